Background: an optimization exercise with open tools, aiming at small area and a short achievable clock period. Do not read the settings as production practice.
Function was checked by simulation only, so behaviour that the tests miss may differ from the original.
Runs are listed by start time; runs that overlapped did not see each other's results, and the first one shown may already differ from the original design.
Not every run is shown, and edits may drop behaviour that the tests do not exercise.
Power figures rest on the tool's default switching activity, not on a simulated workload.

==> design.v <==
module priority_scan_encoder #(
    parameter int WIDTH     = 256,
    parameter int IDXW      = $clog2(WIDTH),
    parameter bit MSB_FIRST = 1'b1
) (
    input  logic              clk,
    input  logic              rst_n,
    input  logic              in_valid,
    output logic              in_ready,
    input  logic [WIDTH-1:0]  in_vec,
    input  logic              abort,
    output logic              out_valid,
    input  logic              out_ready,
    output logic [IDXW-1:0]   out_index,
    output logic              out_last,
    output logic [IDXW:0]     out_remaining,
    output logic              zero_pulse
);
    typedef enum logic {IDLE, SCAN} state_t;
    state_t           state;
    logic             alive;        
    logic [WIDTH-1:0] pending;
    logic [WIDTH-1:0] win_onehot;
    logic [WIDTH-1:0] pending_nxt;
    logic [IDXW-1:0]  out_index_q;
    logic             out_last_q;
    logic [IDXW:0]    remaining_q;
    logic             zero_pulse_q;
    function automatic logic [IDXW-1:0] pick(input logic [WIDTH-1:0] v);
        logic [IDXW-1:0] r;
        r = '0;
        if (MSB_FIRST) begin
            for (int i = 0; i < WIDTH; i++) if (v[i]) r = IDXW'(i);
        end else begin
            for (int i = WIDTH - 1; i >= 0; i--) if (v[i]) r = IDXW'(i);
        end
        pick = r;
    endfunction
    function automatic logic [IDXW:0] popcount(input logic [WIDTH-1:0] v);
        logic [IDXW:0] c;
        c = '0;
        for (int i = 0; i < WIDTH; i++) c = c + (IDXW+1)'(v[i]);
        popcount = c;
    endfunction
    always_comb begin
        win_onehot = '0;
        win_onehot[out_index_q] = 1'b1;
        pending_nxt = pending & ~win_onehot;
    end
    always_ff @(posedge clk or negedge rst_n) begin
        if (!rst_n) begin
            state        <= IDLE;
            alive        <= 1'b0;
            pending      <= '0;
            out_index_q  <= '0;
            out_last_q   <= 1'b0;
            remaining_q  <= '0;
            zero_pulse_q <= 1'b0;
        end else begin
            alive        <= 1'b1;
            zero_pulse_q <= 1'b0;
            case (state)
                IDLE: begin
                    if (in_valid && alive && !abort) begin
                        pending     <= in_vec;
                        remaining_q <= popcount(in_vec);
                        if (in_vec == '0) begin
                            zero_pulse_q <= 1'b1;
                        end else begin
                            state       <= SCAN;
                            out_index_q <= pick(in_vec);
                            out_last_q  <= (popcount(in_vec) == (IDXW+1)'(1));
                        end
                    end
                end
                SCAN: begin
                    if (abort) begin
                        state       <= IDLE;
                        pending     <= '0;
                        remaining_q <= '0;
                        out_last_q  <= 1'b0;
                    end else if (out_ready) begin
                        pending     <= pending_nxt;
                        remaining_q <= remaining_q - 1'b1;
                        out_index_q <= pick(pending_nxt);
                        out_last_q  <= (remaining_q == (IDXW+1)'(2));
                        if (remaining_q == (IDXW+1)'(1)) begin
                            state      <= IDLE;
                            out_last_q <= 1'b0;
                        end
                    end
                end
                default: state <= IDLE;
            endcase
        end
    end
    assign in_ready      = alive && (state == IDLE);
    assign out_valid     = (state == SCAN);
    assign out_index     = out_index_q;
    assign out_last      = out_last_q;
    assign out_remaining = remaining_q;
    assign zero_pulse    = zero_pulse_q;
endmodule
==> run.sh <==
#!/bin/bash
# synth_recipe.tcl (not shown) runs the flow's synth.tcl, then flattens the netlist and writes it again
# the make line also repeats each setting of config.mk as NAME=value (left out here)
make -C /OpenROAD-flow-scripts/flow DESIGN_CONFIG=/design/flow/config.mk WORK_HOME=/design/flow/orfs CLKGATE_MAP_FILE= SYNTH_SCRIPT=/design/flow/synth_recipe.tcl finish
==> config.mk <==
export PLATFORM = sky130hd
export DESIGN_NAME = priority_scan_encoder
export DESIGN_NICKNAME = priority_scan_encoder
export VERILOG_FILES = /design/flow/design.v
export SDC_FILE = /design/flow/constraint.sdc
export NUM_CORES = 4
export LEC_CHECK = 0
export CAP_MARGIN = 20
export CORE_MARGIN = 2
export CORE_UTILIZATION = 30
export SLEW_MARGIN = 20
==> constraint.sdc <==
create_clock -name core_clock -period 10.0 [get_ports {clk}]
set_input_delay 2.0000 -clock core_clock [delete_from_list [all_inputs] [get_ports {clk}]]
set_output_delay 2.0000 -clock core_clock [all_outputs]
set_load 0.01 [all_outputs]
==> impl.org, run 1 <==
** Drt
- In this run, the number of DRC markers left after iteration 0 of detailed routing was 4840.
- Once detail routing completed, the nets flagged for antenna violations numbered 0.
- Via-to-Cell Ratio :: 6.16
- Summed over all layers, the routed wires come to 161 mm.
- After detailed routing, the average wire length per cell comes to 30.4 µm.
- Across all layers, the routed design uses 32500 vias.
- Remaining routing DRC violations :: 0
- Total iterations of the first detailed-routing run :: 7

** Timing
- Worst Hold Slack :: 0.478 ns
- Final number of setup-violating endpoints :: 0
- Maximum clock skew at final layout :: 0.0265 ns
- Slew HR :: 19.3%
- Shortest clock period the worst path allows after layout :: 9.71 ns
- Share of the clock period used by the worst path after layout :: 97.1%
- Number of hold-slack violations in the final timing report :: 0
- The number of max-slew violations in the final report was 0.
- Total negative slack for setup checks :: 0 ns
- Static timing analysis puts the maximum clock frequency at 0.103 GHz.
- Worst-margin pin slew :: 1.20 ns

** Min path
- The min-delay analysis places its worst path in the category reg2reg.

** Global routing
- Global-route wire length before repair :: 227 mm
- Remaining global-route overflow :: 0
- Number of antenna violations at the first check in global routing :: 12
- For this run, the total global-route usage over all layers was measured as 32.2%.
- Pin count of the biggest net entering global routing :: 192
- The via count of the first global-routing pass is 30400.

** Finish
- Proportion of layout cells with a drive suffix above 1 :: 12.1%
- Finished layout cell area :: 0.0361 mm²
- The filler cells instantiated in the layout total 9656.
- Cells fill 38.6% of the core in the end.
- The area growth from synthesis to layout is 27.2%.
- Leaving out fill and tap cells, the most frequent cell in the layout is sky130_fd_sc_hd__o21ai_0.
- Commonest cells after routing, fill and taps aside :: sky130_fd_sc_hd__o21ai_0, sky130_fd_sc_hd__nand2_1, sky130_fd_sc_hd__inv_1
- Nets@finish :: 4539

** Worst setup path
- The kind of cell with the highest combined delay along the critical path is adder cells.
- By startpoint and endpoint, the worst setup path is classified as in2reg.
- STA classifies the critical path startpoint as an input pin.
- Sum of buffers and inverters on the critical path :: 6
- The largest individual stage delay along the critical path comes from the cell sky130_fd_sc_hd__fa_1.
- Critical Path RT :: 10.47 ns
- Delay of the slowest critical-path stage :: 0.61 ns
- Data on the critical path arrives at its endpoint at 10.18 ns.
- STA classifies the critical path endpoint as a flip-flop.
- Maximum fanout along the worst path :: 2
- Worst path most repeated cell :: sky130_fd_sc_hd__fa_1

** Logic synthesis
- When the netlist entered floorplanning its net count stood at 4084.
- Post-synthesis instance area :: 0.0284 mm²
- Cell variety after synth :: 93
- For this run, the number of Yosys warnings is 1.
- Among all flip-flop cells after synthesis, the most frequent one is sky130_fd_sc_hd__dfrtp_1.
- After synthesis, the cell types taking the most area are sky130_fd_sc_hd__dfrtp_1, sky130_fd_sc_hd__fa_1, sky130_fd_sc_hd__o21ai_0, sky130_fd_sc_hd__inv_1, sky130_fd_sc_hd__nand2_1.
- Flop and latch count out of synthesis :: 276
- Largest area contributor in the netlist :: sky130_fd_sc_hd__dfrtp_1
- Counting flops with an async set or reset pin after synthesis yields a share of 100%.
- Summed over its instances, the top area cell type makes up 24.4% of the synthesized netlist area.
- The share of the Yosys chip area taken by registers is 24.4%.
- Yosys mapped a number of flops with a built-in enable equal to 0.
- Synthesis produced 3534 cells.
- Post-synthesis average cell area :: 8.02 µm²

** Die
- Floorplan row count :: 112
- For this design the top-level I/O count stands at 282.
- Height of the die :: 311 µm
- Die footprint :: 0.0970 mm²
- Starting density of the core :: 30.3%
- The die is 311 µm wide.
- The total area inside the core boundary comes to 0.0935 mm².

** Clocking
- Insertion delay of the later-clocked pin in the worst-skew pair :: 0.58 ns
- TritonCTS built the clock tree.
- No sink is reached through more buffers than the 3 on the longest clock path.
- Root Buffer :: sky130_fd_sc_hd__clkbuf_16
- The clock net in this run drives a total of 276 sinks.
- The H-tree was split into 2 levels.
- Inserted Clock Buffers :: 36
- Hold repair after CTS inserted 0 buffers.
- Post-CTS clock slew at the launch and capture registers of the worst setup and hold paths :: 0.06 ns

** Flow run
- Max-cap violations in this run came to 0.

** Outcome
- Result of the run :: complete, no violations

** Place
- GP Congestion :: 1.07
- IO Port Bufs :: 281
- The HPWL after detailed placement is 126 mm.
- Post-place instance area :: 0.0346 mm²
-- registers in the layout (all words and copies together), names as in the netlist --
name          flops
out_last_q        1
pending         255
zero_pulse_q      1
remaining_q       9
state             1
alive             1
out_index_q       8
-- logic make-up after synthesis --
kind of cell	share of synthesized area, %
XOR/XNOR	0.340
AO/OA/AOI/OAI	29.4
buffers and inverters	8.04
other	0.0132
multiplexers	0.110
AND/OR/NAND/NOR	18.6
flip-flops	24.4
adder cells (fa/ha/maj)	19.2
-- what timing repair did --
item	CTS	global route
setup buffers	0	1
endpoints found under the setup margin	1	5
gates cloned	0	0
gates resized for setup	8	105
pin swaps	7	51
-- cell usage after synthesis (7+ instances only) --
master                      instances
sky130_fd_sc_hd__a21o_1            13
sky130_fd_sc_hd__a221oi_1           9
sky130_fd_sc_hd__ha_1              47
sky130_fd_sc_hd__a21oi_1          148
sky130_fd_sc_hd__o2111ai_1         19
sky130_fd_sc_hd__nor3_1            70
sky130_fd_sc_hd__a2111oi_0         11
sky130_fd_sc_hd__o21ai_1           14
sky130_fd_sc_hd__o31ai_1          113
sky130_fd_sc_hd__a21boi_0          18
sky130_fd_sc_hd__a311o_1            7
sky130_fd_sc_hd__buf_1              9
sky130_fd_sc_hd__o21bai_1          14
sky130_fd_sc_hd__o22ai_1            9
sky130_fd_sc_hd__nor2b_1           11
sky130_fd_sc_hd__nor2_1           213
sky130_fd_sc_hd__nor4_1           109
sky130_fd_sc_hd__a31oi_1           32
sky130_fd_sc_hd__o311ai_0           8
sky130_fd_sc_hd__o31a_1            17
sky130_fd_sc_hd__or3_1             14
sky130_fd_sc_hd__inv_1            397
sky130_fd_sc_hd__a22o_1            73
sky130_fd_sc_hd__nand2b_1          34
sky130_fd_sc_hd__nand3_1           61
sky130_fd_sc_hd__nand4_1          101
sky130_fd_sc_hd__o221ai_1          73
sky130_fd_sc_hd__o21ai_0          463
sky130_fd_sc_hd__and3_1             8
sky130_fd_sc_hd__or4_1             14
sky130_fd_sc_hd__fa_1             242
sky130_fd_sc_hd__nand2_1          396
sky130_fd_sc_hd__o21a_1           104
sky130_fd_sc_hd__dfrtp_1          276
sky130_fd_sc_hd__a211oi_1          27
sky130_fd_sc_hd__a22oi_1           10
sky130_fd_sc_hd__buf_2             16
sky130_fd_sc_hd__clkbuf_1         167
sky130_fd_sc_hd__o211ai_1          27
sky130_fd_sc_hd__and2_1            14
-- layer usage --
layer | vias to the layer above | GRT usage [%] | wire, µm
li1 | 13700 | - | -
met1 | 15900 | 43.6 | 62800
met2 | 2496 | 44.3 | 63100
met3 | 441 | 11.2 | 23000
met4 | 14 | 17.9 | 11500
met5 | - | 0 | 98
-- worst min-delay path, cell delays in order, from the launching register on --
cell                      delay [ns]
sky130_fd_sc_hd__dfrtp_1        0.34
sky130_fd_sc_hd__nand2_1        0.05
sky130_fd_sc_hd__o21ai_0        0.06
-- worst paths after layout --
path | from | end | slack (ns) | cells after the start
worst max-delay path | in_vec[119] | out_last_q | 0.29 | 26
worst min-delay path | pending[200] | pending[200] | 0.48 | 2
worst max register to register | out_index_q[1] | out_index_q[0] | 3.97 | 13
worst min register to register | pending[200] | pending[200] | 0.48 | 2
max in group asynchronous | rst_n | state | 7.07 | 2
min in group asynchronous | rst_n | pending[185] | 1.43 | 1
-- layout make-up --
cell class	count	area (µm²)	share of cell area, %
Timing Repair Buffer	613	5520	15.3
Tap cell	1254	1570	4.35
Clock buffer	48	1040	2.87
Sequential cell	276	6910	19.2
Antenna cell	6	15.0	0.0416
Multi-Input combinational cell	2664	19300	53.5
Inverter	398	1490	4.14
Clock inverter	16	228	0.631
-- per-stage QoR --
| stage | cells | worst slack [ns] |
|---|---|---|
| 6_report | 5275 | 0.287 |
| 4_1_cts | 5267 | 0.0286 |
| 2_1_floorplan | 3534 | 0.423 |
| 3_3_place_gp | 5203 | -0.637 |
| 3_5_place_dp | 5203 | -0.641 |
| 5_1_grt | 5269 | -0.00459 |
Power of run 1 is left out: the tool's default activity adds up to more than one toggle a clock period on the data nets, which glitch-free logic cannot reach.
==> run 2, diff against run 1 <==
==> design.v (replaced) <==
module priority_scan_encoder #(
    parameter int WIDTH     = 256,
    parameter int IDXW      = $clog2(WIDTH),
    parameter bit MSB_FIRST = 1'b1
) (
    input  logic              clk,
    input  logic              rst_n,
    input  logic              in_valid,
    output logic              in_ready,
    input  logic [WIDTH-1:0]  in_vec,
    input  logic              abort,
    output logic              out_valid,
    input  logic              out_ready,
    output logic [IDXW-1:0]   out_index,
    output logic              out_last,
    output logic [IDXW:0]     out_remaining,
    output logic              zero_pulse
);
    localparam int NCUT = 30;
    logic             alive;       
    logic             busy;        
    logic             zp;          
    logic [WIDTH-1:0] pend;        
    logic [IDXW:0]    cur;         
    logic [NCUT-1:0]  cq;          
    logic ps_1;
    logic ps_2;
    logic ps_3;
    logic ps_4;
    logic ps_5;
    logic ps_6;
    logic ps_7;
    logic ps_8;
    logic ps_9;
    logic ps_10;
    logic ps_11;
    logic ps_12;
    logic ps_13;
    logic ps_14;
    logic ps_15;
    logic ps_16;
    logic ps_17;
    logic ps_18;
    logic ps_19;
    logic ps_20;
    logic ps_21;
    logic ps_22;
    logic ps_23;
    logic ps_24;
    logic ps_25;
    logic ps_26;
    logic ps_27;
    logic ps_28;
    logic ps_29;
    logic ps_30;
    logic ps_31;
    logic ps_32;
    logic ps_33;
    logic ps_34;
    logic ps_35;
    logic ps_36;
    logic ps_37;
    logic ps_38;
    logic ps_39;
    logic ps_40;
    logic ps_41;
    logic ps_42;
    logic ps_43;
    logic ps_44;
    logic ps_45;
    logic ps_46;
    logic ps_47;
    logic ps_48;
    logic ps_49;
    logic ps_50;
    logic ps_51;
    logic ps_52;
    logic ps_53;
    logic ps_54;
    logic ps_55;
    logic ps_56;
    logic ps_57;
    logic ps_58;
    logic ps_59;
    logic ps_60;
    logic ps_61;
    logic ps_62;
    logic ps_63;
    logic ps_64;
    logic ps_65;
    logic ps_66;
    logic ps_67;
    logic ps_68;
    logic ps_69;
    logic ps_70;
    logic ps_71;
    logic ps_72;
    logic ps_73;
    logic ps_74;
    logic ps_75;
    logic ps_76;
    logic ps_77;
    logic ps_78;
    logic ps_79;
    logic ps_80;
    logic ps_81;
    logic ps_82;
    logic ps_83;
    logic ps_84;
    logic ps_85;
    logic ps_86;
    logic ps_87;
    logic ps_88;
    logic ps_89;
    logic ps_90;
    logic ps_91;
    logic ps_92;
    logic ps_93;
    logic ps_94;
    logic ps_95;
    logic ps_96;
    logic ps_97;
    logic ps_98;
    logic ps_99;
    logic ps_100;
    logic ps_101;
    logic ps_102;
    logic ps_103;
    logic ps_104;
    logic ps_105;
    logic ps_106;
    logic ps_107;
    logic ps_108;
    logic ps_109;
    logic ps_110;
    logic ps_111;
    logic ps_112;
    logic ps_113;
    logic ps_114;
    logic ps_115;
    logic ps_116;
    logic ps_117;
    logic ps_118;
    logic ps_119;
    logic ps_120;
    logic ps_121;
    logic ps_122;
    logic ps_123;
    logic ps_124;
    logic ps_125;
    logic ps_126;
    logic ps_127;
    logic ps_128;
    logic ps_129;
    logic ps_130;
    logic ps_131;
    logic ps_132;
    logic ps_133;
    logic ps_134;
    logic ps_135;
    logic ps_136;
    logic ps_137;
    logic ps_138;
    logic ps_139;
    logic ps_140;
    logic ps_141;
    logic ps_142;
    logic ps_143;
    logic ps_144;
    logic ps_145;
    logic ps_146;
    logic ps_147;
    logic ps_148;
    logic ps_149;
    logic ps_150;
    logic ps_151;
    logic ps_152;
    logic ps_153;
    logic ps_154;
    logic ps_155;
    logic ps_156;
    logic ps_157;
    logic ps_158;
    logic ps_159;
    logic ps_160;
    logic ps_161;
    logic ps_162;
    logic ps_163;
    logic ps_164;
    logic ps_165;
    logic ps_166;
    logic ps_167;
    logic ps_168;
    logic ps_169;
    logic ps_170;
    logic ps_171;
    logic ps_172;
    logic ps_173;
    logic ps_174;
    logic ps_175;
    logic ps_176;
    logic ps_177;
    logic ps_178;
    logic ps_179;
    logic ps_180;
    logic ps_181;
    logic ps_182;
    logic ps_183;
    logic ps_184;
    logic ps_185;
    logic ps_186;
    logic ps_187;
    logic ps_188;
    logic ps_189;
    logic ps_190;
    logic ps_191;
    logic ps_192;
    logic ps_193;
    logic ps_194;
    logic ps_195;
    logic ps_196;
    logic ps_197;
    logic ps_198;
    logic ps_199;
    logic ps_200;
    logic ps_201;
    logic ps_202;
    logic ps_203;
    logic ps_204;
    logic ps_205;
    logic ps_206;
    logic ps_207;
    logic ps_208;
    logic ps_209;
    logic ps_210;
    logic ps_211;
    logic ps_212;
    logic ps_213;
    logic ps_214;
    logic ps_215;
    logic ps_216;
    logic ps_217;
    logic ps_218;
    logic ps_219;
    logic ps_220;
    logic ps_221;
    logic ps_222;
    logic ps_223;
    logic ps_224;
    logic ps_225;
    logic ps_226;
    logic ps_227;
    logic ps_228;
    logic ps_229;
    logic ps_230;
    logic ps_231;
    logic ps_232;
    logic ps_233;
    logic ps_234;
    logic ps_235;
    logic ps_236;
    logic ps_237;
    logic ps_238;
    logic ps_239;
    logic ps_240;
    logic ps_241;
    logic ps_242;
    logic ps_243;
    logic ps_244;
    logic ps_245;
    logic ps_246;
    logic ps_247;
    logic ps_248;
    logic ps_249;
    logic ps_250;
    logic ps_251;
    logic ps_252;
    logic ps_253;
    logic ps_254;
    logic ps_255;
    logic ps_256;
    logic ps_257;
    logic ps_258;
    logic ps_259;
    logic ps_260;
    logic ps_261;
    logic ps_262;
    logic ps_263;
    logic ps_264;
    logic ps_265;
    logic ps_266;
    logic ps_267;
    logic ps_268;
    logic ps_269;
    logic ps_270;
    logic ps_271;
    logic ps_272;
    logic ps_273;
    logic ps_274;
    logic ps_275;
    logic ps_276;
    logic ps_277;
    logic ps_278;
    logic ps_279;
    logic ps_280;
    logic ps_281;
    logic ps_282;
    logic ps_283;
    logic ps_284;
    logic ps_285;
    logic ps_286;
    logic ps_287;
    logic ps_288;
    logic ps_289;
    logic ps_290;
    logic ps_291;
    logic ps_292;
    logic ps_293;
    logic ps_294;
    logic ps_295;
    logic ps_296;
    logic ps_297;
    logic ps_298;
    logic ps_299;
    logic ps_300;
    logic ps_301;
    logic ps_302;
    logic ps_303;
    logic ps_304;
    logic ps_305;
    logic ps_306;
    logic ps_307;
    logic ps_308;
    logic ps_309;
    logic ps_310;
    logic ps_311;
    logic ps_312;
    logic ps_313;
    logic ps_314;
    logic ps_315;
    logic ps_316;
    logic ps_317;
    logic ps_318;
    logic ps_319;
    logic ps_320;
    logic ps_321;
    logic ps_322;
    logic ps_323;
    logic ps_324;
    logic ps_325;
    logic ps_326;
    logic ps_327;
    logic ps_328;
    logic ps_329;
    logic ps_330;
    logic ps_331;
    logic ps_332;
    logic ps_333;
    logic ps_334;
    logic ps_335;
    logic ps_336;
    logic ps_337;
    logic ps_338;
    logic ps_339;
    logic ps_340;
    logic ps_341;
    logic ps_342;
    logic ps_343;
    logic ps_344;
    logic ps_345;
    logic ps_346;
    logic ps_347;
    logic ps_348;
    logic ps_349;
    logic ps_350;
    logic ps_351;
    logic ps_352;
    logic ps_353;
    logic ps_354;
    logic ps_355;
    logic ps_356;
    logic ps_357;
    logic ps_358;
    logic ps_359;
    logic ps_360;
    logic ps_361;
    logic ps_362;
    logic ps_363;
    logic ps_364;
    logic ps_365;
    logic ps_366;
    logic ps_367;
    logic ps_368;
    logic ps_369;
    logic ps_370;
    logic ps_371;
    logic ps_372;
    logic ps_373;
    logic ps_374;
    logic ps_375;
    logic ps_376;
    logic ps_377;
    logic ps_378;
    logic ps_379;
    logic ps_380;
    logic ps_381;
    logic ps_382;
    logic ps_383;
    logic ps_384;
    logic ps_385;
    logic ps_386;
    logic ps_387;
    logic ps_388;
    logic ps_389;
    logic ps_390;
    logic ps_391;
    logic ps_392;
    logic ps_393;
    logic ps_394;
    logic ps_395;
    logic ps_396;
    logic ps_397;
    logic ps_398;
    logic ps_399;
    logic ps_400;
    logic ps_401;
    logic ps_402;
    logic ps_403;
    logic ps_404;
    logic ps_405;
    logic ps_406;
    logic ps_407;
    logic ps_408;
    logic ps_409;
    logic ps_410;
    logic ps_411;
    logic ps_412;
    logic ps_413;
    logic ps_414;
    logic ps_415;
    logic ps_416;
    logic ps_417;
    logic ps_418;
    logic ps_419;
    logic ps_420;
    logic ps_421;
    logic ps_422;
    logic ps_423;
    logic ps_424;
    logic ps_425;
    logic ps_426;
    logic ps_427;
    logic ps_428;
    logic ps_429;
    logic ps_430;
    logic ps_431;
    logic ps_432;
    logic ps_433;
    logic ps_434;
    logic ps_435;
    logic ps_436;
    logic ps_437;
    logic ps_438;
    logic ps_439;
    logic ps_440;
    logic ps_441;
    logic ps_442;
    logic ps_443;
    logic ps_444;
    logic ps_445;
    logic ps_446;
    logic ps_447;
    logic ps_448;
    logic ps_449;
    logic ps_450;
    logic ps_451;
    logic ps_452;
    logic ps_453;
    logic ps_454;
    logic ps_455;
    logic ps_456;
    logic ps_457;
    logic ps_458;
    assign ps_1 = in_vec[0] ^ in_vec[100] ^ in_vec[101];
    assign ps_2 = (in_vec[0] & in_vec[100]) | (in_vec[0] & in_vec[101]) | (in_vec[100] & in_vec[101]);
    assign ps_3 = in_vec[102] ^ in_vec[103] ^ in_vec[104];
    assign ps_4 = (in_vec[102] & in_vec[103]) | (in_vec[102] & in_vec[104]) | (in_vec[103] & in_vec[104]);
    assign ps_5 = in_vec[105] ^ in_vec[106] ^ in_vec[107];
    assign ps_6 = (in_vec[105] & in_vec[106]) | (in_vec[105] & in_vec[107]) | (in_vec[106] & in_vec[107]);
    assign ps_7 = in_vec[108] ^ in_vec[109] ^ in_vec[10];
    assign ps_8 = (in_vec[108] & in_vec[109]) | (in_vec[108] & in_vec[10]) | (in_vec[109] & in_vec[10]);
    assign ps_9 = in_vec[110] ^ in_vec[111] ^ in_vec[112];
    assign ps_10 = (in_vec[110] & in_vec[111]) | (in_vec[110] & in_vec[112]) | (in_vec[111] & in_vec[112]);
    assign ps_11 = in_vec[113] ^ in_vec[114] ^ in_vec[115];
    assign ps_12 = (in_vec[113] & in_vec[114]) | (in_vec[113] & in_vec[115]) | (in_vec[114] & in_vec[115]);
    assign ps_13 = in_vec[116] ^ in_vec[117] ^ in_vec[118];
    assign ps_14 = (in_vec[116] & in_vec[117]) | (in_vec[116] & in_vec[118]) | (in_vec[117] & in_vec[118]);
    assign ps_15 = in_vec[119] ^ in_vec[11] ^ in_vec[120];
    assign ps_16 = (in_vec[119] & in_vec[11]) | (in_vec[119] & in_vec[120]) | (in_vec[11] & in_vec[120]);
    assign ps_17 = in_vec[121] ^ in_vec[122] ^ in_vec[123];
    assign ps_18 = (in_vec[121] & in_vec[122]) | (in_vec[121] & in_vec[123]) | (in_vec[122] & in_vec[123]);
    assign ps_19 = in_vec[124] ^ in_vec[125] ^ in_vec[126];
    assign ps_20 = (in_vec[124] & in_vec[125]) | (in_vec[124] & in_vec[126]) | (in_vec[125] & in_vec[126]);
    assign ps_21 = in_vec[127] ^ in_vec[128] ^ in_vec[129];
    assign ps_22 = (in_vec[127] & in_vec[128]) | (in_vec[127] & in_vec[129]) | (in_vec[128] & in_vec[129]);
    assign ps_23 = in_vec[12] ^ in_vec[130] ^ in_vec[131];
    assign ps_24 = (in_vec[12] & in_vec[130]) | (in_vec[12] & in_vec[131]) | (in_vec[130] & in_vec[131]);
    assign ps_25 = in_vec[132] ^ in_vec[133] ^ in_vec[134];
    assign ps_26 = (in_vec[132] & in_vec[133]) | (in_vec[132] & in_vec[134]) | (in_vec[133] & in_vec[134]);
    assign ps_27 = in_vec[135] ^ in_vec[136] ^ in_vec[137];
    assign ps_28 = (in_vec[135] & in_vec[136]) | (in_vec[135] & in_vec[137]) | (in_vec[136] & in_vec[137]);
    assign ps_29 = in_vec[138] ^ in_vec[139] ^ in_vec[13];
    assign ps_30 = (in_vec[138] & in_vec[139]) | (in_vec[138] & in_vec[13]) | (in_vec[139] & in_vec[13]);
    assign ps_31 = in_vec[140] ^ in_vec[141] ^ in_vec[142];
    assign ps_32 = (in_vec[140] & in_vec[141]) | (in_vec[140] & in_vec[142]) | (in_vec[141] & in_vec[142]);
    assign ps_33 = in_vec[143] ^ in_vec[144] ^ in_vec[145];
    assign ps_34 = (in_vec[143] & in_vec[144]) | (in_vec[143] & in_vec[145]) | (in_vec[144] & in_vec[145]);
    assign ps_35 = in_vec[146] ^ in_vec[147] ^ in_vec[148];
    assign ps_36 = (in_vec[146] & in_vec[147]) | (in_vec[146] & in_vec[148]) | (in_vec[147] & in_vec[148]);
    assign ps_37 = in_vec[149] ^ in_vec[14] ^ in_vec[150];
    assign ps_38 = (in_vec[149] & in_vec[14]) | (in_vec[149] & in_vec[150]) | (in_vec[14] & in_vec[150]);
    assign ps_39 = in_vec[151] ^ in_vec[152] ^ in_vec[153];
    assign ps_40 = (in_vec[151] & in_vec[152]) | (in_vec[151] & in_vec[153]) | (in_vec[152] & in_vec[153]);
    assign ps_41 = in_vec[154] ^ in_vec[155] ^ in_vec[156];
    assign ps_42 = (in_vec[154] & in_vec[155]) | (in_vec[154] & in_vec[156]) | (in_vec[155] & in_vec[156]);
    assign ps_43 = in_vec[157] ^ in_vec[158] ^ in_vec[159];
    assign ps_44 = (in_vec[157] & in_vec[158]) | (in_vec[157] & in_vec[159]) | (in_vec[158] & in_vec[159]);
    assign ps_45 = in_vec[15] ^ in_vec[160] ^ in_vec[161];
    assign ps_46 = (in_vec[15] & in_vec[160]) | (in_vec[15] & in_vec[161]) | (in_vec[160] & in_vec[161]);
    assign ps_47 = in_vec[162] ^ in_vec[163] ^ in_vec[164];
    assign ps_48 = (in_vec[162] & in_vec[163]) | (in_vec[162] & in_vec[164]) | (in_vec[163] & in_vec[164]);
    assign ps_49 = in_vec[165] ^ in_vec[166] ^ in_vec[167];
    assign ps_50 = (in_vec[165] & in_vec[166]) | (in_vec[165] & in_vec[167]) | (in_vec[166] & in_vec[167]);
    assign ps_51 = in_vec[168] ^ in_vec[169] ^ in_vec[16];
    assign ps_52 = (in_vec[168] & in_vec[169]) | (in_vec[168] & in_vec[16]) | (in_vec[169] & in_vec[16]);
    assign ps_53 = in_vec[170] ^ in_vec[171] ^ in_vec[172];
    assign ps_54 = (in_vec[170] & in_vec[171]) | (in_vec[170] & in_vec[172]) | (in_vec[171] & in_vec[172]);
    assign ps_55 = in_vec[173] ^ in_vec[174] ^ in_vec[175];
    assign ps_56 = (in_vec[173] & in_vec[174]) | (in_vec[173] & in_vec[175]) | (in_vec[174] & in_vec[175]);
    assign ps_57 = in_vec[176] ^ in_vec[177] ^ in_vec[178];
    assign ps_58 = (in_vec[176] & in_vec[177]) | (in_vec[176] & in_vec[178]) | (in_vec[177] & in_vec[178]);
    assign ps_59 = in_vec[179] ^ in_vec[17] ^ in_vec[180];
    assign ps_60 = (in_vec[179] & in_vec[17]) | (in_vec[179] & in_vec[180]) | (in_vec[17] & in_vec[180]);
    assign ps_61 = in_vec[181] ^ in_vec[182] ^ in_vec[183];
    assign ps_62 = (in_vec[181] & in_vec[182]) | (in_vec[181] & in_vec[183]) | (in_vec[182] & in_vec[183]);
    assign ps_63 = in_vec[184] ^ in_vec[185] ^ in_vec[186];
    assign ps_64 = (in_vec[184] & in_vec[185]) | (in_vec[184] & in_vec[186]) | (in_vec[185] & in_vec[186]);
    assign ps_65 = in_vec[187] ^ in_vec[188] ^ in_vec[189];
    assign ps_66 = (in_vec[187] & in_vec[188]) | (in_vec[187] & in_vec[189]) | (in_vec[188] & in_vec[189]);
    assign ps_67 = in_vec[18] ^ in_vec[190] ^ in_vec[191];
    assign ps_68 = (in_vec[18] & in_vec[190]) | (in_vec[18] & in_vec[191]) | (in_vec[190] & in_vec[191]);
    assign ps_69 = in_vec[192] ^ in_vec[193] ^ in_vec[194];
    assign ps_70 = (in_vec[192] & in_vec[193]) | (in_vec[192] & in_vec[194]) | (in_vec[193] & in_vec[194]);
    assign ps_71 = in_vec[195] ^ in_vec[196] ^ in_vec[197];
    assign ps_72 = (in_vec[195] & in_vec[196]) | (in_vec[195] & in_vec[197]) | (in_vec[196] & in_vec[197]);
    assign ps_73 = in_vec[198] ^ in_vec[199] ^ in_vec[19];
    assign ps_74 = (in_vec[198] & in_vec[199]) | (in_vec[198] & in_vec[19]) | (in_vec[199] & in_vec[19]);
    assign ps_75 = in_vec[1] ^ in_vec[200] ^ in_vec[201];
    assign ps_76 = (in_vec[1] & in_vec[200]) | (in_vec[1] & in_vec[201]) | (in_vec[200] & in_vec[201]);
    assign ps_77 = in_vec[202] ^ in_vec[203] ^ in_vec[204];
    assign ps_78 = (in_vec[202] & in_vec[203]) | (in_vec[202] & in_vec[204]) | (in_vec[203] & in_vec[204]);
    assign ps_79 = in_vec[205] ^ in_vec[206] ^ in_vec[207];
    assign ps_80 = (in_vec[205] & in_vec[206]) | (in_vec[205] & in_vec[207]) | (in_vec[206] & in_vec[207]);
    assign ps_81 = in_vec[208] ^ in_vec[209] ^ in_vec[20];
    assign ps_82 = (in_vec[208] & in_vec[209]) | (in_vec[208] & in_vec[20]) | (in_vec[209] & in_vec[20]);
    assign ps_83 = in_vec[210] ^ in_vec[211] ^ in_vec[212];
    assign ps_84 = (in_vec[210] & in_vec[211]) | (in_vec[210] & in_vec[212]) | (in_vec[211] & in_vec[212]);
    assign ps_85 = in_vec[213] ^ in_vec[214] ^ in_vec[215];
    assign ps_86 = (in_vec[213] & in_vec[214]) | (in_vec[213] & in_vec[215]) | (in_vec[214] & in_vec[215]);
    assign ps_87 = in_vec[216] ^ in_vec[217] ^ in_vec[218];
    assign ps_88 = (in_vec[216] & in_vec[217]) | (in_vec[216] & in_vec[218]) | (in_vec[217] & in_vec[218]);
    assign ps_89 = in_vec[219] ^ in_vec[21] ^ in_vec[220];
    assign ps_90 = (in_vec[219] & in_vec[21]) | (in_vec[219] & in_vec[220]) | (in_vec[21] & in_vec[220]);
    assign ps_91 = in_vec[221] ^ in_vec[222] ^ in_vec[223];
    assign ps_92 = (in_vec[221] & in_vec[222]) | (in_vec[221] & in_vec[223]) | (in_vec[222] & in_vec[223]);
    assign ps_93 = in_vec[224] ^ in_vec[225] ^ in_vec[226];
    assign ps_94 = (in_vec[224] & in_vec[225]) | (in_vec[224] & in_vec[226]) | (in_vec[225] & in_vec[226]);
    assign ps_95 = in_vec[227] ^ in_vec[228] ^ in_vec[229];
    assign ps_96 = (in_vec[227] & in_vec[228]) | (in_vec[227] & in_vec[229]) | (in_vec[228] & in_vec[229]);
    assign ps_97 = in_vec[22] ^ in_vec[230] ^ in_vec[231];
    assign ps_98 = (in_vec[22] & in_vec[230]) | (in_vec[22] & in_vec[231]) | (in_vec[230] & in_vec[231]);
    assign ps_99 = in_vec[232] ^ in_vec[233] ^ in_vec[234];
    assign ps_100 = (in_vec[232] & in_vec[233]) | (in_vec[232] & in_vec[234]) | (in_vec[233] & in_vec[234]);
    assign ps_101 = in_vec[235] ^ in_vec[236] ^ in_vec[237];
    assign ps_102 = (in_vec[235] & in_vec[236]) | (in_vec[235] & in_vec[237]) | (in_vec[236] & in_vec[237]);
    assign ps_103 = in_vec[238] ^ in_vec[239] ^ in_vec[23];
    assign ps_104 = (in_vec[238] & in_vec[239]) | (in_vec[238] & in_vec[23]) | (in_vec[239] & in_vec[23]);
    assign ps_105 = in_vec[240] ^ in_vec[241] ^ in_vec[242];
    assign ps_106 = (in_vec[240] & in_vec[241]) | (in_vec[240] & in_vec[242]) | (in_vec[241] & in_vec[242]);
    assign ps_107 = in_vec[243] ^ in_vec[244] ^ in_vec[245];
    assign ps_108 = (in_vec[243] & in_vec[244]) | (in_vec[243] & in_vec[245]) | (in_vec[244] & in_vec[245]);
    assign ps_109 = in_vec[246] ^ in_vec[247] ^ in_vec[248];
    assign ps_110 = (in_vec[246] & in_vec[247]) | (in_vec[246] & in_vec[248]) | (in_vec[247] & in_vec[248]);
    assign ps_111 = in_vec[249] ^ in_vec[24] ^ in_vec[250];
    assign ps_112 = (in_vec[249] & in_vec[24]) | (in_vec[249] & in_vec[250]) | (in_vec[24] & in_vec[250]);
    assign ps_113 = in_vec[251] ^ in_vec[252] ^ in_vec[253];
    assign ps_114 = (in_vec[251] & in_vec[252]) | (in_vec[251] & in_vec[253]) | (in_vec[252] & in_vec[253]);
    assign ps_115 = in_vec[254] ^ in_vec[255] ^ in_vec[25];
    assign ps_116 = (in_vec[254] & in_vec[255]) | (in_vec[254] & in_vec[25]) | (in_vec[255] & in_vec[25]);
    assign ps_117 = in_vec[26] ^ in_vec[27] ^ in_vec[28];
    assign ps_118 = (in_vec[26] & in_vec[27]) | (in_vec[26] & in_vec[28]) | (in_vec[27] & in_vec[28]);
    assign ps_119 = in_vec[29] ^ in_vec[2] ^ in_vec[30];
    assign ps_120 = (in_vec[29] & in_vec[2]) | (in_vec[29] & in_vec[30]) | (in_vec[2] & in_vec[30]);
    assign ps_121 = in_vec[31] ^ in_vec[32] ^ in_vec[33];
    assign ps_122 = (in_vec[31] & in_vec[32]) | (in_vec[31] & in_vec[33]) | (in_vec[32] & in_vec[33]);
    assign ps_123 = in_vec[34] ^ in_vec[35] ^ in_vec[36];
    assign ps_124 = (in_vec[34] & in_vec[35]) | (in_vec[34] & in_vec[36]) | (in_vec[35] & in_vec[36]);
    assign ps_125 = in_vec[37] ^ in_vec[38] ^ in_vec[39];
    assign ps_126 = (in_vec[37] & in_vec[38]) | (in_vec[37] & in_vec[39]) | (in_vec[38] & in_vec[39]);
    assign ps_127 = in_vec[3] ^ in_vec[40] ^ in_vec[41];
    assign ps_128 = (in_vec[3] & in_vec[40]) | (in_vec[3] & in_vec[41]) | (in_vec[40] & in_vec[41]);
    assign ps_129 = in_vec[42] ^ in_vec[43] ^ in_vec[44];
    assign ps_130 = (in_vec[42] & in_vec[43]) | (in_vec[42] & in_vec[44]) | (in_vec[43] & in_vec[44]);
    assign ps_131 = in_vec[45] ^ in_vec[46] ^ in_vec[47];
    assign ps_132 = (in_vec[45] & in_vec[46]) | (in_vec[45] & in_vec[47]) | (in_vec[46] & in_vec[47]);
    assign ps_133 = in_vec[48] ^ in_vec[49] ^ in_vec[4];
    assign ps_134 = (in_vec[48] & in_vec[49]) | (in_vec[48] & in_vec[4]) | (in_vec[49] & in_vec[4]);
    assign ps_135 = in_vec[50] ^ in_vec[51] ^ in_vec[52];
    assign ps_136 = (in_vec[50] & in_vec[51]) | (in_vec[50] & in_vec[52]) | (in_vec[51] & in_vec[52]);
    assign ps_137 = in_vec[53] ^ in_vec[54] ^ in_vec[55];
    assign ps_138 = (in_vec[53] & in_vec[54]) | (in_vec[53] & in_vec[55]) | (in_vec[54] & in_vec[55]);
    assign ps_139 = in_vec[56] ^ in_vec[57] ^ in_vec[58];
    assign ps_140 = (in_vec[56] & in_vec[57]) | (in_vec[56] & in_vec[58]) | (in_vec[57] & in_vec[58]);
    assign ps_141 = in_vec[59] ^ in_vec[5] ^ in_vec[60];
    assign ps_142 = (in_vec[59] & in_vec[5]) | (in_vec[59] & in_vec[60]) | (in_vec[5] & in_vec[60]);
    assign ps_143 = in_vec[61] ^ in_vec[62] ^ in_vec[63];
    assign ps_144 = (in_vec[61] & in_vec[62]) | (in_vec[61] & in_vec[63]) | (in_vec[62] & in_vec[63]);
    assign ps_145 = in_vec[64] ^ in_vec[65] ^ in_vec[66];
    assign ps_146 = (in_vec[64] & in_vec[65]) | (in_vec[64] & in_vec[66]) | (in_vec[65] & in_vec[66]);
    assign ps_147 = in_vec[67] ^ in_vec[68] ^ in_vec[69];
    assign ps_148 = (in_vec[67] & in_vec[68]) | (in_vec[67] & in_vec[69]) | (in_vec[68] & in_vec[69]);
    assign ps_149 = in_vec[6] ^ in_vec[70] ^ in_vec[71];
    assign ps_150 = (in_vec[6] & in_vec[70]) | (in_vec[6] & in_vec[71]) | (in_vec[70] & in_vec[71]);
    assign ps_151 = in_vec[72] ^ in_vec[73] ^ in_vec[74];
    assign ps_152 = (in_vec[72] & in_vec[73]) | (in_vec[72] & in_vec[74]) | (in_vec[73] & in_vec[74]);
    assign ps_153 = in_vec[75] ^ in_vec[76] ^ in_vec[77];
    assign ps_154 = (in_vec[75] & in_vec[76]) | (in_vec[75] & in_vec[77]) | (in_vec[76] & in_vec[77]);
    assign ps_155 = in_vec[78] ^ in_vec[79] ^ in_vec[7];
    assign ps_156 = (in_vec[78] & in_vec[79]) | (in_vec[78] & in_vec[7]) | (in_vec[79] & in_vec[7]);
    assign ps_157 = in_vec[80] ^ in_vec[81] ^ in_vec[82];
    assign ps_158 = (in_vec[80] & in_vec[81]) | (in_vec[80] & in_vec[82]) | (in_vec[81] & in_vec[82]);
    assign ps_159 = in_vec[83] ^ in_vec[84] ^ in_vec[85];
    assign ps_160 = (in_vec[83] & in_vec[84]) | (in_vec[83] & in_vec[85]) | (in_vec[84] & in_vec[85]);
    assign ps_161 = in_vec[86] ^ in_vec[87] ^ in_vec[88];
    assign ps_162 = (in_vec[86] & in_vec[87]) | (in_vec[86] & in_vec[88]) | (in_vec[87] & in_vec[88]);
    assign ps_163 = in_vec[89] ^ in_vec[8] ^ in_vec[90];
    assign ps_164 = (in_vec[89] & in_vec[8]) | (in_vec[89] & in_vec[90]) | (in_vec[8] & in_vec[90]);
    assign ps_165 = in_vec[91] ^ in_vec[92] ^ in_vec[93];
    assign ps_166 = (in_vec[91] & in_vec[92]) | (in_vec[91] & in_vec[93]) | (in_vec[92] & in_vec[93]);
    assign ps_167 = in_vec[94] ^ in_vec[95] ^ in_vec[96];
    assign ps_168 = (in_vec[94] & in_vec[95]) | (in_vec[94] & in_vec[96]) | (in_vec[95] & in_vec[96]);
    assign ps_169 = in_vec[97] ^ in_vec[98] ^ in_vec[99];
    assign ps_170 = (in_vec[97] & in_vec[98]) | (in_vec[97] & in_vec[99]) | (in_vec[98] & in_vec[99]);
    assign ps_171 = in_vec[9] ^ ps_1 ^ ps_101;
    assign ps_172 = (in_vec[9] & ps_1) | (in_vec[9] & ps_101) | (ps_1 & ps_101);
    assign ps_173 = ps_103 ^ ps_105 ^ ps_107;
    assign ps_174 = (ps_103 & ps_105) | (ps_103 & ps_107) | (ps_105 & ps_107);
    assign ps_175 = ps_109 ^ ps_11 ^ ps_111;
    assign ps_176 = (ps_109 & ps_11) | (ps_109 & ps_111) | (ps_11 & ps_111);
    assign ps_177 = ps_113 ^ ps_115 ^ ps_117;
    assign ps_178 = (ps_113 & ps_115) | (ps_113 & ps_117) | (ps_115 & ps_117);
    assign ps_179 = ps_119 ^ ps_121 ^ ps_123;
    assign ps_180 = (ps_119 & ps_121) | (ps_119 & ps_123) | (ps_121 & ps_123);
    assign ps_181 = ps_125 ^ ps_127 ^ ps_129;
    assign ps_182 = (ps_125 & ps_127) | (ps_125 & ps_129) | (ps_127 & ps_129);
    assign ps_183 = ps_13 ^ ps_131 ^ ps_133;
    assign ps_184 = (ps_13 & ps_131) | (ps_13 & ps_133) | (ps_131 & ps_133);
    assign ps_185 = ps_135 ^ ps_137 ^ ps_139;
    assign ps_186 = (ps_135 & ps_137) | (ps_135 & ps_139) | (ps_137 & ps_139);
    assign ps_187 = ps_141 ^ ps_143 ^ ps_145;
    assign ps_188 = (ps_141 & ps_143) | (ps_141 & ps_145) | (ps_143 & ps_145);
    assign ps_189 = ps_147 ^ ps_149 ^ ps_15;
    assign ps_190 = (ps_147 & ps_149) | (ps_147 & ps_15) | (ps_149 & ps_15);
    assign ps_191 = ps_151 ^ ps_153 ^ ps_155;
    assign ps_192 = (ps_151 & ps_153) | (ps_151 & ps_155) | (ps_153 & ps_155);
    assign ps_193 = ps_157 ^ ps_159 ^ ps_161;
    assign ps_194 = (ps_157 & ps_159) | (ps_157 & ps_161) | (ps_159 & ps_161);
    assign ps_195 = ps_163 ^ ps_165 ^ ps_167;
    assign ps_196 = (ps_163 & ps_165) | (ps_163 & ps_167) | (ps_165 & ps_167);
    assign ps_197 = ps_169 ^ ps_17 ^ ps_19;
    assign ps_198 = (ps_169 & ps_17) | (ps_169 & ps_19) | (ps_17 & ps_19);
    assign ps_199 = ps_21 ^ ps_23 ^ ps_25;
    assign ps_200 = (ps_21 & ps_23) | (ps_21 & ps_25) | (ps_23 & ps_25);
    assign ps_201 = ps_27 ^ ps_29 ^ ps_3;
    assign ps_202 = (ps_27 & ps_29) | (ps_27 & ps_3) | (ps_29 & ps_3);
    assign ps_203 = ps_31 ^ ps_33 ^ ps_35;
    assign ps_204 = (ps_31 & ps_33) | (ps_31 & ps_35) | (ps_33 & ps_35);
    assign ps_205 = ps_37 ^ ps_39 ^ ps_41;
    assign ps_206 = (ps_37 & ps_39) | (ps_37 & ps_41) | (ps_39 & ps_41);
    assign ps_207 = ps_43 ^ ps_45 ^ ps_47;
    assign ps_208 = (ps_43 & ps_45) | (ps_43 & ps_47) | (ps_45 & ps_47);
    assign ps_209 = ps_49 ^ ps_5 ^ ps_51;
    assign ps_210 = (ps_49 & ps_5) | (ps_49 & ps_51) | (ps_5 & ps_51);
    assign ps_211 = ps_53 ^ ps_55 ^ ps_57;
    assign ps_212 = (ps_53 & ps_55) | (ps_53 & ps_57) | (ps_55 & ps_57);
    assign ps_213 = ps_59 ^ ps_61 ^ ps_63;
    assign ps_214 = (ps_59 & ps_61) | (ps_59 & ps_63) | (ps_61 & ps_63);
    assign ps_215 = ps_65 ^ ps_67 ^ ps_69;
    assign ps_216 = (ps_65 & ps_67) | (ps_65 & ps_69) | (ps_67 & ps_69);
    assign ps_217 = ps_7 ^ ps_71 ^ ps_73;
    assign ps_218 = (ps_7 & ps_71) | (ps_7 & ps_73) | (ps_71 & ps_73);
    assign ps_219 = ps_75 ^ ps_77 ^ ps_79;
    assign ps_220 = (ps_75 & ps_77) | (ps_75 & ps_79) | (ps_77 & ps_79);
    assign ps_221 = ps_81 ^ ps_83 ^ ps_85;
    assign ps_222 = (ps_81 & ps_83) | (ps_81 & ps_85) | (ps_83 & ps_85);
    assign ps_223 = ps_87 ^ ps_89 ^ ps_9;
    assign ps_224 = (ps_87 & ps_89) | (ps_87 & ps_9) | (ps_89 & ps_9);
    assign ps_225 = ps_91 ^ ps_93 ^ ps_95;
    assign ps_226 = (ps_91 & ps_93) | (ps_91 & ps_95) | (ps_93 & ps_95);
    assign ps_227 = ps_97 ^ ps_99 ^ ps_171;
    assign ps_228 = (ps_97 & ps_99) | (ps_97 & ps_171) | (ps_99 & ps_171);
    assign ps_229 = ps_173 ^ ps_175 ^ ps_177;
    assign ps_230 = (ps_173 & ps_175) | (ps_173 & ps_177) | (ps_175 & ps_177);
    assign ps_231 = ps_179 ^ ps_181 ^ ps_183;
    assign ps_232 = (ps_179 & ps_181) | (ps_179 & ps_183) | (ps_181 & ps_183);
    assign ps_233 = ps_185 ^ ps_187 ^ ps_189;
    assign ps_234 = (ps_185 & ps_187) | (ps_185 & ps_189) | (ps_187 & ps_189);
    assign ps_235 = ps_191 ^ ps_193 ^ ps_195;
    assign ps_236 = (ps_191 & ps_193) | (ps_191 & ps_195) | (ps_193 & ps_195);
    assign ps_237 = ps_197 ^ ps_199 ^ ps_201;
    assign ps_238 = (ps_197 & ps_199) | (ps_197 & ps_201) | (ps_199 & ps_201);
    assign ps_239 = ps_203 ^ ps_205 ^ ps_207;
    assign ps_240 = (ps_203 & ps_205) | (ps_203 & ps_207) | (ps_205 & ps_207);
    assign ps_241 = ps_209 ^ ps_211 ^ ps_213;
    assign ps_242 = (ps_209 & ps_211) | (ps_209 & ps_213) | (ps_211 & ps_213);
    assign ps_243 = ps_215 ^ ps_217 ^ ps_219;
    assign ps_244 = (ps_215 & ps_217) | (ps_215 & ps_219) | (ps_217 & ps_219);
    assign ps_245 = ps_221 ^ ps_223 ^ ps_225;
    assign ps_246 = (ps_221 & ps_223) | (ps_221 & ps_225) | (ps_223 & ps_225);
    assign ps_247 = ps_227 ^ ps_229 ^ ps_231;
    assign ps_248 = (ps_227 & ps_229) | (ps_227 & ps_231) | (ps_229 & ps_231);
    assign ps_249 = ps_233 ^ ps_235 ^ ps_237;
    assign ps_250 = (ps_233 & ps_235) | (ps_233 & ps_237) | (ps_235 & ps_237);
    assign ps_251 = ps_239 ^ ps_241 ^ ps_243;
    assign ps_252 = (ps_239 & ps_241) | (ps_239 & ps_243) | (ps_241 & ps_243);
    assign ps_253 = ps_245 ^ ps_247 ^ ps_249;
    assign ps_254 = (ps_245 & ps_247) | (ps_245 & ps_249) | (ps_247 & ps_249);
    assign ps_255 = ps_10 ^ ps_100 ^ ps_102;
    assign ps_256 = (ps_10 & ps_100) | (ps_10 & ps_102) | (ps_100 & ps_102);
    assign ps_257 = ps_104 ^ ps_106 ^ ps_108;
    assign ps_258 = (ps_104 & ps_106) | (ps_104 & ps_108) | (ps_106 & ps_108);
    assign ps_259 = ps_110 ^ ps_112 ^ ps_114;
    assign ps_260 = (ps_110 & ps_112) | (ps_110 & ps_114) | (ps_112 & ps_114);
    assign ps_261 = ps_116 ^ ps_118 ^ ps_12;
    assign ps_262 = (ps_116 & ps_118) | (ps_116 & ps_12) | (ps_118 & ps_12);
    assign ps_263 = ps_120 ^ ps_122 ^ ps_124;
    assign ps_264 = (ps_120 & ps_122) | (ps_120 & ps_124) | (ps_122 & ps_124);
    assign ps_265 = ps_126 ^ ps_128 ^ ps_130;
    assign ps_266 = (ps_126 & ps_128) | (ps_126 & ps_130) | (ps_128 & ps_130);
    assign ps_267 = ps_132 ^ ps_134 ^ ps_136;
    assign ps_268 = (ps_132 & ps_134) | (ps_132 & ps_136) | (ps_134 & ps_136);
    assign ps_269 = ps_138 ^ ps_14 ^ ps_140;
    assign ps_270 = (ps_138 & ps_14) | (ps_138 & ps_140) | (ps_14 & ps_140);
    assign ps_271 = ps_142 ^ ps_144 ^ ps_146;
    assign ps_272 = (ps_142 & ps_144) | (ps_142 & ps_146) | (ps_144 & ps_146);
    assign ps_273 = ps_148 ^ ps_150 ^ ps_152;
    assign ps_274 = (ps_148 & ps_150) | (ps_148 & ps_152) | (ps_150 & ps_152);
    assign ps_275 = ps_154 ^ ps_156 ^ ps_158;
    assign ps_276 = (ps_154 & ps_156) | (ps_154 & ps_158) | (ps_156 & ps_158);
    assign ps_277 = ps_16 ^ ps_160 ^ ps_162;
    assign ps_278 = (ps_16 & ps_160) | (ps_16 & ps_162) | (ps_160 & ps_162);
    assign ps_279 = ps_164 ^ ps_166 ^ ps_168;
    assign ps_280 = (ps_164 & ps_166) | (ps_164 & ps_168) | (ps_166 & ps_168);
    assign ps_281 = ps_170 ^ ps_18 ^ ps_2;
    assign ps_282 = (ps_170 & ps_18) | (ps_170 & ps_2) | (ps_18 & ps_2);
    assign ps_283 = ps_20 ^ ps_22 ^ ps_24;
    assign ps_284 = (ps_20 & ps_22) | (ps_20 & ps_24) | (ps_22 & ps_24);
    assign ps_285 = ps_26 ^ ps_28 ^ ps_30;
    assign ps_286 = (ps_26 & ps_28) | (ps_26 & ps_30) | (ps_28 & ps_30);
    assign ps_287 = ps_32 ^ ps_34 ^ ps_36;
    assign ps_288 = (ps_32 & ps_34) | (ps_32 & ps_36) | (ps_34 & ps_36);
    assign ps_289 = ps_38 ^ ps_4 ^ ps_40;
    assign ps_290 = (ps_38 & ps_4) | (ps_38 & ps_40) | (ps_4 & ps_40);
    assign ps_291 = ps_42 ^ ps_44 ^ ps_46;
    assign ps_292 = (ps_42 & ps_44) | (ps_42 & ps_46) | (ps_44 & ps_46);
    assign ps_293 = ps_48 ^ ps_50 ^ ps_52;
    assign ps_294 = (ps_48 & ps_50) | (ps_48 & ps_52) | (ps_50 & ps_52);
    assign ps_295 = ps_54 ^ ps_56 ^ ps_58;
    assign ps_296 = (ps_54 & ps_56) | (ps_54 & ps_58) | (ps_56 & ps_58);
    assign ps_297 = ps_6 ^ ps_60 ^ ps_62;
    assign ps_298 = (ps_6 & ps_60) | (ps_6 & ps_62) | (ps_60 & ps_62);
    assign ps_299 = ps_64 ^ ps_66 ^ ps_68;
    assign ps_300 = (ps_64 & ps_66) | (ps_64 & ps_68) | (ps_66 & ps_68);
    assign ps_301 = ps_70 ^ ps_72 ^ ps_74;
    assign ps_302 = (ps_70 & ps_72) | (ps_70 & ps_74) | (ps_72 & ps_74);
    assign ps_303 = ps_76 ^ ps_78 ^ ps_8;
    assign ps_304 = (ps_76 & ps_78) | (ps_76 & ps_8) | (ps_78 & ps_8);
    assign ps_305 = ps_80 ^ ps_82 ^ ps_84;
    assign ps_306 = (ps_80 & ps_82) | (ps_80 & ps_84) | (ps_82 & ps_84);
    assign ps_307 = ps_86 ^ ps_88 ^ ps_90;
    assign ps_308 = (ps_86 & ps_88) | (ps_86 & ps_90) | (ps_88 & ps_90);
    assign ps_309 = ps_92 ^ ps_94 ^ ps_96;
    assign ps_310 = (ps_92 & ps_94) | (ps_92 & ps_96) | (ps_94 & ps_96);
    assign ps_311 = ps_98 ^ ps_172 ^ ps_174;
    assign ps_312 = (ps_98 & ps_172) | (ps_98 & ps_174) | (ps_172 & ps_174);
    assign ps_313 = ps_176 ^ ps_178 ^ ps_180;
    assign ps_314 = (ps_176 & ps_178) | (ps_176 & ps_180) | (ps_178 & ps_180);
    assign ps_315 = ps_182 ^ ps_184 ^ ps_186;
    assign ps_316 = (ps_182 & ps_184) | (ps_182 & ps_186) | (ps_184 & ps_186);
    assign ps_317 = ps_188 ^ ps_190 ^ ps_192;
    assign ps_318 = (ps_188 & ps_190) | (ps_188 & ps_192) | (ps_190 & ps_192);
    assign ps_319 = ps_194 ^ ps_196 ^ ps_198;
    assign ps_320 = (ps_194 & ps_196) | (ps_194 & ps_198) | (ps_196 & ps_198);
    assign ps_321 = ps_200 ^ ps_202 ^ ps_204;
    assign ps_322 = (ps_200 & ps_202) | (ps_200 & ps_204) | (ps_202 & ps_204);
    assign ps_323 = ps_206 ^ ps_208 ^ ps_210;
    assign ps_324 = (ps_206 & ps_208) | (ps_206 & ps_210) | (ps_208 & ps_210);
    assign ps_325 = ps_212 ^ ps_214 ^ ps_216;
    assign ps_326 = (ps_212 & ps_214) | (ps_212 & ps_216) | (ps_214 & ps_216);
    assign ps_327 = ps_218 ^ ps_220 ^ ps_222;
    assign ps_328 = (ps_218 & ps_220) | (ps_218 & ps_222) | (ps_220 & ps_222);
    assign ps_329 = ps_224 ^ ps_226 ^ ps_255;
    assign ps_330 = (ps_224 & ps_226) | (ps_224 & ps_255) | (ps_226 & ps_255);
    assign ps_331 = ps_257 ^ ps_259 ^ ps_261;
    assign ps_332 = (ps_257 & ps_259) | (ps_257 & ps_261) | (ps_259 & ps_261);
    assign ps_333 = ps_263 ^ ps_265 ^ ps_267;
    assign ps_334 = (ps_263 & ps_265) | (ps_263 & ps_267) | (ps_265 & ps_267);
    assign ps_335 = ps_269 ^ ps_271 ^ ps_273;
    assign ps_336 = (ps_269 & ps_271) | (ps_269 & ps_273) | (ps_271 & ps_273);
    assign ps_337 = ps_275 ^ ps_277 ^ ps_279;
    assign ps_338 = (ps_275 & ps_277) | (ps_275 & ps_279) | (ps_277 & ps_279);
    assign ps_339 = ps_281 ^ ps_283 ^ ps_285;
    assign ps_340 = (ps_281 & ps_283) | (ps_281 & ps_285) | (ps_283 & ps_285);
    assign ps_341 = ps_287 ^ ps_289 ^ ps_291;
    assign ps_342 = (ps_287 & ps_289) | (ps_287 & ps_291) | (ps_289 & ps_291);
    assign ps_343 = ps_293 ^ ps_295 ^ ps_297;
    assign ps_344 = (ps_293 & ps_295) | (ps_293 & ps_297) | (ps_295 & ps_297);
    assign ps_345 = ps_299 ^ ps_301 ^ ps_303;
    assign ps_346 = (ps_299 & ps_301) | (ps_299 & ps_303) | (ps_301 & ps_303);
    assign ps_347 = ps_305 ^ ps_307 ^ ps_309;
    assign ps_348 = (ps_305 & ps_307) | (ps_305 & ps_309) | (ps_307 & ps_309);
    assign ps_349 = ps_228 ^ ps_230 ^ ps_232;
    assign ps_350 = (ps_228 & ps_230) | (ps_228 & ps_232) | (ps_230 & ps_232);
    assign ps_351 = ps_234 ^ ps_236 ^ ps_238;
    assign ps_352 = (ps_234 & ps_236) | (ps_234 & ps_238) | (ps_236 & ps_238);
    assign ps_353 = ps_240 ^ ps_242 ^ ps_244;
    assign ps_354 = (ps_240 & ps_242) | (ps_240 & ps_244) | (ps_242 & ps_244);
    assign ps_355 = ps_246 ^ ps_311 ^ ps_313;
    assign ps_356 = (ps_246 & ps_311) | (ps_246 & ps_313) | (ps_311 & ps_313);
    assign ps_357 = ps_315 ^ ps_317 ^ ps_319;
    assign ps_358 = (ps_315 & ps_317) | (ps_315 & ps_319) | (ps_317 & ps_319);
    assign ps_359 = ps_321 ^ ps_323 ^ ps_325;
    assign ps_360 = (ps_321 & ps_323) | (ps_321 & ps_325) | (ps_323 & ps_325);
    assign ps_361 = ps_327 ^ ps_329 ^ ps_331;
    assign ps_362 = (ps_327 & ps_329) | (ps_327 & ps_331) | (ps_329 & ps_331);
    assign ps_363 = ps_333 ^ ps_335 ^ ps_337;
    assign ps_364 = (ps_333 & ps_335) | (ps_333 & ps_337) | (ps_335 & ps_337);
    assign ps_365 = ps_339 ^ ps_341 ^ ps_343;
    assign ps_366 = (ps_339 & ps_341) | (ps_339 & ps_343) | (ps_341 & ps_343);
    assign ps_367 = ps_345 ^ ps_347 ^ ps_248;
    assign ps_368 = (ps_345 & ps_347) | (ps_345 & ps_248) | (ps_347 & ps_248);
    assign ps_369 = ps_250 ^ ps_252 ^ ps_349;
    assign ps_370 = (ps_250 & ps_252) | (ps_250 & ps_349) | (ps_252 & ps_349);
    assign ps_371 = ps_351 ^ ps_353 ^ ps_355;
    assign ps_372 = (ps_351 & ps_353) | (ps_351 & ps_355) | (ps_353 & ps_355);
    assign ps_373 = ps_357 ^ ps_359 ^ ps_361;
    assign ps_374 = (ps_357 & ps_359) | (ps_357 & ps_361) | (ps_359 & ps_361);
    assign ps_375 = ps_363 ^ ps_365 ^ ps_254;
    assign ps_376 = (ps_363 & ps_365) | (ps_363 & ps_254) | (ps_365 & ps_254);
    assign ps_377 = ps_367 ^ ps_369 ^ ps_371;
    assign ps_378 = (ps_367 & ps_369) | (ps_367 & ps_371) | (ps_369 & ps_371);
    assign ps_379 = ps_256 ^ ps_258 ^ ps_260;
    assign ps_380 = (ps_256 & ps_258) | (ps_256 & ps_260) | (ps_258 & ps_260);
    assign ps_381 = ps_262 ^ ps_264 ^ ps_266;
    assign ps_382 = (ps_262 & ps_264) | (ps_262 & ps_266) | (ps_264 & ps_266);
    assign ps_383 = ps_268 ^ ps_270 ^ ps_272;
    assign ps_384 = (ps_268 & ps_270) | (ps_268 & ps_272) | (ps_270 & ps_272);
    assign ps_385 = ps_274 ^ ps_276 ^ ps_278;
    assign ps_386 = (ps_274 & ps_276) | (ps_274 & ps_278) | (ps_276 & ps_278);
    assign ps_387 = ps_280 ^ ps_282 ^ ps_284;
    assign ps_388 = (ps_280 & ps_282) | (ps_280 & ps_284) | (ps_282 & ps_284);
    assign ps_389 = ps_286 ^ ps_288 ^ ps_290;
    assign ps_390 = (ps_286 & ps_288) | (ps_286 & ps_290) | (ps_288 & ps_290);
    assign ps_391 = ps_292 ^ ps_294 ^ ps_296;
    assign ps_392 = (ps_292 & ps_294) | (ps_292 & ps_296) | (ps_294 & ps_296);
    assign ps_393 = ps_298 ^ ps_300 ^ ps_302;
    assign ps_394 = (ps_298 & ps_300) | (ps_298 & ps_302) | (ps_300 & ps_302);
    assign ps_395 = ps_304 ^ ps_306 ^ ps_308;
    assign ps_396 = (ps_304 & ps_306) | (ps_304 & ps_308) | (ps_306 & ps_308);
    assign ps_397 = ps_310 ^ ps_312 ^ ps_314;
    assign ps_398 = (ps_310 & ps_312) | (ps_310 & ps_314) | (ps_312 & ps_314);
    assign ps_399 = ps_316 ^ ps_318 ^ ps_320;
    assign ps_400 = (ps_316 & ps_318) | (ps_316 & ps_320) | (ps_318 & ps_320);
    assign ps_401 = ps_322 ^ ps_324 ^ ps_326;
    assign ps_402 = (ps_322 & ps_324) | (ps_322 & ps_326) | (ps_324 & ps_326);
    assign ps_403 = ps_328 ^ ps_330 ^ ps_332;
    assign ps_404 = (ps_328 & ps_330) | (ps_328 & ps_332) | (ps_330 & ps_332);
    assign ps_405 = ps_334 ^ ps_336 ^ ps_338;
    assign ps_406 = (ps_334 & ps_336) | (ps_334 & ps_338) | (ps_336 & ps_338);
    assign ps_407 = ps_340 ^ ps_342 ^ ps_344;
    assign ps_408 = (ps_340 & ps_342) | (ps_340 & ps_344) | (ps_342 & ps_344);
    assign ps_409 = ps_346 ^ ps_348 ^ ps_379;
    assign ps_410 = (ps_346 & ps_348) | (ps_346 & ps_379) | (ps_348 & ps_379);
    assign ps_411 = ps_381 ^ ps_383 ^ ps_385;
    assign ps_412 = (ps_381 & ps_383) | (ps_381 & ps_385) | (ps_383 & ps_385);
    assign ps_413 = ps_387 ^ ps_389 ^ ps_391;
    assign ps_414 = (ps_387 & ps_389) | (ps_387 & ps_391) | (ps_389 & ps_391);
    assign ps_415 = ps_393 ^ ps_395 ^ ps_350;
    assign ps_416 = (ps_393 & ps_395) | (ps_393 & ps_350) | (ps_395 & ps_350);
    assign ps_417 = ps_352 ^ ps_354 ^ ps_356;
    assign ps_418 = (ps_352 & ps_354) | (ps_352 & ps_356) | (ps_354 & ps_356);
    assign ps_419 = ps_358 ^ ps_360 ^ ps_362;
    assign ps_420 = (ps_358 & ps_360) | (ps_358 & ps_362) | (ps_360 & ps_362);
    assign ps_421 = ps_364 ^ ps_366 ^ ps_397;
    assign ps_422 = (ps_364 & ps_366) | (ps_364 & ps_397) | (ps_366 & ps_397);
    assign ps_423 = ps_399 ^ ps_401 ^ ps_403;
    assign ps_424 = (ps_399 & ps_401) | (ps_399 & ps_403) | (ps_401 & ps_403);
    assign ps_425 = ps_405 ^ ps_407 ^ ps_409;
    assign ps_426 = (ps_405 & ps_407) | (ps_405 & ps_409) | (ps_407 & ps_409);
    assign ps_427 = ps_411 ^ ps_413 ^ ps_368;
    assign ps_428 = (ps_411 & ps_413) | (ps_411 & ps_368) | (ps_413 & ps_368);
    assign ps_429 = ps_370 ^ ps_372 ^ ps_374;
    assign ps_430 = (ps_370 & ps_372) | (ps_370 & ps_374) | (ps_372 & ps_374);
    assign ps_431 = ps_415 ^ ps_417 ^ ps_419;
    assign ps_432 = (ps_415 & ps_417) | (ps_415 & ps_419) | (ps_417 & ps_419);
    assign ps_433 = ps_421 ^ ps_423 ^ ps_425;
    assign ps_434 = (ps_421 & ps_423) | (ps_421 & ps_425) | (ps_423 & ps_425);
    assign ps_435 = ps_380 ^ ps_382 ^ ps_384;
    assign ps_436 = (ps_380 & ps_382) | (ps_380 & ps_384) | (ps_382 & ps_384);
    assign ps_437 = ps_386 ^ ps_388 ^ ps_390;
    assign ps_438 = (ps_386 & ps_388) | (ps_386 & ps_390) | (ps_388 & ps_390);
    assign ps_439 = ps_392 ^ ps_394 ^ ps_396;
    assign ps_440 = (ps_392 & ps_394) | (ps_392 & ps_396) | (ps_394 & ps_396);
    assign ps_441 = ps_398 ^ ps_400 ^ ps_402;
    assign ps_442 = (ps_398 & ps_400) | (ps_398 & ps_402) | (ps_400 & ps_402);
    assign ps_443 = ps_404 ^ ps_406 ^ ps_408;
    assign ps_444 = (ps_404 & ps_406) | (ps_404 & ps_408) | (ps_406 & ps_408);
    assign ps_445 = ps_410 ^ ps_412 ^ ps_414;
    assign ps_446 = (ps_410 & ps_412) | (ps_410 & ps_414) | (ps_412 & ps_414);
    assign ps_447 = ps_435 ^ ps_437 ^ ps_439;
    assign ps_448 = (ps_435 & ps_437) | (ps_435 & ps_439) | (ps_437 & ps_439);
    assign ps_449 = ps_416 ^ ps_418 ^ ps_420;
    assign ps_450 = (ps_416 & ps_418) | (ps_416 & ps_420) | (ps_418 & ps_420);
    assign ps_451 = ps_422 ^ ps_424 ^ ps_426;
    assign ps_452 = (ps_422 & ps_424) | (ps_422 & ps_426) | (ps_424 & ps_426);
    assign ps_453 = ps_441 ^ ps_443 ^ ps_445;
    assign ps_454 = (ps_441 & ps_443) | (ps_441 & ps_445) | (ps_443 & ps_445);
    assign ps_455 = ps_436 ^ ps_438 ^ ps_440;
    assign ps_456 = (ps_436 & ps_438) | (ps_436 & ps_440) | (ps_438 & ps_440);
    assign ps_457 = ps_442 ^ ps_444 ^ ps_446;
    assign ps_458 = (ps_442 & ps_444) | (ps_442 & ps_446) | (ps_444 & ps_446);
    logic [NCUT-1:0] cd;    
    assign cd[0] = ps_251;    
    assign cd[1] = ps_253;    
    assign cd[2] = ps_373;    
    assign cd[3] = ps_375;    
    assign cd[4] = ps_377;    
    assign cd[5] = ps_376;    
    assign cd[6] = ps_378;    
    assign cd[7] = ps_427;    
    assign cd[8] = ps_429;    
    assign cd[9] = ps_431;    
    assign cd[10] = ps_433;    
    assign cd[11] = ps_447;    
    assign cd[12] = ps_428;    
    assign cd[13] = ps_430;    
    assign cd[14] = ps_432;    
    assign cd[15] = ps_434;    
    assign cd[16] = ps_449;    
    assign cd[17] = ps_451;    
    assign cd[18] = ps_453;    
    assign cd[19] = ps_455;    
    assign cd[20] = ps_448;    
    assign cd[21] = ps_450;    
    assign cd[22] = ps_452;    
    assign cd[23] = ps_454;    
    assign cd[24] = ps_457;    
    assign cd[25] = ps_456;    
    assign cd[26] = ps_458;    
    assign cd[27] = 1'b0;    
    assign cd[28] = 1'b0;    
    assign cd[29] = 1'b0;    
    logic qs_1;
    logic qs_2;
    logic qs_3;
    logic qs_4;
    logic qs_5;
    logic qs_6;
    logic qs_7;
    logic qs_8;
    logic qs_9;
    logic qs_10;
    logic qs_11;
    logic qs_12;
    logic qs_13;
    logic qs_14;
    logic qs_15;
    logic qs_16;
    logic qs_17;
    logic qs_18;
    logic qs_19;
    logic qs_20;
    logic qs_21;
    logic qs_22;
    logic qs_23;
    logic qs_24;
    logic qs_25;
    logic qs_26;
    logic qs_27;
    logic qs_28;
    logic qs_29;
    logic qs_30;
    logic qs_31;
    logic qs_32;
    logic qs_33;
    logic qs_34;
    logic qs_35;
    logic qs_36;
    assign qs_1 = cq[2] ^ cq[3] ^ cq[4];
    assign qs_2 = (cq[2] & cq[3]) | (cq[2] & cq[4]) | (cq[3] & cq[4]);
    assign qs_3 = cq[10] ^ cq[5] ^ cq[6];
    assign qs_4 = (cq[10] & cq[5]) | (cq[10] & cq[6]) | (cq[5] & cq[6]);
    assign qs_5 = cq[7] ^ cq[8] ^ cq[9];
    assign qs_6 = (cq[7] & cq[8]) | (cq[7] & cq[9]) | (cq[8] & cq[9]);
    assign qs_7 = qs_2 ^ qs_3 ^ qs_5;
    assign qs_8 = (qs_2 & qs_3) | (qs_2 & qs_5) | (qs_3 & qs_5);
    assign qs_9 = cq[11] ^ cq[12] ^ cq[13];
    assign qs_10 = (cq[11] & cq[12]) | (cq[11] & cq[13]) | (cq[12] & cq[13]);
    assign qs_11 = cq[14] ^ cq[15] ^ cq[16];
    assign qs_12 = (cq[14] & cq[15]) | (cq[14] & cq[16]) | (cq[15] & cq[16]);
    assign qs_13 = cq[17] ^ cq[18] ^ qs_4;
    assign qs_14 = (cq[17] & cq[18]) | (cq[17] & qs_4) | (cq[18] & qs_4);
    assign qs_15 = qs_6 ^ qs_11 ^ qs_9;
    assign qs_16 = (qs_6 & qs_11) | (qs_6 & qs_9) | (qs_11 & qs_9);
    assign qs_17 = qs_13 ^ qs_8 ^ qs_15;
    assign qs_18 = (qs_13 & qs_8) | (qs_13 & qs_15) | (qs_8 & qs_15);
    assign qs_19 = cq[19] ^ cq[20] ^ cq[21];
    assign qs_20 = (cq[19] & cq[20]) | (cq[19] & cq[21]) | (cq[20] & cq[21]);
    assign qs_21 = cq[22] ^ cq[23] ^ cq[24];
    assign qs_22 = (cq[22] & cq[23]) | (cq[22] & cq[24]) | (cq[23] & cq[24]);
    assign qs_23 = qs_10 ^ qs_12 ^ qs_19;
    assign qs_24 = (qs_10 & qs_12) | (qs_10 & qs_19) | (qs_12 & qs_19);
    assign qs_25 = qs_21 ^ qs_14 ^ qs_16;
    assign qs_26 = (qs_21 & qs_14) | (qs_21 & qs_16) | (qs_14 & qs_16);
    assign qs_27 = qs_23 ^ qs_18 ^ qs_25;
    assign qs_28 = (qs_23 & qs_18) | (qs_23 & qs_25) | (qs_18 & qs_25);
    assign qs_29 = cq[25] ^ cq[26] ^ qs_20;
    assign qs_30 = (cq[25] & cq[26]) | (cq[25] & qs_20) | (cq[26] & qs_20);
    assign qs_31 = qs_22 ^ qs_24 ^ qs_29;
    assign qs_32 = (qs_22 & qs_24) | (qs_22 & qs_29) | (qs_24 & qs_29);
    assign qs_33 = qs_26 ^ qs_31 ^ qs_28;
    assign qs_34 = (qs_26 & qs_31) | (qs_26 & qs_28) | (qs_31 & qs_28);
    assign qs_35 = cq[27] ^ qs_30 ^ qs_32;
    assign qs_36 = (cq[27] & qs_30) | (cq[27] & qs_32) | (qs_30 & qs_32);
    logic [IDXW:0] sum_a, sum_b, total, total_m1;
    assign sum_a = {cq[29], cq[28], qs_35, qs_33, qs_27, qs_17, qs_7, qs_1, cq[0]};
    assign sum_b = {1'b0, qs_36, qs_34, 1'b0, 1'b0, 1'b0, 1'b0, 1'b0, cq[1]};
    logic [IDXW:0] g0, p0;
    assign g0 = sum_a & sum_b;
    assign p0 = sum_a ^ sum_b;
    logic [IDXW:0] gk [0:4];
    logic [IDXW:0] pk [0:4];
    always_comb begin
        gk[0] = g0;
        pk[0] = p0;
        for (int k = 0; k < 4; k++) begin
            for (int i = 0; i <= IDXW; i++) begin
                if (i >= (1 << k)) begin
                    gk[k+1][i] = gk[k][i] | (pk[k][i] & gk[k][i - (1 << k)]);
                    pk[k+1][i] = pk[k][i] & pk[k][i - (1 << k)];
                end else begin
                    gk[k+1][i] = gk[k][i];
                    pk[k+1][i] = pk[k][i];
                end
            end
        end
    end
    assign total    = p0 ^ {gk[4][IDXW-1:0], 1'b0};
    assign total_m1 = total - 1'b1;
    localparam logic [IDXW:0] ONE = (IDXW+1)'(1);
    logic last;
    assign last = ((sum_a ^ sum_b ^ ONE) ==
                   {((sum_a[IDXW-1:0] & sum_b[IDXW-1:0]) |
                     ((sum_a[IDXW-1:0] | sum_b[IDXW-1:0]) & ~ONE[IDXW-1:0])), 1'b0});
    logic [15:0] g_lt, g_eq, k_lt;
    always_comb begin
        for (int g = 0; g < 16; g++) begin
            g_lt[g] = cur[IDXW] || (4'(g) < cur[7:4]);
            g_eq[g] = !cur[IDXW] && (4'(g) == cur[7:4]);
            k_lt[g] = (4'(g) < cur[3:0]);
        end
    end
    logic [WIDTH-1:0] cand;
    logic [15:0]      g_any;
    logic [3:0]       g_idx [0:15];
    always_comb begin
        for (int g = 0; g < 16; g++) begin
            for (int k = 0; k < 16; k++)
                cand[16*g+k] = pend[16*g+k] && (g_lt[g] || (g_eq[g] && k_lt[k]));
            g_any[g] = |cand[16*g +: 16];
            g_idx[g] = '0;
            for (int k = 0; k < 16; k++) if (cand[16*g+k]) g_idx[g] = 4'(k);
        end
    end
    logic [15:0] g_win;
    logic [3:0]  win_hi, win_lo;
    always_comb begin
        win_hi = '0;
        win_lo = '0;
        for (int g = 0; g < 16; g++) begin
            g_win[g] = g_any[g];
            for (int h = g + 1; h < 16; h++) if (g_any[h]) g_win[g] = 1'b0;
            if (g_any[g]) win_hi = 4'(g);
            win_lo = win_lo | (g_idx[g] & {4{g_win[g]}});
        end
    end
    logic [IDXW-1:0] win;
    assign win = {win_hi, win_lo};
    wire accept  = in_valid && alive && !busy && !abort;
    wire deliver = busy && out_ready && !abort;
    wire nonzero = |in_vec;
    always_ff @(posedge clk or negedge rst_n) begin
        if (!rst_n) begin
            alive <= 1'b0;
            busy  <= 1'b0;
            zp    <= 1'b0;
        end else begin
            alive <= 1'b1;
            zp    <= accept && !nonzero;
            if (accept)
                busy <= nonzero;
            else if (busy && abort)
                busy <= 1'b0;
            else if (deliver && last)
                busy <= 1'b0;
        end
    end
    logic [NCUT-1:0] cq_nxt;
    assign cq_nxt[0] = total_m1[0];
    assign cq_nxt[1] = 1'b0;
    assign cq_nxt[2] = total_m1[1];
    assign cq_nxt[3] = 1'b0;
    assign cq_nxt[4] = 1'b0;
    assign cq_nxt[5] = total_m1[2];
    assign cq_nxt[6] = 1'b0;
    assign cq_nxt[7] = 1'b0;
    assign cq_nxt[8] = 1'b0;
    assign cq_nxt[9] = 1'b0;
    assign cq_nxt[10] = 1'b0;
    assign cq_nxt[11] = total_m1[3];
    assign cq_nxt[12] = 1'b0;
    assign cq_nxt[13] = 1'b0;
    assign cq_nxt[14] = 1'b0;
    assign cq_nxt[15] = 1'b0;
    assign cq_nxt[16] = 1'b0;
    assign cq_nxt[17] = 1'b0;
    assign cq_nxt[18] = 1'b0;
    assign cq_nxt[19] = total_m1[4];
    assign cq_nxt[20] = 1'b0;
    assign cq_nxt[21] = 1'b0;
    assign cq_nxt[22] = 1'b0;
    assign cq_nxt[23] = 1'b0;
    assign cq_nxt[24] = 1'b0;
    assign cq_nxt[25] = total_m1[5];
    assign cq_nxt[26] = 1'b0;
    assign cq_nxt[27] = total_m1[6];
    assign cq_nxt[28] = total_m1[7];
    assign cq_nxt[29] = total_m1[8];
    always_ff @(posedge clk) begin
        if (!busy) begin
            pend <= in_vec;
            cur  <= (IDXW+1)'(WIDTH);
            cq   <= cd;
        end else if (deliver) begin
            cur  <= {1'b0, win};
            cq   <= cq_nxt;
        end
    end
    assign in_ready      = alive && !busy;
    assign out_valid     = busy;
    assign out_index     = win;
    assign out_last      = busy && last;
    assign out_remaining = busy ? total : '0;
    assign zero_pulse    = zp;
endmodule
--- a/config.mk
+++ b/config.mk
@@ -9,3 +9,5 @@
 export CORE_MARGIN = 2
-export CORE_UTILIZATION = 30
+export CORE_UTILIZATION = 35
+export SETUP_SLACK_MARGIN = 4.5
 export SLEW_MARGIN = 20
+export TNS_END_PERCENT = 100
==> impl.org, run 2 <==
** Drt
- The detailed-router iteration count before antenna repair was 6 (-1).
- Number of nets with antenna violations after detailed routing :: 0 (unchanged)
- Total Wirelength :: 130 mm (-19%)
- The average wire per cell in the routed design came to 32.9 µm (+8.1%).
- The number of vias per cell after detailed routing was 6.03 (-2.2%).
- The final routed DRC violation total is 0 (unchanged).
- The initial detailed-routing violation count came to 3131 (-35%).
- The overall via count from detail_route is 23800 (-27%).

** Global routing
- The total routing resource utilization after global routing was 34.3% (+2.1 points).
- Pin count of the biggest net entering global routing :: 181 (-5.7%)
- The wire length of the first global-routing pass was 178 mm (-21%).
- The initial antenna violation count is 7 (-5).
- Vias in the first global route :: 23400 (-23%)
- Remaining global-route overflow :: 0 (unchanged)

** Logic synthesis
- Post-synth top flop :: sky130_fd_sc_hd__edfxtp_1
- Most common library cells after synthesis :: sky130_fd_sc_hd__inv_1, sky130_fd_sc_hd__edfxtp_1, sky130_fd_sc_hd__fa_1
- The synthesized net count is 2999 (-27%).
- Cell variety after synth :: 121 (+30%)
- The proportion of synthesized chip area in sequential cells was 35.2% (+11 points).
- Summed over all instances, the cell type with the most area after synthesis is sky130_fd_sc_hd__edfxtp_1.
- Ranked by total cell area, the synthesized netlist is headed by sky130_fd_sc_hd__edfxtp_1, sky130_fd_sc_hd__fa_1, sky130_fd_sc_hd__inv_1, sky130_fd_sc_hd__o21ai_0, sky130_fd_sc_hd__ha_1.
- The share of async-settable or async-resettable flops after synthesis came to 1.01% (-99 points).
- The portion of synthesized cell area occupied by the leading cell type came to 34.0% (+9.6 points).
- Post-synthesis instance area :: 0.0250 mm² (-12%)
- Post-Syn Instances :: 2439 (-31%)
- Flop and latch count out of synthesis :: 298 (+8.0%)
- Warnings, synthesis :: 4 (+3)
- The mean instance size in the synthesized netlist was 10.3 µm² (+28%).
- Cell with the most instances after synthesis :: sky130_fd_sc_hd__inv_1
- Number of enable-type register cells in the synthesized netlist :: 283 (+283)

** Clocking
- Post-CTS clock slew at the launch and capture registers of the worst setup and hold paths :: 0.06 ns (about the same)
- The count of hold-fix buffers inserted at cts was 0 (unchanged).
- Clock tree from TritonCTS :: done
- Root Buffer :: sky130_fd_sc_hd__clkbuf_16
- The depth of the CTS H-tree was 2 (unchanged).
- Insertion delay of the later-clocked pin in the worst-skew pair :: 0.59 ns (about the same)
- Inserted Clock Buffers :: 40 (+11%)
- Maximum number of buffers from clock root to sink :: 3 (unchanged)
- The total number of clock tree sinks is 298 (+8.0%).

** Timing
- Shortest clock period the worst path allows after layout :: 6.33 ns (-3.38 ns)
- Maximum clock skew at final layout :: 0.0121 ns (-0.0144 ns)
- RSZ-0062 raised after global routing :: true
- Max Fclk :: 0.158 GHz (+53%)
- The measured slew at the worst slew-check pin came to 1.17 ns (-0.0253 ns).
- The count of endpoints failing hold in the final timing report is 0 (unchanged).
- Final number of setup-violating endpoints :: 0 (unchanged)
- The part of the cycle the worst path needs was 63.3% (-34 points).
- The relative slew slack came to 21.7% (+2.4 points).
- The summed negative setup slack over all endpoints is 0 ns (unchanged).
- Final Max Slew Viols :: 0 (unchanged)

** Finish
- The fraction of layout instances using a drive strength above 1 is 27.3% (+15 points).
- Nets@finish :: 3529 (-22%)
- Layout overhead on the synthesized area :: 40.6%
- Finished layout cell area :: 0.0352 mm² (-2.5%)
- Number of filler cells placed in the layout :: 6552 (-32%)
- The library cell used most frequently in the layout, excluding fill and tap cells, is sky130_fd_sc_hd__inv_1.
- More flip-flops sit in one register than any other, and that register is pend.
- The final core area utilization was 49.4% (+11 points).
- The library cells used most frequently in the layout, excluding fill and tap cells, are sky130_fd_sc_hd__inv_1, sky130_fd_sc_hd__edfxtp_1, sky130_fd_sc_hd__buf_4.
- Largest registers :: pend x256, cq x30, cur x9
- The flip-flop count of the largest register, all copies and words added was 256 (+0.39%).

** Worst setup path
- Launching point of the worst reg2reg path :: cq[11]
- Reg2Reg Capture Point :: cq[29]
- Kind of start point of the critical path :: flip-flop
- The data arrival time of the critical path was 4.33 ns (-5.85 ns).
- The data required time of the critical path was 8.00 ns (-2.47 ns).
- The highest fanout seen on the critical path came to 3 (+1).
- Critical path start-end classification :: reg2out
- Length in cells of the worst reg-to-reg path :: 19 (+6)
- Register-to-register setup slack :: 5.74 ns (+1.77 ns)
- The worst setup path is captured at an output pin.

** Pwr
- Leakage power :: 0.0151 µW
- Power density relative to cell area :: 329 mW/mm²
- Across the VDD grid, the largest voltage drop is 1.12 mV.

** Place
- GP Congestion :: 1.02 (-4.7%)
- The count of input and output buffers is 281 (unchanged).
- Post-place instance area :: 0.0287 mm² (-17%)
- Total half-perimeter wirelength after legalization and detailed placement :: 96.3 mm (-24%)

** Die
- The initial standard-cell utilization of the core is 35.2% (+4.8 points).
- Height of the die :: 271 µm (-13%)
- Top-Level Pins :: 282 (unchanged)
- The x dimension of the die is 271 µm (-13%).
- The standard-cell row count is 98 (-13%).
- The area of the core region was 0.0711 mm² (-24%).
- Die footprint :: 0.0736 mm² (-24%)

** Min path
- Hold Crit Depth :: 2 (unchanged)
- The min-delay analysis places its worst path in the category reg2reg.
- The startpoint identified for the worst hold timing path is cq[28].
- The path with the worst hold slack has its endpoint at cq[28].

** Flow run
- The max-capacitance violation count came to 0 (unchanged).

** Outcome
- Result of the run :: complete, no violations
run 2: changes by cell type in the layout (fill, tap and decap cells not counted), sizes merged, moves of 70 or more:
cell           delta
edfxtp          +283
o21ai           -281
dfrtp           -273
nand2           -247
clkdlybuf4s50   -156
nor2            -128
o21a             -80
a21oi            -73
o31ai            -71
o221ai           -70
run 2: worst max-delay path by stage:
stage	slack, ns	cells after the start	from	endpoint
finish	3.67	13	cq[11]	out_remaining[8]
global route	3.55	13	cq[16]	out_remaining[8]
CTS	3.60	15	cq[16]	out_remaining[8]
detailed placement	2.64	12	cur[6]	out_index[0]
global placement	2.73	12	cur[6]	out_index[0]
floorplan	4.46	11	cq[16]	out_last
run 2: logic make-up after synthesis:
kind of cell	after synthesis	synth area share (%)
compound gates	662	18.4
simple gates	628	14.1
buf+inv	531	9.09
fa+ha+maj	300	22.4
flops	298	35.2
xor+xnor	16	0.560
mux	3	0.135
other cells	1	0.0150
run 2: layout make-up:
class	count	area, µm²	area share [%]
clock buffer	43	1010	2.88
multi-input combinational	1615	15800	45.0
clock inverter	30	360	1.02
timing repair buffer	603	6370	18.1
sequential	298	8850	25.2
tap	950	1190	3.38
antenna	2	5.00	0.0142
inverter	411	1570	4.48
run 2: power breakdown:
group | switching [µW] | leakage (µW) | internal, µW
logic | 4310 | 0.0114 | 3830
registers | 141 | 0.00306 | 1730
clock network | 645 | 0.000664 | 901
run 2: critical path: stages, from the launching register on:
cell and delay (ns):
sky130_fd_sc_hd__edfxtp_1 0.39, sky130_fd_sc_hd__inv_1 0.09, sky130_fd_sc_hd__fa_1 0.45, sky130_fd_sc_hd__fa_2 0.41
sky130_fd_sc_hd__fa_1 0.46, sky130_fd_sc_hd__fa_2 0.35, sky130_fd_sc_hd__inv_2 0.06, sky130_fd_sc_hd__fa_2 0.47
sky130_fd_sc_hd__ha_4 0.18, sky130_fd_sc_hd__a41o_1 0.26, sky130_fd_sc_hd__a21oi_2 0.19, sky130_fd_sc_hd__xnor2_2 0.14
sky130_fd_sc_hd__and2_1 0.15, sky130_fd_sc_hd__buf_2 0.13
run 2: through the flow:
step	hold WS [ns]	total power (µW)	std cells	setup slack, ns
after floorplan	0.482	5300	2439	4.46
after global placement	0.505	7490	3590	2.73
after detailed placement	0.507	7500	3590	2.64
after CTS	0.520	10800	3856	3.60
after global routing	0.561	12200	3951	3.55
final	0.522	11600	3952	3.67
run 2: repair_timing:
action	4_1_cts	5_1_grt
pin swaps	116	131
cloned	11	7
setup endpoints to repair	34	28
resized for setup	477	365
setup buffers	182	87
run 2: routing by layer:
| layer | GRT usage, % | share of wire (%) | vias up |
|---|---|---|---|
| met3 | 7.91 | 10 | 434 |
| li1 | - | - | 9845 |
| met5 | 0 | 0.0092 | - |
| met2 | 52.9 | 44 | 1589 |
| met4 | 20.1 | 7.7 | 2 |
| met1 | 44.2 | 38 | 12000 |
==> run 3, diff against run 2 <==
--- a/design.v
+++ b/design.v
@@ -18,3 +18,3 @@
 );
-    localparam int NCUT = 30;
+    localparam int NCUT = 23;
     logic             alive;       
@@ -23,3 +23,2 @@
     logic [WIDTH-1:0] pend;        
-    logic [IDXW:0]    cur;         
     logic [NCUT-1:0]  cq;          
@@ -483,2 +482,16 @@
     logic ps_458;
+    logic ps_459;
+    logic ps_460;
+    logic ps_461;
+    logic ps_462;
+    logic ps_463;
+    logic ps_464;
+    logic ps_465;
+    logic ps_466;
+    logic ps_467;
+    logic ps_468;
+    logic ps_469;
+    logic ps_470;
+    logic ps_471;
+    logic ps_472;
     assign ps_1 = in_vec[0] ^ in_vec[100] ^ in_vec[101];
@@ -861,82 +874,96 @@
     assign ps_378 = (ps_367 & ps_369) | (ps_367 & ps_371) | (ps_369 & ps_371);
-    assign ps_379 = ps_256 ^ ps_258 ^ ps_260;
-    assign ps_380 = (ps_256 & ps_258) | (ps_256 & ps_260) | (ps_258 & ps_260);
-    assign ps_381 = ps_262 ^ ps_264 ^ ps_266;
-    assign ps_382 = (ps_262 & ps_264) | (ps_262 & ps_266) | (ps_264 & ps_266);
-    assign ps_383 = ps_268 ^ ps_270 ^ ps_272;
-    assign ps_384 = (ps_268 & ps_270) | (ps_268 & ps_272) | (ps_270 & ps_272);
-    assign ps_385 = ps_274 ^ ps_276 ^ ps_278;
-    assign ps_386 = (ps_274 & ps_276) | (ps_274 & ps_278) | (ps_276 & ps_278);
-    assign ps_387 = ps_280 ^ ps_282 ^ ps_284;
-    assign ps_388 = (ps_280 & ps_282) | (ps_280 & ps_284) | (ps_282 & ps_284);
-    assign ps_389 = ps_286 ^ ps_288 ^ ps_290;
-    assign ps_390 = (ps_286 & ps_288) | (ps_286 & ps_290) | (ps_288 & ps_290);
-    assign ps_391 = ps_292 ^ ps_294 ^ ps_296;
-    assign ps_392 = (ps_292 & ps_294) | (ps_292 & ps_296) | (ps_294 & ps_296);
-    assign ps_393 = ps_298 ^ ps_300 ^ ps_302;
-    assign ps_394 = (ps_298 & ps_300) | (ps_298 & ps_302) | (ps_300 & ps_302);
-    assign ps_395 = ps_304 ^ ps_306 ^ ps_308;
-    assign ps_396 = (ps_304 & ps_306) | (ps_304 & ps_308) | (ps_306 & ps_308);
-    assign ps_397 = ps_310 ^ ps_312 ^ ps_314;
-    assign ps_398 = (ps_310 & ps_312) | (ps_310 & ps_314) | (ps_312 & ps_314);
-    assign ps_399 = ps_316 ^ ps_318 ^ ps_320;
-    assign ps_400 = (ps_316 & ps_318) | (ps_316 & ps_320) | (ps_318 & ps_320);
-    assign ps_401 = ps_322 ^ ps_324 ^ ps_326;
-    assign ps_402 = (ps_322 & ps_324) | (ps_322 & ps_326) | (ps_324 & ps_326);
-    assign ps_403 = ps_328 ^ ps_330 ^ ps_332;
-    assign ps_404 = (ps_328 & ps_330) | (ps_328 & ps_332) | (ps_330 & ps_332);
-    assign ps_405 = ps_334 ^ ps_336 ^ ps_338;
-    assign ps_406 = (ps_334 & ps_336) | (ps_334 & ps_338) | (ps_336 & ps_338);
-    assign ps_407 = ps_340 ^ ps_342 ^ ps_344;
-    assign ps_408 = (ps_340 & ps_342) | (ps_340 & ps_344) | (ps_342 & ps_344);
-    assign ps_409 = ps_346 ^ ps_348 ^ ps_379;
-    assign ps_410 = (ps_346 & ps_348) | (ps_346 & ps_379) | (ps_348 & ps_379);
-    assign ps_411 = ps_381 ^ ps_383 ^ ps_385;
-    assign ps_412 = (ps_381 & ps_383) | (ps_381 & ps_385) | (ps_383 & ps_385);
-    assign ps_413 = ps_387 ^ ps_389 ^ ps_391;
-    assign ps_414 = (ps_387 & ps_389) | (ps_387 & ps_391) | (ps_389 & ps_391);
-    assign ps_415 = ps_393 ^ ps_395 ^ ps_350;
-    assign ps_416 = (ps_393 & ps_395) | (ps_393 & ps_350) | (ps_395 & ps_350);
-    assign ps_417 = ps_352 ^ ps_354 ^ ps_356;
-    assign ps_418 = (ps_352 & ps_354) | (ps_352 & ps_356) | (ps_354 & ps_356);
-    assign ps_419 = ps_358 ^ ps_360 ^ ps_362;
-    assign ps_420 = (ps_358 & ps_360) | (ps_358 & ps_362) | (ps_360 & ps_362);
-    assign ps_421 = ps_364 ^ ps_366 ^ ps_397;
-    assign ps_422 = (ps_364 & ps_366) | (ps_364 & ps_397) | (ps_366 & ps_397);
-    assign ps_423 = ps_399 ^ ps_401 ^ ps_403;
-    assign ps_424 = (ps_399 & ps_401) | (ps_399 & ps_403) | (ps_401 & ps_403);
-    assign ps_425 = ps_405 ^ ps_407 ^ ps_409;
-    assign ps_426 = (ps_405 & ps_407) | (ps_405 & ps_409) | (ps_407 & ps_409);
-    assign ps_427 = ps_411 ^ ps_413 ^ ps_368;
-    assign ps_428 = (ps_411 & ps_413) | (ps_411 & ps_368) | (ps_413 & ps_368);
-    assign ps_429 = ps_370 ^ ps_372 ^ ps_374;
-    assign ps_430 = (ps_370 & ps_372) | (ps_370 & ps_374) | (ps_372 & ps_374);
-    assign ps_431 = ps_415 ^ ps_417 ^ ps_419;
-    assign ps_432 = (ps_415 & ps_417) | (ps_415 & ps_419) | (ps_417 & ps_419);
-    assign ps_433 = ps_421 ^ ps_423 ^ ps_425;
-    assign ps_434 = (ps_421 & ps_423) | (ps_421 & ps_425) | (ps_423 & ps_425);
-    assign ps_435 = ps_380 ^ ps_382 ^ ps_384;
-    assign ps_436 = (ps_380 & ps_382) | (ps_380 & ps_384) | (ps_382 & ps_384);
-    assign ps_437 = ps_386 ^ ps_388 ^ ps_390;
-    assign ps_438 = (ps_386 & ps_388) | (ps_386 & ps_390) | (ps_388 & ps_390);
-    assign ps_439 = ps_392 ^ ps_394 ^ ps_396;
-    assign ps_440 = (ps_392 & ps_394) | (ps_392 & ps_396) | (ps_394 & ps_396);
-    assign ps_441 = ps_398 ^ ps_400 ^ ps_402;
-    assign ps_442 = (ps_398 & ps_400) | (ps_398 & ps_402) | (ps_400 & ps_402);
-    assign ps_443 = ps_404 ^ ps_406 ^ ps_408;
-    assign ps_444 = (ps_404 & ps_406) | (ps_404 & ps_408) | (ps_406 & ps_408);
-    assign ps_445 = ps_410 ^ ps_412 ^ ps_414;
-    assign ps_446 = (ps_410 & ps_412) | (ps_410 & ps_414) | (ps_412 & ps_414);
-    assign ps_447 = ps_435 ^ ps_437 ^ ps_439;
-    assign ps_448 = (ps_435 & ps_437) | (ps_435 & ps_439) | (ps_437 & ps_439);
-    assign ps_449 = ps_416 ^ ps_418 ^ ps_420;
-    assign ps_450 = (ps_416 & ps_418) | (ps_416 & ps_420) | (ps_418 & ps_420);
-    assign ps_451 = ps_422 ^ ps_424 ^ ps_426;
-    assign ps_452 = (ps_422 & ps_424) | (ps_422 & ps_426) | (ps_424 & ps_426);
+    assign ps_379 = ps_373 ^ ps_375 ^ ps_377;
+    assign ps_380 = (ps_373 & ps_375) | (ps_373 & ps_377) | (ps_375 & ps_377);
+    assign ps_381 = ps_256 ^ ps_258 ^ ps_260;
+    assign ps_382 = (ps_256 & ps_258) | (ps_256 & ps_260) | (ps_258 & ps_260);
+    assign ps_383 = ps_262 ^ ps_264 ^ ps_266;
+    assign ps_384 = (ps_262 & ps_264) | (ps_262 & ps_266) | (ps_264 & ps_266);
+    assign ps_385 = ps_268 ^ ps_270 ^ ps_272;
+    assign ps_386 = (ps_268 & ps_270) | (ps_268 & ps_272) | (ps_270 & ps_272);
+    assign ps_387 = ps_274 ^ ps_276 ^ ps_278;
+    assign ps_388 = (ps_274 & ps_276) | (ps_274 & ps_278) | (ps_276 & ps_278);
+    assign ps_389 = ps_280 ^ ps_282 ^ ps_284;
+    assign ps_390 = (ps_280 & ps_282) | (ps_280 & ps_284) | (ps_282 & ps_284);
+    assign ps_391 = ps_286 ^ ps_288 ^ ps_290;
+    assign ps_392 = (ps_286 & ps_288) | (ps_286 & ps_290) | (ps_288 & ps_290);
+    assign ps_393 = ps_292 ^ ps_294 ^ ps_296;
+    assign ps_394 = (ps_292 & ps_294) | (ps_292 & ps_296) | (ps_294 & ps_296);
+    assign ps_395 = ps_298 ^ ps_300 ^ ps_302;
+    assign ps_396 = (ps_298 & ps_300) | (ps_298 & ps_302) | (ps_300 & ps_302);
+    assign ps_397 = ps_304 ^ ps_306 ^ ps_308;
+    assign ps_398 = (ps_304 & ps_306) | (ps_304 & ps_308) | (ps_306 & ps_308);
+    assign ps_399 = ps_310 ^ ps_312 ^ ps_314;
+    assign ps_400 = (ps_310 & ps_312) | (ps_310 & ps_314) | (ps_312 & ps_314);
+    assign ps_401 = ps_316 ^ ps_318 ^ ps_320;
+    assign ps_402 = (ps_316 & ps_318) | (ps_316 & ps_320) | (ps_318 & ps_320);
+    assign ps_403 = ps_322 ^ ps_324 ^ ps_326;
+    assign ps_404 = (ps_322 & ps_324) | (ps_322 & ps_326) | (ps_324 & ps_326);
+    assign ps_405 = ps_328 ^ ps_330 ^ ps_332;
+    assign ps_406 = (ps_328 & ps_330) | (ps_328 & ps_332) | (ps_330 & ps_332);
+    assign ps_407 = ps_334 ^ ps_336 ^ ps_338;
+    assign ps_408 = (ps_334 & ps_336) | (ps_334 & ps_338) | (ps_336 & ps_338);
+    assign ps_409 = ps_340 ^ ps_342 ^ ps_344;
+    assign ps_410 = (ps_340 & ps_342) | (ps_340 & ps_344) | (ps_342 & ps_344);
+    assign ps_411 = ps_346 ^ ps_348 ^ ps_381;
+    assign ps_412 = (ps_346 & ps_348) | (ps_346 & ps_381) | (ps_348 & ps_381);
+    assign ps_413 = ps_383 ^ ps_385 ^ ps_387;
+    assign ps_414 = (ps_383 & ps_385) | (ps_383 & ps_387) | (ps_385 & ps_387);
+    assign ps_415 = ps_389 ^ ps_391 ^ ps_393;
+    assign ps_416 = (ps_389 & ps_391) | (ps_389 & ps_393) | (ps_391 & ps_393);
+    assign ps_417 = ps_395 ^ ps_397 ^ ps_350;
+    assign ps_418 = (ps_395 & ps_397) | (ps_395 & ps_350) | (ps_397 & ps_350);
+    assign ps_419 = ps_352 ^ ps_354 ^ ps_356;
+    assign ps_420 = (ps_352 & ps_354) | (ps_352 & ps_356) | (ps_354 & ps_356);
+    assign ps_421 = ps_358 ^ ps_360 ^ ps_362;
+    assign ps_422 = (ps_358 & ps_360) | (ps_358 & ps_362) | (ps_360 & ps_362);
+    assign ps_423 = ps_364 ^ ps_366 ^ ps_399;
+    assign ps_424 = (ps_364 & ps_366) | (ps_364 & ps_399) | (ps_366 & ps_399);
+    assign ps_425 = ps_401 ^ ps_403 ^ ps_405;
+    assign ps_426 = (ps_401 & ps_403) | (ps_401 & ps_405) | (ps_403 & ps_405);
+    assign ps_427 = ps_407 ^ ps_409 ^ ps_411;
+    assign ps_428 = (ps_407 & ps_409) | (ps_407 & ps_411) | (ps_409 & ps_411);
+    assign ps_429 = ps_413 ^ ps_415 ^ ps_368;
+    assign ps_430 = (ps_413 & ps_415) | (ps_413 & ps_368) | (ps_415 & ps_368);
+    assign ps_431 = ps_370 ^ ps_372 ^ ps_374;
+    assign ps_432 = (ps_370 & ps_372) | (ps_370 & ps_374) | (ps_372 & ps_374);
+    assign ps_433 = ps_417 ^ ps_419 ^ ps_421;
+    assign ps_434 = (ps_417 & ps_419) | (ps_417 & ps_421) | (ps_419 & ps_421);
+    assign ps_435 = ps_423 ^ ps_425 ^ ps_427;
+    assign ps_436 = (ps_423 & ps_425) | (ps_423 & ps_427) | (ps_425 & ps_427);
+    assign ps_437 = ps_376 ^ ps_378 ^ ps_429;
+    assign ps_438 = (ps_376 & ps_378) | (ps_376 & ps_429) | (ps_378 & ps_429);
+    assign ps_439 = ps_431 ^ ps_433 ^ ps_435;
+    assign ps_440 = (ps_431 & ps_433) | (ps_431 & ps_435) | (ps_433 & ps_435);
+    assign ps_441 = ps_382 ^ ps_384 ^ ps_386;
+    assign ps_442 = (ps_382 & ps_384) | (ps_382 & ps_386) | (ps_384 & ps_386);
+    assign ps_443 = ps_388 ^ ps_390 ^ ps_392;
+    assign ps_444 = (ps_388 & ps_390) | (ps_388 & ps_392) | (ps_390 & ps_392);
+    assign ps_445 = ps_394 ^ ps_396 ^ ps_398;
+    assign ps_446 = (ps_394 & ps_396) | (ps_394 & ps_398) | (ps_396 & ps_398);
+    assign ps_447 = ps_400 ^ ps_402 ^ ps_404;
+    assign ps_448 = (ps_400 & ps_402) | (ps_400 & ps_404) | (ps_402 & ps_404);
+    assign ps_449 = ps_406 ^ ps_408 ^ ps_410;
+    assign ps_450 = (ps_406 & ps_408) | (ps_406 & ps_410) | (ps_408 & ps_410);
+    assign ps_451 = ps_412 ^ ps_414 ^ ps_416;
+    assign ps_452 = (ps_412 & ps_414) | (ps_412 & ps_416) | (ps_414 & ps_416);
     assign ps_453 = ps_441 ^ ps_443 ^ ps_445;
     assign ps_454 = (ps_441 & ps_443) | (ps_441 & ps_445) | (ps_443 & ps_445);
-    assign ps_455 = ps_436 ^ ps_438 ^ ps_440;
-    assign ps_456 = (ps_436 & ps_438) | (ps_436 & ps_440) | (ps_438 & ps_440);
-    assign ps_457 = ps_442 ^ ps_444 ^ ps_446;
-    assign ps_458 = (ps_442 & ps_444) | (ps_442 & ps_446) | (ps_444 & ps_446);
+    assign ps_455 = ps_418 ^ ps_420 ^ ps_422;
+    assign ps_456 = (ps_418 & ps_420) | (ps_418 & ps_422) | (ps_420 & ps_422);
+    assign ps_457 = ps_424 ^ ps_426 ^ ps_428;
+    assign ps_458 = (ps_424 & ps_426) | (ps_424 & ps_428) | (ps_426 & ps_428);
+    assign ps_459 = ps_447 ^ ps_449 ^ ps_451;
+    assign ps_460 = (ps_447 & ps_449) | (ps_447 & ps_451) | (ps_449 & ps_451);
+    assign ps_461 = ps_453 ^ ps_430 ^ ps_432;
+    assign ps_462 = (ps_453 & ps_430) | (ps_453 & ps_432) | (ps_430 & ps_432);
+    assign ps_463 = ps_434 ^ ps_436 ^ ps_455;
+    assign ps_464 = (ps_434 & ps_436) | (ps_434 & ps_455) | (ps_436 & ps_455);
+    assign ps_465 = ps_442 ^ ps_444 ^ ps_446;
+    assign ps_466 = (ps_442 & ps_444) | (ps_442 & ps_446) | (ps_444 & ps_446);
+    assign ps_467 = ps_448 ^ ps_450 ^ ps_452;
+    assign ps_468 = (ps_448 & ps_450) | (ps_448 & ps_452) | (ps_450 & ps_452);
+    assign ps_469 = ps_465 ^ ps_454 ^ ps_456;
+    assign ps_470 = (ps_465 & ps_454) | (ps_465 & ps_456) | (ps_454 & ps_456);
+    assign ps_471 = ps_458 ^ ps_460 ^ ps_467;
+    assign ps_472 = (ps_458 & ps_460) | (ps_458 & ps_467) | (ps_460 & ps_467);
     logic [NCUT-1:0] cd;    
@@ -944,30 +971,23 @@
     assign cd[1] = ps_253;    
-    assign cd[2] = ps_373;    
-    assign cd[3] = ps_375;    
-    assign cd[4] = ps_377;    
-    assign cd[5] = ps_376;    
-    assign cd[6] = ps_378;    
-    assign cd[7] = ps_427;    
-    assign cd[8] = ps_429;    
-    assign cd[9] = ps_431;    
-    assign cd[10] = ps_433;    
-    assign cd[11] = ps_447;    
-    assign cd[12] = ps_428;    
-    assign cd[13] = ps_430;    
-    assign cd[14] = ps_432;    
-    assign cd[15] = ps_434;    
-    assign cd[16] = ps_449;    
-    assign cd[17] = ps_451;    
-    assign cd[18] = ps_453;    
-    assign cd[19] = ps_455;    
-    assign cd[20] = ps_448;    
-    assign cd[21] = ps_450;    
-    assign cd[22] = ps_452;    
-    assign cd[23] = ps_454;    
-    assign cd[24] = ps_457;    
-    assign cd[25] = ps_456;    
-    assign cd[26] = ps_458;    
-    assign cd[27] = 1'b0;    
-    assign cd[28] = 1'b0;    
-    assign cd[29] = 1'b0;    
+    assign cd[2] = ps_379;    
+    assign cd[3] = ps_380;    
+    assign cd[4] = ps_437;    
+    assign cd[5] = ps_439;    
+    assign cd[6] = ps_457;    
+    assign cd[7] = ps_459;    
+    assign cd[8] = ps_438;    
+    assign cd[9] = ps_440;    
+    assign cd[10] = ps_461;    
+    assign cd[11] = ps_463;    
+    assign cd[12] = ps_462;    
+    assign cd[13] = ps_464;    
+    assign cd[14] = ps_469;    
+    assign cd[15] = ps_471;    
+    assign cd[16] = ps_466;    
+    assign cd[17] = ps_468;    
+    assign cd[18] = ps_470;    
+    assign cd[19] = ps_472;    
+    assign cd[20] = 1'b0;    
+    assign cd[21] = 1'b0;    
+    assign cd[22] = 1'b0;    
     logic qs_1;
@@ -994,20 +1014,6 @@
     logic qs_22;
-    logic qs_23;
-    logic qs_24;
-    logic qs_25;
-    logic qs_26;
-    logic qs_27;
-    logic qs_28;
-    logic qs_29;
-    logic qs_30;
-    logic qs_31;
-    logic qs_32;
-    logic qs_33;
-    logic qs_34;
-    logic qs_35;
-    logic qs_36;
-    assign qs_1 = cq[2] ^ cq[3] ^ cq[4];
-    assign qs_2 = (cq[2] & cq[3]) | (cq[2] & cq[4]) | (cq[3] & cq[4]);
-    assign qs_3 = cq[10] ^ cq[5] ^ cq[6];
-    assign qs_4 = (cq[10] & cq[5]) | (cq[10] & cq[6]) | (cq[5] & cq[6]);
+    assign qs_1 = cq[3] ^ cq[4] ^ cq[5];
+    assign qs_2 = (cq[3] & cq[4]) | (cq[3] & cq[5]) | (cq[4] & cq[5]);
+    assign qs_3 = cq[10] ^ cq[11] ^ cq[6];
+    assign qs_4 = (cq[10] & cq[11]) | (cq[10] & cq[6]) | (cq[11] & cq[6]);
     assign qs_5 = cq[7] ^ cq[8] ^ cq[9];
@@ -1016,33 +1022,19 @@
     assign qs_8 = (qs_2 & qs_3) | (qs_2 & qs_5) | (qs_3 & qs_5);
-    assign qs_9 = cq[11] ^ cq[12] ^ cq[13];
-    assign qs_10 = (cq[11] & cq[12]) | (cq[11] & cq[13]) | (cq[12] & cq[13]);
-    assign qs_11 = cq[14] ^ cq[15] ^ cq[16];
-    assign qs_12 = (cq[14] & cq[15]) | (cq[14] & cq[16]) | (cq[15] & cq[16]);
-    assign qs_13 = cq[17] ^ cq[18] ^ qs_4;
-    assign qs_14 = (cq[17] & cq[18]) | (cq[17] & qs_4) | (cq[18] & qs_4);
-    assign qs_15 = qs_6 ^ qs_11 ^ qs_9;
-    assign qs_16 = (qs_6 & qs_11) | (qs_6 & qs_9) | (qs_11 & qs_9);
-    assign qs_17 = qs_13 ^ qs_8 ^ qs_15;
-    assign qs_18 = (qs_13 & qs_8) | (qs_13 & qs_15) | (qs_8 & qs_15);
-    assign qs_19 = cq[19] ^ cq[20] ^ cq[21];
-    assign qs_20 = (cq[19] & cq[20]) | (cq[19] & cq[21]) | (cq[20] & cq[21]);
-    assign qs_21 = cq[22] ^ cq[23] ^ cq[24];
-    assign qs_22 = (cq[22] & cq[23]) | (cq[22] & cq[24]) | (cq[23] & cq[24]);
-    assign qs_23 = qs_10 ^ qs_12 ^ qs_19;
-    assign qs_24 = (qs_10 & qs_12) | (qs_10 & qs_19) | (qs_12 & qs_19);
-    assign qs_25 = qs_21 ^ qs_14 ^ qs_16;
-    assign qs_26 = (qs_21 & qs_14) | (qs_21 & qs_16) | (qs_14 & qs_16);
-    assign qs_27 = qs_23 ^ qs_18 ^ qs_25;
-    assign qs_28 = (qs_23 & qs_18) | (qs_23 & qs_25) | (qs_18 & qs_25);
-    assign qs_29 = cq[25] ^ cq[26] ^ qs_20;
-    assign qs_30 = (cq[25] & cq[26]) | (cq[25] & qs_20) | (cq[26] & qs_20);
-    assign qs_31 = qs_22 ^ qs_24 ^ qs_29;
-    assign qs_32 = (qs_22 & qs_24) | (qs_22 & qs_29) | (qs_24 & qs_29);
-    assign qs_33 = qs_26 ^ qs_31 ^ qs_28;
-    assign qs_34 = (qs_26 & qs_31) | (qs_26 & qs_28) | (qs_31 & qs_28);
-    assign qs_35 = cq[27] ^ qs_30 ^ qs_32;
-    assign qs_36 = (cq[27] & qs_30) | (cq[27] & qs_32) | (qs_30 & qs_32);
+    assign qs_9 = cq[12] ^ cq[13] ^ cq[14];
+    assign qs_10 = (cq[12] & cq[13]) | (cq[12] & cq[14]) | (cq[13] & cq[14]);
+    assign qs_11 = cq[15] ^ qs_4 ^ qs_6;
+    assign qs_12 = (cq[15] & qs_4) | (cq[15] & qs_6) | (qs_4 & qs_6);
+    assign qs_13 = qs_9 ^ qs_11 ^ qs_8;
+    assign qs_14 = (qs_9 & qs_11) | (qs_9 & qs_8) | (qs_11 & qs_8);
+    assign qs_15 = cq[16] ^ cq[17] ^ cq[18];
+    assign qs_16 = (cq[16] & cq[17]) | (cq[16] & cq[18]) | (cq[17] & cq[18]);
+    assign qs_17 = cq[19] ^ qs_10 ^ qs_15;
+    assign qs_18 = (cq[19] & qs_10) | (cq[19] & qs_15) | (qs_10 & qs_15);
+    assign qs_19 = qs_12 ^ qs_17 ^ qs_14;
+    assign qs_20 = (qs_12 & qs_17) | (qs_12 & qs_14) | (qs_17 & qs_14);
+    assign qs_21 = cq[20] ^ qs_16 ^ qs_18;
+    assign qs_22 = (cq[20] & qs_16) | (cq[20] & qs_18) | (qs_16 & qs_18);
     logic [IDXW:0] sum_a, sum_b, total, total_m1;
-    assign sum_a = {cq[29], cq[28], qs_35, qs_33, qs_27, qs_17, qs_7, qs_1, cq[0]};
-    assign sum_b = {1'b0, qs_36, qs_34, 1'b0, 1'b0, 1'b0, 1'b0, 1'b0, cq[1]};
+    assign sum_a = {cq[22], cq[21], qs_21, qs_19, qs_13, qs_7, qs_1, cq[2], cq[0]};
+    assign sum_b = {1'b0, qs_22, qs_20, 1'b0, 1'b0, 1'b0, 1'b0, 1'b0, cq[1]};
     logic [IDXW:0] g0, p0;
@@ -1075,9 +1067,2 @@
     logic [15:0] g_lt, g_eq, k_lt;
-    always_comb begin
-        for (int g = 0; g < 16; g++) begin
-            g_lt[g] = cur[IDXW] || (4'(g) < cur[7:4]);
-            g_eq[g] = !cur[IDXW] && (4'(g) == cur[7:4]);
-            k_lt[g] = (4'(g) < cur[3:0]);
-        end
-    end
     logic [WIDTH-1:0] cand;
@@ -1131,6 +1116,6 @@
     assign cq_nxt[2] = total_m1[1];
-    assign cq_nxt[3] = 1'b0;
+    assign cq_nxt[3] = total_m1[2];
     assign cq_nxt[4] = 1'b0;
-    assign cq_nxt[5] = total_m1[2];
-    assign cq_nxt[6] = 1'b0;
+    assign cq_nxt[5] = 1'b0;
+    assign cq_nxt[6] = total_m1[3];
     assign cq_nxt[7] = 1'b0;
@@ -1139,4 +1124,4 @@
     assign cq_nxt[10] = 1'b0;
-    assign cq_nxt[11] = total_m1[3];
-    assign cq_nxt[12] = 1'b0;
+    assign cq_nxt[11] = 1'b0;
+    assign cq_nxt[12] = total_m1[4];
     assign cq_nxt[13] = 1'b0;
@@ -1144,16 +1129,9 @@
     assign cq_nxt[15] = 1'b0;
-    assign cq_nxt[16] = 1'b0;
+    assign cq_nxt[16] = total_m1[5];
     assign cq_nxt[17] = 1'b0;
     assign cq_nxt[18] = 1'b0;
-    assign cq_nxt[19] = total_m1[4];
-    assign cq_nxt[20] = 1'b0;
-    assign cq_nxt[21] = 1'b0;
-    assign cq_nxt[22] = 1'b0;
-    assign cq_nxt[23] = 1'b0;
-    assign cq_nxt[24] = 1'b0;
-    assign cq_nxt[25] = total_m1[5];
-    assign cq_nxt[26] = 1'b0;
-    assign cq_nxt[27] = total_m1[6];
-    assign cq_nxt[28] = total_m1[7];
-    assign cq_nxt[29] = total_m1[8];
+    assign cq_nxt[19] = 1'b0;
+    assign cq_nxt[20] = total_m1[6];
+    assign cq_nxt[21] = total_m1[7];
+    assign cq_nxt[22] = total_m1[8];
     always_ff @(posedge clk) begin
@@ -1161,6 +1139,12 @@
             pend <= in_vec;
-            cur  <= (IDXW+1)'(WIDTH);
+            g_lt <= '1;
+            g_eq <= '0;
+            k_lt <= '1;
             cq   <= cd;
         end else if (deliver) begin
-            cur  <= {1'b0, win};
+            for (int g = 0; g < 16; g++) begin
+                g_lt[g] <= (4'(g) < win_hi);
+                g_eq[g] <= (4'(g) == win_hi);
+                k_lt[g] <= (4'(g) < win_lo);
+            end
             cq   <= cq_nxt;
==> flow/run.sh (new file) <==
#!/bin/bash
# The standard layout, with one change: no full/half adder cells are
# extracted in synthesis (ADDER_MAP_FILE empty), so abc maps the popcount
# tree to plain gates, which are faster than the library's adder cells.
# The synthesis script itself (standard.sh synth) is otherwise unchanged.
set -euo pipefail
export ADDER_MAP_FILE=
bash standard.sh > standard_flow.log 2>&1
==> standard.sh (new file) <==
#!/bin/bash
# synth_recipe.tcl (not shown) runs the flow's synth.tcl, then flattens the netlist and writes it again
# the make line also repeats each setting of config.mk as NAME=value (left out here)
make -C /OpenROAD-flow-scripts/flow DESIGN_CONFIG=/design/flow/config.mk WORK_HOME=/design/flow/orfs CLKGATE_MAP_FILE= SYNTH_SCRIPT=/design/flow/synth_recipe.tcl "${@:-finish}"
--- a/config.mk
+++ b/config.mk
@@ -10,3 +10,3 @@
 export CORE_UTILIZATION = 35
-export SETUP_SLACK_MARGIN = 4.5
+export SETUP_SLACK_MARGIN = 4.7
 export SLEW_MARGIN = 20
removed: run.sh
==> impl.org, run 3 <==
** Worst setup path
- Delay of the slowest critical-path stage :: 0.51 ns (+0.04 ns)
- Critical Path RT :: 8.00 ns (about the same)
- Worst setup EP type :: output pin
- The data arrival time of the critical path is 3.81 ns (-0.52 ns).
- Slowest-stage cell, CP :: sky130_fd_sc_hd__or4b_4
- Worst path most repeated cell :: sky130_fd_sc_hd__a21oi_2
- Top delay family on crit path :: simple AND/OR/NAND/NOR gates
- Sum of buffers and inverters on the critical path :: 5 (+2)
- Critical path start-end classification :: reg2out
- The worst setup path is launched from a flip-flop.
- Maximum fanout along the worst path :: 7 (+4)
- Cell-by-cell listing of the critical path :: buf_12 -> buf_12 -> a22o_1 -> a21oi_2 -> nand4_1 -> buf_4 -> nor4_4 -> nand3_2 -> or4b_4 -> a21oi_2 -> o21ai_2 -> a21oi_2 -> a211oi_4 -> inv_2 -> buf_6

** Die
- Die footprint :: 0.0762 mm² (+3.5%)
- X dimension of the die :: 276 µm (+1.7%)
- Height of the die :: 276 µm (+1.7%)
- Starting density of the core :: 35.4% (+0.27 points)
- The area of the core region was 0.0731 mm² (+2.8%).
- The number of top-level pins was 282 (unchanged).
- The standard-cell row count came to 99 (+1.0%).

** Place
- The worst slack at placement came to 3.35 ns (+0.710 ns).
- The number of placed cells counting well taps came to 3867 (+7.7%).
- GP Congestion :: 0.992 (-2.9%)
- The detailed-placement wirelength estimate is 94.4 mm (-2.0%).
- IO Port Bufs :: 281 (unchanged)

** Drt
- Number of DRC markers in iteration 0 :: 3458 (+10%)
- The number of vias per cell after detailed routing was 6.19 (+2.7%).
- The total wire length is 126 mm (-3.2%).
- The average wire per cell in the routed design is 31.1 µm (-5.7%).
- The detailed-router iteration count before antenna repair came to 19 (+13).
- Remaining routing DRC violations :: 0 (unchanged)
- Total via count in the routed design :: 25100 (+5.4%)
- Number of nets with antenna violations after detailed routing :: 0 (unchanged)

** Clocking
- TritonCTS built the clock tree.
- The count of hold-fix buffers inserted at cts came to 0 (unchanged).
- Insertion delay of the later-clocked pin in the worst-skew pair :: 0.60 ns (about the same)
- Post-CTS clock slew at the launch and capture registers of the worst setup and hold paths :: 0.06 ns (about the same)
- The number of buffers inserted during clock tree synthesis is 42 (+5.0%).
- The total number of clock tree sinks was 329 (+10%).
- The clock tree buffer depth was 3 (unchanged).
- H-tree depth :: 2 (unchanged)
- Root Buffer :: sky130_fd_sc_hd__clkbuf_16

** Timing
- The part of the cycle the worst path needs came to 58.1% (-5.2 points).
- Total negative slack for setup checks :: 0 ns (unchanged)
- Worst-margin pin slew :: 1.16 ns (-0.0167 ns)
- Shortest clock period the worst path allows after layout :: 5.81 ns (-0.520 ns)
- Setup repair after global routing could not meet its margin everywhere.
- Maximum clock skew at final layout :: 0.0348 ns (+0.0227 ns)
- The relative slew slack was 22.1% (+0.40 points).
- The final critical-path setup slack is 4.19 ns (+0.520 ns).
- Final Max Slew Viols :: 0 (unchanged)
- Max Fclk :: 0.172 GHz (+9.0%)
- The count of endpoints failing hold in the final timing report was 0 (unchanged).
- The total setup violations reported at the end of the flow came to 0 (unchanged).

** Pwr
- The clock network fraction of design power is 16.6% (+3.2 points).
- Maximum ir drop on the vdd rail :: 0.533 mV (-53%)
- The total leakage power is 0.0127 µW (-16%).
- The power density of the placed cells was 293 mW/mm² (-11%).
- Register share of total power :: 20.2% (+4.0 points)
- P_int :: 5800 µW (-10%)
- Psw :: 4070 µW (-20%)
- The fraction of power spent switching nets was 41.2% (-2.9 points).
- Combinational fraction of design power :: 63.2% (-7.2 points)

** Global routing
- Global-route wire length before repair :: 172 mm (-3.4%)
- Pin count of the biggest net entering global routing :: 87 (-52%)
- The via count of the first global-routing pass came to 23500 (+0.10%).
- Remaining global-route overflow :: 0 (unchanged)
- The total routing resource utilization after global routing is 31.8% (-2.5 points).
- Number of antenna violations at the first check in global routing :: 10 (+3)

** Logic synthesis
- Post-synth top flop :: sky130_fd_sc_hd__edfxtp_1
- The cell count after synthesis was 2717 (+11%).
- Sorting the synthesized cells by how often they occur yields sky130_fd_sc_hd__xnor2_1, sky130_fd_sc_hd__edfxtp_1, sky130_fd_sc_hd__maj3_1.
- Largest area contributor in the netlist :: sky130_fd_sc_hd__edfxtp_1
- The mean instance size in the synthesized netlist came to 9.53 µm² (-7.1%).
- The number of distinct library cells after synthesis was 91 (-25%).
- By area the synthesized netlist is led by sky130_fd_sc_hd__edfxtp_1, sky130_fd_sc_hd__xnor2_1, sky130_fd_sc_hd__maj3_1, sky130_fd_sc_hd__xor2_1, sky130_fd_sc_hd__a21o_1.
- Area share of the largest cell type after synthesis :: 32.0% (-2.0 points)
- Post-synthesis instance area :: 0.0259 mm² (+3.5%)
- The synthesized net count came to 2978 (-0.70%).
- The most common cell in the synthesized netlist is sky130_fd_sc_hd__xnor2_1.
- Warnings, synthesis :: 4 (unchanged)
- The flop and latch count out of synthesis was 329 (+10%).
- The share of async-settable or async-resettable flops after synthesis came to 0.912% (-0.095 points).
- The proportion of synthesized chip area in sequential cells came to 36.2% (+0.92 points).
- The number of enable flip-flop cells after synthesis was 276 (-2.5%).

** Finish
- The count of placed standard cells in the final layout, fillers left out came to 4055 (+2.6%).
- Number of flip-flops under the largest register name :: 256 (unchanged)
- Nets@finish :: 3320 (-5.9%)
- The largest registers in the layout are pend x256, cq x23.
- Most common cell after layout, fill and taps aside :: sky130_fd_sc_hd__edfxtp_1
- The library cells used most frequently in the layout, excluding fill and tap cells, are sky130_fd_sc_hd__edfxtp_1, sky130_fd_sc_hd__xnor2_1, sky130_fd_sc_hd__maj3_1.
- The fraction of layout instances using a drive strength above 1 is 17.1% (-10 points).
- Layout overhead on the synthesized area :: 30.3%
- Ranked by flip-flop count, first place goes to pend.
- Number of filler cells placed in the layout :: 6927 (+5.7%)

** Min path
- Kind of path behind the tightest hold check :: reg2reg

** Outcome
- The flow ran to the end and the layout has no timing, DRC or antenna violations.

** Flow run
- The max-capacitance violation count came to 0 (unchanged).
## run 3: cell count changes after synthesis, moves of 93 or more
cell	before	now
sky130_fd_sc_hd__a22oi_1	31	124
sky130_fd_sc_hd__a21o_1	9	135
sky130_fd_sc_hd__a21oi_1	74	183
sky130_fd_sc_hd__xnor2_1	11	282
sky130_fd_sc_hd__inv_1	410	90
sky130_fd_sc_hd__xor2_1	5	200
sky130_fd_sc_hd__fa_1	247	0
sky130_fd_sc_hd__maj3_1	1	223
## run 3: cells by family (layout without fill, tap and decap cells)
| kind of cell | Yosys count | count (layout) | share of synthesized area [%] |
|---|---|---|---|
| buf+inv | 220 | 596 | 3.38 |
| xor+xnor | 495 | 495 | 17.4 |
| flops | 329 | 329 | 36.2 |
| compound gates | 927 | 927 | 23.6 |
| other cells | 1 | 4 | 0.0145 |
| simple gates | 511 | 511 | 10.4 |
| mux | 1 | 1 | 0.0387 |
| fa+ha+maj | 233 | 233 | 9.06 |
## run 3: worst min-delay path: stages (launching register included)
cell	delay [ns]
sky130_fd_sc_hd__dfxtp_1	0.34
sky130_fd_sc_hd__nor2_1	0.11
sky130_fd_sc_hd__a311oi_1	0.06
## run 3: final timing paths
kind | end | cells after the start | slack, ns | startpoint
worst min-delay path | cq[20] | 2 | 0.55 | cq[20]
worst max-delay path | out_index[3] | 15 | 4.19 | k_lt[2]
max in group asynchronous | zp | 1 | 8.25 | rst_n
worst min register to register | cq[20] | 2 | 0.55 | cq[20]
worst max register to register | k_lt[12] | 16 | 6.12 | k_lt[2]
min in group asynchronous | busy | 1 | 1.60 | rst_n
## run 3: per-layer routing
metal / global-route usage, % / vias to the layer above / part of all wire, % / wire (µm)
li1: - / 10900 / - / -
met1: 42.8 / 12500 / 41 / 51300
met2: 49.5 / 1463 / 45 / 56200
met3: 6.72 / 267 / 10 / 12800
met4: 13.0 / 4 / 4.5 / 5620
met5: 0 / - / 0.023 / 29
## run 3: area by class of cell
cell class | instances | area (µm²) | share of cell area (%)
sequential | 329 | 9460 | 28.0
clock buffer | 53 | 1190 | 3.52
antenna | 3 | 7.51 | 0.0223
timing repair buffer | 424 | 4290 | 12.7
inverter | 94 | 369 | 1.09
clock inverter | 25 | 277 | 0.820
multi-input combinational | 2168 | 17000 | 50.3
tap | 959 | 1200 | 3.56
## run 3: timing repair
action,CTS,global route
gates cloned,3,3
hold endpoints to repair,0,0
endpoints found under the setup margin,27,27
setup buffers,61,40
pin swaps,50,69
gates resized for setup,303,218
## run 3: power groups by stage
stage               Sequential (µW)  Combinational, µW  Clock [µW]
finish                         2000               6230        1640
global route                   2010               6660        1690
CTS                            1980               5770        1650
detailed placement             2010               5300           0
global placement               2010               5230           0
floorplan                      1930               4090           0
## run 3: metrics by stage
step | power, µW | hold WS (ns) | instance area (µm²) | utilization, %
3_3_place_gp | 7240 | 0.521 | 29700 | 40.6
5_1_grt | 10400 | 0.559 | 33700 | 46.1
4_1_cts | 9400 | 0.552 | 32600 | 44.6
3_5_place_dp | 7310 | 0.535 | 29700 | 40.6
2_1_floorplan | 6020 | 0.500 | 25900 | -
6_report | 9870 | 0.553 | 33700 | 46.2
==> run 4, diff against run 3 <==
--- a/design.v
+++ b/design.v
@@ -18,3 +18,3 @@
 );
-    localparam int NCUT = 23;
+    localparam int NCUT = 17;
     logic             alive;       
@@ -496,2 +496,12 @@
     logic ps_472;
+    logic ps_473;
+    logic ps_474;
+    logic ps_475;
+    logic ps_476;
+    logic ps_477;
+    logic ps_478;
+    logic ps_479;
+    logic ps_480;
+    logic ps_481;
+    logic ps_482;
     assign ps_1 = in_vec[0] ^ in_vec[100] ^ in_vec[101];
@@ -936,34 +946,44 @@
     assign ps_440 = (ps_431 & ps_433) | (ps_431 & ps_435) | (ps_433 & ps_435);
-    assign ps_441 = ps_382 ^ ps_384 ^ ps_386;
-    assign ps_442 = (ps_382 & ps_384) | (ps_382 & ps_386) | (ps_384 & ps_386);
-    assign ps_443 = ps_388 ^ ps_390 ^ ps_392;
-    assign ps_444 = (ps_388 & ps_390) | (ps_388 & ps_392) | (ps_390 & ps_392);
-    assign ps_445 = ps_394 ^ ps_396 ^ ps_398;
-    assign ps_446 = (ps_394 & ps_396) | (ps_394 & ps_398) | (ps_396 & ps_398);
-    assign ps_447 = ps_400 ^ ps_402 ^ ps_404;
-    assign ps_448 = (ps_400 & ps_402) | (ps_400 & ps_404) | (ps_402 & ps_404);
-    assign ps_449 = ps_406 ^ ps_408 ^ ps_410;
-    assign ps_450 = (ps_406 & ps_408) | (ps_406 & ps_410) | (ps_408 & ps_410);
-    assign ps_451 = ps_412 ^ ps_414 ^ ps_416;
-    assign ps_452 = (ps_412 & ps_414) | (ps_412 & ps_416) | (ps_414 & ps_416);
-    assign ps_453 = ps_441 ^ ps_443 ^ ps_445;
-    assign ps_454 = (ps_441 & ps_443) | (ps_441 & ps_445) | (ps_443 & ps_445);
-    assign ps_455 = ps_418 ^ ps_420 ^ ps_422;
-    assign ps_456 = (ps_418 & ps_420) | (ps_418 & ps_422) | (ps_420 & ps_422);
-    assign ps_457 = ps_424 ^ ps_426 ^ ps_428;
-    assign ps_458 = (ps_424 & ps_426) | (ps_424 & ps_428) | (ps_426 & ps_428);
-    assign ps_459 = ps_447 ^ ps_449 ^ ps_451;
-    assign ps_460 = (ps_447 & ps_449) | (ps_447 & ps_451) | (ps_449 & ps_451);
-    assign ps_461 = ps_453 ^ ps_430 ^ ps_432;
-    assign ps_462 = (ps_453 & ps_430) | (ps_453 & ps_432) | (ps_430 & ps_432);
-    assign ps_463 = ps_434 ^ ps_436 ^ ps_455;
-    assign ps_464 = (ps_434 & ps_436) | (ps_434 & ps_455) | (ps_436 & ps_455);
-    assign ps_465 = ps_442 ^ ps_444 ^ ps_446;
-    assign ps_466 = (ps_442 & ps_444) | (ps_442 & ps_446) | (ps_444 & ps_446);
-    assign ps_467 = ps_448 ^ ps_450 ^ ps_452;
-    assign ps_468 = (ps_448 & ps_450) | (ps_448 & ps_452) | (ps_450 & ps_452);
-    assign ps_469 = ps_465 ^ ps_454 ^ ps_456;
-    assign ps_470 = (ps_465 & ps_454) | (ps_465 & ps_456) | (ps_454 & ps_456);
-    assign ps_471 = ps_458 ^ ps_460 ^ ps_467;
-    assign ps_472 = (ps_458 & ps_460) | (ps_458 & ps_467) | (ps_460 & ps_467);
+    assign ps_441 = ps_380 ^ ps_437 ^ ps_439;
+    assign ps_442 = (ps_380 & ps_437) | (ps_380 & ps_439) | (ps_437 & ps_439);
+    assign ps_443 = ps_382 ^ ps_384 ^ ps_386;
+    assign ps_444 = (ps_382 & ps_384) | (ps_382 & ps_386) | (ps_384 & ps_386);
+    assign ps_445 = ps_388 ^ ps_390 ^ ps_392;
+    assign ps_446 = (ps_388 & ps_390) | (ps_388 & ps_392) | (ps_390 & ps_392);
+    assign ps_447 = ps_394 ^ ps_396 ^ ps_398;
+    assign ps_448 = (ps_394 & ps_396) | (ps_394 & ps_398) | (ps_396 & ps_398);
+    assign ps_449 = ps_400 ^ ps_402 ^ ps_404;
+    assign ps_450 = (ps_400 & ps_402) | (ps_400 & ps_404) | (ps_402 & ps_404);
+    assign ps_451 = ps_406 ^ ps_408 ^ ps_410;
+    assign ps_452 = (ps_406 & ps_408) | (ps_406 & ps_410) | (ps_408 & ps_410);
+    assign ps_453 = ps_412 ^ ps_414 ^ ps_416;
+    assign ps_454 = (ps_412 & ps_414) | (ps_412 & ps_416) | (ps_414 & ps_416);
+    assign ps_455 = ps_443 ^ ps_445 ^ ps_447;
+    assign ps_456 = (ps_443 & ps_445) | (ps_443 & ps_447) | (ps_445 & ps_447);
+    assign ps_457 = ps_418 ^ ps_420 ^ ps_422;
+    assign ps_458 = (ps_418 & ps_420) | (ps_418 & ps_422) | (ps_420 & ps_422);
+    assign ps_459 = ps_424 ^ ps_426 ^ ps_428;
+    assign ps_460 = (ps_424 & ps_426) | (ps_424 & ps_428) | (ps_426 & ps_428);
+    assign ps_461 = ps_449 ^ ps_451 ^ ps_453;
+    assign ps_462 = (ps_449 & ps_451) | (ps_449 & ps_453) | (ps_451 & ps_453);
+    assign ps_463 = ps_455 ^ ps_430 ^ ps_432;
+    assign ps_464 = (ps_455 & ps_430) | (ps_455 & ps_432) | (ps_430 & ps_432);
+    assign ps_465 = ps_434 ^ ps_436 ^ ps_457;
+    assign ps_466 = (ps_434 & ps_436) | (ps_434 & ps_457) | (ps_436 & ps_457);
+    assign ps_467 = ps_459 ^ ps_461 ^ ps_438;
+    assign ps_468 = (ps_459 & ps_461) | (ps_459 & ps_438) | (ps_461 & ps_438);
+    assign ps_469 = ps_440 ^ ps_463 ^ ps_465;
+    assign ps_470 = (ps_440 & ps_463) | (ps_440 & ps_465) | (ps_463 & ps_465);
+    assign ps_471 = ps_444 ^ ps_446 ^ ps_448;
+    assign ps_472 = (ps_444 & ps_446) | (ps_444 & ps_448) | (ps_446 & ps_448);
+    assign ps_473 = ps_450 ^ ps_452 ^ ps_454;
+    assign ps_474 = (ps_450 & ps_452) | (ps_450 & ps_454) | (ps_452 & ps_454);
+    assign ps_475 = ps_471 ^ ps_456 ^ ps_458;
+    assign ps_476 = (ps_471 & ps_456) | (ps_471 & ps_458) | (ps_456 & ps_458);
+    assign ps_477 = ps_460 ^ ps_462 ^ ps_473;
+    assign ps_478 = (ps_460 & ps_462) | (ps_460 & ps_473) | (ps_462 & ps_473);
+    assign ps_479 = ps_464 ^ ps_466 ^ ps_475;
+    assign ps_480 = (ps_464 & ps_466) | (ps_464 & ps_475) | (ps_466 & ps_475);
+    assign ps_481 = ps_472 ^ ps_474 ^ ps_476;
+    assign ps_482 = (ps_472 & ps_474) | (ps_472 & ps_476) | (ps_474 & ps_476);
     logic [NCUT-1:0] cd;    
@@ -972,22 +992,16 @@
     assign cd[2] = ps_379;    
-    assign cd[3] = ps_380;    
-    assign cd[4] = ps_437;    
-    assign cd[5] = ps_439;    
-    assign cd[6] = ps_457;    
-    assign cd[7] = ps_459;    
-    assign cd[8] = ps_438;    
-    assign cd[9] = ps_440;    
-    assign cd[10] = ps_461;    
-    assign cd[11] = ps_463;    
-    assign cd[12] = ps_462;    
-    assign cd[13] = ps_464;    
-    assign cd[14] = ps_469;    
-    assign cd[15] = ps_471;    
-    assign cd[16] = ps_466;    
-    assign cd[17] = ps_468;    
-    assign cd[18] = ps_470;    
-    assign cd[19] = ps_472;    
-    assign cd[20] = 1'b0;    
-    assign cd[21] = 1'b0;    
-    assign cd[22] = 1'b0;    
+    assign cd[3] = ps_441;    
+    assign cd[4] = ps_442;    
+    assign cd[5] = ps_467;    
+    assign cd[6] = ps_469;    
+    assign cd[7] = ps_477;    
+    assign cd[8] = ps_468;    
+    assign cd[9] = ps_470;    
+    assign cd[10] = ps_479;    
+    assign cd[11] = ps_478;    
+    assign cd[12] = ps_480;    
+    assign cd[13] = ps_481;    
+    assign cd[14] = ps_482;    
+    assign cd[15] = 1'b0;    
+    assign cd[16] = 1'b0;    
     logic qs_1;
@@ -1004,37 +1018,17 @@
     logic qs_12;
-    logic qs_13;
-    logic qs_14;
-    logic qs_15;
-    logic qs_16;
-    logic qs_17;
-    logic qs_18;
-    logic qs_19;
-    logic qs_20;
-    logic qs_21;
-    logic qs_22;
-    assign qs_1 = cq[3] ^ cq[4] ^ cq[5];
-    assign qs_2 = (cq[3] & cq[4]) | (cq[3] & cq[5]) | (cq[4] & cq[5]);
-    assign qs_3 = cq[10] ^ cq[11] ^ cq[6];
-    assign qs_4 = (cq[10] & cq[11]) | (cq[10] & cq[6]) | (cq[11] & cq[6]);
-    assign qs_5 = cq[7] ^ cq[8] ^ cq[9];
-    assign qs_6 = (cq[7] & cq[8]) | (cq[7] & cq[9]) | (cq[8] & cq[9]);
-    assign qs_7 = qs_2 ^ qs_3 ^ qs_5;
-    assign qs_8 = (qs_2 & qs_3) | (qs_2 & qs_5) | (qs_3 & qs_5);
-    assign qs_9 = cq[12] ^ cq[13] ^ cq[14];
-    assign qs_10 = (cq[12] & cq[13]) | (cq[12] & cq[14]) | (cq[13] & cq[14]);
-    assign qs_11 = cq[15] ^ qs_4 ^ qs_6;
-    assign qs_12 = (cq[15] & qs_4) | (cq[15] & qs_6) | (qs_4 & qs_6);
-    assign qs_13 = qs_9 ^ qs_11 ^ qs_8;
-    assign qs_14 = (qs_9 & qs_11) | (qs_9 & qs_8) | (qs_11 & qs_8);
-    assign qs_15 = cq[16] ^ cq[17] ^ cq[18];
-    assign qs_16 = (cq[16] & cq[17]) | (cq[16] & cq[18]) | (cq[17] & cq[18]);
-    assign qs_17 = cq[19] ^ qs_10 ^ qs_15;
-    assign qs_18 = (cq[19] & qs_10) | (cq[19] & qs_15) | (qs_10 & qs_15);
-    assign qs_19 = qs_12 ^ qs_17 ^ qs_14;
-    assign qs_20 = (qs_12 & qs_17) | (qs_12 & qs_14) | (qs_17 & qs_14);
-    assign qs_21 = cq[20] ^ qs_16 ^ qs_18;
-    assign qs_22 = (cq[20] & qs_16) | (cq[20] & qs_18) | (qs_16 & qs_18);
+    assign qs_1 = cq[4] ^ cq[5] ^ cq[6];
+    assign qs_2 = (cq[4] & cq[5]) | (cq[4] & cq[6]) | (cq[5] & cq[6]);
+    assign qs_3 = cq[10] ^ cq[7] ^ cq[8];
+    assign qs_4 = (cq[10] & cq[7]) | (cq[10] & cq[8]) | (cq[7] & cq[8]);
+    assign qs_5 = cq[9] ^ qs_2 ^ qs_3;
+    assign qs_6 = (cq[9] & qs_2) | (cq[9] & qs_3) | (qs_2 & qs_3);
+    assign qs_7 = cq[11] ^ cq[12] ^ cq[13];
+    assign qs_8 = (cq[11] & cq[12]) | (cq[11] & cq[13]) | (cq[12] & cq[13]);
+    assign qs_9 = qs_4 ^ qs_7 ^ qs_6;
+    assign qs_10 = (qs_4 & qs_7) | (qs_4 & qs_6) | (qs_7 & qs_6);
+    assign qs_11 = cq[14] ^ qs_8 ^ qs_10;
+    assign qs_12 = (cq[14] & qs_8) | (cq[14] & qs_10) | (qs_8 & qs_10);
     logic [IDXW:0] sum_a, sum_b, total, total_m1;
-    assign sum_a = {cq[22], cq[21], qs_21, qs_19, qs_13, qs_7, qs_1, cq[2], cq[0]};
-    assign sum_b = {1'b0, qs_22, qs_20, 1'b0, 1'b0, 1'b0, 1'b0, 1'b0, cq[1]};
+    assign sum_a = {cq[16], cq[15], qs_11, qs_9, qs_5, qs_1, cq[3], cq[2], cq[0]};
+    assign sum_b = {1'b0, qs_12, 1'b0, 1'b0, 1'b0, 1'b0, 1'b0, 1'b0, cq[1]};
     logic [IDXW:0] g0, p0;
@@ -1066,29 +1060,48 @@
                      ((sum_a[IDXW-1:0] | sum_b[IDXW-1:0]) & ~ONE[IDXW-1:0])), 1'b0});
-    logic [15:0] g_lt, g_eq, k_lt;
-    logic [WIDTH-1:0] cand;
-    logic [15:0]      g_any;
-    logic [3:0]       g_idx [0:15];
-    always_comb begin
-        for (int g = 0; g < 16; g++) begin
-            for (int k = 0; k < 16; k++)
-                cand[16*g+k] = pend[16*g+k] && (g_lt[g] || (g_eq[g] && k_lt[k]));
-            g_any[g] = |cand[16*g +: 16];
-            g_idx[g] = '0;
-            for (int k = 0; k < 16; k++) if (cand[16*g+k]) g_idx[g] = 4'(k);
+    logic [3:0]  c_grp;
+    logic [15:0] g_lt;
+    logic [15:0] c_bits;
+    function automatic logic [4:0] pe16(input logic [15:0] v);
+        logic [7:0] a1; logic       i1 [0:7];
+        logic [3:0] a2; logic [1:0] i2 [0:3];
+        logic [1:0] a3; logic [2:0] i3 [0:1];
+        for (int i = 0; i < 8; i++) begin
+            a1[i] = v[2*i+1] | v[2*i];
+            i1[i] = v[2*i+1];
         end
-    end
-    logic [15:0] g_win;
-    logic [3:0]  win_hi, win_lo;
+        for (int i = 0; i < 4; i++) begin
+            a2[i] = a1[2*i+1] | a1[2*i];
+            i2[i] = a1[2*i+1] ? {1'b1, i1[2*i+1]} : {1'b0, i1[2*i]};
+        end
+        for (int i = 0; i < 2; i++) begin
+            a3[i] = a2[2*i+1] | a2[2*i];
+            i3[i] = a2[2*i+1] ? {1'b1, i2[2*i+1]} : {1'b0, i2[2*i]};
+        end
+        pe16 = {a3[1] | a3[0], a3[1] ? {1'b1, i3[1]} : {1'b0, i3[0]}};
+    endfunction
+    logic [15:0] g_any;           
+    logic [3:0]  g_idx [0:15];    
     always_comb begin
-        win_hi = '0;
-        win_lo = '0;
         for (int g = 0; g < 16; g++) begin
-            g_win[g] = g_any[g];
-            for (int h = g + 1; h < 16; h++) if (g_any[h]) g_win[g] = 1'b0;
-            if (g_any[g]) win_hi = 4'(g);
-            win_lo = win_lo | (g_idx[g] & {4{g_win[g]}});
+            logic [4:0] r;
+            r = pe16(pend[16*g +: 16]);
+            g_any[g] = r[4];
+            g_idx[g] = r[3:0];
         end
     end
+    logic [4:0]      c_pe, g_pe;
     logic [IDXW-1:0] win;
-    assign win = {win_hi, win_lo};
+    logic [3:0]      win_hi, win_lo;
+    assign c_pe   = pe16(c_bits);
+    assign g_pe   = pe16(g_any & g_lt);
+    assign win_hi = c_pe[4] ? c_grp : g_pe[3:0];
+    assign win_lo = c_pe[4] ? c_pe[3:0] : g_idx[g_pe[3:0]];
+    assign win    = {win_hi, win_lo};
+    logic [15:0] c_bits_nxt, g_lt_nxt;
+    always_comb begin
+        logic [15:0] grp;
+        grp = pend[16*win_hi +: 16];
+        for (int k = 0; k < 16; k++) c_bits_nxt[k] = grp[k] && (4'(k) < win_lo);
+        for (int g = 0; g < 16; g++) g_lt_nxt[g] = (4'(g) < win_hi);
+    end
     wire accept  = in_valid && alive && !busy && !abort;
@@ -1112,26 +1125,23 @@
     end
+    logic [IDXW:0]   total_nxt;
+    assign total_nxt = deliver ? total_m1 : total;
     logic [NCUT-1:0] cq_nxt;
-    assign cq_nxt[0] = total_m1[0];
-    assign cq_nxt[1] = 1'b0;
-    assign cq_nxt[2] = total_m1[1];
-    assign cq_nxt[3] = total_m1[2];
-    assign cq_nxt[4] = 1'b0;
-    assign cq_nxt[5] = 1'b0;
-    assign cq_nxt[6] = total_m1[3];
-    assign cq_nxt[7] = 1'b0;
-    assign cq_nxt[8] = 1'b0;
-    assign cq_nxt[9] = 1'b0;
-    assign cq_nxt[10] = 1'b0;
-    assign cq_nxt[11] = 1'b0;
-    assign cq_nxt[12] = total_m1[4];
-    assign cq_nxt[13] = 1'b0;
-    assign cq_nxt[14] = 1'b0;
-    assign cq_nxt[15] = 1'b0;
-    assign cq_nxt[16] = total_m1[5];
-    assign cq_nxt[17] = 1'b0;
-    assign cq_nxt[18] = 1'b0;
-    assign cq_nxt[19] = 1'b0;
-    assign cq_nxt[20] = total_m1[6];
-    assign cq_nxt[21] = total_m1[7];
-    assign cq_nxt[22] = total_m1[8];
+    assign cq_nxt[0] = busy ? total_nxt[0] : cd[0];
+    assign cq_nxt[1] = !busy && cd[1];
+    assign cq_nxt[2] = busy ? total_nxt[1] : cd[2];
+    assign cq_nxt[3] = busy ? total_nxt[2] : cd[3];
+    assign cq_nxt[4] = busy ? total_nxt[3] : cd[4];
+    assign cq_nxt[5] = !busy && cd[5];
+    assign cq_nxt[6] = !busy && cd[6];
+    assign cq_nxt[7] = busy ? total_nxt[4] : cd[7];
+    assign cq_nxt[8] = !busy && cd[8];
+    assign cq_nxt[9] = !busy && cd[9];
+    assign cq_nxt[10] = !busy && cd[10];
+    assign cq_nxt[11] = busy ? total_nxt[5] : cd[11];
+    assign cq_nxt[12] = !busy && cd[12];
+    assign cq_nxt[13] = !busy && cd[13];
+    assign cq_nxt[14] = busy ? total_nxt[6] : cd[14];
+    assign cq_nxt[15] = busy ? total_nxt[7] : cd[15];
+    assign cq_nxt[16] = busy ? total_nxt[8] : cd[16];
+    always_ff @(posedge clk) cq <= cq_nxt;
     always_ff @(posedge clk) begin
@@ -1139,13 +1149,9 @@
             pend <= in_vec;
-            g_lt <= '1;
-            g_eq <= '0;
-            k_lt <= '1;
-            cq   <= cd;
+            c_grp  <= '0;
+            g_lt   <= '1;
+            c_bits <= '0;
         end else if (deliver) begin
-            for (int g = 0; g < 16; g++) begin
-                g_lt[g] <= (4'(g) < win_hi);
-                g_eq[g] <= (4'(g) == win_hi);
-                k_lt[g] <= (4'(g) < win_lo);
-            end
-            cq   <= cq_nxt;
+            c_grp  <= win_hi;
+            g_lt   <= g_lt_nxt;
+            c_bits <= c_bits_nxt;
         end
--- a/config.mk
+++ b/config.mk
@@ -10,3 +10,3 @@
 export CORE_UTILIZATION = 35
-export SETUP_SLACK_MARGIN = 4.7
+export SETUP_SLACK_MARGIN = 4.0
 export SLEW_MARGIN = 20
==> impl.org, run 4 <==
** Outcome
- Result of the run :: complete, no violations

** Clocking
- TritonCTS built the clock tree.
- The total number of clock tree sinks came to 310 (-5.8%).
- Root Buffer :: sky130_fd_sc_hd__clkbuf_16
- Maximum number of buffers from clock root to sink :: 3 (unchanged)
- H-tree depth :: 2 (unchanged)
- The number of buffers inserted during clock tree synthesis came to 40 (-4.8%).
- The clock latency on the worst-skew pair came to 0.58 ns (-0.02 ns).
- The clock-pin transition on the worst setup and hold timing paths came to 0.06 ns (about the same).
- Hold-fix buffers at CTS :: 0 (unchanged)

** Worst setup path
- Arrival time of the worst setup path :: 4.28 ns (+0.47 ns)
- By instance count, the cell type seen most on the critical path is sky130_fd_sc_hd__buf_4.
- The signal on the critical path passes through or4_4 -> o41ai_4 -> buf_4 -> and4_4 -> buf_12 -> buf_4 -> buf_4 -> nor2_4 -> o31ai_1 -> o21bai_1 -> o21ai_0 -> nand4_1 -> a311o_1 -> buf_2.
- Slowest-stage cell, CP :: sky130_fd_sc_hd__or4_4
- Kind of start point of the critical path :: flip-flop
- The number of cell instances on the worst register-to-register path is 18 (+2).
- STA classifies the critical path endpoint as an output pin.
- Critical Path RT :: 8.00 ns (about the same)
- The setup path with the least slack is of type reg2out.
- Delay of the slowest critical-path stage :: 0.61 ns (+0.10 ns)
- The highest fanout seen on the critical path is 6 (-1).

** Logic synthesis
- The number of distinct library cells after synthesis came to 96 (+5.5%).
- The number of enable flip-flop cells after synthesis was 256 (-7.2%).
- In the post-synthesis netlist, the biggest area contributors are sky130_fd_sc_hd__edfxtp_1, sky130_fd_sc_hd__xnor3_1, sky130_fd_sc_hd__maj3_1, sky130_fd_sc_hd__xnor2_1, sky130_fd_sc_hd__dfxtp_1.
- Cell with the most instances after synthesis :: sky130_fd_sc_hd__edfxtp_1
- Number of nets produced by synthesis :: 2426 (-19%)
- The proportion of synthesized chip area in sequential cells was 36.3% (+0.10 points).
- The total number of yosys warnings came to 58 (+54).
- Flop and latch count out of synthesis :: 310 (-5.8%)
- Post-synth ARST share :: 0.968% (+0.056 points)
- Post-synthesis instance area :: 0.0242 mm² (-6.5%)
- Most common library cells after synthesis :: sky130_fd_sc_hd__edfxtp_1, sky130_fd_sc_hd__maj3_1, sky130_fd_sc_hd__nor2_1
- Largest area contributor in the netlist :: sky130_fd_sc_hd__edfxtp_1
- For this run, the leading register cell type out of synthesis is sky130_fd_sc_hd__edfxtp_1.
- Area share of the largest cell type after synthesis :: 31.7% (-0.27 points)
- The mean instance size in the synthesized netlist came to 11.2 µm² (+17%).
- The cell count after synthesis is 2165 (-20%).

** Die
- The initial standard-cell utilization of the core is 35.3% (-0.12 points).
- The die outline area was 0.0713 mm² (-6.4%).
- Top-Level Pins :: 282 (unchanged)
- The floorplan die height is 267 µm (-3.2%).
- Floorplan row count :: 96 (-3.0%)
- The x dimension of the die is 267 µm (-3.2%).
- Core Area :: 0.0686 mm² (-6.2%)

** Min path
- Hold Crit Depth :: 2 (unchanged)
- Kind of path behind the tightest hold check :: reg2reg

** Timing
- Total negative slack for setup checks :: 0 ns (unchanged)
- The final critical path time including I/O delays and setup is 6.28 ns (+0.467 ns).
- Final number of setup-violating endpoints :: 0 (unchanged)
- The measured slew at the worst slew-check pin is 1.16 ns (+0.00381 ns).
- The fmax was 0.159 GHz (-7.4%).
- The part of the cycle the worst path needs came to 62.8% (+4.7 points).
- The count of endpoints failing hold in the final timing report was 0 (unchanged).
- Slew HR :: 21.9% (-0.26 points)
- Maximum clock skew at final layout :: 0.0256 ns (-0.00914 ns)
- Final Max Slew Viols :: 0 (unchanged)
- RSZ-0062 raised after global routing :: true

** Drt
- The initial detailed-routing violation count came to 2416 (-30%).
- Number of nets with antenna violations after detailed routing :: 0 (unchanged)
- The total wire length came to 112 mm (-11%).
- Via-to-Cell Ratio :: 6.05 (-2.3%)
- Total via count in the routed design :: 21100 (-16%)
- Wire length per cell after detailed routing :: 32.1 µm (+3.4%)
- Total iterations of the first detailed-routing run :: 5 (-14)
- Remaining routing DRC violations :: 0 (unchanged)

** Pwr
- The power density of the placed cells was 325 mW/mm² (+11%).
- Maximum ir drop on the vdd rail :: 1.02 mV (+92%)
- The total leakage power came to 0.0120 µW (-5.3%).

** Finish
- Proportion of layout cells with a drive suffix above 1 :: 11.4% (-5.7 points)
- The total of fill cells in the finished design is 6466 (-6.7%).
- Largest register by flop count :: pend
- The final net count is 2793 (-16%).
- The library cell used most frequently in the layout, excluding fill and tap cells, is sky130_fd_sc_hd__clkdlybuf4s50_1.
- Relative to the synthesized area, the layout overhead comes to 26.9%.
- The top cell types in the final layout, fill and taps aside, are sky130_fd_sc_hd__clkdlybuf4s50_1, sky130_fd_sc_hd__edfxtp_1, sky130_fd_sc_hd__maj3_1.
- Number of flip-flops under the largest register name :: 256 (unchanged)
- Largest registers :: pend x256, cq x17
- The final core area utilization came to 44.8% (-1.3 points).

** Global routing
- Number of antenna violations at the first check in global routing :: 6 (-4)
- The total grt overflow is 0 (unchanged).
- The maximum number of pins on one net before global-route repair was 102 (+17%).
- The total routing resource utilization after global routing is 31.0% (-0.79 points).
- Global-route wire length before repair :: 155 mm (-9.8%)
- The via count of the first global-routing pass came to 20600 (-12%).

** Flow run
- The max-capacitance violation count was 0 (unchanged).

** Place
- Total half-perimeter wirelength after legalization and detailed placement :: 89.9 mm (-4.8%)
- IO Port Bufs :: 281 (unchanged)
- The final weighted congestion in routability-driven placement came to 1.02 (+3.2%).
-- run 4: per-layer routing --
layer / routed length, µm / part of all wire (%) / global-route usage (%) / vias to the layer above
met4: 5620 / 5.0 / 13.0 / 6
met3: 8710 / 7.8 / 5.12 / 248
met5: 38 / 0.034 / 0 / -
li1: - / - / - / 9108
met1: 45800 / 41 / 40.6 / 10600
met2: 52100 / 46 / 50.7 / 1151
-- run 4: repair_timing --
action                     in CTS  in global routing
setup buffers                  66                 20
pin swaps                      46                 26
resized for setup             118                 41
setup endpoints to repair      26                 24
gates cloned                    6                  0
-- run 4: layout make-up --
cell class | count | area [µm²] | area share (%)
multi-input cells | 1710 | 15500 | 50.4
flip-flops and latches | 310 | 8780 | 28.6
inverters | 82 | 328 | 1.07
clock buffers | 46 | 1020 | 3.33
well taps | 931 | 1160 | 3.79
clock inverters | 25 | 236 | 0.769
repair buffers | 388 | 3710 | 12.1
diodes | 3 | 7.51 | 0.0244
-- run 4: path summary, 6_finish.rpt --
check | startpoint | to | slack [ns]
max | pend[166] | out_index[1] | 3.72
min | c_grp[3] | c_grp[3] | 0.46
max reg2reg | pend[166] | c_bits[6] | 3.99
min reg2reg | c_grp[3] | c_grp[3] | 0.46
max in group asynchronous | rst_n | busy | 8.24
min in group asynchronous | rst_n | zp | 1.60
-- run 4: logic make-up (layout without fill, tap and decap cells) --
| family | Yosys count | after routing | synth area share [%] |
|---|---|---|---|
| and+or+nand+nor | 628 | 628 | 13.5 |
| AOI/OAI and AO/OA | 423 | 427 | 12.6 |
| xor gates and xnor gates | 340 | 340 | 22.0 |
| DFF | 310 | 310 | 36.3 |
| adders and majority gates | 232 | 232 | 9.59 |
| buffers and inverters | 149 | 541 | 2.57 |
| muxes | 82 | 82 | 3.41 |
| other | 1 | 4 | 0.0155 |
-- run 4: worst max-delay path, delay by kind of cell, from the launching register on --
| family | cells | cell delay (ns) |
|---|---|---|
| flip-flops | 1 | 0.45 |
| AO/OA/AOI/OAI | 5 | 1.38 |
| AND/OR/NAND/NOR | 4 | 1.06 |
| buffers and inverters | 5 | 0.80 |
-- run 4: where the power goes --
group | internal, µW | switching [µW] | leakage (µW)
Sequential | 1630 | 175 | 0.00310
Combinational | 3240 | 3510 | 0.00832
Clock | 801 | 628 | 0.000607
-- run 4: metrics by stage --
stage	setup slack, ns	area (µm²)	power, µW	instances	hold slack, ns
5_1_grt	3.61	30700	10500	3492	0.487
4_1_cts	3.76	30400	9890	3472	0.465
2_1_floorplan	4.53	24200	6820	2165	0.434
6_report	3.72	30700	9990	3495	0.460
3_5_place_dp	3.05	28100	8310	3329	0.457
3_3_place_gp	2.86	28100	8280	3329	0.443
==> run 5, diff against run 4 <==
--- a/design.v
+++ b/design.v
@@ -18,3 +18,3 @@
 );
-    localparam int NCUT = 17;
+    localparam int NCUT = 30;
     logic             alive;       
@@ -482,26 +482,2 @@
     logic ps_458;
-    logic ps_459;
-    logic ps_460;
-    logic ps_461;
-    logic ps_462;
-    logic ps_463;
-    logic ps_464;
-    logic ps_465;
-    logic ps_466;
-    logic ps_467;
-    logic ps_468;
-    logic ps_469;
-    logic ps_470;
-    logic ps_471;
-    logic ps_472;
-    logic ps_473;
-    logic ps_474;
-    logic ps_475;
-    logic ps_476;
-    logic ps_477;
-    logic ps_478;
-    logic ps_479;
-    logic ps_480;
-    logic ps_481;
-    logic ps_482;
     assign ps_1 = in_vec[0] ^ in_vec[100] ^ in_vec[101];
@@ -884,106 +860,82 @@
     assign ps_378 = (ps_367 & ps_369) | (ps_367 & ps_371) | (ps_369 & ps_371);
-    assign ps_379 = ps_373 ^ ps_375 ^ ps_377;
-    assign ps_380 = (ps_373 & ps_375) | (ps_373 & ps_377) | (ps_375 & ps_377);
-    assign ps_381 = ps_256 ^ ps_258 ^ ps_260;
-    assign ps_382 = (ps_256 & ps_258) | (ps_256 & ps_260) | (ps_258 & ps_260);
-    assign ps_383 = ps_262 ^ ps_264 ^ ps_266;
-    assign ps_384 = (ps_262 & ps_264) | (ps_262 & ps_266) | (ps_264 & ps_266);
-    assign ps_385 = ps_268 ^ ps_270 ^ ps_272;
-    assign ps_386 = (ps_268 & ps_270) | (ps_268 & ps_272) | (ps_270 & ps_272);
-    assign ps_387 = ps_274 ^ ps_276 ^ ps_278;
-    assign ps_388 = (ps_274 & ps_276) | (ps_274 & ps_278) | (ps_276 & ps_278);
-    assign ps_389 = ps_280 ^ ps_282 ^ ps_284;
-    assign ps_390 = (ps_280 & ps_282) | (ps_280 & ps_284) | (ps_282 & ps_284);
-    assign ps_391 = ps_286 ^ ps_288 ^ ps_290;
-    assign ps_392 = (ps_286 & ps_288) | (ps_286 & ps_290) | (ps_288 & ps_290);
-    assign ps_393 = ps_292 ^ ps_294 ^ ps_296;
-    assign ps_394 = (ps_292 & ps_294) | (ps_292 & ps_296) | (ps_294 & ps_296);
-    assign ps_395 = ps_298 ^ ps_300 ^ ps_302;
-    assign ps_396 = (ps_298 & ps_300) | (ps_298 & ps_302) | (ps_300 & ps_302);
-    assign ps_397 = ps_304 ^ ps_306 ^ ps_308;
-    assign ps_398 = (ps_304 & ps_306) | (ps_304 & ps_308) | (ps_306 & ps_308);
-    assign ps_399 = ps_310 ^ ps_312 ^ ps_314;
-    assign ps_400 = (ps_310 & ps_312) | (ps_310 & ps_314) | (ps_312 & ps_314);
-    assign ps_401 = ps_316 ^ ps_318 ^ ps_320;
-    assign ps_402 = (ps_316 & ps_318) | (ps_316 & ps_320) | (ps_318 & ps_320);
-    assign ps_403 = ps_322 ^ ps_324 ^ ps_326;
-    assign ps_404 = (ps_322 & ps_324) | (ps_322 & ps_326) | (ps_324 & ps_326);
-    assign ps_405 = ps_328 ^ ps_330 ^ ps_332;
-    assign ps_406 = (ps_328 & ps_330) | (ps_328 & ps_332) | (ps_330 & ps_332);
-    assign ps_407 = ps_334 ^ ps_336 ^ ps_338;
-    assign ps_408 = (ps_334 & ps_336) | (ps_334 & ps_338) | (ps_336 & ps_338);
-    assign ps_409 = ps_340 ^ ps_342 ^ ps_344;
-    assign ps_410 = (ps_340 & ps_342) | (ps_340 & ps_344) | (ps_342 & ps_344);
-    assign ps_411 = ps_346 ^ ps_348 ^ ps_381;
-    assign ps_412 = (ps_346 & ps_348) | (ps_346 & ps_381) | (ps_348 & ps_381);
-    assign ps_413 = ps_383 ^ ps_385 ^ ps_387;
-    assign ps_414 = (ps_383 & ps_385) | (ps_383 & ps_387) | (ps_385 & ps_387);
-    assign ps_415 = ps_389 ^ ps_391 ^ ps_393;
-    assign ps_416 = (ps_389 & ps_391) | (ps_389 & ps_393) | (ps_391 & ps_393);
-    assign ps_417 = ps_395 ^ ps_397 ^ ps_350;
-    assign ps_418 = (ps_395 & ps_397) | (ps_395 & ps_350) | (ps_397 & ps_350);
-    assign ps_419 = ps_352 ^ ps_354 ^ ps_356;
-    assign ps_420 = (ps_352 & ps_354) | (ps_352 & ps_356) | (ps_354 & ps_356);
-    assign ps_421 = ps_358 ^ ps_360 ^ ps_362;
-    assign ps_422 = (ps_358 & ps_360) | (ps_358 & ps_362) | (ps_360 & ps_362);
-    assign ps_423 = ps_364 ^ ps_366 ^ ps_399;
-    assign ps_424 = (ps_364 & ps_366) | (ps_364 & ps_399) | (ps_366 & ps_399);
-    assign ps_425 = ps_401 ^ ps_403 ^ ps_405;
-    assign ps_426 = (ps_401 & ps_403) | (ps_401 & ps_405) | (ps_403 & ps_405);
-    assign ps_427 = ps_407 ^ ps_409 ^ ps_411;
-    assign ps_428 = (ps_407 & ps_409) | (ps_407 & ps_411) | (ps_409 & ps_411);
-    assign ps_429 = ps_413 ^ ps_415 ^ ps_368;
-    assign ps_430 = (ps_413 & ps_415) | (ps_413 & ps_368) | (ps_415 & ps_368);
-    assign ps_431 = ps_370 ^ ps_372 ^ ps_374;
-    assign ps_432 = (ps_370 & ps_372) | (ps_370 & ps_374) | (ps_372 & ps_374);
-    assign ps_433 = ps_417 ^ ps_419 ^ ps_421;
-    assign ps_434 = (ps_417 & ps_419) | (ps_417 & ps_421) | (ps_419 & ps_421);
-    assign ps_435 = ps_423 ^ ps_425 ^ ps_427;
-    assign ps_436 = (ps_423 & ps_425) | (ps_423 & ps_427) | (ps_425 & ps_427);
-    assign ps_437 = ps_376 ^ ps_378 ^ ps_429;
-    assign ps_438 = (ps_376 & ps_378) | (ps_376 & ps_429) | (ps_378 & ps_429);
-    assign ps_439 = ps_431 ^ ps_433 ^ ps_435;
-    assign ps_440 = (ps_431 & ps_433) | (ps_431 & ps_435) | (ps_433 & ps_435);
-    assign ps_441 = ps_380 ^ ps_437 ^ ps_439;
-    assign ps_442 = (ps_380 & ps_437) | (ps_380 & ps_439) | (ps_437 & ps_439);
-    assign ps_443 = ps_382 ^ ps_384 ^ ps_386;
-    assign ps_444 = (ps_382 & ps_384) | (ps_382 & ps_386) | (ps_384 & ps_386);
-    assign ps_445 = ps_388 ^ ps_390 ^ ps_392;
-    assign ps_446 = (ps_388 & ps_390) | (ps_388 & ps_392) | (ps_390 & ps_392);
-    assign ps_447 = ps_394 ^ ps_396 ^ ps_398;
-    assign ps_448 = (ps_394 & ps_396) | (ps_394 & ps_398) | (ps_396 & ps_398);
-    assign ps_449 = ps_400 ^ ps_402 ^ ps_404;
-    assign ps_450 = (ps_400 & ps_402) | (ps_400 & ps_404) | (ps_402 & ps_404);
-    assign ps_451 = ps_406 ^ ps_408 ^ ps_410;
-    assign ps_452 = (ps_406 & ps_408) | (ps_406 & ps_410) | (ps_408 & ps_410);
-    assign ps_453 = ps_412 ^ ps_414 ^ ps_416;
-    assign ps_454 = (ps_412 & ps_414) | (ps_412 & ps_416) | (ps_414 & ps_416);
-    assign ps_455 = ps_443 ^ ps_445 ^ ps_447;
-    assign ps_456 = (ps_443 & ps_445) | (ps_443 & ps_447) | (ps_445 & ps_447);
-    assign ps_457 = ps_418 ^ ps_420 ^ ps_422;
-    assign ps_458 = (ps_418 & ps_420) | (ps_418 & ps_422) | (ps_420 & ps_422);
-    assign ps_459 = ps_424 ^ ps_426 ^ ps_428;
-    assign ps_460 = (ps_424 & ps_426) | (ps_424 & ps_428) | (ps_426 & ps_428);
-    assign ps_461 = ps_449 ^ ps_451 ^ ps_453;
-    assign ps_462 = (ps_449 & ps_451) | (ps_449 & ps_453) | (ps_451 & ps_453);
-    assign ps_463 = ps_455 ^ ps_430 ^ ps_432;
-    assign ps_464 = (ps_455 & ps_430) | (ps_455 & ps_432) | (ps_430 & ps_432);
-    assign ps_465 = ps_434 ^ ps_436 ^ ps_457;
-    assign ps_466 = (ps_434 & ps_436) | (ps_434 & ps_457) | (ps_436 & ps_457);
-    assign ps_467 = ps_459 ^ ps_461 ^ ps_438;
-    assign ps_468 = (ps_459 & ps_461) | (ps_459 & ps_438) | (ps_461 & ps_438);
-    assign ps_469 = ps_440 ^ ps_463 ^ ps_465;
-    assign ps_470 = (ps_440 & ps_463) | (ps_440 & ps_465) | (ps_463 & ps_465);
-    assign ps_471 = ps_444 ^ ps_446 ^ ps_448;
-    assign ps_472 = (ps_444 & ps_446) | (ps_444 & ps_448) | (ps_446 & ps_448);
-    assign ps_473 = ps_450 ^ ps_452 ^ ps_454;
-    assign ps_474 = (ps_450 & ps_452) | (ps_450 & ps_454) | (ps_452 & ps_454);
-    assign ps_475 = ps_471 ^ ps_456 ^ ps_458;
-    assign ps_476 = (ps_471 & ps_456) | (ps_471 & ps_458) | (ps_456 & ps_458);
-    assign ps_477 = ps_460 ^ ps_462 ^ ps_473;
-    assign ps_478 = (ps_460 & ps_462) | (ps_460 & ps_473) | (ps_462 & ps_473);
-    assign ps_479 = ps_464 ^ ps_466 ^ ps_475;
-    assign ps_480 = (ps_464 & ps_466) | (ps_464 & ps_475) | (ps_466 & ps_475);
-    assign ps_481 = ps_472 ^ ps_474 ^ ps_476;
-    assign ps_482 = (ps_472 & ps_474) | (ps_472 & ps_476) | (ps_474 & ps_476);
+    assign ps_379 = ps_256 ^ ps_258 ^ ps_260;
+    assign ps_380 = (ps_256 & ps_258) | (ps_256 & ps_260) | (ps_258 & ps_260);
+    assign ps_381 = ps_262 ^ ps_264 ^ ps_266;
+    assign ps_382 = (ps_262 & ps_264) | (ps_262 & ps_266) | (ps_264 & ps_266);
+    assign ps_383 = ps_268 ^ ps_270 ^ ps_272;
+    assign ps_384 = (ps_268 & ps_270) | (ps_268 & ps_272) | (ps_270 & ps_272);
+    assign ps_385 = ps_274 ^ ps_276 ^ ps_278;
+    assign ps_386 = (ps_274 & ps_276) | (ps_274 & ps_278) | (ps_276 & ps_278);
+    assign ps_387 = ps_280 ^ ps_282 ^ ps_284;
+    assign ps_388 = (ps_280 & ps_282) | (ps_280 & ps_284) | (ps_282 & ps_284);
+    assign ps_389 = ps_286 ^ ps_288 ^ ps_290;
+    assign ps_390 = (ps_286 & ps_288) | (ps_286 & ps_290) | (ps_288 & ps_290);
+    assign ps_391 = ps_292 ^ ps_294 ^ ps_296;
+    assign ps_392 = (ps_292 & ps_294) | (ps_292 & ps_296) | (ps_294 & ps_296);
+    assign ps_393 = ps_298 ^ ps_300 ^ ps_302;
+    assign ps_394 = (ps_298 & ps_300) | (ps_298 & ps_302) | (ps_300 & ps_302);
+    assign ps_395 = ps_304 ^ ps_306 ^ ps_308;
+    assign ps_396 = (ps_304 & ps_306) | (ps_304 & ps_308) | (ps_306 & ps_308);
+    assign ps_397 = ps_310 ^ ps_312 ^ ps_314;
+    assign ps_398 = (ps_310 & ps_312) | (ps_310 & ps_314) | (ps_312 & ps_314);
+    assign ps_399 = ps_316 ^ ps_318 ^ ps_320;
+    assign ps_400 = (ps_316 & ps_318) | (ps_316 & ps_320) | (ps_318 & ps_320);
+    assign ps_401 = ps_322 ^ ps_324 ^ ps_326;
+    assign ps_402 = (ps_322 & ps_324) | (ps_322 & ps_326) | (ps_324 & ps_326);
+    assign ps_403 = ps_328 ^ ps_330 ^ ps_332;
+    assign ps_404 = (ps_328 & ps_330) | (ps_328 & ps_332) | (ps_330 & ps_332);
+    assign ps_405 = ps_334 ^ ps_336 ^ ps_338;
+    assign ps_406 = (ps_334 & ps_336) | (ps_334 & ps_338) | (ps_336 & ps_338);
+    assign ps_407 = ps_340 ^ ps_342 ^ ps_344;
+    assign ps_408 = (ps_340 & ps_342) | (ps_340 & ps_344) | (ps_342 & ps_344);
+    assign ps_409 = ps_346 ^ ps_348 ^ ps_379;
+    assign ps_410 = (ps_346 & ps_348) | (ps_346 & ps_379) | (ps_348 & ps_379);
+    assign ps_411 = ps_381 ^ ps_383 ^ ps_385;
+    assign ps_412 = (ps_381 & ps_383) | (ps_381 & ps_385) | (ps_383 & ps_385);
+    assign ps_413 = ps_387 ^ ps_389 ^ ps_391;
+    assign ps_414 = (ps_387 & ps_389) | (ps_387 & ps_391) | (ps_389 & ps_391);
+    assign ps_415 = ps_393 ^ ps_395 ^ ps_350;
+    assign ps_416 = (ps_393 & ps_395) | (ps_393 & ps_350) | (ps_395 & ps_350);
+    assign ps_417 = ps_352 ^ ps_354 ^ ps_356;
+    assign ps_418 = (ps_352 & ps_354) | (ps_352 & ps_356) | (ps_354 & ps_356);
+    assign ps_419 = ps_358 ^ ps_360 ^ ps_362;
+    assign ps_420 = (ps_358 & ps_360) | (ps_358 & ps_362) | (ps_360 & ps_362);
+    assign ps_421 = ps_364 ^ ps_366 ^ ps_397;
+    assign ps_422 = (ps_364 & ps_366) | (ps_364 & ps_397) | (ps_366 & ps_397);
+    assign ps_423 = ps_399 ^ ps_401 ^ ps_403;
+    assign ps_424 = (ps_399 & ps_401) | (ps_399 & ps_403) | (ps_401 & ps_403);
+    assign ps_425 = ps_405 ^ ps_407 ^ ps_409;
+    assign ps_426 = (ps_405 & ps_407) | (ps_405 & ps_409) | (ps_407 & ps_409);
+    assign ps_427 = ps_411 ^ ps_413 ^ ps_368;
+    assign ps_428 = (ps_411 & ps_413) | (ps_411 & ps_368) | (ps_413 & ps_368);
+    assign ps_429 = ps_370 ^ ps_372 ^ ps_374;
+    assign ps_430 = (ps_370 & ps_372) | (ps_370 & ps_374) | (ps_372 & ps_374);
+    assign ps_431 = ps_415 ^ ps_417 ^ ps_419;
+    assign ps_432 = (ps_415 & ps_417) | (ps_415 & ps_419) | (ps_417 & ps_419);
+    assign ps_433 = ps_421 ^ ps_423 ^ ps_425;
+    assign ps_434 = (ps_421 & ps_423) | (ps_421 & ps_425) | (ps_423 & ps_425);
+    assign ps_435 = ps_380 ^ ps_382 ^ ps_384;
+    assign ps_436 = (ps_380 & ps_382) | (ps_380 & ps_384) | (ps_382 & ps_384);
+    assign ps_437 = ps_386 ^ ps_388 ^ ps_390;
+    assign ps_438 = (ps_386 & ps_388) | (ps_386 & ps_390) | (ps_388 & ps_390);
+    assign ps_439 = ps_392 ^ ps_394 ^ ps_396;
+    assign ps_440 = (ps_392 & ps_394) | (ps_392 & ps_396) | (ps_394 & ps_396);
+    assign ps_441 = ps_398 ^ ps_400 ^ ps_402;
+    assign ps_442 = (ps_398 & ps_400) | (ps_398 & ps_402) | (ps_400 & ps_402);
+    assign ps_443 = ps_404 ^ ps_406 ^ ps_408;
+    assign ps_444 = (ps_404 & ps_406) | (ps_404 & ps_408) | (ps_406 & ps_408);
+    assign ps_445 = ps_410 ^ ps_412 ^ ps_414;
+    assign ps_446 = (ps_410 & ps_412) | (ps_410 & ps_414) | (ps_412 & ps_414);
+    assign ps_447 = ps_435 ^ ps_437 ^ ps_439;
+    assign ps_448 = (ps_435 & ps_437) | (ps_435 & ps_439) | (ps_437 & ps_439);
+    assign ps_449 = ps_416 ^ ps_418 ^ ps_420;
+    assign ps_450 = (ps_416 & ps_418) | (ps_416 & ps_420) | (ps_418 & ps_420);
+    assign ps_451 = ps_422 ^ ps_424 ^ ps_426;
+    assign ps_452 = (ps_422 & ps_424) | (ps_422 & ps_426) | (ps_424 & ps_426);
+    assign ps_453 = ps_441 ^ ps_443 ^ ps_445;
+    assign ps_454 = (ps_441 & ps_443) | (ps_441 & ps_445) | (ps_443 & ps_445);
+    assign ps_455 = ps_436 ^ ps_438 ^ ps_440;
+    assign ps_456 = (ps_436 & ps_438) | (ps_436 & ps_440) | (ps_438 & ps_440);
+    assign ps_457 = ps_442 ^ ps_444 ^ ps_446;
+    assign ps_458 = (ps_442 & ps_444) | (ps_442 & ps_446) | (ps_444 & ps_446);
     logic [NCUT-1:0] cd;    
@@ -991,17 +943,30 @@
     assign cd[1] = ps_253;    
-    assign cd[2] = ps_379;    
-    assign cd[3] = ps_441;    
-    assign cd[4] = ps_442;    
-    assign cd[5] = ps_467;    
-    assign cd[6] = ps_469;    
-    assign cd[7] = ps_477;    
-    assign cd[8] = ps_468;    
-    assign cd[9] = ps_470;    
-    assign cd[10] = ps_479;    
-    assign cd[11] = ps_478;    
-    assign cd[12] = ps_480;    
-    assign cd[13] = ps_481;    
-    assign cd[14] = ps_482;    
-    assign cd[15] = 1'b0;    
-    assign cd[16] = 1'b0;    
+    assign cd[2] = ps_373;    
+    assign cd[3] = ps_375;    
+    assign cd[4] = ps_377;    
+    assign cd[5] = ps_376;    
+    assign cd[6] = ps_378;    
+    assign cd[7] = ps_427;    
+    assign cd[8] = ps_429;    
+    assign cd[9] = ps_431;    
+    assign cd[10] = ps_433;    
+    assign cd[11] = ps_447;    
+    assign cd[12] = ps_428;    
+    assign cd[13] = ps_430;    
+    assign cd[14] = ps_432;    
+    assign cd[15] = ps_434;    
+    assign cd[16] = ps_449;    
+    assign cd[17] = ps_451;    
+    assign cd[18] = ps_453;    
+    assign cd[19] = ps_455;    
+    assign cd[20] = ps_448;    
+    assign cd[21] = ps_450;    
+    assign cd[22] = ps_452;    
+    assign cd[23] = ps_454;    
+    assign cd[24] = ps_457;    
+    assign cd[25] = ps_456;    
+    assign cd[26] = ps_458;    
+    assign cd[27] = 1'b0;    
+    assign cd[28] = 1'b0;    
+    assign cd[29] = 1'b0;    
     logic qs_1;
@@ -1018,17 +983,65 @@
     logic qs_12;
-    assign qs_1 = cq[4] ^ cq[5] ^ cq[6];
-    assign qs_2 = (cq[4] & cq[5]) | (cq[4] & cq[6]) | (cq[5] & cq[6]);
-    assign qs_3 = cq[10] ^ cq[7] ^ cq[8];
-    assign qs_4 = (cq[10] & cq[7]) | (cq[10] & cq[8]) | (cq[7] & cq[8]);
-    assign qs_5 = cq[9] ^ qs_2 ^ qs_3;
-    assign qs_6 = (cq[9] & qs_2) | (cq[9] & qs_3) | (qs_2 & qs_3);
-    assign qs_7 = cq[11] ^ cq[12] ^ cq[13];
-    assign qs_8 = (cq[11] & cq[12]) | (cq[11] & cq[13]) | (cq[12] & cq[13]);
-    assign qs_9 = qs_4 ^ qs_7 ^ qs_6;
-    assign qs_10 = (qs_4 & qs_7) | (qs_4 & qs_6) | (qs_7 & qs_6);
-    assign qs_11 = cq[14] ^ qs_8 ^ qs_10;
-    assign qs_12 = (cq[14] & qs_8) | (cq[14] & qs_10) | (qs_8 & qs_10);
+    logic qs_13;
+    logic qs_14;
+    logic qs_15;
+    logic qs_16;
+    logic qs_17;
+    logic qs_18;
+    logic qs_19;
+    logic qs_20;
+    logic qs_21;
+    logic qs_22;
+    logic qs_23;
+    logic qs_24;
+    logic qs_25;
+    logic qs_26;
+    logic qs_27;
+    logic qs_28;
+    logic qs_29;
+    logic qs_30;
+    logic qs_31;
+    logic qs_32;
+    logic qs_33;
+    logic qs_34;
+    logic qs_35;
+    logic qs_36;
+    assign qs_1 = cq[2] ^ cq[3] ^ cq[4];
+    assign qs_2 = (cq[2] & cq[3]) | (cq[2] & cq[4]) | (cq[3] & cq[4]);
+    assign qs_3 = cq[10] ^ cq[5] ^ cq[6];
+    assign qs_4 = (cq[10] & cq[5]) | (cq[10] & cq[6]) | (cq[5] & cq[6]);
+    assign qs_5 = cq[7] ^ cq[8] ^ cq[9];
+    assign qs_6 = (cq[7] & cq[8]) | (cq[7] & cq[9]) | (cq[8] & cq[9]);
+    assign qs_7 = qs_2 ^ qs_3 ^ qs_5;
+    assign qs_8 = (qs_2 & qs_3) | (qs_2 & qs_5) | (qs_3 & qs_5);
+    assign qs_9 = cq[11] ^ cq[12] ^ cq[13];
+    assign qs_10 = (cq[11] & cq[12]) | (cq[11] & cq[13]) | (cq[12] & cq[13]);
+    assign qs_11 = cq[14] ^ cq[15] ^ cq[16];
+    assign qs_12 = (cq[14] & cq[15]) | (cq[14] & cq[16]) | (cq[15] & cq[16]);
+    assign qs_13 = cq[17] ^ cq[18] ^ qs_4;
+    assign qs_14 = (cq[17] & cq[18]) | (cq[17] & qs_4) | (cq[18] & qs_4);
+    assign qs_15 = qs_6 ^ qs_11 ^ qs_9;
+    assign qs_16 = (qs_6 & qs_11) | (qs_6 & qs_9) | (qs_11 & qs_9);
+    assign qs_17 = qs_13 ^ qs_8 ^ qs_15;
+    assign qs_18 = (qs_13 & qs_8) | (qs_13 & qs_15) | (qs_8 & qs_15);
+    assign qs_19 = cq[19] ^ cq[20] ^ cq[21];
+    assign qs_20 = (cq[19] & cq[20]) | (cq[19] & cq[21]) | (cq[20] & cq[21]);
+    assign qs_21 = cq[22] ^ cq[23] ^ cq[24];
+    assign qs_22 = (cq[22] & cq[23]) | (cq[22] & cq[24]) | (cq[23] & cq[24]);
+    assign qs_23 = qs_10 ^ qs_12 ^ qs_19;
+    assign qs_24 = (qs_10 & qs_12) | (qs_10 & qs_19) | (qs_12 & qs_19);
+    assign qs_25 = qs_21 ^ qs_14 ^ qs_16;
+    assign qs_26 = (qs_21 & qs_14) | (qs_21 & qs_16) | (qs_14 & qs_16);
+    assign qs_27 = qs_23 ^ qs_18 ^ qs_25;
+    assign qs_28 = (qs_23 & qs_18) | (qs_23 & qs_25) | (qs_18 & qs_25);
+    assign qs_29 = cq[25] ^ cq[26] ^ qs_20;
+    assign qs_30 = (cq[25] & cq[26]) | (cq[25] & qs_20) | (cq[26] & qs_20);
+    assign qs_31 = qs_22 ^ qs_24 ^ qs_29;
+    assign qs_32 = (qs_22 & qs_24) | (qs_22 & qs_29) | (qs_24 & qs_29);
+    assign qs_33 = qs_26 ^ qs_31 ^ qs_28;
+    assign qs_34 = (qs_26 & qs_31) | (qs_26 & qs_28) | (qs_31 & qs_28);
+    assign qs_35 = cq[27] ^ qs_30 ^ qs_32;
+    assign qs_36 = (cq[27] & qs_30) | (cq[27] & qs_32) | (qs_30 & qs_32);
     logic [IDXW:0] sum_a, sum_b, total, total_m1;
-    assign sum_a = {cq[16], cq[15], qs_11, qs_9, qs_5, qs_1, cq[3], cq[2], cq[0]};
-    assign sum_b = {1'b0, qs_12, 1'b0, 1'b0, 1'b0, 1'b0, 1'b0, 1'b0, cq[1]};
+    assign sum_a = {cq[29], cq[28], qs_35, qs_33, qs_27, qs_17, qs_7, qs_1, cq[0]};
+    assign sum_b = {1'b0, qs_36, qs_34, 1'b0, 1'b0, 1'b0, 1'b0, 1'b0, cq[1]};
     logic [IDXW:0] g0, p0;
@@ -1131,7 +1144,7 @@
     assign cq_nxt[2] = busy ? total_nxt[1] : cd[2];
-    assign cq_nxt[3] = busy ? total_nxt[2] : cd[3];
-    assign cq_nxt[4] = busy ? total_nxt[3] : cd[4];
-    assign cq_nxt[5] = !busy && cd[5];
+    assign cq_nxt[3] = !busy && cd[3];
+    assign cq_nxt[4] = !busy && cd[4];
+    assign cq_nxt[5] = busy ? total_nxt[2] : cd[5];
     assign cq_nxt[6] = !busy && cd[6];
-    assign cq_nxt[7] = busy ? total_nxt[4] : cd[7];
+    assign cq_nxt[7] = !busy && cd[7];
     assign cq_nxt[8] = !busy && cd[8];
@@ -1139,8 +1152,21 @@
     assign cq_nxt[10] = !busy && cd[10];
-    assign cq_nxt[11] = busy ? total_nxt[5] : cd[11];
+    assign cq_nxt[11] = busy ? total_nxt[3] : cd[11];
     assign cq_nxt[12] = !busy && cd[12];
     assign cq_nxt[13] = !busy && cd[13];
-    assign cq_nxt[14] = busy ? total_nxt[6] : cd[14];
-    assign cq_nxt[15] = busy ? total_nxt[7] : cd[15];
-    assign cq_nxt[16] = busy ? total_nxt[8] : cd[16];
+    assign cq_nxt[14] = !busy && cd[14];
+    assign cq_nxt[15] = !busy && cd[15];
+    assign cq_nxt[16] = !busy && cd[16];
+    assign cq_nxt[17] = !busy && cd[17];
+    assign cq_nxt[18] = !busy && cd[18];
+    assign cq_nxt[19] = busy ? total_nxt[4] : cd[19];
+    assign cq_nxt[20] = !busy && cd[20];
+    assign cq_nxt[21] = !busy && cd[21];
+    assign cq_nxt[22] = !busy && cd[22];
+    assign cq_nxt[23] = !busy && cd[23];
+    assign cq_nxt[24] = !busy && cd[24];
+    assign cq_nxt[25] = busy ? total_nxt[5] : cd[25];
+    assign cq_nxt[26] = !busy && cd[26];
+    assign cq_nxt[27] = busy ? total_nxt[6] : cd[27];
+    assign cq_nxt[28] = busy ? total_nxt[7] : cd[28];
+    assign cq_nxt[29] = busy ? total_nxt[8] : cd[29];
     always_ff @(posedge clk) cq <= cq_nxt;
==> flow/run.sh (replaced) <==
#!/bin/bash
# The standard layout (standard.sh) with two changes:
#  * synthesis: yosys's synth runs with -noabc, so the early quick abc pass
#    does not restructure the popcount tree before full adders are extracted
#    (fewer inverters around the adder cells); everything else in the
#    synthesis script is unchanged, the final abc mapping included.
#  * port buffers are buf_2 cells (BUFFER_PORTS_ARGS) instead of the delay
#    cells the resizer picks by default.
set -euo pipefail
export SYNTH_ARGS=-noabc
export BUFFER_PORTS_ARGS="-inputs -outputs -buffer_cell sky130_fd_sc_hd__buf_2"
bash standard.sh > standard_flow.log 2>&1
--- a/config.mk
+++ b/config.mk
@@ -10,3 +10,3 @@
 export CORE_UTILIZATION = 35
-export SETUP_SLACK_MARGIN = 4.0
+export SETUP_SLACK_MARGIN = 4.7
 export SLEW_MARGIN = 20
==> impl.org, run 5 <==
** Outcome
- Result of the run :: complete, no violations

** Worst setup path
- The data required time of the critical path is 8.00 ns (about the same).
- Kind of start point of the critical path :: flip-flop
- The worst setup path is of the reg2out kind.
- Arrival time of the worst setup path :: 4.38 ns (+0.10 ns)
- STA classifies the critical path endpoint as an output pin.
- Delay of the slowest critical-path stage :: 0.58 ns (-0.03 ns)
- Slowest-stage cell, CP :: sky130_fd_sc_hd__or4_4
- The signal on the critical path passes through or4_4 -> o41a_1 -> or4_4 -> nor2_4 -> mux2i_4 -> buf_12 -> mux2i_4 -> o22ai_1 -> o41ai_2 -> buf_4 -> inv_2 -> buf_2.
- Maximum fanout along the worst path :: 4 (-2)

** Timing
- Share of the clock period used by the worst path after layout :: 63.8% (+1.1 points)
- The number of max-slew violations in the final report is 0 (unchanged).
- Number of hold-slack violations in the final timing report :: 0 (unchanged)
- Max Fclk :: 0.157 GHz (-1.7%)
- Setup repair after global routing could not meet its margin everywhere.
- The final critical-path setup slack came to 3.62 ns (-0.108 ns).
- Final number of setup-violating endpoints :: 0 (unchanged)
- The measured slew at the worst slew-check pin is 1.30 ns (+0.143 ns).
- Maximum clock skew at final layout :: 0.0116 ns (-0.0140 ns)
- Shortest clock period the worst path allows after layout :: 6.38 ns (+0.108 ns)
- The relative slew slack is 12.2% (-9.6 points).
- The summed negative setup slack over all endpoints came to 0 ns (unchanged).

** Clocking
- Maximum number of buffers from clock root to sink :: 3 (unchanged)
- H-tree depth :: 2 (unchanged)
- Clock tree from TritonCTS :: done
- Clock tree synthesis selected as its root buffer the cell sky130_fd_sc_hd__clkbuf_16.
- The total number of clock tree sinks was 323 (+4.2%).
- Post-CTS clock slew at the launch and capture registers of the worst setup and hold paths :: 0.06 ns (about the same)
- Inserted Clock Buffers :: 39 (-2.5%)
- The clock latency on the worst-skew pair was 0.57 ns (about the same).

** Logic synthesis
- The number of enable flip-flop cells after synthesis came to 256 (unchanged).
- By count the netlist is led by sky130_fd_sc_hd__edfxtp_1, sky130_fd_sc_hd__fa_1, sky130_fd_sc_hd__nand2_1.
- Of all cell types, the one taking the most synthesized area is sky130_fd_sc_hd__edfxtp_1.
- In the synthesized netlist the dominant register cell turns out to be sky130_fd_sc_hd__edfxtp_1.
- Area share of the largest cell type after synthesis :: 35.1% (+3.4 points)
- The share of async-settable or async-resettable flops after synthesis was 0.929% (-0.039 points).
- Warnings, synthesis :: 58 (unchanged)
- The proportion of synthesized chip area in sequential cells was 41.3% (+5.0 points).
- The flop and latch count out of synthesis was 323 (+4.2%).
- The combined area of all synthesized cells was 0.0219 mm² (-9.6%).
- Top cells by area, synth :: sky130_fd_sc_hd__edfxtp_1, sky130_fd_sc_hd__fa_1, sky130_fd_sc_hd__dfxtp_1, sky130_fd_sc_hd__ha_1, sky130_fd_sc_hd__nand2_1
- Cell with the most instances after synthesis :: sky130_fd_sc_hd__edfxtp_1
- Number of nets produced by synthesis :: 2453 (+1.1%)
- Cell variety after synth :: 77 (-20%)
- Post-Syn Instances :: 1893 (-13%)
- Post-synthesis average cell area :: 11.6 µm² (+3.4%)

** Drt
- Total Wirelength :: 106 mm (-5.3%)
- The count of antenna-violating nets left after detailed routing came to 0 (unchanged).
- The final routed DRC violation total is 0 (unchanged).
- The overall via count from detail_route came to 19100 (-9.8%).
- Total iterations of the first detailed-routing run :: 6 (+1)
- The initial detailed-routing violation count was 2676 (+11%).
- Via-to-Cell Ratio :: 6.05 (about the same)
- The average wire per cell in the routed design was 33.8 µm (+5.1%).

** Place
- The worst slack at placement is 3.05 ns (+0.000650 ns).
- Total half-perimeter wirelength after legalization and detailed placement :: 86.6 mm (-3.6%)
- The final weighted congestion in routability-driven placement is 1.07 (+4.8%).
- The count of input and output buffers is 281 (unchanged).

** Finish
- The largest registers in the layout are pend x256, cq x30.
- Nets@finish :: 2843 (+1.8%)
- The register with the most flip-flops in the final layout is pend.
- Relative to the synthesized area, the layout overhead comes to 25.6%.
- Number of flip-flops under the largest register name :: 256 (unchanged)
- Proportion of layout cells with a drive suffix above 1 :: 26.9% (+16 points)
- Leaving out fill and tap cells, the most frequent cell in the layout is sky130_fd_sc_hd__buf_2.
- In the layout the commonest cells are sky130_fd_sc_hd__buf_2, sky130_fd_sc_hd__edfxtp_1, sky130_fd_sc_hd__fa_1.

** Global routing
- The met2 usage in global routing came to 50.4% (-0.27 points).
- GR Layer Usage met1 :: 44.6% (+4.0 points)
- The initial antenna violation count came to 6 (unchanged).
- The wire length of the first global-routing pass came to 146 mm (-5.7%).
- The via count of the first global-routing pass was 18800 (-8.8%).
- In this run the most used layer during global routing was met2.
- The total grt overflow was 0 (unchanged).
- The maximum number of pins on one net before global-route repair was 82 (-20%).
- All-layer global routing usage :: 33.1% (+2.1 points)
- The met3 track utilization from global routing came to 6.93% (+1.8 points).

** Die
- The number of top-level pins came to 282 (unchanged).
- The die outline area is 0.0646 mm² (-9.4%).
- Starting density of the core :: 35.4% (+0.11 points)
- The floorplan die height was 254 µm (-4.8%).
- The area of the core region was 0.0618 mm² (-9.9%).
- X dimension of the die :: 254 µm (-4.8%)
- Floorplan row count :: 91 (-5.2%)

** Min path
- The tightest min-delay check is of the reg2reg type.

** Flow run
- Max-capacitance violation count :: 0 (unchanged)
==> run 5: area by class of cell <==
class / instances / area (µm²)
Clock buffer: 51 / 1100
Fill cell: 5762 / 34300
Tap cell: 837 / 1050
Timing Repair inverter: 2 / 17.5
Sequential cell: 323 / 9040
Antenna cell: 1 / 2.50
Inverter: 140 / 564
Clock inverter: 19 / 223
Timing Repair Buffer: 399 / 2440
Multi-Input combinational cell: 1378 / 13100
==> run 5: per-stage QoR <==
stage          instances  util [%]  area [µm²]  hold slack [ns]
5_1_grt             3149      44.5       27500            0.494
3_3_place_gp        2983      39.5       24400            0.442
4_1_cts             3116      43.5       26900            0.466
6_report            3150      44.5       27500            0.472
2_1_floorplan       1893         -       22000            0.425
3_5_place_dp        2983      39.5       24400            0.452
==> run 5: worst paths after layout <==
path                            startpoint            to  slack (ns)  cells past startpoint
max in group asynchronous            rst_n          busy        8.67                      1
worst max-delay path             pend[226]  out_index[1]        3.62                     12
min in group asynchronous            rst_n            zp        1.22                      1
worst min-delay path              c_grp[3]      c_grp[3]        0.47                      2
worst max register to register   pend[226]     c_bits[6]        4.71                     14
worst min register to register    c_grp[3]      c_grp[3]        0.47                      2
==> run 5: cell families (layout without fill, tap and decap cells) <==
family | after synthesis | count (layout) | share of synthesized area [%]
and+or+nand+nor | 692 | 692 | 15.8
DFF | 323 | 323 | 41.3
AOI/OAI and AO/OA | 317 | 317 | 9.85
adders and majority gates | 299 | 299 | 25.6
buffers and inverters | 192 | 611 | 3.46
muxes | 52 | 52 | 3.34
xor gates and xnor gates | 17 | 17 | 0.680
other | 1 | 2 | 0.0171
==> run 5: what timing repair did <==
item,CTS,global route
setup buffers,61,32
gates resized for setup,118,67
gates cloned,2,1
endpoints found under the setup margin,30,26
hold buffers,0,0
pin swaps,29,35
==> run 5: per-layer routing <==
layer	routed length (µm)	part of all wire (%)	up-vias
li1	-	-	7744
met1	41200	39	9719
met2	47300	44	1341
met3	11000	10	256
met4	6860	6.5	4
met5	26	0.024	-
==> run 5: critical path, delay by kind of cell, from the launching register on <==
kind | cells | cell delay [ns]
compound gates | 3 | 0.92
buf+inv | 4 | 0.55
flops | 1 | 0.43
mux | 2 | 0.60
simple gates | 3 | 1.33
Power of run 5 is left out: the tool's default activity adds up to more than one toggle a clock period on the data nets, which glitch-free logic cannot reach.
==> run 6, diff against run 5 <==
--- a/design.v
+++ b/design.v
@@ -18,3 +18,3 @@
 );
-    localparam int NCUT = 30;
+    localparam int NCUT = 20;
     logic             alive;       
@@ -482,2 +482,20 @@
     logic ps_458;
+    logic ps_459;
+    logic ps_460;
+    logic ps_461;
+    logic ps_462;
+    logic ps_463;
+    logic ps_464;
+    logic ps_465;
+    logic ps_466;
+    logic ps_467;
+    logic ps_468;
+    logic ps_469;
+    logic ps_470;
+    logic ps_471;
+    logic ps_472;
+    logic ps_473;
+    logic ps_474;
+    logic ps_475;
+    logic ps_476;
     assign ps_1 = in_vec[0] ^ in_vec[100] ^ in_vec[101];
@@ -860,82 +878,100 @@
     assign ps_378 = (ps_367 & ps_369) | (ps_367 & ps_371) | (ps_369 & ps_371);
-    assign ps_379 = ps_256 ^ ps_258 ^ ps_260;
-    assign ps_380 = (ps_256 & ps_258) | (ps_256 & ps_260) | (ps_258 & ps_260);
-    assign ps_381 = ps_262 ^ ps_264 ^ ps_266;
-    assign ps_382 = (ps_262 & ps_264) | (ps_262 & ps_266) | (ps_264 & ps_266);
-    assign ps_383 = ps_268 ^ ps_270 ^ ps_272;
-    assign ps_384 = (ps_268 & ps_270) | (ps_268 & ps_272) | (ps_270 & ps_272);
-    assign ps_385 = ps_274 ^ ps_276 ^ ps_278;
-    assign ps_386 = (ps_274 & ps_276) | (ps_274 & ps_278) | (ps_276 & ps_278);
-    assign ps_387 = ps_280 ^ ps_282 ^ ps_284;
-    assign ps_388 = (ps_280 & ps_282) | (ps_280 & ps_284) | (ps_282 & ps_284);
-    assign ps_389 = ps_286 ^ ps_288 ^ ps_290;
-    assign ps_390 = (ps_286 & ps_288) | (ps_286 & ps_290) | (ps_288 & ps_290);
-    assign ps_391 = ps_292 ^ ps_294 ^ ps_296;
-    assign ps_392 = (ps_292 & ps_294) | (ps_292 & ps_296) | (ps_294 & ps_296);
-    assign ps_393 = ps_298 ^ ps_300 ^ ps_302;
-    assign ps_394 = (ps_298 & ps_300) | (ps_298 & ps_302) | (ps_300 & ps_302);
-    assign ps_395 = ps_304 ^ ps_306 ^ ps_308;
-    assign ps_396 = (ps_304 & ps_306) | (ps_304 & ps_308) | (ps_306 & ps_308);
-    assign ps_397 = ps_310 ^ ps_312 ^ ps_314;
-    assign ps_398 = (ps_310 & ps_312) | (ps_310 & ps_314) | (ps_312 & ps_314);
-    assign ps_399 = ps_316 ^ ps_318 ^ ps_320;
-    assign ps_400 = (ps_316 & ps_318) | (ps_316 & ps_320) | (ps_318 & ps_320);
-    assign ps_401 = ps_322 ^ ps_324 ^ ps_326;
-    assign ps_402 = (ps_322 & ps_324) | (ps_322 & ps_326) | (ps_324 & ps_326);
-    assign ps_403 = ps_328 ^ ps_330 ^ ps_332;
-    assign ps_404 = (ps_328 & ps_330) | (ps_328 & ps_332) | (ps_330 & ps_332);
-    assign ps_405 = ps_334 ^ ps_336 ^ ps_338;
-    assign ps_406 = (ps_334 & ps_336) | (ps_334 & ps_338) | (ps_336 & ps_338);
-    assign ps_407 = ps_340 ^ ps_342 ^ ps_344;
-    assign ps_408 = (ps_340 & ps_342) | (ps_340 & ps_344) | (ps_342 & ps_344);
-    assign ps_409 = ps_346 ^ ps_348 ^ ps_379;
-    assign ps_410 = (ps_346 & ps_348) | (ps_346 & ps_379) | (ps_348 & ps_379);
-    assign ps_411 = ps_381 ^ ps_383 ^ ps_385;
-    assign ps_412 = (ps_381 & ps_383) | (ps_381 & ps_385) | (ps_383 & ps_385);
-    assign ps_413 = ps_387 ^ ps_389 ^ ps_391;
-    assign ps_414 = (ps_387 & ps_389) | (ps_387 & ps_391) | (ps_389 & ps_391);
-    assign ps_415 = ps_393 ^ ps_395 ^ ps_350;
-    assign ps_416 = (ps_393 & ps_395) | (ps_393 & ps_350) | (ps_395 & ps_350);
-    assign ps_417 = ps_352 ^ ps_354 ^ ps_356;
-    assign ps_418 = (ps_352 & ps_354) | (ps_352 & ps_356) | (ps_354 & ps_356);
-    assign ps_419 = ps_358 ^ ps_360 ^ ps_362;
-    assign ps_420 = (ps_358 & ps_360) | (ps_358 & ps_362) | (ps_360 & ps_362);
-    assign ps_421 = ps_364 ^ ps_366 ^ ps_397;
-    assign ps_422 = (ps_364 & ps_366) | (ps_364 & ps_397) | (ps_366 & ps_397);
-    assign ps_423 = ps_399 ^ ps_401 ^ ps_403;
-    assign ps_424 = (ps_399 & ps_401) | (ps_399 & ps_403) | (ps_401 & ps_403);
-    assign ps_425 = ps_405 ^ ps_407 ^ ps_409;
-    assign ps_426 = (ps_405 & ps_407) | (ps_405 & ps_409) | (ps_407 & ps_409);
-    assign ps_427 = ps_411 ^ ps_413 ^ ps_368;
-    assign ps_428 = (ps_411 & ps_413) | (ps_411 & ps_368) | (ps_413 & ps_368);
-    assign ps_429 = ps_370 ^ ps_372 ^ ps_374;
-    assign ps_430 = (ps_370 & ps_372) | (ps_370 & ps_374) | (ps_372 & ps_374);
-    assign ps_431 = ps_415 ^ ps_417 ^ ps_419;
-    assign ps_432 = (ps_415 & ps_417) | (ps_415 & ps_419) | (ps_417 & ps_419);
-    assign ps_433 = ps_421 ^ ps_423 ^ ps_425;
-    assign ps_434 = (ps_421 & ps_423) | (ps_421 & ps_425) | (ps_423 & ps_425);
-    assign ps_435 = ps_380 ^ ps_382 ^ ps_384;
-    assign ps_436 = (ps_380 & ps_382) | (ps_380 & ps_384) | (ps_382 & ps_384);
-    assign ps_437 = ps_386 ^ ps_388 ^ ps_390;
-    assign ps_438 = (ps_386 & ps_388) | (ps_386 & ps_390) | (ps_388 & ps_390);
-    assign ps_439 = ps_392 ^ ps_394 ^ ps_396;
-    assign ps_440 = (ps_392 & ps_394) | (ps_392 & ps_396) | (ps_394 & ps_396);
-    assign ps_441 = ps_398 ^ ps_400 ^ ps_402;
-    assign ps_442 = (ps_398 & ps_400) | (ps_398 & ps_402) | (ps_400 & ps_402);
-    assign ps_443 = ps_404 ^ ps_406 ^ ps_408;
-    assign ps_444 = (ps_404 & ps_406) | (ps_404 & ps_408) | (ps_406 & ps_408);
-    assign ps_445 = ps_410 ^ ps_412 ^ ps_414;
-    assign ps_446 = (ps_410 & ps_412) | (ps_410 & ps_414) | (ps_412 & ps_414);
-    assign ps_447 = ps_435 ^ ps_437 ^ ps_439;
-    assign ps_448 = (ps_435 & ps_437) | (ps_435 & ps_439) | (ps_437 & ps_439);
-    assign ps_449 = ps_416 ^ ps_418 ^ ps_420;
-    assign ps_450 = (ps_416 & ps_418) | (ps_416 & ps_420) | (ps_418 & ps_420);
-    assign ps_451 = ps_422 ^ ps_424 ^ ps_426;
-    assign ps_452 = (ps_422 & ps_424) | (ps_422 & ps_426) | (ps_424 & ps_426);
+    assign ps_379 = ps_373 ^ ps_375 ^ ps_377;
+    assign ps_380 = (ps_373 & ps_375) | (ps_373 & ps_377) | (ps_375 & ps_377);
+    assign ps_381 = ps_256 ^ ps_258 ^ ps_260;
+    assign ps_382 = (ps_256 & ps_258) | (ps_256 & ps_260) | (ps_258 & ps_260);
+    assign ps_383 = ps_262 ^ ps_264 ^ ps_266;
+    assign ps_384 = (ps_262 & ps_264) | (ps_262 & ps_266) | (ps_264 & ps_266);
+    assign ps_385 = ps_268 ^ ps_270 ^ ps_272;
+    assign ps_386 = (ps_268 & ps_270) | (ps_268 & ps_272) | (ps_270 & ps_272);
+    assign ps_387 = ps_274 ^ ps_276 ^ ps_278;
+    assign ps_388 = (ps_274 & ps_276) | (ps_274 & ps_278) | (ps_276 & ps_278);
+    assign ps_389 = ps_280 ^ ps_282 ^ ps_284;
+    assign ps_390 = (ps_280 & ps_282) | (ps_280 & ps_284) | (ps_282 & ps_284);
+    assign ps_391 = ps_286 ^ ps_288 ^ ps_290;
+    assign ps_392 = (ps_286 & ps_288) | (ps_286 & ps_290) | (ps_288 & ps_290);
+    assign ps_393 = ps_292 ^ ps_294 ^ ps_296;
+    assign ps_394 = (ps_292 & ps_294) | (ps_292 & ps_296) | (ps_294 & ps_296);
+    assign ps_395 = ps_298 ^ ps_300 ^ ps_302;
+    assign ps_396 = (ps_298 & ps_300) | (ps_298 & ps_302) | (ps_300 & ps_302);
+    assign ps_397 = ps_304 ^ ps_306 ^ ps_308;
+    assign ps_398 = (ps_304 & ps_306) | (ps_304 & ps_308) | (ps_306 & ps_308);
+    assign ps_399 = ps_310 ^ ps_312 ^ ps_314;
+    assign ps_400 = (ps_310 & ps_312) | (ps_310 & ps_314) | (ps_312 & ps_314);
+    assign ps_401 = ps_316 ^ ps_318 ^ ps_320;
+    assign ps_402 = (ps_316 & ps_318) | (ps_316 & ps_320) | (ps_318 & ps_320);
+    assign ps_403 = ps_322 ^ ps_324 ^ ps_326;
+    assign ps_404 = (ps_322 & ps_324) | (ps_322 & ps_326) | (ps_324 & ps_326);
+    assign ps_405 = ps_328 ^ ps_330 ^ ps_332;
+    assign ps_406 = (ps_328 & ps_330) | (ps_328 & ps_332) | (ps_330 & ps_332);
+    assign ps_407 = ps_334 ^ ps_336 ^ ps_338;
+    assign ps_408 = (ps_334 & ps_336) | (ps_334 & ps_338) | (ps_336 & ps_338);
+    assign ps_409 = ps_340 ^ ps_342 ^ ps_344;
+    assign ps_410 = (ps_340 & ps_342) | (ps_340 & ps_344) | (ps_342 & ps_344);
+    assign ps_411 = ps_346 ^ ps_348 ^ ps_381;
+    assign ps_412 = (ps_346 & ps_348) | (ps_346 & ps_381) | (ps_348 & ps_381);
+    assign ps_413 = ps_383 ^ ps_385 ^ ps_387;
+    assign ps_414 = (ps_383 & ps_385) | (ps_383 & ps_387) | (ps_385 & ps_387);
+    assign ps_415 = ps_389 ^ ps_391 ^ ps_393;
+    assign ps_416 = (ps_389 & ps_391) | (ps_389 & ps_393) | (ps_391 & ps_393);
+    assign ps_417 = ps_395 ^ ps_397 ^ ps_350;
+    assign ps_418 = (ps_395 & ps_397) | (ps_395 & ps_350) | (ps_397 & ps_350);
+    assign ps_419 = ps_352 ^ ps_354 ^ ps_356;
+    assign ps_420 = (ps_352 & ps_354) | (ps_352 & ps_356) | (ps_354 & ps_356);
+    assign ps_421 = ps_358 ^ ps_360 ^ ps_362;
+    assign ps_422 = (ps_358 & ps_360) | (ps_358 & ps_362) | (ps_360 & ps_362);
+    assign ps_423 = ps_364 ^ ps_366 ^ ps_399;
+    assign ps_424 = (ps_364 & ps_366) | (ps_364 & ps_399) | (ps_366 & ps_399);
+    assign ps_425 = ps_401 ^ ps_403 ^ ps_405;
+    assign ps_426 = (ps_401 & ps_403) | (ps_401 & ps_405) | (ps_403 & ps_405);
+    assign ps_427 = ps_407 ^ ps_409 ^ ps_411;
+    assign ps_428 = (ps_407 & ps_409) | (ps_407 & ps_411) | (ps_409 & ps_411);
+    assign ps_429 = ps_413 ^ ps_415 ^ ps_368;
+    assign ps_430 = (ps_413 & ps_415) | (ps_413 & ps_368) | (ps_415 & ps_368);
+    assign ps_431 = ps_370 ^ ps_372 ^ ps_374;
+    assign ps_432 = (ps_370 & ps_372) | (ps_370 & ps_374) | (ps_372 & ps_374);
+    assign ps_433 = ps_417 ^ ps_419 ^ ps_421;
+    assign ps_434 = (ps_417 & ps_419) | (ps_417 & ps_421) | (ps_419 & ps_421);
+    assign ps_435 = ps_423 ^ ps_425 ^ ps_427;
+    assign ps_436 = (ps_423 & ps_425) | (ps_423 & ps_427) | (ps_425 & ps_427);
+    assign ps_437 = ps_376 ^ ps_378 ^ ps_429;
+    assign ps_438 = (ps_376 & ps_378) | (ps_376 & ps_429) | (ps_378 & ps_429);
+    assign ps_439 = ps_431 ^ ps_433 ^ ps_435;
+    assign ps_440 = (ps_431 & ps_433) | (ps_431 & ps_435) | (ps_433 & ps_435);
+    assign ps_441 = ps_382 ^ ps_384 ^ ps_386;
+    assign ps_442 = (ps_382 & ps_384) | (ps_382 & ps_386) | (ps_384 & ps_386);
+    assign ps_443 = ps_388 ^ ps_390 ^ ps_392;
+    assign ps_444 = (ps_388 & ps_390) | (ps_388 & ps_392) | (ps_390 & ps_392);
+    assign ps_445 = ps_394 ^ ps_396 ^ ps_398;
+    assign ps_446 = (ps_394 & ps_396) | (ps_394 & ps_398) | (ps_396 & ps_398);
+    assign ps_447 = ps_400 ^ ps_402 ^ ps_404;
+    assign ps_448 = (ps_400 & ps_402) | (ps_400 & ps_404) | (ps_402 & ps_404);
+    assign ps_449 = ps_406 ^ ps_408 ^ ps_410;
+    assign ps_450 = (ps_406 & ps_408) | (ps_406 & ps_410) | (ps_408 & ps_410);
+    assign ps_451 = ps_412 ^ ps_414 ^ ps_416;
+    assign ps_452 = (ps_412 & ps_414) | (ps_412 & ps_416) | (ps_414 & ps_416);
     assign ps_453 = ps_441 ^ ps_443 ^ ps_445;
     assign ps_454 = (ps_441 & ps_443) | (ps_441 & ps_445) | (ps_443 & ps_445);
-    assign ps_455 = ps_436 ^ ps_438 ^ ps_440;
-    assign ps_456 = (ps_436 & ps_438) | (ps_436 & ps_440) | (ps_438 & ps_440);
-    assign ps_457 = ps_442 ^ ps_444 ^ ps_446;
-    assign ps_458 = (ps_442 & ps_444) | (ps_442 & ps_446) | (ps_444 & ps_446);
+    assign ps_455 = ps_418 ^ ps_420 ^ ps_422;
+    assign ps_456 = (ps_418 & ps_420) | (ps_418 & ps_422) | (ps_420 & ps_422);
+    assign ps_457 = ps_424 ^ ps_426 ^ ps_428;
+    assign ps_458 = (ps_424 & ps_426) | (ps_424 & ps_428) | (ps_426 & ps_428);
+    assign ps_459 = ps_447 ^ ps_449 ^ ps_451;
+    assign ps_460 = (ps_447 & ps_449) | (ps_447 & ps_451) | (ps_449 & ps_451);
+    assign ps_461 = ps_453 ^ ps_430 ^ ps_432;
+    assign ps_462 = (ps_453 & ps_430) | (ps_453 & ps_432) | (ps_430 & ps_432);
+    assign ps_463 = ps_434 ^ ps_436 ^ ps_455;
+    assign ps_464 = (ps_434 & ps_436) | (ps_434 & ps_455) | (ps_436 & ps_455);
+    assign ps_465 = ps_442 ^ ps_444 ^ ps_446;
+    assign ps_466 = (ps_442 & ps_444) | (ps_442 & ps_446) | (ps_444 & ps_446);
+    assign ps_467 = ps_448 ^ ps_450 ^ ps_452;
+    assign ps_468 = (ps_448 & ps_450) | (ps_448 & ps_452) | (ps_450 & ps_452);
+    assign ps_469 = ps_465 ^ ps_454 ^ ps_456;
+    assign ps_470 = (ps_465 & ps_454) | (ps_465 & ps_456) | (ps_454 & ps_456);
+    assign ps_471 = ps_458 ^ ps_460 ^ ps_467;
+    assign ps_472 = (ps_458 & ps_460) | (ps_458 & ps_467) | (ps_460 & ps_467);
+    assign ps_473 = ps_462 ^ ps_464 ^ ps_469;
+    assign ps_474 = (ps_462 & ps_464) | (ps_462 & ps_469) | (ps_464 & ps_469);
+    assign ps_475 = ps_466 ^ ps_468 ^ ps_470;
+    assign ps_476 = (ps_466 & ps_468) | (ps_466 & ps_470) | (ps_468 & ps_470);
     logic [NCUT-1:0] cd;    
@@ -943,30 +979,20 @@
     assign cd[1] = ps_253;    
-    assign cd[2] = ps_373;    
-    assign cd[3] = ps_375;    
-    assign cd[4] = ps_377;    
-    assign cd[5] = ps_376;    
-    assign cd[6] = ps_378;    
-    assign cd[7] = ps_427;    
-    assign cd[8] = ps_429;    
-    assign cd[9] = ps_431;    
-    assign cd[10] = ps_433;    
-    assign cd[11] = ps_447;    
-    assign cd[12] = ps_428;    
-    assign cd[13] = ps_430;    
-    assign cd[14] = ps_432;    
-    assign cd[15] = ps_434;    
-    assign cd[16] = ps_449;    
-    assign cd[17] = ps_451;    
-    assign cd[18] = ps_453;    
-    assign cd[19] = ps_455;    
-    assign cd[20] = ps_448;    
-    assign cd[21] = ps_450;    
-    assign cd[22] = ps_452;    
-    assign cd[23] = ps_454;    
-    assign cd[24] = ps_457;    
-    assign cd[25] = ps_456;    
-    assign cd[26] = ps_458;    
-    assign cd[27] = 1'b0;    
-    assign cd[28] = 1'b0;    
-    assign cd[29] = 1'b0;    
+    assign cd[2] = ps_379;    
+    assign cd[3] = ps_380;    
+    assign cd[4] = ps_437;    
+    assign cd[5] = ps_439;    
+    assign cd[6] = ps_457;    
+    assign cd[7] = ps_459;    
+    assign cd[8] = ps_438;    
+    assign cd[9] = ps_440;    
+    assign cd[10] = ps_461;    
+    assign cd[11] = ps_463;    
+    assign cd[12] = ps_471;    
+    assign cd[13] = ps_473;    
+    assign cd[14] = ps_472;    
+    assign cd[15] = ps_474;    
+    assign cd[16] = ps_475;    
+    assign cd[17] = ps_476;    
+    assign cd[18] = 1'b0;    
+    assign cd[19] = 1'b0;    
     logic qs_1;
@@ -989,59 +1015,23 @@
     logic qs_18;
-    logic qs_19;
-    logic qs_20;
-    logic qs_21;
-    logic qs_22;
-    logic qs_23;
-    logic qs_24;
-    logic qs_25;
-    logic qs_26;
-    logic qs_27;
-    logic qs_28;
-    logic qs_29;
-    logic qs_30;
-    logic qs_31;
-    logic qs_32;
-    logic qs_33;
-    logic qs_34;
-    logic qs_35;
-    logic qs_36;
-    assign qs_1 = cq[2] ^ cq[3] ^ cq[4];
-    assign qs_2 = (cq[2] & cq[3]) | (cq[2] & cq[4]) | (cq[3] & cq[4]);
-    assign qs_3 = cq[10] ^ cq[5] ^ cq[6];
-    assign qs_4 = (cq[10] & cq[5]) | (cq[10] & cq[6]) | (cq[5] & cq[6]);
-    assign qs_5 = cq[7] ^ cq[8] ^ cq[9];
-    assign qs_6 = (cq[7] & cq[8]) | (cq[7] & cq[9]) | (cq[8] & cq[9]);
-    assign qs_7 = qs_2 ^ qs_3 ^ qs_5;
-    assign qs_8 = (qs_2 & qs_3) | (qs_2 & qs_5) | (qs_3 & qs_5);
-    assign qs_9 = cq[11] ^ cq[12] ^ cq[13];
-    assign qs_10 = (cq[11] & cq[12]) | (cq[11] & cq[13]) | (cq[12] & cq[13]);
-    assign qs_11 = cq[14] ^ cq[15] ^ cq[16];
-    assign qs_12 = (cq[14] & cq[15]) | (cq[14] & cq[16]) | (cq[15] & cq[16]);
-    assign qs_13 = cq[17] ^ cq[18] ^ qs_4;
-    assign qs_14 = (cq[17] & cq[18]) | (cq[17] & qs_4) | (cq[18] & qs_4);
-    assign qs_15 = qs_6 ^ qs_11 ^ qs_9;
-    assign qs_16 = (qs_6 & qs_11) | (qs_6 & qs_9) | (qs_11 & qs_9);
-    assign qs_17 = qs_13 ^ qs_8 ^ qs_15;
-    assign qs_18 = (qs_13 & qs_8) | (qs_13 & qs_15) | (qs_8 & qs_15);
-    assign qs_19 = cq[19] ^ cq[20] ^ cq[21];
-    assign qs_20 = (cq[19] & cq[20]) | (cq[19] & cq[21]) | (cq[20] & cq[21]);
-    assign qs_21 = cq[22] ^ cq[23] ^ cq[24];
-    assign qs_22 = (cq[22] & cq[23]) | (cq[22] & cq[24]) | (cq[23] & cq[24]);
-    assign qs_23 = qs_10 ^ qs_12 ^ qs_19;
-    assign qs_24 = (qs_10 & qs_12) | (qs_10 & qs_19) | (qs_12 & qs_19);
-    assign qs_25 = qs_21 ^ qs_14 ^ qs_16;
-    assign qs_26 = (qs_21 & qs_14) | (qs_21 & qs_16) | (qs_14 & qs_16);
-    assign qs_27 = qs_23 ^ qs_18 ^ qs_25;
-    assign qs_28 = (qs_23 & qs_18) | (qs_23 & qs_25) | (qs_18 & qs_25);
-    assign qs_29 = cq[25] ^ cq[26] ^ qs_20;
-    assign qs_30 = (cq[25] & cq[26]) | (cq[25] & qs_20) | (cq[26] & qs_20);
-    assign qs_31 = qs_22 ^ qs_24 ^ qs_29;
-    assign qs_32 = (qs_22 & qs_24) | (qs_22 & qs_29) | (qs_24 & qs_29);
-    assign qs_33 = qs_26 ^ qs_31 ^ qs_28;
-    assign qs_34 = (qs_26 & qs_31) | (qs_26 & qs_28) | (qs_31 & qs_28);
-    assign qs_35 = cq[27] ^ qs_30 ^ qs_32;
-    assign qs_36 = (cq[27] & qs_30) | (cq[27] & qs_32) | (qs_30 & qs_32);
+    assign qs_1 = cq[10] ^ cq[11] ^ cq[6];
+    assign qs_2 = (cq[10] & cq[11]) | (cq[10] & cq[6]) | (cq[11] & cq[6]);
+    assign qs_3 = cq[7] ^ cq[8];
+    assign qs_4 = cq[7] & cq[8];
+    assign qs_5 = cq[12] ^ cq[13];
+    assign qs_6 = cq[12] & cq[13];
+    assign qs_7 = cq[14] ^ cq[15];
+    assign qs_8 = cq[14] & cq[15];
+    assign qs_9 = cq[3] ^ cq[4];
+    assign qs_10 = cq[3] & cq[4];
+    assign qs_11 = cq[9] ^ qs_3 ^ qs_1;
+    assign qs_12 = (cq[9] & qs_3) | (cq[9] & qs_1) | (qs_3 & qs_1);
+    assign qs_13 = qs_4 ^ qs_5 ^ qs_2;
+    assign qs_14 = (qs_4 & qs_5) | (qs_4 & qs_2) | (qs_5 & qs_2);
+    assign qs_15 = cq[16] ^ qs_6 ^ qs_7;
+    assign qs_16 = (cq[16] & qs_6) | (cq[16] & qs_7) | (qs_6 & qs_7);
+    assign qs_17 = cq[17] ^ qs_8;
+    assign qs_18 = cq[17] & qs_8;
     logic [IDXW:0] sum_a, sum_b, total, total_m1;
-    assign sum_a = {cq[29], cq[28], qs_35, qs_33, qs_27, qs_17, qs_7, qs_1, cq[0]};
-    assign sum_b = {1'b0, qs_36, qs_34, 1'b0, 1'b0, 1'b0, 1'b0, 1'b0, cq[1]};
+    assign sum_a = {cq[19], qs_18, qs_16, qs_14, qs_12, qs_10, qs_9, cq[2], cq[0]};
+    assign sum_b = {1'b0, cq[18], qs_17, qs_15, qs_13, qs_11, cq[5], 1'b0, cq[1]};
     logic [IDXW:0] g0, p0;
@@ -1073,5 +1063,2 @@
                      ((sum_a[IDXW-1:0] | sum_b[IDXW-1:0]) & ~ONE[IDXW-1:0])), 1'b0});
-    logic [3:0]  c_grp;
-    logic [15:0] g_lt;
-    logic [15:0] c_bits;
     function automatic logic [4:0] pe16(input logic [15:0] v);
@@ -1094,4 +1081,17 @@
     endfunction
-    logic [15:0] g_any;           
-    logic [3:0]  g_idx [0:15];    
+    function automatic logic [IDXW-1:0] pe256(input logic [WIDTH-1:0] v);
+        logic [15:0] any;
+        logic [3:0]  idx [0:15];
+        logic [4:0]  r, t;
+        for (int g = 0; g < 16; g++) begin
+            r = pe16(v[16*g +: 16]);
+            any[g] = r[4];
+            idx[g] = r[3:0];
+        end
+        t = pe16(any);
+        pe256 = {t[3:0], idx[t[3:0]]};
+    endfunction
+    logic [IDXW-1:0] idx_q;       
+    logic [15:0]     g_any;       
+    logic [3:0]      g_idx [0:15];
     always_comb begin
@@ -1104,16 +1104,15 @@
     end
+    logic [3:0]      c_hi, c_lo;
+    logic [15:0]     c_bits, g_lt;
     logic [4:0]      c_pe, g_pe;
-    logic [IDXW-1:0] win;
-    logic [3:0]      win_hi, win_lo;
-    assign c_pe   = pe16(c_bits);
-    assign g_pe   = pe16(g_any & g_lt);
-    assign win_hi = c_pe[4] ? c_grp : g_pe[3:0];
-    assign win_lo = c_pe[4] ? c_pe[3:0] : g_idx[g_pe[3:0]];
-    assign win    = {win_hi, win_lo};
-    logic [15:0] c_bits_nxt, g_lt_nxt;
+    logic [IDXW-1:0] nxt;
     always_comb begin
         logic [15:0] grp;
-        grp = pend[16*win_hi +: 16];
-        for (int k = 0; k < 16; k++) c_bits_nxt[k] = grp[k] && (4'(k) < win_lo);
-        for (int g = 0; g < 16; g++) g_lt_nxt[g] = (4'(g) < win_hi);
+        {c_hi, c_lo} = idx_q;
+        grp = pend[16*c_hi +: 16];
+        for (int k = 0; k < 16; k++) c_bits[k] = grp[k] && (4'(k) < c_lo);
+        for (int g = 0; g < 16; g++) g_lt[g] = (4'(g) < c_hi);
+        c_pe = pe16(c_bits);
+        g_pe = pe16(g_any & g_lt);
+        nxt  = c_pe[4] ? {c_hi, c_pe[3:0]} : {g_pe[3:0], g_idx[g_pe[3:0]]};
     end
@@ -1144,6 +1143,6 @@
     assign cq_nxt[2] = busy ? total_nxt[1] : cd[2];
-    assign cq_nxt[3] = !busy && cd[3];
+    assign cq_nxt[3] = busy ? total_nxt[2] : cd[3];
     assign cq_nxt[4] = !busy && cd[4];
-    assign cq_nxt[5] = busy ? total_nxt[2] : cd[5];
-    assign cq_nxt[6] = !busy && cd[6];
+    assign cq_nxt[5] = !busy && cd[5];
+    assign cq_nxt[6] = busy ? total_nxt[3] : cd[6];
     assign cq_nxt[7] = !busy && cd[7];
@@ -1152,21 +1151,11 @@
     assign cq_nxt[10] = !busy && cd[10];
-    assign cq_nxt[11] = busy ? total_nxt[3] : cd[11];
-    assign cq_nxt[12] = !busy && cd[12];
+    assign cq_nxt[11] = !busy && cd[11];
+    assign cq_nxt[12] = busy ? total_nxt[4] : cd[12];
     assign cq_nxt[13] = !busy && cd[13];
-    assign cq_nxt[14] = !busy && cd[14];
+    assign cq_nxt[14] = busy ? total_nxt[5] : cd[14];
     assign cq_nxt[15] = !busy && cd[15];
     assign cq_nxt[16] = !busy && cd[16];
-    assign cq_nxt[17] = !busy && cd[17];
-    assign cq_nxt[18] = !busy && cd[18];
-    assign cq_nxt[19] = busy ? total_nxt[4] : cd[19];
-    assign cq_nxt[20] = !busy && cd[20];
-    assign cq_nxt[21] = !busy && cd[21];
-    assign cq_nxt[22] = !busy && cd[22];
-    assign cq_nxt[23] = !busy && cd[23];
-    assign cq_nxt[24] = !busy && cd[24];
-    assign cq_nxt[25] = busy ? total_nxt[5] : cd[25];
-    assign cq_nxt[26] = !busy && cd[26];
-    assign cq_nxt[27] = busy ? total_nxt[6] : cd[27];
-    assign cq_nxt[28] = busy ? total_nxt[7] : cd[28];
-    assign cq_nxt[29] = busy ? total_nxt[8] : cd[29];
+    assign cq_nxt[17] = busy ? total_nxt[6] : cd[17];
+    assign cq_nxt[18] = busy ? total_nxt[7] : cd[18];
+    assign cq_nxt[19] = busy ? total_nxt[8] : cd[19];
     always_ff @(posedge clk) cq <= cq_nxt;
@@ -1175,9 +1164,5 @@
             pend <= in_vec;
-            c_grp  <= '0;
-            g_lt   <= '1;
-            c_bits <= '0;
+            idx_q <= pe256(in_vec);
         end else if (deliver) begin
-            c_grp  <= win_hi;
-            g_lt   <= g_lt_nxt;
-            c_bits <= c_bits_nxt;
+            idx_q <= nxt;
         end
@@ -1186,3 +1171,3 @@
     assign out_valid     = busy;
-    assign out_index     = win;
+    assign out_index     = idx_q;
     assign out_last      = busy && last;
==> impl.org, run 6 <==
** Die
- The floorplan die height came to 261 µm (+2.8%).
- The number of top-level pins was 282 (unchanged).
- Starting density of the core :: 35.3% (-0.15 points)
- Core Area :: 0.0656 mm² (+6.2%)
- Die footprint :: 0.0682 mm² (+5.6%)
- The standard-cell row count was 94 (+3.3%).
- The x dimension of the die came to 261 µm (+2.8%).

** Global routing
- The wire length of the first global-routing pass is 156 mm (+6.4%).
- Pin count of the biggest net entering global routing :: 101 (+23%)
- Remaining global-route overflow :: 0 (unchanged)
- The total routing resource utilization after global routing is 33.3% (+0.13 points).
- Vias in the first global route :: 19200 (+1.8%)
- Number of antenna violations at the first check in global routing :: 2 (-4)

** Finish
- In the layout the commonest cells are sky130_fd_sc_hd__edfxtp_1, sky130_fd_sc_hd__buf_2, sky130_fd_sc_hd__fa_2.
- Number of filler cells placed in the layout :: 6207 (+7.7%)
- The fraction of layout instances using a drive strength above 1 is 30.1% (+3.2 points).
- Area occupied by multi-input gates :: 0.0144 mm² (+10%)
- Largest registers :: pend x255, cq x20, idx_q x8
- The final net count came to 2836 (-0.25%).
- Layout overhead on the synthesized area :: 20.7%
- Sequential Area :: 0.00838 mm² (-7.4%)
- Largest register by flop count :: pend
- The flip-flop count of the largest register, all copies and words added came to 255 (-0.39%).
- The library cell used most frequently in the layout, excluding fill and tap cells, is sky130_fd_sc_hd__edfxtp_1.

** Worst setup path
- Delay of the slowest critical-path stage :: 0.68 ns (+0.10 ns)
- The buffers plus inverters on the worst setup path came to 1 (-3).
- Kind of start point of the critical path :: input pin
- Worst setup EP type :: flip-flop
- Grouping stages by cell kind, the critical path spends the most delay in adder cells.
- By startpoint and endpoint, the worst setup path is classified as in2reg.
- By instance count, the cell type seen most on the critical path is sky130_fd_sc_hd__fa_2.
- Cell-by-cell listing of the critical path :: buf_6 -> fa_2 -> fa_2 -> fa_2 -> fa_2 -> fa_2 -> fa_2 -> fa_2 -> fa_2 -> nor2b_1
- The data required time of the critical path is 10.50 ns (+2.50 ns).
- Arrival time of the worst setup path :: 6.15 ns (+1.77 ns)
- Slowest-stage cell, CP :: sky130_fd_sc_hd__fa_2
- The highest fanout seen on the critical path came to 3 (-1).

** Logic synthesis
- Post-synthesis instance area :: 0.0231 mm² (+5.7%)
- The portion of synthesized cell area occupied by the leading cell type is 34.1% (-0.98 points).
- The flop and latch count out of synthesis is 286 (-11%).
- The mean instance size in the synthesized netlist is 11.9 µm² (+2.7%).
- By area, the combinational part of the netlist is dominated by adder cells.
- Post-Syn Instances :: 1949 (+3.0%)
- The commonest cells after synthesis are sky130_fd_sc_hd__edfxtp_1, sky130_fd_sc_hd__fa_1, sky130_fd_sc_hd__inv_1.
- The total number of yosys warnings is 110 (+90%).
- Yosys instantiated no cell more often than sky130_fd_sc_hd__edfxtp_1.
- The arithmetic-cell share of the synthesized area counting full adders, half adders and majority gates was 24.2% (-1.3 points).
- Cell variety after synth :: 101 (+31%)
- Post-synth top flop :: sky130_fd_sc_hd__edfxtp_1
- The xor and xnor area share after synthesis was 0.719% (+0.039 points).
- The number of enable flip-flop cells after synthesis came to 263 (+2.7%).
- Post-synthesis simple-gate area fraction :: 14.2% (-1.6 points)
- Post-synth ARST share :: 1.05% (+0.12 points)
- Area fraction in compound gates after synthesis :: 13.0% (+3.1 points)
- The synthesized net count came to 2513 (+2.4%).
- The multiplexer area fraction after synthesis was 7.69% (+4.4 points).
- Largest area contributor in the netlist :: sky130_fd_sc_hd__edfxtp_1
- Sequential fraction of the synthesis area :: 36.2% (-5.1 points)
- Ranked by total cell area, the synthesized netlist is headed by sky130_fd_sc_hd__edfxtp_1, sky130_fd_sc_hd__fa_1, sky130_fd_sc_hd__mux4_2, sky130_fd_sc_hd__ha_1, sky130_fd_sc_hd__inv_1.

** Drt
- Remaining routing DRC violations :: 0 (unchanged)
- Wire length per cell after detailed routing :: 36.0 µm (+6.7%)
- The overall via count from detail_route is 19800 (+3.8%).
- Total Wirelength :: 114 mm (+7.3%)
- Via-to-Cell Ratio :: 6.25 (+3.2%)
- Number of DRC markers in iteration 0 :: 2395 (-11%)
- The detailed-router iteration count before antenna repair is 6 (unchanged).
- The count of antenna-violating nets left after detailed routing came to 0 (unchanged).

** Min path
- The min-delay analysis places its worst path in the category reg2reg.

** Timing
- Final Max Slew Viols :: 0 (unchanged)
- Setup repair after global routing could not meet its margin everywhere.
- Slew HR :: 11.5% (-0.70 points)
- Share of the clock period used by the worst path after layout :: 56.5% (-7.3 points)
- Worst Hold Slack :: 0.737 ns (+0.264 ns)
- The fmax was 0.177 GHz (+13%).
- The total setup violations reported at the end of the flow is 0 (unchanged).
- The final critical path time including I/O delays and setup came to 5.65 ns (-0.733 ns).
- Number of hold-slack violations in the final timing report :: 0 (unchanged)
- Maximum clock skew at final layout :: 0.0208 ns (+0.00917 ns)
- Worst-margin pin slew :: 1.31 ns (+0.00585 ns)
- The summed negative setup slack over all endpoints is 0 ns (unchanged).

** Clocking
- The count of hold-fix buffers inserted at cts is 0 (unchanged).
- The clock-pin transition on the worst setup and hold timing paths is 0.06 ns (about the same).
- CTS sink cnt :: 286 (-11%)
- The clock tree buffer depth was 3 (unchanged).
- The depth of the CTS H-tree was 2 (unchanged).
- TritonCTS built the clock tree.
- The number of buffers inserted during clock tree synthesis is 37 (-5.1%).
- Insertion delay of the later-clocked pin in the worst-skew pair :: 0.57 ns (about the same)
- The root buffer cell chosen for the clock tree is sky130_fd_sc_hd__clkbuf_16.

** Place
- IO Port Bufs :: 281 (unchanged)
- Total half-perimeter wirelength after legalization and detailed placement :: 95.6 mm (+10%)
- The final weighted congestion in routability-driven placement was 1.06 (-1.6%).

** Outcome
- Result of the run :: complete, no violations

** Pwr
- Power density relative to cell area :: 331 mW/mm²
- IR analysis of the VDD net gives a maximum drop of 0.401 mV.
- Leakage power :: 0.0105 µW

** Flow run
- Max-capacitance violation count :: 0 (unchanged)
[run 6: kinds of logic after synthesis]
logic type / after synthesis
simple gates: 599
compound gates: 425
fa+ha+maj: 303
flops: 286
buf+inv: 220
mux: 96
xor+xnor: 19
other cells: 1
[run 6: stage by stage]
stage	total power, µW	std cells	utilization, %	cell area [µm²]	setup WS [ns]
2_1_floorplan	4810	1949	-	23300	4.22
3_3_place_gp	7310	3074	39.2	25800	3.54
3_5_place_dp	7290	3074	39.3	25800	3.56
4_1_cts	9080	3153	41.9	27500	4.42
5_1_grt	9570	3163	42.6	27900	4.37
6_report	9240	3167	42.6	27900	4.35
[run 6: cell type report]
class,instances,area share [%]
diodes,4,0.0358
clock buffers,43,3.39
clock inverters,23,1.10
inverters,178,2.44
multi-input cells,1443,51.5
flip-flops and latches,286,30.0
well taps,864,3.87
repair buffers,326,7.69
[run 6: where the power goes]
part	internal (µW)	switching, µW	leakage (µW)	total, µW
Combinational	2840	3240	0.00696	6070
Clock	825	593	0.000596	1420
Sequential	1550	197	0.00290	1740
Total	5210	4030	0.0105	9240
[run 6: worst paths after layout]
| check | from | endpoint | slack, ns | cells past startpoint |
|---|---|---|---|---|
| max | in_vec[116] | cq[13] | 4.35 | 10 |
| min | cq[1] | cq[0] | 0.74 | 3 |
| max reg2reg | idx_q[7] | idx_q[3] | 5.07 | 10 |
| min reg2reg | cq[1] | cq[0] | 0.74 | 3 |
| max in group asynchronous | rst_n | busy | 8.66 | 1 |
| min in group asynchronous | rst_n | alive | 1.21 | 1 |
[run 6: worst reg2reg max path, delay by kind of cell, from the launching register on]
family,cells,cell delay (ns)
AOI/OAI and AO/OA,5,2.37
buffers and inverters,2,0.95
DFF,1,0.32
and+or+nand+nor,3,0.98
[run 6: routing by layer]
layer  track usage (%)  wire, µm
met2              54.5     53700
met1              43.8     44700
met3              4.98      9210
met4              14.9      6470
met5                 0         0
[run 6: what timing repair did]
action                                 CTS  global route
pin swaps                              110           120
resized for setup                      136           144
endpoints found under the hold margin    0             0
setup buffers                           13            10
setup endpoints to repair               23            20
==> run 7, diff against run 6 <==
--- a/design.v
+++ b/design.v
@@ -18,3 +18,3 @@
 );
-    localparam int NCUT = 20;
+    localparam int NCUT = 23;
     logic             alive;       
@@ -496,6 +496,2 @@
     logic ps_472;
-    logic ps_473;
-    logic ps_474;
-    logic ps_475;
-    logic ps_476;
     assign ps_1 = in_vec[0] ^ in_vec[100] ^ in_vec[101];
@@ -972,6 +968,2 @@
     assign ps_472 = (ps_458 & ps_460) | (ps_458 & ps_467) | (ps_460 & ps_467);
-    assign ps_473 = ps_462 ^ ps_464 ^ ps_469;
-    assign ps_474 = (ps_462 & ps_464) | (ps_462 & ps_469) | (ps_464 & ps_469);
-    assign ps_475 = ps_466 ^ ps_468 ^ ps_470;
-    assign ps_476 = (ps_466 & ps_468) | (ps_466 & ps_470) | (ps_468 & ps_470);
     logic [NCUT-1:0] cd;    
@@ -989,10 +981,13 @@
     assign cd[11] = ps_463;    
-    assign cd[12] = ps_471;    
-    assign cd[13] = ps_473;    
-    assign cd[14] = ps_472;    
-    assign cd[15] = ps_474;    
-    assign cd[16] = ps_475;    
-    assign cd[17] = ps_476;    
-    assign cd[18] = 1'b0;    
-    assign cd[19] = 1'b0;    
+    assign cd[12] = ps_462;    
+    assign cd[13] = ps_464;    
+    assign cd[14] = ps_469;    
+    assign cd[15] = ps_471;    
+    assign cd[16] = ps_466;    
+    assign cd[17] = ps_468;    
+    assign cd[18] = ps_470;    
+    assign cd[19] = ps_472;    
+    assign cd[20] = 1'b0;    
+    assign cd[21] = 1'b0;    
+    assign cd[22] = 1'b0;    
     logic qs_1;
@@ -1015,23 +1010,31 @@
     logic qs_18;
+    logic qs_19;
+    logic qs_20;
+    logic qs_21;
+    logic qs_22;
     assign qs_1 = cq[10] ^ cq[11] ^ cq[6];
     assign qs_2 = (cq[10] & cq[11]) | (cq[10] & cq[6]) | (cq[11] & cq[6]);
-    assign qs_3 = cq[7] ^ cq[8];
-    assign qs_4 = cq[7] & cq[8];
-    assign qs_5 = cq[12] ^ cq[13];
-    assign qs_6 = cq[12] & cq[13];
-    assign qs_7 = cq[14] ^ cq[15];
-    assign qs_8 = cq[14] & cq[15];
-    assign qs_9 = cq[3] ^ cq[4];
-    assign qs_10 = cq[3] & cq[4];
-    assign qs_11 = cq[9] ^ qs_3 ^ qs_1;
-    assign qs_12 = (cq[9] & qs_3) | (cq[9] & qs_1) | (qs_3 & qs_1);
-    assign qs_13 = qs_4 ^ qs_5 ^ qs_2;
-    assign qs_14 = (qs_4 & qs_5) | (qs_4 & qs_2) | (qs_5 & qs_2);
-    assign qs_15 = cq[16] ^ qs_6 ^ qs_7;
-    assign qs_16 = (cq[16] & qs_6) | (cq[16] & qs_7) | (qs_6 & qs_7);
-    assign qs_17 = cq[17] ^ qs_8;
-    assign qs_18 = cq[17] & qs_8;
+    assign qs_3 = cq[12] ^ cq[13];
+    assign qs_4 = cq[12] & cq[13];
+    assign qs_5 = cq[16] ^ cq[17];
+    assign qs_6 = cq[16] & cq[17];
+    assign qs_7 = cq[7] ^ cq[8];
+    assign qs_8 = cq[7] & cq[8];
+    assign qs_9 = cq[14] ^ cq[15] ^ qs_3;
+    assign qs_10 = (cq[14] & cq[15]) | (cq[14] & qs_3) | (cq[15] & qs_3);
+    assign qs_11 = cq[18] ^ cq[19] ^ qs_4;
+    assign qs_12 = (cq[18] & cq[19]) | (cq[18] & qs_4) | (cq[19] & qs_4);
+    assign qs_13 = cq[3] ^ cq[4];
+    assign qs_14 = cq[3] & cq[4];
+    assign qs_15 = cq[9] ^ qs_7 ^ qs_1;
+    assign qs_16 = (cq[9] & qs_7) | (cq[9] & qs_1) | (qs_7 & qs_1);
+    assign qs_17 = qs_8 ^ qs_2 ^ qs_9;
+    assign qs_18 = (qs_8 & qs_2) | (qs_8 & qs_9) | (qs_2 & qs_9);
+    assign qs_19 = qs_5 ^ qs_11 ^ qs_10;
+    assign qs_20 = (qs_5 & qs_11) | (qs_5 & qs_10) | (qs_11 & qs_10);
+    assign qs_21 = cq[20] ^ qs_6 ^ qs_12;
+    assign qs_22 = (cq[20] & qs_6) | (cq[20] & qs_12) | (qs_6 & qs_12);
     logic [IDXW:0] sum_a, sum_b, total, total_m1;
-    assign sum_a = {cq[19], qs_18, qs_16, qs_14, qs_12, qs_10, qs_9, cq[2], cq[0]};
-    assign sum_b = {1'b0, cq[18], qs_17, qs_15, qs_13, qs_11, cq[5], 1'b0, cq[1]};
+    assign sum_a = {cq[22], qs_22, qs_20, qs_18, qs_16, qs_14, qs_13, cq[2], cq[0]};
+    assign sum_b = {1'b0, cq[21], qs_21, qs_19, qs_17, qs_15, cq[5], 1'b0, cq[1]};
     logic [IDXW:0] g0, p0;
@@ -1137,2 +1140,3 @@
     end
+    wire keep = busy && !abort;
     logic [IDXW:0]   total_nxt;
@@ -1140,23 +1144,29 @@
     logic [NCUT-1:0] cq_nxt;
-    assign cq_nxt[0] = busy ? total_nxt[0] : cd[0];
-    assign cq_nxt[1] = !busy && cd[1];
-    assign cq_nxt[2] = busy ? total_nxt[1] : cd[2];
-    assign cq_nxt[3] = busy ? total_nxt[2] : cd[3];
-    assign cq_nxt[4] = !busy && cd[4];
-    assign cq_nxt[5] = !busy && cd[5];
-    assign cq_nxt[6] = busy ? total_nxt[3] : cd[6];
-    assign cq_nxt[7] = !busy && cd[7];
-    assign cq_nxt[8] = !busy && cd[8];
-    assign cq_nxt[9] = !busy && cd[9];
-    assign cq_nxt[10] = !busy && cd[10];
-    assign cq_nxt[11] = !busy && cd[11];
-    assign cq_nxt[12] = busy ? total_nxt[4] : cd[12];
-    assign cq_nxt[13] = !busy && cd[13];
-    assign cq_nxt[14] = busy ? total_nxt[5] : cd[14];
-    assign cq_nxt[15] = !busy && cd[15];
-    assign cq_nxt[16] = !busy && cd[16];
-    assign cq_nxt[17] = busy ? total_nxt[6] : cd[17];
-    assign cq_nxt[18] = busy ? total_nxt[7] : cd[18];
-    assign cq_nxt[19] = busy ? total_nxt[8] : cd[19];
-    always_ff @(posedge clk) cq <= cq_nxt;
+    assign cq_nxt[0] = accept ? cd[0] : (keep && total_nxt[0]);
+    assign cq_nxt[1] = accept && cd[1];
+    assign cq_nxt[2] = accept ? cd[2] : (keep && total_nxt[1]);
+    assign cq_nxt[3] = accept ? cd[3] : (keep && total_nxt[2]);
+    assign cq_nxt[4] = accept && cd[4];
+    assign cq_nxt[5] = accept && cd[5];
+    assign cq_nxt[6] = accept ? cd[6] : (keep && total_nxt[3]);
+    assign cq_nxt[7] = accept && cd[7];
+    assign cq_nxt[8] = accept && cd[8];
+    assign cq_nxt[9] = accept && cd[9];
+    assign cq_nxt[10] = accept && cd[10];
+    assign cq_nxt[11] = accept && cd[11];
+    assign cq_nxt[12] = accept ? cd[12] : (keep && total_nxt[4]);
+    assign cq_nxt[13] = accept && cd[13];
+    assign cq_nxt[14] = accept && cd[14];
+    assign cq_nxt[15] = accept && cd[15];
+    assign cq_nxt[16] = accept ? cd[16] : (keep && total_nxt[5]);
+    assign cq_nxt[17] = accept && cd[17];
+    assign cq_nxt[18] = accept && cd[18];
+    assign cq_nxt[19] = accept && cd[19];
+    assign cq_nxt[20] = accept ? cd[20] : (keep && total_nxt[6]);
+    assign cq_nxt[21] = accept ? cd[21] : (keep && total_nxt[7]);
+    assign cq_nxt[22] = accept ? cd[22] : (keep && total_nxt[8]);
+    always_ff @(posedge clk or negedge rst_n) begin
+        if (!rst_n) cq <= '0;
+        else        cq <= cq_nxt;
+    end
     always_ff @(posedge clk) begin
@@ -1172,4 +1182,4 @@
     assign out_index     = idx_q;
-    assign out_last      = busy && last;
-    assign out_remaining = busy ? total : '0;
+    assign out_last      = last;
+    assign out_remaining = total;
     assign zero_pulse    = zp;
==> impl.org, run 7 <==
** Timing
- Max Fclk :: 0.180 GHz (+1.7%)
- RSZ-0062 raised after global routing :: true
- Final Max Slew Viols :: 0 (unchanged)
- The final critical path time including I/O delays and setup is 5.55 ns (-0.0967 ns).
- The relative slew slack came to 21.7% (+10 points).
- Maximum clock skew at final layout :: 0.0145 ns (-0.00630 ns)
- Number of hold-slack violations in the final timing report :: 0 (unchanged)
- Final number of setup-violating endpoints :: 0 (unchanged)
- Total negative slack for setup checks :: 0 ns (unchanged)
- The part of the cycle the worst path needs came to 55.5% (-0.97 points).
- Worst-margin pin slew :: 1.16 ns (-0.151 ns)

** Worst setup path
- Top delay family on crit path :: adder cells
- In this run the critical register-to-register path is captured at idx_q[5].
- STA classifies the critical path startpoint as a flip-flop.
- The reg-to-reg setup timing slack came to 5.19 ns (+0.12 ns).
- The number of cell instances on the worst register-to-register path came to 10 (unchanged).
- Worst setup EP type :: output pin
- Critical Path RT :: 8.00 ns (-2.50 ns)
- The buffers plus inverters on the worst setup path is 3 (+2).
- Arrival time of the worst setup path :: 3.55 ns (-2.60 ns)
- The startpoint identified for the worst register-to-register timing path is idx_q[4].
- The delay of the slowest cell on the worst path is 0.58 ns (-0.10 ns).
- Cell-by-cell listing of the critical path :: ha_4 -> fa_1 -> fa_1 -> inv_2 -> ha_4 -> inv_2 -> o21bai_1 -> a21oi_2 -> o21bai_1 -> a21oi_2 -> xnor2_2 -> buf_2
- Among all stages on the critical path, the largest delay is contributed by sky130_fd_sc_hd__fa_1.
- The setup path with the least slack is of type reg2out.
- The highest fanout seen on the critical path is 4 (+1).

** Drt
- Via-to-Cell Ratio :: 6.08 (-2.6%)
- The detailed-router iteration count before antenna repair is 5 (-1).
- Total Wirelength :: 102 mm (-11%)
- Number of DRC markers in iteration 0 :: 2426 (+1.3%)
- The overall via count from detail_route came to 19100 (-3.3%).
- The count of antenna-violating nets left after detailed routing came to 0 (unchanged).
- Wire length per cell after detailed routing :: 32.4 µm (-10%)
- Remaining routing DRC violations :: 0 (unchanged)

** Pwr
- Clk pwr share :: 19.6% (+4.3 points)
- The sequential cell fraction of total power is 23.6% (+4.7 points).
- The total leakage power is 0.0104 µW (-0.53%).
- The fraction of power spent switching nets was 41.5% (-2.1 points).
- The power consumption is 7020 µW (-24%).
- The maximum vdd drop is 0.388 mV (-3.2%).
- The power density of the placed cells came to 253 mW/mm² (-23%).
- Combinational fraction of design power :: 56.7% (-9.1 points)
- The internal power component was 4110 µW (-21%).
- Psw :: 2920 µW (-28%)

** Clocking
- Maximum number of buffers from clock root to sink :: 3 (unchanged)
- Hold-fix buffers at CTS :: 0 (unchanged)
- Post-CTS clock slew at the launch and capture registers of the worst setup and hold paths :: 0.06 ns (about the same)
- H-tree depth :: 2 (unchanged)
- The number of buffers inserted during clock tree synthesis was 38 (+2.7%).
- The total number of clock tree sinks is 289 (+1.0%).
- The clock latency on the worst-skew pair came to 0.57 ns (about the same).
- Clock tree from TritonCTS :: done
- In this run the clock root is driven by a sky130_fd_sc_hd__clkbuf_16.

** Die
- The area of the core region is 0.0647 mm² (-1.4%).
- Floorplan row count :: 93 (-1.1%)
- The floorplan die height came to 260 µm (-0.37%).
- Top-Level Pins :: 282 (unchanged)
- Die footprint :: 0.0677 mm² (-0.73%)
- Starting density of the core :: 35.5% (+0.24 points)
- X dimension of the die :: 260 µm (-0.37%)

** Finish
- Most common cell after layout, fill and taps aside :: sky130_fd_sc_hd__edfxtp_1
- The layout-stage area growth over the synthesis result was 20.7% (about the same).
- More flip-flops sit in one register than any other, and that register is pend.
- Nets@finish :: 2821 (-0.53%)
- The largest registers in the layout are pend x255, cq x23, idx_q x8.
- Commonest cells after routing, fill and taps aside :: sky130_fd_sc_hd__edfxtp_1, sky130_fd_sc_hd__buf_2, sky130_fd_sc_hd__inv_1
- The fraction of layout instances using a drive strength above 1 was 29.7% (-0.41 points).
- The flip-flop count of the largest register, all copies and words added is 255 (unchanged).

** Logic synthesis
- Post-synthesis average cell area :: 11.8 µm² (-0.23%)
- The number of enable flip-flop cells after synthesis was 263 (unchanged).
- The proportion of synthesized chip area in sequential cells was 37.2% (+1.0 points).
- The share of async-settable or async-resettable flops after synthesis came to 9.00% (+7.9 points).
- The number of distinct library cells after synthesis was 84 (-17%).
- Flop and latch count out of synthesis :: 289 (+1.0%)
- Area share of the largest cell type after synthesis :: 34.4% (+0.26 points)
- By area the synthesized netlist is led by sky130_fd_sc_hd__edfxtp_1, sky130_fd_sc_hd__fa_1, sky130_fd_sc_hd__mux4_2, sky130_fd_sc_hd__ha_1, sky130_fd_sc_hd__inv_1.
- Post-synthesis instance area :: 0.0230 mm² (-0.75%)
- Number of nets produced by synthesis :: 2503 (-0.40%)
- Warnings, synthesis :: 110 (unchanged)
- The largest total area in the synthesized netlist belongs to sky130_fd_sc_hd__edfxtp_1.
- Among all cell types in the netlist, the one instantiated most often is sky130_fd_sc_hd__edfxtp_1.
- Post-synth top flop :: sky130_fd_sc_hd__edfxtp_1
- The commonest cells after synthesis are sky130_fd_sc_hd__edfxtp_1, sky130_fd_sc_hd__fa_1, sky130_fd_sc_hd__inv_1.
- Post-Syn Instances :: 1939 (-0.51%)

** Min path
- The hold path depth was 3 (unchanged).
- The path with the worst hold slack has its endpoint at cq[22].
- The path class of the tightest hold or removal check is reg2reg.
- In this run the most critical hold path is launched from cq[22].

** Place
- IO Port Bufs :: 281 (unchanged)
- The detailed-placement wirelength estimate came to 85.3 mm (-11%).
- GP Congestion :: 1.09 (+3.0%)

** Outcome
- The flow ran to the end and the layout has no timing, DRC or antenna violations.

** Global routing
- Global-route wire length before repair :: 143 mm (-8.2%)
- Pin count of the biggest net entering global routing :: 78 (-23%)
- The initial antenna violation count came to 8 (+6).
- All-layer global routing usage :: 30.1% (-3.1 points)
- Remaining global-route overflow :: 0 (unchanged)
- Vias in the first global route :: 19200 (+0.016%)

** Flow run
- Max-capacitance violation count :: 0 (unchanged)
## run 7: cell types whose count changed after synthesis, moves of 7 or more
cell                       before  now
sky130_fd_sc_hd__nor4_1        87   94
sky130_fd_sc_hd__clkbuf_1      14   21
sky130_fd_sc_hd__nor3_1        52   59
sky130_fd_sc_hd__dfxtp_1       20    0
sky130_fd_sc_hd__o22ai_1        7   14
sky130_fd_sc_hd__and2_1        17   25
sky130_fd_sc_hd__dfrtp_1        3   26
sky130_fd_sc_hd__nor2b_1       45   28
sky130_fd_sc_hd__o21ai_0       72   87
sky130_fd_sc_hd__mux2i_1       26   14
sky130_fd_sc_hd__a211oi_1      15   23
## run 7: what timing repair did
action	4_1_cts	5_1_grt
setup endpoints to repair	24	20
gates resized for setup	191	113
pin swaps	98	87
setup buffers	10	6
## run 7: power groups by stage
stage	Clock (µW)	Sequential, µW	Combinational, µW
final	1380	1660	3980
after global routing	1430	1670	4340
after CTS	1390	1650	3860
after detailed placement	0	1670	3560
after global placement	0	1670	3540
after floorplan	0	1600	2100
## run 7: logic make-up (layout without fill, tap and decap cells)
| family | after synthesis | after routing | share of synthesized area [%] |
|---|---|---|---|
| multiplexers | 90 | 90 | 7.82 |
| XOR/XNOR | 20 | 20 | 0.763 |
| buffers and inverters | 228 | 576 | 3.98 |
| AO/OA/AOI/OAI | 421 | 421 | 12.2 |
| other | 1 | 3 | 0.0163 |
| flip-flops | 289 | 289 | 37.2 |
| AND/OR/NAND/NOR | 587 | 587 | 13.6 |
| adder cells (fa/ha/maj) | 303 | 303 | 24.4 |
## run 7: worst max path at each step
stage,start,endpoint,slack (ns),cells past startpoint
2_1_floorplan,in_vec[5],cq[2],4.40,9
5_1_grt,cq[12],out_remaining[8],4.32,12
6_report,cq[12],out_remaining[8],4.45,12
3_3_place_gp,in_vec[94],idx_q[2],3.02,12
3_5_place_dp,in_vec[120],idx_q[2],3.28,11
4_1_cts,cq[12],out_remaining[8],4.43,12
## run 7: worst register-to-register path, cell delays in order, from the launching register on
cell and delay (ns):
sky130_fd_sc_hd__edfxtp_1 0.32, sky130_fd_sc_hd__buf_4 0.46, sky130_fd_sc_hd__buf_6 0.49, sky130_fd_sc_hd__mux4_2 0.67
sky130_fd_sc_hd__mux4_2 0.52, sky130_fd_sc_hd__o21ai_0 0.16, sky130_fd_sc_hd__a21boi_0 0.12, sky130_fd_sc_hd__or3_1 0.43
sky130_fd_sc_hd__nor2_1 0.35, sky130_fd_sc_hd__nand2_1 0.31, sky130_fd_sc_hd__a21boi_0 0.61
## run 7: layout make-up
| type | instances | area, µm² |
|---|---|---|
| antenna | 2 | 5.00 |
| clock buffer | 47 | 1050 |
| multi-input combinational | 1422 | 14100 |
| timing repair buffer | 323 | 2070 |
| clock inverter | 23 | 178 |
| inverter | 183 | 691 |
| fill | 6075 | 37000 |
| tap | 855 | 1070 |
| sequential | 289 | 8550 |
## run 7: stage by stage
| stage | cells | area (µm²) | hold slack (ns) | utilization (%) | setup slack, ns |
|---|---|---|---|---|---|
| 3_3_place_gp | 3054 | 25500 | 0.701 | 39.4 | 3.02 |
| 3_5_place_dp | 3056 | 25500 | 0.716 | 39.4 | 3.28 |
| 2_1_floorplan | 1939 | 23000 | 0.710 | - | 4.40 |
| 6_report | 3144 | 27700 | 0.753 | 42.9 | 4.45 |
| 4_1_cts | 3136 | 27400 | 0.722 | 42.3 | 4.43 |
| 5_1_grt | 3142 | 27700 | 0.794 | 42.9 | 4.32 |
## run 7: per-layer routing
| metal | share of wire [%] | vias to the layer above | wire [µm] | GRT usage (%) |
|---|---|---|---|---|
| li1 | - | 7899 | - | - |
| met2 | 46 | 1269 | 46900 | 47.6 |
| met3 | 10 | 229 | 10200 | 6.73 |
| met5 | 0.066 | - | 67 | 0 |
| met1 | 38 | 9719 | 39100 | 39.7 |
| met4 | 5.5 | 12 | 5560 | 13.4 |
==> run 8, diff against run 7 <==
--- a/config.mk
+++ b/config.mk
@@ -9,3 +9,3 @@
 export CORE_MARGIN = 2
-export CORE_UTILIZATION = 35
+export CORE_UTILIZATION = 55
 export SETUP_SLACK_MARGIN = 4.7
==> impl.org, run 8 <==
** Outcome
- Result of the run :: complete, no violations

** Place
- The worst slack at placement was 3.37 ns (+0.0962 ns).
- GP Congestion :: 1.08 (-0.84%)
- IO Port Bufs :: 281 (unchanged)
- The standard cell area after detailed placement came to 0.0251 mm² (-1.8%).
- Total half-perimeter wirelength after legalization and detailed placement :: 74.5 mm (-13%)

** Global routing
- Remaining global-route overflow :: 0 (unchanged)
- Number of antenna violations at the first check in global routing :: 6 (-2)
- Vias in the first global route :: 18800 (-2.2%)
- All-layer global routing usage :: 42.1% (+12 points)
- Global-route wire length before repair :: 130 mm (-9.2%)
- The maximum number of pins on one net before global-route repair is 84 (+7.7%).

** Die
- Floorplan row count :: 74 (-20%)
- Core Area :: 0.0410 mm² (-37%)
- Top-Level Pins :: 282 (unchanged)
- The floorplan die height was 208 µm (-20%).
- The x dimension of the die was 208 µm (-20%).
- Starting density of the core :: 56.0% (+20 points)
- The die outline area was 0.0434 mm² (-36%).

** Logic synthesis
- Largest area contributor in the netlist :: sky130_fd_sc_hd__edfxtp_1
- The total number of yosys warnings came to 110 (unchanged).
- The proportion of synthesized chip area in sequential cells was 37.2% (unchanged).
- Flop and latch count out of synthesis :: 289 (unchanged)
- The number of enable flip-flop cells after synthesis came to 263 (unchanged).
- The cell count after synthesis was 1939 (unchanged).
- Cell variety after synth :: 84 (unchanged)
- Top cells by area, synth :: sky130_fd_sc_hd__edfxtp_1, sky130_fd_sc_hd__fa_1, sky130_fd_sc_hd__mux4_2, sky130_fd_sc_hd__ha_1, sky130_fd_sc_hd__inv_1
- Cell with the most instances after synthesis :: sky130_fd_sc_hd__edfxtp_1
- The mean instance size in the synthesized netlist was 11.8 µm² (unchanged).
- Ranked by instance count, the synthesized netlist is headed by sky130_fd_sc_hd__edfxtp_1, sky130_fd_sc_hd__fa_1, sky130_fd_sc_hd__inv_1.
- Post-synth ARST share :: 9.00% (unchanged)
- Area share of the largest cell type after synthesis :: 34.4% (unchanged)
- Post-synthesis instance area :: 0.0230 mm² (unchanged)
- Number of nets produced by synthesis :: 2503 (unchanged)
- Post-synth top flop :: sky130_fd_sc_hd__edfxtp_1

** Worst setup path
- Counting stages on the worst path, the most repeated cell is sky130_fd_sc_hd__fa_2.
- Critical Path RT :: 10.43 ns (+2.43 ns)
- Kind of start point of the critical path :: input pin
- Maximum fanout along the worst path :: 4 (unchanged)
- The critical path is of the in2reg type.
- The worst setup path is captured at a flip-flop.
- Cell-by-cell listing of the critical path :: buf_2 -> fa_2 -> fa_1 -> fa_2 -> fa_2 -> fa_2 -> fa_2 -> fa_2 -> nand2_1 -> o21ai_1
- Slowest-stage cell, CP :: sky130_fd_sc_hd__fa_2
- The delay of the slowest cell on the worst path was 0.69 ns (+0.11 ns).
- The data arrival time of the critical path was 5.92 ns (+2.37 ns).

** Clocking
- CTS placed an instance of sky130_fd_sc_hd__clkbuf_16 at the clock tree root.
- The count of hold-fix buffers inserted at cts is 0 (unchanged).
- The depth of the CTS H-tree came to 2 (unchanged).
- The clock-pin transition on the worst setup and hold timing paths is 0.06 ns (about the same).
- The number of buffers inserted during clock tree synthesis was 35 (-7.9%).
- Clock tree from TritonCTS :: done
- The clock tree buffer depth came to 3 (unchanged).
- The total number of clock tree sinks came to 289 (unchanged).
- The clock latency on the worst-skew pair came to 0.57 ns (about the same).

** Finish
- The library cell used most frequently in the layout, excluding fill and tap cells, is sky130_fd_sc_hd__edfxtp_1.
- Finished layout cell area :: 0.0269 mm² (-2.9%)
- Leaving out fill and tap cells, the most frequent cells in the layout are sky130_fd_sc_hd__edfxtp_1, sky130_fd_sc_hd__buf_2, sky130_fd_sc_hd__inv_1.
- Nets@finish :: 2815 (-0.21%)
- Final core area utilization :: 65.7% (+23 points)
- The largest registers in the layout are pend x255, cq x23, idx_q x8.
- Number of flip-flops under the largest register name :: 255 (unchanged)
- Proportion of layout cells with a drive suffix above 1 :: 27.2% (-2.5 points)
- pend holds more flip-flops than any other register.
- Layout overhead on the synthesized area :: 17.3%

** Timing
- Share of the clock period used by the worst path after layout :: 55.0% (-0.57 points)
- The fmax was 0.182 GHz (+1.0%).
- The final critical-path setup slack is 4.50 ns (+0.0568 ns).
- Total negative slack for setup checks :: 0 ns (unchanged)
- Maximum clock skew at final layout :: 0.0244 ns (+0.00988 ns)
- Shortest clock period the worst path allows after layout :: 5.50 ns (-0.0568 ns)
- The total setup violations reported at the end of the flow is 0 (unchanged).
- Setup repair after global routing could not meet its margin everywhere.
- The count of endpoints failing hold in the final timing report was 0 (unchanged).
- Final Max Slew Viols :: 0 (unchanged)
- The measured slew at the worst slew-check pin was 1.07 ns (-0.0886 ns).
- The relative slew slack was 28.6% (+6.9 points).

** Drt
- Remaining routing DRC violations :: 0 (unchanged)
- The average wire per cell in the routed design is 32.3 µm (-0.25%).
- The initial detailed-routing violation count was 3035 (+25%).
- The count of antenna-violating nets left after detailed routing was 0 (unchanged).
- The number of vias per cell after detailed routing came to 6.83 (+12%).
- The overall via count from detail_route is 19200 (+0.21%).
- Total iterations of the first detailed-routing run :: 6 (+1)
- The total wire length is 90.7 mm (-11%).
- Met1 Wirelength :: 33.0 mm (-16%)
- Amount of wire on met3 after detailed routing :: 11.5 mm (+13%)
- In this run the top signal layer used is met5.
- The amount of wire on met2 after detailed routing is 40.2 mm (-14%).

** Min path
- Kind of path behind the tightest hold check :: reg2reg

** Pwr
- Leakage power :: 0.0103 µW (-0.93%)
- Maximum ir drop on the vdd rail :: 0.403 mV (+4.0%)
- Power density relative to cell area :: 249 mW/mm² (-1.6%)
- Power, Total :: 6710 µW (-4.5%)

** Flow run
- The max-capacitance violation count was 0 (unchanged).
-- run 8: changes by cell type in the layout (fill, tap and decap cells not counted), sizes merged --
cell and delta:
clkinvlp -1, clkbuf -6, bufinv +2, buf -4, diode -1, o311ai +1, clkinv -4
-- run 8: final timing paths --
| path | cells past startpoint | to | start | slack [ns] |
|---|---|---|---|---|
| max | 10 | cq[2] | in_vec[105] | 4.50 |
| min | 3 | cq[0] | cq[1] | 0.79 |
| max reg2reg | 9 | idx_q[5] | idx_q[5] | 5.01 |
| min reg2reg | 3 | cq[0] | cq[1] | 0.79 |
| max in group asynchronous | 1 | cq[11] | rst_n | 8.19 |
| min in group asynchronous | 1 | cq[21] | rst_n | 1.44 |
-- run 8: metal layers --
| metal | up-vias | GRT usage (%) |
|---|---|---|
| met5 | - | 0 |
| met4 | 2 | 21.8 |
| met3 | 284 | 10.6 |
| met2 | 1423 | 63.5 |
| met1 | 9566 | 57.0 |
| li1 | 7893 | - |
-- run 8: through the flow --
stage	std cells	hold slack [ns]
final	2808	0.792
after global routing	2807	0.848
after CTS	2799	0.793
after detailed placement	2726	0.729
after global placement	2726	0.694
after floorplan	1939	0.710
-- run 8: logic make-up (layout without fill, tap and decap cells) --
group | after synthesis | after routing | synth area share, %
simple gates | 587 | 587 | 13.6
compound gates | 421 | 422 | 12.2
fa+ha+maj | 303 | 303 | 24.4
flops | 289 | 289 | 37.2
buf+inv | 228 | 563 | 3.98
mux | 90 | 90 | 7.82
xor+xnor | 20 | 20 | 0.763
other cells | 1 | 2 | 0.0163
-- run 8: what timing repair did --
action,in CTS,in global routing
gates resized for setup,71,106
pin swaps,31,87
gates cloned,1,0
setup endpoints to repair,23,20
setup buffers,11,7
-- run 8: layout make-up --
type                            instances  area (µm²)
Fill cell                            3161       14100
Antenna cell                            1        2.50
Sequential cell                       289        8550
Clock inverter                         20         225
Inverter                              183         691
Multi-Input combinational cell       1423       14000
Clock buffer                           41         920
Timing Repair Buffer                  319        1870
Tap cell                              532         666
-- run 8: report_power, final --
group	switching [µW]	internal [µW]	leakage [µW]
clock network	549	765	0.000552
registers	165	1490	0.00305
logic	2040	1700	0.00671
-- run 8: critical path: cells and delay by family --
family | cells | cell delay (ns)
buffers and inverters | 1 | 0.14
AOI/OAI and AO/OA | 1 | 0.07
and+or+nand+nor | 1 | 0.07
adders and majority gates | 7 | 3.64
==> run 9, diff against run 8 <==
--- a/config.mk
+++ b/config.mk
@@ -9,3 +9,4 @@
 export CORE_MARGIN = 2
-export CORE_UTILIZATION = 55
+export CORE_UTILIZATION = 35
+export CTS_BUF_LIST = sky130_fd_sc_hd__clkbuf_4 sky130_fd_sc_hd__clkbuf_8
 export SETUP_SLACK_MARGIN = 4.7
==> impl.org, run 9 <==
** Flow run
- Max-capacitance violation count :: 0 (unchanged)

** Outcome
- Result of the run :: complete, no violations

** Logic synthesis
- The total number of yosys warnings was 110 (unchanged).
- Area fraction in compound gates after synthesis :: 12.2% (unchanged)
- The portion of synthesized cell area occupied by the leading cell type is 34.4% (unchanged).
- Flop and latch count out of synthesis :: 289 (unchanged)
- Largest area contributor in the netlist :: sky130_fd_sc_hd__edfxtp_1
- Post-synthesis simple-gate area fraction :: 13.6% (unchanged)
- Cell variety after synth :: 84 (unchanged)
- Post-synth ARST share :: 9.00% (unchanged)
- The number of enable flip-flop cells after synthesis came to 263 (unchanged).
- Adder-Cell Fraction of Synth Area :: 24.4% (unchanged)
- Sequential fraction of the synthesis area :: 37.2% (unchanged)
- Post-synthesis instance area :: 0.0230 mm² (unchanged)
- Number of nets produced by synthesis :: 2503 (unchanged)
- Xor/xnor cell area share of the yosys netlist :: 0.763% (unchanged)
- In the post-synthesis netlist, the biggest area contributors are sky130_fd_sc_hd__edfxtp_1, sky130_fd_sc_hd__fa_1, sky130_fd_sc_hd__mux4_2, sky130_fd_sc_hd__ha_1, sky130_fd_sc_hd__inv_1.
- Most common library cells after synthesis :: sky130_fd_sc_hd__edfxtp_1, sky130_fd_sc_hd__fa_1, sky130_fd_sc_hd__inv_1
- In the synthesized netlist the dominant register cell turns out to be sky130_fd_sc_hd__edfxtp_1.
- After synthesis, the largest family of logic cells by area is adder cells.
- The mean instance size in the synthesized netlist came to 11.8 µm² (unchanged).
- Cell with the most instances after synthesis :: sky130_fd_sc_hd__edfxtp_1
- Multiplexer share of the synthesized area :: 7.82% (unchanged)
- The cell count after synthesis came to 1939 (unchanged).

** Timing
- Maximum clock skew at final layout :: 0.0376 ns (+0.0132 ns)
- The summed negative setup slack over all endpoints is 0 ns (unchanged).
- The total setup violations reported at the end of the flow is 0 (unchanged).
- The measured slew at the worst slew-check pin was 1.24 ns (+0.169 ns).
- The fmax is 0.178 GHz (-2.2%).
- The count of endpoints failing hold in the final timing report came to 0 (unchanged).
- The final critical path time including I/O delays and setup is 5.62 ns (+0.124 ns).
- The final critical-path setup slack is 4.38 ns (-0.124 ns).
- Setup repair after global routing could not meet its margin everywhere.
- Slew HR :: 16.2% (-12 points)
- Share of the clock period used by the worst path after layout :: 56.2% (+1.2 points)
- The number of max-slew violations in the final report came to 0 (unchanged).

** Clocking
- CTS sink cnt :: 289 (unchanged)
- In this run the clock root is driven by a sky130_fd_sc_hd__clkbuf_8.
- TritonCTS built the clock tree.
- The depth of the CTS H-tree came to 2 (unchanged).
- The number of buffers inserted during clock tree synthesis was 57 (+63%).
- The clock tree buffer depth is 3 (unchanged).
- The clock latency on the worst-skew pair is 0.69 ns (+0.12 ns).
- Post-CTS clock slew at the launch and capture registers of the worst setup and hold paths :: 0.06 ns (about the same)
- The count of hold-fix buffers inserted at cts came to 0 (unchanged).

** Die
- Top-Level Pins :: 282 (unchanged)
- X dimension of the die :: 260 µm (+25%)
- The area of the core region came to 0.0647 mm² (+58%).
- Height of the die :: 260 µm (+25%)
- Floorplan row count :: 93 (+26%)
- Die footprint :: 0.0677 mm² (+56%)
- Starting density of the core :: 35.5% (-20 points)

** Worst setup path
- Maximum fanout along the worst path :: 4 (unchanged)
- The slowest stage of the critical path is the sky130_fd_sc_hd__fa_1 cell.
- The delay of the slowest cell on the worst path was 0.57 ns (-0.12 ns).
- Cell-by-cell listing of the critical path :: ha_4 -> fa_1 -> fa_1 -> inv_2 -> ha_4 -> inv_2 -> o21bai_1 -> a21oi_2 -> o21bai_1 -> a21oi_2 -> xnor2_2 -> buf_2
- The data required time of the critical path came to 8.00 ns (-2.43 ns).
- Kind of start point of the critical path :: flip-flop
- Reg2Reg Capture Point :: idx_q[5]
- The worst register-to-register path begins at idx_q[4].
- Arrival time of the worst setup path :: 3.62 ns (-2.30 ns)
- Length in cells of the worst reg-to-reg path :: 10 (+1)
- Critical path start-end classification :: reg2out
- The reg-to-reg setup timing slack was 5.14 ns (+0.13 ns).
- Worst setup EP type :: output pin

** Pwr
- The maximum vdd drop is 0.402 mV (-0.23%).
- The total leakage power is 0.0103 µW (+0.34%).
- Power density relative to cell area :: 251 mW/mm² (+0.66%)

** Drt
- Wire length per cell after detailed routing :: 32.1 µm (-0.62%)
- Number of nets with antenna violations after detailed routing :: 0 (unchanged)
- Via-to-Cell Ratio :: 6.08 (-11%)
- The initial detailed-routing violation count came to 2524 (-17%).
- Total via count in the routed design :: 19300 (+0.86%)
- Total Wirelength :: 102 mm (+12%)
- Total iterations of the first detailed-routing run :: 6 (unchanged)
- Remaining routing DRC violations :: 0 (unchanged)

** Finish
- Nets@finish :: 2839 (+0.85%)
- Proportion of layout cells with a drive suffix above 1 :: 29.4% (+2.2 points)
- Most common cell after layout, fill and taps aside :: sky130_fd_sc_hd__edfxtp_1
- Number of flip-flops under the largest register name :: 255 (unchanged)
- The largest registers in the layout are pend x255, cq x23, idx_q x8.
- Finished layout cell area :: 0.0274 mm² (+1.6%)
- Ranked by flip-flop count, first place goes to pend.
- The top cell types in the final layout, fill and taps aside, are sky130_fd_sc_hd__edfxtp_1, sky130_fd_sc_hd__buf_2, sky130_fd_sc_hd__inv_1.
- Antenna Cells :: 0 (-1)
- The area growth from synthesis to layout is 19.2%.
- The final core area utilization is 42.3% (-23 points).

** Global routing
- The initial antenna violation count is 10 (+4).
- All-layer global routing usage :: 30.2% (-12 points)
- The total grt overflow was 0 (unchanged).
- Pin count of the biggest net entering global routing :: 78 (-7.1%)
- Vias in the first global route :: 19400 (+3.2%)
- The wire length of the first global-routing pass was 143 mm (+10%).

** Place
- Total half-perimeter wirelength after legalization and detailed placement :: 85.3 mm (+14%)
- The final weighted congestion in routability-driven placement came to 1.09 (+0.84%).
- The worst slack at placement was 3.28 ns (-0.0962 ns).
- IO Port Bufs :: 281 (unchanged)
- Post-place instance area :: 0.0255 mm² (+1.8%)

** Min path
- The path class of the tightest hold or removal check is reg2reg.
- The path with the worst hold slack has its endpoint at cq[22].
- Startpoint of the lowest-slack hold path :: cq[22]
- Hold Crit Depth :: 3 (unchanged)
[run 9: worst max path at each step]
stage                            end         from  slack, ns  depth (start not counted)
finish              out_remaining[8]       cq[12]       4.38                         12
global route        out_remaining[8]       cq[12]       4.28                         12
CTS                 out_remaining[8]       cq[12]       4.32                         12
detailed placement          idx_q[2]  in_vec[120]       3.28                         11
global placement            idx_q[2]   in_vec[94]       3.02                         12
floorplan                      cq[2]    in_vec[5]       4.40                          9
[run 9: critical path: cells and delay by family, from the launching register on]
| family | cells | cell delay [ns] |
|---|---|---|
| compound gates | 4 | 0.53 |
| flops | 1 | 0.40 |
| xor+xnor | 1 | 0.18 |
| buf+inv | 3 | 0.25 |
| fa+ha+maj | 4 | 1.60 |
[run 9: stage by stage]
step | instances | hold slack [ns] | power, µW
2_1_floorplan | 1939 | 0.710 | 3700
3_3_place_gp | 3054 | 0.701 | 5210
3_5_place_dp | 3056 | 0.716 | 5240
4_1_cts | 3170 | 0.723 | 6700
5_1_grt | 3178 | 0.780 | 7310
6_report | 3178 | 0.746 | 6860
[run 9: cell families (layout without fill, tap and decap cells)]
kind of cell,after synthesis,count (layout)
xor gates and xnor gates,20,20
buffers and inverters,228,612
and+or+nand+nor,587,587
AOI/OAI and AO/OA,421,421
other,1,1
adders and majority gates,303,303
DFF,289,289
muxes,90,90
[run 9: repair_timing]
action | 4_1_cts | 5_1_grt
setup buffers | 7 | 8
pin swaps | 57 | 90
endpoints found under the setup margin | 18 | 18
resized for setup | 75 | 129
[run 9: report_power, final]
part	internal (µW)	leakage, µW	switching [µW]
combinational	1790	0.00670	2150
sequential	1490	0.00305	171
clock	681	0.000592	581
total	3960	0.0103	2910
[run 9: per-layer routing]
layer	part of all wire [%]	track usage, %	up-vias	wire length (µm)
met5	0.15	0	-	150
met4	5.8	14.4	18	5900
met3	10	7.66	281	10600
met2	46	47.2	1255	46700
met1	38	39.2	9831	38600
li1	-	-	7948	-
[run 9: area by class of cell]
class                   count  area (µm²)
clock buffers              67         872
clock inverters            40         283
fillers                  6127       37300
inverters                 183         691
multi-input cells        1422       14100
flip-flops and latches    289        8550
well taps                 855        1070
repair buffers            322        1850
==> run 10, diff against run 9 <==
--- a/config.mk
+++ b/config.mk
@@ -9,4 +9,3 @@
 export CORE_MARGIN = 2
-export CORE_UTILIZATION = 35
-export CTS_BUF_LIST = sky130_fd_sc_hd__clkbuf_4 sky130_fd_sc_hd__clkbuf_8
+export CORE_UTILIZATION = 70
 export SETUP_SLACK_MARGIN = 4.7
==> impl.org, run 10 <==
** Timing
- Final number of setup-violating endpoints :: 0 (unchanged)
- Maximum clock skew at final layout :: 0.0225 ns (-0.0151 ns)
- RSZ-0062 raised after global routing :: true
- The final critical path time including I/O delays and setup came to 5.61 ns (-0.00850 ns).
- Worst Hold Slack :: 0.822 ns (+0.0766 ns)
- Max Fclk :: 0.178 GHz (+0.15%)
- The number of max-slew violations in the final report was 0 (unchanged).
- Total negative slack for setup checks :: 0 ns (unchanged)
- Slew HR :: 11.0% (-5.2 points)
- The count of endpoints failing hold in the final timing report is 0 (unchanged).
- Worst-margin pin slew :: 1.32 ns (+0.0820 ns)
- The final critical-path setup slack is 4.39 ns (+0.00850 ns).
- The part of the cycle the worst path needs is 56.1% (-0.085 points).

** Finish
- The top cell types in the final layout, fill and taps aside, are sky130_fd_sc_hd__edfxtp_1, sky130_fd_sc_hd__buf_2, sky130_fd_sc_hd__inv_1.
- Number of filler cells placed in the layout :: 1711 (-72%)
- The final net count came to 2820 (-0.67%).
- Largest registers :: pend x255, cq x23, idx_q x8
- Largest register by flop count :: pend
- The fraction of layout instances using a drive strength above 1 came to 28.3% (-1.1 points).
- Cell Count, Final, Fillers Out :: 2727 (-14%)
- Relative to the synthesized area, the layout overhead comes to 17.7%.
- Number of flip-flops under the largest register name :: 255 (unchanged)
- Most common cell after layout, fill and taps aside :: sky130_fd_sc_hd__edfxtp_1

** Clocking
- Maximum number of buffers from clock root to sink :: 3 (unchanged)
- Insertion delay of the later-clocked pin in the worst-skew pair :: 0.55 ns (-0.14 ns)
- The number of buffers inserted during clock tree synthesis is 35 (-39%).
- H-tree depth :: 2 (unchanged)
- Post-CTS clock slew at the launch and capture registers of the worst setup and hold paths :: 0.06 ns (about the same)
- TritonCTS built the clock tree.
- The root buffer cell chosen for the clock tree is sky130_fd_sc_hd__clkbuf_16.
- CTS sink cnt :: 289 (unchanged)

** Logic synthesis
- Post-synthesis instance area :: 0.0230 mm² (unchanged)
- Number of enable-type register cells in the synthesized netlist :: 263 (unchanged)
- Warnings, synthesis :: 110 (unchanged)
- The commonest cells after synthesis are sky130_fd_sc_hd__edfxtp_1, sky130_fd_sc_hd__fa_1, sky130_fd_sc_hd__inv_1.
- Among all flip-flop cells after synthesis, the most frequent one is sky130_fd_sc_hd__edfxtp_1.
- Cell with the most instances after synthesis :: sky130_fd_sc_hd__edfxtp_1
- Top cells by area, synth :: sky130_fd_sc_hd__edfxtp_1, sky130_fd_sc_hd__fa_1, sky130_fd_sc_hd__mux4_2, sky130_fd_sc_hd__ha_1, sky130_fd_sc_hd__inv_1
- Area share of the largest cell type after synthesis :: 34.4% (unchanged)
- Flop and latch count out of synthesis :: 289 (unchanged)
- Largest area contributor in the netlist :: sky130_fd_sc_hd__edfxtp_1
- The mean instance size in the synthesized netlist was 11.8 µm² (unchanged).
- Sequential fraction of the synthesis area :: 37.2% (unchanged)
- Post-synth ARST share :: 9.00% (unchanged)
- Post-Syn Instances :: 1939 (unchanged)
- Number of nets produced by synthesis :: 2503 (unchanged)
- The number of distinct library cells after synthesis was 84 (unchanged).

** Worst setup path
- On the critical path, the stage with the largest delay is an instance of sky130_fd_sc_hd__fa_2.
- Crit. path cell count :: 10 (-2)
- STA classifies the critical path endpoint as a flip-flop.
- The buffers plus inverters on the worst setup path was 1 (-2).
- Worst path most repeated cell :: sky130_fd_sc_hd__fa_2
- Reg2Reg Capture Point :: idx_q[0]
- Kind of start point of the critical path :: input pin
- The number of cell instances on the worst register-to-register path came to 11 (+1).
- Critical Path RT :: 10.40 ns (+2.40 ns)
- The critical path goes through buf_8 -> fa_2 -> fa_2 -> fa_2 -> fa_2 -> fa_2 -> fa_2 -> fa_2 -> nand2_1 -> o21ai_1.
- The reg-to-reg setup timing slack was 4.88 ns (-0.26 ns).
- The data arrival time of the critical path was 6.01 ns (+2.39 ns).
- Top delay family on crit path :: adder cells
- The delay of the slowest cell on the worst path is 0.66 ns (+0.09 ns).
- The startpoint identified for the worst register-to-register timing path is pend[205].
- Maximum fanout along the worst path :: 4 (unchanged)
- The worst setup path is of the in2reg kind.

** Die
- The die outline area came to 0.0343 mm² (-49%).
- Starting density of the core :: 70.8% (+35 points)
- The area of the core region came to 0.0325 mm² (-50%).
- Floorplan row count :: 66 (-29%)
- X dimension of the die :: 185 µm (-29%)
- The number of top-level pins is 282 (unchanged).
- The floorplan die height is 185 µm (-29%).

** Drt
- Highest routed layer :: met5
- Amount of wire on met3 after detailed routing :: 17.9 mm (+68%)
- Total iterations of the first detailed-routing run :: 13 (+7)
- Via-to-Cell Ratio :: 7.67 (+26%)
- Total Wirelength :: 94.8 mm (-7.0%)
- The overall via count from detail_route came to 20900 (+8.2%).
- Number of DRC markers in iteration 0 :: 4034 (+60%)
- The final routed DRC violation total is 0 (unchanged).
- Met1 Wirelength :: 28.2 mm (-27%)
- The count of antenna-violating nets left after detailed routing came to 0 (unchanged).
- Wire length per cell after detailed routing :: 34.8 µm (+8.4%)
- The amount of wire on met2 after detailed routing came to 39.5 mm (-15%).

** Pwr
- Power density relative to cell area :: 261 mW/mm² (+4.2%)
- The total leakage power is 0.0104 µW (+0.28%).
- The maximum vdd drop was 0.466 mV (+16%).

** Min path
- Startpoint of the lowest-slack hold path :: cq[1]
- The path class of the tightest hold or removal check is reg2reg.
- The hold path depth was 3 (unchanged).
- WHS Endpoint :: cq[0]

** Global routing
- Vias in the first global route :: 19800 (+2.3%)
- The total routing resource utilization after global routing was 54.6% (+24 points).
- Remaining global-route overflow :: 0 (unchanged)
- The initial antenna violation count was 4 (-6).
- The wire length of the first global-routing pass is 130 mm (-8.9%).
- The maximum number of pins on one net before global-route repair came to 77 (-1.3%).

** Place
- The count of input and output buffers is 281 (unchanged).
- GP Congestion :: 1.20 (+10%)
- Total half-perimeter wirelength after legalization and detailed placement :: 70.9 mm (-17%)
- The number of placed cells counting well taps came to 2633 (-14%).
- Pre-CTS setup slack :: 3.44 ns (+0.159 ns)

** Flow run
- Max-capacitance violation count :: 0 (unchanged)

** Outcome
- Result of the run :: complete, no violations
## run 10: changes by cell type in the layout (fill, tap and decap cells not counted), moves of 4 or more
cell,before,now
sky130_fd_sc_hd__clkbuf_16,0,36
sky130_fd_sc_hd__clkbuf_1,0,6
sky130_fd_sc_hd__buf_2,251,230
sky130_fd_sc_hd__clkinv_1,22,4
sky130_fd_sc_hd__buf_8,3,7
sky130_fd_sc_hd__clkbuf_8,59,0
sky130_fd_sc_hd__clkbuf_4,14,4
sky130_fd_sc_hd__buf_6,10,33
## run 10: area by class of cell
type	count	area, µm²	share of cell area [%]
clock inverter	22	195	0.722
sequential	289	8550	31.6
clock buffer	42	923	3.42
timing repair buffer	324	2050	7.57
antenna	2	5.00	0.0185
multi-input combinational	1423	14100	52.0
tap	442	553	2.05
inverter	183	691	2.56
## run 10: power breakdown
part	internal [µW]	total, µW	switching [µW]	leakage [µW]
combinational	1880	4120	2240	0.00678
clock	721	1270	551	0.000543
sequential	1490	1670	178	0.00305
total	4090	7060	2970	0.0104
## run 10: cell families (layout without fill, tap and decap cells)
kind of cell,Yosys count,count (layout),synth area share [%]
and+or+nand+nor,587,587,13.6
muxes,90,90,7.82
adders and majority gates,303,303,24.4
DFF,289,289,37.2
other,1,3,0.0163
buffers and inverters,228,571,3.98
AOI/OAI and AO/OA,421,422,12.2
xor gates and xnor gates,20,20,0.763
## run 10: worst max path at each step
stage | start | endpoint
global placement | in_vec[254] | idx_q[2]
global route | cq[13] | out_remaining[8]
floorplan | in_vec[5] | cq[2]
CTS | in_vec[98] | cq[2]
finish | in_vec[87] | cq[2]
detailed placement | in_vec[254] | idx_q[2]
## run 10: metal layers
layer	GRT usage, %	vias to the layer above
met1	68.9	9908
met5	0.889	-
met4	33.9	2
met3	24.0	632
li1	-	7921
met2	77.8	2458
## run 10: repair_timing
action                     4_1_cts  5_1_grt
pin swaps                       62      111
setup buffers                   12       15
hold buffers                     0        0
resized for setup               79      179
cloned                           1        0
setup endpoints to repair       22       26
## run 10: stage by stage
step           total power (µW)  util, %  area, µm²
3_3_place_gp               4950     76.7      24900
6_report                   7060     83.3      27000
5_1_grt                    7260     83.3      27000
4_1_cts                    6540     81.3      26400
3_5_place_dp               5140     76.7      24900
2_1_floorplan              3700        -      23000
## run 10: worst min-delay path, cell delays in order, from the launching register on
cell and delay, ns:
sky130_fd_sc_hd__dfrtp_1 0.33, sky130_fd_sc_hd__ha_1 0.21, sky130_fd_sc_hd__xnor2_1 0.13, sky130_fd_sc_hd__o21ai_0 0.09
==> run 11, diff against run 10 <==
--- a/design.v
+++ b/design.v
@@ -18,3 +18,3 @@
 );
-    localparam int NCUT = 23;
+    localparam int NCUT = 26;
     logic             alive;       
@@ -490,8 +490,2 @@
     logic ps_466;
-    logic ps_467;
-    logic ps_468;
-    logic ps_469;
-    logic ps_470;
-    logic ps_471;
-    logic ps_472;
     assign ps_1 = in_vec[0] ^ in_vec[100] ^ in_vec[101];
@@ -874,96 +868,90 @@
     assign ps_378 = (ps_367 & ps_369) | (ps_367 & ps_371) | (ps_369 & ps_371);
-    assign ps_379 = ps_373 ^ ps_375 ^ ps_377;
-    assign ps_380 = (ps_373 & ps_375) | (ps_373 & ps_377) | (ps_375 & ps_377);
-    assign ps_381 = ps_256 ^ ps_258 ^ ps_260;
-    assign ps_382 = (ps_256 & ps_258) | (ps_256 & ps_260) | (ps_258 & ps_260);
-    assign ps_383 = ps_262 ^ ps_264 ^ ps_266;
-    assign ps_384 = (ps_262 & ps_264) | (ps_262 & ps_266) | (ps_264 & ps_266);
-    assign ps_385 = ps_268 ^ ps_270 ^ ps_272;
-    assign ps_386 = (ps_268 & ps_270) | (ps_268 & ps_272) | (ps_270 & ps_272);
-    assign ps_387 = ps_274 ^ ps_276 ^ ps_278;
-    assign ps_388 = (ps_274 & ps_276) | (ps_274 & ps_278) | (ps_276 & ps_278);
-    assign ps_389 = ps_280 ^ ps_282 ^ ps_284;
-    assign ps_390 = (ps_280 & ps_282) | (ps_280 & ps_284) | (ps_282 & ps_284);
-    assign ps_391 = ps_286 ^ ps_288 ^ ps_290;
-    assign ps_392 = (ps_286 & ps_288) | (ps_286 & ps_290) | (ps_288 & ps_290);
-    assign ps_393 = ps_292 ^ ps_294 ^ ps_296;
-    assign ps_394 = (ps_292 & ps_294) | (ps_292 & ps_296) | (ps_294 & ps_296);
-    assign ps_395 = ps_298 ^ ps_300 ^ ps_302;
-    assign ps_396 = (ps_298 & ps_300) | (ps_298 & ps_302) | (ps_300 & ps_302);
-    assign ps_397 = ps_304 ^ ps_306 ^ ps_308;
-    assign ps_398 = (ps_304 & ps_306) | (ps_304 & ps_308) | (ps_306 & ps_308);
-    assign ps_399 = ps_310 ^ ps_312 ^ ps_314;
-    assign ps_400 = (ps_310 & ps_312) | (ps_310 & ps_314) | (ps_312 & ps_314);
-    assign ps_401 = ps_316 ^ ps_318 ^ ps_320;
-    assign ps_402 = (ps_316 & ps_318) | (ps_316 & ps_320) | (ps_318 & ps_320);
-    assign ps_403 = ps_322 ^ ps_324 ^ ps_326;
-    assign ps_404 = (ps_322 & ps_324) | (ps_322 & ps_326) | (ps_324 & ps_326);
-    assign ps_405 = ps_328 ^ ps_330 ^ ps_332;
-    assign ps_406 = (ps_328 & ps_330) | (ps_328 & ps_332) | (ps_330 & ps_332);
-    assign ps_407 = ps_334 ^ ps_336 ^ ps_338;
-    assign ps_408 = (ps_334 & ps_336) | (ps_334 & ps_338) | (ps_336 & ps_338);
-    assign ps_409 = ps_340 ^ ps_342 ^ ps_344;
-    assign ps_410 = (ps_340 & ps_342) | (ps_340 & ps_344) | (ps_342 & ps_344);
-    assign ps_411 = ps_346 ^ ps_348 ^ ps_381;
-    assign ps_412 = (ps_346 & ps_348) | (ps_346 & ps_381) | (ps_348 & ps_381);
-    assign ps_413 = ps_383 ^ ps_385 ^ ps_387;
-    assign ps_414 = (ps_383 & ps_385) | (ps_383 & ps_387) | (ps_385 & ps_387);
-    assign ps_415 = ps_389 ^ ps_391 ^ ps_393;
-    assign ps_416 = (ps_389 & ps_391) | (ps_389 & ps_393) | (ps_391 & ps_393);
-    assign ps_417 = ps_395 ^ ps_397 ^ ps_350;
-    assign ps_418 = (ps_395 & ps_397) | (ps_395 & ps_350) | (ps_397 & ps_350);
-    assign ps_419 = ps_352 ^ ps_354 ^ ps_356;
-    assign ps_420 = (ps_352 & ps_354) | (ps_352 & ps_356) | (ps_354 & ps_356);
-    assign ps_421 = ps_358 ^ ps_360 ^ ps_362;
-    assign ps_422 = (ps_358 & ps_360) | (ps_358 & ps_362) | (ps_360 & ps_362);
-    assign ps_423 = ps_364 ^ ps_366 ^ ps_399;
-    assign ps_424 = (ps_364 & ps_366) | (ps_364 & ps_399) | (ps_366 & ps_399);
-    assign ps_425 = ps_401 ^ ps_403 ^ ps_405;
-    assign ps_426 = (ps_401 & ps_403) | (ps_401 & ps_405) | (ps_403 & ps_405);
-    assign ps_427 = ps_407 ^ ps_409 ^ ps_411;
-    assign ps_428 = (ps_407 & ps_409) | (ps_407 & ps_411) | (ps_409 & ps_411);
-    assign ps_429 = ps_413 ^ ps_415 ^ ps_368;
-    assign ps_430 = (ps_413 & ps_415) | (ps_413 & ps_368) | (ps_415 & ps_368);
-    assign ps_431 = ps_370 ^ ps_372 ^ ps_374;
-    assign ps_432 = (ps_370 & ps_372) | (ps_370 & ps_374) | (ps_372 & ps_374);
-    assign ps_433 = ps_417 ^ ps_419 ^ ps_421;
-    assign ps_434 = (ps_417 & ps_419) | (ps_417 & ps_421) | (ps_419 & ps_421);
-    assign ps_435 = ps_423 ^ ps_425 ^ ps_427;
-    assign ps_436 = (ps_423 & ps_425) | (ps_423 & ps_427) | (ps_425 & ps_427);
-    assign ps_437 = ps_376 ^ ps_378 ^ ps_429;
-    assign ps_438 = (ps_376 & ps_378) | (ps_376 & ps_429) | (ps_378 & ps_429);
-    assign ps_439 = ps_431 ^ ps_433 ^ ps_435;
-    assign ps_440 = (ps_431 & ps_433) | (ps_431 & ps_435) | (ps_433 & ps_435);
-    assign ps_441 = ps_382 ^ ps_384 ^ ps_386;
-    assign ps_442 = (ps_382 & ps_384) | (ps_382 & ps_386) | (ps_384 & ps_386);
-    assign ps_443 = ps_388 ^ ps_390 ^ ps_392;
-    assign ps_444 = (ps_388 & ps_390) | (ps_388 & ps_392) | (ps_390 & ps_392);
-    assign ps_445 = ps_394 ^ ps_396 ^ ps_398;
-    assign ps_446 = (ps_394 & ps_396) | (ps_394 & ps_398) | (ps_396 & ps_398);
-    assign ps_447 = ps_400 ^ ps_402 ^ ps_404;
-    assign ps_448 = (ps_400 & ps_402) | (ps_400 & ps_404) | (ps_402 & ps_404);
-    assign ps_449 = ps_406 ^ ps_408 ^ ps_410;
-    assign ps_450 = (ps_406 & ps_408) | (ps_406 & ps_410) | (ps_408 & ps_410);
-    assign ps_451 = ps_412 ^ ps_414 ^ ps_416;
-    assign ps_452 = (ps_412 & ps_414) | (ps_412 & ps_416) | (ps_414 & ps_416);
+    assign ps_379 = ps_256 ^ ps_258 ^ ps_260;
+    assign ps_380 = (ps_256 & ps_258) | (ps_256 & ps_260) | (ps_258 & ps_260);
+    assign ps_381 = ps_262 ^ ps_264 ^ ps_266;
+    assign ps_382 = (ps_262 & ps_264) | (ps_262 & ps_266) | (ps_264 & ps_266);
+    assign ps_383 = ps_268 ^ ps_270 ^ ps_272;
+    assign ps_384 = (ps_268 & ps_270) | (ps_268 & ps_272) | (ps_270 & ps_272);
+    assign ps_385 = ps_274 ^ ps_276 ^ ps_278;
+    assign ps_386 = (ps_274 & ps_276) | (ps_274 & ps_278) | (ps_276 & ps_278);
+    assign ps_387 = ps_280 ^ ps_282 ^ ps_284;
+    assign ps_388 = (ps_280 & ps_282) | (ps_280 & ps_284) | (ps_282 & ps_284);
+    assign ps_389 = ps_286 ^ ps_288 ^ ps_290;
+    assign ps_390 = (ps_286 & ps_288) | (ps_286 & ps_290) | (ps_288 & ps_290);
+    assign ps_391 = ps_292 ^ ps_294 ^ ps_296;
+    assign ps_392 = (ps_292 & ps_294) | (ps_292 & ps_296) | (ps_294 & ps_296);
+    assign ps_393 = ps_298 ^ ps_300 ^ ps_302;
+    assign ps_394 = (ps_298 & ps_300) | (ps_298 & ps_302) | (ps_300 & ps_302);
+    assign ps_395 = ps_304 ^ ps_306 ^ ps_308;
+    assign ps_396 = (ps_304 & ps_306) | (ps_304 & ps_308) | (ps_306 & ps_308);
+    assign ps_397 = ps_310 ^ ps_312 ^ ps_314;
+    assign ps_398 = (ps_310 & ps_312) | (ps_310 & ps_314) | (ps_312 & ps_314);
+    assign ps_399 = ps_316 ^ ps_318 ^ ps_320;
+    assign ps_400 = (ps_316 & ps_318) | (ps_316 & ps_320) | (ps_318 & ps_320);
+    assign ps_401 = ps_322 ^ ps_324 ^ ps_326;
+    assign ps_402 = (ps_322 & ps_324) | (ps_322 & ps_326) | (ps_324 & ps_326);
+    assign ps_403 = ps_328 ^ ps_330 ^ ps_332;
+    assign ps_404 = (ps_328 & ps_330) | (ps_328 & ps_332) | (ps_330 & ps_332);
+    assign ps_405 = ps_334 ^ ps_336 ^ ps_338;
+    assign ps_406 = (ps_334 & ps_336) | (ps_334 & ps_338) | (ps_336 & ps_338);
+    assign ps_407 = ps_340 ^ ps_342 ^ ps_344;
+    assign ps_408 = (ps_340 & ps_342) | (ps_340 & ps_344) | (ps_342 & ps_344);
+    assign ps_409 = ps_346 ^ ps_348 ^ ps_379;
+    assign ps_410 = (ps_346 & ps_348) | (ps_346 & ps_379) | (ps_348 & ps_379);
+    assign ps_411 = ps_381 ^ ps_383 ^ ps_385;
+    assign ps_412 = (ps_381 & ps_383) | (ps_381 & ps_385) | (ps_383 & ps_385);
+    assign ps_413 = ps_387 ^ ps_389 ^ ps_391;
+    assign ps_414 = (ps_387 & ps_389) | (ps_387 & ps_391) | (ps_389 & ps_391);
+    assign ps_415 = ps_393 ^ ps_395 ^ ps_350;
+    assign ps_416 = (ps_393 & ps_395) | (ps_393 & ps_350) | (ps_395 & ps_350);
+    assign ps_417 = ps_352 ^ ps_354 ^ ps_356;
+    assign ps_418 = (ps_352 & ps_354) | (ps_352 & ps_356) | (ps_354 & ps_356);
+    assign ps_419 = ps_358 ^ ps_360 ^ ps_362;
+    assign ps_420 = (ps_358 & ps_360) | (ps_358 & ps_362) | (ps_360 & ps_362);
+    assign ps_421 = ps_364 ^ ps_366 ^ ps_397;
+    assign ps_422 = (ps_364 & ps_366) | (ps_364 & ps_397) | (ps_366 & ps_397);
+    assign ps_423 = ps_399 ^ ps_401 ^ ps_403;
+    assign ps_424 = (ps_399 & ps_401) | (ps_399 & ps_403) | (ps_401 & ps_403);
+    assign ps_425 = ps_405 ^ ps_407 ^ ps_409;
+    assign ps_426 = (ps_405 & ps_407) | (ps_405 & ps_409) | (ps_407 & ps_409);
+    assign ps_427 = ps_411 ^ ps_413 ^ ps_368;
+    assign ps_428 = (ps_411 & ps_413) | (ps_411 & ps_368) | (ps_413 & ps_368);
+    assign ps_429 = ps_370 ^ ps_372 ^ ps_374;
+    assign ps_430 = (ps_370 & ps_372) | (ps_370 & ps_374) | (ps_372 & ps_374);
+    assign ps_431 = ps_415 ^ ps_417 ^ ps_419;
+    assign ps_432 = (ps_415 & ps_417) | (ps_415 & ps_419) | (ps_417 & ps_419);
+    assign ps_433 = ps_421 ^ ps_423 ^ ps_425;
+    assign ps_434 = (ps_421 & ps_423) | (ps_421 & ps_425) | (ps_423 & ps_425);
+    assign ps_435 = ps_380 ^ ps_382 ^ ps_384;
+    assign ps_436 = (ps_380 & ps_382) | (ps_380 & ps_384) | (ps_382 & ps_384);
+    assign ps_437 = ps_386 ^ ps_388 ^ ps_390;
+    assign ps_438 = (ps_386 & ps_388) | (ps_386 & ps_390) | (ps_388 & ps_390);
+    assign ps_439 = ps_392 ^ ps_394 ^ ps_396;
+    assign ps_440 = (ps_392 & ps_394) | (ps_392 & ps_396) | (ps_394 & ps_396);
+    assign ps_441 = ps_398 ^ ps_400 ^ ps_402;
+    assign ps_442 = (ps_398 & ps_400) | (ps_398 & ps_402) | (ps_400 & ps_402);
+    assign ps_443 = ps_404 ^ ps_406 ^ ps_408;
+    assign ps_444 = (ps_404 & ps_406) | (ps_404 & ps_408) | (ps_406 & ps_408);
+    assign ps_445 = ps_410 ^ ps_412 ^ ps_414;
+    assign ps_446 = (ps_410 & ps_412) | (ps_410 & ps_414) | (ps_412 & ps_414);
+    assign ps_447 = ps_435 ^ ps_437 ^ ps_439;
+    assign ps_448 = (ps_435 & ps_437) | (ps_435 & ps_439) | (ps_437 & ps_439);
+    assign ps_449 = ps_416 ^ ps_418 ^ ps_420;
+    assign ps_450 = (ps_416 & ps_418) | (ps_416 & ps_420) | (ps_418 & ps_420);
+    assign ps_451 = ps_422 ^ ps_424 ^ ps_426;
+    assign ps_452 = (ps_422 & ps_424) | (ps_422 & ps_426) | (ps_424 & ps_426);
     assign ps_453 = ps_441 ^ ps_443 ^ ps_445;
     assign ps_454 = (ps_441 & ps_443) | (ps_441 & ps_445) | (ps_443 & ps_445);
-    assign ps_455 = ps_418 ^ ps_420 ^ ps_422;
-    assign ps_456 = (ps_418 & ps_420) | (ps_418 & ps_422) | (ps_420 & ps_422);
-    assign ps_457 = ps_424 ^ ps_426 ^ ps_428;
-    assign ps_458 = (ps_424 & ps_426) | (ps_424 & ps_428) | (ps_426 & ps_428);
-    assign ps_459 = ps_447 ^ ps_449 ^ ps_451;
-    assign ps_460 = (ps_447 & ps_449) | (ps_447 & ps_451) | (ps_449 & ps_451);
-    assign ps_461 = ps_453 ^ ps_430 ^ ps_432;
-    assign ps_462 = (ps_453 & ps_430) | (ps_453 & ps_432) | (ps_430 & ps_432);
-    assign ps_463 = ps_434 ^ ps_436 ^ ps_455;
-    assign ps_464 = (ps_434 & ps_436) | (ps_434 & ps_455) | (ps_436 & ps_455);
-    assign ps_465 = ps_442 ^ ps_444 ^ ps_446;
-    assign ps_466 = (ps_442 & ps_444) | (ps_442 & ps_446) | (ps_444 & ps_446);
-    assign ps_467 = ps_448 ^ ps_450 ^ ps_452;
-    assign ps_468 = (ps_448 & ps_450) | (ps_448 & ps_452) | (ps_450 & ps_452);
-    assign ps_469 = ps_465 ^ ps_454 ^ ps_456;
-    assign ps_470 = (ps_465 & ps_454) | (ps_465 & ps_456) | (ps_454 & ps_456);
-    assign ps_471 = ps_458 ^ ps_460 ^ ps_467;
-    assign ps_472 = (ps_458 & ps_460) | (ps_458 & ps_467) | (ps_460 & ps_467);
+    assign ps_455 = ps_447 ^ ps_428 ^ ps_430;
+    assign ps_456 = (ps_447 & ps_428) | (ps_447 & ps_430) | (ps_428 & ps_430);
+    assign ps_457 = ps_432 ^ ps_434 ^ ps_449;
+    assign ps_458 = (ps_432 & ps_434) | (ps_432 & ps_449) | (ps_434 & ps_449);
+    assign ps_459 = ps_436 ^ ps_438 ^ ps_440;
+    assign ps_460 = (ps_436 & ps_438) | (ps_436 & ps_440) | (ps_438 & ps_440);
+    assign ps_461 = ps_442 ^ ps_444 ^ ps_446;
+    assign ps_462 = (ps_442 & ps_444) | (ps_442 & ps_446) | (ps_444 & ps_446);
+    assign ps_463 = ps_459 ^ ps_448 ^ ps_450;
+    assign ps_464 = (ps_459 & ps_448) | (ps_459 & ps_450) | (ps_448 & ps_450);
+    assign ps_465 = ps_452 ^ ps_454 ^ ps_461;
+    assign ps_466 = (ps_452 & ps_454) | (ps_452 & ps_461) | (ps_454 & ps_461);
     logic [NCUT-1:0] cd;    
@@ -971,23 +959,26 @@
     assign cd[1] = ps_253;    
-    assign cd[2] = ps_379;    
-    assign cd[3] = ps_380;    
-    assign cd[4] = ps_437;    
-    assign cd[5] = ps_439;    
-    assign cd[6] = ps_457;    
-    assign cd[7] = ps_459;    
-    assign cd[8] = ps_438;    
-    assign cd[9] = ps_440;    
-    assign cd[10] = ps_461;    
-    assign cd[11] = ps_463;    
-    assign cd[12] = ps_462;    
-    assign cd[13] = ps_464;    
-    assign cd[14] = ps_469;    
-    assign cd[15] = ps_471;    
-    assign cd[16] = ps_466;    
-    assign cd[17] = ps_468;    
-    assign cd[18] = ps_470;    
-    assign cd[19] = ps_472;    
-    assign cd[20] = 1'b0;    
-    assign cd[21] = 1'b0;    
-    assign cd[22] = 1'b0;    
+    assign cd[2] = ps_373;    
+    assign cd[3] = ps_375;    
+    assign cd[4] = ps_377;    
+    assign cd[5] = ps_376;    
+    assign cd[6] = ps_378;    
+    assign cd[7] = ps_427;    
+    assign cd[8] = ps_429;    
+    assign cd[9] = ps_431;    
+    assign cd[10] = ps_433;    
+    assign cd[11] = ps_451;    
+    assign cd[12] = ps_453;    
+    assign cd[13] = ps_455;    
+    assign cd[14] = ps_457;    
+    assign cd[15] = ps_456;    
+    assign cd[16] = ps_458;    
+    assign cd[17] = ps_463;    
+    assign cd[18] = ps_465;    
+    assign cd[19] = ps_460;    
+    assign cd[20] = ps_462;    
+    assign cd[21] = ps_464;    
+    assign cd[22] = ps_466;    
+    assign cd[23] = 1'b0;    
+    assign cd[24] = 1'b0;    
+    assign cd[25] = 1'b0;    
     logic qs_1;
@@ -1014,27 +1005,39 @@
     logic qs_22;
-    assign qs_1 = cq[10] ^ cq[11] ^ cq[6];
-    assign qs_2 = (cq[10] & cq[11]) | (cq[10] & cq[6]) | (cq[11] & cq[6]);
-    assign qs_3 = cq[12] ^ cq[13];
-    assign qs_4 = cq[12] & cq[13];
-    assign qs_5 = cq[16] ^ cq[17];
-    assign qs_6 = cq[16] & cq[17];
-    assign qs_7 = cq[7] ^ cq[8];
-    assign qs_8 = cq[7] & cq[8];
-    assign qs_9 = cq[14] ^ cq[15] ^ qs_3;
-    assign qs_10 = (cq[14] & cq[15]) | (cq[14] & qs_3) | (cq[15] & qs_3);
-    assign qs_11 = cq[18] ^ cq[19] ^ qs_4;
-    assign qs_12 = (cq[18] & cq[19]) | (cq[18] & qs_4) | (cq[19] & qs_4);
-    assign qs_13 = cq[3] ^ cq[4];
-    assign qs_14 = cq[3] & cq[4];
-    assign qs_15 = cq[9] ^ qs_7 ^ qs_1;
-    assign qs_16 = (cq[9] & qs_7) | (cq[9] & qs_1) | (qs_7 & qs_1);
-    assign qs_17 = qs_8 ^ qs_2 ^ qs_9;
-    assign qs_18 = (qs_8 & qs_2) | (qs_8 & qs_9) | (qs_2 & qs_9);
-    assign qs_19 = qs_5 ^ qs_11 ^ qs_10;
-    assign qs_20 = (qs_5 & qs_11) | (qs_5 & qs_10) | (qs_11 & qs_10);
-    assign qs_21 = cq[20] ^ qs_6 ^ qs_12;
-    assign qs_22 = (cq[20] & qs_6) | (cq[20] & qs_12) | (qs_6 & qs_12);
+    logic qs_23;
+    logic qs_24;
+    logic qs_25;
+    logic qs_26;
+    logic qs_27;
+    logic qs_28;
+    assign qs_1 = cq[10] ^ cq[5] ^ cq[6];
+    assign qs_2 = (cq[10] & cq[5]) | (cq[10] & cq[6]) | (cq[5] & cq[6]);
+    assign qs_3 = cq[11] ^ cq[12];
+    assign qs_4 = cq[11] & cq[12];
+    assign qs_5 = cq[15] ^ cq[16];
+    assign qs_6 = cq[15] & cq[16];
+    assign qs_7 = cq[19] ^ cq[20];
+    assign qs_8 = cq[19] & cq[20];
+    assign qs_9 = cq[7] ^ cq[8];
+    assign qs_10 = cq[7] & cq[8];
+    assign qs_11 = cq[13] ^ cq[14] ^ qs_3;
+    assign qs_12 = (cq[13] & cq[14]) | (cq[13] & qs_3) | (cq[14] & qs_3);
+    assign qs_13 = cq[17] ^ cq[18] ^ qs_4;
+    assign qs_14 = (cq[17] & cq[18]) | (cq[17] & qs_4) | (cq[18] & qs_4);
+    assign qs_15 = cq[21] ^ cq[22] ^ qs_6;
+    assign qs_16 = (cq[21] & cq[22]) | (cq[21] & qs_6) | (cq[22] & qs_6);
+    assign qs_17 = cq[2] ^ cq[3];
+    assign qs_18 = cq[2] & cq[3];
+    assign qs_19 = cq[9] ^ qs_9 ^ qs_1;
+    assign qs_20 = (cq[9] & qs_9) | (cq[9] & qs_1) | (qs_9 & qs_1);
+    assign qs_21 = qs_10 ^ qs_2 ^ qs_11;
+    assign qs_22 = (qs_10 & qs_2) | (qs_10 & qs_11) | (qs_2 & qs_11);
+    assign qs_23 = qs_5 ^ qs_13 ^ qs_12;
+    assign qs_24 = (qs_5 & qs_13) | (qs_5 & qs_12) | (qs_13 & qs_12);
+    assign qs_25 = qs_7 ^ qs_14 ^ qs_15;
+    assign qs_26 = (qs_7 & qs_14) | (qs_7 & qs_15) | (qs_14 & qs_15);
+    assign qs_27 = cq[23] ^ qs_8 ^ qs_16;
+    assign qs_28 = (cq[23] & qs_8) | (cq[23] & qs_16) | (qs_8 & qs_16);
     logic [IDXW:0] sum_a, sum_b, total, total_m1;
-    assign sum_a = {cq[22], qs_22, qs_20, qs_18, qs_16, qs_14, qs_13, cq[2], cq[0]};
-    assign sum_b = {1'b0, cq[21], qs_21, qs_19, qs_17, qs_15, cq[5], 1'b0, cq[1]};
+    assign sum_a = {cq[25], qs_28, qs_26, qs_24, qs_22, qs_20, qs_18, qs_17, cq[0]};
+    assign sum_b = {1'b0, cq[24], qs_27, qs_25, qs_23, qs_21, qs_19, cq[4], cq[1]};
     logic [IDXW:0] g0, p0;
@@ -1147,6 +1150,6 @@
     assign cq_nxt[2] = accept ? cd[2] : (keep && total_nxt[1]);
-    assign cq_nxt[3] = accept ? cd[3] : (keep && total_nxt[2]);
+    assign cq_nxt[3] = accept && cd[3];
     assign cq_nxt[4] = accept && cd[4];
-    assign cq_nxt[5] = accept && cd[5];
-    assign cq_nxt[6] = accept ? cd[6] : (keep && total_nxt[3]);
+    assign cq_nxt[5] = accept ? cd[5] : (keep && total_nxt[2]);
+    assign cq_nxt[6] = accept && cd[6];
     assign cq_nxt[7] = accept && cd[7];
@@ -1155,14 +1158,17 @@
     assign cq_nxt[10] = accept && cd[10];
-    assign cq_nxt[11] = accept && cd[11];
-    assign cq_nxt[12] = accept ? cd[12] : (keep && total_nxt[4]);
+    assign cq_nxt[11] = accept ? cd[11] : (keep && total_nxt[3]);
+    assign cq_nxt[12] = accept && cd[12];
     assign cq_nxt[13] = accept && cd[13];
     assign cq_nxt[14] = accept && cd[14];
-    assign cq_nxt[15] = accept && cd[15];
-    assign cq_nxt[16] = accept ? cd[16] : (keep && total_nxt[5]);
+    assign cq_nxt[15] = accept ? cd[15] : (keep && total_nxt[4]);
+    assign cq_nxt[16] = accept && cd[16];
     assign cq_nxt[17] = accept && cd[17];
     assign cq_nxt[18] = accept && cd[18];
-    assign cq_nxt[19] = accept && cd[19];
-    assign cq_nxt[20] = accept ? cd[20] : (keep && total_nxt[6]);
-    assign cq_nxt[21] = accept ? cd[21] : (keep && total_nxt[7]);
-    assign cq_nxt[22] = accept ? cd[22] : (keep && total_nxt[8]);
+    assign cq_nxt[19] = accept ? cd[19] : (keep && total_nxt[5]);
+    assign cq_nxt[20] = accept && cd[20];
+    assign cq_nxt[21] = accept && cd[21];
+    assign cq_nxt[22] = accept && cd[22];
+    assign cq_nxt[23] = accept ? cd[23] : (keep && total_nxt[6]);
+    assign cq_nxt[24] = accept ? cd[24] : (keep && total_nxt[7]);
+    assign cq_nxt[25] = accept ? cd[25] : (keep && total_nxt[8]);
     always_ff @(posedge clk or negedge rst_n) begin
--- a/config.mk
+++ b/config.mk
@@ -9,3 +9,3 @@
 export CORE_MARGIN = 2
-export CORE_UTILIZATION = 70
+export CORE_UTILIZATION = 55
 export SETUP_SLACK_MARGIN = 4.7
==> impl.org, run 11 <==
** Global routing
- The initial antenna violation count was 6 (+2).
- Remaining global-route overflow :: 0 (unchanged)
- The wire length of the first global-routing pass came to 135 mm (+3.6%).
- The total routing resource utilization after global routing was 44.0% (-11 points).
- Vias in the first global route :: 19000 (-4.1%)
- The maximum number of pins on one net before global-route repair was 178 (+130%).

** Drt
- The number of vias per cell after detailed routing came to 6.89 (-10%).
- Remaining routing DRC violations :: 0 (unchanged)
- The met3 wire length is 11.5 mm (-35%).
- Total iterations of the first detailed-routing run :: 6 (-7)
- Wire length per cell after detailed routing :: 33.4 µm (-3.9%)
- The total wire length came to 94.9 mm (about the same).
- The initial detailed-routing violation count was 2574 (-36%).
- The count of antenna-violating nets left after detailed routing is 0 (unchanged).
- The sum of routed wire segments on met1 came to 34.3 mm (+22%).
- The amount of wire on met2 after detailed routing is 42.4 mm (+7.2%).
- The highest metal layer carrying signal wires in the routed design is met5.
- The overall via count from detail_route is 19600 (-6.6%).

** Logic synthesis
- The combined area of all synthesized cells was 0.0232 mm² (+0.96%).
- The synthesized net count was 2519 (+0.64%).
- Sorting the synthesized cells by area gives the leading types as sky130_fd_sc_hd__edfxtp_1, sky130_fd_sc_hd__fa_1, sky130_fd_sc_hd__mux4_2, sky130_fd_sc_hd__ha_1, sky130_fd_sc_hd__dfrtp_1.
- The number of distinct library cells after synthesis came to 88 (+4.8%).
- The cell count after synthesis came to 1954 (+0.77%).
- Warnings, synthesis :: 110 (unchanged)
- Cell with the most instances after synthesis :: sky130_fd_sc_hd__edfxtp_1
- Largest area contributor in the netlist :: sky130_fd_sc_hd__edfxtp_1
- Area share of the largest cell type after synthesis :: 34.1% (-0.33 points)
- Post-synthesis average cell area :: 11.9 µm² (+0.19%)
- Post-synth top flop :: sky130_fd_sc_hd__edfxtp_1
- In the synthesized netlist, the cells that appear most often are sky130_fd_sc_hd__edfxtp_1, sky130_fd_sc_hd__fa_1, sky130_fd_sc_hd__inv_1.
- The number of enable flip-flop cells after synthesis is 263 (unchanged).
- The proportion of synthesized chip area in sequential cells was 37.2% (about the same).
- Post-synth ARST share :: 9.93% (+0.93 points)
- The flop and latch count out of synthesis was 292 (+1.0%).

** Finish
- The fraction of layout instances using a drive strength above 1 came to 26.8% (-1.5 points).
- Leaving out fill and tap cells, the most frequent cells in the layout are sky130_fd_sc_hd__buf_2, sky130_fd_sc_hd__edfxtp_1, sky130_fd_sc_hd__inv_1.
- Largest register by flop count :: pend
- Number of flip-flops under the largest register name :: 255 (unchanged)
- The final net count is 2837 (+0.60%).
- Sequential Area :: 0.00862 mm² (+0.88%)
- Most common cell after layout, fill and taps aside :: sky130_fd_sc_hd__buf_2
- Largest registers :: pend x255, cq x26, idx_q x8
- Number of filler cells placed in the layout :: 3273 (+91%)
- The area growth from synthesis to layout is 16.8%.
- The area of the multi-input gates was 0.0142 mm² (+1.0%).
- Finished layout cell area :: 0.0271 mm² (+0.22%)
- The final core area utilization is 64.9% (-18 points).

** Timing
- The setup clock skew after layout is 0.0158 ns (-0.00668 ns).
- Worst-margin pin slew :: 1.17 ns (-0.157 ns)
- The number of max-slew violations in the final report was 0 (unchanged).
- The count of endpoints failing hold in the final timing report is 0 (unchanged).
- Total negative slack for setup checks :: 0 ns (unchanged)
- The total setup violations reported at the end of the flow came to 0 (unchanged).
- Setup repair after global routing could not meet its margin everywhere.
- Slew HR :: 21.4% (+10 points)
- The part of the cycle the worst path needs is 56.1% (about the same).
- Max Fclk :: 0.178 GHz (about the same)
- Shortest clock period the worst path allows after layout :: 5.61 ns (+0.000880 ns)

** Clocking
- Clock tree from TritonCTS :: done
- The cell sitting at the root of the clock tree is a sky130_fd_sc_hd__clkbuf_16.
- The clock tree buffer depth was 3 (unchanged).
- The number of buffers inserted during clock tree synthesis is 37 (+5.7%).
- Insertion delay of the later-clocked pin in the worst-skew pair :: 0.56 ns (about the same)
- H-tree depth :: 2 (unchanged)
- Post-CTS clock slew at the launch and capture registers of the worst setup and hold paths :: 0.05 ns (about the same)
- CTS sink cnt :: 292 (+1.0%)
- Hold-fix buffers at CTS :: 0 (unchanged)

** Pwr
- Maximum ir drop on the vdd rail :: 0.230 mV (-51%)
- The power consumption came to 6320 µW (-11%).
- Power density relative to cell area :: 233 mW/mm² (-11%)
- The total leakage power was 0.0104 µW (+0.18%).

** Worst setup path
- Top delay family on crit path :: adder cells
- Arrival time of the worst setup path :: 3.61 ns (-2.40 ns)
- Length in cells of the worst reg-to-reg path :: 10 (-1)
- Maximum fanout along the worst path :: 2 (-2)
- Cell-by-cell listing of the critical path :: ha_1 -> fa_1 -> fa_1 -> inv_2 -> ha_4 -> inv_4 -> nor2_4 -> nor2_2 -> o21bai_1 -> a21oi_2 -> o21bai_1 -> a21oi_1 -> xnor2_1 -> buf_2
- The buffers plus inverters on the worst setup path is 3 (+2).
- Worst setup EP type :: output pin
- The data required time of the critical path was 8.00 ns (-2.40 ns).
- Crit. path cell count :: 14 (+4)
- Critical path start-end classification :: reg2out
- STA classifies the critical path startpoint as a flip-flop.
- The delay of the slowest cell on the worst path was 0.55 ns (-0.11 ns).
- Slowest-stage cell, CP :: sky130_fd_sc_hd__fa_1

** Die
- Height of the die :: 209 µm (+13%)
- X dimension of the die :: 209 µm (+13%)
- The area of the core region is 0.0418 mm² (+29%).
- The die outline area came to 0.0438 mm² (+28%).
- Top-Level Pins :: 282 (unchanged)
- Starting density of the core :: 55.5% (-15 points)
- Floorplan row count :: 75 (+14%)

** Flow run
- The max-capacitance violation count was 0 (unchanged).

** Place
- GP Congestion :: 1.10 (-8.7%)
- IO Port Bufs :: 281 (unchanged)
- The detailed-placement wirelength estimate was 78.4 mm (+11%).
- Post-place instance area :: 0.0255 mm² (+2.4%)

** Min path
- In this run the worst hold path is classified as reg2reg.
- Hold Crit Depth :: 3 (unchanged)

** Outcome
- Result of the run :: complete, no violations
## run 11: cell types whose count changed in the layout (fill, tap and decap cells not counted), moves of 6 or more
cell / previous run / this run
sky130_fd_sc_hd__buf_2: 230 / 279
sky130_fd_sc_hd__fa_2: 127 / 120
sky130_fd_sc_hd__a21oi_1: 105 / 99
sky130_fd_sc_hd__fa_1: 116 / 123
sky130_fd_sc_hd__o22ai_1: 14 / 7
sky130_fd_sc_hd__nor3b_1: 21 / 27
sky130_fd_sc_hd__inv_1: 180 / 171
sky130_fd_sc_hd__or2_2: 9 / 3
sky130_fd_sc_hd__buf_6: 33 / 2
sky130_fd_sc_hd__o211ai_1: 12 / 19
sky130_fd_sc_hd__buf_4: 49 / 36
sky130_fd_sc_hd__o21ai_0: 83 / 89
sky130_fd_sc_hd__nor2b_1: 28 / 40
sky130_fd_sc_hd__buf_8: 7 / 0
## run 11: kinds of logic after synthesis
kind of cell / share of synthesized area, %
and+or+nand+nor: 13.9
AOI/OAI and AO/OA: 12.7
adders and majority gates: 24.3
DFF: 37.2
buffers and inverters: 3.67
muxes: 7.48
xor gates and xnor gates: 0.793
other: 0.0162
## run 11: through the flow
stage / hold WS, ns / instances / setup WS [ns]
after CTS: 0.718 / 2824 / 4.43
after global routing: 0.772 / 2834 / 4.27
after floorplan: 0.698 / 1954 / 4.62
after global placement: 0.698 / 2750 / 3.85
final: 0.714 / 2839 / 4.39
after detailed placement: 0.711 / 2750 / 3.79
## run 11: per-layer routing
| metal | vias to the layer above | GRT usage (%) |
|---|---|---|
| met1 | 9852 | 57.7 |
| met2 | 1393 | 66.6 |
| met4 | 2 | 24.0 |
| met3 | 309 | 12.8 |
| met5 | - | 0 |
| li1 | 7994 | - |
## run 11: area by class of cell
| type | instances | share of cell area (%) |
|---|---|---|
| clock buffer | 50 | 3.76 |
| sequential | 292 | 31.8 |
| timing repair buffer | 321 | 6.39 |
| tap | 539 | 2.49 |
| antenna | 5 | 0.0462 |
| multi-input combinational | 1445 | 52.5 |
| clock inverter | 12 | 0.568 |
| inverter | 175 | 2.45 |
## run 11: what timing repair did
| item | 4_1_cts | 5_1_grt |
|---|---|---|
| endpoints found under the hold margin | 0 | 0 |
| endpoints found under the setup margin | 15 | 16 |
| resized for setup | 27 | 34 |
| pin swaps | 20 | 36 |
| setup buffers | 11 | 10 |
| gates cloned | 1 | 0 |
## run 11: worst min-delay path, cell delays in order, from the launching register on
cell	delay, ns
sky130_fd_sc_hd__dfrtp_1	0.37
sky130_fd_sc_hd__xnor2_1	0.10
sky130_fd_sc_hd__xnor2_1	0.17
sky130_fd_sc_hd__nor2_1	0.04
## run 11: path summary, 6_finish.rpt
| path | from | slack, ns | to |
|---|---|---|---|
| setup / recovery | cq[11] | 4.39 | out_remaining[8] |
| hold / removal | cq[25] | 0.71 | cq[25] |
| setup reg to reg | pend[232] | 4.81 | idx_q[0] |
| hold reg to reg | cq[25] | 0.71 | cq[25] |
| max in group asynchronous | rst_n | 8.10 | cq[2] |
| min in group asynchronous | rst_n | 1.48 | cq[25] |
## run 11: power by group
part / internal (µW) / switching (µW) / total (µW)
Clock: 811 / 528 / 1340
Combinational: 1460 / 1840 / 3300
Sequential: 1500 / 177 / 1680
Total: 3770 / 2540 / 6320
==> run 12, diff against run 11 <==
==> design.v: back to that of run 7 <==
--- a/config.mk
+++ b/config.mk
@@ -10,2 +10,3 @@
 export CORE_UTILIZATION = 55
+export CTS_BUF_LIST = sky130_fd_sc_hd__clkbuf_4 sky130_fd_sc_hd__clkbuf_8
 export SETUP_SLACK_MARGIN = 4.7
==> impl.org, run 12 <==
** Timing
- The count of endpoints failing hold in the final timing report was 0 (unchanged).
- Final number of setup-violating endpoints :: 0 (unchanged)
- The final critical path time including I/O delays and setup was 5.53 ns (-0.0888 ns).
- Total negative slack for setup checks :: 0 ns (unchanged)
- The part of the cycle the worst path needs was 55.3% (-0.89 points).
- RSZ-0062 raised after global routing :: true
- The fmax was 0.181 GHz (+1.6%).
- Final Max Slew Viols :: 0 (unchanged)
- The final critical-path setup slack is 4.47 ns (+0.0888 ns).
- Maximum clock skew at final layout :: 0.0297 ns (+0.0139 ns)
- Worst-margin pin slew :: 1.11 ns (-0.0576 ns)
- Slew HR :: 25.4% (+4.0 points)

** Global routing
- The via count of the first global-routing pass was 18800 (-0.82%).
- Number of antenna violations at the first check in global routing :: 7 (+1)
- Global-route wire length before repair :: 130 mm (-3.4%)
- Pin count of the biggest net entering global routing :: 84 (-53%)
- Remaining global-route overflow :: 0 (unchanged)
- All-layer global routing usage :: 42.3% (-1.7 points)

** Finish
- Largest registers :: pend x255, cq x23, idx_q x8
- Proportion of layout cells with a drive suffix above 1 :: 27.2% (+0.38 points)
- Leaving out fill and tap cells, the most frequent cells in the layout are sky130_fd_sc_hd__buf_2, sky130_fd_sc_hd__edfxtp_1, sky130_fd_sc_hd__inv_1.
- Most common cell after layout, fill and taps aside :: sky130_fd_sc_hd__buf_2
- The layout-stage area growth over the synthesis result was 16.7% (about the same).
- The flip-flop count of the largest register, all copies and words added was 255 (unchanged).
- Nets@finish :: 2840 (+0.11%)
- pend holds more flip-flops than any other register.

** Die
- Height of the die :: 208 µm (-0.47%)
- Die footprint :: 0.0434 mm² (-0.93%)
- The area of the core region is 0.0410 mm² (-1.8%).
- The standard-cell row count came to 74 (-1.3%).
- The initial standard-cell utilization of the core was 56.0% (+0.46 points).
- X dimension of the die :: 208 µm (-0.47%)
- Top-Level Pins :: 282 (unchanged)

** Clocking
- The clock latency on the worst-skew pair was 0.68 ns (+0.12 ns).
- The depth of the CTS H-tree was 2 (unchanged).
- CTS sink cnt :: 289 (-1.0%)
- The clock tree buffer depth was 3 (unchanged).
- Inserted Clock Buffers :: 52 (+41%)
- The count of hold-fix buffers inserted at cts came to 0 (unchanged).
- The clock-pin transition on the worst setup and hold timing paths came to 0.06 ns (about the same).
- Clock tree from TritonCTS :: done
- Root Buffer :: sky130_fd_sc_hd__clkbuf_8

** Logic synthesis
- Warnings, synthesis :: 110 (unchanged)
- The number of distinct library cells after synthesis is 84 (-4.5%).
- Flop and latch count out of synthesis :: 289 (-1.0%)
- The combined area of all synthesized cells was 0.0230 mm² (-0.95%).
- Post-synthesis average cell area :: 11.8 µm² (-0.19%)
- Number of enable-type register cells in the synthesized netlist :: 263 (unchanged)
- By instance count, the leading cell after synthesis is sky130_fd_sc_hd__edfxtp_1.
- Largest area contributor in the netlist :: sky130_fd_sc_hd__edfxtp_1
- Post-synth top flop :: sky130_fd_sc_hd__edfxtp_1
- Post-Syn Instances :: 1939 (-0.77%)
- The synthesized net count came to 2503 (-0.64%).
- Most common library cells after synthesis :: sky130_fd_sc_hd__edfxtp_1, sky130_fd_sc_hd__fa_1, sky130_fd_sc_hd__inv_1
- By area the synthesized netlist is led by sky130_fd_sc_hd__edfxtp_1, sky130_fd_sc_hd__fa_1, sky130_fd_sc_hd__mux4_2, sky130_fd_sc_hd__ha_1, sky130_fd_sc_hd__inv_1.
- The portion of synthesized cell area occupied by the leading cell type came to 34.4% (+0.33 points).
- Post-synth ARST share :: 9.00% (-0.93 points)
- Sequential fraction of the synthesis area :: 37.2% (about the same)

** Drt
- Number of nets with antenna violations after detailed routing :: 0 (unchanged)
- Via-to-Cell Ratio :: 6.79 (-1.5%)
- Total Wirelength :: 90.8 mm (-4.3%)
- Wire length per cell after detailed routing :: 31.9 µm (-4.7%)
- Remaining routing DRC violations :: 0 (unchanged)
- Number of DRC markers in iteration 0 :: 3352 (+30%)
- Total via count in the routed design :: 19400 (-1.0%)
- Total iterations of the first detailed-routing run :: 6 (unchanged)

** Worst setup path
- Delay of the slowest critical-path stage :: 0.56 ns (about the same)
- Register-to-register setup slack :: 5.00 ns (+0.19 ns)
- Slowest-stage cell, CP :: sky130_fd_sc_hd__fa_1
- Launching point of the worst reg2reg path :: idx_q[5]
- The data required time of the critical path was 8.00 ns (about the same).
- Critical path start-end classification :: reg2out
- The worst register-to-register path ends at idx_q[5].
- Length in cells of the worst reg-to-reg path :: 9 (-1)
- Arrival time of the worst setup path :: 3.53 ns (-0.08 ns)
- The highest fanout seen on the critical path came to 3 (+1).
- Worst setup EP type :: output pin
- Cell-by-cell listing of the critical path :: ha_4 -> fa_1 -> fa_1 -> inv_2 -> ha_4 -> buf_4 -> buf_6 -> xor2_2 -> nand3_2 -> nor4_4 -> buf_2
- The worst setup path is launched from a flip-flop.

** Place
- Total half-perimeter wirelength after legalization and detailed placement :: 74.5 mm (-5.0%)
- IO Port Bufs :: 281 (unchanged)
- GP Congestion :: 1.08 (-1.6%)
- Pre-CTS setup slack :: 3.37 ns (-0.420 ns)

** Min path
- The hold path depth was 3 (unchanged).
- WHS Endpoint :: cq[0]
- The min-delay analysis places its worst path in the category reg2reg.
- The worst hold path begins at cq[1].

** Flow run
- The max-capacitance violation count is 0 (unchanged).

** Pwr
- Leakage power :: 0.0104 µW (about the same)
- The power density of the placed cells is 243 mW/mm² (+4.3%).
- Maximum ir drop on the vdd rail :: 0.375 mV (+63%)

** Outcome
- Result of the run :: complete, no violations
[run 12: worst max-delay path, delay by kind of cell, from the launching register on]
| family | cells | cell delay [ns] |
|---|---|---|
| xor gates and xnor gates | 1 | 0.16 |
| adders and majority gates | 4 | 1.55 |
| DFF | 1 | 0.39 |
| and+or+nand+nor | 2 | 0.27 |
| buffers and inverters | 4 | 0.49 |
[run 12: per-layer routing]
| metal | track usage, % | vias up | part of all wire, % |
|---|---|---|---|
| met5 | 0 | - | 0 |
| met2 | 64.1 | 1469 | 44 |
| met4 | 20.6 | 0 | 6.4 |
| li1 | - | 7963 | - |
| met3 | 9.43 | 263 | 13 |
| met1 | 58.3 | 9657 | 37 |
[run 12: worst max-delay path by stage]
| stage | from | endpoint | slack [ns] |
|---|---|---|---|
| floorplan | in_vec[5] | cq[2] | 4.40 |
| global placement | in_vec[254] | idx_q[2] | 3.32 |
| detailed placement | in_vec[254] | idx_q[2] | 3.37 |
| CTS | cq[12] | out_remaining[8] | 4.44 |
| global route | cq[13] | out_remaining[8] | 4.31 |
| finish | cq[13] | out_last | 4.47 |
[run 12: cells by family after synthesis]
kind of cell	count (synthesis)	synth area share (%)
other	1	0.0163
buffers and inverters	228	3.98
XOR/XNOR	20	0.763
multiplexers	90	7.82
adder cells (fa/ha/maj)	303	24.4
flip-flops	289	37.2
AND/OR/NAND/NOR	587	13.6
AO/OA/AOI/OAI	421	12.2
[run 12: power breakdown]
| part | internal [µW] | total, µW | switching [µW] |
|---|---|---|---|
| clock network | 686 | 1240 | 553 |
| registers | 1490 | 1650 | 165 |
| logic | 1630 | 3630 | 2000 |
[run 12: per-stage QoR]
stage               instance area (µm²)  total power (µW)  util, %  instances  hold WS (ns)
finish                            26800              6520     65.4       2852         0.795
global route                      26800              6880     65.4       2851         0.870
CTS                               26500              6410     64.6       2838         0.805
detailed placement                25100              5050     61.1       2726         0.729
global placement                  25000              5000     61.1       2726         0.694
floorplan                         23000              3700        -       1939         0.710
[run 12: cell type report]
type | instances | area (µm²)
Timing Repair Buffer | 327 | 1860
Tap cell | 532 | 666
Sequential cell | 289 | 8550
Antenna cell | 2 | 5.00
Clock buffer | 69 | 850
Clock inverter | 27 | 262
Inverter | 183 | 693
Multi-Input combinational cell | 1423 | 13900
Fill cell | 3170 | 14200
[run 12: repair_timing]
action                     4_1_cts  5_1_grt
setup buffers                   15       11
pin swaps                       35       53
setup endpoints to repair       20       16
gates cloned                     1        0
resized for setup               51       62
==> run 13, diff against run 12 <==
--- a/config.mk
+++ b/config.mk
@@ -10,4 +10,3 @@
 export CORE_UTILIZATION = 55
-export CTS_BUF_LIST = sky130_fd_sc_hd__clkbuf_4 sky130_fd_sc_hd__clkbuf_8
-export SETUP_SLACK_MARGIN = 4.7
+export SETUP_SLACK_MARGIN = 4.2
 export SLEW_MARGIN = 20
==> impl.org, run 13 <==
** Global routing
- The via count of the first global-routing pass came to 18700 (-0.64%).
- The total routing resource utilization after global routing came to 41.7% (-0.55 points).
- The maximum number of pins on one net before global-route repair came to 159 (+89%).
- The initial antenna violation count was 4 (-3).
- Global-route wire length before repair :: 129 mm (-1.3%)
- Remaining global-route overflow :: 0 (unchanged)

** Place
- GP Congestion :: 1.13 (+4.7%)
- IO Port Bufs :: 281 (unchanged)
- The standard cell area after detailed placement was 0.0250 mm² (-0.24%).
- The detailed-placement wirelength estimate came to 73.9 mm (-0.76%).
- Pre-CTS setup slack :: 3.19 ns (-0.185 ns)

** Die
- Top-Level Pins :: 282 (unchanged)
- X dimension of the die :: 208 µm (unchanged)
- The die outline area is 0.0434 mm² (unchanged).
- Floorplan row count :: 74 (unchanged)
- The initial standard-cell utilization of the core was 56.0% (unchanged).
- Core Area :: 0.0410 mm² (unchanged)
- The floorplan die height came to 208 µm (unchanged).

** Clocking
- The clock-pin transition on the worst setup and hold timing paths came to 0.06 ns (about the same).
- Clock tree from TritonCTS :: done
- The count of hold-fix buffers inserted at cts came to 0 (unchanged).
- H-tree depth :: 2 (unchanged)
- Maximum number of buffers from clock root to sink :: 3 (unchanged)
- The number of buffers inserted during clock tree synthesis came to 35 (-33%).
- Insertion delay of the later-clocked pin in the worst-skew pair :: 0.57 ns (-0.11 ns)
- The total number of clock tree sinks is 289 (unchanged).
- CTS placed an instance of sky130_fd_sc_hd__clkbuf_16 at the clock tree root.

** Finish
- Leaving out fill and tap cells, the most frequent cells in the layout are sky130_fd_sc_hd__buf_2, sky130_fd_sc_hd__edfxtp_1, sky130_fd_sc_hd__fa_1.
- The final core area utilization came to 64.1% (-1.3 points).
- The total of fill cells in the finished design was 3285 (+3.6%).
- Largest register by flop count :: pend
- Largest registers :: pend x255, cq x23, idx_q x8
- The register cell area after layout came to 0.00855 mm² (unchanged).
- Layout overhead on the synthesized area :: 14.4%
- The area of the multi-input gates was 0.0136 mm² (-2.5%).
- The final net count came to 2802 (-1.3%).
- Number of flip-flops under the largest register name :: 255 (unchanged)
- Leaving out fill and tap cells, the most frequent cell in the layout is sky130_fd_sc_hd__buf_2.
- Proportion of layout cells with a drive suffix above 1 :: 21.2% (-6.0 points)
- Finished layout cell area :: 0.0263 mm² (-2.0%)

** Logic synthesis
- Largest area contributor in the netlist :: sky130_fd_sc_hd__edfxtp_1
- The combined area of all synthesized cells came to 0.0230 mm² (unchanged).
- Most common library cells after synthesis :: sky130_fd_sc_hd__edfxtp_1, sky130_fd_sc_hd__fa_1, sky130_fd_sc_hd__inv_1
- Cell variety after synth :: 84 (unchanged)
- The compound-gate portion of the synthesized area is 12.2% (unchanged).
- Post-synth top flop :: sky130_fd_sc_hd__edfxtp_1
- The flop and latch count out of synthesis is 289 (unchanged).
- Ranked by total cell area, the synthesized netlist is headed by sky130_fd_sc_hd__edfxtp_1, sky130_fd_sc_hd__fa_1, sky130_fd_sc_hd__mux4_2, sky130_fd_sc_hd__ha_1, sky130_fd_sc_hd__inv_1.
- Post-synth ARST share :: 9.00% (unchanged)
- Number of enable-type register cells in the synthesized netlist :: 263 (unchanged)
- The total number of yosys warnings came to 110 (unchanged).
- Post-Syn Instances :: 1939 (unchanged)
- Multiplexer share of the synthesized area :: 7.82% (unchanged)
- Post-synthesis simple-gate area fraction :: 13.6% (unchanged)
- Number of nets produced by synthesis :: 2503 (unchanged)
- The portion of synthesized cell area occupied by the leading cell type is 34.4% (unchanged).
- Post-synthesis average cell area :: 11.8 µm² (unchanged)
- Cell with the most instances after synthesis :: sky130_fd_sc_hd__edfxtp_1
- The xor and xnor area share after synthesis was 0.763% (unchanged).
- The arithmetic-cell share of the synthesized area counting full adders, half adders and majority gates was 24.4% (unchanged).
- By area, the combinational part of the netlist is dominated by adder cells.
- The proportion of synthesized chip area in sequential cells was 37.2% (unchanged).

** Timing
- Slew HR :: 22.7% (-2.7 points)
- Setup repair after global routing could not meet its margin everywhere.
- The total setup violations reported at the end of the flow came to 0 (unchanged).
- Share of the clock period used by the worst path after layout :: 57.8% (+2.6 points)
- Number of hold-slack violations in the final timing report :: 0 (unchanged)
- The number of max-slew violations in the final report was 0 (unchanged).
- The fmax was 0.173 GHz (-4.5%).
- The measured slew at the worst slew-check pin was 1.15 ns (+0.0368 ns).
- Total negative slack for setup checks :: 0 ns (unchanged)
- The worst hold slack across all endpoints came to 0.723 ns (-0.0721 ns).
- The final critical path time including I/O delays and setup is 5.78 ns (+0.259 ns).
- Maximum clock skew at final layout :: 0.0144 ns (-0.0153 ns)
- The final critical-path setup slack was 4.22 ns (-0.259 ns).

** Drt
- The final routed DRC violation total was 0 (unchanged).
- Via-to-Cell Ratio :: 6.81 (+0.35%)
- Total via count in the routed design :: 19000 (-1.7%)
- Number of nets with antenna violations after detailed routing :: 0 (unchanged)
- The initial detailed-routing violation count came to 2591 (-23%).
- Total Wirelength :: 89.3 mm (-1.6%)
- The average wire per cell in the routed design is 32.0 µm (+0.36%).
- Total iterations of the first detailed-routing run :: 6 (unchanged)

** Worst setup path
- Delay of the slowest critical-path stage :: 0.57 ns (about the same)
- The highest fanout seen on the critical path came to 5 (+2).
- On the critical path the largest part of the delay comes from simple AND/OR/NAND/NOR gates.
- Cell-by-cell listing of the critical path :: buf_2 -> inv_1 -> ha_1 -> nor3b_1 -> nand4_1 -> nor4_2 -> a21boi_1 -> o311ai_4 -> buf_4 -> nand2_1 -> a31oi_1 -> nand3b_1 -> a211oi_1 -> o32ai_1
- The buffers plus inverters on the worst setup path came to 3 (-1).
- Critical Path RT :: 10.29 ns (+2.29 ns)
- The reg-to-reg setup timing slack is 5.26 ns (+0.26 ns).
- By startpoint and endpoint, the worst setup path is classified as in2reg.
- For this design, the slowest cell found on the critical path is sky130_fd_sc_hd__a21boi_1.
- Arrival time of the worst setup path :: 6.08 ns (+2.55 ns)
- Worst setup EP type :: flip-flop
- Kind of start point of the critical path :: input pin

** Outcome
- Result of the run :: complete, no violations

** Pwr
- Power density relative to cell area :: 240 mW/mm² (-1.2%)
- The total leakage power is 0.0103 µW (-1.3%).
- Maximum ir drop on the vdd rail :: 0.310 mV (-17%)

** Flow run
- Max-capacitance violation count :: 0 (unchanged)

** Min path
- Kind of path behind the tightest hold check :: reg2reg
[run 13: worst paths after layout]
| check | cells after the start | start | to |
|---|---|---|---|
| max in group asynchronous | 1 | rst_n | cq[9] |
| worst min-delay path | 3 | cq[22] | cq[22] |
| min in group asynchronous | 1 | rst_n | cq[22] |
| worst min register to register | 3 | cq[22] | cq[22] |
| worst max-delay path | 14 | in_vec[124] | idx_q[2] |
| worst max register to register | 10 | pend[169] | idx_q[0] |
[run 13: area by class of cell]
cell class                 instances  share of cell area, %
multi-input combinational       1423                   51.7
sequential                       289                   32.5
timing repair buffer             306                   6.11
clock buffer                      43                   3.53
inverter                         183                   2.63
tap                              532                   2.53
clock inverter                    18                  0.985
antenna                            1                0.00952
[run 13: logic make-up after synthesis]
family,after synthesis
xor gates and xnor gates,20
AOI/OAI and AO/OA,421
buffers and inverters,228
adders and majority gates,303
other,1
muxes,90
DFF,289
and+or+nand+nor,587
[run 13: through the flow]
stage	power (µW)	instances
floorplan	3630	1939
global placement	4870	2727
detailed placement	4900	2727
CTS	6280	2793
global route	6680	2794
finish	6310	2795
[run 13: power breakdown]
part	total [µW]	leakage, µW	switching [µW]	internal [µW]
clock	1360	0.000579	546	817
combinational	3300	0.00663	1880	1420
sequential	1650	0.00305	162	1490
total	6310	0.0103	2590	3720
[run 13: worst min-delay path, stage by stage, from the launching register on]
cell,delay (ns)
sky130_fd_sc_hd__dfrtp_1,0.38
sky130_fd_sc_hd__xnor2_1,0.11
sky130_fd_sc_hd__xnor2_1,0.16
sky130_fd_sc_hd__nor2_1,0.04
[run 13: layer usage]
| metal | share of wire [%] | wire length, µm | GRT usage [%] | vias up |
|---|---|---|---|---|
| met3 | 12 | 11000 | 10.6 | 287 |
| met1 | 38 | 33700 | 57.3 | 9437 |
| met2 | 43 | 38400 | 60.7 | 1437 |
| met4 | 7.0 | 6220 | 24.4 | 4 |
| met5 | 0.030 | 27 | 0 | - |
| li1 | - | - | - | 7866 |
[run 13: what timing repair did]
action,in CTS,in global routing
setup endpoints to repair,4,5
gates cloned,1,0
pin swaps,1,1
gates resized for setup,2,8
setup buffers,4,1
endpoints found under the hold margin,0,0
==> run 14, diff against run 13 <==
--- a/config.mk
+++ b/config.mk
@@ -9,4 +9,5 @@
 export CORE_MARGIN = 2
-export CORE_UTILIZATION = 55
-export SETUP_SLACK_MARGIN = 4.2
+export CORE_UTILIZATION = 45
+export CTS_BUF_LIST = sky130_fd_sc_hd__clkbuf_4 sky130_fd_sc_hd__clkbuf_8
+export SETUP_SLACK_MARGIN = 4.7
 export SLEW_MARGIN = 20
==> impl.org, run 14 <==
** Finish
- The fraction of layout instances using a drive strength above 1 is 28.1% (+6.9 points).
- The flip-flop count of the largest register, all copies and words added came to 255 (unchanged).
- Most common cell after layout, fill and taps aside :: sky130_fd_sc_hd__edfxtp_1
- The post-route cell area came to 0.0273 mm² (+3.9%).
- Commonest cells after routing, fill and taps aside :: sky130_fd_sc_hd__edfxtp_1, sky130_fd_sc_hd__buf_2, sky130_fd_sc_hd__inv_1
- The final net count was 2839 (+1.3%).
- Largest registers :: pend x255, cq x23, idx_q x8
- Compared with the post-synthesis result, the final layout area differs by 18.8%.
- Counting flops per register, the top entry is pend.

** Timing
- Maximum clock skew at final layout :: 0.0330 ns (+0.0186 ns)
- Slew HR :: 23.5% (+0.83 points)
- The fmax is 0.181 GHz (+4.7%).
- The number of max-slew violations in the final report is 0 (unchanged).
- Final number of setup-violating endpoints :: 0 (unchanged)
- The count of endpoints failing hold in the final timing report came to 0 (unchanged).
- The summed negative setup slack over all endpoints was 0 ns (unchanged).
- RSZ-0062 raised after global routing :: true
- The part of the cycle the worst path needs was 55.3% (-2.6 points).
- Worst-margin pin slew :: 1.15 ns (+0.00206 ns)
- The final critical path time including I/O delays and setup was 5.53 ns (-0.259 ns).

** Drt
- The initial detailed-routing violation count came to 2479 (-4.3%).
- Amount of wire on met3 after detailed routing :: 9.70 mm (-12%)
- Wire length per cell after detailed routing :: 31.8 µm (-0.57%)
- The sum of routed wire segments on met1 is 37.2 mm (+11%).
- Number of nets with antenna violations after detailed routing :: 0 (unchanged)
- The amount of wire on met2 after detailed routing is 43.9 mm (+14%).
- The overall via count from detail_route was 19000 (-0.29%).
- The number of vias per cell after detailed routing is 6.34 (-6.8%).
- In this run the top signal layer used is met5.
- The total wire length was 95.1 mm (+6.4%).
- Total iterations of the first detailed-routing run :: 7 (+1)
- Remaining routing DRC violations :: 0 (unchanged)

** Pwr
- The internal power component was 3850 µW (+3.3%).
- The clock network fraction of design power is 19.3% (-2.3 points).
- The switching power of the nets is 2750 µW (+6.3%).
- Power density relative to cell area :: 242 mW/mm² (+0.67%)
- Switch share :: 41.7% (+0.70 points)
- The combinational cell fraction of total power is 55.6% (+3.3 points).
- Power, Total :: 6600 µW (+4.5%)
- The maximum vdd drop is 0.346 mV (+12%).
- The sequential cell fraction of total power came to 25.1% (-1.1 points).
- The total leakage power came to 0.0104 µW (+1.7%).

** Worst setup path
- The data arrival time of the critical path was 3.53 ns (-2.55 ns).
- Critical Path RT :: 8.00 ns (-2.29 ns)
- Cell-by-cell listing of the critical path :: fa_1 -> fa_1 -> inv_1 -> ha_4 -> a21oi_2 -> o21bai_4 -> a21oi_2 -> o21bai_1 -> a21oi_1 -> xnor2_1 -> buf_2
- Grouping stages by cell kind, the critical path spends the most delay in adder cells.
- Launching point of the worst reg2reg path :: pend[232]
- Timing endpoint of the critical path :: out_remaining[8]
- Register-to-register setup slack :: 5.20 ns (-0.06 ns)
- Sum of buffers and inverters on the critical path :: 2 (-1)
- In this run the worst setup path begins at cq[6].
- Crit. path cell count :: 11 (-3)
- The worst setup path is captured at an output pin.
- Among all stages on the critical path, the largest delay is contributed by sky130_fd_sc_hd__fa_1.
- Critical path start-end classification :: reg2out
- Delay of the slowest critical-path stage :: 0.56 ns (about the same)
- Reg2Reg Capture Point :: idx_q[0]
- The number of cell instances on the worst register-to-register path came to 12 (+2).
- The highest fanout seen on the critical path came to 4 (-1).
- Kind of start point of the critical path :: flip-flop

** Place
- The count of input and output buffers came to 281 (unchanged).
- The final weighted congestion in routability-driven placement was 1.02 (-9.5%).
- The standard cell area after detailed placement came to 0.0252 mm² (+0.94%).
- The detailed-placement wirelength estimate was 78.3 mm (+5.9%).

** Logic synthesis
- The flop and latch count out of synthesis is 289 (unchanged).
- Post-Syn Instances :: 1939 (unchanged)
- The biggest area contributor in the post-synthesis netlist is sky130_fd_sc_hd__edfxtp_1.
- The combined area of all synthesized cells was 0.0230 mm² (unchanged).
- Cell variety after synth :: 84 (unchanged)
- Top cells by area, synth :: sky130_fd_sc_hd__edfxtp_1, sky130_fd_sc_hd__fa_1, sky130_fd_sc_hd__mux4_2, sky130_fd_sc_hd__ha_1, sky130_fd_sc_hd__inv_1
- The share of async-settable or async-resettable flops after synthesis is 9.00% (unchanged).
- Number of enable-type register cells in the synthesized netlist :: 263 (unchanged)
- The proportion of synthesized chip area in sequential cells is 37.2% (unchanged).
- Area share of the largest cell type after synthesis :: 34.4% (unchanged)
- Most common library cells after synthesis :: sky130_fd_sc_hd__edfxtp_1, sky130_fd_sc_hd__fa_1, sky130_fd_sc_hd__inv_1
- Number of nets produced by synthesis :: 2503 (unchanged)
- Cell with the most instances after synthesis :: sky130_fd_sc_hd__edfxtp_1
- Warnings, synthesis :: 110 (unchanged)
- The mean instance size in the synthesized netlist is 11.8 µm² (unchanged).
- In the synthesized netlist the dominant register cell turns out to be sky130_fd_sc_hd__edfxtp_1.

** Global routing
- The initial antenna violation count was 7 (+3).
- The wire length of the first global-routing pass was 135 mm (+4.9%).
- The maximum number of pins on one net before global-route repair is 189 (+19%).
- The total routing resource utilization after global routing was 36.0% (-5.7 points).
- Vias in the first global route :: 18700 (+0.021%)
- Remaining global-route overflow :: 0 (unchanged)

** Die
- The die outline area is 0.0529 mm² (+22%).
- Top-Level Pins :: 282 (unchanged)
- The standard-cell row count came to 82 (+11%).
- Starting density of the core :: 45.7% (-10 points)
- The floorplan die height came to 230 µm (+10%).
- The area of the core region is 0.0503 mm² (+23%).
- X dimension of the die :: 230 µm (+10%)

** Clocking
- The tree is rooted in a sky130_fd_sc_hd__clkbuf_8.
- The count of hold-fix buffers inserted at cts is 0 (unchanged).
- The total number of clock tree sinks is 289 (unchanged).
- The depth of the CTS H-tree is 2 (unchanged).
- Insertion delay of the later-clocked pin in the worst-skew pair :: 0.67 ns (+0.10 ns)
- The clock tree buffer depth came to 3 (unchanged).
- TritonCTS built the clock tree.
- Inserted Clock Buffers :: 53 (+51%)
- Post-CTS clock slew at the launch and capture registers of the worst setup and hold paths :: 0.06 ns (about the same)

** Outcome
- The flow ran to the end and the layout has no timing, DRC or antenna violations.

** Flow run
- Max-capacitance violation count :: 0 (unchanged)

** Min path
- Kind of path behind the tightest hold check :: reg2reg
==> run 14: worst min-delay path, cell delays in order (launching register included) <==
cell and delay [ns]:
sky130_fd_sc_hd__dfrtp_1 0.37, sky130_fd_sc_hd__xnor2_1 0.11, sky130_fd_sc_hd__xnor2_1 0.16, sky130_fd_sc_hd__nor2_1 0.04
==> run 14: layout make-up <==
cell class	count	area, µm²
diodes	3	7.51
clock buffers	60	788
clock inverters	36	357
fillers	4412	23000
inverters	183	691
multi-input cells	1424	14000
flip-flops and latches	289	8550
well taps	672	841
repair buffers	324	2030
==> run 14: repair_timing <==
action,in CTS,in global routing
pin swaps,55,95
setup buffers,15,8
setup endpoints to repair,18,16
resized for setup,86,128
cloned,2,0
==> run 14: kinds of logic after synthesis <==
group	Yosys count	share of synthesized area, %
AND/OR/NAND/NOR	587	13.6
AO/OA/AOI/OAI	421	12.2
adder cells (fa/ha/maj)	303	24.4
flip-flops	289	37.2
buffers and inverters	228	3.98
multiplexers	90	7.82
XOR/XNOR	20	0.763
other	1	0.0163
==> run 14: how the worst min path moves through the flow <==
stage / start / to / slack [ns] / cells past startpoint
after floorplan: cq[1] / cq[0] / 0.71 / 3
after global placement: cq[22] / cq[22] / 0.71 / 3
after detailed placement: cq[22] / cq[22] / 0.70 / 3
after CTS: cq[22] / cq[22] / 0.71 / 3
after global routing: cq[22] / cq[22] / 0.78 / 3
final: cq[22] / cq[22] / 0.71 / 3
==> run 14: stage by stage <==
step / hold slack (ns) / std cells / worst slack, ns / util, %
finish: 0.710 / 2991 / 4.47 / 54.3
global route: 0.777 / 2988 / 4.35 / 54.3
CTS: 0.705 / 2979 / 4.38 / 53.4
detailed placement: 0.700 / 2866 / 3.18 / 50.2
global placement: 0.707 / 2866 / 3.09 / 50.2
floorplan: 0.710 / 1939 / 4.40 / -
==> run 14: power groups by stage <==
| stage | sequential (µW) | combinational, µW | clock [µW] |
|---|---|---|---|
| floorplan | 1600 | 2100 | 0 |
| global placement | 1670 | 3390 | 0 |
| detailed placement | 1670 | 3420 | 0 |
| CTS | 1650 | 3540 | 1300 |
| global route | 1660 | 4000 | 1340 |
| finish | 1650 | 3670 | 1280 |
==> run 14: routing by layer <==
| metal | GRT usage [%] | up-vias |
|---|---|---|
| met2 | 56.7 | 1169 |
| met3 | 7.70 | 215 |
| met1 | 49.4 | 9639 |
| met5 | 0 | - |
| li1 | - | 7943 |
| met4 | 13.3 | 10 |
==> run 15, diff against run 14 <==
--- a/config.mk
+++ b/config.mk
@@ -9,5 +9,5 @@
 export CORE_MARGIN = 2
-export CORE_UTILIZATION = 45
+export CORE_UTILIZATION = 55
 export CTS_BUF_LIST = sky130_fd_sc_hd__clkbuf_4 sky130_fd_sc_hd__clkbuf_8
-export SETUP_SLACK_MARGIN = 4.7
+export SETUP_SLACK_MARGIN = 5.0
 export SLEW_MARGIN = 20
==> impl.org, run 15 <==
** Drt
- The overall via count from detail_route came to 19800 (+4.3%).
- The number of vias per cell after detailed routing came to 6.87 (+8.4%).
- The count of antenna-violating nets left after detailed routing came to 0 (unchanged).
- The total wire length came to 93.4 mm (-1.8%).
- Number of DRC markers in iteration 0 :: 2985 (+20%)
- The final routed DRC violation total was 0 (unchanged).
- Total iterations of the first detailed-routing run :: 6 (-1)
- Wire length per cell after detailed routing :: 32.4 µm (+2.0%)

** Die
- The die outline area was 0.0434 mm² (-18%).
- The number of top-level pins is 282 (unchanged).
- The x dimension of the die is 208 µm (-9.4%).
- The area of the core region was 0.0410 mm² (-18%).
- The initial standard-cell utilization of the core came to 56.0% (+10 points).
- The standard-cell row count was 74 (-9.8%).
- The floorplan die height is 208 µm (-9.4%).

** Finish
- In the layout the commonest cells are sky130_fd_sc_hd__edfxtp_1, sky130_fd_sc_hd__buf_2, sky130_fd_sc_hd__inv_1.
- The area growth from synthesis to layout is 20.5%.
- The total of fill cells in the finished design was 3042 (-31%).
- Finished layout cell area :: 0.0277 mm² (+1.4%)
- Number of flip-flops under the largest register name :: 255 (unchanged)
- Nets@finish :: 2864 (+0.88%)
- The fraction of layout instances using a drive strength above 1 was 32.9% (+4.8 points).
- The library cell used most frequently in the layout, excluding fill and tap cells, is sky130_fd_sc_hd__edfxtp_1.
- Largest register by flop count :: pend
- In the final layout, the registers with the most flip-flops are pend x255, cq x23, idx_q x8.

** Global routing
- Pin count of the biggest net entering global routing :: 65 (-66%)
- The initial antenna violation count came to 6 (-1).
- Vias in the first global route :: 19100 (+2.1%)
- The total grt overflow was 0 (unchanged).
- The wire length of the first global-routing pass came to 133 mm (-1.6%).
- All-layer global routing usage :: 43.1% (+7.1 points)

** Clocking
- Insertion delay of the later-clocked pin in the worst-skew pair :: 0.68 ns (about the same)
- The count of hold-fix buffers inserted at cts came to 0 (unchanged).
- H-tree depth :: 2 (unchanged)
- The number of buffers inserted during clock tree synthesis came to 51 (-3.8%).
- The clock tree buffer depth is 3 (unchanged).
- The clock-pin transition on the worst setup and hold timing paths came to 0.07 ns (about the same).
- Root Buffer :: sky130_fd_sc_hd__clkbuf_8
- CTS sink cnt :: 289 (unchanged)
- Clock tree from TritonCTS :: done

** Pwr
- Leakage power :: 0.0106 µW (+1.2%)
- Power density relative to cell area :: 248 mW/mm² (+2.8%)
- The maximum vdd drop came to 0.476 mV (+37%).

** Timing
- Total negative slack for setup checks :: 0 ns (unchanged)
- Setup repair after global routing could not meet its margin everywhere.
- Maximum clock skew at final layout :: 0.0313 ns (-0.00168 ns)
- Slew HR :: 31.0% (+7.4 points)
- Final number of setup-violating endpoints :: 0 (unchanged)
- Max Fclk :: 0.180 GHz (-0.40%)
- The measured slew at the worst slew-check pin is 1.03 ns (-0.121 ns).
- The final critical-path setup slack came to 4.45 ns (-0.0225 ns).
- Final Max Slew Viols :: 0 (unchanged)
- The count of endpoints failing hold in the final timing report came to 0 (unchanged).
- Shortest clock period the worst path allows after layout :: 5.55 ns (+0.0225 ns)
- The part of the cycle the worst path needs was 55.5% (+0.22 points).

** Logic synthesis
- Post-synthesis instance area :: 0.0230 mm² (unchanged)
- The synthesized net count came to 2503 (unchanged).
- In the post-synthesis netlist, the cell with the most instances is sky130_fd_sc_hd__edfxtp_1.
- Largest area contributor in the netlist :: sky130_fd_sc_hd__edfxtp_1
- Post-synth ARST share :: 9.00% (unchanged)
- Post-Syn Instances :: 1939 (unchanged)
- Post-synth top flop :: sky130_fd_sc_hd__edfxtp_1
- The mean instance size in the synthesized netlist is 11.8 µm² (unchanged).
- Cell variety after synth :: 84 (unchanged)
- The flop and latch count out of synthesis was 289 (unchanged).
- Number of enable-type register cells in the synthesized netlist :: 263 (unchanged)
- Area share of the largest cell type after synthesis :: 34.4% (unchanged)
- The proportion of synthesized chip area in sequential cells was 37.2% (unchanged).
- Sorting the synthesized cells by how often they occur yields sky130_fd_sc_hd__edfxtp_1, sky130_fd_sc_hd__fa_1, sky130_fd_sc_hd__inv_1.
- Top cells by area, synth :: sky130_fd_sc_hd__edfxtp_1, sky130_fd_sc_hd__fa_1, sky130_fd_sc_hd__mux4_2, sky130_fd_sc_hd__ha_1, sky130_fd_sc_hd__inv_1
- Warnings, synthesis :: 110 (unchanged)

** Place
- The standard cell area after detailed placement came to 0.0251 mm² (-0.44%).
- GP Congestion :: 1.09 (+6.8%)
- The count of input and output buffers is 281 (unchanged).
- Pre-CTS setup slack :: 2.90 ns (-0.282 ns)
- Total half-perimeter wirelength after legalization and detailed placement :: 76.0 mm (-3.0%)

** Worst setup path
- Critical path start-end classification :: reg2out
- Arrival time of the worst setup path :: 3.55 ns (+0.02 ns)
- The worst setup path is launched from a flip-flop.
- Worst setup EP type :: output pin
- The reg-to-reg setup timing slack was 5.13 ns (-0.07 ns).
- Maximum fanout along the worst path :: 3 (-1)
- The data required time of the critical path came to 8.00 ns (about the same).

** Outcome
- The run finished with no timing, DRC or antenna violations.

** Flow run
- The max-capacitance violation count was 0 (unchanged).

** Min path
- Kind of path behind the tightest hold check :: reg2reg
==> run 15: changes by cell type in the layout (fill, tap and decap cells not counted), moves of 4 or more <==
| cell | delta |
|---|---|
| sky130_fd_sc_hd__and2_1 | -5 |
| sky130_fd_sc_hd__and2_4 | +5 |
| sky130_fd_sc_hd__buf_4 | +24 |
| sky130_fd_sc_hd__buf_6 | +6 |
| sky130_fd_sc_hd__fa_1 | -72 |
| sky130_fd_sc_hd__fa_2 | +72 |
| sky130_fd_sc_hd__nor4_1 | -5 |
| sky130_fd_sc_hd__nor4_2 | +6 |
| sky130_fd_sc_hd__or3b_2 | -4 |
| sky130_fd_sc_hd__or3b_4 | +4 |
==> run 15: metrics by stage <==
stage | hold WS [ns] | instances | utilization (%) | total power [µW]
final | 0.804 | 2879 | 67.5 | 6870
after global routing | 0.840 | 2876 | 67.4 | 7200
after CTS | 0.804 | 2848 | 65.9 | 6650
after detailed placement | 0.730 | 2729 | 61.2 | 5120
after global placement | 0.700 | 2727 | 61.1 | 5090
after floorplan | 0.710 | 1939 | - | 3710
==> run 15: cells by family after synthesis <==
| kind of cell | Yosys count | share of synthesized area, % |
|---|---|---|
| AND/OR/NAND/NOR | 587 | 13.6 |
| AO/OA/AOI/OAI | 421 | 12.2 |
| adder cells (fa/ha/maj) | 303 | 24.4 |
| other | 1 | 0.0163 |
| multiplexers | 90 | 7.82 |
| flip-flops | 289 | 37.2 |
| XOR/XNOR | 20 | 0.763 |
| buffers and inverters | 228 | 3.98 |
==> run 15: layer usage <==
| layer | track usage, % | routed length [µm] | part of all wire [%] | vias up |
|---|---|---|---|---|
| li1 | - | - | - | 8002 |
| met1 | 58.2 | 33100 | 35 | 9857 |
| met2 | 63.3 | 40700 | 44 | 1584 |
| met3 | 10.4 | 12500 | 13 | 346 |
| met4 | 26.7 | 7060 | 7.6 | 4 |
| met5 | 0 | 26 | 0.028 | - |
==> run 15: critical path, cell delays in order (launching register included) <==
cell and delay [ns]:
sky130_fd_sc_hd__dfrtp_1 0.40, sky130_fd_sc_hd__ha_4 0.25, sky130_fd_sc_hd__fa_1 0.50, sky130_fd_sc_hd__fa_1 0.45
sky130_fd_sc_hd__buf_4 0.16, sky130_fd_sc_hd__ha_4 0.16, sky130_fd_sc_hd__o21bai_4 0.18, sky130_fd_sc_hd__a21oi_2 0.19
sky130_fd_sc_hd__o21bai_1 0.10, sky130_fd_sc_hd__a21oi_2 0.19, sky130_fd_sc_hd__xnor2_2 0.14, sky130_fd_sc_hd__buf_2 0.17
==> run 15: worst paths after layout <==
check	start	endpoint	cells past startpoint
max	cq[13]	out_remaining[8]	11
min reg2reg	cq[1]	cq[0]	3
min in group asynchronous	rst_n	cq[21]	1
min	cq[1]	cq[0]	3
max in group asynchronous	rst_n	cq[11]	1
max reg2reg	pend[232]	idx_q[0]	12
==> run 15: final cells by class <==
| class | count | area (µm²) | share of cell area [%] |
|---|---|---|---|
| clock buffer | 65 | 832 | 3.01 |
| timing repair buffer | 352 | 2290 | 8.27 |
| antenna | 4 | 10.0 | 0.0362 |
| tap | 532 | 666 | 2.41 |
| sequential | 289 | 8550 | 30.9 |
| inverter | 183 | 693 | 2.50 |
| clock inverter | 31 | 280 | 1.01 |
| multi-input combinational | 1423 | 14400 | 51.9 |
==> run 15: power by group <==
part	internal, µW	switching [µW]
combinational	1850	2130
sequential	1490	160
clock	679	564
==> run 15: repair_timing <==
action                     CTS  global route
gates resized for setup    181           124
gates cloned                 1             0
pin swaps                  119           117
setup buffers               22            26
setup endpoints to repair   31            28

==> port drivers added, routing unchanged <==
The flow's constraints put no driver on any port. The routed layouts listed below were extracted and timed again, unchanged, in two steps.
Step 1 (the two cells are an assumption about what drives the block):
set clk [get_ports {clk}]
set_driving_cell -lib_cell sky130_fd_sc_hd__clkbuf_16 $clk
set_driving_cell -lib_cell sky130_fd_sc_hd__buf_2 [delete_from_list [all_inputs] $clk]
Step 2 also shifts input and output timing later by t, the mid clock arrival at the registers, as if the neighbouring blocks saw the same clock.
Three values: ideal ports, drivers, drivers and shift; two values: the first two.
run | shift t [ns] | setup WS [ns] | worst setup path at the end | clock arrival spread, ns | worst register clock-pin slew, ns
run 1 | 0.639 | 0.287 / 0.242 / -0.397 | input to register | 0.027 / 0.026 | 0.08 / 0.08
run 2 | 0.654 | 3.672 / 3.607 / 3.739 | input to register | 0.014 / 0.014 | 0.07 / 0.07
run 3 | 0.652 | 4.192 / 4.119 / 4.149 | input to register | 0.035 / 0.036 | 0.07 / 0.07
run 4 | 0.635 | 3.724 / 3.656 / 3.481 | input to register | 0.029 / 0.029 | 0.07 / 0.07
run 5 | 0.621 | 3.616 / 3.554 / 4.172 | input to register | 0.014 / 0.014 | 0.06 / 0.06
run 6 | 0.619 | 4.349 / 4.368 / 3.749 | input to register | 0.021 / 0.021 | 0.07 / 0.07
run 7 | 0.625 | 4.446 / 4.386 / 3.846 | input to register | 0.015 / 0.014 | 0.06 / 0.06
run 8 | 0.623 | 4.503 / 4.527 / 3.910 | input to register | 0.028 / 0.028 | 0.07 / 0.07
run 9 | 0.726 | 4.378 / 4.321 / 3.824 | input to register | 0.037 / 0.037 | 0.07 / 0.07
run 10 | 0.603 | 4.387 / 4.345 / 3.805 | input to register | 0.024 / 0.024 | 0.06 / 0.06
run 11 | 0.613 | 4.386 / 4.323 / 4.131 | input to register | 0.017 / 0.016 | 0.06 / 0.06
run 12 | 0.727 | 4.475 / 4.415 / 3.977 | input to register | 0.031 / 0.030 | 0.07 / 0.07
run 13 | 0.624 | 4.216 / 4.251 / 3.627 | input to register | 0.018 / 0.018 | 0.06 / 0.06
run 14 | 0.718 | 4.475 / 4.413 / 3.928 | input to register | 0.033 / 0.033 | 0.07 / 0.07
run 15 | 0.716 | 4.452 / 4.395 / 3.872 | input to register | 0.031 / 0.031 | 0.07 / 0.07
With both steps, setup timing fails in run 1, where it was met with ideal ports. The setup slack of run 1, which loses most, moves by -0.045 ns with the drivers and by -0.684 ns with both steps.
